Background: an optimization exercise with open tools, aiming at small area. Do not read the settings as production practice. At most, simulation tests tie the RTL to the original design; equivalence was not proved. Order is by start time. A run may have started before the one above it ended, and the first run may already hold edits. Some runs may be left out. An edit can pass the tests and still lose a function that they never use. The RTL of runs 2 to 7, 21, 22 and 26 to 28 was laid out without a check of its function. No activity file was given, so power comes from the tool's default toggle rates.

$ cat design.v
package sidPkg;
  localparam int numVoices   = 3;
  localparam int voiceStride = 7;    
  localparam int accWidth  = 24;
  localparam int waveWidth = 12;
  localparam int envWidth  = 8;
  localparam int outWidth  = 16;
  typedef logic        [4:0]           regAddrT;
  typedef logic        [7:0]           regDataT;
  typedef logic        [15:0]          freqT;
  typedef logic        [11:0]          pwT;
  typedef logic        [waveWidth-1:0] waveT;
  typedef logic        [envWidth-1:0]  envT;
  typedef logic        [3:0]           rateT;
  typedef logic        [3:0]           volT;
  typedef logic signed [outWidth-1:0]  sampleT;
  localparam int offFreqLo         = 0;
  localparam int offFreqHi         = 1;
  localparam int offPwLo           = 2;
  localparam int offPwHi           = 3;    
  localparam int offControl        = 4;    
  localparam int offAttackDecay    = 5;
  localparam int offSustainRelease = 6;
  localparam regAddrT addrModeVol = 5'h18;
  localparam regAddrT addrOsc3    = 5'h1b;
  localparam regAddrT addrEnv3    = 5'h1c;
  function automatic logic [15:0] envRatePeriod(input rateT r);
    case (r)
      4'd0:    envRatePeriod = 16'd2;
      4'd1:    envRatePeriod = 16'd8;
      4'd2:    envRatePeriod = 16'd16;
      4'd3:    envRatePeriod = 16'd24;
      4'd4:    envRatePeriod = 16'd38;
      4'd5:    envRatePeriod = 16'd56;
      4'd6:    envRatePeriod = 16'd68;
      4'd7:    envRatePeriod = 16'd80;
      4'd8:    envRatePeriod = 16'd100;
      4'd9:    envRatePeriod = 16'd250;
      4'd10:   envRatePeriod = 16'd500;
      4'd11:   envRatePeriod = 16'd800;
      4'd12:   envRatePeriod = 16'd1000;
      4'd13:   envRatePeriod = 16'd3000;
      4'd14:   envRatePeriod = 16'd5000;
      default: envRatePeriod = 16'd8000;
    endcase
  endfunction
endpackage
`timescale 1ns/1ps
module sidRegs (
  input  logic            clk,
  input  logic            arstN,
  input  logic            we,
  input  sidPkg::regAddrT addr,
  input  sidPkg::regDataT dataW,
  input  sidPkg::waveT    osc3Wave,
  input  sidPkg::envT     env3,
  output sidPkg::freqT [sidPkg::numVoices-1:0]    freq        ,
  output sidPkg::pwT [sidPkg::numVoices-1:0]      pulseWidth  ,
  output logic [sidPkg::numVoices-1:0][2:0]      waveSel     ,
  output logic [sidPkg::numVoices-1:0]            testBit     ,
  output logic [sidPkg::numVoices-1:0]            gate        ,
  output sidPkg::rateT [sidPkg::numVoices-1:0]    attack      ,
  output sidPkg::rateT [sidPkg::numVoices-1:0]    decay       ,
  output sidPkg::rateT [sidPkg::numVoices-1:0]    sustain     ,
  output sidPkg::rateT [sidPkg::numVoices-1:0]    releaseRate ,
  output sidPkg::volT     volume,
  output logic            voice3Off,
  output sidPkg::regDataT dataR
);
  localparam int idxWidth = $clog2(sidPkg::numVoices);
  logic                isVoice;
  logic [idxWidth-1:0] voiceIdx;
  sidPkg::regAddrT     voiceOff;    
  sidPkg::regDataT     lastWrite;
  always_comb begin
    isVoice  = 1'b0;
    voiceIdx = '0;
    voiceOff = addr;
    for (int v = 0; v < sidPkg::numVoices; v++) begin
      if ({27'd0, addr} >= v * sidPkg::voiceStride &&
          {27'd0, addr} < (v + 1) * sidPkg::voiceStride) begin
        isVoice  = 1'b1;
        voiceIdx = idxWidth'(v);
        voiceOff = addr - 5'(v * sidPkg::voiceStride);
      end
    end
  end
  always_ff @(posedge clk or negedge arstN) begin
    if (!arstN) begin
      for (int v = 0; v < sidPkg::numVoices; v++) begin
        freq[v]        <= '0;
        pulseWidth[v]  <= '0;
        waveSel[v]     <= '0;
        testBit[v]     <= 1'b0;
        gate[v]        <= 1'b0;
        attack[v]      <= '0;
        decay[v]       <= '0;
        sustain[v]     <= '0;
        releaseRate[v] <= '0;
      end
      volume    <= '0;
      voice3Off <= 1'b0;
      lastWrite <= '0;
    end else if (we) begin
      lastWrite <= dataW;    
      if (isVoice) begin
        case (voiceOff)
          sidPkg::offFreqLo: freq[voiceIdx][7:0]        <= dataW;
          sidPkg::offFreqHi: freq[voiceIdx][15:8]       <= dataW;
          sidPkg::offPwLo:   pulseWidth[voiceIdx][7:0]  <= dataW;
          sidPkg::offPwHi:   pulseWidth[voiceIdx][11:8] <= dataW[3:0];
          sidPkg::offControl: begin
            gate[voiceIdx]    <= dataW[0];
            testBit[voiceIdx] <= dataW[3];
            waveSel[voiceIdx] <= dataW[6:4];    
          end
          sidPkg::offAttackDecay: begin
            attack[voiceIdx] <= dataW[7:4];
            decay[voiceIdx]  <= dataW[3:0];
          end
          sidPkg::offSustainRelease: begin
            sustain[voiceIdx]     <= dataW[7:4];
            releaseRate[voiceIdx] <= dataW[3:0];
          end
          default: ;
        endcase
      end else if (addr == sidPkg::addrModeVol) begin
        volume    <= dataW[3:0];
        voice3Off <= dataW[7];
      end
    end
  end
  always_comb begin
    case (addr)
      sidPkg::addrOsc3: dataR = osc3Wave[sidPkg::waveWidth-1 -: 8];    
      sidPkg::addrEnv3: dataR = env3;
      default:          dataR = lastWrite;
    endcase
  end
endmodule
`timescale 1ns/1ps
module sidVoice (
  input  logic         clk,
  input  logic         arstN,
  input  logic         clkEn,
  input  sidPkg::freqT freq,
  input  sidPkg::pwT   pulseWidth,
  input  logic [2:0]   waveSel,       
  input  logic         testBit,
  output sidPkg::waveT wave
);
  localparam int accTop = sidPkg::accWidth - 1;
  logic [sidPkg::accWidth-1:0] acc;
  sidPkg::waveT                triWave;
  sidPkg::waveT                sawWave;
  sidPkg::waveT                pulseWave;
  sidPkg::waveT                mixWave;
  always_ff @(posedge clk or negedge arstN) begin
    if (!arstN) begin
      acc <= '0;
    end else if (testBit) begin
      acc <= '0;    
    end else if (clkEn) begin
      acc <= acc + sidPkg::accWidth'(freq);
    end
  end
  always_comb begin
    sawWave   = acc[accTop -: sidPkg::waveWidth];
    triWave   = acc[accTop-1 -: sidPkg::waveWidth] ^ {sidPkg::waveWidth{acc[accTop]}};
    pulseWave = (acc[accTop -: sidPkg::waveWidth] >= pulseWidth) ? '1 : '0;
    mixWave = '1;
    if (waveSel[0]) begin
      mixWave = mixWave & triWave;
    end
    if (waveSel[1]) begin
      mixWave = mixWave & sawWave;
    end
    if (waveSel[2]) begin
      mixWave = mixWave & pulseWave;
    end
    if (waveSel == 3'b000) begin
      mixWave = '0;    
    end
  end
  always_ff @(posedge clk or negedge arstN) begin
    if (!arstN) begin
      wave <= '0;
    end else begin
      wave <= mixWave;
    end
  end
endmodule
`timescale 1ns/1ps
module sidEnvelope (
  input  logic         clk,
  input  logic         arstN,
  input  logic         clkEn,
  input  logic         gate,
  input  sidPkg::rateT attack,
  input  sidPkg::rateT decay,
  input  sidPkg::rateT sustain,
  input  sidPkg::rateT releaseRate,
  output sidPkg::envT  env
);
  typedef enum logic [1:0] {
    stRelease,    
    stAttack,
    stDecay,
    stSustain
  } envStateT;
  envStateT    state;
  logic        gateDly;
  logic [15:0] prescale;
  logic [15:0] period;
  logic        stepNow;
  sidPkg::envT sustainLevel;
  assign sustainLevel = {sustain, sustain};
  always_comb begin
    case (state)
      stAttack: period = sidPkg::envRatePeriod(attack);
      stDecay:  period = 16'(3 * sidPkg::envRatePeriod(decay));
      default:  period = 16'(3 * sidPkg::envRatePeriod(releaseRate));
    endcase
  end
  assign stepNow = (prescale == period - 16'd1);
  always_ff @(posedge clk or negedge arstN) begin
    if (!arstN) begin
      state    <= stRelease;
      gateDly  <= 1'b0;
      prescale <= '0;
      env      <= '0;
    end else begin
      gateDly <= gate;
      if (gate && !gateDly) begin
        state    <= stAttack;    
        prescale <= '0;
      end else if (!gate && gateDly) begin
        state    <= stRelease;
        prescale <= '0;
      end else if (clkEn) begin
        case (state)
          stAttack: begin
            if (env == '1) begin
              state <= stDecay;    
            end else if (stepNow) begin
              prescale <= '0;
              env      <= env + 1'b1;
              if (env == 8'hfe) begin
                state <= stDecay;
              end
            end else begin
              prescale <= prescale + 1'b1;
            end
          end
          stDecay: begin
            if (env == sustainLevel || env == '0) begin
              state    <= stSustain;
              prescale <= '0;
            end else if (stepNow) begin
              prescale <= '0;
              env      <= env - 1'b1;
              if (env - 1'b1 == sustainLevel) begin
                state <= stSustain;
              end
            end else begin
              prescale <= prescale + 1'b1;
            end
          end
          stSustain: begin
            prescale <= '0;    
          end
          default: begin
            if (env == '0) begin
              prescale <= '0;
            end else if (stepNow) begin
              prescale <= '0;
              env      <= env - 1'b1;
            end else begin
              prescale <= prescale + 1'b1;
            end
          end
        endcase
      end
    end
  end
endmodule
`timescale 1ns/1ps
module sidMixer (
  input  logic           clk,
  input  logic           arstN,
  input  sidPkg::waveT [sidPkg::numVoices-1:0]   wave ,
  input  sidPkg::envT [sidPkg::numVoices-1:0]    env  ,
  input  logic           voice3Off,
  input  sidPkg::volT    volume,
  output sidPkg::sampleT audioOut
);
  localparam int prodWidth  = sidPkg::waveWidth + sidPkg::envWidth + 1;
  localparam int sumWidth   = prodWidth + 2;
  localparam int scaleWidth = sidPkg::outWidth + 5;
  localparam logic signed [sumWidth-1:0] posLimit = sumWidth'(32767);
  localparam logic signed [sumWidth-1:0] negLimit = sumWidth'(-32768);
  logic [sidPkg::numVoices-1:0][sidPkg::waveWidth-1:0] voiceSigned;
  logic [sidPkg::numVoices-1:0][prodWidth-1:0] prod;
  logic signed [sumWidth-1:0]          sum;
  logic signed [sumWidth-1:0]          sumShift;
  sidPkg::sampleT                      clipped;
  sidPkg::sampleT                      clippedReg;
  logic signed [scaleWidth-1:0]        scaled;
  logic signed [scaleWidth-1:0]        scaledShift;
  always_comb begin
    for (int v = 0; v < sidPkg::numVoices; v++) begin
      voiceSigned[v] = {~wave[v][sidPkg::waveWidth-1], wave[v][sidPkg::waveWidth-2:0]};
    end
  end
  always_ff @(posedge clk or negedge arstN) begin
    if (!arstN) begin
      for (int v = 0; v < sidPkg::numVoices; v++) begin
        prod[v] <= '0;
      end
    end else begin
      for (int v = 0; v < sidPkg::numVoices; v++) begin
        prod[v] <= $signed(voiceSigned[v]) * $signed({1'b0, env[v]});
      end
    end
  end
  always_comb begin
    sum = $signed(prod[0]) + $signed(prod[1]);
    if (!voice3Off) begin
      sum = sum + $signed(prod[2]);    
    end
    sumShift = sum >>> 4;
    if (sumShift > posLimit) begin
      clipped = 16'sh7fff;
    end else if (sumShift < negLimit) begin
      clipped = -16'sh8000;
    end else begin
      clipped = sidPkg::sampleT'(sumShift);
    end
  end
  assign scaled      = clippedReg * $signed({1'b0, volume});
  assign scaledShift = scaled >>> 4;
  always_ff @(posedge clk or negedge arstN) begin
    if (!arstN) begin
      clippedReg <= '0;
      audioOut   <= '0;
    end else begin
      clippedReg <= clipped;
      audioOut   <= sidPkg::sampleT'(scaledShift);
    end
  end
endmodule
`timescale 1ns/1ps
module sidTop (
  input  logic            clk,
  input  logic            arstN,
  input  logic            clkEn,         
  input  logic            we,
  input  sidPkg::regAddrT addr,
  input  sidPkg::regDataT dataW,
  output sidPkg::regDataT dataR,
  output sidPkg::sampleT  audioOut
);
  sidPkg::freqT [sidPkg::numVoices-1:0] freq        ;
  sidPkg::pwT [sidPkg::numVoices-1:0]   pulseWidth  ;
  logic [sidPkg::numVoices-1:0][2:0]   waveSel     ;
  logic [sidPkg::numVoices-1:0]         testBit     ;
  logic [sidPkg::numVoices-1:0]         gate        ;
  sidPkg::rateT [sidPkg::numVoices-1:0] attack      ;
  sidPkg::rateT [sidPkg::numVoices-1:0] decay       ;
  sidPkg::rateT [sidPkg::numVoices-1:0] sustain     ;
  sidPkg::rateT [sidPkg::numVoices-1:0] releaseRate ;
  sidPkg::waveT [sidPkg::numVoices-1:0] wave        ;
  sidPkg::envT [sidPkg::numVoices-1:0]  env         ;
  sidPkg::volT  volume;
  logic         voice3Off;
  sidRegs iRegs (
    .clk         (clk),
    .arstN       (arstN),
    .we          (we),
    .addr        (addr),
    .dataW       (dataW),
    .osc3Wave    (wave[2]),     
    .env3        (env[2]),
    .freq        (freq),
    .pulseWidth  (pulseWidth),
    .waveSel     (waveSel),
    .testBit     (testBit),
    .gate        (gate),
    .attack      (attack),
    .decay       (decay),
    .sustain     (sustain),
    .releaseRate (releaseRate),
    .volume      (volume),
    .voice3Off   (voice3Off),
    .dataR       (dataR)
  );
  for (genvar v = 0; v < sidPkg::numVoices; v++) begin : genVoice
    sidVoice iVoice (
      .clk        (clk),
      .arstN      (arstN),
      .clkEn      (clkEn),
      .freq       (freq[v]),
      .pulseWidth (pulseWidth[v]),
      .waveSel    (waveSel[v]),
      .testBit    (testBit[v]),
      .wave       (wave[v])
    );
    sidEnvelope iEnv (
      .clk         (clk),
      .arstN       (arstN),
      .clkEn       (clkEn),
      .gate        (gate[v]),
      .attack      (attack[v]),
      .decay       (decay[v]),
      .sustain     (sustain[v]),
      .releaseRate (releaseRate[v]),
      .env         (env[v])
    );
  end
  sidMixer iMixer (
    .clk       (clk),
    .arstN     (arstN),
    .wave      (wave),
    .env       (env),
    .voice3Off (voice3Off),
    .volume    (volume),
    .audioOut  (audioOut)
  );
endmodule
$ cat run.sh
#!/bin/bash
# synth_recipe.tcl (not shown) runs the flow's synth.tcl, then flattens the netlist and writes it again
# the make line also repeats each setting of config.mk as NAME=value (left out here)
make -C /OpenROAD-flow-scripts/flow DESIGN_CONFIG=/design/flow/config.mk WORK_HOME=/design/flow/orfs CLKGATE_MAP_FILE= SYNTH_SCRIPT=/design/flow/synth_recipe.tcl finish
$ cat config.mk
export PLATFORM = sky130hd
export DESIGN_NAME = sidTop
export DESIGN_NICKNAME = sidTop
export VERILOG_FILES = /design/flow/design.v
export SDC_FILE = /design/flow/constraint.sdc
export NUM_CORES = 4
export LEC_CHECK = 0
export CAP_MARGIN = 20
export CORE_MARGIN = 2
export CORE_UTILIZATION = 40
export SLEW_MARGIN = 20
$ cat constraint.sdc
create_clock -name core_clock -period 9.0 [get_ports {clk}]
set_input_delay 1.8000 -clock core_clock [delete_from_list [all_inputs] [get_ports {clk}]]
set_output_delay 1.8000 -clock core_clock [all_outputs]
set_load 0.01 [all_outputs]
==> summary.txt, run 1 <==
Worst setup path
  • Slowest-stage cell, CP: clkdlybuf4s50_1
  • Required @ worst endpoint: 7.20 ns
  • Worst path arrival time: 4.35 ns
  • Startpoint types: input pin
  • Cells along the critical path: clkdlybuf4s50_1 > inv_1 > ha_1 > and4_1 > nor2_1 > nand2_1 > nand2_1 > clkdlybuf4s50_1
  • Crit Path Class: in -> out
  • CP peak stage delay: 0.66 ns
  • CP Capture Type: output port
  • Crit Path Max Fanout: 9
  • R2r worst-path depth: 21

Finish
  • Syn-to-layout area delta: 8.15%
  • Layout Cells excl Fill: 6437
  • Commonest non-fill, non-tap cell in the layout: inv_1
  • NumNets Final: 5635
  • Fillers: 10900
  • Share of layout cells above drive strength 1: 6.35%
  • Area of the multi-input gates: 0.0304 mm²
  • Design area: 0.0482 mm²
  • Most frequent cells in the layout: inv_1 (611), dfrtp_1 (444), ha_1 (433)
  • FF+latch area: 0.0111 mm²

Run status
  • Outcome: timing/DRC/antenna clean

Place
  • Hpwl dp: 79500 µm
  • Placed Cells: 6342
  • Dpl ws: 2.84 ns
  • Final Wtd Congestion: 0.870
  • PortBufs: 40
  • Post-DP Area: 0.0463 mm²

CTS
  • CTS max path bufs: 3
  • Postcts setup bufs: 0
  • Hold_buf cts: 0
  • H-tree depth: 2
  • Sink Count: 444
  • CTS tree: built
  • CTS Buf Count: 53
  • Clock latency at the later pin of the worst-skew pair: 0.65 ns
  • Post-CTS sizing: 0
  • Reg clk slew, reported paths: 0.06 ns
  • CTS root buffer: clkbuf_16

STA
  • Final setup fails: 0
  • PnR worst setup slack: 2.85 ns
  • Slew HR: 19.7%
  • Fin crit period: 6.15 ns
  • Fmax: 163 MHz
  • Fin. Hold Viols: 0
  • Worst-Margin Slew: 1.17 ns
  • Unrepaired setup endpoints after global routing: false
  • Fin Clk Skew: 0.0207 ns
  • Fin crit share: 68.3%
  • Sum of negative setup slack: 0 ns
  • Final Slew Violations: 0

Route
  • Detailed Route WL: 106000 µm
  • Drt drc: 0
  • Final ANT Viol Nets: 0
  • 1st-pass router iterations: 5
  • Wire per inst: 16.4 µm
  • Vias/cell: 5.31
  • DR vias: 34200
  • First DRT Iteration DRCs: 1898

Die
  • Die H: 338 µm
  • Initial Util: 40.3%
  • Std cell rows: 122
  • Die Area: 0.114 mm²
  • Die Span X: 338 µm
  • I/O pins: 41
  • Total core area: 0.111 mm²

GRT
  • Largest net degree at the start of global routing: 121
  • Vias in the first global route: 33700
  • First-pass GRT wire length: 176000 µm
  • Initial antenna violation count: 3
  • Gr usage total: 18.8%
  • GRT Residual Overflow: 0

Logic synthesis
  • Cell accounting for the most synthesized area: dfrtp_1
  • Area fraction of the dominant cell type after synthesis: 24.9%
  • Synth top area cells: dfrtp_1 (25%), fa_1 (12%), ha_1 (12%)
  • Cell variety after synth: 97
  • Syn_nets: 5702
  • Synth warnings: 4
  • Sequential fraction of the synthesis area: 24.9%
  • Syn Inst Count: 4977
  • Seq cells post-synth: 444
  • Synthesized area per cell: 8.95 µm²
  • Synth Flop Type: dfrtp_1
  • Synth async-reset ratio: 100%
  • Cell Area, Synth: 0.0445 mm²
  • Post-synth EDFFs: 0

Power
  • PD cells: 343 mW/mm²
  • Pleak: 23.4 nW
  • VDD IR max: 0.319 mV
  • Total power: 16.5 mW

Hold path
  • Hold path cells: 0
  • Hold crit path type: reg -> reg

Job
  • Max-cap violations: 0
logic make-up (layout without fill, tap and decap cells):
family,count (synthesis),after routing,synth area share (%)
other cells,2,3,0.0169
fa+ha+maj,708,708,24.5
simple gates,1516,1516,17.1
mux,216,216,5.42
xor+xnor,315,315,6.19
flops,444,444,24.9
buf+inv,809,780,6.93
compound gates,967,967,14.9
worst max-delay path, delay by kind of cell:
kind | cells | cell delay [ns]
fa+ha+maj | 1 | 0.23
buf+inv | 3 | 1.34
simple gates | 4 | 0.95
power by group:
part	internal [mW]	total, mW	switching (mW)
logic	4.65	10.9	6.21
clock network	1.39	2.31	0.921
registers	2.63	3.36	0.723
per-stage QoR:
step           hold WS, ns  utilization [%]
2_1_floorplan        0.378                -
3_3_place_gp         0.389             41.9
3_5_place_dp         0.397             41.9
4_1_cts              0.411             43.6
5_1_grt              0.422             43.6
6_report             0.404             43.6
registers in the layout, summed over array words and instances, names as in the netlist, 8 cells and up:
signal                  cells
iMixer.clippedReg          16
iRegs.decay                12
iRegs.freq                 48
iRegs.waveSel               9
genVoice.iVoice.wave       36
iRegs.sustain              12
iRegs.lastWrite             8
iRegs.pulseWidth           36
genVoice.iEnv.env          24
iMixer.audioOut            16
iMixer.prod                63
genVoice.iEnv.prescale     48
genVoice.iVoice.acc        72
iRegs.attack               12
iRegs.releaseRate          12
path summary, 6_finish.rpt:
| path | startpoint | endpoint | slack (ns) |
|---|---|---|---|
| max | addr[0] | dataR[6] | 2.85 |
| min | iRegs.gate[2]$_DFFE_PN0P_ | genVoice[2].iEnv.gateDly$_DFF_PN0_ | 0.40 |
| max reg2reg | iRegs.decay[5]$_DFFE_PN0P_ | genVoice[1].iEnv.prescale[14]$_DFFE_PN0P_ | 2.91 |
| min reg2reg | iRegs.gate[2]$_DFFE_PN0P_ | genVoice[2].iEnv.gateDly$_DFF_PN0_ | 0.40 |
| max in group asynchronous | arstN | iMixer.audioOut[10]$_DFF_PN0_ | 5.87 |
| min in group asynchronous | arstN | genVoice[2].iEnv.prescale[13]$_DFFE_PN0P_ | 1.11 |
cell usage after synthesis (96+ instances only):
master / n
dfrtp_1: 444
o21ai_0: 193
mux2_2: 130
ha_1: 433
inv_1: 611
and2_1: 230
nand2_1: 416
nand3_1: 96
nor3_1: 96
clkbuf_1: 153
xnor2_1: 232
nor2_1: 309
fa_1: 275
a21oi_1: 188
area by class of cell:
class / instances / area share [%]
timing repair buffer: 71 / 1.39
multi-input combinational: 3724 / 63.0
antenna: 1 / 0.00519
inverter: 616 / 4.80
clock buffer: 68 / 3.08
clock inverter: 25 / 0.769
sequential: 444 / 23.1
tap: 1488 / 3.86
per-layer routing:
| metal | global-route usage [%] | share of wire [%] | vias up |
|---|---|---|---|
| met5 | 0 | 0 | - |
| met2 | 30.8 | 46 | 589 |
| li1 | - | - | 16900 |
| met4 | 5.22 | 2.6 | 0 |
| met3 | 2.23 | 3.9 | 129 |
| met1 | 26.3 | 48 | 16600 |
--- run 2: outline of the changes from run 1 ---
design.v: 429 -> 1575 lines; modules unchanged: 0
  sidRegs: edited, 92 -> 75 lines
  sidVoice: edited, 51 -> 39 lines
  sidEnvelope: edited, 93 -> 88 lines
  sidMixer: edited, 64 -> 1205 lines, shown in part
  sidTop: edited, 77 -> 79 lines
  code outside the modules changed too, not shown
==> module sidRegs as of run 2 <==
module sidRegs (
  input  logic            clk,
  input  logic            arstN,
  input  logic            we,
  input  sidPkg::regAddrT addr,
  input  sidPkg::regDataT dataW,
  input  logic [7:0]      osc3Msb,
  input  sidPkg::envT     env3,
  output sidPkg::freqT [sidPkg::numVoices-1:0]    freq        ,
  output sidPkg::pwT [sidPkg::numVoices-1:0]      pulseWidth  ,
  output logic [sidPkg::numVoices-1:0][2:0]      waveSel     ,
  output logic [sidPkg::numVoices-1:0]            testBit     ,
  output logic [sidPkg::numVoices-1:0]            gate        ,
  output sidPkg::rateT [sidPkg::numVoices-1:0]    attack      ,
  output sidPkg::rateT [sidPkg::numVoices-1:0]    decay       ,
  output sidPkg::rateT [sidPkg::numVoices-1:0]    sustain     ,
  output sidPkg::rateT [sidPkg::numVoices-1:0]    releaseRate ,
  output sidPkg::volT     volume,
  output logic            voice3Off,
  output logic            voice3OffNext,
  output sidPkg::regDataT dataR
);
  sidPkg::regDataT lastWrite;
  logic            wrVol;
  assign wrVol         = we && (addr == sidPkg::addrModeVol);
  assign voice3OffNext = wrVol ? dataW[7] : voice3Off;
  always_ff @(posedge clk or negedge arstN) begin
    if (!arstN) begin
      freq        <= '0;
      pulseWidth  <= '0;
      waveSel     <= '0;
      testBit     <= '0;
      gate        <= '0;
      attack      <= '0;
      decay       <= '0;
      sustain     <= '0;
      releaseRate <= '0;
      volume      <= '0;
      voice3Off   <= 1'b0;
      lastWrite   <= '0;
    end else if (we) begin
      lastWrite <= dataW;
      for (int v = 0; v < sidPkg::numVoices; v++) begin
        if (addr == 5'(7 * v + 0)) freq[v][7:0]        <= dataW;
        if (addr == 5'(7 * v + 1)) freq[v][15:8]       <= dataW;
        if (addr == 5'(7 * v + 2)) pulseWidth[v][7:0]  <= dataW;
        if (addr == 5'(7 * v + 3)) pulseWidth[v][11:8] <= dataW[3:0];
        if (addr == 5'(7 * v + 4)) begin
          gate[v]    <= dataW[0];
          testBit[v] <= dataW[3];
          waveSel[v] <= dataW[6:4];
        end
        if (addr == 5'(7 * v + 5)) begin
          attack[v] <= dataW[7:4];
          decay[v]  <= dataW[3:0];
        end
        if (addr == 5'(7 * v + 6)) begin
          sustain[v]     <= dataW[7:4];
          releaseRate[v] <= dataW[3:0];
        end
      end
      if (addr == sidPkg::addrModeVol) begin
        volume    <= dataW[3:0];
        voice3Off <= dataW[7];
      end
    end
  end
  always_comb begin
    case (addr)
      sidPkg::addrOsc3: dataR = osc3Msb;
      sidPkg::addrEnv3: dataR = env3;
      default:          dataR = lastWrite;
    endcase
  end
endmodule
==> module sidVoice as of run 2 <==
module sidVoice (
  input  logic         clk,
  input  logic         arstN,
  input  logic         clkEn,
  input  sidPkg::freqT freq,
  input  sidPkg::pwT   pulseWidth,
  input  logic [2:0]   waveSel,       
  input  logic         testBit,
  output sidPkg::waveT wave
);
  logic [23:0] acc;
  logic [11:0] sawWave;
  logic [11:0] triWave;
  logic        pulseBit;
  logic [11:0] mixWave;
  always_ff @(posedge clk or negedge arstN) begin
    if (!arstN) begin
      acc <= '0;
    end else begin
      acc <= testBit ? 24'd0 : acc + {8'd0, freq & {16{clkEn}}};
    end
  end
  always_comb begin
    sawWave  = acc[23:12];
    triWave  = acc[22:11] ^ {12{acc[23]}};
    pulseBit = (acc[23:12] >= pulseWidth);
    mixWave  = (triWave | {12{~waveSel[0]}}) &
               (sawWave | {12{~waveSel[1]}}) &
               {12{pulseBit | ~waveSel[2]}} &
               {12{|waveSel}};
  end
  always_ff @(posedge clk or negedge arstN) begin
    if (!arstN) begin
      wave <= '0;
    end else begin
      wave <= mixWave;
    end
  end
endmodule
==> module sidEnvelope as of run 2 <==
module sidEnvelope (
  input  logic         clk,
  input  logic         arstN,
  input  logic         clkEn,
  input  logic         gate,
  input  sidPkg::rateT attack,
  input  sidPkg::rateT decay,
  input  sidPkg::rateT sustain,
  input  sidPkg::rateT releaseRate,
  output sidPkg::envT  env
);
  localparam logic [1:0] stRelease = 2'd0;
  localparam logic [1:0] stAttack  = 2'd1;
  localparam logic [1:0] stDecay   = 2'd2;
  localparam logic [1:0] stSustain = 2'd3;
  logic [1:0]  state;
  logic        gateDly;
  logic [15:0] prescale;
  logic [15:0] target;
  logic [3:0]  rate;
  logic        stepNow;
  logic [7:0]  sustainLevel;
  logic [7:0]  envDec;
  assign sustainLevel = {sustain, sustain};
  assign envDec       = env - 8'd1;
  always_comb begin
    case (state)
      stAttack: rate = attack;
      stDecay:  rate = decay;
      default:  rate = releaseRate;
    endcase
    target = sidPkg::envStepLast(state == stAttack, rate);
  end
  assign stepNow = (prescale == target);
  always_ff @(posedge clk or negedge arstN) begin
    if (!arstN) begin
      state    <= stRelease;
      gateDly  <= 1'b0;
      prescale <= '0;
      env      <= '0;
    end else begin
      gateDly <= gate;
      if (gate != gateDly) begin
        state    <= gate ? stAttack : stRelease;
        prescale <= '0;
      end else if (clkEn) begin
        case (state)
          stAttack: begin
            if (env == 8'hff) begin
              state <= stDecay;
            end else if (stepNow) begin
              prescale <= '0;
              env      <= env + 8'd1;
              if (env == 8'hfe) state <= stDecay;
            end else begin
              prescale <= prescale + 16'd1;
            end
          end
          stDecay: begin
            if (env == sustainLevel || env == 8'd0) begin
              state    <= stSustain;
              prescale <= '0;
            end else if (stepNow) begin
              prescale <= '0;
              env      <= envDec;
              if (envDec == sustainLevel) state <= stSustain;
            end else begin
              prescale <= prescale + 16'd1;
            end
          end
          stSustain: begin
            prescale <= '0;
          end
          default: begin
            if (env == 8'd0) begin
              prescale <= '0;
            end else if (stepNow) begin
              prescale <= '0;
              env      <= envDec;
            end else begin
              prescale <= prescale + 16'd1;
            end
          end
        endcase
      end
    end
  end
endmodule
==> module sidMixer, changes in run 2, first 68 of 1252 lines <==
@@ -3,62 +3,1203 @@
   input  logic           arstN,
   input  sidPkg::waveT [sidPkg::numVoices-1:0]   wave ,
   input  sidPkg::envT [sidPkg::numVoices-1:0]    env  ,
-  input  logic           voice3Off,
+  input  logic           voice3OffNext,
   input  sidPkg::volT    volume,
   output sidPkg::sampleT audioOut
 );
-  localparam int prodWidth  = sidPkg::waveWidth + sidPkg::envWidth + 1;
-  localparam int sumWidth   = prodWidth + 2;
-  localparam int scaleWidth = sidPkg::outWidth + 5;
-  localparam logic signed [sumWidth-1:0] posLimit = sumWidth'(32767);
-  localparam logic signed [sumWidth-1:0] negLimit = sumWidth'(-32768);
-  logic [sidPkg::numVoices-1:0][sidPkg::waveWidth-1:0] voiceSigned;
-  logic [sidPkg::numVoices-1:0][prodWidth-1:0] prod;
-  logic signed [sumWidth-1:0]          sum;
-  logic signed [sumWidth-1:0]          sumShift;
-  sidPkg::sampleT                      clipped;
-  sidPkg::sampleT                      clippedReg;
-  logic signed [scaleWidth-1:0]        scaled;
-  logic signed [scaleWidth-1:0]        scaledShift;
+  logic [7:0]         env2g;
+  logic signed [15:0] clipped;
+  logic signed [15:0] clipReg;
+  logic signed [15:0] clipDly;
+  assign env2g = env[2] & {8{~voice3OffNext}};
+  logic m0;
+  logic m1;
+  logic m2;
+  logic m3;
+  logic m4;
+  logic m5;
+  logic m6;
+  logic m7;
+  logic m8;
+  logic m9;
+  logic m10;
+  logic m11;
+  logic m12;
+  logic m13;
+  logic m14;
+  logic m15;
+  logic m16;
+  logic m17;
+  logic m18;
+  logic m19;
+  logic m20;
+  logic m21;
+  logic m22;
+  logic m23;
+  logic m24;
+  logic m25;
+  logic m26;
+  logic m27;
+  logic m28;
+  logic m29;
+  logic m30;
+  logic m31;
+  logic m32;
+  logic m33;
+  logic m34;
+  logic m35;
+  logic m36;
+  logic m37;
+  logic m38;
+  logic m39;
+  logic m40;
==> module sidTop as of run 2 <==
module sidTop (
  input  logic            clk,
  input  logic            arstN,
  input  logic            clkEn,         
  input  logic            we,
  input  sidPkg::regAddrT addr,
  input  sidPkg::regDataT dataW,
  output sidPkg::regDataT dataR,
  output sidPkg::sampleT  audioOut
);
  sidPkg::freqT [sidPkg::numVoices-1:0] freq        ;
  sidPkg::pwT [sidPkg::numVoices-1:0]   pulseWidth  ;
  logic [sidPkg::numVoices-1:0][2:0]   waveSel     ;
  logic [sidPkg::numVoices-1:0]         testBit     ;
  logic [sidPkg::numVoices-1:0]         gate        ;
  sidPkg::rateT [sidPkg::numVoices-1:0] attack      ;
  sidPkg::rateT [sidPkg::numVoices-1:0] decay       ;
  sidPkg::rateT [sidPkg::numVoices-1:0] sustain     ;
  sidPkg::rateT [sidPkg::numVoices-1:0] releaseRate ;
  sidPkg::waveT [sidPkg::numVoices-1:0] wave        ;
  sidPkg::envT [sidPkg::numVoices-1:0]  env         ;
  sidPkg::volT  volume;
  logic         voice3Off;
  logic         voice3OffNext;
  sidRegs iRegs (
    .clk           (clk),
    .arstN         (arstN),
    .we            (we),
    .addr          (addr),
    .dataW         (dataW),
    .osc3Msb       (wave[2][11:4]),
    .env3          (env[2]),
    .freq          (freq),
    .pulseWidth    (pulseWidth),
    .waveSel       (waveSel),
    .testBit       (testBit),
    .gate          (gate),
    .attack        (attack),
    .decay         (decay),
    .sustain       (sustain),
    .releaseRate   (releaseRate),
    .volume        (volume),
    .voice3Off     (voice3Off),
    .voice3OffNext (voice3OffNext),
    .dataR         (dataR)
  );
  for (genvar v = 0; v < sidPkg::numVoices; v++) begin : genVoice
    sidVoice iVoice (
      .clk        (clk),
      .arstN      (arstN),
      .clkEn      (clkEn),
      .freq       (freq[v]),
      .pulseWidth (pulseWidth[v]),
      .waveSel    (waveSel[v]),
      .testBit    (testBit[v]),
      .wave       (wave[v])
    );
    sidEnvelope iEnv (
      .clk         (clk),
      .arstN       (arstN),
      .clkEn       (clkEn),
      .gate        (gate[v]),
      .attack      (attack[v]),
      .decay       (decay[v]),
      .sustain     (sustain[v]),
      .releaseRate (releaseRate[v]),
      .env         (env[v])
    );
  end
  sidMixer iMixer (
    .clk           (clk),
    .arstN         (arstN),
    .wave          (wave),
    .env           (env),
    .voice3OffNext (voice3OffNext),
    .volume        (volume),
    .audioOut      (audioOut)
  );
endmodule
==> run 2 against run 1 <==
Still clean on timing, DRC and antenna. Combinational power fell by 42%. Clock power down 8%. Maximum frequency down 26%. Sequential power shrank 15%. Register-to-register slack worse by 1.1 ns. Global-route usage rose by 0.96 points. Via count decreased by 27%. Synthesized cell count decreased by 29%. Area after synthesis is 24% lower. Critical path depth rose by 19. Critical endpoint is now iMixer.clipReg[10]$_DFF_PN0_. Largest cell class unchanged. Highest routed layer unchanged.
==> summary.txt, run 2 <==
CTS
  • Post-CTS sizing: 0 (unchanged)
  • H-tree depth: 2 (unchanged)
  • CTS root buffer: clkbuf_16 (unchanged)
  • Reg clk slew, reported paths: 0.06 ns (about the same)
  • Hold_buf cts: 0 (unchanged)
  • Clock latency at the later pin of the worst-skew pair: 0.63 ns (was 0.65 ns)
  • CTS max path bufs: 3 (unchanged)
  • CTS tree: built (unchanged)
  • CTS Buf Count: 50 (was 53)
  • Postcts setup bufs: 0 (unchanged)
  • Sink Count: 397 (was 444)

Worst setup path
  • Crit Path Max Fanout: 21 (was 9)
  • Worst path arrival time: 8.80 ns (was 4.35 ns)
  • Reg2reg end: iMixer.clipReg[10]$_DFF_PN0_ (was genVoice[1].iEnv.prescale[14]$_DFFE_PN0P_)
  • Crit Path Class: in -> reg (was in -> out)
  • CP Capture Type: flop (was output port)
  • R2r worst-path depth: 23 (was 21)
  • Required @ worst endpoint: 9.45 ns (was 7.20 ns)
  • Startpoint types: input pin (unchanged)
  • R2r startpoint: genVoice[0].iEnv.env[5]$_DFFE_PN0P_ (was iRegs.decay[5]$_DFFE_PN0P_)
  • Flop2flop setup slack: 1.82 ns (was 2.91 ns)

Logic synthesis
  • Cell Area, Synth: 0.0336 mm² (was 0.0445 mm²)
  • Synth Flop Type: dfrtp_1 (unchanged)
  • Top-count cell post-synth: dfrtp_1 (was inv_1)
  • Seq cells post-synth: 397 (was 444)
  • Top cells by count, synth: dfrtp_1 (397), inv_1 (367), fa_1 (288) (was inv_1 (611), dfrtp_1 (444), ha_1 (433))
  • Post-synth EDFFs: 0 (unchanged)
  • Area fraction of the dominant cell type after synthesis: 29.5% (was 24.9%)
  • Sequential fraction of the synthesis area: 29.5% (was 24.9%)
  • Synth top area cells: dfrtp_1 (30%), fa_1 (17%), ha_1 (6.0%) (was dfrtp_1 (25%), fa_1 (12%), ha_1 (12%))
  • Synth warnings: 4 (unchanged)
  • Cell accounting for the most synthesized area: dfrtp_1 (unchanged)
  • Synth async-reset ratio: 100% (unchanged)
  • Synthesized area per cell: 9.49 µm² (was 8.95 µm²)
  • Cell variety after synth: 89 (was 97)
  • Syn_nets: 4013 (was 5702)
  • Syn Inst Count: 3546 (was 4977)

GRT
  • Initial antenna violation count: 4 (was 3)
  • First-pass GRT wire length: 137000 µm (was 176000 µm)
  • Gr usage total: 19.8% (was 18.8%)
  • Largest net degree at the start of global routing: 173 (was 121)
  • GRT Residual Overflow: 0 (unchanged)
  • Vias in the first global route: 24500 (was 33700)

Route
  • Wire per inst: 18.4 µm (was 16.4 µm)
  • Met1 Wirelength: 39400 µm (was 50500 µm)
  • Met3 Routed Length: 4640 µm (was 4140 µm)
  • Vias/cell: 5.42 (was 5.31)
  • Detailed Route WL: 84700 µm (was 106000 µm)
  • First DRT Iteration DRCs: 1798 (was 1898)
  • DR vias: 25000 (was 34200)
  • Met2 WL: 38600 µm (was 48500 µm)
  • 1st-pass router iterations: 5 (unchanged)
  • Drt drc: 0 (unchanged)
  • Final ANT Viol Nets: 0 (unchanged)
  • Max Used Layer: met4 (unchanged)

Power
  • PD cells: 307 mW/mm² (was 343 mW/mm²)
  • Pleak: 17.4 nW (was 23.4 nW)
  • VDD IR max: 0.430 mV (was 0.319 mV)

Hold path
  • HP Start: iMixer.clipReg[11]$_DFF_PN0_ (was iRegs.gate[2]$_DFFE_PN0P_)
  • Hold crit path type: reg -> reg (unchanged)
  • End of the worst hold path: iMixer.clipDly[11]$_DFF_PN0_ (was genVoice[2].iEnv.gateDly$_DFF_PN0_)
  • Hold path cells: 0 (unchanged)

Finish
  • Biggest regs: genVoice.iVoice.acc: 72 flops, genVoice.iEnv.prescale: 48 flops, iRegs.freq: 48 flops (was genVoice.iVoice.acc: 72 flops, iMixer.prod: 63 flops)
  • Design area: 0.0368 mm² (was 0.0482 mm²)
  • # diodes: 0 (was 1)
  • Layout Cells excl Fill: 4614 (was 6437)
  • Max reg flops: 72 (unchanged)
  • Share of layout cells above drive strength 1: 9.39% (was 6.35%)
  • Most frequent cells in the layout: dfrtp_1 (397), inv_1 (367), fa_1 (288) (was inv_1 (611), dfrtp_1 (444), ha_1 (433))
  • Syn-to-layout area delta: 9.38% (was 8.15%)
  • Largest Register: genVoice.iVoice.acc (unchanged)
  • NumNets Final: 3964 (was 5635)
  • Commonest non-fill, non-tap cell in the layout: dfrtp_1 (was inv_1)

STA
  • Unrepaired setup endpoints after global routing: false (unchanged)
  • Fin crit period: 8.35 ns (was 6.15 ns)
  • Fin Clk Skew: 0.0515 ns (was 0.0207 ns)
  • Slew HR: 28.4% (was 19.7%)
  • Fin crit share: 92.7% (was 68.3%)
  • PnR worst setup slack: 0.653 ns (was 2.85 ns)
  • Fmax: 120 MHz (was 163 MHz)
  • Final setup fails: 0 (unchanged)
  • Fin. Hold Viols: 0 (unchanged)
  • Final Slew Violations: 0 (unchanged)
  • Worst-Margin Slew: 1.07 ns (was 1.17 ns)
  • Sum of negative setup slack: 0 ns (unchanged)

Die
  • I/O pins: 41 (unchanged)
  • Die Area: 0.0864 mm² (was 0.114 mm²)
  • Std cell rows: 106 (was 122)
  • Initial Util: 40.3% (about the same)
  • Die Span X: 294 µm (was 338 µm)
  • Die H: 294 µm (was 338 µm)
  • Total core area: 0.0834 mm² (was 0.111 mm²)

Place
  • Post-DP Area: 0.0350 mm² (was 0.0463 mm²)
  • Dpl ws: 0.0306 ns (was 2.84 ns)
  • Hpwl dp: 61300 µm (was 79500 µm)
  • PortBufs: 40 (unchanged)
  • Placed Cells: 4525 (was 6342)
  • Final Wtd Congestion: 0.878 (was 0.870)

Job
  • Max-cap violations: 0 (unchanged)

Run status
  • Outcome: timing/DRC/antenna clean (unchanged)
==> run 2: cell count changes in the layout (fill, tap and decap cells not counted), sizes merged, moves of 25 or more <==
cell and change:
inv -241, xnor2 -117, and3 +37, a21oi -82, mux2 +25, nor2 -144, dfrtp -47, mux2i -52
a221oi -33, ha -271, nand2 -131, nand2b -35
==> run 2: stage by stage <==
step	util [%]	hold slack, ns	total power [mW]
after floorplan	-	0.331	7.52
after global placement	42.0	0.333	9.10
after detailed placement	42.0	0.335	9.20
after CTS	44.1	0.345	11.4
after global routing	44.1	0.351	12.4
final	44.1	0.342	11.3
==> run 2: power by group <==
group,leakage [nW],switching (mW),internal (mW)
Combinational,11.4,3.51,2.79
Clock,0.857,0.863,1.27
Sequential,5.14,0.588,2.27
==> run 2: worst max path at each step <==
| stage | end | slack (ns) | cells after the start | start |
|---|---|---|---|---|
| finish | iMixer.clipReg[10]$_DFF_PN0_ | 0.65 | 27 | addr[2] |
| global route | iMixer.clipReg[0]$_DFF_PN0_ | 0.22 | 27 | addr[2] |
| CTS | iMixer.clipReg[10]$_DFF_PN0_ | 0.65 | 27 | addr[2] |
| detailed placement | iMixer.clipReg[10]$_DFF_PN0_ | 0.03 | 27 | addr[1] |
| global placement | iMixer.clipReg[0]$_DFF_PN0_ | 0.09 | 27 | addr[2] |
| floorplan | iMixer.clipReg[10]$_DFF_PN0_ | 0.36 | 27 | addr[1] |
==> run 2: kinds of logic (layout without fill, tap and decap cells) <==
group | Yosys count | in the layout | synth area share [%]
flip-flops | 397 | 397 | 29.5
XOR/XNOR | 175 | 175 | 4.56
adder cells (fa/ha/maj) | 451 | 451 | 23.2
multiplexers | 184 | 184 | 6.17
AND/OR/NAND/NOR | 1179 | 1179 | 18.3
AO/OA/AOI/OAI | 603 | 603 | 11.9
buffers and inverters | 557 | 545 | 6.37
==> run 2: worst max-delay path: stages <==
cell and delay (ns):
clkdlybuf4s50_1 0.49, and4bb_2 0.27, a21boi_0 0.39, nor2_4 0.21, buf_4 0.24, and3_1 0.21, fa_1 0.53, inv_1 0.05
fa_1 0.41, inv_1 0.08, fa_1 0.43, fa_1 0.47, fa_1 0.41, fa_1 0.43, fa_1 0.39, fa_1 0.38
ha_1 0.22, a21oi_1 0.15, o21bai_1 0.07, a21oi_1 0.19, o21bai_1 0.08, a21oi_1 0.13, o31ai_1 0.09, or2_1 0.22
o211ai_1 0.16, buf_4 0.20, o21ai_0 0.10
==> run 2: layer usage <==
layer  vias up  global-route usage, %
met3       120                   3.01
met5         -                      0
met2       612                   31.3
met1     12500                   28.3
met4         0                   5.20
li1      11800                      -
==> run 2: layout make-up <==
type	instances	area (µm²)
inverter	371	1390
clock buffer	63	1370
sequential	397	9930
tap	1080	1350
multi-input combinational	2592	21600
clock inverter	26	378
fill	8012	46600
timing repair buffer	85	758
==> inputs of run 3 (changes only) <==
--- a/design.v
+++ b/design.v
@@ -170,15 +170,30 @@
   output sidPkg::waveT wave
 );
   logic [23:0] acc;
+  logic [23:0] accSum;
+  logic [15:0] addend;
+  logic [16:0] carry;
+  logic [23:16] allOnes;    
   logic [11:0] sawWave;
   logic [11:0] triWave;
   logic        pulseBit;
   logic [11:0] mixWave;
+  assign addend   = freq & {16{clkEn}};
+  assign carry[0] = 1'b0;
+  for (genvar k = 0; k < 16; k++) begin : genAdd
+    assign accSum[k]  = acc[k] ^ addend[k] ^ carry[k];
+    assign carry[k+1] = (acc[k] & addend[k]) | (acc[k] & carry[k]) | (addend[k] & carry[k]);
+  end
+  assign allOnes[16] = 1'b1;
+  for (genvar k = 17; k < 24; k++) begin : genOnes
+    assign allOnes[k] = allOnes[k-1] & acc[k-1];
+  end
+  assign accSum[23:16] = acc[23:16] ^ ({8{carry[16]}} & allOnes[23:16]);
   always_ff @(posedge clk or negedge arstN) begin
     if (!arstN) begin
       acc <= '0;
     end else begin
-      acc <= testBit ? 24'd0 : acc + {8'd0, freq & {16{clkEn}}};
+      acc <= accSum & {24{~testBit}};
     end
   end
   always_comb begin
@@ -215,24 +230,99 @@
   localparam logic [1:0] stDecay   = 2'd2;
   localparam logic [1:0] stSustain = 2'd3;
   logic [1:0]  state;
+  logic [1:0]  stateNext;
   logic        gateDly;
   logic [15:0] prescale;
   logic [15:0] target;
   logic [3:0]  rate;
   logic        stepNow;
   logic [7:0]  sustainLevel;
-  logic [7:0]  envDec;
+  logic        isAttack;
+  logic        edgeNow;
+  logic        tick;
+  logic        envFull;
+  logic        envZero;
+  logic        atSustain;
+  logic        clr;        
+  logic        inc;        
+  logic        step;       
+  logic [7:0]  envStep;    
+  logic [16:0] carry;
+  logic [8:0]  envCarry;
   assign sustainLevel = {sustain, sustain};
-  assign envDec       = env - 8'd1;
+  assign isAttack     = (state == stAttack);
+  assign edgeNow      = gate ^ gateDly;
+  assign tick         = clkEn & ~edgeNow;
+  assign envFull      = &env;
+  assign envZero      = ~|env;
+  assign atSustain    = (env == sustainLevel);
   always_comb begin
     case (state)
       stAttack: rate = attack;
       stDecay:  rate = decay;
       default:  rate = releaseRate;
     endcase
-    target = sidPkg::envStepLast(state == stAttack, rate);
+    target = sidPkg::envStepLast(isAttack, rate);
   end
   assign stepNow = (prescale == target);
+  assign envCarry[0] = 1'b1;
+  for (genvar k = 0; k < 8; k++) begin : genEnv
+    assign envStep[k]    = env[k] ^ envCarry[k];
+    assign envCarry[k+1] = envCarry[k] & (env[k] ^ ~isAttack);
+  end
+  always_comb begin
+    stateNext = state;
+    clr       = 1'b0;
+    inc       = 1'b0;
+    step      = 1'b0;
+    if (edgeNow) begin
+      stateNext = gate ? stAttack : stRelease;
+      clr       = 1'b1;
+    end else if (clkEn) begin
+      case (state)
+        stAttack: begin
+          if (envFull) begin
+            stateNext = stDecay;
+          end else if (stepNow) begin
+            clr  = 1'b1;
+            step = 1'b1;
+            if (env == 8'hfe) stateNext = stDecay;
+          end else begin
+            inc = 1'b1;
+          end
+        end
+        stDecay: begin
+          if (atSustain || envZero) begin
+            stateNext = stSustain;
+            clr       = 1'b1;
+          end else if (stepNow) begin
+            clr  = 1'b1;
+            step = 1'b1;
+            if (envStep == sustainLevel) stateNext = stSustain;
+          end else begin
+            inc = 1'b1;
+          end
+        end
+        stSustain: begin
+          clr = 1'b1;
+        end
+        default: begin
+          if (envZero) begin
+            clr = 1'b1;
+          end else if (stepNow) begin
+            clr  = 1'b1;
+            step = 1'b1;
+          end else begin
+            inc = 1'b1;
+          end
+        end
+      endcase
+    end
+  end
+  assign carry[0] = inc;
+  for (genvar k = 0; k < 16; k++) begin : genPre
+    assign carry[k+1] = carry[k] & prescale[k];
+  end
   always_ff @(posedge clk or negedge arstN) begin
     if (!arstN) begin
       state    <= stRelease;
@@ -240,50 +330,10 @@
       prescale <= '0;
       env      <= '0;
     end else begin
-      gateDly <= gate;
-      if (gate != gateDly) begin
-        state    <= gate ? stAttack : stRelease;
-        prescale <= '0;
-      end else if (clkEn) begin
-        case (state)
-          stAttack: begin
-            if (env == 8'hff) begin
-              state <= stDecay;
-            end else if (stepNow) begin
-              prescale <= '0;
-              env      <= env + 8'd1;
-              if (env == 8'hfe) state <= stDecay;
-            end else begin
-              prescale <= prescale + 16'd1;
-            end
-          end
-          stDecay: begin
-            if (env == sustainLevel || env == 8'd0) begin
-              state    <= stSustain;
-              prescale <= '0;
-            end else if (stepNow) begin
-              prescale <= '0;
-              env      <= envDec;
-              if (envDec == sustainLevel) state <= stSustain;
-            end else begin
-              prescale <= prescale + 16'd1;
-            end
-          end
-          stSustain: begin
-            prescale <= '0;
-          end
-          default: begin
-            if (env == 8'd0) begin
-              prescale <= '0;
-            end else if (stepNow) begin
-              prescale <= '0;
-              env      <= envDec;
-            end else begin
-              prescale <= prescale + 16'd1;
-            end
-          end
-        endcase
-      end
+      gateDly  <= gate;
+      state    <= stateNext;
+      prescale <= (prescale ^ carry[15:0]) & {16{~clr}};
+      if (step) env <= envStep;
     end
   end
 endmodule
==> run 3 against run 2 <==
Design area decreased by 3.5%. Routed wire length decreased by 7.8%. Sequential share of layout area increased by 0.98 points. Critical endpoint is now genVoice[1].iVoice.acc[23]$_DFF_PN0_. Area after synthesis decreased by 3.6%. Register-to-register slack got worse by 0.45 ns. Highest routed layer is now met5. Utilization increased by 0.052 points. Power increased by 1.3%. Die area decreased by 3.6%. Sequential cell count unchanged. Cell count decreased by 7.0%. Worst setup slack got worse by 0.20 ns.
==> summary.txt, run 3 <==
Finish
  • Largest Register: genVoice.iVoice.acc (unchanged)
  • Share of layout cells above drive strength 1: 10.8% (was 9.39%)
  • Max reg flops: 72 (unchanged)
  • Biggest regs: genVoice.iVoice.acc: 72 flops, genVoice.iEnv.prescale: 48 flops, iRegs.freq: 48 flops (unchanged)
  • Commonest non-fill, non-tap cell in the layout: dfrtp_1 (unchanged)
  • Design area: 0.0355 mm² (was 0.0368 mm²)
  • # diodes: 0 (unchanged)
  • Post-Route Utilization: 44.2% (was 44.1%)
  • Most frequent cells in the layout: dfrtp_1 (397), inv_1 (362), fa_1 (330) (was dfrtp_1 (397), inv_1 (367), fa_1 (288))
  • NumNets Final: 3693 (was 3964)
  • Syn-to-layout area delta: 9.53% (was 9.38%)

Route
  • Wire per inst: 18.2 µm (was 18.4 µm)
  • Detailed Route WL: 78100 µm (was 84700 µm)
  • Final ANT Viol Nets: 0 (unchanged)
  • Vias/cell: 5.24 (was 5.42)
  • 1st-pass router iterations: 6 (was 5)
  • Drt drc: 0 (unchanged)
  • First DRT Iteration DRCs: 1453 (was 1798)
  • DR vias: 22500 (was 25000)

Logic synthesis
  • Area fraction of the dominant cell type after synthesis: 30.6% (was 29.5%)
  • Synth top area cells: dfrtp_1 (31%), fa_1 (20%), ha_1 (5.8%) (was dfrtp_1 (30%), fa_1 (17%), ha_1 (6.0%))
  • Seq cells post-synth: 397 (unchanged)
  • Sequential fraction of the synthesis area: 30.6% (was 29.5%)
  • Syn_nets: 3711 (was 4013)
  • Cell accounting for the most synthesized area: dfrtp_1 (unchanged)
  • Top cells by count, synth: dfrtp_1 (397), inv_1 (362), fa_1 (330) (was dfrtp_1 (397), inv_1 (367), fa_1 (288))
  • Post-synth EDFFs: 0 (unchanged)
  • Synth async-reset ratio: 100% (unchanged)
  • Synthesized area per cell: 10.1 µm² (was 9.49 µm²)
  • Top-count cell post-synth: dfrtp_1 (unchanged)
  • Cell variety after synth: 103 (was 89)
  • Cell Area, Synth: 0.0324 mm² (was 0.0336 mm²)
  • Syn Inst Count: 3214 (was 3546)
  • Synth Flop Type: dfrtp_1 (unchanged)
  • Synth warnings: 4 (unchanged)

GRT
  • Vias in the first global route: 22800 (was 24500)
  • Gr usage total: 19.4% (was 19.8%)
  • Largest net degree at the start of global routing: 152 (was 173)
  • GRT Residual Overflow: 0 (unchanged)
  • First-pass GRT wire length: 128000 µm (was 137000 µm)
  • Initial antenna violation count: 2 (was 4)

CTS
  • Reg clk slew, reported paths: 0.06 ns (about the same)
  • Sink Count: 397 (unchanged)
  • CTS Buf Count: 48 (was 50)
  • Clock latency at the later pin of the worst-skew pair: 0.61 ns (was 0.63 ns)
  • CTS max path bufs: 3 (unchanged)
  • Hold_buf cts: 0 (unchanged)
  • H-tree depth: 2 (unchanged)
  • Post-CTS sizing: 0 (unchanged)
  • Postcts setup bufs: 0 (unchanged)
  • CTS tree: built (unchanged)
  • CTS root buffer: clkbuf_16 (unchanged)

Place
  • Post-DP Area: 0.0339 mm² (was 0.0350 mm²)
  • PortBufs: 40 (unchanged)
  • Hpwl dp: 56800 µm (was 61300 µm)
  • Final Wtd Congestion: 0.882 (was 0.878)

Power
  • Comb power frac: 57.6% (was 55.8%)
  • Total power: 11.4 mW (was 11.3 mW)
  • Reg power frac: 25.0% (was 25.3%)
  • Pleak: 16.5 nW (was 17.4 nW)
  • Clock Power Share: 17.3% (was 18.9%)
  • VDD IR max: 0.423 mV (was 0.430 mV)
  • Switching Share: 44.3% (was 43.9%)
  • Sw Pwr: 5.06 mW (was 4.96 mW)
  • Pint: 6.37 mW (was 6.33 mW)
  • PD cells: 322 mW/mm² (was 307 mW/mm²)

Worst setup path
  • Required @ worst endpoint: 9.46 ns (was 9.45 ns)
  • Crit Path Class: in -> reg (unchanged)
  • Startpoint types: input pin (unchanged)
  • Worst path arrival time: 9.00 ns (was 8.80 ns)
  • Crit Path Max Fanout: 15 (was 21)
  • CP Capture Type: flop (unchanged)

Hold path
  • Hold crit path type: reg -> reg (unchanged)

Die
  • Die Span X: 289 µm (was 294 µm)
  • Die Area: 0.0834 mm² (was 0.0864 mm²)
  • Total core area: 0.0804 mm² (was 0.0834 mm²)
  • Die H: 289 µm (was 294 µm)
  • I/O pins: 41 (unchanged)
  • Std cell rows: 104 (was 106)
  • Initial Util: 40.3% (about the same)

STA
  • Fin crit share: 94.9% (was 92.7%)
  • Slew HR: 22.0% (was 28.4%)
  • Worst-Margin Slew: 1.17 ns (was 1.07 ns)
  • Fin. Hold Viols: 0 (unchanged)
  • Fin Clk Skew: 0.0211 ns (was 0.0515 ns)
  • Unrepaired setup endpoints after global routing: false (unchanged)
  • Sum of negative setup slack: 0 ns (unchanged)
  • Final Slew Violations: 0 (unchanged)
  • Final setup fails: 0 (unchanged)
  • Fmax: 117 MHz (was 120 MHz)
  • Fin crit period: 8.54 ns (was 8.35 ns)

Run status
  • Outcome: timing/DRC/antenna clean (unchanged)

Job
  • Max-cap violations: 0 (unchanged)
[run 3: changes by cell type after synthesis, moves of 23 or more]
cell / delta
a21o_1: -41
a21oi_1: -47
and3_1: -54
clkbuf_1: -30
fa_1: +42
nor2_1: +33
nor3_1: -44
nor3b_1: -23
o21ai_0: -137
[run 3: worst paths after layout]
| path | from | slack [ns] | end | cells past startpoint |
|---|---|---|---|---|
| hold reg to reg | iMixer.clipReg[8]$_DFF_PN0_ | 0.34 | iMixer.clipDly[8]$_DFF_PN0_ | 0 |
| hold / removal | iMixer.clipReg[8]$_DFF_PN0_ | 0.34 | iMixer.clipDly[8]$_DFF_PN0_ | 0 |
| setup / recovery | clkEn | 0.46 | genVoice[1].iVoice.acc[23]$_DFF_PN0_ | 25 |
| setup reg to reg | genVoice[2].iEnv.state[0]$_DFFE_PN0P_ | 1.37 | genVoice[2].iEnv.prescale[15]$_DFF_PN0_ | 31 |
| min in group asynchronous | arstN | 1.14 | iMixer.audioOut[15]$_DFF_PN0_ | 1 |
| max in group asynchronous | arstN | 6.21 | genVoice[0].iVoice.acc[6]$_DFF_PN0_ | 3 |
[run 3: metrics by stage]
step,hold slack [ns],instances,setup WS (ns)
after global routing,0.350,4289,0.0335
final,0.343,4289,0.457
after floorplan,0.331,3214,0.0867
after CTS,0.344,4289,0.329
after global placement,0.332,4206,-0.233
after detailed placement,0.335,4206,-0.259
[run 3: metal layers]
metal	wire [µm]	up-vias	track usage [%]
li1	-	10500	-
met1	36300	11200	27.5
met2	35400	573	30.7
met3	4410	137	3.06
met4	2020	2	5.52
met5	19	-	0
[run 3: power by group through the flow]
stage	Sequential [mW]	Combinational (mW)	Clock, mW
2_1_floorplan	2.60	5.26	0
3_3_place_gp	2.89	6.51	0
3_5_place_dp	2.89	6.61	0
4_1_cts	2.86	6.65	2.05
5_1_grt	2.92	7.56	2.13
6_report	2.86	6.59	1.98
[run 3: cell families (layout without fill, tap and decap cells)]
| family | after synthesis | count (layout) | synth area share, % |
|---|---|---|---|
| AOI/OAI and AO/OA | 376 | 376 | 8.68 |
| xor gates and xnor gates | 163 | 163 | 4.43 |
| adders and majority gates | 483 | 483 | 26.3 |
| buffers and inverters | 532 | 547 | 6.47 |
| DFF | 397 | 397 | 30.6 |
| muxes | 188 | 188 | 6.46 |
| and+or+nand+nor | 1075 | 1075 | 17.1 |
[run 3: area by class of cell]
| cell class | count | area (µm²) |
|---|---|---|
| Sequential cell | 397 | 9930 |
| Clock inverter | 22 | 307 |
| Clock buffer | 61 | 1310 |
| Fill cell | 7758 | 44900 |
| Inverter | 370 | 1390 |
| Multi-Input combinational cell | 2285 | 20400 |
| Tap cell | 1060 | 1330 |
| Timing Repair Buffer | 94 | 833 |
[run 3: worst max-delay path: stages]
cell	delay [ns]
clkbuf_4	0.23
and2_1	0.17
ha_1	0.17
fa_1	0.20
fa_1	0.18
inv_1	0.06
fa_1	0.41
fa_1	0.42
fa_1	0.44
fa_1	0.44
fa_1	0.43
fa_1	0.43
fa_1	0.44
fa_1	0.46
fa_1	0.43
fa_1	0.44
fa_1	0.43
fa_1	0.40
inv_1	0.08
fa_1	0.20
nand4_1	0.14
nor2_1	0.24
nand4_1	0.14
xor2_1	0.15
nor2_1	0.05
==> inputs of run 4 (changes only) <==
--- a/config.mk
+++ b/config.mk
@@ -7,5 +7,6 @@
 export LEC_CHECK = 0
 export CAP_MARGIN = 20
 export CORE_MARGIN = 2
-export CORE_UTILIZATION = 40
+export CORE_UTILIZATION = 60
+export CTS_BUF_LIST = sky130_fd_sc_hd__clkbuf_4
 export SLEW_MARGIN = 20
==> run 4 against run 3 <==
Highest routed layer is now met4. Power down 2.8%. Design area down 2.4%. Critical path type unchanged. Combinational power up 1%. Die area down 33%. Largest power group unchanged. Global-route usage up 9.7 points. Critical endpoint unchanged.
==> summary.txt, run 4 <==
Logic synthesis
  • Cell variety after synth: 103 (unchanged)
  • Syn Inst Count: 3214 (unchanged)
  • Cell accounting for the most synthesized area: dfrtp_1 (unchanged)
  • Top cells by count, synth: dfrtp_1 (397), inv_1 (362), fa_1 (330) (unchanged)
  • Synth Flop Type: dfrtp_1 (unchanged)
  • Area fraction of the dominant cell type after synthesis: 30.6% (unchanged)
  • Top-count cell post-synth: dfrtp_1 (unchanged)
  • Sequential fraction of the synthesis area: 30.6% (unchanged)
  • Post-synth EDFFs: 0 (unchanged)
  • Cell Area, Synth: 0.0324 mm² (unchanged)
  • Seq cells post-synth: 397 (unchanged)
  • Synth warnings: 4 (unchanged)
  • Synth async-reset ratio: 100% (unchanged)
  • Syn_nets: 3711 (unchanged)
  • Synth top area cells: dfrtp_1 (31%), fa_1 (20%), ha_1 (5.8%) (unchanged)
  • Synthesized area per cell: 10.1 µm² (unchanged)

STA
  • Final Hold Slack: 0.317 ns (was 0.343 ns)
  • Fin Clk Skew: 0.0667 ns (was 0.0211 ns)
  • Fin. Hold Viols: 0 (unchanged)
  • Slew HR: 33.7% (was 22.0%)
  • Unrepaired setup endpoints after global routing: false (unchanged)
  • Fin crit share: 92.8% (was 94.9%)
  • Fin crit period: 8.35 ns (was 8.54 ns)
  • Final Slew Violations: 0 (unchanged)
  • Fmax: 120 MHz (was 117 MHz)
  • Sum of negative setup slack: 0 ns (unchanged)
  • Final setup fails: 0 (unchanged)
  • Worst-Margin Slew: 0.995 ns (was 1.17 ns)

Route
  • DR vias: 23100 (was 22500)
  • Drt drc: 0 (unchanged)
  • Wire per inst: 19.6 µm (was 18.2 µm)
  • 1st-pass router iterations: 6 (unchanged)
  • Vias/cell: 5.75 (was 5.24)
  • First DRT Iteration DRCs: 1587 (was 1453)
  • Final ANT Viol Nets: 0 (unchanged)
  • Detailed Route WL: 78500 µm (was 78100 µm)

Worst setup path
  • R2r worst-path depth: 32 (was 31)
  • Worst path arrival time: 9.11 ns (was 9.00 ns)
  • Worst Setup SP: clkEn (unchanged)
  • Crit Path Max Fanout: 18 (was 15)
  • Crit Path Class: in -> reg (unchanged)
  • CP Capture Type: flop (unchanged)
  • R2r startpoint: genVoice[1].iEnv.state[0]$_DFFE_PN0P_ (was genVoice[2].iEnv.state[0]$_DFFE_PN0P_)
  • Reg2reg end: genVoice[1].iEnv.prescale[15]$_DFF_PN0_ (was genVoice[2].iEnv.prescale[15]$_DFF_PN0_)
  • Required @ worst endpoint: 9.76 ns (was 9.46 ns)
  • Startpoint types: input pin (unchanged)
  • Flop2flop setup slack: 1.38 ns (was 1.37 ns)

Finish
  • Commonest non-fill, non-tap cell in the layout: dfrtp_1 (unchanged)
  • Max reg flops: 72 (unchanged)
  • Share of layout cells above drive strength 1: 12.8% (was 10.8%)
  • Largest Register: genVoice.iVoice.acc (unchanged)
  • Biggest regs: genVoice.iVoice.acc: 72 flops, genVoice.iEnv.prescale: 48 flops, iRegs.freq: 48 flops (unchanged)
  • NumNets Final: 3740 (was 3693)
  • Most frequent cells in the layout: dfrtp_1 (397), inv_1 (362), fa_1 (330) (unchanged)
  • Fillers: 4449 (was 7758)
  • Syn-to-layout area delta: 6.93% (was 9.53%)

Power
  • Pint: 5.95 mW (was 6.37 mW)
  • Sw Pwr: 5.17 mW (was 5.06 mW)
  • VDD IR max: 0.400 mV (was 0.423 mV)
  • Reg power frac: 26.0% (was 25.0%)
  • Switching Share: 46.5% (was 44.3%)
  • Pleak: 16.5 nW (about the same)
  • Total power: 11.1 mW (was 11.4 mW)
  • Clock Power Share: 14.1% (was 17.3%)
  • PD cells: 321 mW/mm² (was 322 mW/mm²)
  • Comb power frac: 59.9% (was 57.6%)

CTS
  • Clock latency at the later pin of the worst-skew pair: 0.91 ns (was 0.61 ns)
  • Post-CTS sizing: 0 (unchanged)
  • CTS max path bufs: 3 (unchanged)
  • Hold_buf cts: 0 (unchanged)
  • CTS tree: built (unchanged)
  • H-tree depth: 3 (was 2)
  • CTS Buf Count: 106 (was 48)
  • Reg clk slew, reported paths: 0.07 ns (was 0.06 ns)
  • Postcts setup bufs: 0 (unchanged)
  • Sink Count: 397 (unchanged)
  • CTS root buffer: clkbuf_4 (was clkbuf_16)

GRT
  • GRT Residual Overflow: 0 (unchanged)
  • Initial antenna violation count: 2 (unchanged)
  • Vias in the first global route: 24100 (was 22800)
  • Largest net degree at the start of global routing: 118 (was 152)
  • First-pass GRT wire length: 129000 µm (was 128000 µm)
  • Gr usage total: 29.0% (was 19.4%)

Die
  • Std cell rows: 85 (was 104)
  • Die Area: 0.0559 mm² (was 0.0834 mm²)
  • Die Span X: 236 µm (was 289 µm)
  • I/O pins: 41 (unchanged)
  • Die H: 236 µm (was 289 µm)
  • Initial Util: 60.5% (was 40.3%)
  • Total core area: 0.0536 mm² (was 0.0804 mm²)

Place
  • PortBufs: 40 (unchanged)
  • Final Wtd Congestion: 0.932 (was 0.882)
  • Hpwl dp: 57500 µm (was 56800 µm)

Run status
  • Outcome: timing/DRC/antenna clean (unchanged)

Hold path
  • End of the worst hold path: iMixer.clipDly[10]$_DFF_PN0_ (was iMixer.clipDly[8]$_DFF_PN0_)
  • HP Start: iMixer.clipReg[10]$_DFF_PN0_ (was iMixer.clipReg[8]$_DFF_PN0_)
  • Hold crit path type: reg -> reg (unchanged)
  • Hold path cells: 0 (unchanged)

Job
  • Max-cap violations: 0 (unchanged)
==> run 4: cell counts after synthesis <==
No cell type changed its count.
==> run 4: power groups by stage <==
stage | Sequential (mW) | Combinational, mW | Clock, mW
after global placement | 2.90 | 6.45 | 0
after CTS | 2.88 | 6.72 | 1.62
after detailed placement | 2.91 | 6.67 | 0
after global routing | 2.95 | 7.53 | 1.72
final | 2.89 | 6.66 | 1.57
after floorplan | 2.60 | 5.26 | 0
==> run 4: layer usage <==
| layer | track usage (%) | wire length [µm] | vias to the layer above |
|---|---|---|---|
| li1 | - | - | 10700 |
| met1 | 39.7 | 34200 | 11600 |
| met2 | 47.8 | 37900 | 647 |
| met3 | 4.46 | 4460 | 138 |
| met4 | 9.59 | 1950 | 0 |
| met5 | 0 | 0 | - |
==> run 4: kinds of logic (layout without fill, tap and decap cells) <==
family / count (synthesis) / in the layout / share of synthesized area [%]
and+or+nand+nor: 1075 / 1075 / 17.1
buffers and inverters: 532 / 634 / 6.47
adders and majority gates: 483 / 483 / 26.3
DFF: 397 / 397 / 30.6
AOI/OAI and AO/OA: 376 / 376 / 8.68
muxes: 188 / 188 / 6.46
xor gates and xnor gates: 163 / 163 / 4.43
other: 0 / 1 / 0
==> run 4: per-stage QoR <==
step	worst slack (ns)	cell area, µm²	std cells	util (%)
CTS	0.681	34600	4012	64.6
finish	0.647	34700	4013	64.7
floorplan	0.0867	32400	3214	-
global route	0.294	34700	4013	64.7
detailed placement	-0.283	33300	3831	62.2
global placement	-0.166	33300	3831	62.2
==> run 4: worst max-delay path, cell delays in order <==
cell     delay, ns
buf_2         0.10
buf_12        0.14
and2_1        0.15
ha_1          0.18
fa_1          0.20
fa_1          0.17
inv_1         0.06
fa_1          0.41
fa_1          0.43
fa_1          0.45
fa_1          0.44
fa_1          0.45
fa_1          0.43
fa_1          0.45
fa_1          0.44
fa_1          0.45
fa_1          0.44
fa_1          0.43
fa_1          0.39
inv_1         0.08
fa_1          0.23
nand4_1       0.13
nor2_1        0.25
nand4_1       0.16
xor2_1        0.17
nor2_1        0.05
==> run 4: final cells by class <==
type	count	area [µm²]	share of cell area (%)
multi-input cells	2285	20400	58.9
inverters	370	1390	4.01
well taps	696	871	2.51
diodes	1	2.50	0.00722
clock buffers	141	1060	3.05
flip-flops and latches	397	9930	28.7
repair buffers	83	753	2.17
clock inverters	40	241	0.696
==> run 4: worst max-delay path by stage <==
| stage | end | slack, ns | cells after the start |
|---|---|---|---|
| global route | genVoice[1].iVoice.acc[23]$_DFF_PN0_ | 0.29 | 26 |
| finish | genVoice[1].iVoice.acc[23]$_DFF_PN0_ | 0.65 | 26 |
| CTS | genVoice[1].iVoice.acc[23]$_DFF_PN0_ | 0.68 | 26 |
| global placement | genVoice[2].iVoice.acc[23]$_DFF_PN0_ | -0.17 | 26 |
| floorplan | genVoice[0].iVoice.acc[23]$_DFF_PN0_ | 0.09 | 26 |
| detailed placement | genVoice[1].iVoice.acc[23]$_DFF_PN0_ | -0.28 | 26 |
==> inputs of run 5 (changes only) <==
--- a/design.v
+++ b/design.v
@@ -319,7 +319,7 @@
       endcase
     end
   end
-  assign carry[0] = inc;
+  assign carry[0] = 1'b1;
   for (genvar k = 0; k < 16; k++) begin : genPre
     assign carry[k+1] = carry[k] & prescale[k];
   end
@@ -332,7 +332,7 @@
     end else begin
       gateDly  <= gate;
       state    <= stateNext;
-      prescale <= (prescale ^ carry[15:0]) & {16{~clr}};
+      prescale <= (prescale ^ (carry[15:0] & {16{inc}})) & {16{~clr}};
       if (step) env <= envStep;
     end
   end
==> run 5 against run 4 <==
Worst hold slack improved by 0.028 ns. Largest power group unchanged. First-iteration DRC count rose by 9.1%. Sequential cell count did not move.
==> summary.txt, run 5 <==
Worst setup path
  • CP most frequent cell: fa_1 (unchanged)
  • Worst path arrival time: 9.12 ns (was 9.11 ns)
  • Worst Setup SP: addr[2] (was clkEn)
  • CP Capture Type: flop (unchanged)
  • Required @ worst endpoint: 9.73 ns (was 9.76 ns)
  • Crit Path Max Fanout: 14 (was 18)
  • Top delay family on crit path: adder cells (unchanged)
  • R2r startpoint: genVoice[0].iEnv.env[1]$_DFFE_PN0P_ (was genVoice[1].iEnv.state[0]$_DFFE_PN0P_)
  • Startpoint types: input pin (unchanged)
  • Crit Path Class: in -> reg (unchanged)
  • CP peak stage delay: 0.58 ns (was 0.45 ns)
  • Slowest-stage cell, CP: clkdlybuf4s50_1 (was fa_1)
  • WP buf/inv: 4 (unchanged)

Finish
  • Most frequent cells in the layout: dfrtp_1 (397), inv_1 (396), fa_1 (330) (was dfrtp_1 (397), inv_1 (362), fa_1 (330))
  • Layout Cells excl Fill: 4079 (was 4013)
  • Area of the multi-input gates: 0.0203 mm² (was 0.0204 mm²)
  • Largest Register: genVoice.iVoice.acc (unchanged)
  • Commonest non-fill, non-tap cell in the layout: dfrtp_1 (unchanged)
  • NumNets Final: 3756 (was 3740)
  • Syn-to-layout area delta: 7.32% (was 6.93%)
  • Share of layout cells above drive strength 1: 12.7% (was 12.8%)
  • Biggest regs: genVoice.iVoice.acc: 72 flops, genVoice.iEnv.prescale: 48 flops, iRegs.freq: 48 flops (unchanged)
  • Max reg flops: 72 (unchanged)
  • FF+latch area: 0.00993 mm² (unchanged)
  • Fillers: 4483 (was 4449)

Die
  • Die H: 237 µm (was 236 µm)
  • Die Span X: 237 µm (was 236 µm)
  • Std cell rows: 85 (unchanged)
  • Total core area: 0.0537 mm² (was 0.0536 mm²)
  • Die Area: 0.0560 mm² (was 0.0559 mm²)
  • I/O pins: 41 (unchanged)
  • Initial Util: 60.5% (about the same)

Logic synthesis
  • Sequential fraction of the synthesis area: 30.6% (about the same)
  • Syn_nets: 3733 (was 3711)
  • Synthesized area per cell: 9.91 µm² (was 10.1 µm²)
  • Cell Area, Synth: 0.0325 mm² (was 0.0324 mm²)
  • Top cells by count, synth: dfrtp_1 (397), inv_1 (396), fa_1 (330) (was dfrtp_1 (397), inv_1 (362), fa_1 (330))
  • Seq cells post-synth: 397 (unchanged)
  • Synth async-reset ratio: 100% (unchanged)
  • Cell accounting for the most synthesized area: dfrtp_1 (unchanged)
  • Synth warnings: 4 (unchanged)
  • Cell variety after synth: 99 (was 103)
  • Synth Flop Type: dfrtp_1 (unchanged)
  • Post-synth EDFFs: 0 (unchanged)
  • Top-count cell post-synth: dfrtp_1 (unchanged)
  • Synth top area cells: dfrtp_1 (31%), fa_1 (20%), mux2_2 (5.6%) (was dfrtp_1 (31%), fa_1 (20%), ha_1 (5.8%))
  • Syn Inst Count: 3278 (was 3214)
  • Area fraction of the dominant cell type after synthesis: 30.6% (about the same)

Route
  • Met2 WL: 38200 µm (was 37900 µm)
  • Drt drc: 0 (unchanged)
  • DR vias: 23700 (was 23100)
  • Wire per inst: 19.7 µm (was 19.6 µm)
  • Detailed Route WL: 80300 µm (was 78500 µm)
  • Max Used Layer: met4 (unchanged)
  • Met3 Routed Length: 4670 µm (was 4460 µm)
  • 1st-pass router iterations: 8 (was 6)
  • First DRT Iteration DRCs: 1732 (was 1587)
  • Final ANT Viol Nets: 0 (unchanged)
  • Vias/cell: 5.82 (was 5.75)
  • Met1 Wirelength: 35100 µm (was 34200 µm)

GRT
  • GRT Residual Overflow: 0 (unchanged)
  • Gr usage total: 29.7% (was 29.0%)
  • Vias in the first global route: 24500 (was 24100)
  • First-pass GRT wire length: 131000 µm (was 129000 µm)
  • Initial antenna violation count: 2 (unchanged)
  • Largest net degree at the start of global routing: 161 (was 118)

Place
  • Hpwl dp: 59100 µm (was 57500 µm)
  • Placed Cells: 3889 (was 3831)
  • Final Wtd Congestion: 0.891 (was 0.932)
  • PortBufs: 40 (unchanged)

STA
  • Fin crit share: 93.3% (was 92.8%)
  • Sum of negative setup slack: 0 ns (unchanged)
  • Final setup fails: 0 (unchanged)
  • Worst-Margin Slew: 1.17 ns (was 0.995 ns)
  • Fmax: 119 MHz (was 120 MHz)
  • Fin Clk Skew: 0.0762 ns (was 0.0667 ns)
  • Fin. Hold Viols: 0 (unchanged)
  • Final Hold Slack: 0.345 ns (was 0.317 ns)
  • Final Slew Violations: 0 (unchanged)
  • Slew HR: 21.6% (was 33.7%)
  • Unrepaired setup endpoints after global routing: false (unchanged)
  • Fin crit period: 8.40 ns (was 8.35 ns)

CTS
  • CTS tree: built (unchanged)
  • Clock latency at the later pin of the worst-skew pair: 0.89 ns (was 0.91 ns)
  • CTS root buffer: clkbuf_4 (unchanged)
  • CTS max path bufs: 3 (unchanged)
  • Postcts setup bufs: 0 (unchanged)
  • Reg clk slew, reported paths: 0.07 ns (about the same)
  • Hold_buf cts: 0 (unchanged)
  • Sink Count: 397 (unchanged)
  • CTS Buf Count: 106 (unchanged)
  • H-tree depth: 3 (unchanged)
  • Post-CTS sizing: 0 (unchanged)

Hold path
  • Hold crit path type: reg -> reg (unchanged)
  • HP Start: iMixer.clipReg[8]$_DFF_PN0_ (was iMixer.clipReg[10]$_DFF_PN0_)

Job
  • Max-cap violations: 0 (unchanged)

Power
  • VDD IR max: 0.475 mV (was 0.400 mV)
  • Pleak: 16.1 nW (was 16.5 nW)
  • PD cells: 311 mW/mm² (was 321 mW/mm²)

Run status
  • Outcome: timing/DRC/antenna clean (unchanged)
-- run 5: changes by cell type in the layout (fill, tap and decap cells not counted), moves of 14 or more --
| cell | before | now |
|---|---|---|
| o21bai_1 | 16 | 2 |
| ha_1 | 150 | 108 |
| o21ai_0 | 42 | 87 |
| nand2_1 | 273 | 255 |
| nor2b_1 | 73 | 49 |
| xor2_1 | 55 | 40 |
| inv_1 | 362 | 396 |
| and3_1 | 68 | 83 |
| a221oi_1 | 1 | 26 |
| xnor2_1 | 107 | 156 |
| clkbuf_4 | 141 | 158 |
-- run 5: metrics by stage --
stage	util (%)	instance area, µm²	power, mW	worst slack [ns]
2_1_floorplan	-	32500	7.34	0.0283
3_3_place_gp	62.3	33500	9.03	-0.189
3_5_place_dp	62.3	33500	9.20	-0.297
4_1_cts	64.9	34800	10.9	0.619
5_1_grt	64.9	34900	11.8	0.316
6_report	64.9	34900	10.8	0.604
-- run 5: worst paths after layout --
check | end | slack [ns] | cells past startpoint
hold / removal | iMixer.clipDly[8]$_DFF_PN0_ | 0.35 | 0
setup reg to reg | iMixer.clipReg[1]$_DFF_PN0_ | 1.39 | 22
max in group asynchronous | genVoice[1].iEnv.prescale[4]$_DFF_PN0_ | 6.54 | 2
hold reg to reg | iMixer.clipDly[8]$_DFF_PN0_ | 0.35 | 0
setup / recovery | iMixer.clipReg[1]$_DFF_PN0_ | 0.60 | 25
min in group asynchronous | genVoice[0].iEnv.env[2]$_DFFE_PN0P_ | 0.96 | 1
-- run 5: cells by family after synthesis --
logic type | synth area share (%)
simple gates | 17.0
buf+inv | 6.87
fa+ha+maj | 24.5
compound gates | 9.32
flops | 30.6
xor+xnor | 5.29
mux | 6.43
-- run 5: layer usage --
layer,track usage (%),vias to the layer above
met2,48.1,642
met3,5.39,149
met4,9.90,0
met1,40.7,12000
met5,0,-
li1,-,10900
-- run 5: final cells by class --
type	instances	share of cell area [%]
antenna	4	0.0287
inverter	397	4.28
timing repair buffer	94	2.40
sequential	397	28.5
clock inverter	28	0.503
multi-input combinational	2305	58.4
clock buffer	158	3.40
tap	696	2.50
-- run 5: worst reg2reg max path: cells and delay by family, from the launching register on --
family / cells / cell delay (ns)
buffers and inverters: 4 / 0.32
flip-flops: 1 / 0.94
AND/OR/NAND/NOR: 2 / 0.36
adder cells (fa/ha/maj): 10 / 4.54
AO/OA/AOI/OAI: 6 / 1.29
-- run 5: report_power, final --
part	internal, mW	switching, mW	leakage [nW]
registers	2.26	0.563	5.15
logic	2.81	3.58	10.2
clock network	0.832	0.783	0.804
total	5.90	4.92	16.1
==> inputs of run 6 (changes only) <==
--- a/config.mk
+++ b/config.mk
@@ -8,5 +8,6 @@
 export CAP_MARGIN = 20
 export CORE_MARGIN = 2
 export CORE_UTILIZATION = 60
-export CTS_BUF_LIST = sky130_fd_sc_hd__clkbuf_4
+export CTS_BUF_LIST = sky130_fd_sc_hd__clkbuf_8
+export GPL_TIMING_DRIVEN = 0
 export SLEW_MARGIN = 20
==> run 6 against run 5 <==
Still clean. Maximum frequency fell by 4.6%. Sequential power shrank 5%. Clock power grew 9%. Synthesized cell count did not move. Sequential share of layout area shrank 0.58 points. Utilization increased by 1.4 points. Power increased by 5.4%. Die area stayed put. Clock-buffer cell count fell by 72. Global-route usage increased by 2.3 points. Critical path type unchanged.
==> summary.txt, run 6 <==
Logic synthesis
  • Synth top area cells: dfrtp_1 (31%), fa_1 (20%), mux2_2 (5.6%) (unchanged)
  • Sequential fraction of the synthesis area: 30.6% (unchanged)
  • Cell Area, Synth: 0.0325 mm² (unchanged)
  • Top-count cell post-synth: dfrtp_1 (unchanged)
  • Area fraction of the dominant cell type after synthesis: 30.6% (unchanged)
  • Top cells by count, synth: dfrtp_1 (397), inv_1 (396), fa_1 (330) (unchanged)
  • Cell accounting for the most synthesized area: dfrtp_1 (unchanged)
  • Syn Inst Count: 3278 (unchanged)
  • Cell variety after synth: 99 (unchanged)
  • Seq cells post-synth: 397 (unchanged)
  • Synthesized area per cell: 9.91 µm² (unchanged)
  • Post-synth EDFFs: 0 (unchanged)
  • Synth warnings: 4 (unchanged)
  • Synth Flop Type: dfrtp_1 (unchanged)
  • Syn_nets: 3733 (unchanged)
  • Synth async-reset ratio: 100% (unchanged)

GRT
  • GRT Residual Overflow: 0 (unchanged)
  • Vias in the first global route: 25100 (was 24500)
  • First-pass GRT wire length: 139000 µm (was 131000 µm)
  • Initial antenna violation count: 4 (was 2)
  • Gr usage total: 32.0% (was 29.7%)
  • Largest net degree at the start of global routing: 97 (was 161)

Finish
  • Largest Register: genVoice.iVoice.acc (unchanged)
  • Post-Route Utilization: 66.3% (was 64.9%)
  • Most frequent cells in the layout: inv_1 (411), dfrtp_1 (397), fa_1 (317) (was dfrtp_1 (397), inv_1 (396), fa_1 (330))
  • Max reg flops: 72 (unchanged)
  • Commonest non-fill, non-tap cell in the layout: inv_1 (was dfrtp_1)
  • Area of the multi-input gates: 0.0204 mm² (was 0.0203 mm²)
  • Layout Cells excl Fill: 4151 (was 4079)
  • Biggest regs: genVoice.iVoice.acc: 72 flops, genVoice.iEnv.prescale: 48 flops, iRegs.freq: 48 flops (unchanged)
  • Syn-to-layout area delta: 9.56% (was 7.32%)
  • Design area: 0.0356 mm² (was 0.0349 mm²)
  • NumNets Final: 3859 (was 3756)
  • Fillers: 4307 (was 4483)
  • Share of layout cells above drive strength 1: 11.9% (was 12.7%)
  • FF+latch area: 0.00993 mm² (unchanged)

Worst setup path
  • Required @ worst endpoint: 9.53 ns (was 9.73 ns)
  • Top delay family on crit path: adder cells (unchanged)
  • WP buf/inv: 6 (was 4)
  • Flop2flop setup slack: 0.57 ns (was 1.39 ns)
  • CP Capture Type: flop (unchanged)
  • Startpoint types: input pin (unchanged)
  • Worst path arrival time: 9.33 ns (was 9.12 ns)
  • Crit Path Class: in -> reg (unchanged)
  • CP peak stage delay: 0.79 ns (was 0.58 ns)
  • CP most frequent cell: fa_1 (unchanged)
  • Slowest-stage cell, CP: clkdlybuf4s50_1 (unchanged)
  • Crit Path Max Fanout: 8 (was 14)

STA
  • Fin Clk Skew: 0.0492 ns (was 0.0762 ns)
  • Fin crit share: 97.7% (was 93.3%)
  • Sum of negative setup slack: 0 ns (unchanged)
  • Slew HR: 17.3% (was 21.6%)
  • Fin. Hold Viols: 0 (unchanged)
  • PnR worst setup slack: 0.203 ns (was 0.604 ns)
  • Fin crit period: 8.80 ns (was 8.40 ns)
  • Final Slew Violations: 0 (unchanged)
  • Worst-Margin Slew: 1.24 ns (was 1.17 ns)
  • Final Hold Slack: 0.351 ns (was 0.345 ns)
  • Final setup fails: 0 (unchanged)
  • Fmax: 114 MHz (was 119 MHz)

Hold path
  • Hold crit path type: reg -> reg (unchanged)

Power
  • PD cells: 321 mW/mm² (was 311 mW/mm²)
  • VDD IR max: 0.523 mV (was 0.475 mV)
  • Total power: 11.4 mW (was 10.8 mW)
  • Pleak: 16.4 nW (was 16.1 nW)

Die
  • Die Area: 0.0560 mm² (unchanged)
  • Std cell rows: 85 (unchanged)
  • Total core area: 0.0537 mm² (unchanged)
  • Die H: 237 µm (unchanged)
  • Die Span X: 237 µm (unchanged)
  • Initial Util: 60.5% (unchanged)
  • I/O pins: 41 (unchanged)

CTS
  • Hold_buf cts: 0 (unchanged)
  • CTS root buffer: clkbuf_8 (was clkbuf_4)
  • H-tree depth: 3 (unchanged)
  • Reg clk slew, reported paths: 0.06 ns (was 0.07 ns)
  • CTS max path bufs: 3 (unchanged)
  • Sink Count: 397 (unchanged)
  • CTS Buf Count: 73 (was 106)
  • Clock latency at the later pin of the worst-skew pair: 0.68 ns (was 0.89 ns)
  • CTS tree: built (unchanged)

Job
  • Max-cap violations: 0 (unchanged)

Route
  • Vias/cell: 5.95 (was 5.82)
  • 1st-pass router iterations: 15 (was 8)
  • First DRT Iteration DRCs: 1972 (was 1732)
  • Wire per inst: 21.0 µm (was 19.7 µm)
  • Detailed Route WL: 87100 µm (was 80300 µm)
  • DR vias: 24700 (was 23700)
  • Drt drc: 0 (unchanged)
  • Final ANT Viol Nets: 0 (unchanged)

Place
  • Final Wtd Congestion: 0.933 (was 0.891)
  • Dpl ws: -2.42 ns (was -0.297 ns)
  • Post-DP Area: 0.0338 mm² (was 0.0335 mm²)
  • PortBufs: 35 (was 40)
  • Placed Cells: 4015 (was 3889)
  • Hpwl dp: 66000 µm (was 59100 µm)

Run status
  • Outcome: timing/DRC/antenna clean (unchanged)
==> run 6: cell types whose count changed in the layout (fill, tap and decap cells not counted), moves of 15 or more <==
cell,previous run,this run
clkbuf_1,0,110
clkbuf_8,0,88
inv_1,396,411
buf_4,50,18
clkinv_1,20,0
clkbuf_4,158,2
buf_2,5,34
==> run 6: power by group <==
part           internal (mW)  total, mW  switching (mW)  leakage [nW]
registers               2.27       2.70           0.428          5.15
logic                   2.89       6.95            4.06          10.4
clock network          0.942       1.77           0.830         0.820
==> run 6: worst paths after layout <==
path | startpoint | to | cells past startpoint
max | dataW[7] | iMixer.clipReg[3]$_DFF_PN0_ | 25
min | iMixer.clipReg[6]$_DFF_PN0_ | iMixer.clipDly[6]$_DFF_PN0_ | 0
max reg2reg | genVoice[0].iEnv.env[0]$_DFFE_PN0P_ | iMixer.clipReg[3]$_DFF_PN0_ | 26
min reg2reg | iMixer.clipReg[6]$_DFF_PN0_ | iMixer.clipDly[6]$_DFF_PN0_ | 0
max in group asynchronous | arstN | iRegs.decay[5]$_DFFE_PN0P_ | 4
min in group asynchronous | arstN | iMixer.audioOut[2]$_DFF_PN0_ | 1
==> run 6: layer usage <==
metal	track usage, %	part of all wire [%]	vias to the layer above
met4	13.2	4.1	0
met1	44.9	43	12500
met5	0	0	-
met2	49.5	46	875
met3	5.70	6.8	190
li1	-	-	11100
==> run 6: worst reg2reg max path, cell delays in order (launching register included) <==
cell and delay [ns]:
dfrtp_1 0.32, clkbuf_1 0.55, clkbuf_1 0.46, clkbuf_1 0.44
nand2_1 0.15, fa_1 0.52, inv_1 0.05, fa_1 0.47
inv_1 0.08, fa_1 0.54, inv_1 0.06, fa_1 0.55
fa_1 0.42, fa_1 0.40, fa_1 0.42, fa_1 0.39
fa_1 0.43, ha_1 0.35, and3_1 0.19, a21oi_2 0.21
a21oi_2 0.11, o21a_1 0.21, o211a_1 0.25, a211oi_4 0.37
buf_4 0.18, buf_4 0.10, o31ai_1 0.06
==> run 6: repair_timing <==
item,4_1_cts,5_1_grt
setup buffers,4,7
pin swaps,5,5
endpoints found under the setup margin,43,26
gates resized for setup,32,33
==> run 6: layout make-up <==
type | count | share of cell area, %
Clock buffer | 86 | 3.33
Tap cell | 696 | 2.45
Clock inverter | 39 | 0.802
Buffer | 178 | 2.29
Multi-Input combinational cell | 2305 | 57.4
Antenna cell | 1 | 0.00703
Timing Repair Buffer | 52 | 1.58
Inverter | 397 | 4.19
Sequential cell | 397 | 27.9
==> run 6: kinds of logic (layout without fill, tap and decap cells) <==
logic type	after synthesis	count (layout)	synth area share (%)
other	0	1	0
AOI/OAI and AO/OA	424	424	9.32
adders and majority gates	439	439	24.5
DFF	397	397	30.6
buffers and inverters	576	752	6.87
xor gates and xnor gates	196	196	5.29
and+or+nand+nor	1059	1059	17.0
muxes	187	187	6.43
==> inputs of run 7 (changes only) <==
--- a/config.mk
+++ b/config.mk
@@ -8,6 +8,6 @@
 export CAP_MARGIN = 20
 export CORE_MARGIN = 2
 export CORE_UTILIZATION = 60
-export CTS_BUF_LIST = sky130_fd_sc_hd__clkbuf_8
+export CTS_BUF_LIST = sky130_fd_sc_hd__clkbuf_4
 export GPL_TIMING_DRIVEN = 0
 export SLEW_MARGIN = 20
==> run 7 against run 6 <==
Via count is 0.84% higher. Sequential power about the same. Clock power shrank 12%. Synthesized cell count stayed put. Worst hold slack got worse by 0.042 ns. Still clean.
==> summary.txt, run 7 <==
Place
  • Final Wtd Congestion: 0.933 (unchanged)
  • PortBufs: 35 (unchanged)
  • Dpl ws: -2.42 ns (unchanged)
  • Hpwl dp: 66000 µm (unchanged)

STA
  • Fin crit share: 96.6% (was 97.7%)
  • Fin. Hold Viols: 0 (unchanged)
  • Unrepaired setup endpoints after global routing: false
  • PnR worst setup slack: 0.310 ns (was 0.203 ns)
  • Fin Clk Skew: 0.0796 ns (was 0.0492 ns)
  • Fmax: 115 MHz (was 114 MHz)
  • Sum of negative setup slack: 0 ns (unchanged)
  • Final setup fails: 0 (unchanged)
  • Worst-Margin Slew: 1.19 ns (was 1.24 ns)
  • Fin crit period: 8.69 ns (was 8.80 ns)
  • Final Slew Violations: 0 (unchanged)
  • Slew HR: 21.0% (was 17.3%)

Worst setup path
  • CP Capture Type: flop (unchanged)
  • Worst path arrival time: 9.42 ns (was 9.33 ns)
  • Crit Path Max Fanout: 10 (was 8)
  • R2r startpoint: genVoice[0].iEnv.env[0]$_DFFE_PN0P_ (unchanged)
  • Crit Path Class: in -> reg (unchanged)
  • Startpoint types: input pin (unchanged)
  • Required @ worst endpoint: 9.73 ns (was 9.53 ns)
  • Worst Setup SP: addr[3] (was dataW[7])
  • CP most frequent cell: fa_1 (unchanged)
  • CP peak stage delay: 0.58 ns (was 0.79 ns)
  • Slowest-stage cell, CP: clkdlybuf4s50_1 (unchanged)

GRT
  • Initial antenna violation count: 5 (was 4)
  • First-pass GRT wire length: 140000 µm (was 139000 µm)
  • Largest net degree at the start of global routing: 97 (unchanged)
  • Vias in the first global route: 25500 (was 25100)
  • GRT Residual Overflow: 0 (unchanged)
  • Gr usage total: 32.0% (about the same)

Logic synthesis
  • Synthesized area per cell: 9.91 µm² (unchanged)
  • Synth warnings: 4 (unchanged)
  • Cell Area, Synth: 0.0325 mm² (unchanged)
  • Area fraction of the dominant cell type after synthesis: 30.6% (unchanged)
  • Cell variety after synth: 99 (unchanged)
  • Synth Flop Type: dfrtp_1 (unchanged)
  • Cell accounting for the most synthesized area: dfrtp_1 (unchanged)
  • Post-synth EDFFs: 0 (unchanged)
  • Syn_nets: 3733 (unchanged)
  • Synth top area cells: dfrtp_1 (31%), fa_1 (20%), mux2_2 (5.6%) (unchanged)
  • Seq cells post-synth: 397 (unchanged)
  • Synth async-reset ratio: 100% (unchanged)
  • Top-count cell post-synth: dfrtp_1 (unchanged)
  • Top cells by count, synth: dfrtp_1 (397), inv_1 (396), fa_1 (330) (unchanged)
  • Sequential fraction of the synthesis area: 30.6% (unchanged)
  • Syn Inst Count: 3278 (unchanged)

Route
  • Final ANT Viol Nets: 0 (unchanged)
  • Vias/cell: 5.92 (was 5.95)
  • DR vias: 24900 (was 24700)
  • 1st-pass router iterations: 6 (was 15)
  • Wire per inst: 20.7 µm (was 21.0 µm)
  • Detailed Route WL: 86800 µm (was 87100 µm)
  • Drt drc: 0 (unchanged)
  • First DRT Iteration DRCs: 1957 (was 1972)

Finish
  • Commonest non-fill, non-tap cell in the layout: dfrtp_1 (was inv_1)
  • Biggest regs: genVoice.iVoice.acc: 72 flops, genVoice.iEnv.prescale: 48 flops, iRegs.freq: 48 flops (unchanged)
  • Most frequent cells in the layout: dfrtp_1 (397), inv_1 (396), fa_1 (324) (was inv_1 (411), dfrtp_1 (397), fa_1 (317))
  • Syn-to-layout area delta: 8.83% (was 9.56%)
  • Largest Register: genVoice.iVoice.acc (unchanged)
  • Max reg flops: 72 (unchanged)
  • NumNets Final: 3890 (was 3859)
  • Share of layout cells above drive strength 1: 12.6% (was 11.9%)

Die
  • I/O pins: 41 (unchanged)
  • Die Span X: 237 µm (unchanged)
  • Std cell rows: 85 (unchanged)
  • Total core area: 0.0537 mm² (unchanged)
  • Initial Util: 60.5% (unchanged)
  • Die Area: 0.0560 mm² (unchanged)
  • Die H: 237 µm (unchanged)

CTS
  • CTS Buf Count: 106 (was 73)
  • H-tree depth: 3 (unchanged)
  • Hold_buf cts: 0 (unchanged)
  • CTS max path bufs: 3 (unchanged)
  • Sink Count: 397 (unchanged)
  • Clock latency at the later pin of the worst-skew pair: 0.93 ns (was 0.68 ns)
  • CTS root buffer: clkbuf_4 (was clkbuf_8)
  • CTS tree: built (unchanged)
  • Reg clk slew, reported paths: 0.07 ns (was 0.06 ns)

Job
  • Max-cap violations: 0 (unchanged)

Hold path
  • HP Start: iMixer.clipReg[11]$_DFF_PN0_ (was iMixer.clipReg[6]$_DFF_PN0_)
  • Hold crit path type: reg -> reg (unchanged)

Run status
  • Outcome: timing/DRC/antenna clean (unchanged)

Power
  • PD cells: 315 mW/mm² (was 321 mW/mm²)
  • Pleak: 16.3 nW (was 16.4 nW)
  • VDD IR max: 0.566 mV (was 0.523 mV)
  • Total power: 11.1 mW (was 11.4 mW)
## run 7: cell type report
class	instances	area, µm²
Tap cell	696	871
Clock buffer	144	1080
Sequential cell	397	9930
Multi-Input combinational cell	2305	20400
Timing Repair Buffer	49	541
Buffer	179	808
Antenna cell	5	12.5
Clock inverter	31	194
Fill cell	4414	18400
Inverter	397	1490
## run 7: final timing paths
check	cells after the start	endpoint	slack, ns
max	26	iMixer.clipReg[11]$_DFF_PN0_	0.31
min	0	iMixer.clipDly[11]$_DFF_PN0_	0.31
max reg2reg	25	iMixer.clipReg[11]$_DFF_PN0_	0.61
min reg2reg	0	iMixer.clipDly[11]$_DFF_PN0_	0.31
max in group asynchronous	4	iRegs.decay[5]$_DFFE_PN0P_	6.54
min in group asynchronous	1	iMixer.clipReg[15]$_DFF_PN0_	0.81
## run 7: kinds of logic after synthesis
| group | after synthesis | share of synthesized area [%] |
|---|---|---|
| flip-flops | 397 | 30.6 |
| AND/OR/NAND/NOR | 1059 | 17.0 |
| adder cells (fa/ha/maj) | 439 | 24.5 |
| buffers and inverters | 576 | 6.87 |
| AO/OA/AOI/OAI | 424 | 9.32 |
| multiplexers | 187 | 6.43 |
| XOR/XNOR | 196 | 5.29 |
## run 7: repair_timing
action / 4_1_cts / 5_1_grt
pin swaps: 2 / 3
setup buffers: 4 / 4
resized for setup: 26 / 20
setup endpoints to repair: 41 / 27
## run 7: per-layer routing
metal	track usage (%)	part of all wire [%]	vias up
li1	-	-	11200
met1	44.8	43	12600
met2	49.4	46	891
met3	5.85	7.0	216
met4	13.8	4.4	2
met5	0	0.012	-
## run 7: metrics by stage
step,util [%],std cells,hold WS [ns],area (µm²)
6_report,65.8,4203,0.310,35300
5_1_grt,65.8,4202,0.356,35300
4_1_cts,65.6,4194,0.314,35300
3_5_place_dp,63.0,4015,0.336,33800
3_3_place_gp,62.7,4009,0.336,33700
2_1_floorplan,-,3278,0.331,32500
## run 7: where the power goes
group,switching [mW],internal [mW],leakage [nW]
Sequential,0.427,2.27,5.15
Combinational,4.03,2.84,10.4
Clock,0.788,0.771,0.754
## run 7: critical path: cells and delay by family
| family | cells | cell delay, ns |
|---|---|---|
| compound gates | 6 | 1.17 |
| fa+ha+maj | 9 | 3.87 |
| buf+inv | 6 | 1.59 |
| mux | 1 | 0.33 |
| simple gates | 4 | 0.67 |
==> inputs of run 8 (changes only) <==
--- a/design.v
+++ b/design.v
@@ -952,10 +952,10 @@
   assign m11 = ((wave[1][0] & env[1][2]) & (wave[1][1] & env[1][1])) | ((wave[1][0] & env[1][2]) & (wave[1][2] & env[1][0])) | ((wave[1][1] & env[1][1]) & (wave[1][2] & env[1][0]));
   assign m12 = m3 ^ m8 ^ m10;
   assign m13 = (m3 & m8) | (m3 & m10) | (m8 & m10);
-  assign m14 = (wave[2][0] & env2g[2]) ^ (wave[2][1] & env2g[1]) ^ (wave[2][2] & env2g[0]);
-  assign m15 = ((wave[2][0] & env2g[2]) & (wave[2][1] & env2g[1])) | ((wave[2][0] & env2g[2]) & (wave[2][2] & env2g[0])) | ((wave[2][1] & env2g[1]) & (wave[2][2] & env2g[0]));
-  assign m16 = m12 ^ m5 ^ m14;
-  assign m17 = (m12 & m5) | (m12 & m14) | (m5 & m14);
+  assign m14 = m12 ^ (wave[2][0] & env2g[2]) ^ (wave[2][1] & env2g[1]);
+  assign m15 = (m12 & (wave[2][0] & env2g[2])) | (m12 & (wave[2][1] & env2g[1])) | ((wave[2][0] & env2g[2]) & (wave[2][1] & env2g[1]));
+  assign m16 = (wave[2][2] & env2g[0]) ^ m5 ^ m14;
+  assign m17 = ((wave[2][2] & env2g[0]) & m5) | ((wave[2][2] & env2g[0]) & m14) | (m5 & m14);
   assign m18 = (wave[0][0] & env[0][3]) ^ (wave[0][1] & env[0][2]) ^ (wave[0][2] & env[0][1]);
   assign m19 = ((wave[0][0] & env[0][3]) & (wave[0][1] & env[0][2])) | ((wave[0][0] & env[0][3]) & (wave[0][2] & env[0][1])) | ((wave[0][1] & env[0][2]) & (wave[0][2] & env[0][1]));
   assign m20 = (wave[0][3] & env[0][0]) ^ (wave[1][0] & env[1][3]) ^ (wave[1][1] & env[1][2]);
@@ -964,12 +964,12 @@
   assign m23 = ((wave[1][2] & env[1][1]) & (wave[1][3] & env[1][0])) | ((wave[1][2] & env[1][1]) & m9) | ((wave[1][3] & env[1][0]) & m9);
   assign m24 = m11 ^ m18 ^ m20;
   assign m25 = (m11 & m18) | (m11 & m20) | (m18 & m20);
-  assign m26 = (wave[2][0] & env2g[3]) ^ (wave[2][1] & env2g[2]) ^ (wave[2][2] & env2g[1]);
-  assign m27 = ((wave[2][0] & env2g[3]) & (wave[2][1] & env2g[2])) | ((wave[2][0] & env2g[3]) & (wave[2][2] & env2g[1])) | ((wave[2][1] & env2g[2]) & (wave[2][2] & env2g[1]));
-  assign m28 = (wave[2][3] & env2g[0]) ^ m13 ^ m22;
-  assign m29 = ((wave[2][3] & env2g[0]) & m13) | ((wave[2][3] & env2g[0]) & m22) | (m13 & m22);
-  assign m30 = m24 ^ m15 ^ m26;
-  assign m31 = (m24 & m15) | (m24 & m26) | (m15 & m26);
+  assign m26 = m13 ^ m22 ^ m24;
+  assign m27 = (m13 & m22) | (m13 & m24) | (m22 & m24);
+  assign m28 = m26 ^ (wave[2][0] & env2g[3]) ^ (wave[2][1] & env2g[2]);
+  assign m29 = (m26 & (wave[2][0] & env2g[3])) | (m26 & (wave[2][1] & env2g[2])) | ((wave[2][0] & env2g[3]) & (wave[2][1] & env2g[2]));
+  assign m30 = (wave[2][2] & env2g[1]) ^ (wave[2][3] & env2g[0]) ^ m15;
+  assign m31 = ((wave[2][2] & env2g[1]) & (wave[2][3] & env2g[0])) | ((wave[2][2] & env2g[1]) & m15) | ((wave[2][3] & env2g[0]) & m15);
   assign m32 = m28 ^ m17 ^ m30;
   assign m33 = (m28 & m17) | (m28 & m30) | (m17 & m30);
   assign m34 = (wave[0][0] & env[0][4]) ^ (wave[0][1] & env[0][3]) ^ (wave[0][2] & env[0][2]);
@@ -982,18 +982,18 @@
   assign m41 = ((wave[1][4] & env[1][0]) & m19) | ((wave[1][4] & env[1][0]) & m21) | (m19 & m21);
   assign m42 = m34 ^ m36 ^ m38;
   assign m43 = (m34 & m36) | (m34 & m38) | (m36 & m38);
-  assign m44 = (wave[2][0] & env2g[4]) ^ (wave[2][1] & env2g[3]) ^ (wave[2][2] & env2g[2]);
-  assign m45 = ((wave[2][0] & env2g[4]) & (wave[2][1] & env2g[3])) | ((wave[2][0] & env2g[4]) & (wave[2][2] & env2g[2])) | ((wave[2][1] & env2g[3]) & (wave[2][2] & env2g[2]));
-  assign m46 = (wave[2][3] & env2g[1]) ^ (wave[2][4] & env2g[0]) ^ m23;
-  assign m47 = ((wave[2][3] & env2g[1]) & (wave[2][4] & env2g[0])) | ((wave[2][3] & env2g[1]) & m23) | ((wave[2][4] & env2g[0]) & m23);
-  assign m48 = m25 ^ m40 ^ m42;
-  assign m49 = (m25 & m40) | (m25 & m42) | (m40 & m42);
-  assign m50 = m27 ^ m44 ^ m46;
-  assign m51 = (m27 & m44) | (m27 & m46) | (m44 & m46);
-  assign m52 = m29 ^ m48 ^ m31;
-  assign m53 = (m29 & m48) | (m29 & m31) | (m48 & m31);
-  assign m54 = m50 ^ m33 ^ m52;
-  assign m55 = (m50 & m33) | (m50 & m52) | (m33 & m52);
+  assign m44 = m23 ^ m25 ^ m40;
+  assign m45 = (m23 & m25) | (m23 & m40) | (m25 & m40);
+  assign m46 = m42 ^ m27 ^ m44;
+  assign m47 = (m42 & m27) | (m42 & m44) | (m27 & m44);
+  assign m48 = m46 ^ (wave[2][0] & env2g[4]) ^ (wave[2][1] & env2g[3]);
+  assign m49 = (m46 & (wave[2][0] & env2g[4])) | (m46 & (wave[2][1] & env2g[3])) | ((wave[2][0] & env2g[4]) & (wave[2][1] & env2g[3]));
+  assign m50 = (wave[2][2] & env2g[2]) ^ (wave[2][3] & env2g[1]) ^ (wave[2][4] & env2g[0]);
+  assign m51 = ((wave[2][2] & env2g[2]) & (wave[2][3] & env2g[1])) | ((wave[2][2] & env2g[2]) & (wave[2][4] & env2g[0])) | ((wave[2][3] & env2g[1]) & (wave[2][4] & env2g[0]));
+  assign m52 = m29 ^ m48 ^ m50;
+  assign m53 = (m29 & m48) | (m29 & m50) | (m48 & m50);
+  assign m54 = m31 ^ m52 ^ m33;
+  assign m55 = (m31 & m52) | (m31 & m33) | (m52 & m33);
   assign m56 = (wave[0][0] & env[0][5]) ^ (wave[0][1] & env[0][4]) ^ (wave[0][2] & env[0][3]);
   assign m57 = ((wave[0][0] & env[0][5]) & (wave[0][1] & env[0][4])) | ((wave[0][0] & env[0][5]) & (wave[0][2] & env[0][3])) | ((wave[0][1] & env[0][4]) & (wave[0][2] & env[0][3]));
   assign m58 = (wave[0][3] & env[0][2]) ^ (wave[0][4] & env[0][1]) ^ (wave[0][5] & env[0][0]);
@@ -1006,22 +1006,22 @@
   assign m65 = (m35 & m37) | (m35 & m39) | (m37 & m39);
   assign m66 = m56 ^ m58 ^ m60;
   assign m67 = (m56 & m58) | (m56 & m60) | (m58 & m60);
-  assign m68 = m62 ^ (wave[2][0] & env2g[5]) ^ (wave[2][1] & env2g[4]);
-  assign m69 = (m62 & (wave[2][0] & env2g[5])) | (m62 & (wave[2][1] & env2g[4])) | ((wave[2][0] & env2g[5]) & (wave[2][1] & env2g[4]));
-  assign m70 = (wave[2][2] & env2g[3]) ^ (wave[2][3] & env2g[2]) ^ (wave[2][4] & env2g[1]);
-  assign m71 = ((wave[2][2] & env2g[3]) & (wave[2][3] & env2g[2])) | ((wave[2][2] & env2g[3]) & (wave[2][4] & env2g[1])) | ((wave[2][3] & env2g[2]) & (wave[2][4] & env2g[1]));
-  assign m72 = (wave[2][5] & env2g[0]) ^ m41 ^ m43;
-  assign m73 = ((wave[2][5] & env2g[0]) & m41) | ((wave[2][5] & env2g[0]) & m43) | (m41 & m43);
-  assign m74 = m64 ^ m66 ^ m45;
-  assign m75 = (m64 & m66) | (m64 & m45) | (m66 & m45);
-  assign m76 = m47 ^ m68 ^ m70;
-  assign m77 = (m47 & m68) | (m47 & m70) | (m68 & m70);
-  assign m78 = m49 ^ m72 ^ m74;
-  assign m79 = (m49 & m72) | (m49 & m74) | (m72 & m74);
-  assign m80 = m51 ^ m76 ^ m53;
-  assign m81 = (m51 & m76) | (m51 & m53) | (m76 & m53);
-  assign m82 = m78 ^ m55 ^ m80;
-  assign m83 = (m78 & m55) | (m78 & m80) | (m55 & m80);
+  assign m68 = m62 ^ m41 ^ m43;
+  assign m69 = (m62 & m41) | (m62 & m43) | (m41 & m43);
+  assign m70 = m64 ^ m66 ^ m45;
+  assign m71 = (m64 & m66) | (m64 & m45) | (m66 & m45);
+  assign m72 = m68 ^ m47 ^ m70;
+  assign m73 = (m68 & m47) | (m68 & m70) | (m47 & m70);
+  assign m74 = (wave[2][0] & env2g[5]) ^ (wave[2][1] & env2g[4]) ^ (wave[2][2] & env2g[3]);
+  assign m75 = ((wave[2][0] & env2g[5]) & (wave[2][1] & env2g[4])) | ((wave[2][0] & env2g[5]) & (wave[2][2] & env2g[3])) | ((wave[2][1] & env2g[4]) & (wave[2][2] & env2g[3]));
+  assign m76 = (wave[2][3] & env2g[2]) ^ (wave[2][4] & env2g[1]) ^ (wave[2][5] & env2g[0]);
+  assign m77 = ((wave[2][3] & env2g[2]) & (wave[2][4] & env2g[1])) | ((wave[2][3] & env2g[2]) & (wave[2][5] & env2g[0])) | ((wave[2][4] & env2g[1]) & (wave[2][5] & env2g[0]));
+  assign m78 = m72 ^ m49 ^ m51;
+  assign m79 = (m72 & m49) | (m72 & m51) | (m49 & m51);
+  assign m80 = m74 ^ m76 ^ m53;
+  assign m81 = (m74 & m76) | (m74 & m53) | (m76 & m53);
+  assign m82 = m78 ^ m80 ^ m55;
+  assign m83 = (m78 & m80) | (m78 & m55) | (m80 & m55);
   assign m84 = (wave[0][0] & env[0][6]) ^ (wave[0][1] & env[0][5]) ^ (wave[0][2] & env[0][4]);
   assign m85 = ((wave[0][0] & env[0][6]) & (wave[0][1] & env[0][5])) | ((wave[0][0] & env[0][6]) & (wave[0][2] & env[0][4])) | ((wave[0][1] & env[0][5]) & (wave[0][2] & env[0][4]));
   assign m86 = (wave[0][3] & env[0][3]) ^ (wave[0][4] & env[0][2]) ^ (wave[0][5] & env[0][1]);
@@ -1036,22 +1036,22 @@
   assign m95 = (m59 & m61) | (m59 & m63) | (m61 & m63);
   assign m96 = m84 ^ m86 ^ m88;
   assign m97 = (m84 & m86) | (m84 & m88) | (m86 & m88);
-  assign m98 = m90 ^ (wave[2][0] & env2g[6]) ^ (wave[2][1] & env2g[5]);
-  assign m99 = (m90 & (wave[2][0] & env2g[6])) | (m90 & (wave[2][1] & env2g[5])) | ((wave[2][0] & env2g[6]) & (wave[2][1] & env2g[5]));
-  assign m100 = (wave[2][2] & env2g[4]) ^ (wave[2][3] & env2g[3]) ^ (wave[2][4] & env2g[2]);
-  assign m101 = ((wave[2][2] & env2g[4]) & (wave[2][3] & env2g[3])) | ((wave[2][2] & env2g[4]) & (wave[2][4] & env2g[2])) | ((wave[2][3] & env2g[3]) & (wave[2][4] & env2g[2]));
-  assign m102 = (wave[2][5] & env2g[1]) ^ (wave[2][6] & env2g[0]) ^ m65;
-  assign m103 = ((wave[2][5] & env2g[1]) & (wave[2][6] & env2g[0])) | ((wave[2][5] & env2g[1]) & m65) | ((wave[2][6] & env2g[0]) & m65);
-  assign m104 = m67 ^ m92 ^ m94;
-  assign m105 = (m67 & m92) | (m67 & m94) | (m92 & m94);
-  assign m106 = m96 ^ m69 ^ m71;
-  assign m107 = (m96 & m69) | (m96 & m71) | (m69 & m71);
-  assign m108 = m98 ^ m100 ^ m102;
-  assign m109 = (m98 & m100) | (m98 & m102) | (m100 & m102);
-  assign m110 = m73 ^ m104 ^ m75;
-  assign m111 = (m73 & m104) | (m73 & m75) | (m104 & m75);
-  assign m112 = m106 ^ m77 ^ m108;
-  assign m113 = (m106 & m77) | (m106 & m108) | (m77 & m108);
+  assign m98 = m90 ^ m65 ^ m67;
+  assign m99 = (m90 & m65) | (m90 & m67) | (m65 & m67);
+  assign m100 = m92 ^ m94 ^ m96;
+  assign m101 = (m92 & m94) | (m92 & m96) | (m94 & m96);
+  assign m102 = m69 ^ m98 ^ m100;
+  assign m103 = (m69 & m98) | (m69 & m100) | (m98 & m100);
+  assign m104 = m71 ^ (wave[2][0] & env2g[6]) ^ (wave[2][1] & env2g[5]);
+  assign m105 = (m71 & (wave[2][0] & env2g[6])) | (m71 & (wave[2][1] & env2g[5])) | ((wave[2][0] & env2g[6]) & (wave[2][1] & env2g[5]));
+  assign m106 = (wave[2][2] & env2g[4]) ^ (wave[2][3] & env2g[3]) ^ (wave[2][4] & env2g[2]);
+  assign m107 = ((wave[2][2] & env2g[4]) & (wave[2][3] & env2g[3])) | ((wave[2][2] & env2g[4]) & (wave[2][4] & env2g[2])) | ((wave[2][3] & env2g[3]) & (wave[2][4] & env2g[2]));
+  assign m108 = (wave[2][5] & env2g[1]) ^ (wave[2][6] & env2g[0]) ^ m102;
+  assign m109 = ((wave[2][5] & env2g[1]) & (wave[2][6] & env2g[0])) | ((wave[2][5] & env2g[1]) & m102) | ((wave[2][6] & env2g[0]) & m102);
+  assign m110 = m73 ^ m75 ^ m77;
+  assign m111 = (m73 & m75) | (m73 & m77) | (m75 & m77);
+  assign m112 = m104 ^ m106 ^ m108;
+  assign m113 = (m104 & m106) | (m104 & m108) | (m106 & m108);
   assign m114 = m79 ^ m110 ^ m112;
   assign m115 = (m79 & m110) | (m79 & m112) | (m110 & m112);
   assign m116 = m81 ^ m114 ^ m83;
@@ -1072,30 +1072,30 @@
   assign m131 = (m89 & m91) | (m89 & m118) | (m91 & m118);
   assign m132 = m120 ^ m122 ^ m124;
   assign m133 = (m120 & m122) | (m120 & m124) | (m122 & m124);
-  assign m134 = m126 ^ (wave[2][0] & env2g[7]) ^ (wave[2][1] & env2g[6]);
-  assign m135 = (m126 & (wave[2][0] & env2g[7])) | (m126 & (wave[2][1] & env2g[6])) | ((wave[2][0] & env2g[7]) & (wave[2][1] & env2g[6]));
-  assign m136 = (wave[2][2] & env2g[5]) ^ (wave[2][3] & env2g[4]) ^ (wave[2][4] & env2g[3]);
-  assign m137 = ((wave[2][2] & env2g[5]) & (wave[2][3] & env2g[4])) | ((wave[2][2] & env2g[5]) & (wave[2][4] & env2g[3])) | ((wave[2][3] & env2g[4]) & (wave[2][4] & env2g[3]));
-  assign m138 = (wave[2][5] & env2g[2]) ^ (wave[2][6] & env2g[1]) ^ (wave[2][7] & env2g[0]);
-  assign m139 = ((wave[2][5] & env2g[2]) & (wave[2][6] & env2g[1])) | ((wave[2][5] & env2g[2]) & (wave[2][7] & env2g[0])) | ((wave[2][6] & env2g[1]) & (wave[2][7] & env2g[0]));
-  assign m140 = m93 ^ m95 ^ m97;
-  assign m141 = (m93 & m95) | (m93 & m97) | (m95 & m97);
-  assign m142 = m128 ^ m130 ^ m132;
-  assign m143 = (m128 & m130) | (m128 & m132) | (m130 & m132);
-  assign m144 = m99 ^ m101 ^ m103;
-  assign m145 = (m99 & m101) | (m99 & m103) | (m101 & m103);
-  assign m146 = m134 ^ m136 ^ m138;
-  assign m147 = (m134 & m136) | (m134 & m138) | (m136 & m138);
-  assign m148 = m105 ^ m140 ^ m142;
-  assign m149 = (m105 & m140) | (m105 & m142) | (m140 & m142);
-  assign m150 = m107 ^ m144 ^ m109;
-  assign m151 = (m107 & m144) | (m107 & m109) | (m144 & m109);
-  assign m152 = m146 ^ m148 ^ m111;
-  assign m153 = (m146 & m148) | (m146 & m111) | (m148 & m111);
-  assign m154 = m113 ^ m150 ^ m152;
-  assign m155 = (m113 & m150) | (m113 & m152) | (m150 & m152);
-  assign m156 = m115 ^ m154 ^ m117;
-  assign m157 = (m115 & m154) | (m115 & m117) | (m154 & m117);
+  assign m134 = m126 ^ m93 ^ m95;
+  assign m135 = (m126 & m93) | (m126 & m95) | (m93 & m95);
+  assign m136 = m97 ^ m128 ^ m130;
+  assign m137 = (m97 & m128) | (m97 & m130) | (m128 & m130);
+  assign m138 = m132 ^ m134 ^ m99;
+  assign m139 = (m132 & m134) | (m132 & m99) | (m134 & m99);
+  assign m140 = m101 ^ m136 ^ m138;
+  assign m141 = (m101 & m136) | (m101 & m138) | (m136 & m138);
+  assign m142 = m103 ^ (wave[2][0] & env2g[7]) ^ (wave[2][1] & env2g[6]);
+  assign m143 = (m103 & (wave[2][0] & env2g[7])) | (m103 & (wave[2][1] & env2g[6])) | ((wave[2][0] & env2g[7]) & (wave[2][1] & env2g[6]));
+  assign m144 = (wave[2][2] & env2g[5]) ^ (wave[2][3] & env2g[4]) ^ (wave[2][4] & env2g[3]);
+  assign m145 = ((wave[2][2] & env2g[5]) & (wave[2][3] & env2g[4])) | ((wave[2][2] & env2g[5]) & (wave[2][4] & env2g[3])) | ((wave[2][3] & env2g[4]) & (wave[2][4] & env2g[3]));
+  assign m146 = (wave[2][5] & env2g[2]) ^ (wave[2][6] & env2g[1]) ^ (wave[2][7] & env2g[0]);
+  assign m147 = ((wave[2][5] & env2g[2]) & (wave[2][6] & env2g[1])) | ((wave[2][5] & env2g[2]) & (wave[2][7] & env2g[0])) | ((wave[2][6] & env2g[1]) & (wave[2][7] & env2g[0]));
+  assign m148 = m140 ^ m105 ^ m107;
+  assign m149 = (m140 & m105) | (m140 & m107) | (m105 & m107);
+  assign m150 = m109 ^ m142 ^ m144;
+  assign m151 = (m109 & m142) | (m109 & m144) | (m142 & m144);
+  assign m152 = m146 ^ m111 ^ m113;
+  assign m153 = (m146 & m111) | (m146 & m113) | (m111 & m113);
+  assign m154 = m148 ^ m150 ^ m115;
+  assign m155 = (m148 & m150) | (m148 & m115) | (m150 & m115);
+  assign m156 = m152 ^ m154 ^ m117;
+  assign m157 = (m152 & m154) | (m152 & m117) | (m154 & m117);
   assign m158 = (wave[0][1] & env[0][7]) ^ (wave[0][2] & env[0][6]) ^ (wave[0][3] & env[0][5]);
   assign m159 = ((wave[0][1] & env[0][7]) & (wave[0][2] & env[0][6])) | ((wave[0][1] & env[0][7]) & (wave[0][3] & env[0][5])) | ((wave[0][2] & env[0][6]) & (wave[0][3] & env[0][5]));
   assign m160 = (wave[0][4] & env[0][4]) ^ (wave[0][5] & env[0][3]) ^ (wave[0][6] & env[0][2]);
@@ -1112,26 +1112,26 @@
   assign m171 = (m123 & m125) | (m123 & m127) | (m125 & m127);
   assign m172 = m158 ^ m160 ^ m162;
   assign m173 = (m158 & m160) | (m158 & m162) | (m160 & m162);
-  assign m174 = m164 ^ m166 ^ (wave[2][1] & env2g[7]);
-  assign m175 = (m164 & m166) | (m164 & (wave[2][1] & env2g[7])) | (m166 & (wave[2][1] & env2g[7]));
-  assign m176 = (wave[2][2] & env2g[6]) ^ (wave[2][3] & env2g[5]) ^ (wave[2][4] & env2g[4]);
-  assign m177 = ((wave[2][2] & env2g[6]) & (wave[2][3] & env2g[5])) | ((wave[2][2] & env2g[6]) & (wave[2][4] & env2g[4])) | ((wave[2][3] & env2g[5]) & (wave[2][4] & env2g[4]));
-  assign m178 = (wave[2][5] & env2g[3]) ^ (wave[2][6] & env2g[2]) ^ (wave[2][7] & env2g[1]);
-  assign m179 = ((wave[2][5] & env2g[3]) & (wave[2][6] & env2g[2])) | ((wave[2][5] & env2g[3]) & (wave[2][7] & env2g[1])) | ((wave[2][6] & env2g[2]) & (wave[2][7] & env2g[1]));
-  assign m180 = (wave[2][8] & env2g[0]) ^ m129 ^ m131;
-  assign m181 = ((wave[2][8] & env2g[0]) & m129) | ((wave[2][8] & env2g[0]) & m131) | (m129 & m131);
-  assign m182 = m133 ^ m168 ^ m170;
-  assign m183 = (m133 & m168) | (m133 & m170) | (m168 & m170);
-  assign m184 = m172 ^ m135 ^ m137;
-  assign m185 = (m172 & m135) | (m172 & m137) | (m135 & m137);
-  assign m186 = m139 ^ m174 ^ m176;
-  assign m187 = (m139 & m174) | (m139 & m176) | (m174 & m176);
-  assign m188 = m178 ^ m141 ^ m143;
-  assign m189 = (m178 & m141) | (m178 & m143) | (m141 & m143);
-  assign m190 = m180 ^ m182 ^ m145;
-  assign m191 = (m180 & m182) | (m180 & m145) | (m182 & m145);
-  assign m192 = m184 ^ m147 ^ m186;
-  assign m193 = (m184 & m147) | (m184 & m186) | (m147 & m186);
+  assign m174 = m164 ^ m166 ^ m129;
+  assign m175 = (m164 & m166) | (m164 & m129) | (m166 & m129);
+  assign m176 = m131 ^ m133 ^ m168;
+  assign m177 = (m131 & m133) | (m131 & m168) | (m133 & m168);
+  assign m178 = m170 ^ m172 ^ m135;
+  assign m179 = (m170 & m172) | (m170 & m135) | (m172 & m135);
+  assign m180 = m174 ^ m137 ^ m176;
+  assign m181 = (m174 & m137) | (m174 & m176) | (m137 & m176);
+  assign m182 = m178 ^ m139 ^ m180;
+  assign m183 = (m178 & m139) | (m178 & m180) | (m139 & m180);
+  assign m184 = (wave[2][1] & env2g[7]) ^ (wave[2][2] & env2g[6]) ^ (wave[2][3] & env2g[5]);
+  assign m185 = ((wave[2][1] & env2g[7]) & (wave[2][2] & env2g[6])) | ((wave[2][1] & env2g[7]) & (wave[2][3] & env2g[5])) | ((wave[2][2] & env2g[6]) & (wave[2][3] & env2g[5]));
+  assign m186 = (wave[2][4] & env2g[4]) ^ (wave[2][5] & env2g[3]) ^ (wave[2][6] & env2g[2]);
+  assign m187 = ((wave[2][4] & env2g[4]) & (wave[2][5] & env2g[3])) | ((wave[2][4] & env2g[4]) & (wave[2][6] & env2g[2])) | ((wave[2][5] & env2g[3]) & (wave[2][6] & env2g[2]));
+  assign m188 = (wave[2][7] & env2g[1]) ^ (wave[2][8] & env2g[0]) ^ m141;
+  assign m189 = ((wave[2][7] & env2g[1]) & (wave[2][8] & env2g[0])) | ((wave[2][7] & env2g[1]) & m141) | ((wave[2][8] & env2g[0]) & m141);
+  assign m190 = m143 ^ m145 ^ m147;
+  assign m191 = (m143 & m145) | (m143 & m147) | (m145 & m147);
+  assign m192 = m182 ^ m184 ^ m186;
+  assign m193 = (m182 & m184) | (m182 & m186) | (m184 & m186);
   assign m194 = m188 ^ m149 ^ m151;
   assign m195 = (m188 & m149) | (m188 & m151) | (m149 & m151);
   assign m196 = m190 ^ m192 ^ m153;
@@ -1154,30 +1154,30 @@
   assign m213 = (m163 & m165) | (m163 & m167) | (m165 & m167);
   assign m214 = m200 ^ m202 ^ m204;
   assign m215 = (m200 & m202) | (m200 & m204) | (m202 & m204);
-  assign m216 = m206 ^ m208 ^ (wave[2][2] & env2g[7]);
-  assign m217 = (m206 & m208) | (m206 & (wave[2][2] & env2g[7])) | (m208 & (wave[2][2] & env2g[7]));
-  assign m218 = (wave[2][3] & env2g[6]) ^ (wave[2][4] & env2g[5]) ^ (wave[2][5] & env2g[4]);
-  assign m219 = ((wave[2][3] & env2g[6]) & (wave[2][4] & env2g[5])) | ((wave[2][3] & env2g[6]) & (wave[2][5] & env2g[4])) | ((wave[2][4] & env2g[5]) & (wave[2][5] & env2g[4]));
-  assign m220 = (wave[2][6] & env2g[3]) ^ (wave[2][7] & env2g[2]) ^ (wave[2][8] & env2g[1]);
-  assign m221 = ((wave[2][6] & env2g[3]) & (wave[2][7] & env2g[2])) | ((wave[2][6] & env2g[3]) & (wave[2][8] & env2g[1])) | ((wave[2][7] & env2g[2]) & (wave[2][8] & env2g[1]));
-  assign m222 = (wave[2][9] & env2g[0]) ^ m169 ^ m171;
-  assign m223 = ((wave[2][9] & env2g[0]) & m169) | ((wave[2][9] & env2g[0]) & m171) | (m169 & m171);
-  assign m224 = m173 ^ m210 ^ m212;
-  assign m225 = (m173 & m210) | (m173 & m212) | (m210 & m212);
-  assign m226 = m214 ^ m175 ^ m177;
-  assign m227 = (m214 & m175) | (m214 & m177) | (m175 & m177);
-  assign m228 = m179 ^ m216 ^ m218;
-  assign m229 = (m179 & m216) | (m179 & m218) | (m216 & m218);
-  assign m230 = m220 ^ m222 ^ m181;
-  assign m231 = (m220 & m222) | (m220 & m181) | (m222 & m181);
+  assign m216 = m206 ^ m208 ^ m169;
+  assign m217 = (m206 & m208) | (m206 & m169) | (m208 & m169);
+  assign m218 = m171 ^ m173 ^ m210;
+  assign m219 = (m171 & m173) | (m171 & m210) | (m173 & m210);
+  assign m220 = m212 ^ m214 ^ m175;
+  assign m221 = (m212 & m214) | (m212 & m175) | (m214 & m175);
+  assign m222 = m216 ^ m177 ^ m218;
+  assign m223 = (m216 & m177) | (m216 & m218) | (m177 & m218);
+  assign m224 = m179 ^ m220 ^ m181;
+  assign m225 = (m179 & m220) | (m179 & m181) | (m220 & m181);
+  assign m226 = m222 ^ (wave[2][2] & env2g[7]) ^ (wave[2][3] & env2g[6]);
+  assign m227 = (m222 & (wave[2][2] & env2g[7])) | (m222 & (wave[2][3] & env2g[6])) | ((wave[2][2] & env2g[7]) & (wave[2][3] & env2g[6]));
+  assign m228 = (wave[2][4] & env2g[5]) ^ (wave[2][5] & env2g[4]) ^ (wave[2][6] & env2g[3]);
+  assign m229 = ((wave[2][4] & env2g[5]) & (wave[2][5] & env2g[4])) | ((wave[2][4] & env2g[5]) & (wave[2][6] & env2g[3])) | ((wave[2][5] & env2g[4]) & (wave[2][6] & env2g[3]));
+  assign m230 = (wave[2][7] & env2g[2]) ^ (wave[2][8] & env2g[1]) ^ (wave[2][9] & env2g[0]);
+  assign m231 = ((wave[2][7] & env2g[2]) & (wave[2][8] & env2g[1])) | ((wave[2][7] & env2g[2]) & (wave[2][9] & env2g[0])) | ((wave[2][8] & env2g[1]) & (wave[2][9] & env2g[0]));
   assign m232 = m183 ^ m224 ^ m185;
   assign m233 = (m183 & m224) | (m183 & m185) | (m224 & m185);
-  assign m234 = m226 ^ m187 ^ m189;
-  assign m235 = (m226 & m187) | (m226 & m189) | (m187 & m189);
-  assign m236 = m228 ^ m230 ^ m191;
-  assign m237 = (m228 & m230) | (m228 & m191) | (m230 & m191);
-  assign m238 = m232 ^ m193 ^ m234;
-  assign m239 = (m232 & m193) | (m232 & m234) | (m193 & m234);
+  assign m234 = m187 ^ m226 ^ m228;
+  assign m235 = (m187 & m226) | (m187 & m228) | (m226 & m228);
+  assign m236 = m230 ^ m189 ^ m191;
+  assign m237 = (m230 & m189) | (m230 & m191) | (m189 & m191);
+  assign m238 = m193 ^ m232 ^ m234;
+  assign m239 = (m193 & m232) | (m193 & m234) | (m232 & m234);
   assign m240 = m195 ^ m236 ^ m238;
   assign m241 = (m195 & m236) | (m195 & m238) | (m236 & m238);
   assign m242 = m197 ^ m240 ^ m199;
@@ -1198,30 +1198,30 @@
   assign m257 = (m205 & m207) | (m205 & m209) | (m207 & m209);
   assign m258 = m244 ^ m246 ^ m248;
   assign m259 = (m244 & m246) | (m244 & m248) | (m246 & m248);
-  assign m260 = m250 ^ m252 ^ (wave[2][3] & env2g[7]);
-  assign m261 = (m250 & m252) | (m250 & (wave[2][3] & env2g[7])) | (m252 & (wave[2][3] & env2g[7]));
-  assign m262 = (wave[2][4] & env2g[6]) ^ (wave[2][5] & env2g[5]) ^ (wave[2][6] & env2g[4]);
-  assign m263 = ((wave[2][4] & env2g[6]) & (wave[2][5] & env2g[5])) | ((wave[2][4] & env2g[6]) & (wave[2][6] & env2g[4])) | ((wave[2][5] & env2g[5]) & (wave[2][6] & env2g[4]));
-  assign m264 = (wave[2][7] & env2g[3]) ^ (wave[2][8] & env2g[2]) ^ (wave[2][9] & env2g[1]);
-  assign m265 = ((wave[2][7] & env2g[3]) & (wave[2][8] & env2g[2])) | ((wave[2][7] & env2g[3]) & (wave[2][9] & env2g[1])) | ((wave[2][8] & env2g[2]) & (wave[2][9] & env2g[1]));
-  assign m266 = (wave[2][10] & env2g[0]) ^ m211 ^ m213;
-  assign m267 = ((wave[2][10] & env2g[0]) & m211) | ((wave[2][10] & env2g[0]) & m213) | (m211 & m213);
-  assign m268 = m215 ^ m254 ^ m256;
-  assign m269 = (m215 & m254) | (m215 & m256) | (m254 & m256);
-  assign m270 = m258 ^ m217 ^ m219;
-  assign m271 = (m258 & m217) | (m258 & m219) | (m217 & m219);
-  assign m272 = m221 ^ m223 ^ m260;
-  assign m273 = (m221 & m223) | (m221 & m260) | (m223 & m260);
-  assign m274 = m262 ^ m264 ^ m266;
-  assign m275 = (m262 & m264) | (m262 & m266) | (m264 & m266);
+  assign m260 = m250 ^ m252 ^ m211;
+  assign m261 = (m250 & m252) | (m250 & m211) | (m252 & m211);
+  assign m262 = m213 ^ m215 ^ m254;
+  assign m263 = (m213 & m215) | (m213 & m254) | (m215 & m254);
+  assign m264 = m256 ^ m258 ^ m217;
+  assign m265 = (m256 & m258) | (m256 & m217) | (m258 & m217);
+  assign m266 = m260 ^ m219 ^ m262;
+  assign m267 = (m260 & m219) | (m260 & m262) | (m219 & m262);
+  assign m268 = m221 ^ m264 ^ m223;
+  assign m269 = (m221 & m264) | (m221 & m223) | (m264 & m223);
+  assign m270 = m266 ^ (wave[2][3] & env2g[7]) ^ (wave[2][4] & env2g[6]);
+  assign m271 = (m266 & (wave[2][3] & env2g[7])) | (m266 & (wave[2][4] & env2g[6])) | ((wave[2][3] & env2g[7]) & (wave[2][4] & env2g[6]));
+  assign m272 = (wave[2][5] & env2g[5]) ^ (wave[2][6] & env2g[4]) ^ (wave[2][7] & env2g[3]);
+  assign m273 = ((wave[2][5] & env2g[5]) & (wave[2][6] & env2g[4])) | ((wave[2][5] & env2g[5]) & (wave[2][7] & env2g[3])) | ((wave[2][6] & env2g[4]) & (wave[2][7] & env2g[3]));
+  assign m274 = (wave[2][8] & env2g[2]) ^ (wave[2][9] & env2g[1]) ^ (wave[2][10] & env2g[0]);
+  assign m275 = ((wave[2][8] & env2g[2]) & (wave[2][9] & env2g[1])) | ((wave[2][8] & env2g[2]) & (wave[2][10] & env2g[0])) | ((wave[2][9] & env2g[1]) & (wave[2][10] & env2g[0]));
   assign m276 = m225 ^ m268 ^ m227;
   assign m277 = (m225 & m268) | (m225 & m227) | (m268 & m227);
-  assign m278 = m270 ^ m229 ^ m231;
-  assign m279 = (m270 & m229) | (m270 & m231) | (m229 & m231);
+  assign m278 = m229 ^ m231 ^ m270;
+  assign m279 = (m229 & m231) | (m229 & m270) | (m231 & m270);
   assign m280 = m272 ^ m274 ^ m233;
   assign m281 = (m272 & m274) | (m272 & m233) | (m274 & m233);
-  assign m282 = m276 ^ m235 ^ m278;
-  assign m283 = (m276 & m235) | (m276 & m278) | (m235 & m278);
+  assign m282 = m235 ^ m276 ^ m278;
+  assign m283 = (m235 & m276) | (m235 & m278) | (m276 & m278);
   assign m284 = m237 ^ m280 ^ m239;
   assign m285 = (m237 & m280) | (m237 & m239) | (m280 & m239);
   assign m286 = m282 ^ m241 ^ m284;
@@ -1244,26 +1244,26 @@
   assign m303 = (m251 & m253) | (m251 & m290) | (m253 & m290);
   assign m304 = m292 ^ m294 ^ m296;
   assign m305 = (m292 & m294) | (m292 & m296) | (m294 & m296);
-  assign m306 = m298 ^ (wave[2][4] & env2g[7]) ^ (wave[2][5] & env2g[6]);
-  assign m307 = (m298 & (wave[2][4] & env2g[7])) | (m298 & (wave[2][5] & env2g[6])) | ((wave[2][4] & env2g[7]) & (wave[2][5] & env2g[6]));
-  assign m308 = (wave[2][6] & env2g[5]) ^ (wave[2][7] & env2g[4]) ^ (wave[2][8] & env2g[3]);
-  assign m309 = ((wave[2][6] & env2g[5]) & (wave[2][7] & env2g[4])) | ((wave[2][6] & env2g[5]) & (wave[2][8] & env2g[3])) | ((wave[2][7] & env2g[4]) & (wave[2][8] & env2g[3]));
-  assign m310 = (wave[2][9] & env2g[2]) ^ (wave[2][10] & env2g[1]) ^ (wave[2][11] | ~env2g[0]);
-  assign m311 = ((wave[2][9] & env2g[2]) & (wave[2][10] & env2g[1])) | ((wave[2][9] & env2g[2]) & (wave[2][11] | ~env2g[0])) | ((wave[2][10] & env2g[1]) & (wave[2][11] | ~env2g[0]));
-  assign m312 = m255 ^ m257 ^ m259;
-  assign m313 = (m255 & m257) | (m255 & m259) | (m257 & m259);
-  assign m314 = m300 ^ m302 ^ m304;
-  assign m315 = (m300 & m302) | (m300 & m304) | (m302 & m304);
-  assign m316 = m261 ^ m263 ^ m265;
-  assign m317 = (m261 & m263) | (m261 & m265) | (m263 & m265);
-  assign m318 = m267 ^ m306 ^ m308;
-  assign m319 = (m267 & m306) | (m267 & m308) | (m306 & m308);
-  assign m320 = m310 ^ m269 ^ m312;
-  assign m321 = (m310 & m269) | (m310 & m312) | (m269 & m312);
-  assign m322 = m314 ^ m271 ^ m316;
-  assign m323 = (m314 & m271) | (m314 & m316) | (m271 & m316);
-  assign m324 = m273 ^ m275 ^ m318;
-  assign m325 = (m273 & m275) | (m273 & m318) | (m275 & m318);
+  assign m306 = m298 ^ m255 ^ m257;
+  assign m307 = (m298 & m255) | (m298 & m257) | (m255 & m257);
+  assign m308 = m259 ^ m300 ^ m302;
+  assign m309 = (m259 & m300) | (m259 & m302) | (m300 & m302);
+  assign m310 = m304 ^ m261 ^ m306;
+  assign m311 = (m304 & m261) | (m304 & m306) | (m261 & m306);
+  assign m312 = m263 ^ m308 ^ m265;
+  assign m313 = (m263 & m308) | (m263 & m265) | (m308 & m265);
+  assign m314 = m267 ^ m310 ^ (wave[2][4] & env2g[7]);
+  assign m315 = (m267 & m310) | (m267 & (wave[2][4] & env2g[7])) | (m310 & (wave[2][4] & env2g[7]));
+  assign m316 = (wave[2][5] & env2g[6]) ^ (wave[2][6] & env2g[5]) ^ (wave[2][7] & env2g[4]);
+  assign m317 = ((wave[2][5] & env2g[6]) & (wave[2][6] & env2g[5])) | ((wave[2][5] & env2g[6]) & (wave[2][7] & env2g[4])) | ((wave[2][6] & env2g[5]) & (wave[2][7] & env2g[4]));
+  assign m318 = (wave[2][8] & env2g[3]) ^ (wave[2][9] & env2g[2]) ^ (wave[2][10] & env2g[1]);
+  assign m319 = ((wave[2][8] & env2g[3]) & (wave[2][9] & env2g[2])) | ((wave[2][8] & env2g[3]) & (wave[2][10] & env2g[1])) | ((wave[2][9] & env2g[2]) & (wave[2][10] & env2g[1]));
+  assign m320 = (wave[2][11] | ~env2g[0]) ^ m312 ^ m269;
+  assign m321 = ((wave[2][11] | ~env2g[0]) & m312) | ((wave[2][11] | ~env2g[0]) & m269) | (m312 & m269);
+  assign m322 = m271 ^ m273 ^ m275;
+  assign m323 = (m271 & m273) | (m271 & m275) | (m273 & m275);
+  assign m324 = m314 ^ m316 ^ m318;
+  assign m325 = (m314 & m316) | (m314 & m318) | (m316 & m318);
   assign m326 = m320 ^ m277 ^ m279;
   assign m327 = (m320 & m277) | (m320 & m279) | (m277 & m279);
   assign m328 = m322 ^ m324 ^ m281;
@@ -1288,28 +1288,28 @@
   assign m347 = (m293 & m295) | (m293 & m297) | (m295 & m297);
   assign m348 = m336 ^ m338 ^ m340;
   assign m349 = (m336 & m338) | (m336 & m340) | (m338 & m340);
-  assign m350 = m342 ^ m299 ^ (wave[2][5] & env2g[7]);
-  assign m351 = (m342 & m299) | (m342 & (wave[2][5] & env2g[7])) | (m299 & (wave[2][5] & env2g[7]));
-  assign m352 = (wave[2][6] & env2g[6]) ^ (wave[2][7] & env2g[5]) ^ (wave[2][8] & env2g[4]);
-  assign m353 = ((wave[2][6] & env2g[6]) & (wave[2][7] & env2g[5])) | ((wave[2][6] & env2g[6]) & (wave[2][8] & env2g[4])) | ((wave[2][7] & env2g[5]) & (wave[2][8] & env2g[4]));
-  assign m354 = (wave[2][9] & env2g[3]) ^ (wave[2][10] & env2g[2]) ^ (wave[2][11] | ~env2g[1]);
-  assign m355 = ((wave[2][9] & env2g[3]) & (wave[2][10] & env2g[2])) | ((wave[2][9] & env2g[3]) & (wave[2][11] | ~env2g[1])) | ((wave[2][10] & env2g[2]) & (wave[2][11] | ~env2g[1]));
-  assign m356 = m301 ^ m303 ^ m305;
-  assign m357 = (m301 & m303) | (m301 & m305) | (m303 & m305);
-  assign m358 = m344 ^ m346 ^ m348;
-  assign m359 = (m344 & m346) | (m344 & m348) | (m346 & m348);
-  assign m360 = m307 ^ m309 ^ m311;
-  assign m361 = (m307 & m309) | (m307 & m311) | (m309 & m311);
-  assign m362 = m350 ^ m352 ^ m354;
-  assign m363 = (m350 & m352) | (m350 & m354) | (m352 & m354);
-  assign m364 = m313 ^ m315 ^ m356;
-  assign m365 = (m313 & m315) | (m313 & m356) | (m315 & m356);
-  assign m366 = m358 ^ m317 ^ m360;
-  assign m367 = (m358 & m317) | (m358 & m360) | (m317 & m360);
-  assign m368 = m319 ^ m321 ^ m362;
-  assign m369 = (m319 & m321) | (m319 & m362) | (m321 & m362);
-  assign m370 = m364 ^ m323 ^ m325;
-  assign m371 = (m364 & m323) | (m364 & m325) | (m323 & m325);
+  assign m350 = m342 ^ m299 ^ m301;
+  assign m351 = (m342 & m299) | (m342 & m301) | (m299 & m301);
+  assign m352 = m303 ^ m305 ^ m344;
+  assign m353 = (m303 & m305) | (m303 & m344) | (m305 & m344);
+  assign m354 = m346 ^ m348 ^ m307;
+  assign m355 = (m346 & m348) | (m346 & m307) | (m348 & m307);
+  assign m356 = m350 ^ m309 ^ m352;
+  assign m357 = (m350 & m309) | (m350 & m352) | (m309 & m352);
+  assign m358 = m354 ^ m311 ^ m356;
+  assign m359 = (m354 & m311) | (m354 & m356) | (m311 & m356);
+  assign m360 = (wave[2][5] & env2g[7]) ^ (wave[2][6] & env2g[6]) ^ (wave[2][7] & env2g[5]);
+  assign m361 = ((wave[2][5] & env2g[7]) & (wave[2][6] & env2g[6])) | ((wave[2][5] & env2g[7]) & (wave[2][7] & env2g[5])) | ((wave[2][6] & env2g[6]) & (wave[2][7] & env2g[5]));
+  assign m362 = (wave[2][8] & env2g[4]) ^ (wave[2][9] & env2g[3]) ^ (wave[2][10] & env2g[2]);
+  assign m363 = ((wave[2][8] & env2g[4]) & (wave[2][9] & env2g[3])) | ((wave[2][8] & env2g[4]) & (wave[2][10] & env2g[2])) | ((wave[2][9] & env2g[3]) & (wave[2][10] & env2g[2]));
+  assign m364 = (wave[2][11] | ~env2g[1]) ^ m313 ^ m315;
+  assign m365 = ((wave[2][11] | ~env2g[1]) & m313) | ((wave[2][11] | ~env2g[1]) & m315) | (m313 & m315);
+  assign m366 = m317 ^ m319 ^ m358;
+  assign m367 = (m317 & m319) | (m317 & m358) | (m319 & m358);
+  assign m368 = m360 ^ m362 ^ m321;
+  assign m369 = (m360 & m362) | (m360 & m321) | (m362 & m321);
+  assign m370 = m323 ^ m325 ^ m364;
+  assign m371 = (m323 & m325) | (m323 & m364) | (m325 & m364);
   assign m372 = m366 ^ m368 ^ m327;
   assign m373 = (m366 & m368) | (m366 & m327) | (m368 & m327);
   assign m374 = m370 ^ m329 ^ m372;
@@ -1330,28 +1330,28 @@
   assign m389 = (m341 & m343) | (m341 & m378) | (m343 & m378);
   assign m390 = m380 ^ m382 ^ m384;
   assign m391 = (m380 & m382) | (m380 & m384) | (m382 & m384);
-  assign m392 = (wave[2][6] & env2g[7]) ^ (wave[2][7] & env2g[6]) ^ (wave[2][8] & env2g[5]);
-  assign m393 = ((wave[2][6] & env2g[7]) & (wave[2][7] & env2g[6])) | ((wave[2][6] & env2g[7]) & (wave[2][8] & env2g[5])) | ((wave[2][7] & env2g[6]) & (wave[2][8] & env2g[5]));
-  assign m394 = (wave[2][9] & env2g[4]) ^ (wave[2][10] & env2g[3]) ^ (wave[2][11] | ~env2g[2]);
-  assign m395 = ((wave[2][9] & env2g[4]) & (wave[2][10] & env2g[3])) | ((wave[2][9] & env2g[4]) & (wave[2][11] | ~env2g[2])) | ((wave[2][10] & env2g[3]) & (wave[2][11] | ~env2g[2]));
-  assign m396 = m345 ^ m347 ^ m349;
-  assign m397 = (m345 & m347) | (m345 & m349) | (m347 & m349);
-  assign m398 = m386 ^ m388 ^ m390;
-  assign m399 = (m386 & m388) | (m386 & m390) | (m388 & m390);
-  assign m400 = m351 ^ m353 ^ m355;
-  assign m401 = (m351 & m353) | (m351 & m355) | (m353 & m355);
-  assign m402 = m392 ^ m394 ^ m357;
-  assign m403 = (m392 & m394) | (m392 & m357) | (m394 & m357);
-  assign m404 = m359 ^ m396 ^ m398;
-  assign m405 = (m359 & m396) | (m359 & m398) | (m396 & m398);
-  assign m406 = m361 ^ m400 ^ m363;
-  assign m407 = (m361 & m400) | (m361 & m363) | (m400 & m363);
-  assign m408 = m365 ^ m402 ^ m404;
-  assign m409 = (m365 & m402) | (m365 & m404) | (m402 & m404);
-  assign m410 = m367 ^ m369 ^ m406;
-  assign m411 = (m367 & m369) | (m367 & m406) | (m369 & m406);
-  assign m412 = m408 ^ m371 ^ m410;
-  assign m413 = (m408 & m371) | (m408 & m410) | (m371 & m410);
+  assign m392 = m345 ^ m347 ^ m349;
+  assign m393 = (m345 & m347) | (m345 & m349) | (m347 & m349);
+  assign m394 = m386 ^ m388 ^ m390;
+  assign m395 = (m386 & m388) | (m386 & m390) | (m388 & m390);
+  assign m396 = m351 ^ m353 ^ m392;
+  assign m397 = (m351 & m353) | (m351 & m392) | (m353 & m392);
+  assign m398 = m394 ^ m355 ^ m357;
+  assign m399 = (m394 & m355) | (m394 & m357) | (m355 & m357);
+  assign m400 = m396 ^ (wave[2][6] & env2g[7]) ^ (wave[2][7] & env2g[6]);
+  assign m401 = (m396 & (wave[2][6] & env2g[7])) | (m396 & (wave[2][7] & env2g[6])) | ((wave[2][6] & env2g[7]) & (wave[2][7] & env2g[6]));
+  assign m402 = (wave[2][8] & env2g[5]) ^ (wave[2][9] & env2g[4]) ^ (wave[2][10] & env2g[3]);
+  assign m403 = ((wave[2][8] & env2g[5]) & (wave[2][9] & env2g[4])) | ((wave[2][8] & env2g[5]) & (wave[2][10] & env2g[3])) | ((wave[2][9] & env2g[4]) & (wave[2][10] & env2g[3]));
+  assign m404 = (wave[2][11] | ~env2g[2]) ^ m359 ^ m398;
+  assign m405 = ((wave[2][11] | ~env2g[2]) & m359) | ((wave[2][11] | ~env2g[2]) & m398) | (m359 & m398);
+  assign m406 = m361 ^ m363 ^ m400;
+  assign m407 = (m361 & m363) | (m361 & m400) | (m363 & m400);
+  assign m408 = m402 ^ m365 ^ m367;
+  assign m409 = (m402 & m365) | (m402 & m367) | (m365 & m367);
+  assign m410 = m404 ^ m406 ^ m369;
+  assign m411 = (m404 & m406) | (m404 & m369) | (m406 & m369);
+  assign m412 = m371 ^ m408 ^ m410;
+  assign m413 = (m371 & m408) | (m371 & m410) | (m408 & m410);
   assign m414 = m373 ^ m412 ^ m375;
   assign m415 = (m373 & m412) | (m373 & m375) | (m412 & m375);
   assign m416 = (wave[0][7] & env[0][7]) ^ (wave[0][8] & env[0][6]) ^ (wave[0][9] & env[0][5]);
@@ -1364,28 +1364,28 @@
   assign m423 = ((wave[1][11] | ~env[1][3]) & m379) | ((wave[1][11] | ~env[1][3]) & m381) | (m379 & m381);
   assign m424 = m383 ^ m385 ^ m416;
   assign m425 = (m383 & m385) | (m383 & m416) | (m385 & m416);
-  assign m426 = m418 ^ m420 ^ (wave[2][7] & env2g[7]);
-  assign m427 = (m418 & m420) | (m418 & (wave[2][7] & env2g[7])) | (m420 & (wave[2][7] & env2g[7]));
-  assign m428 = (wave[2][8] & env2g[6]) ^ (wave[2][9] & env2g[5]) ^ (wave[2][10] & env2g[4]);
-  assign m429 = ((wave[2][8] & env2g[6]) & (wave[2][9] & env2g[5])) | ((wave[2][8] & env2g[6]) & (wave[2][10] & env2g[4])) | ((wave[2][9] & env2g[5]) & (wave[2][10] & env2g[4]));
-  assign m430 = (wave[2][11] | ~env2g[3]) ^ m387 ^ m389;
-  assign m431 = ((wave[2][11] | ~env2g[3]) & m387) | ((wave[2][11] | ~env2g[3]) & m389) | (m387 & m389);
-  assign m432 = m391 ^ m422 ^ m424;
-  assign m433 = (m391 & m422) | (m391 & m424) | (m422 & m424);
-  assign m434 = m393 ^ m395 ^ m426;
-  assign m435 = (m393 & m395) | (m393 & m426) | (m395 & m426);
-  assign m436 = m428 ^ m397 ^ m399;
-  assign m437 = (m428 & m397) | (m428 & m399) | (m397 & m399);
-  assign m438 = m430 ^ m432 ^ m401;
-  assign m439 = (m430 & m432) | (m430 & m401) | (m432 & m401);
+  assign m426 = m418 ^ m420 ^ m387;
+  assign m427 = (m418 & m420) | (m418 & m387) | (m420 & m387);
+  assign m428 = m389 ^ m391 ^ m422;
+  assign m429 = (m389 & m391) | (m389 & m422) | (m391 & m422);
+  assign m430 = m424 ^ m426 ^ m393;
+  assign m431 = (m424 & m426) | (m424 & m393) | (m426 & m393);
+  assign m432 = m395 ^ m428 ^ m397;
+  assign m433 = (m395 & m428) | (m395 & m397) | (m428 & m397);
+  assign m434 = m430 ^ (wave[2][7] & env2g[7]) ^ (wave[2][8] & env2g[6]);
+  assign m435 = (m430 & (wave[2][7] & env2g[7])) | (m430 & (wave[2][8] & env2g[6])) | ((wave[2][7] & env2g[7]) & (wave[2][8] & env2g[6]));
+  assign m436 = (wave[2][9] & env2g[5]) ^ (wave[2][10] & env2g[4]) ^ (wave[2][11] | ~env2g[3]);
+  assign m437 = ((wave[2][9] & env2g[5]) & (wave[2][10] & env2g[4])) | ((wave[2][9] & env2g[5]) & (wave[2][11] | ~env2g[3])) | ((wave[2][10] & env2g[4]) & (wave[2][11] | ~env2g[3]));
+  assign m438 = m399 ^ m432 ^ m401;
+  assign m439 = (m399 & m432) | (m399 & m401) | (m432 & m401);
   assign m440 = m403 ^ m434 ^ m436;
   assign m441 = (m403 & m434) | (m403 & m436) | (m434 & m436);
   assign m442 = m405 ^ m407 ^ m438;
   assign m443 = (m405 & m407) | (m405 & m438) | (m407 & m438);
-  assign m444 = m409 ^ m440 ^ m411;
-  assign m445 = (m409 & m440) | (m409 & m411) | (m440 & m411);
-  assign m446 = m442 ^ m413 ^ m444;
-  assign m447 = (m442 & m413) | (m442 & m444) | (m413 & m444);
+  assign m444 = m440 ^ m409 ^ m442;
+  assign m445 = (m440 & m409) | (m440 & m442) | (m409 & m442);
+  assign m446 = m411 ^ m444 ^ m413;
+  assign m447 = (m411 & m444) | (m411 & m413) | (m444 & m413);
   assign m448 = (wave[0][8] & env[0][7]) ^ (wave[0][9] & env[0][6]) ^ (wave[0][10] & env[0][5]);
   assign m449 = ((wave[0][8] & env[0][7]) & (wave[0][9] & env[0][6])) | ((wave[0][8] & env[0][7]) & (wave[0][10] & env[0][5])) | ((wave[0][9] & env[0][6]) & (wave[0][10] & env[0][5]));
   assign m450 = (wave[0][11] | ~env[0][4]) ^ (wave[1][8] & env[1][7]) ^ (wave[1][9] & env[1][6]);
@@ -1394,16 +1394,16 @@
   assign m453 = ((wave[1][10] & env[1][5]) & (wave[1][11] | ~env[1][4])) | ((wave[1][10] & env[1][5]) & m417) | ((wave[1][11] | ~env[1][4]) & m417);
   assign m454 = m419 ^ m421 ^ m448;
   assign m455 = (m419 & m421) | (m419 & m448) | (m421 & m448);
-  assign m456 = m450 ^ (wave[2][8] & env2g[7]) ^ (wave[2][9] & env2g[6]);
-  assign m457 = (m450 & (wave[2][8] & env2g[7])) | (m450 & (wave[2][9] & env2g[6])) | ((wave[2][8] & env2g[7]) & (wave[2][9] & env2g[6]));
-  assign m458 = (wave[2][10] & env2g[5]) ^ (wave[2][11] | ~env2g[4]) ^ m423;
-  assign m459 = ((wave[2][10] & env2g[5]) & (wave[2][11] | ~env2g[4])) | ((wave[2][10] & env2g[5]) & m423) | ((wave[2][11] | ~env2g[4]) & m423);
-  assign m460 = m425 ^ m452 ^ m454;
-  assign m461 = (m425 & m452) | (m425 & m454) | (m452 & m454);
-  assign m462 = m427 ^ m429 ^ m456;
-  assign m463 = (m427 & m429) | (m427 & m456) | (m429 & m456);
-  assign m464 = m458 ^ m431 ^ m433;
-  assign m465 = (m458 & m431) | (m458 & m433) | (m431 & m433);
+  assign m456 = m450 ^ m423 ^ m425;
+  assign m457 = (m450 & m423) | (m450 & m425) | (m423 & m425);
+  assign m458 = m452 ^ m454 ^ m427;
+  assign m459 = (m452 & m454) | (m452 & m427) | (m454 & m427);
+  assign m460 = m429 ^ m456 ^ m458;
+  assign m461 = (m429 & m456) | (m429 & m458) | (m456 & m458);
+  assign m462 = m431 ^ (wave[2][8] & env2g[7]) ^ (wave[2][9] & env2g[6]);
+  assign m463 = (m431 & (wave[2][8] & env2g[7])) | (m431 & (wave[2][9] & env2g[6])) | ((wave[2][8] & env2g[7]) & (wave[2][9] & env2g[6]));
+  assign m464 = (wave[2][10] & env2g[5]) ^ (wave[2][11] | ~env2g[4]) ^ m433;
+  assign m465 = ((wave[2][10] & env2g[5]) & (wave[2][11] | ~env2g[4])) | ((wave[2][10] & env2g[5]) & m433) | ((wave[2][11] | ~env2g[4]) & m433);
   assign m466 = m460 ^ m435 ^ m437;
   assign m467 = (m460 & m435) | (m460 & m437) | (m435 & m437);
   assign m468 = m462 ^ m464 ^ m439;
@@ -1418,16 +1418,16 @@
   assign m477 = ((wave[1][9] & env[1][7]) & (wave[1][10] & env[1][6])) | ((wave[1][9] & env[1][7]) & (wave[1][11] | ~env[1][5])) | ((wave[1][10] & env[1][6]) & (wave[1][11] | ~env[1][5]));
   assign m478 = m449 ^ m451 ^ m474;
   assign m479 = (m449 & m451) | (m449 & m474) | (m451 & m474);
-  assign m480 = m476 ^ (wave[2][9] & env2g[7]) ^ (wave[2][10] & env2g[6]);
-  assign m481 = (m476 & (wave[2][9] & env2g[7])) | (m476 & (wave[2][10] & env2g[6])) | ((wave[2][9] & env2g[7]) & (wave[2][10] & env2g[6]));
-  assign m482 = (wave[2][11] | ~env2g[5]) ^ m453 ^ m455;
-  assign m483 = ((wave[2][11] | ~env2g[5]) & m453) | ((wave[2][11] | ~env2g[5]) & m455) | (m453 & m455);
-  assign m484 = m478 ^ m457 ^ m459;
-  assign m485 = (m478 & m457) | (m478 & m459) | (m457 & m459);
-  assign m486 = m480 ^ m461 ^ m482;
-  assign m487 = (m480 & m461) | (m480 & m482) | (m461 & m482);
-  assign m488 = m484 ^ m463 ^ m465;
-  assign m489 = (m484 & m463) | (m484 & m465) | (m463 & m465);
+  assign m480 = m476 ^ m453 ^ m455;
+  assign m481 = (m476 & m453) | (m476 & m455) | (m453 & m455);
+  assign m482 = m478 ^ m457 ^ m480;
+  assign m483 = (m478 & m457) | (m478 & m480) | (m457 & m480);
+  assign m484 = m459 ^ m482 ^ (wave[2][9] & env2g[7]);
+  assign m485 = (m459 & m482) | (m459 & (wave[2][9] & env2g[7])) | (m482 & (wave[2][9] & env2g[7]));
+  assign m486 = (wave[2][10] & env2g[6]) ^ (wave[2][11] | ~env2g[5]) ^ m461;
+  assign m487 = ((wave[2][10] & env2g[6]) & (wave[2][11] | ~env2g[5])) | ((wave[2][10] & env2g[6]) & m461) | ((wave[2][11] | ~env2g[5]) & m461);
+  assign m488 = m463 ^ m484 ^ m465;
+  assign m489 = (m463 & m484) | (m463 & m465) | (m484 & m465);
   assign m490 = m486 ^ m467 ^ m488;
   assign m491 = (m486 & m467) | (m486 & m488) | (m467 & m488);
   assign m492 = m469 ^ m490 ^ m471;
@@ -1436,30 +1436,30 @@
   assign m495 = ((wave[0][10] & env[0][7]) & (wave[0][11] | ~env[0][6])) | ((wave[0][10] & env[0][7]) & (wave[1][10] & env[1][7])) | ((wave[0][11] | ~env[0][6]) & (wave[1][10] & env[1][7]));
   assign m496 = (wave[1][11] | ~env[1][6]) ^ m475 ^ m477;
   assign m497 = ((wave[1][11] | ~env[1][6]) & m475) | ((wave[1][11] | ~env[1][6]) & m477) | (m475 & m477);
-  assign m498 = m494 ^ (wave[2][10] & env2g[7]) ^ (wave[2][11] | ~env2g[6]);
-  assign m499 = (m494 & (wave[2][10] & env2g[7])) | (m494 & (wave[2][11] | ~env2g[6])) | ((wave[2][10] & env2g[7]) & (wave[2][11] | ~env2g[6]));
-  assign m500 = m479 ^ m496 ^ m481;
-  assign m501 = (m479 & m496) | (m479 & m481) | (m496 & m481);
-  assign m502 = m498 ^ m483 ^ m485;
-  assign m503 = (m498 & m483) | (m498 & m485) | (m483 & m485);
-  assign m504 = m500 ^ m487 ^ m502;
-  assign m505 = (m500 & m487) | (m500 & m502) | (m487 & m502);
+  assign m498 = m494 ^ m479 ^ m496;
+  assign m499 = (m494 & m479) | (m494 & m496) | (m479 & m496);
+  assign m500 = m481 ^ m498 ^ m483;
+  assign m501 = (m481 & m498) | (m481 & m483) | (m498 & m483);
+  assign m502 = (wave[2][10] & env2g[7]) ^ (wave[2][11] | ~env2g[6]) ^ m500;
+  assign m503 = ((wave[2][10] & env2g[7]) & (wave[2][11] | ~env2g[6])) | ((wave[2][10] & env2g[7]) & m500) | ((wave[2][11] | ~env2g[6]) & m500);
+  assign m504 = m485 ^ m487 ^ m502;
+  assign m505 = (m485 & m487) | (m485 & m502) | (m487 & m502);
   assign m506 = m489 ^ m504 ^ m491;
   assign m507 = (m489 & m504) | (m489 & m491) | (m504 & m491);
   assign m508 = (wave[0][11] | ~env[0][7]) ^ (wave[1][11] | ~env[1][7]) ^ m495;
   assign m509 = ((wave[0][11] | ~env[0][7]) & (wave[1][11] | ~env[1][7])) | ((wave[0][11] | ~env[0][7]) & m495) | ((wave[1][11] | ~env[1][7]) & m495);
-  assign m510 = (wave[2][11] | ~env2g[7]) ^ m497 ^ m508;
-  assign m511 = ((wave[2][11] | ~env2g[7]) & m497) | ((wave[2][11] | ~env2g[7]) & m508) | (m497 & m508);
-  assign m512 = m499 ^ m510 ^ m501;
-  assign m513 = (m499 & m510) | (m499 & m501) | (m510 & m501);
+  assign m510 = m497 ^ m508 ^ m499;
+  assign m511 = (m497 & m508) | (m497 & m499) | (m508 & m499);
+  assign m512 = m510 ^ (wave[2][11] | ~env2g[7]) ^ m501;
+  assign m513 = (m510 & (wave[2][11] | ~env2g[7])) | (m510 & m501) | ((wave[2][11] | ~env2g[7]) & m501);
   assign m514 = m503 ^ m512 ^ m505;
   assign m515 = (m503 & m512) | (m503 & m505) | (m512 & m505);
   assign m516 = ~(m509 ^ m511);
   assign m517 = m509 | m511;
   assign m518 = m516 ^ m513 ^ m515;
   assign m519 = (m516 & m513) | (m516 & m515) | (m513 & m515);
-  assign sumA = {1'b1, m517, m518, m514, m506, m473, m447, m446, m414, m376, m332, m286, m242, m198, m156, m116, m82, m54, m32, m7, m6, m0};
-  assign sumB = {1'b0, m519, 1'b0, m507, m493, m492, m472, m415, m377, 1'b0, 1'b0, m243, 1'b0, m157, 1'b0, 1'b0, 1'b0, 1'b0, 1'b0, m16, 1'b0, 1'b0};
+  assign sumA = {1'b1, m517, m518, m514, m506, m492, m472, m446, m414, m376, m332, m286, m242, m198, m156, m116, m82, m54, m32, m7, m6, m0};
+  assign sumB = {1'b0, m519, 1'b0, m507, m493, m473, m447, m415, m377, 1'b0, 1'b0, m243, 1'b0, m157, 1'b0, 1'b0, 1'b0, 1'b0, 1'b0, m16, 1'b0, 1'b0};
   assign sum = sumA + sumB;
   assign q0 = (clipDly[2] & volume[0]) ^ (clipDly[1] & volume[1]) ^ (clipDly[0] & volume[2]);
   assign q1 = ((clipDly[2] & volume[0]) & (clipDly[1] & volume[1])) | ((clipDly[2] & volume[0]) & (clipDly[0] & volume[2])) | ((clipDly[1] & volume[1]) & (clipDly[0] & volume[2]));
==> flow/run.sh (new file) <==
#!/bin/bash
# Own layout flow: the standard synthesis, then full adders flipped to drop
# the inverters between them (flow/faflip.py), then the standard layout with
# clock tree synthesis told not to add dummy loads.
set -euo pipefail
R=$PWD/orfs/results/$FLOW_PLATFORM/sidTop/base

bash standard.sh "$R/1_2_yosys.v" > synth.log 2>&1
python3 flow/faflip.py "$R/1_2_yosys.v" "$R/1_2_yosys_flip.v" > faflip.log 2>&1
cp "$R/1_2_yosys.v" "$R/1_2_yosys_orig.v"
cp "$R/1_2_yosys_flip.v" "$R/1_2_yosys.v"

CTS="-sink_clustering_enable -repair_clock_nets -dont_use_dummy_load -buf_list sky130_fd_sc_hd__clkbuf_4"
bash standard.sh "CTS_ARGS=$CTS" finish > layout.log 2>&1
==> flow/faflip.py (new file) <==
"""Flip full adders (invert all inputs and outputs, which a full adder allows)
to remove inverters between them.  Reads and writes a flat Yosys netlist."""
import re, sys, collections

OUTPINS = {'X', 'Y', 'Q', 'Q_N', 'SUM', 'COUT', 'HI', 'LO'}


def parse(text):
    m = re.search(r'^module\s+(\S+)\s*\((.*?)\);', text, re.S | re.M)
    head_end = m.end()
    body_end = text.rindex('endmodule')
    body = text[head_end:body_end]
    insts = []
    other = []
    pos = 0
    inst_re = re.compile(r'^\s*(sky130_fd_sc_hd__\w+)\s+(\S+)\s*\((.*?)\);\s*$', re.S | re.M)
    for im in inst_re.finditer(body):
        other.append(body[pos:im.start()])
        pos = im.end()
        pins = [(p, n.strip()) for p, n in re.findall(r'\.(\w+)\(([^()]*)\)', im.group(3))]
        insts.append([im.group(1), im.group(2), pins])
    other.append(body[pos:])
    return text[:head_end], insts, ''.join(other), text[body_end:]


def esc(n):
    # an escaped identifier ends at white space
    return n + ' ' if n.startswith('\\') else n


def main(src, dst):
    text = open(src).read()
    head, insts, rest, tail = parse(text)
    ports = set()
    for d in re.findall(r'^\s*(?:input|output|inout)\s+(?:\[[^\]]*\]\s*)?([^;]+);', head + rest, re.M):
        for n in d.split(','):
            ports.add(n.strip())
    # nets that appear in assign statements are left alone
    assigned = set()
    for a in re.findall(r'assign\s+(.*?);', rest, re.S):
        for tok in re.findall(r'\\?[\w\[\]\.$]+', a):
            assigned.add(tok)

    def portlike(n):
        base = n.split('[')[0].strip()
        return base in ports or n in ports or n in assigned or base in assigned or n.startswith("1'")

    driver = {}
    for i, (typ, name, pins) in enumerate(insts):
        for p, n in pins:
            if p in OUTPINS:
                driver[n] = (i, p)
    # collapsible inverters: input and output both internal nets
    inv_of = {}     # output net -> input net
    for i, (typ, name, pins) in enumerate(insts):
        if '__inv_' in typ:
            d = dict(pins)
            if not portlike(d['Y']) and not portlike(d['A']):
                inv_of[d['Y']] = (d['A'], i)

    def root(n):
        par = 0
        while n in inv_of:
            n = inv_of[n][0]
            par ^= 1
        return n, par

    fa = [i for i, (t, _, _) in enumerate(insts) if '__fa_' in t]
    fa_set = set(fa)
    flip = {i: 0 for i in fa}
    # consumers: (inst, pin, root, parity)
    cons = collections.defaultdict(list)
    for i, (typ, name, pins) in enumerate(insts):
        if '__inv_' in typ and dict(pins)['Y'] in inv_of:
            continue
        for p, n in pins:
            if p in OUTPINS:
                continue
            r, par = root(n)
            cons[r].append((i, p, par))
    # roots that are driven by an FA output
    def avail(r):
        d = driver.get(r)
        if d and d[0] in fa_set:
            return flip[d[0]]
        return 0

    def cost_root(r):
        a = avail(r)
        for (i, p, par) in cons[r]:
            need = par ^ (flip[i] if i in fa_set else 0)
            if need != a:
                return 1
        return 0

    fa_roots = collections.defaultdict(set)
    for r, lst in cons.items():
        for (i, p, par) in lst:
            if i in fa_set:
                fa_roots[i].add(r)
    for i in fa:
        for p, n in insts[i][2]:
            if p in OUTPINS:
                fa_roots[i].add(n)
    before = sum(cost_root(r) for r in cons)
    changed = True
    it = 0
    while changed and it < 50:
        changed = False
        it += 1
        for i in fa:
            rs = fa_roots[i]
            c0 = sum(cost_root(r) for r in rs)
            flip[i] ^= 1
            c1 = sum(cost_root(r) for r in rs)
            if c1 < c0:
                changed = True
            else:
                flip[i] ^= 1
    after = sum(cost_root(r) for r in cons)
    old_invs = sum(1 for (t, _, _) in insts if '__inv_' in t)
    kept_invs = old_invs - len(inv_of)
    print(f"inverters: {old_invs} total, {len(inv_of)} collapsible; "
          f"needed before {before}, after {after}; flipped {sum(flip.values())} of {len(fa)} FAs",
          file=sys.stderr)
    if dst is None:
        return
    # rewrite: drop collapsible inverters, insert one inverter per root that needs one
    neg_net = {}
    new_insts = []
    decls = []
    k = 0
    for r in cons:
        a = avail(r)
        for (i, p, par) in cons[r]:
            need = par ^ (flip[i] if i in fa_set else 0)
            if need != a and r not in neg_net:
                nn = f"_fainv{k}_"
                k += 1
                neg_net[r] = nn
                decls.append(f"  wire {nn};")
                new_insts.append(["sky130_fd_sc_hd__inv_1", f"_fainvc{k}_", [("A", r), ("Y", nn)]])
    out = []
    for i, (typ, name, pins) in enumerate(insts):
        if '__inv_' in typ and dict(pins)['Y'] in inv_of:
            continue
        npins = []
        for p, n in pins:
            if p in OUTPINS:
                npins.append((p, n))
                continue
            r, par = root(n)
            need = par ^ (flip[i] if i in fa_set else 0)
            npins.append((p, r if need == avail(r) else neg_net[r]))
        out.append([typ, name, npins])
    out += new_insts
    lines = []
    for typ, name, pins in out:
        lines.append(f"  {typ} {name} (\n" + ",\n".join(f"    .{p}({esc(n)})" for p, n in pins) + "\n  );")
    text2 = head + "\n" + "\n".join(decls) + rest + "\n" + "\n".join(lines) + "\n" + tail
    open(dst, 'w').write(text2)


if __name__ == '__main__':
    main(sys.argv[1], sys.argv[2] if len(sys.argv) > 2 else None)
==> standard.sh (new file) <==
#!/bin/bash
# synth_recipe.tcl (not shown) runs the flow's synth.tcl, then flattens the netlist and writes it again
# the make line also repeats each setting of config.mk as NAME=value (left out here)
make -C /OpenROAD-flow-scripts/flow DESIGN_CONFIG=/design/flow/config.mk WORK_HOME=/design/flow/orfs CLKGATE_MAP_FILE= SYNTH_SCRIPT=/design/flow/synth_recipe.tcl "${@:-finish}"
--- a/config.mk
+++ b/config.mk
@@ -9,5 +9,4 @@
 export CORE_MARGIN = 2
 export CORE_UTILIZATION = 60
 export CTS_BUF_LIST = sky130_fd_sc_hd__clkbuf_4
-export GPL_TIMING_DRIVEN = 0
 export SLEW_MARGIN = 20
removed: run.sh
==> run 8 against run 7 <==
Register-to-register slack better by 0.10 ns. Cell count is 7.1% lower. Highest routed layer unchanged. Clock skew increased by 0.055 ns. Clock-buffer cell count is 37 lower. Worst setup slack gained 0.30 ns.
==> summary.txt, run 8 <==
Finish
  • Max reg flops: 72 (unchanged)
  • Post-Route Utilization: 64.4% (was 65.8%)
  • Fillers: 4252 (was 4414)
  • Biggest regs: genVoice.iVoice.acc: 72 flops, genVoice.iEnv.prescale: 48 flops, iRegs.freq: 48 flops (unchanged)
  • Commonest non-fill, non-tap cell in the layout: dfrtp_1 (unchanged)
  • Largest Register: genVoice.iVoice.acc (unchanged)
  • Most frequent cells in the layout: dfrtp_1 (397), fa_1 (330), nand2_1 (293) (was dfrtp_1 (397), inv_1 (396), fa_1 (324))
  • NumNets Final: 3667 (was 3890)
  • Share of layout cells above drive strength 1: 11.9% (was 12.6%)
  • Design area: 0.0339 mm² (was 0.0353 mm²)
  • Syn-to-layout area delta: 6.02% (was 8.83%)

Worst setup path
  • Crit Path Max Fanout: 10 (unchanged)
  • Flop2flop setup slack: 0.71 ns (was 0.61 ns)
  • Slowest-stage cell, CP: fa_1 (was clkdlybuf4s50_1)
  • Reg2reg end: iMixer.clipReg[3]$_DFF_PN0_ (was iMixer.clipReg[11]$_DFF_PN0_)
  • CP peak stage delay: 0.46 ns (was 0.58 ns)
  • Crit Path Class: in -> reg (unchanged)
  • R2r startpoint: genVoice[1].iEnv.env[4]$_DFFE_PN0P_ (was genVoice[0].iEnv.env[0]$_DFFE_PN0P_)
  • Worst path arrival time: 9.18 ns (was 9.42 ns)
  • CP Capture Type: flop (unchanged)
  • Startpoint types: input pin (unchanged)
  • Required @ worst endpoint: 9.80 ns (was 9.73 ns)
  • R2r worst-path depth: 23 (was 25)
  • CP most frequent cell: fa_1 (unchanged)

Die
  • I/O pins: 41 (unchanged)
  • Die H: 235 µm (was 237 µm)
  • Die Span X: 235 µm (was 237 µm)
  • Std cell rows: 84 (was 85)
  • Total core area: 0.0527 mm² (was 0.0537 mm²)
  • Die Area: 0.0552 mm² (was 0.0560 mm²)
  • Initial Util: 60.8% (was 60.5%)

Logic synthesis
  • Cell Area, Synth: 0.0320 mm² (was 0.0325 mm²)
  • Synthesized area per cell: 10.1 µm² (was 9.91 µm²)
  • Synth warnings: 4 (unchanged)
  • Syn Inst Count: 3174 (was 3278)
  • Syn_nets: 3629 (was 3733)

STA
  • Fin crit period: 8.39 ns (was 8.69 ns)
  • Fin. Hold Viols: 0 (unchanged)
  • Sum of negative setup slack: 0 ns (unchanged)
  • Worst-Margin Slew: 1.11 ns (was 1.19 ns)
  • Fin Clk Skew: 0.135 ns (was 0.0796 ns)
  • Slew HR: 25.9% (was 21.0%)
  • Unrepaired setup endpoints after global routing: false (unchanged)
  • Final Slew Violations: 0 (unchanged)
  • Final setup fails: 0 (unchanged)
  • Fin crit share: 93.2% (was 96.6%)
  • Fmax: 119 MHz (was 115 MHz)
  • Final Hold Slack: 0.315 ns (was 0.310 ns)

CTS
  • Reg clk slew, reported paths: 0.06 ns (was 0.07 ns)
  • CTS tree: built (unchanged)
  • Post-CTS sizing: 0 (was 26)
  • H-tree depth: 3 (unchanged)
  • CTS root buffer: clkbuf_4 (unchanged)
  • Clock latency at the later pin of the worst-skew pair: 0.92 ns (was 0.93 ns)
  • CTS max path bufs: 3 (unchanged)
  • Sink Count: 397 (unchanged)
  • Postcts setup bufs: 0 (was 4)
  • CTS Buf Count: 107 (was 106)
  • Hold_buf cts: 0 (unchanged)

Route
  • 1st-pass router iterations: 5 (was 6)
  • First DRT Iteration DRCs: 1669 (was 1957)
  • Detailed Route WL: 77500 µm (was 86800 µm)
  • Wire per inst: 19.8 µm (was 20.7 µm)
  • Final ANT Viol Nets: 0 (unchanged)
  • Met3 Routed Length: 4840 µm (was 6060 µm)
  • Max Used Layer: met5 (unchanged)
  • Drt drc: 0 (unchanged)
  • Met2 WL: 36800 µm (was 39600 µm)
  • Vias/cell: 5.97 (was 5.92)
  • DR vias: 23300 (was 24900)
  • Met1 Wirelength: 33300 µm (was 37400 µm)

Place
  • Hpwl dp: 58000 µm (was 66000 µm)
  • PortBufs: 40 (was 35)
  • Final Wtd Congestion: 0.912 (was 0.933)
  • Post-DP Area: 0.0331 mm² (was 0.0338 mm²)

GRT
  • Gr usage total: 28.8% (was 32.0%)
  • GRT Residual Overflow: 0 (unchanged)
  • First-pass GRT wire length: 127000 µm (was 140000 µm)
  • Initial antenna violation count: 5 (unchanged)
  • Vias in the first global route: 24200 (was 25500)
  • Largest net degree at the start of global routing: 157 (was 97)

Hold path
  • End of the worst hold path: genVoice[0].iEnv.gateDly$_DFF_PN0_ (was iMixer.clipDly[11]$_DFF_PN0_)
  • HP Start: iRegs.gate[0]$_DFFE_PN0P_ (was iMixer.clipReg[11]$_DFF_PN0_)
  • Hold path cells: 0 (unchanged)
  • Hold crit path type: reg -> reg (unchanged)

Run status
  • Outcome: timing/DRC/antenna clean (unchanged)

Job
  • Max-cap violations: 0 (unchanged)
[run 8: worst max path at each step]
stage          startpoint                              endpoint  slack, ns
2_1_floorplan       clkEn  genVoice[2].iVoice.acc[23]$_DFF_PN0_       0.03
3_3_place_gp        clkEn  genVoice[2].iVoice.acc[23]$_DFF_PN0_      -0.20
3_5_place_dp        clkEn  genVoice[2].iVoice.acc[22]$_DFF_PN0_      -0.27
4_1_cts             clkEn  genVoice[2].iVoice.acc[23]$_DFF_PN0_       0.63
5_1_grt             clkEn  genVoice[2].iVoice.acc[22]$_DFF_PN0_       0.35
6_report            clkEn  genVoice[2].iVoice.acc[23]$_DFF_PN0_       0.61
[run 8: layer usage]
metal  global-route usage, %  up-vias
li1                        -    10700
met1                    38.4    11700
met2                    47.0      736
met3                    5.86      156
met4                    10.7        2
met5                       0        -
[run 8: layout make-up]
class                   count  area, µm²  share of cell area, %
diodes                      8       20.0                 0.0590
inverters                 238        898                   2.65
well taps                 688        861                   2.54
repair buffers            106        926                   2.73
flip-flops and latches    397       9930                   29.3
multi-input cells        2362      20500                   60.4
clock buffers             107        803                   2.37
[run 8: per-stage QoR]
stage	setup WS [ns]	cells
floorplan	0.0308	3174
global placement	-0.202	3790
detailed placement	-0.272	3791
CTS	0.632	3898
global route	0.353	3905
finish	0.613	3906
[run 8: worst max-delay path, delay by kind of cell]
kind,cells,cell delay [ns]
and+or+nand+nor,6,0.90
buffers and inverters,4,0.37
adders and majority gates,16,5.92
xor gates and xnor gates,1,0.16
Power of run 8 is not shown: the default activity estimate is doubtful for this run.
==> inputs of run 9 (changes only) <==
==> run.sh (new file) <==
#!/bin/bash
# synth_recipe.tcl (not shown) runs the flow's synth.tcl, then flattens the netlist and writes it again
# the make line also repeats each setting of config.mk as NAME=value (left out here)
make -C /OpenROAD-flow-scripts/flow DESIGN_CONFIG=/design/flow/config.mk WORK_HOME=/design/flow/orfs CLKGATE_MAP_FILE= SYNTH_SCRIPT=/design/flow/synth_recipe.tcl finish
removed: flow/run.sh
removed: flow/faflip.py
removed: standard.sh
==> run 9 against run 8 <==
Clock-buffer cell count is 40 higher. First-iteration DRC count is 15% lower. Area after synthesis is 1.6% higher. Critical path depth is 1 lower. Highest routed layer is now met4.
==> summary.txt, run 9 <==
CTS
  • CTS tree: built (unchanged)
  • CTS Buf Count: 107 (unchanged)
  • Hold_buf cts: 0 (unchanged)
  • H-tree depth: 3 (unchanged)
  • Post-CTS sizing: 0 (unchanged)
  • Clock latency at the later pin of the worst-skew pair: 0.91 ns (was 0.92 ns)
  • CTS max path bufs: 3 (unchanged)
  • CTS root buffer: clkbuf_4 (unchanged)
  • Sink Count: 397 (unchanged)
  • Reg clk slew, reported paths: 0.06 ns (about the same)
  • Postcts setup bufs: 0 (unchanged)

Worst setup path
  • Flop2flop setup slack: 0.67 ns (was 0.71 ns)
  • Worst Setup SP: clkEn (unchanged)
  • R2r startpoint: genVoice[0].iEnv.env[5]$_DFFE_PN0P_ (was genVoice[1].iEnv.env[4]$_DFFE_PN0P_)
  • Startpoint types: input pin (unchanged)
  • Required @ worst endpoint: 9.69 ns (was 9.80 ns)
  • Worst setup endpoint: genVoice[2].iVoice.acc[23]$_DFF_PN0_ (unchanged)
  • CP most frequent cell: fa_1 (unchanged)
  • Worst path arrival time: 9.06 ns (was 9.18 ns)
  • Reg2reg end: iMixer.clipReg[14]$_DFF_PN0_ (was iMixer.clipReg[3]$_DFF_PN0_)
  • Crit Path Max Fanout: 6 (was 10)
  • R2r worst-path depth: 25 (was 23)
  • CP peak stage delay: 0.46 ns (about the same)
  • Crit Path Class: in -> reg (unchanged)
  • Slowest-stage cell, CP: fa_1 (unchanged)
  • CP Capture Type: flop (unchanged)

Die
  • Total core area: 0.0537 mm² (was 0.0527 mm²)
  • Die H: 237 µm (was 235 µm)
  • Die Span X: 237 µm (was 235 µm)
  • I/O pins: 41 (unchanged)
  • Std cell rows: 85 (was 84)
  • Initial Util: 60.6% (was 60.8%)
  • Die Area: 0.0561 mm² (was 0.0552 mm²)

GRT
  • Vias in the first global route: 25100 (was 24200)
  • GR Util met1: 38.1% (was 38.4%)
  • Largest net degree at the start of global routing: 158 (was 157)
  • Initial antenna violation count: 4 (was 5)
  • M2 GR Usage: 48.7% (was 47.0%)
  • Most Crowded Layer GR: met2 (unchanged)
  • Met3 usage in global routing: 4.83% (was 5.86%)
  • First-pass GRT wire length: 129000 µm (was 127000 µm)
  • GRT Residual Overflow: 0 (unchanged)
  • Gr usage total: 28.9% (was 28.8%)

Place
  • Hpwl dp: 58000 µm (about the same)
  • Post-DP Area: 0.0335 mm² (was 0.0331 mm²)
  • Placed Cells: 3925 (was 3791)
  • PortBufs: 40 (unchanged)
  • Final Wtd Congestion: 0.916 (was 0.912)

STA
  • Final Hold Slack: 0.346 ns (was 0.315 ns)
  • Worst-Margin Slew: 1.04 ns (was 1.11 ns)
  • Fin Clk Skew: 0.0829 ns (was 0.135 ns)
  • Fin crit share: 93.0% (was 93.2%)
  • Fmax: 119 MHz (about the same)
  • Fin. Hold Viols: 0 (unchanged)
  • Final setup fails: 0 (unchanged)
  • Unrepaired setup endpoints after global routing: false (unchanged)
  • Fin crit period: 8.37 ns (was 8.39 ns)
  • Slew HR: 30.3% (was 25.9%)
  • Final Slew Violations: 0 (unchanged)

Logic synthesis
  • Syn Inst Count: 3314 (was 3174)
  • Synth async-reset ratio: 100%
  • Synth top area cells: dfrtp_1 (31%), fa_1 (20%), mux2_2 (5.5%)
  • Synthesized area per cell: 9.82 µm² (was 10.1 µm²)
  • Post-synth EDFFs: 0
  • Top cells by count, synth: dfrtp_1 (397), inv_1 (375), fa_1 (330)
  • Synth warnings: 4 (unchanged)
  • Top-count cell post-synth: dfrtp_1
  • Syn_nets: 3769 (was 3629)
  • Sequential fraction of the synthesis area: 30.5%
  • Cell accounting for the most synthesized area: dfrtp_1
  • Synth Flop Type: dfrtp_1
  • Area fraction of the dominant cell type after synthesis: 30.5%
  • Seq cells post-synth: 397
  • Cell variety after synth: 93
  • Cell Area, Synth: 0.0325 mm² (was 0.0320 mm²)

Finish
  • Biggest regs: genVoice.iVoice.acc: 72 flops, genVoice.iEnv.prescale: 48 flops, iRegs.freq: 48 flops (unchanged)
  • Layout Cells excl Fill: 4112 (was 3906)
  • Fillers: 4379 (was 4252)
  • Max reg flops: 72 (unchanged)
  • Share of layout cells above drive strength 1: 12.3% (was 11.9%)
  • Post-Route Utilization: 64.9% (was 64.4%)
  • Design area: 0.0349 mm² (was 0.0339 mm²)
  • Largest Register: genVoice.iVoice.acc (unchanged)
  • NumNets Final: 3793 (was 3667)
  • Most frequent cells in the layout: dfrtp_1 (397), inv_1 (375), fa_1 (330) (was dfrtp_1 (397), fa_1 (330), nand2_1 (293))
  • Commonest non-fill, non-tap cell in the layout: dfrtp_1 (unchanged)
  • Syn-to-layout area delta: 7.15% (was 6.02%)

Route
  • Wire per inst: 18.9 µm (was 19.8 µm)
  • Vias/cell: 5.80 (was 5.97)
  • Drt drc: 0 (unchanged)
  • 1st-pass router iterations: 6 (was 5)
  • Final ANT Viol Nets: 0 (unchanged)
  • Detailed Route WL: 77800 µm (was 77500 µm)
  • First DRT Iteration DRCs: 1418 (was 1669)
  • DR vias: 23800 (was 23300)

Hold path
  • Hold crit path type: reg -> reg (unchanged)
  • HP Start: iMixer.clipReg[15]$_DFF_PN0_ (was iRegs.gate[0]$_DFFE_PN0P_)

Run status
  • Outcome: timing/DRC/antenna clean (unchanged)

Job
  • Max-cap violations: 0 (unchanged)
run 9: cell types whose count changed in the layout (fill, tap and decap cells not counted), moves of 2 or more:
| cell | change |
|---|---|
| diode_2 | -6 |
| inv_6 | +2 |
| clkinv_2 | +5 |
| clkbuf_4 | +40 |
| inv_2 | +2 |
| clkinv_4 | +2 |
| inv_1 | +139 |
| clkinv_1 | +25 |
| buf_4 | -14 |
run 9: cell type report:
type	instances	area (µm²)	area share [%]
multi-input cells	2362	20500	58.8
flip-flops and latches	397	9930	28.5
diodes	2	5.00	0.0144
clock buffers	147	1100	3.17
repair buffers	92	821	2.35
well taps	696	871	2.50
inverters	378	1420	4.08
clock inverters	38	211	0.607
run 9: logic make-up after synthesis:
family	after synthesis	synth area share (%)
multiplexers	194	6.62
XOR/XNOR	190	5.12
AO/OA/AOI/OAI	420	8.93
AND/OR/NAND/NOR	1119	17.7
flip-flops	397	30.5
buffers and inverters	555	6.57
adder cells (fa/ha/maj)	439	24.5
run 9: critical path: cells and delay by family:
family                     cells  cell delay (ns)
adders and majority gates     16             5.86
xor gates and xnor gates       1             0.17
and+or+nand+nor                6             0.88
buffers and inverters          3             0.32
run 9: routing by layer:
layer / up-vias / routed length, µm
met5: - / 0
li1: 11000 / -
met1: 12000 / 33400
met4: 0 / 2050
met3: 140 / 4260
met2: 664 / 38100
run 9: worst min path at each step:
| stage | end | slack (ns) | cells after the start |
|---|---|---|---|
| detailed placement | iMixer.clipDly[13]$_DFF_PN0_ | 0.33 | 0 |
| global route | iMixer.clipDly[13]$_DFF_PN0_ | 0.36 | 0 |
| floorplan | iMixer.clipDly[0]$_DFF_PN0_ | 0.33 | 0 |
| global placement | iMixer.clipDly[5]$_DFF_PN0_ | 0.33 | 0 |
| CTS | iMixer.clipDly[9]$_DFF_PN0_ | 0.35 | 0 |
| finish | iMixer.clipDly[15]$_DFF_PN0_ | 0.35 | 0 |
run 9: stage by stage:
stage               TNS [ns]  setup slack [ns]
finish                     0             0.626
floorplan                  0            0.0308
CTS                        0             0.644
global placement       -1.50            -0.160
global route               0             0.251
detailed placement     -2.75            -0.294
Power of run 9 is not shown: the default activity estimate is doubtful for this run.
==> inputs of run 10 (changes only) <==
==> flow/run.sh (new file) <==
#!/bin/bash
# Own layout flow: the standard synthesis, then a polarity clean-up of its
# netlist (flow/faflip.py: full adders and simple gates built in whichever
# polarity leaves the fewest inverters; registers untouched), then the
# standard layout with clock tree synthesis told not to add dummy loads.
set -euo pipefail
R=$PWD/orfs/results/$FLOW_PLATFORM/sidTop/base
LIB=$FLOW_HOME/platforms/$FLOW_PLATFORM/lib/sky130_fd_sc_hd__tt_025C_1v80.lib

bash standard.sh "$R/1_2_yosys.v" > synth.log 2>&1
cp "$R/1_2_yosys.v" "$R/1_2_yosys_orig.v"
python3 flow/faflip.py "$LIB" "$R/1_2_yosys_orig.v" "$R/1_2_yosys_flip.v" > faflip.log 2>&1
cp "$R/1_2_yosys_flip.v" "$R/1_2_yosys.v"

CTS="-sink_clustering_enable -repair_clock_nets -dont_use_dummy_load -buf_list sky130_fd_sc_hd__clkbuf_4"
bash standard.sh "CTS_ARGS=$CTS" finish > layout.log 2>&1
==> flow/faflip.py (new file) <==
"""Netlist polarity clean-up after the standard synthesis.

A full adder with all three inputs inverted gives both outputs inverted, and
many simple gates have a complementary cell with the same inputs (and2 and
nand2, a21o and a21oi, ...).  Yosys's full-adder extraction leaves many
inverters between adders; this chooses, per full adder and per simple gate,
which polarity to build so that the fewest inverters (by cell area) remain.
Registers and all other cells are left exactly as they are.

usage: faflip.py LIBERTY IN.v OUT.v
"""
import re, sys, collections, random
sys.path.insert(0, __import__('os').path.dirname(__file__))
import libinfo

INV_CELL = 'sky130_fd_sc_hd__inv_1'


def esc(n):
    # an escaped identifier ends at white space
    return n + ' ' if n.startswith('\\') else n


def parse(text):
    m = re.search(r'^module\s+(\S+)\s*\((.*?)\);', text, re.S | re.M)
    head_end = m.end()
    body_end = text.rindex('endmodule')
    body = text[head_end:body_end]
    insts = []
    other = []
    pos = 0
    inst_re = re.compile(r'^\s*(sky130_fd_sc_hd__\w+)\s+(\S+)\s*\((.*?)\);\s*$', re.S | re.M)
    for im in inst_re.finditer(body):
        other.append(body[pos:im.start()])
        pos = im.end()
        pins = [(p, n.strip()) for p, n in re.findall(r'\.(\w+)\(([^()]*)\)', im.group(3))]
        insts.append([im.group(1), im.group(2), pins])
    other.append(body[pos:])
    return text[:head_end], insts, ''.join(other), text[body_end:]


def main(libpath, src, dst):
    cells = libinfo.parse(libpath)
    comp = libinfo.complements(cells)
    area = {n: (c['area'] or 0.0) for n, c in cells.items()}
    outs = {n: set(c['out']) for n, c in cells.items()}
    text = open(src).read()
    head, insts, rest, tail = parse(text)
    ports = set()
    for d in re.findall(r'^\s*(?:input|output|inout)\s+(?:\[[^\]]*\]\s*)?([^;]+);', head + rest, re.M):
        for n in d.split(','):
            ports.add(n.strip())
    assigned = set()
    for a in re.findall(r'assign\s+(.*?);', rest, re.S):
        for tok in re.findall(r'\\?[\w\[\]\.$]+', a):
            assigned.add(tok)

    def portlike(n):
        base = n.split('[')[0].strip()
        return base in ports or n in ports or n in assigned or base in assigned or n.startswith("1'")

    def is_out(typ, p):
        return p in outs.get(typ, ())

    driver = {}
    for i, (typ, name, pins) in enumerate(insts):
        for p, n in pins:
            if is_out(typ, p):
                driver[n] = (i, p)
    # inverters and plain buffers between internal nets are folded away
    fold = {}     # output net -> (input net, parity)
    for i, (typ, name, pins) in enumerate(insts):
        short = typ.split('__')[1]
        if re.match(r'(inv|clkinv)_\d+$', short) or re.match(r'(buf|clkbuf)_\d+$', short):
            d = dict(pins)
            y = d.get('Y', d.get('X'))
            if y is not None and not portlike(y) and not portlike(d['A']):
                fold[y] = (d['A'], 1 if 'inv' in short else 0)

    def root(n):
        par = 0
        while n in fold:
            n, p = fold[n]
            par ^= p
        return n, par

    fa = [i for i, (t, _, _) in enumerate(insts) if re.search(r'__fa_\d+$', t)]
    fa_set = set(fa)
    # simple gates that may be swapped for their complement: only those whose
    # output is an internal net
    gates = []
    for i, (typ, name, pins) in enumerate(insts):
        if typ in comp and i not in fa_set:
            (o,) = outs[typ]
            onet = dict(pins)[o]
            if not portlike(onet):
                gates.append(i)
    gate_set = set(gates)
    gdelta = {i: area[comp[insts[i][0]]] - area[insts[i][0]] for i in gates}
    flip = {i: 0 for i in fa + gates}
    folded_cells = set()
    for i, (typ, name, pins) in enumerate(insts):
        d = dict(pins)
        y = d.get('Y', d.get('X'))
        if y in fold and len(pins) == 2:
            folded_cells.add(i)
    cons = collections.defaultdict(list)
    for i, (typ, name, pins) in enumerate(insts):
        if i in folded_cells:
            continue
        for p, n in pins:
            if is_out(typ, p):
                continue
            r, par = root(n)
            cons[r].append((i, p, par))
    # outputs of kept cells that nothing reads still count as roots
    inv_area = area[INV_CELL]

    def avail(r):
        d = driver.get(r)
        if d and (d[0] in fa_set or d[0] in gate_set) and d[0] not in folded_cells:
            return flip[d[0]]
        return 0

    def need_of(i, par):
        return par ^ (flip[i] if i in fa_set else 0)

    def cost_root(r):
        a = avail(r)
        for (i, p, par) in cons[r]:
            if need_of(i, par) != a:
                return inv_area
        return 0.0

    touch = collections.defaultdict(set)
    for r, lst in cons.items():
        for (i, p, par) in lst:
            if i in fa_set:
                touch[i].add(r)
    for i in fa + gates:
        for p, n in insts[i][2]:
            if is_out(insts[i][0], p):
                touch[i].add(n)

    def local(i):
        return sum(cost_root(r) for r in touch[i]) + (gdelta[i] if (i in gate_set and flip[i]) else 0.0)

    def total():
        return sum(cost_root(r) for r in cons) + sum(gdelta[i] for i in gates if flip[i])

    before = total()
    nodes = fa + gates

    def descend(order):
        changed = True
        while changed:
            changed = False
            for i in order:
                c0 = local(i)
                flip[i] ^= 1
                if local(i) < c0 - 1e-9:
                    changed = True
                else:
                    flip[i] ^= 1

    rng = random.Random(1)
    order = list(nodes)
    descend(order)
    best = total()
    best_flip = dict(flip)
    for _ in range(300):
        for i in rng.sample(nodes, max(1, len(nodes) // 40)):
            flip[i] ^= 1
        rng.shuffle(order)
        descend(order)
        c = total()
        if c <= best + 1e-9:
            best = c
            best_flip = dict(flip)
        else:
            flip.clear()
            flip.update(best_flip)
    flip.clear()
    flip.update(best_flip)
    after = total()
    folded_area = sum(area[insts[i][0]] for i in folded_cells)
    print(f"folded {len(folded_cells)} inverters/buffers ({folded_area:.1f} um2); "
          f"inverter+swap cost before {before:.1f}, after {after:.1f}; "
          f"flipped {sum(flip[i] for i in fa)} of {len(fa)} adders, "
          f"{sum(flip[i] for i in gates)} of {len(gates)} gates")
    # rewrite
    neg_net = {}
    new_insts = []
    decls = []
    k = 0
    for r in cons:
        a = avail(r)
        if any(need_of(i, par) != a for (i, p, par) in cons[r]):
            nn = f"_pfix{k}_"
            neg_net[r] = nn
            decls.append(f"  wire {nn};")
            new_insts.append([INV_CELL, f"_pfixc{k}_", [("A", r), ("Y", nn)]])
            k += 1
    out = []
    for i, (typ, name, pins) in enumerate(insts):
        if i in folded_cells:
            continue
        npins = []
        ntyp = typ
        if i in gate_set and flip[i]:
            ntyp = comp[typ]
            (o_old,) = outs[typ]
            (o_new,) = outs[ntyp]
        for p, n in pins:
            if is_out(typ, p):
                if ntyp != typ and p == o_old:
                    p = o_new
                npins.append((p, n))
                continue
            r, par = root(n)
            npins.append((p, r if need_of(i, par) == avail(r) else neg_net[r]))
        out.append([ntyp, name, npins])
    out += new_insts
    lines = []
    for typ, name, pins in out:
        lines.append(f"  {typ} {name} (\n" + ",\n".join(f"    .{p}({esc(n)})" for p, n in pins) + "\n  );")
    open(dst, 'w').write(head + "\n" + "\n".join(decls) + rest + "\n" + "\n".join(lines) + "\n" + tail)


if __name__ == '__main__':
    main(sys.argv[1], sys.argv[2], sys.argv[3])
==> flow/libinfo.py (new file) <==
"""Cell areas, pins and output functions from a liberty file, and pairs of
cells that compute each other's complement from the same input pins."""
import re, itertools


def parse(path):
    cells = {}
    cur = None
    pin = None
    depth = 0
    stack = []
    for line in open(path):
        s = line.strip()
        m = re.match(r'cell \("?([\w]+)"?\)\s*\{', s)
        if m:
            cur = {'name': m.group(1), 'area': None, 'in': [], 'out': {}, 'ff': False}
            cells[cur['name']] = cur
            stack.append('cell')
            continue
        m = re.match(r'pin \("?(\w+)"?\)\s*\{', s)
        if m and cur is not None:
            pin = {'name': m.group(1), 'dir': None, 'func': None}
            stack.append(('pin', pin))
            continue
        if s.endswith('{'):
            if re.match(r'(ff|latch|statetable)\b', s) and cur is not None:
                cur['ff'] = True
            stack.append('x')
            continue
        if s.startswith('}'):
            if stack:
                top = stack.pop()
                if isinstance(top, tuple) and cur is not None:
                    p = top[1]
                    if p['dir'] == 'input':
                        cur['in'].append(p['name'])
                    elif p['dir'] == 'output':
                        cur['out'][p['name']] = p['func']
                if top == 'cell':
                    cur = None
            continue
        if cur is None:
            continue
        m = re.match(r'area\s*:\s*([\d.]+)', s)
        if m and cur['area'] is None and stack and stack[-1] == 'cell':
            cur['area'] = float(m.group(1))
        if stack and isinstance(stack[-1], tuple):
            p = stack[-1][1]
            m = re.match(r'direction\s*:\s*"?(\w+)"?', s)
            if m:
                p['dir'] = m.group(1)
            m = re.match(r'function\s*:\s*"([^"]*)"', s)
            if m:
                p['func'] = m.group(1)
    return cells


def evalf(func, env):
    e = func.replace('!', ' not ').replace('&', ' and ').replace('|', ' or ').replace('^', ' != ')
    for k in sorted(env, key=len, reverse=True):
        e = re.sub(r'\b%s\b' % k, str(bool(env[k])), e)
    return bool(eval(e))


def table(cell):
    (o, f), = cell['out'].items()
    ins = sorted(cell['in'])
    return tuple(evalf(f, dict(zip(ins, bits))) for bits in itertools.product([0, 1], repeat=len(ins)))


def complements(cells, prefix='sky130_fd_sc_hd__'):
    simple = {}
    for n, c in cells.items():
        if c['ff'] or len(c['out']) != 1 or not c['in'] or c['area'] is None:
            continue
        (o, f), = c['out'].items()
        if f is None or len(c['in']) > 5:
            continue
        if any(x in n for x in ('lpflow', 'probe', 'clk', 'dly', 'buf', 'inv')):
            continue
        try:
            simple[n] = (tuple(sorted(c['in'])), table(c))
        except Exception:
            continue
    by = {}
    for n, (ins, t) in simple.items():
        by.setdefault((ins, t), []).append(n)
    pairs = {}
    for n, (ins, t) in simple.items():
        comp = tuple(not x for x in t)
        cands = by.get((ins, comp), [])
        if cands:
            # same drive strength suffix if possible, else smallest area
            suf = n.rsplit('_', 1)[-1]
            same = [c for c in cands if c.rsplit('_', 1)[-1] == suf]
            pool = same or cands
            pairs[n] = min(pool, key=lambda c: cells[c]['area'])
    return pairs


if __name__ == '__main__':
    import sys
    cells = parse(sys.argv[1])
    p = complements(cells)
    for a in sorted(p):
        b = p[a]
        print(a, cells[a]['area'], list(cells[a]['out'])[0], '->', b, cells[b]['area'], list(cells[b]['out'])[0])
==> standard.sh (new file) <==
#!/bin/bash
# synth_recipe.tcl (not shown) runs the flow's synth.tcl, then flattens the netlist and writes it again
# the make line also repeats each setting of config.mk as NAME=value (left out here)
make -C /OpenROAD-flow-scripts/flow DESIGN_CONFIG=/design/flow/config.mk WORK_HOME=/design/flow/orfs CLKGATE_MAP_FILE= SYNTH_SCRIPT=/design/flow/synth_recipe.tcl "${@:-finish}"
removed: run.sh
==> run 10 against run 9 <==
Utilization increased by 0.81 points. Clock-buffer cell count is 39 lower. Area after synthesis down 4.1%. Design area is 3.1% lower. Global-route usage grew 1.2 points. Maximum frequency is essentially flat. Non-clock buffer count is 17 higher. Via count down 2.0%. Synthesized cell count decreased by 9.7%. Largest cell class unchanged. Highest routed layer unchanged.
==> summary.txt, run 10 <==
STA
  • Fmax: 119 MHz (about the same)
  • PnR worst setup slack: 0.619 ns (was 0.626 ns)
  • Fin crit period: 8.38 ns (was 8.37 ns)
  • Final Slew Violations: 0 (unchanged)
  • Fin. Hold Viols: 0 (unchanged)
  • Slew HR: 23.1% (was 30.3%)
  • Fin crit share: 93.1% (was 93.0%)
  • Unrepaired setup endpoints after global routing: false (unchanged)
  • Fin Clk Skew: 0.134 ns (was 0.0829 ns)
  • Worst-Margin Slew: 1.15 ns (was 1.04 ns)
  • Final setup fails: 0 (unchanged)
  • Final Hold Slack: 0.346 ns (about the same)

Worst setup path
  • CP peak stage delay: 0.45 ns (was 0.46 ns)
  • WP buf/inv: 5 (was 3)
  • R2r startpoint: genVoice[0].iEnv.env[2]$_DFFE_PN0P_ (was genVoice[0].iEnv.env[5]$_DFFE_PN0P_)
  • CP most frequent cell: fa_1 (unchanged)
  • Required @ worst endpoint: 9.71 ns (was 9.69 ns)
  • Flop2flop setup slack: 0.71 ns (was 0.67 ns)
  • Top delay family on crit path: adder cells (unchanged)
  • Worst path arrival time: 9.09 ns (was 9.06 ns)
  • R2r worst-path depth: 21 (was 25)
  • CP Capture Type: flop (unchanged)
  • Crit Path Class: in -> reg (unchanged)
  • Slowest-stage cell, CP: fa_1 (unchanged)
  • Startpoint types: input pin (unchanged)
  • Crit Path Max Fanout: 6 (unchanged)
  • Reg2reg end: iMixer.clipReg[5]$_DFF_PN0_ (was iMixer.clipReg[14]$_DFF_PN0_)

Place
  • Hpwl dp: 56900 µm (was 58000 µm)
  • Post-DP Area: 0.0329 mm² (was 0.0335 mm²)
  • Dpl ws: -0.290 ns (was -0.294 ns)
  • PortBufs: 40 (unchanged)
  • Final Wtd Congestion: 0.910 (was 0.916)

GRT
  • First-pass GRT wire length: 127000 µm (was 129000 µm)
  • Largest net degree at the start of global routing: 178 (was 158)
  • Initial antenna violation count: 3 (was 4)
  • GRT Residual Overflow: 0 (unchanged)
  • Gr usage total: 30.1% (was 28.9%)
  • Vias in the first global route: 24300 (was 25100)

Die
  • Die Area: 0.0538 mm² (was 0.0561 mm²)
  • Die H: 232 µm (was 237 µm)
  • Initial Util: 60.7% (was 60.6%)
  • Total core area: 0.0514 mm² (was 0.0537 mm²)
  • I/O pins: 41 (unchanged)
  • Die Span X: 232 µm (was 237 µm)
  • Std cell rows: 83 (was 85)

Logic synthesis
  • Cell Area, Synth: 0.0312 mm² (was 0.0325 mm²)
  • Syn Inst Count: 2992 (was 3314)
  • Synth warnings: 4 (unchanged)
  • Syn_nets: 3447 (was 3769)
  • Synthesized area per cell: 10.4 µm² (was 9.82 µm²)

CTS
  • Clock latency at the later pin of the worst-skew pair: 0.91 ns (about the same)
  • CTS root buffer: clkbuf_4 (unchanged)
  • CTS tree: built (unchanged)
  • H-tree depth: 3 (unchanged)
  • CTS Buf Count: 108 (was 107)
  • Postcts setup bufs: 0 (unchanged)
  • Hold_buf cts: 0 (unchanged)
  • CTS max path bufs: 3 (unchanged)
  • Sink Count: 397 (unchanged)
  • Reg clk slew, reported paths: 0.06 ns (about the same)
  • Post-CTS sizing: 0 (unchanged)

Finish
  • Syn-to-layout area delta: 8.28% (was 7.15%)
  • Post-Route Utilization: 65.7% (was 64.9%)
  • NumNets Final: 3651 (was 3793)
  • Design area: 0.0338 mm² (was 0.0349 mm²)
  • Share of layout cells above drive strength 1: 12.0% (was 12.3%)
  • Largest Register: genVoice.iVoice.acc (unchanged)
  • Biggest regs: genVoice.iVoice.acc: 72 flops, genVoice.iEnv.prescale: 48 flops, iRegs.freq: 48 flops (unchanged)
  • Max reg flops: 72 (unchanged)
  • Most frequent cells in the layout: dfrtp_1 (397), fa_1 (330), nand2_1 (314) (was dfrtp_1 (397), inv_1 (375), fa_1 (330))
  • Fillers: 4241 (was 4379)
  • Commonest non-fill, non-tap cell in the layout: dfrtp_1 (unchanged)

Route
  • First DRT Iteration DRCs: 1507 (was 1418)
  • Wire per inst: 20.0 µm (was 18.9 µm)
  • Vias/cell: 6.02 (was 5.80)
  • Drt drc: 0 (unchanged)
  • DR vias: 23400 (was 23800)
  • 1st-pass router iterations: 6 (unchanged)
  • Detailed Route WL: 77700 µm (was 77800 µm)
  • Final ANT Viol Nets: 0 (unchanged)

Hold path
  • Hold path cells: 0 (unchanged)
  • Hold crit path type: reg -> reg (unchanged)
  • End of the worst hold path: iMixer.clipDly[15]$_DFF_PN0_ (unchanged)
  • HP Start: iMixer.clipReg[15]$_DFF_PN0_ (unchanged)

Run status
  • Outcome: timing/DRC/antenna clean (unchanged)

Job
  • Max-cap violations: 0 (unchanged)
==> run 10: final cells by class <==
cell class              instances  area [µm²]  area share [%]
well taps                     680         851            2.52
diodes                          5        12.5          0.0370
repair buffers                109         936            2.77
inverters                     218         818            2.42
multi-input cells            2362       20400            60.4
clock buffers                 108         811            2.40
flip-flops and latches        397        9930            29.4
==> run 10: worst max path at each step <==
stage	slack (ns)	start	endpoint	cells past startpoint
2_1_floorplan	0.07	clkEn	genVoice[2].iVoice.acc[23]$_DFF_PN0_	26
4_1_cts	0.61	clkEn	genVoice[1].iVoice.acc[20]$_DFF_PN0_	26
6_report	0.62	clkEn	genVoice[1].iVoice.acc[20]$_DFF_PN0_	26
3_3_place_gp	-0.21	clkEn	genVoice[2].iVoice.acc[23]$_DFF_PN0_	26
3_5_place_dp	-0.29	clkEn	genVoice[2].iVoice.acc[23]$_DFF_PN0_	26
5_1_grt	0.30	addr[0]	iMixer.clipReg[14]$_DFF_PN0_	30
==> run 10: stage by stage <==
step / instances / TNS, ns
4_1_cts: 3874 / 0
3_3_place_gp: 3765 / -1.74
2_1_floorplan: 2992 / 0
3_5_place_dp: 3766 / -3.64
6_report: 3879 / 0
5_1_grt: 3879 / 0
==> run 10: metal layers <==
layer	GRT usage [%]	vias up	wire length, µm
met5	0	-	0
met2	48.9	807	37000
li1	-	10700	-
met1	40.3	11700	32900
met4	10.3	0	2380
met3	6.24	158	5460
==> run 10: worst reg2reg max path, stage by stage, from the launching register on <==
cell     delay (ns)
dfrtp_1        0.82
and2_1         0.26
fa_1           0.44
fa_1           0.47
fa_1           0.48
fa_1           0.51
fa_1           0.54
fa_1           0.56
fa_1           0.43
fa_1           0.40
fa_1           0.42
fa_1           0.39
fa_1           0.38
ha_1           0.33
and4_1         0.18
a21oi_1        0.28
a21oi_1        0.15
a41o_1         0.29
or4_1          0.40
nand3_1        0.15
buf_12         0.14
o21ai_0        0.09
Power of run 10 is not shown: the default activity estimate is doubtful for this run.
==> inputs of run 11 (changes only) <==
--- a/flow/run.sh
+++ b/flow/run.sh
@@ -12,5 +12,5 @@
 python3 flow/faflip.py "$LIB" "$R/1_2_yosys_orig.v" "$R/1_2_yosys_flip.v" > faflip.log 2>&1
 cp "$R/1_2_yosys_flip.v" "$R/1_2_yosys.v"
 
-CTS="-sink_clustering_enable -repair_clock_nets -dont_use_dummy_load -buf_list sky130_fd_sc_hd__clkbuf_4"
+CTS="-sink_clustering_enable -repair_clock_nets -dont_use_dummy_load -buf_list sky130_fd_sc_hd__clkbuf_8 -sink_clustering_size 20 -sink_clustering_max_diameter 60"
 bash standard.sh "CTS_ARGS=$CTS" finish > layout.log 2>&1
==> run 11 against run 10 <==
Worst setup slack worse by 0.23 ns. Still clean. Utilization shrank 0.61 points. Design area down 0.92%. Critical path depth up 4. Global-route usage decreased by 0.44 points. Routed wire length shrank 0.82%. Via count is 1.8% lower. Register-to-register slack gained 0.07 ns. Clock-buffer cell count fell by 71. Synthesized cell count unchanged.
==> summary.txt, run 11 <==
STA
  • Final setup fails: 0 (unchanged)
  • Unrepaired setup endpoints after global routing: false (unchanged)
  • Fin. Hold Viols: 0 (unchanged)
  • Fin crit share: 95.7% (was 93.1%)
  • Final Slew Violations: 0 (unchanged)
  • Fmax: 116 MHz (was 119 MHz)
  • Slew HR: 21.9% (was 23.1%)
  • Fin Clk Skew: 0.0959 ns (was 0.134 ns)
  • Fin crit period: 8.61 ns (was 8.38 ns)
  • Worst-Margin Slew: 1.17 ns (was 1.15 ns)

Worst setup path
  • R2r worst-path depth: 21 (unchanged)
  • CP Capture Type: flop (unchanged)
  • CP most frequent cell: fa_1 (unchanged)
  • Required @ worst endpoint: 9.52 ns (was 9.71 ns)
  • WP buf/inv: 9 (was 5)
  • Worst Setup SP: addr[4] (was clkEn)
  • Startpoint types: input pin (unchanged)
  • Reg2reg end: iMixer.clipReg[14]$_DFF_PN0_ (was iMixer.clipReg[5]$_DFF_PN0_)
  • Slowest-stage cell, CP: clkdlybuf4s50_1 (was fa_1)
  • Top delay family on crit path: adder cells (unchanged)
  • Crit Path Class: in -> reg (unchanged)
  • R2r startpoint: genVoice[1].iEnv.env[6]$_DFFE_PN0P_ (was genVoice[0].iEnv.env[2]$_DFFE_PN0P_)
  • CP peak stage delay: 0.49 ns (was 0.45 ns)
  • Worst path arrival time: 9.12 ns (was 9.09 ns)
  • Crit Path Max Fanout: 11 (was 6)
  • Flop2flop setup slack: 0.78 ns (was 0.71 ns)

Route
  • Detailed Route WL: 77000 µm (was 77700 µm)
  • 1st-pass router iterations: 6 (unchanged)
  • Vias/cell: 6.03 (was 6.02)
  • Drt drc: 0 (unchanged)
  • DR vias: 22900 (was 23400)
  • Final ANT Viol Nets: 0 (unchanged)
  • First DRT Iteration DRCs: 1534 (was 1507)
  • Wire per inst: 20.3 µm (was 20.0 µm)

Die
  • I/O pins: 41 (unchanged)
  • Initial Util: 60.7% (unchanged)
  • Die H: 232 µm (unchanged)
  • Total core area: 0.0514 mm² (unchanged)
  • Die Span X: 232 µm (unchanged)
  • Std cell rows: 83 (unchanged)
  • Die Area: 0.0538 mm² (unchanged)

Hold path
  • Hold path cells: 0 (unchanged)
  • End of the worst hold path: iMixer.clipDly[11]$_DFF_PN0_ (was iMixer.clipDly[15]$_DFF_PN0_)
  • HP Start: iMixer.clipReg[11]$_DFF_PN0_ (was iMixer.clipReg[15]$_DFF_PN0_)
  • Hold crit path type: reg -> reg (unchanged)

Job
  • Max-cap violations: 0 (unchanged)

Logic synthesis
  • Synthesized area per cell: 10.4 µm² (unchanged)
  • Synth warnings: 4 (unchanged)
  • Syn_nets: 3447 (unchanged)
  • Syn Inst Count: 2992 (unchanged)
  • Cell Area, Synth: 0.0312 mm² (unchanged)

Place
  • Final Wtd Congestion: 0.910 (unchanged)
  • PortBufs: 40 (unchanged)
  • Post-DP Area: 0.0329 mm² (unchanged)
  • Hpwl dp: 56900 µm (unchanged)
  • Placed Cells: 3766 (unchanged)

CTS
  • CTS Buf Count: 37 (was 108)
  • Hold_buf cts: 0 (unchanged)
  • CTS tree: built (unchanged)
  • H-tree depth: 2 (was 3)
  • Reg clk slew, reported paths: 0.09 ns (was 0.06 ns)
  • Sink Count: 397 (unchanged)
  • CTS max path bufs: 3 (unchanged)
  • Clock latency at the later pin of the worst-skew pair: 0.64 ns (was 0.91 ns)
  • Postcts setup bufs: 0 (unchanged)
  • CTS root buffer: clkbuf_8 (was clkbuf_4)

Finish
  • NumNets Final: 3580 (was 3651)
  • Layout Cells excl Fill: 3803 (was 3879)
  • Biggest regs: genVoice.iVoice.acc: 72 flops, genVoice.iEnv.prescale: 48 flops, iRegs.freq: 48 flops (unchanged)
  • Most frequent cells in the layout: dfrtp_1 (397), fa_1 (330), nand2_1 (314) (unchanged)
  • Design area: 0.0335 mm² (was 0.0338 mm²)
  • Largest Register: genVoice.iVoice.acc (unchanged)
  • Syn-to-layout area delta: 7.28% (was 8.28%)
  • Commonest non-fill, non-tap cell in the layout: dfrtp_1 (unchanged)
  • # diodes: 0 (was 5)
  • Share of layout cells above drive strength 1: 10.0% (was 12.0%)
  • Max reg flops: 72 (unchanged)

GRT
  • First-pass GRT wire length: 126000 µm (was 127000 µm)
  • Vias in the first global route: 23700 (was 24300)
  • GRT Residual Overflow: 0 (unchanged)
  • Largest net degree at the start of global routing: 178 (unchanged)
  • Gr usage total: 29.6% (was 30.1%)
  • Initial antenna violation count: 1 (was 3)

Run status
  • Outcome: timing/DRC/antenna clean (unchanged)
==> run 11: worst max path at each step <==
stage,to,slack [ns],depth (start not counted)
2_1_floorplan,genVoice[2].iVoice.acc[23]$_DFF_PN0_,0.07,26
3_3_place_gp,genVoice[2].iVoice.acc[23]$_DFF_PN0_,-0.21,26
3_5_place_dp,genVoice[2].iVoice.acc[23]$_DFF_PN0_,-0.29,26
4_1_cts,genVoice[1].iVoice.acc[23]$_DFF_PN0_,0.33,26
5_1_grt,iMixer.clipReg[14]$_DFF_PN0_,0.01,30
6_report,iMixer.clipReg[14]$_DFF_PN0_,0.39,30
==> run 11: metrics by stage <==
step,utilization [%],TNS (ns),hold slack (ns),setup slack [ns]
floorplan,-,0,0.331,0.0749
global placement,64.0,-1.74,0.332,-0.211
detailed placement,64.1,-3.64,0.336,-0.290
CTS,65.1,0,0.357,0.329
global route,65.1,0,0.360,0.0104
finish,65.1,0,0.354,0.391
==> run 11: timing repair <==
action	in CTS	in global routing
endpoints found under the setup margin	0	1
hold endpoints to repair	0	0
gates resized for setup	0	1
==> run 11: area by class of cell <==
type	instances	area, µm²
flip-flops and latches	397	9930
well taps	680	851
inverters	218	818
repair buffers	109	938
clock buffers	37	509
fillers	4215	17900
multi-input cells	2362	20400
==> run 11: layer usage <==
layer | GRT usage, % | up-vias | share of wire [%]
met3 | 4.86 | 144 | 6.2
met2 | 48.6 | 672 | 47
met1 | 40.5 | 11600 | 43
li1 | - | 10500 | -
met5 | 0 | - | 0
met4 | 9.46 | 0 | 3.2
Power of run 11 is not shown: the default activity estimate is doubtful for this run.
==> inputs of run 12 (changes only) <==
==> flow/run.sh (replaced) <==
#!/bin/bash
# Own layout flow:
#  1. the standard synthesis (standard.sh), unchanged;
#  2. its combinational logic re-mapped for area with ABC (flow/remap.ys);
#     registers, full/half adders and tie cells are kept as they are;
#  3. a polarity clean-up (flow/faflip.py): full adders and simple gates
#     built in whichever polarity leaves the fewest inverters;
#  4. the standard layout from floorplan on, with clock tree synthesis told
#     not to add dummy loads.
set -euo pipefail
R=$PWD/orfs/results/$FLOW_PLATFORM/sidTop/base
LIB=$FLOW_HOME/platforms/$FLOW_PLATFORM/lib/sky130_fd_sc_hd__tt_025C_1v80.lib
YOSYS=$FLOW_HOME/../tools/install/yosys/bin/yosys
[[ -x $YOSYS ]] || YOSYS=yosys
PERIOD_PS=$(python3 -c "print(int(round(float('$FLOW_PERIOD_NS') * 1000)))")

bash standard.sh "$R/1_2_yosys.v" > synth.log 2>&1
cp "$R/1_2_yosys.v" "$R/1_2_yosys_std.v"

printf 'set_driving_cell sky130_fd_sc_hd__buf_1\nset_load 5\n' > remap.constr
KEEP=$(grep -oE "sky130_fd_sc_hd__(df|fa_|ha_|conb|edf|sdf|dl)[A-Za-z0-9_]*" "$R/1_2_yosys_std.v" | sort -u | tr '\n' ' ')
# the platform's don't-use cells (low-power and probe cells) stay out of the mapping
DONTUSE=$(grep -oE 'cell \("?sky130_fd_sc_hd__(lpflow|probe)[A-Za-z0-9_]*' "$LIB" | sed -E 's/cell \("?/-dont_use /' | sort -u | tr '\n' ' ')
sed -e "s|{LIB}|$LIB|g" -e "s|{DONTUSE}|$DONTUSE|" -e "s|{KEEP}|$KEEP|" -e "s|{IN}|$R/1_2_yosys_std.v|" \
    -e "s|{TOP}|$FLOW_TOP|" -e "s|{SCRIPT}|$PWD/flow/area.abc|" -e "s|{CONSTR}|$PWD/remap.constr|" \
    -e "s|{PERIOD_PS}|$PERIOD_PS|" -e "s|{OUT}|$R/1_2_yosys_remap.v|" -e "s|{STAT}|$PWD/remap_stat.txt|" \
    flow/remap.ys > remap.ys
$YOSYS -q -l remap.log -s remap.ys > remap.out 2>&1

python3 flow/faflip.py "$LIB" "$R/1_2_yosys_remap.v" "$R/1_2_yosys_flip.v" > faflip.log 2>&1
cp "$R/1_2_yosys_flip.v" "$R/1_2_yosys.v"

CTS="-sink_clustering_enable -repair_clock_nets -dont_use_dummy_load -buf_list sky130_fd_sc_hd__clkbuf_4"
bash standard.sh "CTS_ARGS=$CTS" finish > layout.log 2>&1
==> flow/area.abc (new file) <==
strash
dc2
dch -f
amap
topo
==> flow/remap.ys (new file) <==
# Re-map the combinational logic of the standard synthesis netlist for area.
# Registers, full/half adders and tie cells stay exactly as they are (kept as
# black boxes); everything between them goes through ABC again.
read_liberty -ignore_miss_func {LIB}
blackbox {KEEP}
read_verilog {IN}
hierarchy -top {TOP}
flatten
opt_clean
abc -script {SCRIPT} -liberty {LIB} {DONTUSE} -constr {CONSTR} -D {PERIOD_PS}
opt_clean -purge
hilomap -singleton -hicell sky130_fd_sc_hd__conb_1 HI -locell sky130_fd_sc_hd__conb_1 LO
write_verilog -noattr -nohex -nodec {OUT}
tee -o {STAT} stat -liberty {LIB}
==> run 12 against run 11 <==
Still clean on timing, DRC and antenna. Via count increased by 3.2%. Routed wire length increased by 1.2%. Design area decreased by 6.3%. Sequential cell count unchanged. First-iteration DRC count increased by 46%. Utilization increased by 2.0 points. Clock skew increased by 0.037 ns. Maximum frequency increased by 0.87%. Non-clock buffer count increased by 34. Clock-buffer cell count increased by 68. Critical endpoint is now iMixer.clipReg[6]$_DFF_PN0_.
==> summary.txt, run 12 <==
Finish
  • Design area: 0.0314 mm² (was 0.0335 mm²)
  • Biggest regs: genVoice.iVoice.acc: 72 flops, genVoice.iEnv.prescale: 48 flops, iRegs.freq: 48 flops (unchanged)
  • Largest Register: genVoice.iVoice.acc (unchanged)
  • NumNets Final: 3733 (was 3580)
  • Syn-to-layout area delta: 9.92% (was 7.28%)
  • Commonest non-fill, non-tap cell in the layout: nor2_1 (was dfrtp_1)
  • Max reg flops: 72 (unchanged)
  • Share of layout cells above drive strength 1: 6.78% (was 10.0%)
  • Most frequent cells in the layout: nor2_1 (613), dfrtp_1 (397), inv_1 (391) (was dfrtp_1 (397), fa_1 (330), nand2_1 (314))

CTS
  • Reg clk slew, reported paths: 0.06 ns (was 0.09 ns)
  • CTS Buf Count: 105 (was 37)
  • H-tree depth: 3 (was 2)
  • Sink Count: 397 (unchanged)
  • CTS max path bufs: 3 (unchanged)
  • CTS tree: built (unchanged)
  • CTS root buffer: clkbuf_4 (was clkbuf_8)
  • Clock latency at the later pin of the worst-skew pair: 0.89 ns (was 0.64 ns)

Run status
  • Outcome: timing/DRC/antenna clean (unchanged)

Place
  • Final Wtd Congestion: 0.997 (was 0.910)
  • Post-DP Area: 0.0305 mm² (was 0.0329 mm²)
  • PortBufs: 40 (unchanged)
  • Hpwl dp: 58800 µm (was 56900 µm)

Die
  • I/O pins: 41 (unchanged)
  • Die H: 222 µm (was 232 µm)
  • Die Area: 0.0493 mm² (was 0.0538 mm²)
  • Initial Util: 61.0% (was 60.7%)
  • Std cell rows: 79 (was 83)
  • Total core area: 0.0468 mm² (was 0.0514 mm²)
  • Die Span X: 222 µm (was 232 µm)

STA
  • Fin Clk Skew: 0.133 ns (was 0.0959 ns)
  • Worst-Margin Slew: 1.12 ns (was 1.17 ns)
  • Fin crit share: 94.8% (was 95.7%)
  • Final setup fails: 0 (unchanged)
  • Unrepaired setup endpoints after global routing: false (unchanged)
  • Fmax: 117 MHz (was 116 MHz)
  • Slew HR: 24.6% (was 21.9%)
  • Fin crit period: 8.53 ns (was 8.61 ns)
  • Fin. Hold Viols: 0 (unchanged)
  • Final Slew Violations: 0 (unchanged)

Route
  • Detailed Route WL: 78000 µm (was 77000 µm)
  • Drt drc: 0 (unchanged)
  • First DRT Iteration DRCs: 2244 (was 1534)
  • Final ANT Viol Nets: 0 (unchanged)
  • Wire per inst: 20.1 µm (was 20.3 µm)
  • Vias/cell: 6.10 (was 6.03)
  • 1st-pass router iterations: 6 (unchanged)
  • DR vias: 23700 (was 22900)

Logic synthesis
  • Syn Inst Count: 3027 (was 2992)
  • Synthesized area per cell: 9.43 µm² (was 10.4 µm²)
  • Synth warnings: 4 (unchanged)
  • Syn_nets: 3482 (was 3447)
  • Cell Area, Synth: 0.0285 mm² (was 0.0312 mm²)

Worst setup path
  • Worst path arrival time: 9.18 ns (was 9.12 ns)
  • Slowest-stage cell, CP: fa_1 (was clkdlybuf4s50_1)
  • Worst Setup SP: addr[0] (was addr[4])
  • Startpoint types: input pin (unchanged)
  • Worst setup endpoint: iMixer.clipReg[6]$_DFF_PN0_ (was iMixer.clipReg[14]$_DFF_PN0_)
  • CP peak stage delay: 0.48 ns (was 0.49 ns)
  • CP most frequent cell: nand2_1 (was fa_1)
  • Reg2reg end: iMixer.clipReg[6]$_DFF_PN0_ (was iMixer.clipReg[14]$_DFF_PN0_)
  • R2r startpoint: genVoice[0].iEnv.env[3]$_DFFE_PN0P_ (was genVoice[1].iEnv.env[6]$_DFFE_PN0P_)
  • Flop2flop setup slack: 0.62 ns (was 0.78 ns)
  • Crit Path Class: in -> reg (unchanged)
  • CP Capture Type: flop (unchanged)
  • Crit Path Max Fanout: 14 (was 11)
  • R2r worst-path depth: 36 (was 21)
  • Required @ worst endpoint: 9.64 ns (was 9.52 ns)

GRT
  • GRT Residual Overflow: 0 (unchanged)
  • Met3 usage in global routing: 7.58% (was 4.86%)
  • Initial antenna violation count: 2 (was 1)
  • Most Crowded Layer GR: met2 (unchanged)
  • Gr usage total: 32.4% (was 29.6%)
  • M2 GR Usage: 49.5% (was 48.6%)
  • First-pass GRT wire length: 125000 µm (was 126000 µm)
  • Vias in the first global route: 23800 (was 23700)
  • Largest net degree at the start of global routing: 140 (was 178)
  • GR Util met1: 46.0% (was 40.5%)

Hold path
  • Hold crit path type: reg -> reg (unchanged)

Job
  • Max-cap violations: 0 (unchanged)
==> run 12: critical path: cells and delay by family <==
kind	cells	cell delay, ns
AOI/OAI and AO/OA	4	0.73
adders and majority gates	7	2.91
and+or+nand+nor	22	2.60
buffers and inverters	8	1.12
==> run 12: cell type report <==
| class | count | area, µm² |
|---|---|---|
| antenna | 2 | 5.00 |
| clock buffer | 105 | 788 |
| fill | 3839 | 15400 |
| inverter | 405 | 1530 |
| multi-input combinational | 2226 | 17100 |
| sequential | 397 | 9930 |
| tap | 607 | 759 |
| timing repair buffer | 143 | 1210 |
==> run 12: metrics by stage <==
stage          std cells  setup TNS [ns]  setup WS [ns]  util [%]  hold slack (ns)
6_report            3885               0          0.465      67.1            0.331
4_1_cts             3880               0          0.228      66.9            0.324
3_5_place_dp        3775          -13.13         -0.583      65.2            0.336
2_1_floorplan       3027               0         0.0634         -            0.331
3_3_place_gp        3774           -6.72         -0.316      65.2            0.335
5_1_grt             3885               0         0.0425      67.1            0.326
==> run 12: how the worst min path moves through the flow <==
stage                                             from                      endpoint  cells past startpoint
after global routing      iMixer.clipReg[12]$_DFF_PN0_  iMixer.clipDly[12]$_DFF_PN0_                      0
after floorplan            iMixer.clipReg[0]$_DFF_PN0_   iMixer.clipDly[0]$_DFF_PN0_                      0
final                      iMixer.clipReg[9]$_DFF_PN0_   iMixer.clipDly[9]$_DFF_PN0_                      0
after detailed placement   iMixer.clipReg[8]$_DFF_PN0_   iMixer.clipDly[8]$_DFF_PN0_                      0
after global placement     iMixer.clipReg[0]$_DFF_PN0_   iMixer.clipDly[0]$_DFF_PN0_                      0
after CTS                 iMixer.clipReg[11]$_DFF_PN0_  iMixer.clipDly[11]$_DFF_PN0_                      0
==> run 12: what timing repair did <==
item | 4_1_cts | 5_1_grt
gates resized for setup | 0 | 8
setup endpoints to repair | 0 | 17
hold buffers | 0 | 0
setup buffers | 0 | 2
==> run 12: layer usage <==
layer / part of all wire, % / vias up
met5: 0 / -
met4: 3.3 / 0
met3: 9.3 / 209
met2: 46 / 1061
met1: 42 / 11700
li1: - / 10700
Power of run 12 is not shown: the default activity estimate is doubtful for this run.
==> inputs of run 13 (changes only) <==
--- a/flow/run.sh
+++ b/flow/run.sh
@@ -2,7 +2,7 @@
 # Own layout flow:
 #  1. the standard synthesis (standard.sh), unchanged;
 #  2. its combinational logic re-mapped for area with ABC (flow/remap.ys);
-#     registers, full/half adders and tie cells are kept as they are;
+#     registers, full adders and tie cells are kept as they are;
 #  3. a polarity clean-up (flow/faflip.py): full adders and simple gates
 #     built in whichever polarity leaves the fewest inverters;
 #  4. the standard layout from floorplan on, with clock tree synthesis told
@@ -18,7 +18,7 @@
 cp "$R/1_2_yosys.v" "$R/1_2_yosys_std.v"
 
 printf 'set_driving_cell sky130_fd_sc_hd__buf_1\nset_load 5\n' > remap.constr
-KEEP=$(grep -oE "sky130_fd_sc_hd__(df|fa_|ha_|conb|edf|sdf|dl)[A-Za-z0-9_]*" "$R/1_2_yosys_std.v" | sort -u | tr '\n' ' ')
+KEEP=$(grep -oE "sky130_fd_sc_hd__(df|fa_|conb|edf|sdf|dl)[A-Za-z0-9_]*" "$R/1_2_yosys_std.v" | sort -u | tr '\n' ' ')
 # the platform's don't-use cells (low-power and probe cells) stay out of the mapping
 DONTUSE=$(grep -oE 'cell \("?sky130_fd_sc_hd__(lpflow|probe)[A-Za-z0-9_]*' "$LIB" | sed -E 's/cell \("?/-dont_use /' | sort -u | tr '\n' ' ')
 sed -e "s|{LIB}|$LIB|g" -e "s|{DONTUSE}|$DONTUSE|" -e "s|{KEEP}|$KEEP|" -e "s|{IN}|$R/1_2_yosys_std.v|" \
==> flow/area.abc (replaced) <==
strash
dc2
dch -f
amap
strash
dch -f
amap
topo
--- a/flow/remap.ys
+++ b/flow/remap.ys
@@ -1,5 +1,5 @@
 # Re-map the combinational logic of the standard synthesis netlist for area.
-# Registers, full/half adders and tie cells stay exactly as they are (kept as
+# Registers, full adders and tie cells stay exactly as they are (kept as
 # black boxes); everything between them goes through ABC again.
 read_liberty -ignore_miss_func {LIB}
 blackbox {KEEP}
==> run 13 against run 12 <==
Worst hold slack got worse by 0.013 ns. Critical path depth fell by 14. Worst setup slack got worse by 0.050 ns. Clock skew is 0.039 ns higher. First-iteration DRC count down 8.9%. Routed wire length down 0.12%. Non-clock buffer count is 8 lower. Die area fell by 3.5%. Area after synthesis fell by 3.6%. Critical path type unchanged. Sequential share of layout area is 1.2 points higher. Utilization shrank 0.28 points. Register-to-register slack improved by 0.08 ns. Still clean.
==> summary.txt, run 13 <==
CTS
  • Postcts setup bufs: 0 (unchanged)
  • Sink Count: 397 (unchanged)
  • CTS root buffer: clkbuf_4 (unchanged)
  • Reg clk slew, reported paths: 0.07 ns (was 0.06 ns)
  • H-tree depth: 3 (unchanged)
  • CTS Buf Count: 104 (was 105)
  • CTS tree: built (unchanged)
  • Clock latency at the later pin of the worst-skew pair: 0.90 ns (was 0.89 ns)
  • CTS max path bufs: 3 (unchanged)

Route
  • Final ANT Viol Nets: 0 (unchanged)
  • Met3 Routed Length: 6710 µm (was 7230 µm)
  • Wire per inst: 20.2 µm (was 20.1 µm)
  • 1st-pass router iterations: 6 (unchanged)
  • Met1 Wirelength: 32000 µm (was 32600 µm)
  • Vias/cell: 6.10 (about the same)
  • Met2 WL: 36200 µm (was 35600 µm)
  • Drt drc: 0 (unchanged)
  • DR vias: 23500 (was 23700)
  • Detailed Route WL: 77900 µm (was 78000 µm)
  • Max Used Layer: met4 (unchanged)
  • First DRT Iteration DRCs: 2045 (was 2244)

Finish
  • Most frequent cells in the layout: nor2_1 (686), dfrtp_1 (393), inv_1 (360) (was nor2_1 (613), dfrtp_1 (397), inv_1 (391))
  • Largest Register: genVoice.iVoice.acc (unchanged)
  • Biggest regs: genVoice.iVoice.acc: 72 flops, genVoice.iEnv.prescale: 48 flops, iRegs.freq: 48 flops (unchanged)
  • Layout Cells excl Fill: 3859 (was 3885)
  • Max reg flops: 72 (unchanged)
  • Syn-to-layout area delta: 9.96% (was 9.92%)
  • NumNets Final: 3602 (was 3733)
  • Share of layout cells above drive strength 1: 6.79% (was 6.78%)
  • Commonest non-fill, non-tap cell in the layout: nor2_1 (unchanged)

Worst setup path
  • R2r worst-path depth: 28 (was 36)
  • Startpoint types: input pin (unchanged)
  • Crit Path Max Fanout: 10 (was 14)
  • Worst path arrival time: 9.29 ns (was 9.18 ns)
  • Crit Path Class: in -> reg (unchanged)
  • Required @ worst endpoint: 9.71 ns (was 9.64 ns)
  • CP Capture Type: flop (unchanged)

Place
  • PortBufs: 40 (unchanged)
  • Placed Cells: 3749 (was 3775)
  • Hpwl dp: 58300 µm (was 58800 µm)
  • Final Wtd Congestion: 0.996 (was 0.997)

STA
  • Fin Clk Skew: 0.171 ns (was 0.133 ns)
  • Worst-Margin Slew: 1.12 ns (about the same)
  • Fin. Hold Viols: 0 (unchanged)
  • Final Hold Slack: 0.318 ns (was 0.331 ns)
  • Fin crit share: 95.4% (was 94.8%)
  • Final Slew Violations: 0 (unchanged)
  • Final setup fails: 0 (unchanged)
  • Fmax: 116 MHz (was 117 MHz)
  • Fin crit period: 8.59 ns (was 8.53 ns)
  • Slew HR: 25.0% (was 24.6%)

GRT
  • GRT Residual Overflow: 0 (unchanged)
  • Gr usage total: 34.1% (was 32.4%)
  • Initial antenna violation count: 2 (unchanged)
  • Vias in the first global route: 24100 (was 23800)
  • First-pass GRT wire length: 126000 µm (was 125000 µm)
  • Largest net degree at the start of global routing: 132 (was 140)

Hold path
  • Hold path cells: 0 (unchanged)
  • Hold crit path type: reg -> reg (unchanged)

Die
  • Die Span X: 218 µm (was 222 µm)
  • Die H: 218 µm (was 222 µm)
  • Die Area: 0.0476 mm² (was 0.0493 mm²)
  • Std cell rows: 78 (was 79)
  • Total core area: 0.0453 mm² (was 0.0468 mm²)
  • Initial Util: 60.8% (was 61.0%)
  • I/O pins: 41 (unchanged)

Logic synthesis
  • Syn_nets: 3361 (was 3482)
  • Syn Inst Count: 3014 (was 3027)
  • Synthesized area per cell: 9.13 µm² (was 9.43 µm²)
  • Cell Area, Synth: 0.0275 mm² (was 0.0285 mm²)
  • Synth warnings: 4 (unchanged)

Run status
  • Outcome: timing/DRC/antenna clean (unchanged)

Job
  • Max-cap violations: 0 (unchanged)
-- run 13: metrics by stage --
stage / instance area (µm²) / utilization, % / TNS [ns] / worst slack, ns
final: 30300 / 66.8 / 0 / 0.415
after global placement: 29400 / 64.9 / -7.00 / -0.351
after global routing: 30300 / 66.8 / -0.00373 / -0.00373
after floorplan: 27500 / - / 0 / 0.0517
after CTS: 30200 / 66.7 / 0 / 0.228
after detailed placement: 29400 / 64.9 / -11.95 / -0.558
-- run 13: repair_timing --
action / 4_1_cts / 5_1_grt
gates resized for setup: 0 / 21
endpoints found under the setup margin: 0 / 18
hold buffers: 0 / 0
-- run 13: worst max-delay path, cell delays in order --
cell	delay [ns]
buf_2	0.22
and3_1	0.25
fa_1	0.22
fa_1	0.19
inv_1	0.06
fa_1	0.42
fa_1	0.44
fa_1	0.45
fa_1	0.45
fa_1	0.43
fa_1	0.45
fa_1	0.44
fa_1	0.45
fa_1	0.43
fa_1	0.43
fa_1	0.44
fa_1	0.40
inv_1	0.09
fa_1	0.22
nand2_1	0.08
nor2_1	0.12
nand2_1	0.08
nor2_1	0.14
nand2_1	0.09
nor2_1	0.13
nand2_1	0.09
a221oi_1	0.28
-- run 13: per-layer routing --
metal / global-route usage [%] / vias to the layer above
li1: - / 10700
met3: 7.13 / 224
met4: 12.7 / 0
met2: 53.8 / 1099
met1: 47.2 / 11500
met5: 0 / -
-- run 13: final timing paths --
path / from / to / slack, ns
worst max-delay path: clkEn / genVoice[1].iVoice.acc[23]$_DFF_PN0_ / 0.41
worst min-delay path: iMixer.clipReg[3]$_DFF_PN0_ / iMixer.clipDly[3]$_DFF_PN0_ / 0.32
worst max register to register: genVoice[1].iEnv.env[1]$_DFFE_PN0P_ / iMixer.clipReg[10]$_DFF_PN0_ / 0.70
worst min register to register: iMixer.clipReg[3]$_DFF_PN0_ / iMixer.clipDly[3]$_DFF_PN0_ / 0.32
max in group asynchronous: arstN / genVoice[0].iEnv.env[3]$_DFFE_PN0P_ / 6.51
min in group asynchronous: arstN / iRegs.sustain[10]$_DFFE_PN0P_ / 1.02
-- run 13: layout make-up --
type / count / area (µm²)
antenna: 6 / 15.0
clock buffer: 104 / 781
fill: 3742 / 15000
inverter: 376 / 1420
multi-input combinational: 2241 / 16200
sequential: 397 / 9940
tap: 600 / 751
timing repair buffer: 135 / 1130
Power of run 13 is not shown: the default activity estimate is doubtful for this run.
==> inputs of run 14 (changes only) <==
==> config.mk (replaced) <==
export PLATFORM = sky130hd
export DESIGN_NAME = sidTop
export DESIGN_NICKNAME = sidTop
export VERILOG_FILES = /design/flow/design.v
export SDC_FILE = /design/flow/constraint.sdc
export NUM_CORES = 4
export LEC_CHECK = 0
export CAP_MARGIN = 0
export CORE_MARGIN = 2
export CORE_UTILIZATION = 70
export CTS_BUF_LIST = sky130_fd_sc_hd__clkbuf_4
export SLEW_MARGIN = 0
==> run 14 against run 13 <==
First-iteration DRC count increased by 23%. Via count up 2.4%. Design area decreased by 0.46%. Non-clock buffer count is 12 lower. Global-route usage increased by 4.6 points. Critical endpoint is now iMixer.clipReg[0]$_DFF_PN0_. Area after synthesis did not move. Sequential share of layout area is 0.14 points higher. Highest routed layer unchanged. Critical path type unchanged.
==> summary.txt, run 14 <==
Logic synthesis
  • Synthesized area per cell: 9.13 µm² (unchanged)
  • Syn_nets: 3361 (unchanged)
  • Syn Inst Count: 3014 (unchanged)
  • Cell Area, Synth: 0.0275 mm² (unchanged)
  • Synth warnings: 4 (unchanged)

Finish
  • Fillers: 2622 (was 3742)
  • Max reg flops: 72 (unchanged)
  • Syn-to-layout area delta: 9.45% (was 9.96%)
  • Biggest regs: genVoice.iVoice.acc: 72 flops, genVoice.iEnv.prescale: 48 flops, iRegs.freq: 48 flops (unchanged)
  • Largest Register: genVoice.iVoice.acc (unchanged)
  • Most frequent cells in the layout: nor2_1 (690), dfrtp_1 (395), inv_1 (361) (was nor2_1 (686), dfrtp_1 (393), inv_1 (360))
  • Share of layout cells above drive strength 1: 6.41% (was 6.79%)
  • Layout Cells excl Fill: 3768 (was 3859)
  • NumNets Final: 3592 (was 3602)
  • Commonest non-fill, non-tap cell in the layout: nor2_1 (unchanged)

Place
  • Placed Cells: 3652 (was 3749)
  • PortBufs: 40 (unchanged)
  • Final Wtd Congestion: 1.02 (was 0.996)
  • Hpwl dp: 57100 µm (was 58300 µm)

Worst setup path
  • R2r startpoint: genVoice[1].iEnv.env[3]$_DFFE_PN0P_ (was genVoice[1].iEnv.env[1]$_DFFE_PN0P_)
  • CP most frequent cell: nand2_1 (was fa_1)
  • Reg2reg end: iMixer.clipReg[0]$_DFF_PN0_ (was iMixer.clipReg[10]$_DFF_PN0_)
  • Crit Path Max Fanout: 14 (was 10)
  • R2r worst-path depth: 39 (was 28)
  • Slowest-stage cell, CP: clkdlybuf4s50_1 (was fa_1)
  • Flop2flop setup slack: 0.41 ns (was 0.70 ns)
  • CP Capture Type: flop (unchanged)
  • Worst path arrival time: 9.42 ns (was 9.29 ns)
  • Required @ worst endpoint: 9.70 ns (was 9.71 ns)
  • CP peak stage delay: 0.49 ns (was 0.45 ns)
  • Startpoint types: input pin (unchanged)
  • Crit Path Class: in -> reg (unchanged)

Route
  • Final ANT Viol Nets: 0 (unchanged)
  • Met3 Routed Length: 7340 µm (was 6710 µm)
  • Detailed Route WL: 76600 µm (was 77900 µm)
  • Met2 WL: 36500 µm (was 36200 µm)
  • Vias/cell: 6.39 (was 6.10)
  • DR vias: 24100 (was 23500)
  • Drt drc: 0 (unchanged)
  • Wire per inst: 20.3 µm (was 20.2 µm)
  • First DRT Iteration DRCs: 2518 (was 2045)
  • Met1 Wirelength: 29400 µm (was 32000 µm)
  • 1st-pass router iterations: 8 (was 6)
  • Max Used Layer: met4 (unchanged)

CTS
  • Clock latency at the later pin of the worst-skew pair: 0.88 ns (was 0.90 ns)
  • H-tree depth: 3 (unchanged)
  • CTS Buf Count: 105 (was 104)
  • Sink Count: 397 (unchanged)
  • Hold_buf cts: 0 (unchanged)
  • Reg clk slew, reported paths: 0.06 ns (was 0.07 ns)
  • CTS root buffer: clkbuf_4 (unchanged)
  • CTS tree: built (unchanged)
  • CTS max path bufs: 3 (unchanged)

Run status
  • Outcome: timing/DRC/antenna clean (unchanged)

GRT
  • First-pass GRT wire length: 124000 µm (was 126000 µm)
  • Largest net degree at the start of global routing: 178 (was 132)
  • Gr usage total: 38.7% (was 34.1%)
  • Initial antenna violation count: 4 (was 2)
  • GRT Residual Overflow: 0 (unchanged)
  • Vias in the first global route: 24700 (was 24100)

Die
  • Total core area: 0.0387 mm² (was 0.0453 mm²)
  • Die Area: 0.0409 mm² (was 0.0476 mm²)
  • Die Span X: 202 µm (was 218 µm)
  • I/O pins: 41 (unchanged)
  • Std cell rows: 72 (was 78)
  • Initial Util: 71.0% (was 60.8%)
  • Die H: 202 µm (was 218 µm)

STA
  • Fmax: 115 MHz (was 116 MHz)
  • Fin. Hold Viols: 0 (unchanged)
  • Fin crit period: 8.71 ns (was 8.59 ns)
  • Fin crit share: 96.8% (was 95.4%)
  • Final Slew Violations: 0 (unchanged)
  • Final setup fails: 0 (unchanged)
  • Sum of negative setup slack: 0 ns (unchanged)
  • Worst-Margin Slew: 1.31 ns (was 1.12 ns)
  • Fin Clk Skew: 0.140 ns (was 0.171 ns)
  • Slew HR: 11.8% (was 25.0%)

Hold path
  • Hold path cells: 0 (unchanged)
  • End of the worst hold path: iMixer.clipDly[9]$_DFF_PN0_ (was iMixer.clipDly[3]$_DFF_PN0_)
  • Hold crit path type: reg -> reg (unchanged)
  • HP Start: iMixer.clipReg[9]$_DFF_PN0_ (was iMixer.clipReg[3]$_DFF_PN0_)

Job
  • Max-cap violations: 0 (unchanged)
[run 14: cell types whose count changed in the layout (fill, tap and decap cells not counted), moves of 2 or more]
| cell | previous run | this run |
|---|---|---|
| buf_4 | 94 | 81 |
| o21ai_0 | 151 | 142 |
| o21ai_1 | 2 | 8 |
| nor2_2 | 7 | 2 |
| nor2_1 | 686 | 690 |
| o21ai_2 | 2 | 5 |
| dfrtp_1 | 393 | 395 |
| dfrtp_2 | 4 | 2 |
| inv_2 | 2 | 0 |
[run 14: final cells by class]
cell class                      instances  area [µm²]  share of cell area, %
Antenna cell                            7        17.5                 0.0582
Clock buffer                          105         788                   2.62
Inverter                              376        1420                   4.70
Multi-Input combinational cell       2242       16300                   54.0
Sequential cell                       397        9940                   33.0
Tap cell                              518         648                   2.15
Timing Repair Buffer                  123        1050                   3.48
[run 14: per-stage QoR]
step / setup WS [ns] / hold slack, ns / util [%] / cell area [µm²]
2_1_floorplan: 0.0517 / 0.331 / - / 27500
3_3_place_gp: -0.259 / 0.333 / 75.4 / 29200
3_5_place_dp: -0.711 / 0.335 / 75.4 / 29200
4_1_cts: 0.0268 / 0.326 / 77.4 / 30000
5_1_grt: -0.177 / 0.338 / 77.7 / 30100
6_report: 0.286 / 0.327 / 77.7 / 30100
[run 14: metal layers]
metal / vias to the layer above / global-route usage (%)
li1: 10600 / -
met1: 11700 / 51.9
met2: 1386 / 61.2
met3: 309 / 9.30
met4: 0 / 17.2
met5: - / 0
[run 14: what timing repair did]
action | 4_1_cts | 5_1_grt
setup buffers | 0 | 3
setup endpoints to repair | 0 | 17
resized for setup | 0 | 33
[run 14: worst max path at each step]
stage | to | slack, ns | start
after floorplan | iMixer.clipReg[0]$_DFF_PN0_ | 0.05 | we
after global placement | iMixer.clipReg[0]$_DFF_PN0_ | -0.26 | addr[4]
after detailed placement | iMixer.clipReg[10]$_DFF_PN0_ | -0.71 | addr[4]
after CTS | iMixer.clipReg[10]$_DFF_PN0_ | 0.03 | addr[4]
after global routing | iMixer.clipReg[5]$_DFF_PN0_ | -0.18 | addr[1]
final | iMixer.clipReg[0]$_DFF_PN0_ | 0.29 | addr[4]
[run 14: worst max-delay path: cells and delay by family]
family | cells | cell delay [ns]
AOI/OAI and AO/OA | 10 | 1.28
adders and majority gates | 7 | 2.75
buffers and inverters | 9 | 1.34
and+or+nand+nor | 16 | 2.24
Power of run 14 is not shown: the default activity estimate is doubtful for this run.
==> inputs of run 15 (changes only) <==
==> config.mk (replaced) <==
export PLATFORM = sky130hd
export DESIGN_NAME = sidTop
export DESIGN_NICKNAME = sidTop
export VERILOG_FILES = /design/flow/design.v
export SDC_FILE = /design/flow/constraint.sdc
export NUM_CORES = 4
export LEC_CHECK = 0
export CAP_MARGIN = 20
export CORE_MARGIN = 2
export CORE_UTILIZATION = 60
export CTS_BUF_LIST = sky130_fd_sc_hd__clkbuf_4
export GPL_TIMING_DRIVEN = 0
export SLEW_MARGIN = 20
==> run 15 against run 14 <==
Worst setup slack improved by 0.034 ns. Global-route usage fell by 5.9 points. Largest cell class unchanged. Utilization fell by 11 points. Still clean.
==> summary.txt, run 15 <==
Run status
  • Outcome: timing/DRC/antenna clean (unchanged)

GRT
  • Largest net degree at the start of global routing: 100 (was 178)
  • Gr usage total: 32.9% (was 38.7%)
  • GRT Residual Overflow: 0 (unchanged)
  • Initial antenna violation count: 1 (was 4)
  • Vias in the first global route: 23200 (was 24700)
  • First-pass GRT wire length: 122000 µm (was 124000 µm)

Logic synthesis
  • Syn Inst Count: 3014 (unchanged)
  • Cell Area, Synth: 0.0275 mm² (unchanged)
  • Synth warnings: 4 (unchanged)
  • Syn_nets: 3361 (unchanged)
  • Synthesized area per cell: 9.13 µm² (unchanged)

Finish
  • Fillers: 3702 (was 2622)
  • Syn-to-layout area delta: 9.60% (was 9.45%)
  • Share of layout cells above drive strength 1: 6.74% (was 6.41%)
  • Biggest regs: genVoice.iVoice.acc: 72 flops, genVoice.iEnv.prescale: 48 flops, iRegs.freq: 48 flops (unchanged)
  • NumNets Final: 3552 (was 3592)
  • Area of the multi-input gates: 0.0164 mm² (was 0.0163 mm²)
  • Largest Register: genVoice.iVoice.acc (unchanged)
  • FF+latch area: 0.00994 mm² (about the same)
  • Commonest non-fill, non-tap cell in the layout: nor2_1 (unchanged)
  • Most frequent cells in the layout: nor2_1 (674), dfrtp_1 (390), inv_1 (354) (was nor2_1 (690), dfrtp_1 (395), inv_1 (361))
  • Max reg flops: 72 (unchanged)

Worst setup path
  • Worst path arrival time: 9.46 ns (was 9.42 ns)
  • Crit Path Class: in -> reg (unchanged)
  • Crit Path Max Fanout: 18 (was 14)
  • Required @ worst endpoint: 9.78 ns (was 9.70 ns)
  • Slowest-stage cell, CP: fa_1 (was clkdlybuf4s50_1)
  • CP Capture Type: flop (unchanged)
  • Startpoint types: input pin (unchanged)
  • CP peak stage delay: 0.44 ns (was 0.49 ns)
  • CP most frequent cell: fa_1 (was nand2_1)

CTS
  • CTS tree: built (unchanged)
  • Sink Count: 397 (unchanged)
  • Reg clk slew, reported paths: 0.06 ns (about the same)
  • CTS Buf Count: 106 (was 105)
  • CTS max path bufs: 3 (unchanged)
  • H-tree depth: 3 (unchanged)
  • CTS root buffer: clkbuf_4 (unchanged)
  • Clock latency at the later pin of the worst-skew pair: 0.89 ns (was 0.88 ns)

Route
  • 1st-pass router iterations: 6 (was 8)
  • Drt drc: 0 (unchanged)
  • Vias/cell: 6.09 (was 6.39)
  • Final ANT Viol Nets: 0 (unchanged)
  • Wire per inst: 19.9 µm (was 20.3 µm)
  • Detailed Route WL: 75700 µm (was 76600 µm)
  • First DRT Iteration DRCs: 2015 (was 2518)
  • DR vias: 23100 (was 24100)

STA
  • Fmax: 115 MHz (about the same)
  • Fin. Hold Viols: 0 (unchanged)
  • Final Slew Violations: 0 (unchanged)
  • Fin crit share: 96.4% (was 96.8%)
  • PnR worst setup slack: 0.320 ns (was 0.286 ns)
  • Slew HR: 26.6% (was 11.8%)
  • Fin Clk Skew: 0.122 ns (was 0.140 ns)
  • Fin crit period: 8.68 ns (was 8.71 ns)
  • Final setup fails: 0 (unchanged)
  • Worst-Margin Slew: 1.10 ns (was 1.31 ns)

Place
  • Final Wtd Congestion: 0.969 (was 1.02)
  • Dpl ws: -2.69 ns (was -0.711 ns)
  • Hpwl dp: 54600 µm (was 57100 µm)
  • PortBufs: 40 (unchanged)

Hold path
  • Hold crit path type: reg -> reg (unchanged)

Die
  • Initial Util: 60.8% (was 71.0%)
  • Die H: 218 µm (was 202 µm)
  • Die Area: 0.0476 mm² (was 0.0409 mm²)
  • Std cell rows: 78 (was 72)
  • I/O pins: 41 (unchanged)
  • Die Span X: 218 µm (was 202 µm)
  • Total core area: 0.0453 mm² (was 0.0387 mm²)

Job
  • Max-cap violations: 0 (unchanged)
==> run 15: area by class of cell <==
cell class	count	area share [%]
antenna	1	0.00830
timing repair inverter	1	0.0166
tap	600	2.49
sequential	397	33.0
clock buffer	106	2.64
timing repair buffer	80	2.78
multi-input combinational	2243	54.2
inverter	376	4.86
==> run 15: final timing paths <==
path / startpoint / endpoint / slack, ns / cells past startpoint
worst max-delay path: clkEn / genVoice[2].iVoice.acc[23]$_DFF_PN0_ / 0.32 / 29
worst max register to register: genVoice[0].iEnv.env[5]$_DFFE_PN0P_ / iMixer.clipReg[3]$_DFF_PN0_ / 0.55 / 29
max in group asynchronous: arstN / genVoice[0].iVoice.acc[2]$_DFF_PN0_ / 6.55 / 4
worst min-delay path: iMixer.clipReg[4]$_DFF_PN0_ / iMixer.clipDly[4]$_DFF_PN0_ / 0.34 / 0
worst min register to register: iMixer.clipReg[4]$_DFF_PN0_ / iMixer.clipDly[4]$_DFF_PN0_ / 0.34 / 0
min in group asynchronous: arstN / iMixer.audioOut[1]$_DFF_PN0_ / 0.88 / 1
==> run 15: stage by stage <==
step | utilization, % | hold slack, ns | std cells | instance area (µm²) | TNS, ns
after floorplan | - | 0.331 | 3014 | 27500 | 0
after detailed placement | 63.8 | 0.336 | 3661 | 28900 | -63.59
after global placement | 63.3 | 0.335 | 3654 | 28700 | -4384.97
final | 66.6 | 0.338 | 3804 | 30200 | 0
after CTS | 65.7 | 0.340 | 3769 | 29700 | 0
after global routing | 66.6 | 0.342 | 3804 | 30200 | -0.0226
==> run 15: timing repair <==
action | in CTS | in global routing
hold buffers | 0 | 0
setup buffers | 0 | 30
gates resized for setup | 20 | 65
gates cloned | 2 | 2
setup endpoints to repair | 28 | 25
pin swaps | 0 | 3
==> run 15: critical path: cells and delay by family <==
kind / cells / cell delay (ns)
buf+inv: 5 / 0.61
fa+ha+maj: 15 / 5.69
compound gates: 1 / 0.28
simple gates: 8 / 1.03
==> run 15: routing by layer <==
| layer | global-route usage [%] | routed length (µm) | up-vias |
|---|---|---|---|
| met5 | 0 | 0 | - |
| met4 | 12.4 | 2380 | 0 |
| met3 | 6.53 | 5880 | 174 |
| met1 | 46.0 | 31600 | 11400 |
| li1 | - | - | 10600 |
| met2 | 51.3 | 35900 | 1000 |
Power of run 15 is not shown: the default activity estimate is doubtful for this run.
==> inputs of run 16 (changes only) <==
--- a/flow/run.sh
+++ b/flow/run.sh
@@ -30,5 +30,5 @@
 python3 flow/faflip.py "$LIB" "$R/1_2_yosys_remap.v" "$R/1_2_yosys_flip.v" > faflip.log 2>&1
 cp "$R/1_2_yosys_flip.v" "$R/1_2_yosys.v"
 
-CTS="-sink_clustering_enable -repair_clock_nets -dont_use_dummy_load -buf_list sky130_fd_sc_hd__clkbuf_4"
+CTS="-sink_clustering_enable -repair_clock_nets -dont_use_dummy_load -buf_list sky130_fd_sc_hd__clkbuf_8 -sink_clustering_size 16 -sink_clustering_max_diameter 50"
 bash standard.sh "CTS_ARGS=$CTS" finish > layout.log 2>&1
==> flow/area.abc (replaced) <==
strash
dc2
dch -f
amap
strash
dc2
dch -f
amap
strash
dch -f
amap
topo
--- a/config.mk
+++ b/config.mk
@@ -9,5 +9,4 @@
 export CORE_MARGIN = 2
 export CORE_UTILIZATION = 60
 export CTS_BUF_LIST = sky130_fd_sc_hd__clkbuf_4
-export GPL_TIMING_DRIVEN = 0
 export SLEW_MARGIN = 20
==> run 16 against run 15 <==
Via count fell by 2.0%. First-iteration DRC count rose by 4.8%. Critical path depth fell by 1. Sequential share of layout area rose by 0.26 points. Maximum frequency rose by 1.1%. Critical path type unchanged.
==> summary.txt, run 16 <==
Run status
  • Outcome: timing/DRC/antenna clean (unchanged)

Finish
  • # diodes: 0 (was 1)
  • Design area: 0.0299 mm² (was 0.0302 mm²)
  • Biggest regs: genVoice.iVoice.acc: 72 flops, genVoice.iEnv.prescale: 48 flops, iRegs.freq: 48 flops (unchanged)
  • Max reg flops: 72 (unchanged)
  • Largest Register: genVoice.iVoice.acc (unchanged)
  • Share of layout cells above drive strength 1: 4.67% (was 6.74%)
  • Layout Cells excl Fill: 3771 (was 3804)
  • NumNets Final: 3520 (was 3552)
  • Most frequent cells in the layout: nor2_1 (693), dfrtp_1 (397), inv_1 (370) (was nor2_1 (674), dfrtp_1 (390), inv_1 (354))
  • Commonest non-fill, non-tap cell in the layout: nor2_1 (unchanged)
  • Syn-to-layout area delta: 9.14% (was 9.60%)

CTS
  • Reg clk slew, reported paths: 0.09 ns (was 0.06 ns)
  • CTS max path bufs: 3 (unchanged)
  • Clock latency at the later pin of the worst-skew pair: 0.67 ns (was 0.89 ns)
  • CTS tree: built (unchanged)
  • Sink Count: 397 (unchanged)
  • Hold_buf cts: 0 (unchanged)
  • CTS Buf Count: 43 (was 106)
  • Post-CTS sizing: 0 (was 20)
  • Postcts setup bufs: 0 (unchanged)
  • H-tree depth: 2 (was 3)
  • CTS root buffer: clkbuf_8 (was clkbuf_4)

Place
  • Hpwl dp: 56500 µm (was 54600 µm)
  • Post-DP Area: 0.0292 mm² (was 0.0289 mm²)
  • Final Wtd Congestion: 0.962 (was 0.969)
  • Dpl ws: -0.441 ns (was -2.69 ns)
  • Placed Cells: 3728 (was 3661)
  • PortBufs: 40 (unchanged)

STA
  • Slew HR: 21.4% (was 26.6%)
  • PnR worst setup slack: 0.414 ns (was 0.320 ns)
  • Fin crit period: 8.59 ns (was 8.68 ns)
  • Fin Clk Skew: 0.0880 ns (was 0.122 ns)
  • Fin. Hold Viols: 0 (unchanged)
  • Final Slew Violations: 0 (unchanged)
  • Final setup fails: 0 (unchanged)
  • Sum of negative setup slack: 0 ns (unchanged)
  • Fmax: 116 MHz (was 115 MHz)
  • Worst-Margin Slew: 1.17 ns (was 1.10 ns)
  • Fin crit share: 95.4% (was 96.4%)

Route
  • 1st-pass router iterations: 6 (unchanged)
  • DR vias: 22700 (was 23100)
  • Wire per inst: 19.7 µm (was 19.9 µm)
  • Detailed Route WL: 74200 µm (was 75700 µm)
  • First DRT Iteration DRCs: 2111 (was 2015)
  • Final ANT Viol Nets: 0 (unchanged)
  • Drt drc: 0 (unchanged)
  • Vias/cell: 6.01 (was 6.09)

Die
  • Die Area: 0.0474 mm² (was 0.0476 mm²)
  • Std cell rows: 78 (unchanged)
  • I/O pins: 41 (unchanged)
  • Die Span X: 218 µm (about the same)
  • Die H: 218 µm (about the same)
  • Total core area: 0.0452 mm² (was 0.0453 mm²)
  • Initial Util: 60.6% (was 60.8%)

Logic synthesis
  • Synth warnings: 4 (unchanged)
  • Cell Area, Synth: 0.0274 mm² (was 0.0275 mm²)
  • Synthesized area per cell: 9.12 µm² (was 9.13 µm²)
  • Syn_nets: 3350 (was 3361)
  • Syn Inst Count: 3003 (was 3014)

Worst setup path
  • Required @ worst endpoint: 9.56 ns (was 9.78 ns)
  • Startpoint types: input pin (unchanged)
  • CP most frequent cell: fa_1 (unchanged)
  • Worst Setup SP: clkEn (unchanged)
  • CP Capture Type: flop (unchanged)
  • Crit Path Class: in -> reg (unchanged)
  • R2r startpoint: genVoice[1].iVoice.wave[0]$_DFF_PN0_ (was genVoice[0].iEnv.env[5]$_DFFE_PN0P_)
  • R2r worst-path depth: 36 (was 29)
  • Crit Path Max Fanout: 8 (was 18)
  • Slowest-stage cell, CP: fa_1 (unchanged)
  • CP peak stage delay: 0.45 ns (was 0.44 ns)
  • Worst path arrival time: 9.15 ns (was 9.46 ns)

GRT
  • Initial antenna violation count: 0 (was 1)
  • First-pass GRT wire length: 120000 µm (was 122000 µm)
  • GRT Residual Overflow: 0 (unchanged)
  • Gr usage total: 32.4% (was 32.9%)
  • Vias in the first global route: 22600 (was 23200)
  • Largest net degree at the start of global routing: 145 (was 100)

Job
  • Max-cap violations: 0 (unchanged)

Hold path
  • Hold path cells: 0 (unchanged)
  • Hold crit path type: reg -> reg (unchanged)
  • HP Start: iMixer.clipReg[13]$_DFF_PN0_ (was iMixer.clipReg[4]$_DFF_PN0_)
-- run 16: through the flow --
step / hold WS [ns] / utilization, %
finish: 0.342 / 66.2
global route: 0.350 / 66.2
CTS: 0.345 / 66.0
detailed placement: 0.336 / 64.7
global placement: 0.336 / 64.6
floorplan: 0.331 / -
-- run 16: worst paths after layout --
| kind | endpoint | slack (ns) |
|---|---|---|
| worst max-delay path | genVoice[1].iVoice.acc[23]$_DFF_PN0_ | 0.41 |
| max in group asynchronous | genVoice[1].iEnv.env[6]$_DFFE_PN0P_ | 6.17 |
| worst min register to register | iMixer.clipDly[13]$_DFF_PN0_ | 0.34 |
| min in group asynchronous | iMixer.audioOut[1]$_DFF_PN0_ | 1.28 |
| worst min-delay path | iMixer.clipDly[13]$_DFF_PN0_ | 0.34 |
| worst max register to register | iMixer.clipReg[9]$_DFF_PN0_ | 0.69 |
-- run 16: layout make-up --
class	count	area, µm²
fillers	3784	15300
multi-input cells	2222	16100
inverters	384	1440
well taps	600	751
clock buffers	43	592
flip-flops and latches	397	9930
repair buffers	125	1090
-- run 16: routing by layer --
metal | up-vias | wire [µm] | track usage [%]
met5 | - | 0 | 0
met4 | 0 | 2340 | 10.3
met3 | 170 | 5770 | 6.03
met2 | 923 | 34100 | 50.4
met1 | 11200 | 32000 | 46.7
li1 | 10400 | - | -
-- run 16: worst max-delay path: cells and delay by family --
family | cells | cell delay, ns
AND/OR/NAND/NOR | 8 | 0.92
adder cells (fa/ha/maj) | 15 | 5.75
AO/OA/AOI/OAI | 1 | 0.30
buffers and inverters | 4 | 0.38
Power of run 16 is not shown: the default activity estimate is doubtful for this run.
==> inputs of run 17 (changes only) <==
==> flow/area.abc (replaced) <==
strash
dc2
dch -f
if -K 4
mfs2
strash
dc2
dch -f
amap
mfs
strash
dch -f
amap
mfs
strash
dch -f
amap
topo
==> run 17 against run 16 <==
Cell count is 1.2% lower. Register-to-register slack better by 0.06 ns. Critical path depth stayed put. Design area is 0.46% lower. Routed wire length is 0.44% higher. Non-clock buffer count is 3 higher. Via count is 1.6% lower. Clock-buffer cell count is 1 higher. Maximum frequency is 0.34% lower. Still clean on timing, DRC and antenna. First-iteration DRC count is 15% lower. Die area is 0.66% lower.
==> summary.txt, run 17 <==
Run status
  • Outcome: timing/DRC/antenna clean (unchanged)

Die
  • Initial Util: 60.3% (was 60.6%)
  • I/O pins: 41 (unchanged)
  • Die Span X: 217 µm (was 218 µm)
  • Total core area: 0.0451 mm² (was 0.0452 mm²)
  • Std cell rows: 78 (unchanged)
  • Die Area: 0.0471 mm² (was 0.0474 mm²)
  • Die H: 217 µm (was 218 µm)

GRT
  • Initial antenna violation count: 0 (unchanged)
  • First-pass GRT wire length: 119000 µm (was 120000 µm)
  • Gr usage total: 32.6% (was 32.4%)
  • Vias in the first global route: 22300 (was 22600)
  • Largest net degree at the start of global routing: 154 (was 145)
  • GRT Residual Overflow: 0 (unchanged)

Finish
  • Commonest non-fill, non-tap cell in the layout: nor2_1 (unchanged)
  • Max reg flops: 72 (unchanged)
  • NumNets Final: 3474 (was 3520)
  • Area of the multi-input gates: 0.0161 mm² (about the same)
  • Syn-to-layout area delta: 9.36% (was 9.14%)
  • Most frequent cells in the layout: nor2_1 (628), dfrtp_1 (397), inv_1 (330) (was nor2_1 (693), dfrtp_1 (397), inv_1 (370))
  • Fillers: 3811 (was 3784)
  • Share of layout cells above drive strength 1: 4.96% (was 4.67%)
  • Post-Route Utilization: 66.0% (was 66.2%)
  • Biggest regs: genVoice.iVoice.acc: 72 flops, genVoice.iEnv.prescale: 48 flops, iRegs.freq: 48 flops (unchanged)
  • FF+latch area: 0.00993 mm² (unchanged)
  • # diodes: 0 (unchanged)
  • Largest Register: genVoice.iVoice.acc (unchanged)

Logic synthesis
  • Synth warnings: 4 (unchanged)
  • Syn_nets: 3300 (was 3350)
  • Syn Inst Count: 2953 (was 3003)
  • Cell Area, Synth: 0.0272 mm² (was 0.0274 mm²)
  • Synthesized area per cell: 9.21 µm² (was 9.12 µm²)

Worst setup path
  • CP most frequent cell: fa_1 (unchanged)
  • Required @ worst endpoint: 9.50 ns (was 9.56 ns)
  • Slowest-stage cell, CP: fa_1 (unchanged)
  • CP Capture Type: flop (unchanged)
  • R2r worst-path depth: 39 (was 36)
  • Crit Path Max Fanout: 3 (was 8)
  • CP peak stage delay: 0.45 ns (about the same)
  • Startpoint types: input pin (unchanged)
  • Worst path arrival time: 9.12 ns (was 9.15 ns)
  • R2r startpoint: genVoice[0].iEnv.env[1]$_DFFE_PN0P_ (was genVoice[1].iVoice.wave[0]$_DFF_PN0_)
  • Flop2flop setup slack: 0.75 ns (was 0.69 ns)
  • Reg2reg end: iMixer.clipReg[11]$_DFF_PN0_ (was iMixer.clipReg[9]$_DFF_PN0_)
  • Crit Path Class: in -> reg (unchanged)

CTS
  • CTS Buf Count: 44 (was 43)
  • CTS root buffer: clkbuf_8 (unchanged)
  • Reg clk slew, reported paths: 0.08 ns (was 0.09 ns)
  • H-tree depth: 2 (unchanged)
  • Clock latency at the later pin of the worst-skew pair: 0.70 ns (was 0.67 ns)
  • CTS max path bufs: 3 (unchanged)
  • Sink Count: 397 (unchanged)
  • CTS tree: built (unchanged)

STA
  • Final Slew Violations: 0 (unchanged)
  • Fin. Hold Viols: 0 (unchanged)
  • Fin crit share: 95.7% (was 95.4%)
  • Final Hold Slack: 0.323 ns (was 0.342 ns)
  • Final setup fails: 0 (unchanged)
  • Slew HR: 23.2% (was 21.4%)
  • Sum of negative setup slack: 0 ns (unchanged)
  • Worst-Margin Slew: 1.15 ns (was 1.17 ns)
  • Unrepaired setup endpoints after global routing: false
  • Fmax: 116 MHz (about the same)
  • Fin crit period: 8.62 ns (was 8.59 ns)
  • Fin Clk Skew: 0.105 ns (was 0.0880 ns)

Route
  • Final ANT Viol Nets: 0 (unchanged)
  • Vias/cell: 5.99 (was 6.01)
  • Detailed Route WL: 74500 µm (was 74200 µm)
  • First DRT Iteration DRCs: 1785 (was 2111)
  • Wire per inst: 20.0 µm (was 19.7 µm)
  • 1st-pass router iterations: 6 (unchanged)
  • Drt drc: 0 (unchanged)
  • DR vias: 22300 (was 22700)

Place
  • Hpwl dp: 57000 µm (was 56500 µm)
  • Final Wtd Congestion: 1.00 (was 0.962)
  • PortBufs: 40 (unchanged)

Hold path
  • Hold crit path type: reg -> reg (unchanged)
  • Hold path cells: 0 (unchanged)
  • HP Start: iMixer.clipReg[3]$_DFF_PN0_ (was iMixer.clipReg[13]$_DFF_PN0_)
  • End of the worst hold path: iMixer.clipDly[3]$_DFF_PN0_ (was iMixer.clipDly[13]$_DFF_PN0_)

Job
  • Max-cap violations: 0 (unchanged)
-- run 17: stage by stage --
step	instance area, µm²	instances	worst slack [ns]
2_1_floorplan	27200	2953	0.00579
3_3_place_gp	29000	3677	-0.382
3_5_place_dp	29100	3678	-0.548
4_1_cts	29700	3722	0.0501
5_1_grt	29800	3725	0.00467
6_report	29800	3725	0.385
-- run 17: routing by layer --
layer	track usage, %	wire length [µm]	vias up
li1	-	-	10200
met1	43.9	30900	11000
met2	53.3	34900	879
met3	4.85	4960	218
met4	14.0	3750	0
met5	0	0	-
-- run 17: worst max-delay path by stage --
stage | startpoint | to | slack, ns
3_3_place_gp | clkEn | genVoice[0].iVoice.acc[23]$_DFF_PN0_ | -0.38
2_1_floorplan | clkEn | genVoice[2].iVoice.acc[23]$_DFF_PN0_ | 0.006
5_1_grt | clkEn | genVoice[2].iVoice.acc[23]$_DFF_PN0_ | 0.005
3_5_place_dp | clkEn | genVoice[0].iVoice.acc[23]$_DFF_PN0_ | -0.55
4_1_cts | clkEn | genVoice[0].iVoice.acc[23]$_DFF_PN0_ | 0.05
6_report | clkEn | genVoice[0].iVoice.acc[23]$_DFF_PN0_ | 0.38
-- run 17: final cells by class --
type                            count  area share (%)
Multi-Input combinational cell   2212            54.0
Tap cell                          600            2.52
Sequential cell                   397            33.4
Inverter                          344            4.34
Clock buffer                       44            2.04
Timing Repair Buffer              128            3.72
-- run 17: timing repair --
item / in CTS / in global routing
hold buffers: 0 / 0
endpoints found under the setup margin: 0 / 24
resized for setup: 0 / 24
setup buffers: 0 / 3
-- run 17: critical path, delay by kind of cell --
family	cells	cell delay, ns
buffers and inverters	4	0.45
adder cells (fa/ha/maj)	15	5.68
AND/OR/NAND/NOR	8	0.94
AO/OA/AOI/OAI	1	0.25
Power of run 17 is left out: the tool's default activity adds up to more than one toggle a clock period on the data nets, which glitch-free logic cannot reach.
==> inputs of run 18 (changes only) <==
--- a/config.mk
+++ b/config.mk
@@ -9,4 +9,5 @@
 export CORE_MARGIN = 2
 export CORE_UTILIZATION = 60
 export CTS_BUF_LIST = sky130_fd_sc_hd__clkbuf_4
+export GPL_TIMING_DRIVEN = 0
 export SLEW_MARGIN = 20
==> run 18 against run 17 <==
Die area stayed put. Utilization down 0.19 points. Synthesized cell count unchanged. Critical path type unchanged. Non-clock buffer count fell by 51. Maximum frequency down 0.63%. Cell count is 1.3% lower. Sequential cell count unchanged. Highest routed layer unchanged. Area after synthesis stayed put.
==> summary.txt, run 18 <==
GRT
  • First-pass GRT wire length: 120000 µm (was 119000 µm)
  • Gr usage total: 32.5% (was 32.6%)
  • Largest net degree at the start of global routing: 108 (was 154)
  • Vias in the first global route: 22400 (was 22300)
  • GRT Residual Overflow: 0 (unchanged)
  • Initial antenna violation count: 1 (was 0)

Die
  • Initial Util: 60.3% (unchanged)
  • Die Span X: 217 µm (unchanged)
  • Die H: 217 µm (unchanged)
  • Total core area: 0.0451 mm² (unchanged)
  • Die Area: 0.0471 mm² (unchanged)
  • Std cell rows: 78 (unchanged)
  • I/O pins: 41 (unchanged)

Hold path
  • HP Start: iMixer.clipReg[7]$_DFF_PN0_ (was iMixer.clipReg[3]$_DFF_PN0_)
  • Hold crit path type: reg -> reg (unchanged)

Finish
  • Commonest non-fill, non-tap cell in the layout: nor2_1 (unchanged)
  • Post-Route Utilization: 65.8% (was 66.0%)
  • Biggest regs: genVoice.iVoice.acc: 72 flops, genVoice.iEnv.prescale: 48 flops, iRegs.freq: 48 flops (unchanged)
  • Max reg flops: 72 (unchanged)
  • Fillers: 3774 (was 3811)
  • Share of layout cells above drive strength 1: 5.01% (was 4.96%)
  • Syn-to-layout area delta: 9.05% (was 9.36%)
  • NumNets Final: 3425 (was 3474)
  • Most frequent cells in the layout: nor2_1 (619), dfrtp_1 (393), inv_1 (324) (was nor2_1 (628), dfrtp_1 (397), inv_1 (330))
  • Largest Register: genVoice.iVoice.acc (unchanged)

Route
  • Vias/cell: 6.09 (was 5.99)
  • Wire per inst: 20.0 µm (about the same)
  • Drt drc: 0 (unchanged)
  • Final ANT Viol Nets: 0 (unchanged)
  • DR vias: 22400 (was 22300)
  • 1st-pass router iterations: 8 (was 6)
  • Detailed Route WL: 73500 µm (was 74500 µm)
  • First DRT Iteration DRCs: 2162 (was 1785)

Logic synthesis
  • Synthesized area per cell: 9.21 µm² (unchanged)
  • Synth warnings: 4 (unchanged)
  • Syn_nets: 3300 (unchanged)
  • Cell Area, Synth: 0.0272 mm² (unchanged)
  • Syn Inst Count: 2953 (unchanged)

STA
  • Fin crit share: 96.3% (was 95.7%)
  • Fmax: 115 MHz (was 116 MHz)
  • Slew HR: 27.4% (was 23.2%)
  • Fin. Hold Viols: 0 (unchanged)
  • Final setup fails: 0 (unchanged)
  • Fin crit period: 8.67 ns (was 8.62 ns)
  • Final Slew Violations: 0 (unchanged)
  • Fin Clk Skew: 0.0672 ns (was 0.105 ns)
  • Worst-Margin Slew: 1.09 ns (was 1.15 ns)

Worst setup path
  • Startpoint types: input pin (unchanged)
  • Worst Setup SP: clkEn (unchanged)
  • Required @ worst endpoint: 9.51 ns (was 9.50 ns)
  • CP Capture Type: flop (unchanged)
  • Crit Path Class: in -> reg (unchanged)
  • R2r startpoint: genVoice[0].iEnv.env[1]$_DFFE_PN0P_ (unchanged)
  • Crit Path Max Fanout: 19 (was 3)
  • Worst path arrival time: 9.18 ns (was 9.12 ns)

CTS
  • CTS max path bufs: 3 (unchanged)
  • Sink Count: 397 (unchanged)
  • Clock latency at the later pin of the worst-skew pair: 0.65 ns (was 0.70 ns)
  • Hold_buf cts: 0 (unchanged)
  • CTS root buffer: clkbuf_8 (unchanged)
  • H-tree depth: 2 (unchanged)
  • CTS Buf Count: 43 (was 44)
  • Reg clk slew, reported paths: 0.08 ns (about the same)
  • CTS tree: built (unchanged)

Job
  • Max-cap violations: 0 (unchanged)

Place
  • PortBufs: 40 (unchanged)
  • Hpwl dp: 54200 µm (was 57000 µm)
  • Final Wtd Congestion: 0.993 (was 1.00)

Run status
  • Outcome: timing/DRC/antenna clean (unchanged)
-- run 18: final timing paths --
check / endpoint / slack [ns] / cells after the start
worst max-delay path: genVoice[2].iVoice.acc[23]$_DFF_PN0_ / 0.33 / 28
worst min-delay path: iMixer.clipDly[7]$_DFF_PN0_ / 0.33 / 0
worst max register to register: iMixer.clipReg[13]$_DFF_PN0_ / 0.43 / 38
worst min register to register: iMixer.clipDly[7]$_DFF_PN0_ / 0.33 / 0
max in group asynchronous: genVoice[1].iVoice.acc[10]$_DFF_PN0_ / 6.66 / 3
min in group asynchronous: iMixer.audioOut[14]$_DFF_PN0_ / 1.10 / 1
-- run 18: layout make-up --
cell class / instances / area, µm² / area share (%)
Inverter: 344 / 1340 / 4.50
Timing Repair Buffer: 77 / 843 / 2.84
Sequential cell: 397 / 9940 / 33.5
Antenna cell: 1 / 2.50 / 0.00843
Clock buffer: 43 / 592 / 1.99
Tap cell: 600 / 751 / 2.53
Multi-Input combinational cell: 2215 / 16200 / 54.6
-- run 18: worst max-delay path, stage by stage --
cell,delay [ns]
buf_12,0.17
clkinv_8,0.14
nor2b_2,0.16
fa_1,0.21
fa_1,0.17
inv_1,0.05
fa_1,0.41
fa_1,0.43
fa_1,0.43
fa_1,0.44
fa_2,0.40
fa_2,0.39
fa_2,0.38
fa_2,0.38
fa_1,0.42
fa_1,0.42
fa_1,0.43
fa_1,0.40
inv_1,0.08
fa_1,0.21
nand2_1,0.12
nor2_2,0.18
nand2_1,0.11
nor2_2,0.16
nand2_1,0.11
nor2_2,0.17
nand2_1,0.09
a221oi_1,0.27
-- run 18: repair_timing --
item / 4_1_cts / 5_1_grt
resized for setup: 40 / 59
endpoints found under the setup margin: 41 / 26
cloned: 3 / 1
setup buffers: 1 / 26
pin swaps: 1 / 11
-- run 18: routing by layer --
layer,global-route usage (%),share of wire (%)
met1,45.4,42
met2,51.6,47
met3,4.71,6.6
met4,13.7,4.4
met5,0,0
-- run 18: through the flow --
stage | cell area, µm² | setup slack, ns | setup TNS (ns) | hold slack (ns) | instances
after global placement | 28400 | -10.77 | -4413.97 | 0.332 | 3593
after floorplan | 27200 | 0.00579 | 0 | 0.331 | 2953
after global routing | 29700 | -0.0148 | -0.0736 | 0.340 | 3676
after CTS | 29300 | 0.0187 | 0 | 0.327 | 3648
final | 29700 | 0.330 | 0 | 0.327 | 3677
after detailed placement | 28600 | -2.78 | -72.92 | 0.335 | 3601
Power of run 18 is left out for the same reason.
==> inputs of run 19 (changes only) <==
--- a/flow/run.sh
+++ b/flow/run.sh
@@ -4,7 +4,8 @@
 #  2. its combinational logic re-mapped for area with ABC (flow/remap.ys);
 #     registers, full adders and tie cells are kept as they are;
 #  3. a polarity clean-up (flow/faflip.py): full adders and simple gates
-#     built in whichever polarity leaves the fewest inverters;
+#     built in whichever polarity leaves the fewest inverters; then steps 2
+#     and 3 once more;
 #  4. the standard layout from floorplan on, with clock tree synthesis told
 #     not to add dummy loads.
 set -euo pipefail
@@ -28,7 +29,15 @@
 $YOSYS -q -l remap.log -s remap.ys > remap.out 2>&1
 
 python3 flow/faflip.py "$LIB" "$R/1_2_yosys_remap.v" "$R/1_2_yosys_flip.v" > faflip.log 2>&1
-cp "$R/1_2_yosys_flip.v" "$R/1_2_yosys.v"
+
+# a second round: ABC again around the re-polarised adders, then the clean-up
+sed -e "s|{LIB}|$LIB|g" -e "s|{DONTUSE}|$DONTUSE|" -e "s|{KEEP}|$KEEP|" -e "s|{IN}|$R/1_2_yosys_flip.v|" \
+    -e "s|{TOP}|$FLOW_TOP|" -e "s|{SCRIPT}|$PWD/flow/area.abc|" -e "s|{CONSTR}|$PWD/remap.constr|" \
+    -e "s|{PERIOD_PS}|$PERIOD_PS|" -e "s|{OUT}|$R/1_2_yosys_remap2.v|" -e "s|{STAT}|$PWD/remap2_stat.txt|" \
+    flow/remap.ys > remap2.ys
+$YOSYS -q -l remap2.log -s remap2.ys > remap2.out 2>&1
+python3 flow/faflip.py "$LIB" "$R/1_2_yosys_remap2.v" "$R/1_2_yosys_flip2.v" > faflip2.log 2>&1
+cp "$R/1_2_yosys_flip2.v" "$R/1_2_yosys.v"
 
 CTS="-sink_clustering_enable -repair_clock_nets -dont_use_dummy_load -buf_list sky130_fd_sc_hd__clkbuf_8 -sink_clustering_size 16 -sink_clustering_max_diameter 50"
 bash standard.sh "CTS_ARGS=$CTS" finish > layout.log 2>&1
==> run 19 against run 18 <==
Clock skew increased by 0.0030 ns. Design area decreased by 1.0%. Utilization increased by 0.45 points. Sequential share of layout area increased by 0.34 points. Die area decreased by 0.83%. Critical endpoint is now genVoice[1].iVoice.acc[23]$_DFF_PN0_. Largest cell class unchanged.
==> summary.txt, run 19 <==
Run status
  • Outcome: timing/DRC/antenna clean (unchanged)

GRT
  • Gr usage total: 31.0% (was 32.5%)
  • GRT Residual Overflow: 0 (unchanged)
  • Vias in the first global route: 22100 (was 22400)
  • Largest net degree at the start of global routing: 102 (was 108)
  • First-pass GRT wire length: 115000 µm (was 120000 µm)
  • Initial antenna violation count: 0 (was 1)

STA
  • Fin. Hold Viols: 0 (unchanged)
  • Fmax: 115 MHz (about the same)
  • Fin crit period: 8.69 ns (was 8.67 ns)
  • Slew HR: 35.8% (was 27.4%)
  • Fin Clk Skew: 0.0702 ns (was 0.0672 ns)
  • Final setup fails: 0 (unchanged)
  • Final Slew Violations: 0 (unchanged)
  • Fin crit share: 96.5% (was 96.3%)
  • Worst-Margin Slew: 0.953 ns (was 1.09 ns)

Place
  • Hpwl dp: 51400 µm (was 54200 µm)
  • Final Wtd Congestion: 0.932 (was 0.993)
  • PortBufs: 40 (unchanged)
  • Placed Cells: 3503 (was 3601)

Worst setup path
  • CP most frequent cell: fa_1 (unchanged)
  • Startpoint types: input pin (unchanged)
  • Worst path arrival time: 9.25 ns (was 9.18 ns)
  • Required @ worst endpoint: 9.56 ns (was 9.51 ns)
  • CP Capture Type: flop (unchanged)
  • Crit Path Class: in -> reg (unchanged)
  • Slowest-stage cell, CP: fa_1 (unchanged)
  • Crit Path Max Fanout: 17 (was 19)
  • CP peak stage delay: 0.44 ns (about the same)

Die
  • Total core area: 0.0443 mm² (was 0.0451 mm²)
  • Die Area: 0.0467 mm² (was 0.0471 mm²)
  • I/O pins: 41 (unchanged)
  • Die Span X: 216 µm (was 217 µm)
  • Initial Util: 60.9% (was 60.3%)
  • Die H: 216 µm (was 217 µm)
  • Std cell rows: 77 (was 78)

CTS
  • CTS Buf Count: 43 (unchanged)
  • CTS tree: built (unchanged)
  • Clock latency at the later pin of the worst-skew pair: 0.65 ns (about the same)
  • Hold_buf cts: 0 (unchanged)
  • CTS max path bufs: 3 (unchanged)
  • CTS root buffer: clkbuf_8 (unchanged)
  • Sink Count: 397 (unchanged)
  • Reg clk slew, reported paths: 0.09 ns (was 0.08 ns)
  • H-tree depth: 2 (unchanged)

Logic synthesis
  • Synth warnings: 4 (unchanged)
  • Syn_nets: 3205 (was 3300)
  • Syn Inst Count: 2858 (was 2953)
  • Cell Area, Synth: 0.0270 mm² (was 0.0272 mm²)
  • Synthesized area per cell: 9.44 µm² (was 9.21 µm²)

Hold path
  • Hold crit path type: reg -> reg (unchanged)

Finish
  • Layout Cells excl Fill: 3564 (was 3677)
  • # diodes: 0 (was 1)
  • Area of the multi-input gates: 0.0160 mm² (was 0.0162 mm²)
  • Biggest regs: genVoice.iVoice.acc: 72 flops, genVoice.iEnv.prescale: 48 flops, iRegs.freq: 48 flops (unchanged)
  • Syn-to-layout area delta: 8.83% (was 9.05%)
  • Commonest non-fill, non-tap cell in the layout: nor2_1 (unchanged)
  • Max reg flops: 72 (unchanged)
  • Share of layout cells above drive strength 1: 4.41% (was 5.01%)
  • Largest Register: genVoice.iVoice.acc (unchanged)
  • Most frequent cells in the layout: nor2_1 (689), dfrtp_1 (397), inv_1 (324) (was nor2_1 (619), dfrtp_1 (393), inv_1 (324))
  • NumNets Final: 3321 (was 3425)
  • Fillers: 3638 (was 3774)
  • FF+latch area: 0.00993 mm² (was 0.00994 mm²)

Route
  • 1st-pass router iterations: 5 (was 8)
  • First DRT Iteration DRCs: 1889 (was 2162)
  • Vias/cell: 6.14 (was 6.09)
  • Wire per inst: 19.6 µm (was 20.0 µm)
  • Final ANT Viol Nets: 0 (unchanged)
  • DR vias: 21900 (was 22400)
  • Detailed Route WL: 69900 µm (was 73500 µm)
  • Drt drc: 0 (unchanged)

Job
  • Max-cap violations: 0 (unchanged)
-- run 19: worst max-delay path: cells and delay by family --
family,cells,cell delay [ns]
AOI/OAI and AO/OA,1,0.24
adders and majority gates,15,5.57
and+or+nand+nor,8,1.02
buffers and inverters,5,0.61
-- run 19: path summary, 6_finish.rpt --
check | start | to | slack, ns | cells after the start
worst max-delay path | clkEn | genVoice[1].iVoice.acc[23]$_DFF_PN0_ | 0.31 | 29
worst min-delay path | iMixer.clipReg[11]$_DFF_PN0_ | iMixer.clipDly[11]$_DFF_PN0_ | 0.35 | 0
worst max register to register | genVoice[0].iEnv.env[0]$_DFFE_PN0P_ | iMixer.clipReg[4]$_DFF_PN0_ | 0.63 | 34
worst min register to register | iMixer.clipReg[11]$_DFF_PN0_ | iMixer.clipDly[11]$_DFF_PN0_ | 0.35 | 0
max in group asynchronous | arstN | genVoice[0].iVoice.acc[6]$_DFF_PN0_ | 6.40 | 4
min in group asynchronous | arstN | iMixer.audioOut[1]$_DFF_PN0_ | 0.96 | 1
-- run 19: timing repair --
action | 4_1_cts | 5_1_grt
gates cloned | 2 | 1
pin swaps | 1 | 10
endpoints found under the setup margin | 32 | 25
hold endpoints to repair | 0 | 0
resized for setup | 31 | 45
setup buffers | 2 | 12
-- run 19: layer usage --
metal,GRT usage [%],part of all wire [%],vias up
li1,-,-,9890
met3,5.23,7.8,161
met4,8.97,2.7,0
met1,45.1,42,11000
met2,48.7,47,879
met5,0,0,-
-- run 19: through the flow --
step           setup TNS, ns  util [%]  hold WS, ns  area [µm²]  worst slack (ns)
3_5_place_dp          -48.55      64.0        0.335       28400             -1.68
6_report                   0      66.2        0.346       29400             0.314
5_1_grt               -0.272      66.2        0.356       29400           -0.0478
2_1_floorplan              0         -        0.331       27000            0.0814
3_3_place_gp        -4423.45      63.4        0.336       28100            -10.93
4_1_cts                    0      65.7        0.349       29100          0.000953
-- run 19: cell type report --
type / count / share of cell area (%)
multi-input cells: 2132 / 54.6
clock buffers: 43 / 2.02
inverters: 331 / 4.29
flip-flops and latches: 397 / 33.8
repair buffers: 69 / 2.69
well taps: 592 / 2.52
Power of run 19 is not shown: the default activity estimate is doubtful for this run.
==> inputs of run 20 (changes only) <==
--- a/flow/run.sh
+++ b/flow/run.sh
@@ -39,5 +39,5 @@
 python3 flow/faflip.py "$LIB" "$R/1_2_yosys_remap2.v" "$R/1_2_yosys_flip2.v" > faflip2.log 2>&1
 cp "$R/1_2_yosys_flip2.v" "$R/1_2_yosys.v"
 
-CTS="-sink_clustering_enable -repair_clock_nets -dont_use_dummy_load -buf_list sky130_fd_sc_hd__clkbuf_8 -sink_clustering_size 16 -sink_clustering_max_diameter 50"
+CTS="-sink_clustering_enable -repair_clock_nets -dont_use_dummy_load -buf_list sky130_fd_sc_hd__clkbuf_8 -sink_clustering_size 20 -sink_clustering_max_diameter 40"
 bash standard.sh "CTS_ARGS=$CTS" finish > layout.log 2>&1
==> run 20 against run 19 <==
Still clean. Worst hold slack got worse by 0.010 ns. Maximum frequency decreased by 0.59%. Worst setup slack got worse by 0.051 ns. Synthesized cell count unchanged. Utilization increased by 0.76 points. Sequential cell count unchanged. Non-clock buffer count decreased by 3. Die area unchanged. Area after synthesis unchanged. Design area increased by 1.1%. Critical endpoint unchanged. Largest cell class unchanged. Highest routed layer unchanged.
==> summary.txt, run 20 <==
Die
  • Total core area: 0.0443 mm² (unchanged)
  • Initial Util: 60.9% (unchanged)
  • Std cell rows: 77 (unchanged)
  • I/O pins: 41 (unchanged)
  • Die H: 216 µm (unchanged)
  • Die Span X: 216 µm (unchanged)
  • Die Area: 0.0467 mm² (unchanged)

STA
  • Fin crit share: 97.1% (was 96.5%)
  • Fmax: 114 MHz (was 115 MHz)
  • Fin crit period: 8.74 ns (was 8.69 ns)
  • Final Hold Slack: 0.336 ns (was 0.346 ns)
  • Final Slew Violations: 0 (unchanged)
  • Fin. Hold Viols: 0 (unchanged)
  • Final setup fails: 0 (unchanged)
  • Worst-Margin Slew: 0.986 ns (was 0.953 ns)
  • Fin Clk Skew: 0.0866 ns (was 0.0702 ns)
  • Slew HR: 33.5% (was 35.8%)

Finish
  • NumNets Final: 3344 (was 3321)
  • # diodes: 0 (unchanged)
  • Commonest non-fill, non-tap cell in the layout: nor2_1 (unchanged)
  • Share of layout cells above drive strength 1: 5.14% (was 4.41%)
  • Fillers: 3588 (was 3638)
  • Largest Register: genVoice.iVoice.acc (unchanged)
  • Max reg flops: 72 (unchanged)
  • Biggest regs: genVoice.iVoice.acc: 72 flops, genVoice.iEnv.prescale: 48 flops, iRegs.freq: 48 flops (unchanged)
  • Most frequent cells in the layout: nor2_1 (689), dfrtp_1 (397), inv_1 (324) (unchanged)
  • Syn-to-layout area delta: 10.1% (was 8.83%)

GRT
  • GRT Residual Overflow: 0 (unchanged)
  • First-pass GRT wire length: 116000 µm (was 115000 µm)
  • Initial antenna violation count: 0 (unchanged)
  • Vias in the first global route: 22300 (was 22100)
  • Gr usage total: 31.5% (was 31.0%)
  • Largest net degree at the start of global routing: 102 (unchanged)

Worst setup path
  • Startpoint types: input pin (unchanged)
  • CP Capture Type: flop (unchanged)
  • Crit Path Max Fanout: 17 (unchanged)
  • R2r worst-path depth: 34 (unchanged)
  • Worst path arrival time: 9.30 ns (was 9.25 ns)
  • WP buf/inv: 5 (unchanged)
  • CP peak stage delay: 0.44 ns (about the same)
  • Required @ worst endpoint: 9.56 ns (about the same)
  • R2r startpoint: genVoice[0].iEnv.env[0]$_DFFE_PN0P_ (unchanged)
  • CP Depth: 29 (unchanged)
  • Worst setup endpoint: genVoice[1].iVoice.acc[23]$_DFF_PN0_ (unchanged)
  • Worst Setup SP: clkEn (unchanged)
  • Top delay family on crit path: adder cells (unchanged)
  • CP most frequent cell: fa_1 (unchanged)
  • Reg2reg end: iMixer.clipReg[4]$_DFF_PN0_ (unchanged)
  • Crit Path Class: in -> reg (unchanged)
  • Slowest-stage cell, CP: fa_1 (unchanged)
  • Flop2flop setup slack: 0.60 ns (was 0.63 ns)

Route
  • Detailed Route WL: 70800 µm (was 69900 µm)
  • Vias/cell: 6.14 (about the same)
  • Final ANT Viol Nets: 0 (unchanged)
  • 1st-pass router iterations: 8 (was 5)
  • DR vias: 22000 (was 21900)
  • Wire per inst: 19.7 µm (was 19.6 µm)
  • Drt drc: 0 (unchanged)
  • First DRT Iteration DRCs: 1980 (was 1889)

Job
  • Max-cap violations: 0 (unchanged)

Hold path
  • HP Start: iMixer.clipReg[6]$_DFF_PN0_ (was iMixer.clipReg[11]$_DFF_PN0_)
  • Hold crit path type: reg -> reg (unchanged)

Place
  • Hpwl dp: 51400 µm (unchanged)
  • Final Wtd Congestion: 0.932 (unchanged)
  • PortBufs: 40 (unchanged)

CTS
  • Sink Count: 397 (unchanged)
  • Hold_buf cts: 0 (unchanged)
  • CTS Buf Count: 68 (was 43)
  • CTS root buffer: clkbuf_8 (unchanged)
  • CTS tree: built (unchanged)
  • CTS max path bufs: 3 (unchanged)
  • Reg clk slew, reported paths: 0.07 ns (was 0.09 ns)
  • H-tree depth: 3 (was 2)
  • Clock latency at the later pin of the worst-skew pair: 0.68 ns (was 0.65 ns)

Logic synthesis
  • Synthesized area per cell: 9.44 µm² (unchanged)
  • Cell Area, Synth: 0.0270 mm² (unchanged)
  • Syn Inst Count: 2858 (unchanged)
  • Syn_nets: 3205 (unchanged)
  • Synth warnings: 4 (unchanged)

Run status
  • Outcome: timing/DRC/antenna clean (unchanged)
[run 20: final cells by class]
class                           instances  area [µm²]  share of cell area (%)
Sequential cell                       397        9930                    33.5
Multi-Input combinational cell       2133       16100                    54.1
Tap cell                              592         741                    2.49
Inverter                              331        1260                    4.24
Clock buffer                           68         936                    3.15
Timing Repair Buffer                   66         767                    2.58
[run 20: through the flow]
step | TNS [ns] | area, µm² | setup WS, ns | utilization (%) | std cells
5_1_grt | -0.630 | 29700 | -0.0832 | 67.0 | 3587
3_5_place_dp | -48.55 | 28400 | -1.68 | 64.0 | 3503
4_1_cts | 0 | 29400 | 0.0171 | 66.4 | 3575
6_report | 0 | 29700 | 0.262 | 67.0 | 3587
3_3_place_gp | -4423.45 | 28100 | -10.93 | 63.4 | 3490
2_1_floorplan | 0 | 27000 | 0.0814 | - | 2858
[run 20: repair_timing]
| item | 4_1_cts | 5_1_grt |
|---|---|---|
| gates cloned | 2 | 2 |
| endpoints found under the setup margin | 33 | 25 |
| pin swaps | 1 | 10 |
| resized for setup | 31 | 45 |
| setup buffers | 2 | 9 |
[run 20: worst min-delay path by stage]
| stage | endpoint | slack (ns) | cells past startpoint |
|---|---|---|---|
| 2_1_floorplan | iMixer.clipDly[0]$_DFF_PN0_ | 0.33 | 0 |
| 3_3_place_gp | iMixer.clipDly[11]$_DFF_PN0_ | 0.34 | 0 |
| 3_5_place_dp | iMixer.clipDly[4]$_DFF_PN0_ | 0.33 | 0 |
| 4_1_cts | iMixer.clipDly[6]$_DFF_PN0_ | 0.34 | 0 |
| 5_1_grt | iMixer.clipDly[7]$_DFF_PN0_ | 0.35 | 0 |
| 6_report | iMixer.clipDly[6]$_DFF_PN0_ | 0.34 | 0 |
[run 20: layer usage]
| layer | up-vias | track usage [%] | share of wire (%) |
|---|---|---|---|
| li1 | 9941 | - | - |
| met1 | 11000 | 44.9 | 42 |
| met2 | 885 | 49.0 | 47 |
| met3 | 152 | 6.10 | 8.0 |
| met4 | 0 | 10.3 | 2.9 |
| met5 | - | 0 | 0 |
Power of run 20 is not shown: the default activity estimate is doubtful for this run.
==> inputs of run 21 (changes only) <==
--- a/design.v
+++ b/design.v
@@ -171,24 +171,24 @@
 );
   logic [23:0] acc;
   logic [23:0] accSum;
-  logic [15:0] addend;
+  logic [15:0] lowSum;      
   logic [16:0] carry;
   logic [23:16] allOnes;    
   logic [11:0] sawWave;
   logic [11:0] triWave;
   logic        pulseBit;
   logic [11:0] mixWave;
-  assign addend   = freq & {16{clkEn}};
   assign carry[0] = 1'b0;
   for (genvar k = 0; k < 16; k++) begin : genAdd
-    assign accSum[k]  = acc[k] ^ addend[k] ^ carry[k];
-    assign carry[k+1] = (acc[k] & addend[k]) | (acc[k] & carry[k]) | (addend[k] & carry[k]);
+    assign lowSum[k]  = acc[k] ^ freq[k] ^ carry[k];
+    assign carry[k+1] = (acc[k] & freq[k]) | (acc[k] & carry[k]) | (freq[k] & carry[k]);
   end
+  assign accSum[15:0] = clkEn ? lowSum : acc[15:0];
   assign allOnes[16] = 1'b1;
   for (genvar k = 17; k < 24; k++) begin : genOnes
     assign allOnes[k] = allOnes[k-1] & acc[k-1];
   end
-  assign accSum[23:16] = acc[23:16] ^ ({8{carry[16]}} & allOnes[23:16]);
+  assign accSum[23:16] = acc[23:16] ^ ({8{carry[16] & clkEn}} & allOnes[23:16]);
   always_ff @(posedge clk or negedge arstN) begin
     if (!arstN) begin
       acc <= '0;
--- a/flow/run.sh
+++ b/flow/run.sh
@@ -39,5 +39,5 @@
 python3 flow/faflip.py "$LIB" "$R/1_2_yosys_remap2.v" "$R/1_2_yosys_flip2.v" > faflip2.log 2>&1
 cp "$R/1_2_yosys_flip2.v" "$R/1_2_yosys.v"
 
-CTS="-sink_clustering_enable -repair_clock_nets -dont_use_dummy_load -buf_list sky130_fd_sc_hd__clkbuf_8 -sink_clustering_size 20 -sink_clustering_max_diameter 40"
+CTS="-sink_clustering_enable -repair_clock_nets -dont_use_dummy_load -buf_list sky130_fd_sc_hd__clkbuf_8 -sink_clustering_size 16 -sink_clustering_max_diameter 50"
 bash standard.sh "CTS_ARGS=$CTS" finish > layout.log 2>&1
==> run 21 against run 20 <==
Area after synthesis rose by 0.88%. Register-to-register slack got worse by 0.14 ns. Via count fell by 0.10%. Maximum frequency rose by 1.4%. Worst hold slack got worse by 0.0026 ns. Synthesized cell count fell by 0.77%.
==> summary.txt, run 21 <==
Die
  • Initial Util: 60.4% (was 60.9%)
  • Die Area: 0.0471 mm² (was 0.0467 mm²)
  • Die Span X: 217 µm (was 216 µm)
  • Die H: 217 µm (was 216 µm)
  • Total core area: 0.0451 mm² (was 0.0443 mm²)
  • Std cell rows: 78 (was 77)
  • I/O pins: 41 (unchanged)

STA
  • Worst-Margin Slew: 0.943 ns (was 0.986 ns)
  • Slew HR: 36.4% (was 33.5%)
  • Fin crit share: 95.8% (was 97.1%)
  • Final setup fails: 0 (unchanged)
  • Fmax: 116 MHz (was 114 MHz)
  • Fin Clk Skew: 0.122 ns (was 0.0866 ns)
  • Final Slew Violations: 0 (unchanged)
  • Fin crit period: 8.62 ns (was 8.74 ns)
  • Fin. Hold Viols: 0 (unchanged)

GRT
  • First-pass GRT wire length: 117000 µm (was 116000 µm)
  • Initial antenna violation count: 0 (unchanged)
  • GRT Residual Overflow: 0 (unchanged)
  • Gr usage total: 31.3% (was 31.5%)
  • Vias in the first global route: 22400 (was 22300)
  • Largest net degree at the start of global routing: 103 (was 102)

Route
  • First DRT Iteration DRCs: 1983 (was 1980)
  • Vias/cell: 6.21 (was 6.14)
  • Drt drc: 0 (unchanged)
  • Final ANT Viol Nets: 0 (unchanged)
  • Wire per inst: 19.9 µm (was 19.7 µm)
  • Detailed Route WL: 70600 µm (was 70800 µm)
  • DR vias: 22000 (about the same)
  • 1st-pass router iterations: 8 (unchanged)

Worst setup path
  • Crit Path Max Fanout: 10 (was 17)
  • Crit Path Class: in -> reg (unchanged)
  • Required @ worst endpoint: 9.44 ns (was 9.56 ns)
  • Startpoint types: input pin (unchanged)
  • WP buf/inv: 4 (was 5)
  • CP most frequent cell: fa_1 (unchanged)
  • Top delay family on crit path: adder cells (unchanged)
  • Slowest-stage cell, CP: fa_1 (unchanged)
  • CP Capture Type: flop (unchanged)
  • Worst path arrival time: 9.06 ns (was 9.30 ns)
  • CP peak stage delay: 0.52 ns (was 0.44 ns)

Finish
  • Syn-to-layout area delta: 8.01% (was 10.1%)
  • NumNets Final: 3290 (was 3344)
  • Largest Register: genVoice.iVoice.acc (unchanged)
  • Commonest non-fill, non-tap cell in the layout: nor2_1 (unchanged)
  • Share of layout cells above drive strength 1: 3.30% (was 5.14%)
  • Layout Cells excl Fill: 3542 (was 3587)
  • Fillers: 3732 (was 3588)
  • Most frequent cells in the layout: nor2_1 (670), dfrtp_1 (397), fa_1 (330) (was nor2_1 (689), dfrtp_1 (397), inv_1 (324))
  • Biggest regs: genVoice.iVoice.acc: 72 flops, genVoice.iEnv.prescale: 48 flops, iRegs.freq: 48 flops (unchanged)
  • Max reg flops: 72 (unchanged)

Place
  • Placed Cells: 3487 (was 3503)
  • PortBufs: 40 (unchanged)
  • Hpwl dp: 52300 µm (was 51400 µm)
  • Final Wtd Congestion: 0.906 (was 0.932)

CTS
  • CTS tree: built (unchanged)
  • CTS max path bufs: 3 (unchanged)
  • Hold_buf cts: 0 (unchanged)
  • CTS root buffer: clkbuf_8 (unchanged)
  • Clock latency at the later pin of the worst-skew pair: 0.68 ns (about the same)
  • Reg clk slew, reported paths: 0.07 ns (about the same)
  • H-tree depth: 2 (was 3)
  • Sink Count: 397 (unchanged)
  • CTS Buf Count: 46 (was 68)

Run status
  • Outcome: timing/DRC/antenna clean (unchanged)

Logic synthesis
  • Synth warnings: 4 (unchanged)
  • Cell Area, Synth: 0.0272 mm² (was 0.0270 mm²)
  • Syn_nets: 3183 (was 3205)
  • Synthesized area per cell: 9.60 µm² (was 9.44 µm²)
  • Syn Inst Count: 2836 (was 2858)

Job
  • Max-cap violations: 0 (unchanged)

Hold path
  • Hold crit path type: reg -> reg (unchanged)
## run 21: cell type report
type	count	area, µm²	share of cell area, %
Antenna cell	1	2.50	0.00851
Clock buffer	46	633	2.15
Inverter	307	1160	3.94
Multi-Input combinational cell	2135	16300	55.4
Sequential cell	397	9930	33.8
Tap cell	600	751	2.55
Timing Repair Buffer	56	646	2.20
## run 21: routing by layer
layer / track usage (%) / up-vias / wire [µm]
li1: - / 10000 / -
met1: 45.5 / 11000 / 31400
met2: 49.6 / 808 / 32500
met3: 5.02 / 174 / 4780
met4: 8.40 / 0 / 1860
met5: 0 / - / 0
## run 21: stage by stage
step	setup TNS, ns	area [µm²]	utilization, %	setup WS (ns)	hold slack, ns
2_1_floorplan	0	27200	-	0.426	0.331
3_3_place_gp	-4332.23	28400	62.9	-10.89	0.336
3_5_place_dp	-36.23	28600	63.4	-2.47	0.335
4_1_cts	0	29300	65.0	0.0230	0.336
5_1_grt	-0.0300	29400	65.2	-0.0300	0.335
6_report	0	29400	65.2	0.380	0.333
## run 21: what timing repair did
| action | in CTS | in global routing |
|---|---|---|
| resized for setup | 23 | 16 |
| setup buffers | 2 | 2 |
| cloned | 2 | 1 |
| pin swaps | 5 | 4 |
| setup endpoints to repair | 16 | 16 |
## run 21: path summary, 6_finish.rpt
kind                                                startpoint                                      end  slack, ns  depth (start not counted)
min reg2reg                       iMixer.clipReg[15]$_DFF_PN0_             iMixer.clipDly[15]$_DFF_PN0_       0.33                          0
min in group asynchronous                                arstN  genVoice[0].iEnv.prescale[12]$_DFF_PN0_       1.08                          1
max in group asynchronous                                arstN  genVoice[2].iEnv.prescale[10]$_DFF_PN0_       6.59                          3
max                                                    addr[1]              iMixer.clipReg[6]$_DFF_PN0_       0.38                         29
max reg2reg                genVoice[0].iEnv.env[7]$_DFFE_PN0P_              iMixer.clipReg[6]$_DFF_PN0_       0.46                         26
min                               iMixer.clipReg[15]$_DFF_PN0_             iMixer.clipDly[15]$_DFF_PN0_       0.33                          0
## run 21: worst register-to-register path, cell delays in order, from the launching register on
cell and delay [ns]:
dfrtp_1 0.54, inv_1 0.55, nor2_1 0.15, fa_1 0.53, fa_1 0.48, fa_1 0.54, fa_1 0.45, fa_1 0.51
fa_1 0.54, fa_1 0.44, fa_1 0.40, fa_1 0.42, fa_1 0.39, fa_1 0.46, and3_4 0.20, nor2_1 0.14
nor2_2 0.07, a22oi_2 0.20, nand2_1 0.07, o21ai_1 0.16, o22ai_2 0.16, o21ai_2 0.21, o22ai_2 0.13, nor2_4 0.17
nor2_4 0.08, nor2_4 0.23, o21ai_0 0.13
Power of run 21 is not shown: the default activity estimate is doubtful for this run.
==> inputs of run 22 (changes only) <==
--- a/flow/run.sh
+++ b/flow/run.sh
@@ -7,7 +7,7 @@
 #     built in whichever polarity leaves the fewest inverters; then steps 2
 #     and 3 once more;
 #  4. the standard layout from floorplan on, with clock tree synthesis told
-#     not to add dummy loads.
+#     not to add dummy loads, and the port buffers made with buf_1.
 set -euo pipefail
 R=$PWD/orfs/results/$FLOW_PLATFORM/sidTop/base
 LIB=$FLOW_HOME/platforms/$FLOW_PLATFORM/lib/sky130_fd_sc_hd__tt_025C_1v80.lib
@@ -40,4 +40,4 @@
 cp "$R/1_2_yosys_flip2.v" "$R/1_2_yosys.v"
 
 CTS="-sink_clustering_enable -repair_clock_nets -dont_use_dummy_load -buf_list sky130_fd_sc_hd__clkbuf_8 -sink_clustering_size 16 -sink_clustering_max_diameter 50"
-bash standard.sh "CTS_ARGS=$CTS" finish > layout.log 2>&1
+bash standard.sh "CTS_ARGS=$CTS" "BUFFER_PORTS_ARGS=-buffer_cell sky130_fd_sc_hd__buf_1" finish > layout.log 2>&1
==> run 22 against run 21 <==
Die area did not move. Routed wire length barely moved. Worst hold slack improved by 0.016 ns. Still clean on timing, DRC and antenna. Utilization fell by 0.078 points. Largest cell class unchanged. Area after synthesis is the same. Global-route usage is 0.11 points higher. Cell count increased by 0.42%.
==> summary.txt, run 22 <==
CTS
  • CTS root buffer: clkbuf_8 (unchanged)
  • H-tree depth: 2 (unchanged)
  • CTS Buf Count: 42 (was 46)
  • CTS max path bufs: 3 (unchanged)
  • Reg clk slew, reported paths: 0.09 ns (was 0.07 ns)
  • Sink Count: 397 (unchanged)
  • Hold_buf cts: 0 (unchanged)
  • CTS tree: built (unchanged)
  • Clock latency at the later pin of the worst-skew pair: 0.68 ns (about the same)

GRT
  • Gr usage total: 31.4% (was 31.3%)
  • Vias in the first global route: 22400 (about the same)
  • Initial antenna violation count: 0 (unchanged)
  • Met3 usage in global routing: 3.98% (was 5.02%)
  • Most Crowded Layer GR: met2 (unchanged)
  • M2 GR Usage: 50.5% (was 49.6%)
  • First-pass GRT wire length: 117000 µm (about the same)
  • Largest net degree at the start of global routing: 49 (was 103)
  • GRT Residual Overflow: 0 (unchanged)
  • GR Util met1: 45.8% (was 45.5%)

Route
  • Wire per inst: 19.8 µm (was 19.9 µm)
  • Vias/cell: 6.18 (was 6.21)
  • Detailed Route WL: 70600 µm (about the same)
  • Drt drc: 0 (unchanged)
  • 1st-pass router iterations: 6 (was 8)
  • Final ANT Viol Nets: 0 (unchanged)
  • DR vias: 22000 (about the same)
  • First DRT Iteration DRCs: 1967 (was 1983)

Worst setup path
  • Required @ worst endpoint: 9.44 ns (about the same)
  • Top delay family on crit path: adder cells (unchanged)
  • Worst path arrival time: 9.05 ns (was 9.06 ns)
  • WP buf/inv: 1 (was 4)
  • CP Capture Type: flop (unchanged)
  • Startpoint types: flop (was input pin)
  • Crit Path Class: reg -> reg (was in -> reg)
  • CP peak stage delay: 0.61 ns (was 0.52 ns)
  • Slowest-stage cell, CP: dfrtp_1 (was fa_1)
  • CP most frequent cell: fa_1 (unchanged)
  • Crit Path Max Fanout: 10 (unchanged)

Die
  • Std cell rows: 78 (unchanged)
  • I/O pins: 41 (unchanged)
  • Die Span X: 217 µm (unchanged)
  • Die Area: 0.0471 mm² (unchanged)
  • Initial Util: 60.4% (unchanged)
  • Total core area: 0.0451 mm² (unchanged)
  • Die H: 217 µm (unchanged)

Hold path
  • Hold crit path type: reg -> reg (unchanged)

Logic synthesis
  • Cell Area, Synth: 0.0272 mm² (unchanged)
  • Syn Inst Count: 2836 (unchanged)
  • Synthesized area per cell: 9.60 µm² (unchanged)
  • Syn_nets: 3183 (unchanged)
  • Synth warnings: 4 (unchanged)

STA
  • Fin crit share: 95.7% (was 95.8%)
  • Fmax: 116 MHz (about the same)
  • Fin Clk Skew: 0.119 ns (was 0.122 ns)
  • Fin crit period: 8.61 ns (was 8.62 ns)
  • Final setup fails: 0 (unchanged)
  • Sum of negative setup slack: 0 ns (unchanged)
  • Worst-Margin Slew: 0.986 ns (was 0.943 ns)
  • Slew HR: 33.7% (was 36.4%)
  • Fin. Hold Viols: 0 (unchanged)
  • Final Slew Violations: 0 (unchanged)

Finish
  • Most frequent cells in the layout: nor2_1 (671), dfrtp_1 (397), fa_1 (330) (was nor2_1 (670), dfrtp_1 (397), fa_1 (330))
  • Largest Register: genVoice.iVoice.acc (unchanged)
  • Biggest regs: genVoice.iVoice.acc: 72 flops, genVoice.iEnv.prescale: 48 flops, iRegs.freq: 48 flops (unchanged)
  • Fillers: 3734 (was 3732)
  • Syn-to-layout area delta: 7.88% (was 8.01%)
  • NumNets Final: 3306 (was 3290)
  • Max reg flops: 72 (unchanged)
  • Share of layout cells above drive strength 1: 3.86% (was 3.30%)
  • Layout Cells excl Fill: 3557 (was 3542)
  • Post-Route Utilization: 65.1% (was 65.2%)
  • # diodes: 0 (was 1)
  • Commonest non-fill, non-tap cell in the layout: nor2_1 (unchanged)
  • Design area: 0.0294 mm² (about the same)

Place
  • Hpwl dp: 52600 µm (was 52300 µm)
  • Final Wtd Congestion: 0.954 (was 0.906)
  • Post-DP Area: 0.0285 mm² (was 0.0286 mm²)
  • Placed Cells: 3495 (was 3487)
  • PortBufs: 40 (unchanged)

Run status
  • Outcome: timing/DRC/antenna clean (unchanged)

Job
  • Max-cap violations: 0 (unchanged)
## run 22: through the flow
stage | setup slack, ns | hold WS [ns]
after floorplan | 0.426 | 0.331
after global placement | -13.71 | 0.336
after detailed placement | -2.26 | 0.336
after CTS | 0.0152 | 0.351
after global routing | -0.0410 | 0.355
final | 0.391 | 0.349
## run 22: layout make-up
| class | count | area, µm² | area share (%) |
|---|---|---|---|
| clock buffers | 42 | 578 | 1.97 |
| inverters | 307 | 1180 | 4.01 |
| repair buffers | 78 | 706 | 2.40 |
| flip-flops and latches | 397 | 9930 | 33.8 |
| multi-input cells | 2133 | 16200 | 55.2 |
| well taps | 600 | 751 | 2.56 |
## run 22: repair_timing
item                                    4_1_cts  5_1_grt
endpoints found under the setup margin       16       16
pin swaps                                     1        4
resized for setup                            16       23
setup buffers                                 1       18
cloned                                        0        1
## run 22: worst paths after layout
kind | startpoint | end | slack, ns | cells after the start
worst max-delay path | genVoice[1].iEnv.env[7]$_DFFE_PN0P_ | iMixer.clipReg[6]$_DFF_PN0_ | 0.39 | 26
worst min-delay path | iMixer.clipReg[4]$_DFF_PN0_ | iMixer.clipDly[4]$_DFF_PN0_ | 0.35 | 0
min in group asynchronous | arstN | genVoice[0].iEnv.prescale[14]$_DFF_PN0_ | 1.12 | 1
worst min register to register | iMixer.clipReg[4]$_DFF_PN0_ | iMixer.clipDly[4]$_DFF_PN0_ | 0.35 | 0
max in group asynchronous | arstN | iMixer.clipReg[13]$_DFF_PN0_ | 6.44 | 6
worst max register to register | genVoice[1].iEnv.env[7]$_DFFE_PN0P_ | iMixer.clipReg[6]$_DFF_PN0_ | 0.39 | 26
## run 22: worst register-to-register path, cell delays in order, from the launching register on
cell and delay [ns]:
dfrtp_1 0.61, inv_1 0.32, nor2_1 0.23, fa_1 0.46, fa_1 0.42, fa_1 0.54, fa_1 0.46, fa_1 0.52
fa_1 0.54, fa_1 0.44, fa_1 0.40, fa_1 0.41, fa_1 0.38, fa_1 0.47, and3_1 0.23, nor2_1 0.12
nor2_1 0.08, a22oi_1 0.23, nand2_1 0.08, o21ai_1 0.16, o22ai_2 0.16, o21ai_2 0.23, o22ai_1 0.17, nor2_2 0.25
nor2_4 0.10, nor2_4 0.25, o21ai_0 0.13
## run 22: routing by layer
| layer | wire length, µm | up-vias |
|---|---|---|
| li1 | - | 10000 |
| met1 | 31100 | 11000 |
| met2 | 33200 | 773 |
| met3 | 4810 | 130 |
| met4 | 1550 | 0 |
| met5 | 0 | - |
Power of run 22 is not shown: the default activity estimate is doubtful for this run.
==> inputs of run 23 (changes only) <==
--- a/design.v
+++ b/design.v
@@ -171,24 +171,24 @@
 );
   logic [23:0] acc;
   logic [23:0] accSum;
-  logic [15:0] lowSum;      
+  logic [15:0] addend;
   logic [16:0] carry;
   logic [23:16] allOnes;    
   logic [11:0] sawWave;
   logic [11:0] triWave;
   logic        pulseBit;
   logic [11:0] mixWave;
+  assign addend   = freq & {16{clkEn}};
   assign carry[0] = 1'b0;
   for (genvar k = 0; k < 16; k++) begin : genAdd
-    assign lowSum[k]  = acc[k] ^ freq[k] ^ carry[k];
-    assign carry[k+1] = (acc[k] & freq[k]) | (acc[k] & carry[k]) | (freq[k] & carry[k]);
+    assign accSum[k]  = acc[k] ^ addend[k] ^ carry[k];
+    assign carry[k+1] = (acc[k] & addend[k]) | (acc[k] & carry[k]) | (addend[k] & carry[k]);
   end
-  assign accSum[15:0] = clkEn ? lowSum : acc[15:0];
   assign allOnes[16] = 1'b1;
   for (genvar k = 17; k < 24; k++) begin : genOnes
     assign allOnes[k] = allOnes[k-1] & acc[k-1];
   end
-  assign accSum[23:16] = acc[23:16] ^ ({8{carry[16] & clkEn}} & allOnes[23:16]);
+  assign accSum[23:16] = acc[23:16] ^ ({8{carry[16]}} & allOnes[23:16]);
   always_ff @(posedge clk or negedge arstN) begin
     if (!arstN) begin
       acc <= '0;
--- a/flow/run.sh
+++ b/flow/run.sh
@@ -7,7 +7,7 @@
 #     built in whichever polarity leaves the fewest inverters; then steps 2
 #     and 3 once more;
 #  4. the standard layout from floorplan on, with clock tree synthesis told
-#     not to add dummy loads, and the port buffers made with buf_1.
+#     not to add dummy loads.
 set -euo pipefail
 R=$PWD/orfs/results/$FLOW_PLATFORM/sidTop/base
 LIB=$FLOW_HOME/platforms/$FLOW_PLATFORM/lib/sky130_fd_sc_hd__tt_025C_1v80.lib
@@ -40,4 +40,4 @@
 cp "$R/1_2_yosys_flip2.v" "$R/1_2_yosys.v"
 
 CTS="-sink_clustering_enable -repair_clock_nets -dont_use_dummy_load -buf_list sky130_fd_sc_hd__clkbuf_8 -sink_clustering_size 16 -sink_clustering_max_diameter 50"
-bash standard.sh "CTS_ARGS=$CTS" "BUFFER_PORTS_ARGS=-buffer_cell sky130_fd_sc_hd__buf_1" finish > layout.log 2>&1
+bash standard.sh "CTS_ARGS=$CTS" finish > layout.log 2>&1
--- a/flow/faflip.py
+++ b/flow/faflip.py
@@ -193,13 +193,18 @@
     new_insts = []
     decls = []
     k = 0
+    # fresh names: a prefix that no existing name in the netlist starts with
+    tag = 0
+    while f"_pfix{tag}x" in text:
+        tag += 1
+    pre = f"_pfix{tag}x"
     for r in cons:
         a = avail(r)
         if any(need_of(i, par) != a for (i, p, par) in cons[r]):
-            nn = f"_pfix{k}_"
+            nn = f"{pre}{k}_"
             neg_net[r] = nn
             decls.append(f"  wire {nn};")
-            new_insts.append([INV_CELL, f"_pfixc{k}_", [("A", r), ("Y", nn)]])
+            new_insts.append([INV_CELL, f"{pre}c{k}_", [("A", r), ("Y", nn)]])
             k += 1
     out = []
     for i, (typ, name, pins) in enumerate(insts):
==> run 23 against run 22 <==
Register-to-register slack improved by 0.20 ns. Worst setup slack lost 0.076 ns. Utilization is 0.85 points higher. Critical path depth grew 3. Clock skew down 0.023 ns. Worst hold slack lost 0.0042 ns. Clock-buffer cell count fell by 1. Area after synthesis down 0.86%. Die area decreased by 0.85%. Design area is 0.42% lower. Global-route usage is 0.82 points lower. Sequential cell count unchanged. Highest routed layer unchanged.
==> summary.txt, run 23 <==
Route
  • Final ANT Viol Nets: 0 (unchanged)
  • Wire per inst: 19.5 µm (was 19.8 µm)
  • Vias/cell: 6.11 (was 6.18)
  • 1st-pass router iterations: 6 (unchanged)
  • Drt drc: 0 (unchanged)
  • DR vias: 21700 (was 22000)
  • Detailed Route WL: 69200 µm (was 70600 µm)
  • First DRT Iteration DRCs: 1947 (was 1967)

Finish
  • Largest Register: genVoice.iVoice.acc (unchanged)
  • Share of layout cells above drive strength 1: 4.01% (was 3.86%)
  • Fillers: 3658 (was 3734)
  • FF+latch area: 0.00993 mm² (unchanged)
  • Biggest regs: genVoice.iVoice.acc: 72 flops, genVoice.iEnv.prescale: 48 flops, iRegs.freq: 48 flops (unchanged)
  • Syn-to-layout area delta: 8.36% (was 7.88%)
  • Area of the multi-input gates: 0.0160 mm² (was 0.0162 mm²)
  • NumNets Final: 3313 (was 3306)
  • Max reg flops: 72 (unchanged)
  • Most frequent cells in the layout: nor2_1 (689), dfrtp_1 (397), inv_1 (324) (was nor2_1 (671), dfrtp_1 (397), fa_1 (330))
  • Design area: 0.0292 mm² (was 0.0294 mm²)
  • Layout Cells excl Fill: 3556 (was 3557)
  • # diodes: 0 (unchanged)
  • Commonest non-fill, non-tap cell in the layout: nor2_1 (unchanged)

STA
  • Final setup fails: 0 (unchanged)
  • Fin crit period: 8.68 ns (was 8.61 ns)
  • Fmax: 115 MHz (was 116 MHz)
  • Fin Clk Skew: 0.0964 ns (was 0.119 ns)
  • Worst-Margin Slew: 0.957 ns (was 0.986 ns)
  • PnR worst setup slack: 0.315 ns (was 0.391 ns)
  • Fin. Hold Viols: 0 (unchanged)
  • Fin crit share: 96.5% (was 95.7%)
  • Final Slew Violations: 0 (unchanged)
  • Slew HR: 35.5% (was 33.7%)

Die
  • Die H: 216 µm (was 217 µm)
  • Std cell rows: 77 (was 78)
  • Die Span X: 216 µm (was 217 µm)
  • Die Area: 0.0467 mm² (was 0.0471 mm²)
  • Initial Util: 60.9% (was 60.4%)
  • Total core area: 0.0443 mm² (was 0.0451 mm²)
  • I/O pins: 41 (unchanged)

Worst setup path
  • Worst path arrival time: 9.24 ns (was 9.05 ns)
  • Crit Path Max Fanout: 16 (was 10)
  • WP buf/inv: 5 (was 1)
  • CP most frequent cell: fa_1 (unchanged)
  • Slowest-stage cell, CP: fa_1 (was dfrtp_1)
  • Startpoint types: input pin (was flop)
  • Top delay family on crit path: adder cells (unchanged)
  • CP Capture Type: flop (unchanged)
  • CP peak stage delay: 0.44 ns (was 0.61 ns)
  • Crit Path Class: in -> reg (was reg -> reg)
  • Flop2flop setup slack: 0.59 ns (was 0.39 ns)
  • Required @ worst endpoint: 9.56 ns (was 9.44 ns)

Logic synthesis
  • Syn Inst Count: 2859 (was 2836)
  • Syn_nets: 3206 (was 3183)
  • Synth warnings: 4 (unchanged)
  • Synthesized area per cell: 9.44 µm² (was 9.60 µm²)
  • Cell Area, Synth: 0.0270 mm² (was 0.0272 mm²)

CTS
  • H-tree depth: 2 (unchanged)
  • CTS max path bufs: 3 (unchanged)
  • CTS tree: built (unchanged)
  • Sink Count: 397 (unchanged)
  • Clock latency at the later pin of the worst-skew pair: 0.66 ns (was 0.68 ns)
  • Reg clk slew, reported paths: 0.08 ns (was 0.09 ns)
  • CTS root buffer: clkbuf_8 (unchanged)
  • Hold_buf cts: 0 (unchanged)
  • CTS Buf Count: 41 (was 42)

GRT
  • Initial antenna violation count: 0 (unchanged)
  • Gr usage total: 30.6% (was 31.4%)
  • GRT Residual Overflow: 0 (unchanged)
  • Largest net degree at the start of global routing: 93 (was 49)
  • Vias in the first global route: 21900 (was 22400)
  • First-pass GRT wire length: 113000 µm (was 117000 µm)

Place
  • Post-DP Area: 0.0283 mm² (was 0.0285 mm²)
  • Hpwl dp: 51200 µm (was 52600 µm)
  • PortBufs: 40 (unchanged)
  • Placed Cells: 3500 (was 3495)
  • Final Wtd Congestion: 0.932 (was 0.954)
  • Dpl ws: -1.79 ns (was -2.26 ns)

Run status
  • Outcome: timing/DRC/antenna clean (unchanged)

Hold path
  • Hold crit path type: reg -> reg (unchanged)

Job
  • Max-cap violations: 0 (unchanged)
-- run 23: final timing paths --
path	startpoint	end	cells after the start
worst max register to register	genVoice[0].iEnv.env[0]$_DFFE_PN0P_	iMixer.clipReg[2]$_DFF_PN0_	33
max in group asynchronous	arstN	iRegs.freq[32]$_DFFE_PN0P_	4
worst min-delay path	iMixer.clipReg[14]$_DFF_PN0_	iMixer.clipDly[14]$_DFF_PN0_	0
worst min register to register	iMixer.clipReg[14]$_DFF_PN0_	iMixer.clipDly[14]$_DFF_PN0_	0
min in group asynchronous	arstN	iRegs.sustain[9]$_DFFE_PN0P_	1
worst max-delay path	clkEn	genVoice[0].iVoice.acc[23]$_DFF_PN0_	29
-- run 23: layout make-up --
type,count,share of cell area [%]
clock buffer,41,1.93
tap,592,2.53
inverter,331,4.31
sequential,397,34.0
multi-input combinational,2133,54.8
timing repair buffer,62,2.44
-- run 23: timing repair --
item,4_1_cts,5_1_grt
gates cloned,1,2
gates resized for setup,30,35
pin swaps,1,4
setup endpoints to repair,32,25
setup buffers,4,6
-- run 23: through the flow --
stage                     hold WS [ns]  setup TNS, ns  util, %
after floorplan                  0.331              0        -
after global placement           0.335       -4370.72     63.5
after detailed placement         0.336         -50.26     63.9
after CTS                        0.347              0     65.5
after global routing             0.352         -0.162     66.0
final                            0.345              0     66.0
-- run 23: worst reg2reg max path, delay by kind of cell, from the launching register on --
kind            cells  cell delay, ns
buf+inv             6            1.06
flops               1            0.49
simple gates       10            1.05
fa+ha+maj          10            4.69
compound gates      7            0.99
-- run 23: metal layers --
layer / GRT usage (%) / vias to the layer above / wire, µm
met5: 0 / - / 0
met4: 10.6 / 0 / 2280
met3: 6.06 / 168 / 5800
met2: 47.3 / 854 / 31800
met1: 43.9 / 10800 / 29300
li1: - / 9879 / -
Power of run 23 is not shown: the default activity estimate is doubtful for this run.
==> inputs of run 24 (changes only) <==
--- a/flow/run.sh
+++ b/flow/run.sh
@@ -39,5 +39,5 @@
 python3 flow/faflip.py "$LIB" "$R/1_2_yosys_remap2.v" "$R/1_2_yosys_flip2.v" > faflip2.log 2>&1
 cp "$R/1_2_yosys_flip2.v" "$R/1_2_yosys.v"
 
-CTS="-sink_clustering_enable -repair_clock_nets -dont_use_dummy_load -buf_list sky130_fd_sc_hd__clkbuf_8 -sink_clustering_size 16 -sink_clustering_max_diameter 50"
+CTS="-sink_clustering_enable -repair_clock_nets -dont_use_dummy_load -buf_list sky130_fd_sc_hd__clkbuf_8 -sink_clustering_size 18 -sink_clustering_max_diameter 55"
 bash standard.sh "CTS_ARGS=$CTS" finish > layout.log 2>&1
--- a/flow/faflip.py
+++ b/flow/faflip.py
@@ -229,6 +229,19 @@
     lines = []
     for typ, name, pins in out:
         lines.append(f"  {typ} {name} (\n" + ",\n".join(f"    .{p}({esc(n)})" for p, n in pins) + "\n  );")
+    # sanity: every net driven at most once, and every read net still driven
+    drv_count = collections.Counter()
+    reads = set()
+    for typ, name, pins in out:
+        for p, n in pins:
+            if is_out(typ, p):
+                drv_count[n] += 1
+            else:
+                reads.add(n)
+    multi = [n for n, c in drv_count.items() if c > 1]
+    undriven = [n for n in reads if n not in drv_count and n not in driver and not portlike(n)]
+    if multi or undriven:
+        raise SystemExit(f"netlist check failed: multiply driven {multi[:5]}, undriven {undriven[:5]}")
     open(dst, 'w').write(head + "\n" + "\n".join(decls) + rest + "\n" + "\n".join(lines) + "\n" + tail)
 
 
==> run 24 against run 23 <==
Highest routed layer unchanged. Clock-buffer cell count fell by 1. Sequential share of layout area barely moved. Maximum frequency rose by 0.32%. Worst setup slack improved by 0.027 ns. Utilization barely moved. Register-to-register slack improved by 0.12 ns. Via count rose by 0.12%. Area after synthesis did not move. Clock skew rose by 0.031 ns. First-iteration DRC count rose by 1.1%. Die area did not move.
==> summary.txt, run 24 <==
Finish
  • Biggest regs: genVoice.iVoice.acc: 72 flops, genVoice.iEnv.prescale: 48 flops, iRegs.freq: 48 flops (unchanged)
  • Fillers: 3678 (was 3658)
  • NumNets Final: 3313 (unchanged)
  • Largest Register: genVoice.iVoice.acc (unchanged)
  • Max reg flops: 72 (unchanged)
  • Syn-to-layout area delta: 8.37% (was 8.36%)
  • Share of layout cells above drive strength 1: 4.01% (unchanged)
  • Commonest non-fill, non-tap cell in the layout: nor2_1 (unchanged)
  • Area of the multi-input gates: 0.0160 mm² (about the same)
  • Most frequent cells in the layout: nor2_1 (689), dfrtp_1 (397), inv_1 (324) (unchanged)
  • FF+latch area: 0.00993 mm² (unchanged)
  • # diodes: 0 (unchanged)

Die
  • Total core area: 0.0443 mm² (unchanged)
  • Die Span X: 216 µm (unchanged)
  • Std cell rows: 77 (unchanged)
  • Initial Util: 60.9% (unchanged)
  • Die H: 216 µm (unchanged)
  • I/O pins: 41 (unchanged)
  • Die Area: 0.0467 mm² (unchanged)

Worst setup path
  • Crit Path Class: in -> reg (unchanged)
  • Required @ worst endpoint: 9.58 ns (was 9.56 ns)
  • Slowest-stage cell, CP: fa_1 (unchanged)
  • CP Capture Type: flop (unchanged)
  • Worst path arrival time: 9.23 ns (was 9.24 ns)
  • Startpoint types: input pin (unchanged)
  • CP most frequent cell: fa_1 (unchanged)
  • Worst Setup SP: clkEn (unchanged)
  • R2r startpoint: genVoice[0].iEnv.env[0]$_DFFE_PN0P_ (unchanged)
  • CP peak stage delay: 0.43 ns (was 0.44 ns)
  • Crit Path Max Fanout: 16 (unchanged)

Logic synthesis
  • Synth warnings: 4 (unchanged)
  • Syn_nets: 3206 (unchanged)
  • Cell Area, Synth: 0.0270 mm² (unchanged)
  • Synthesized area per cell: 9.44 µm² (unchanged)
  • Syn Inst Count: 2859 (unchanged)

Route
  • DR vias: 21700 (about the same)
  • Vias/cell: 6.12 (was 6.11)
  • First DRT Iteration DRCs: 1968 (was 1947)
  • Final ANT Viol Nets: 0 (unchanged)
  • Wire per inst: 19.4 µm (was 19.5 µm)
  • 1st-pass router iterations: 6 (unchanged)
  • Detailed Route WL: 69100 µm (was 69200 µm)
  • Drt drc: 0 (unchanged)

GRT
  • Vias in the first global route: 21900 (about the same)
  • Gr usage total: 30.6% (about the same)
  • GRT Residual Overflow: 0 (unchanged)
  • First-pass GRT wire length: 113000 µm (about the same)
  • Largest net degree at the start of global routing: 93 (unchanged)
  • Initial antenna violation count: 0 (unchanged)

Place
  • PortBufs: 40 (unchanged)
  • Hpwl dp: 51200 µm (unchanged)
  • Dpl ws: -1.79 ns (unchanged)
  • Final Wtd Congestion: 0.932 (unchanged)

STA
  • Fmax: 116 MHz (was 115 MHz)
  • Final Hold Slack: 0.318 ns (was 0.345 ns)
  • Fin crit period: 8.66 ns (was 8.68 ns)
  • Sum of negative setup slack: 0 ns (unchanged)
  • Fin crit share: 96.2% (was 96.5%)
  • Fin Clk Skew: 0.127 ns (was 0.0964 ns)
  • Final Slew Violations: 0 (unchanged)
  • Slew HR: 35.0% (was 35.5%)
  • Fin. Hold Viols: 0 (unchanged)
  • Final setup fails: 0 (unchanged)
  • Worst-Margin Slew: 0.975 ns (was 0.957 ns)
  • PnR worst setup slack: 0.343 ns (was 0.315 ns)

CTS
  • Sink Count: 397 (unchanged)
  • H-tree depth: 2 (unchanged)
  • Clock latency at the later pin of the worst-skew pair: 0.68 ns (was 0.66 ns)
  • Reg clk slew, reported paths: 0.10 ns (was 0.08 ns)
  • CTS Buf Count: 40 (was 41)
  • Hold_buf cts: 0 (unchanged)
  • CTS tree: built (unchanged)
  • CTS root buffer: clkbuf_8 (unchanged)
  • CTS max path bufs: 3 (unchanged)

Hold path
  • HP Start: iMixer.clipReg[10]$_DFF_PN0_ (was iMixer.clipReg[14]$_DFF_PN0_)
  • Hold crit path type: reg -> reg (unchanged)

Job
  • Max-cap violations: 0 (unchanged)

Run status
  • Outcome: timing/DRC/antenna clean (unchanged)
-- run 24: cell types whose count changed in the layout (fill, tap and decap cells not counted) --
cell      previous run  this run
buf_12               4         5
buf_4               10        11
clkbuf_8            41        40
fa_1               315       316
fa_2                15        14
nor2b_2              1         2
nor2b_4              2         1
o21ai_2              3         2
o22ai_1             65        64
o22ai_2              1         2
-- run 24: worst paths after layout --
kind,endpoint,slack [ns],cells after the start
max,genVoice[0].iVoice.acc[23]$_DFF_PN0_,0.34,29
max in group asynchronous,iRegs.freq[32]$_DFFE_PN0P_,6.20,4
min in group asynchronous,iMixer.audioOut[0]$_DFF_PN0_,1.21,1
min,iMixer.clipDly[10]$_DFF_PN0_,0.32,0
min reg2reg,iMixer.clipDly[10]$_DFF_PN0_,0.32,0
max reg2reg,iMixer.clipReg[5]$_DFF_PN0_,0.71,34
-- run 24: cell type report --
class | instances | share of cell area [%]
Multi-Input combinational cell | 2132 | 54.8
Sequential cell | 397 | 34.0
Inverter | 331 | 4.30
Timing Repair Buffer | 64 | 2.54
Tap cell | 592 | 2.53
Clock buffer | 40 | 1.88
-- run 24: stage by stage --
step | cell area [µm²] | util, % | std cells
after floorplan | 27000 | - | 2859
after global placement | 28100 | 63.5 | 3491
after detailed placement | 28300 | 63.9 | 3500
after CTS | 29000 | 65.4 | 3545
after global routing | 29200 | 66.0 | 3556
final | 29200 | 66.0 | 3556
-- run 24: worst max-delay path, delay by kind of cell --
kind	cells	cell delay [ns]
AO/OA/AOI/OAI	1	0.23
buffers and inverters	5	0.60
AND/OR/NAND/NOR	8	1.01
adder cells (fa/ha/maj)	15	5.58
-- run 24: layer usage --
metal | global-route usage, % | up-vias | wire length, µm
met1 | 43.5 | 10800 | 29200
met5 | 0 | - | 0
met4 | 11.1 | 0 | 2390
met3 | 5.92 | 181 | 5710
met2 | 47.4 | 860 | 31800
li1 | - | 9870 | -
-- run 24: repair_timing --
item / 4_1_cts / 5_1_grt
endpoints found under the setup margin: 32 / 25
setup buffers: 4 / 8
pin swaps: 1 / 6
cloned: 1 / 1
resized for setup: 28 / 36
Power of run 24 is not shown: the default activity estimate is doubtful for this run.
==> inputs of run 25 (changes only) <==
--- a/flow/run.sh
+++ b/flow/run.sh
@@ -5,7 +5,7 @@
 #     registers, full adders and tie cells are kept as they are;
 #  3. a polarity clean-up (flow/faflip.py): full adders and simple gates
 #     built in whichever polarity leaves the fewest inverters; then steps 2
-#     and 3 once more;
+#     and 3 twice more;
 #  4. the standard layout from floorplan on, with clock tree synthesis told
 #     not to add dummy loads.
 set -euo pipefail
@@ -37,7 +37,15 @@
     flow/remap.ys > remap2.ys
 $YOSYS -q -l remap2.log -s remap2.ys > remap2.out 2>&1
 python3 flow/faflip.py "$LIB" "$R/1_2_yosys_remap2.v" "$R/1_2_yosys_flip2.v" > faflip2.log 2>&1
-cp "$R/1_2_yosys_flip2.v" "$R/1_2_yosys.v"
 
-CTS="-sink_clustering_enable -repair_clock_nets -dont_use_dummy_load -buf_list sky130_fd_sc_hd__clkbuf_8 -sink_clustering_size 18 -sink_clustering_max_diameter 55"
+# and a third
+sed -e "s|{LIB}|$LIB|g" -e "s|{DONTUSE}|$DONTUSE|" -e "s|{KEEP}|$KEEP|" -e "s|{IN}|$R/1_2_yosys_flip2.v|" \
+    -e "s|{TOP}|$FLOW_TOP|" -e "s|{SCRIPT}|$PWD/flow/area.abc|" -e "s|{CONSTR}|$PWD/remap.constr|" \
+    -e "s|{PERIOD_PS}|$PERIOD_PS|" -e "s|{OUT}|$R/1_2_yosys_remap3.v|" -e "s|{STAT}|$PWD/remap3_stat.txt|" \
+    flow/remap.ys > remap3.ys
+$YOSYS -q -l remap3.log -s remap3.ys > remap3.out 2>&1
+python3 flow/faflip.py "$LIB" "$R/1_2_yosys_remap3.v" "$R/1_2_yosys_flip3.v" > faflip3.log 2>&1
+cp "$R/1_2_yosys_flip3.v" "$R/1_2_yosys.v"
+
+CTS="-sink_clustering_enable -repair_clock_nets -dont_use_dummy_load -buf_list sky130_fd_sc_hd__clkbuf_8 -sink_clustering_size 16 -sink_clustering_max_diameter 50"
 bash standard.sh "CTS_ARGS=$CTS" finish > layout.log 2>&1
==> run 25 against run 24 <==
Synthesized cell count increased by 2.1%. Non-clock buffer count unchanged. Register-to-register slack got worse by 0.34 ns.
==> summary.txt, run 25 <==
Run status
  • Outcome: timing/DRC/antenna clean (unchanged)

Worst setup path
  • Startpoint types: input pin (unchanged)
  • Crit Path Class: in -> reg (unchanged)
  • Worst setup endpoint: genVoice[1].iVoice.acc[23]$_DFF_PN0_ (was genVoice[0].iVoice.acc[23]$_DFF_PN0_)
  • Flop2flop setup slack: 0.37 ns (was 0.71 ns)
  • Worst Setup SP: clkEn (unchanged)
  • CP most frequent cell: fa_1 (unchanged)
  • Reg2reg end: iMixer.clipReg[10]$_DFF_PN0_ (was iMixer.clipReg[5]$_DFF_PN0_)
  • R2r startpoint: genVoice[1].iEnv.env[3]$_DFFE_PN0P_ (was genVoice[0].iEnv.env[0]$_DFFE_PN0P_)
  • R2r worst-path depth: 33 (was 34)
  • CP peak stage delay: 0.44 ns (was 0.43 ns)
  • CP Capture Type: flop (unchanged)
  • Worst path arrival time: 9.26 ns (was 9.23 ns)
  • Crit Path Max Fanout: 22 (was 16)
  • Required @ worst endpoint: 9.50 ns (was 9.58 ns)
  • Slowest-stage cell, CP: fa_1 (unchanged)

GRT
  • Vias in the first global route: 21900 (about the same)
  • Gr usage total: 30.5% (was 30.6%)
  • First-pass GRT wire length: 112000 µm (was 113000 µm)
  • Largest net degree at the start of global routing: 96 (was 93)
  • GRT Residual Overflow: 0 (unchanged)
  • Initial antenna violation count: 1 (was 0)

Logic synthesis
  • Synthesized area per cell: 9.21 µm² (was 9.44 µm²)
  • Syn Inst Count: 2920 (was 2859)
  • Synth warnings: 4 (unchanged)
  • Cell Area, Synth: 0.0269 mm² (was 0.0270 mm²)
  • Syn_nets: 3267 (was 3206)

Die
  • Std cell rows: 77 (unchanged)
  • Initial Util: 60.8% (was 60.9%)
  • Total core area: 0.0442 mm² (was 0.0443 mm²)
  • I/O pins: 41 (unchanged)
  • Die H: 216 µm (about the same)
  • Die Area: 0.0465 mm² (was 0.0467 mm²)
  • Die Span X: 216 µm (about the same)

CTS
  • Reg clk slew, reported paths: 0.08 ns (was 0.10 ns)
  • CTS max path bufs: 3 (unchanged)
  • Clock latency at the later pin of the worst-skew pair: 0.66 ns (was 0.68 ns)
  • CTS Buf Count: 43 (was 40)
  • H-tree depth: 2 (unchanged)
  • CTS tree: built (unchanged)
  • CTS root buffer: clkbuf_8 (unchanged)
  • Sink Count: 397 (unchanged)

Finish
  • Biggest regs: genVoice.iVoice.acc: 72 flops, genVoice.iEnv.prescale: 48 flops, iRegs.freq: 48 flops (unchanged)
  • Post-Route Utilization: 66.3% (was 66.0%)
  • Largest Register: genVoice.iVoice.acc (unchanged)
  • NumNets Final: 3377 (was 3313)
  • Max reg flops: 72 (unchanged)
  • Share of layout cells above drive strength 1: 4.62% (was 4.01%)
  • # diodes: 0 (unchanged)
  • Most frequent cells in the layout: nor2_1 (718), dfrtp_1 (397), fa_1 (314) (was nor2_1 (689), dfrtp_1 (397), inv_1 (324))
  • Commonest non-fill, non-tap cell in the layout: nor2_1 (unchanged)
  • Design area: 0.0293 mm² (was 0.0292 mm²)
  • Syn-to-layout area delta: 9.02% (was 8.37%)

Place
  • Hpwl dp: 50400 µm (was 51200 µm)
  • PortBufs: 40 (unchanged)
  • Post-DP Area: 0.0282 mm² (was 0.0283 mm²)
  • Final Wtd Congestion: 0.918 (was 0.932)

STA
  • Final setup fails: 0 (unchanged)
  • Final Hold Slack: 0.305 ns (was 0.318 ns)
  • Fin Clk Skew: 0.108 ns (was 0.127 ns)
  • Fin. Hold Viols: 0 (unchanged)
  • Worst-Margin Slew: 1.04 ns (was 0.975 ns)
  • Fin crit share: 97.4% (was 96.2%)
  • Slew HR: 30.3% (was 35.0%)
  • Fmax: 114 MHz (was 116 MHz)
  • Final Slew Violations: 0 (unchanged)
  • Fin crit period: 8.77 ns (was 8.66 ns)

Route
  • First DRT Iteration DRCs: 1878 (was 1968)
  • Final ANT Viol Nets: 0 (unchanged)
  • Drt drc: 0 (unchanged)
  • Vias/cell: 6.02 (was 6.12)
  • 1st-pass router iterations: 7 (was 6)
  • Wire per inst: 19.1 µm (was 19.4 µm)
  • Detailed Route WL: 69000 µm (was 69100 µm)
  • DR vias: 21800 (was 21700)

Hold path
  • Hold crit path type: reg -> reg (unchanged)
  • Hold path cells: 0 (unchanged)

Job
  • Max-cap violations: 0 (unchanged)
## run 25: critical path, delay by kind of cell
family | cells | cell delay (ns)
compound gates | 1 | 0.24
fa+ha+maj | 15 | 5.58
buf+inv | 5 | 0.60
simple gates | 8 | 0.99
## run 25: per-layer routing
metal / share of wire, % / vias to the layer above / GRT usage [%]
met3: 7.7 / 179 / 4.43
met1: 42 / 10800 / 44.2
li1: - / 9978 / -
met5: 0 / - / 0
met2: 47 / 852 / 47.6
met4: 3.1 / 0 / 10.5
## run 25: through the flow
stage,std cells,worst slack [ns],TNS (ns)
after floorplan,2920,0.0528,0
after global placement,3552,-10.88,-4423.94
after detailed placement,3559,-2.73,-71.27
after CTS,3612,0.00594,0
after global routing,3620,-0.0294,-0.0294
final,3620,0.234,0
## run 25: worst min-delay path by stage
stage                                  from                      endpoint  slack [ns]
2_1_floorplan   iMixer.clipReg[0]$_DFF_PN0_   iMixer.clipDly[0]$_DFF_PN0_        0.33
3_3_place_gp    iMixer.clipReg[7]$_DFF_PN0_   iMixer.clipDly[7]$_DFF_PN0_        0.34
3_5_place_dp    iMixer.clipReg[7]$_DFF_PN0_   iMixer.clipDly[7]$_DFF_PN0_        0.33
4_1_cts        iMixer.clipReg[10]$_DFF_PN0_  iMixer.clipDly[10]$_DFF_PN0_        0.31
5_1_grt        iMixer.clipReg[10]$_DFF_PN0_  iMixer.clipDly[10]$_DFF_PN0_        0.32
6_report       iMixer.clipReg[10]$_DFF_PN0_  iMixer.clipDly[10]$_DFF_PN0_        0.30
## run 25: timing repair
action | in CTS | in global routing
hold buffers | 0 | 0
pin swaps | 4 | 7
setup buffers | 8 | 4
gates resized for setup | 48 | 40
endpoints found under the setup margin | 40 | 24
cloned | 2 | 0
## run 25: cell type report
cell class,count,area (µm²)
Inverter,308,1190
Fill cell,3552,14900
Multi-Input combinational cell,2216,16000
Sequential cell,397,9930
Tap cell,592,741
Clock buffer,43,592
Timing Repair Buffer,64,818
Power of run 25 is left out: the tool's default activity adds up to more than one toggle a clock period on the data nets, which glitch-free logic cannot reach.
==> inputs of run 26 (changes only) <==
--- a/design.v
+++ b/design.v
@@ -938,6 +938,7 @@
   logic q61;
   logic [19:0] sclA, sclB;
   logic [19:0] scl;
+  logic [20:0] sclC;
   assign m0 = (wave[0][0] & env[0][0]) ^ (wave[1][0] & env[1][0]) ^ (wave[2][0] & env2g[0]);
   assign m1 = ((wave[0][0] & env[0][0]) & (wave[1][0] & env[1][0])) | ((wave[0][0] & env[0][0]) & (wave[2][0] & env2g[0])) | ((wave[1][0] & env[1][0]) & (wave[2][0] & env2g[0]));
   assign m2 = (wave[0][0] & env[0][1]) ^ (wave[0][1] & env[0][0]) ^ (wave[1][0] & env[1][1]);
@@ -1525,7 +1526,11 @@
   assign q61 = (~(clipDly[15] & volume[2]) & (clipDly[14] & volume[3])) | (~(clipDly[15] & volume[2]) & q57) | ((clipDly[14] & volume[3]) & q57);
   assign sclA = {1'b1, ~(clipDly[15] & volume[3]), q60, q58, q54, q45, q41, q37, q33, q29, q25, q21, q17, q13, q9, q5, q4, q0, (clipDly[1] & volume[0]), (clipDly[0] & volume[0])};
   assign sclB = {1'b0, q61, q59, q55, 1'b0, q48, q44, q40, q36, q32, q28, q24, q20, q16, q12, q8, 1'b0, 1'b0, (clipDly[0] & volume[1]), 1'b0};
-  assign scl = sclA + sclB;
+  assign sclC[0] = 1'b0;
+  for (genvar k = 0; k < 20; k++) begin : gscl
+    assign scl[k] = sclA[k] ^ sclB[k] ^ sclC[k];
+    assign sclC[k+1] = (sclA[k] & sclB[k]) | (sclA[k] & sclC[k]) | (sclB[k] & sclC[k]);
+  end
   always_comb begin
     if (!sum[21] && (sum[20] || sum[19]))      clipped = 16'sh7fff;
     else if (sum[21] && !(sum[20] && sum[19])) clipped = -16'sh8000;
--- a/flow/run.sh
+++ b/flow/run.sh
@@ -5,7 +5,7 @@
 #     registers, full adders and tie cells are kept as they are;
 #  3. a polarity clean-up (flow/faflip.py): full adders and simple gates
 #     built in whichever polarity leaves the fewest inverters; then steps 2
-#     and 3 twice more;
+#     and 3 once more;
 #  4. the standard layout from floorplan on, with clock tree synthesis told
 #     not to add dummy loads.
 set -euo pipefail
@@ -37,15 +37,7 @@
     flow/remap.ys > remap2.ys
 $YOSYS -q -l remap2.log -s remap2.ys > remap2.out 2>&1
 python3 flow/faflip.py "$LIB" "$R/1_2_yosys_remap2.v" "$R/1_2_yosys_flip2.v" > faflip2.log 2>&1
-
-# and a third
-sed -e "s|{LIB}|$LIB|g" -e "s|{DONTUSE}|$DONTUSE|" -e "s|{KEEP}|$KEEP|" -e "s|{IN}|$R/1_2_yosys_flip2.v|" \
-    -e "s|{TOP}|$FLOW_TOP|" -e "s|{SCRIPT}|$PWD/flow/area.abc|" -e "s|{CONSTR}|$PWD/remap.constr|" \
-    -e "s|{PERIOD_PS}|$PERIOD_PS|" -e "s|{OUT}|$R/1_2_yosys_remap3.v|" -e "s|{STAT}|$PWD/remap3_stat.txt|" \
-    flow/remap.ys > remap3.ys
-$YOSYS -q -l remap3.log -s remap3.ys > remap3.out 2>&1
-python3 flow/faflip.py "$LIB" "$R/1_2_yosys_remap3.v" "$R/1_2_yosys_flip3.v" > faflip3.log 2>&1
-cp "$R/1_2_yosys_flip3.v" "$R/1_2_yosys.v"
+cp "$R/1_2_yosys_flip2.v" "$R/1_2_yosys.v"
 
 CTS="-sink_clustering_enable -repair_clock_nets -dont_use_dummy_load -buf_list sky130_fd_sc_hd__clkbuf_8 -sink_clustering_size 16 -sink_clustering_max_diameter 50"
 bash standard.sh "CTS_ARGS=$CTS" finish > layout.log 2>&1
==> run 26 against run 25 <==
Design area fell by 0.38%. Worst hold slack improved by 0.026 ns. Largest cell class unchanged. Routed wire length rose by 0.91%. Global-route usage rose by 0.64 points. First-iteration DRC count rose by 5.2%.
==> summary.txt, run 26 <==
Run status
  • Outcome: timing/DRC/antenna clean (unchanged)

Worst setup path
  • CP peak stage delay: 0.44 ns (about the same)
  • Crit Path Max Fanout: 25 (was 22)
  • Worst path arrival time: 9.19 ns (was 9.26 ns)
  • Required @ worst endpoint: 9.54 ns (was 9.50 ns)
  • Slowest-stage cell, CP: fa_1 (unchanged)
  • Flop2flop setup slack: 0.41 ns (was 0.37 ns)
  • Reg2reg end: iMixer.clipReg[0]$_DFF_PN0_ (was iMixer.clipReg[10]$_DFF_PN0_)
  • CP Capture Type: flop (unchanged)
  • WP buf/inv: 4 (was 5)
  • Crit Path Class: in -> reg (unchanged)
  • R2r worst-path depth: 26 (was 33)
  • CP most frequent cell: fa_1 (unchanged)
  • Startpoint types: input pin (unchanged)
  • Top delay family on crit path: adder cells (unchanged)
  • R2r startpoint: genVoice[0].iEnv.env[4]$_DFFE_PN0P_ (was genVoice[1].iEnv.env[3]$_DFFE_PN0P_)

Logic synthesis
  • Syn_nets: 3132 (was 3267)
  • Synthesized area per cell: 9.73 µm² (was 9.21 µm²)
  • Synth warnings: 4 (unchanged)
  • Syn Inst Count: 2771 (was 2920)
  • Cell Area, Synth: 0.0269 mm² (about the same)

Place
  • Dpl ws: -2.26 ns (was -2.73 ns)
  • Hpwl dp: 51300 µm (was 50400 µm)
  • PortBufs: 40 (unchanged)
  • Final Wtd Congestion: 0.925 (was 0.918)

STA
  • Final Slew Violations: 0 (unchanged)
  • Final Hold Slack: 0.331 ns (was 0.305 ns)
  • Fin crit share: 96.0% (was 97.4%)
  • Fin Clk Skew: 0.0726 ns (was 0.108 ns)
  • Fin. Hold Viols: 0 (unchanged)
  • Final setup fails: 0 (unchanged)
  • Fin crit period: 8.64 ns (was 8.77 ns)
  • Worst-Margin Slew: 1.11 ns (was 1.04 ns)
  • PnR worst setup slack: 0.357 ns (was 0.234 ns)
  • Fmax: 116 MHz (was 114 MHz)
  • Sum of negative setup slack: 0 ns (unchanged)
  • Slew HR: 25.9% (was 30.3%)

Die
  • I/O pins: 41 (unchanged)
  • Die Span X: 216 µm (about the same)
  • Die Area: 0.0466 mm² (was 0.0465 mm²)
  • Std cell rows: 77 (unchanged)
  • Initial Util: 60.8% (about the same)
  • Total core area: 0.0443 mm² (was 0.0442 mm²)
  • Die H: 216 µm (about the same)

Route
  • Wire per inst: 20.1 µm (was 19.1 µm)
  • DR vias: 21300 (was 21800)
  • Final ANT Viol Nets: 0 (unchanged)
  • Drt drc: 0 (unchanged)
  • First DRT Iteration DRCs: 1976 (was 1878)
  • 1st-pass router iterations: 8 (was 7)
  • Detailed Route WL: 69600 µm (was 69000 µm)
  • Vias/cell: 6.16 (was 6.02)

CTS
  • Hold_buf cts: 0 (unchanged)
  • CTS max path bufs: 3 (unchanged)
  • Sink Count: 397 (unchanged)
  • CTS tree: built (unchanged)
  • CTS Buf Count: 41 (was 43)
  • CTS root buffer: clkbuf_8 (unchanged)
  • Reg clk slew, reported paths: 0.10 ns (was 0.08 ns)
  • Clock latency at the later pin of the worst-skew pair: 0.64 ns (was 0.66 ns)
  • H-tree depth: 2 (unchanged)

Finish
  • Post-Route Utilization: 65.9% (was 66.3%)
  • Biggest regs: genVoice.iVoice.acc: 72 flops, genVoice.iEnv.prescale: 48 flops, iRegs.freq: 48 flops (unchanged)
  • Commonest non-fill, non-tap cell in the layout: nor2_1 (unchanged)
  • NumNets Final: 3234 (was 3377)
  • Largest Register: genVoice.iVoice.acc (unchanged)
  • Max reg flops: 72 (unchanged)
  • Syn-to-layout area delta: 8.33% (was 9.02%)
  • Fillers: 3616 (was 3552)
  • Share of layout cells above drive strength 1: 4.21% (was 4.62%)
  • Most frequent cells in the layout: nor2_1 (646), dfrtp_1 (397), fa_1 (329) (was nor2_1 (718), dfrtp_1 (397), fa_1 (314))

Hold path
  • End of the worst hold path: iMixer.clipDly[15]$_DFF_PN0_ (was iMixer.clipDly[10]$_DFF_PN0_)
  • Hold crit path type: reg -> reg (unchanged)
  • HP Start: iMixer.clipReg[15]$_DFF_PN0_ (was iMixer.clipReg[10]$_DFF_PN0_)
  • Hold path cells: 0 (unchanged)

GRT
  • Vias in the first global route: 21500 (was 21900)
  • GRT Residual Overflow: 0 (unchanged)
  • Initial antenna violation count: 1 (unchanged)
  • Gr usage total: 31.1% (was 30.5%)
  • Largest net degree at the start of global routing: 100 (was 96)
  • First-pass GRT wire length: 114000 µm (was 112000 µm)

Job
  • Max-cap violations: 0 (unchanged)
## run 26: what timing repair did
item,CTS,global route
setup buffers,3,6
endpoints found under the setup margin,40,24
resized for setup,42,43
cloned,1,2
pin swaps,1,9
## run 26: routing by layer
layer	global-route usage [%]	vias to the layer above	routed length, µm
met1	45.4	10700	30100
met2	48.8	842	32600
met5	0	-	0
met4	9.38	0	1730
li1	-	9623	-
met3	4.76	134	5190
## run 26: cell type report
cell class	count	area (µm²)	area share [%]
Antenna cell	1	2.50	0.00857
Clock buffer	41	564	1.93
Inverter	316	1220	4.18
Multi-Input combinational cell	2059	16100	55.0
Sequential cell	397	9930	34.0
Tap cell	592	741	2.54
Timing Repair Buffer	57	674	2.31
Timing Repair inverter	1	5.00	0.0171
## run 26: metrics by stage
step	cells	cell area (µm²)
finish	3464	29200
global route	3464	29200
CTS	3456	29000
detailed placement	3411	28300
global placement	3403	28100
floorplan	2771	27000
## run 26: worst max-delay path by stage
stage | from | endpoint | slack (ns) | cells after the start
2_1_floorplan | clkEn | genVoice[2].iVoice.acc[23]$_DFF_PN0_ | 0.08 | 27
3_3_place_gp | arstN | genVoice[1].iVoice.acc[4]$_DFF_PN0_ | -11.02 | 1
3_5_place_dp | we | iMixer.clipReg[0]$_DFF_PN0_ | -2.26 | 31
4_1_cts | clkEn | genVoice[0].iVoice.acc[23]$_DFF_PN0_ | 0.03 | 29
5_1_grt | addr[0] | iMixer.clipReg[0]$_DFF_PN0_ | -0.03 | 34
6_report | clkEn | genVoice[0].iVoice.acc[23]$_DFF_PN0_ | 0.36 | 28
Power of run 26 is not shown: the default activity estimate is doubtful for this run.
==> inputs of run 27 (changes only) <==
--- a/design.v
+++ b/design.v
@@ -938,7 +938,7 @@
   logic q61;
   logic [19:0] sclA, sclB;
   logic [19:0] scl;
-  logic [20:0] sclC;
+  logic [12:0] sclC;
   assign m0 = (wave[0][0] & env[0][0]) ^ (wave[1][0] & env[1][0]) ^ (wave[2][0] & env2g[0]);
   assign m1 = ((wave[0][0] & env[0][0]) & (wave[1][0] & env[1][0])) | ((wave[0][0] & env[0][0]) & (wave[2][0] & env2g[0])) | ((wave[1][0] & env[1][0]) & (wave[2][0] & env2g[0]));
   assign m2 = (wave[0][0] & env[0][1]) ^ (wave[0][1] & env[0][0]) ^ (wave[1][0] & env[1][1]);
@@ -1527,10 +1527,11 @@
   assign sclA = {1'b1, ~(clipDly[15] & volume[3]), q60, q58, q54, q45, q41, q37, q33, q29, q25, q21, q17, q13, q9, q5, q4, q0, (clipDly[1] & volume[0]), (clipDly[0] & volume[0])};
   assign sclB = {1'b0, q61, q59, q55, 1'b0, q48, q44, q40, q36, q32, q28, q24, q20, q16, q12, q8, 1'b0, 1'b0, (clipDly[0] & volume[1]), 1'b0};
   assign sclC[0] = 1'b0;
-  for (genvar k = 0; k < 20; k++) begin : gscl
+  for (genvar k = 0; k < 12; k++) begin : gscl
     assign scl[k] = sclA[k] ^ sclB[k] ^ sclC[k];
     assign sclC[k+1] = (sclA[k] & sclB[k]) | (sclA[k] & sclC[k]) | (sclB[k] & sclC[k]);
   end
+  assign scl[19:12] = sclA[19:12] + sclB[19:12] + {7'd0, sclC[12]};
   always_comb begin
     if (!sum[21] && (sum[20] || sum[19]))      clipped = 16'sh7fff;
     else if (sum[21] && !(sum[20] && sum[19])) clipped = -16'sh8000;
==> run 27 against run 26 <==
Still clean. Routed wire length up 2.2%. Utilization down 0.16 points. Design area up 1.9%. Critical path type unchanged. Critical endpoint is now iMixer.clipReg[13]$_DFF_PN0_. Highest routed layer unchanged.
==> summary.txt, run 27 <==
Run status
  • Outcome: timing/DRC/antenna clean (unchanged)

Logic synthesis
  • Synthesized area per cell: 9.44 µm² (was 9.73 µm²)
  • Syn_nets: 3264 (was 3132)
  • Cell Area, Synth: 0.0274 mm² (was 0.0269 mm²)
  • Syn Inst Count: 2907 (was 2771)
  • Synth warnings: 4 (unchanged)

Finish
  • NumNets Final: 3372 (was 3234)
  • Max reg flops: 72 (unchanged)
  • Design area: 0.0298 mm² (was 0.0292 mm²)
  • Most frequent cells in the layout: nor2_1 (717), dfrtp_1 (397), fa_1 (331) (was nor2_1 (646), dfrtp_1 (397), fa_1 (329))
  • Fillers: 3708 (was 3616)
  • Commonest non-fill, non-tap cell in the layout: nor2_1 (unchanged)
  • Syn-to-layout area delta: 8.49% (was 8.33%)
  • Share of layout cells above drive strength 1: 4.15% (was 4.21%)
  • Largest Register: genVoice.iVoice.acc (unchanged)
  • Biggest regs: genVoice.iVoice.acc: 72 flops, genVoice.iEnv.prescale: 48 flops, iRegs.freq: 48 flops (unchanged)
  • Post-Route Utilization: 65.7% (was 65.9%)

GRT
  • GRT Residual Overflow: 0 (unchanged)
  • Vias in the first global route: 22500 (was 21500)
  • First-pass GRT wire length: 116000 µm (was 114000 µm)
  • Gr usage total: 31.1% (about the same)
  • GR Util met1: 44.1% (was 45.4%)
  • Most Crowded Layer GR: met2 (unchanged)
  • Met3 usage in global routing: 6.04% (was 4.76%)
  • Largest net degree at the start of global routing: 101 (was 100)
  • Initial antenna violation count: 1 (unchanged)
  • M2 GR Usage: 48.8% (about the same)

CTS
  • Clock latency at the later pin of the worst-skew pair: 0.67 ns (was 0.64 ns)
  • H-tree depth: 2 (unchanged)
  • Sink Count: 397 (unchanged)
  • CTS max path bufs: 3 (unchanged)
  • CTS root buffer: clkbuf_8 (unchanged)
  • CTS Buf Count: 44 (was 41)
  • CTS tree: built (unchanged)
  • Hold_buf cts: 0 (unchanged)
  • Reg clk slew, reported paths: 0.08 ns (was 0.10 ns)

Route
  • Drt drc: 0 (unchanged)
  • Wire per inst: 19.7 µm (was 20.1 µm)
  • Detailed Route WL: 71100 µm (was 69600 µm)
  • First DRT Iteration DRCs: 1959 (was 1976)
  • 1st-pass router iterations: 6 (was 8)
  • Final ANT Viol Nets: 0 (unchanged)
  • Vias/cell: 6.14 (was 6.16)
  • DR vias: 22200 (was 21300)

Worst setup path
  • Slowest-stage cell, CP: or2_0 (was fa_1)
  • R2r startpoint: genVoice[0].iEnv.env[2]$_DFFE_PN0P_ (was genVoice[0].iEnv.env[4]$_DFFE_PN0P_)
  • Top delay family on crit path: adder cells (unchanged)
  • WP buf/inv: 5 (was 4)
  • CP most frequent cell: fa_1 (unchanged)
  • Required @ worst endpoint: 9.40 ns (was 9.54 ns)
  • CP peak stage delay: 0.76 ns (was 0.44 ns)
  • CP Capture Type: flop (unchanged)
  • Startpoint types: input pin (unchanged)
  • Crit Path Class: in -> reg (unchanged)
  • Crit Path Max Fanout: 15 (was 25)
  • Worst path arrival time: 9.15 ns (was 9.19 ns)
  • Worst Setup SP: addr[0] (was clkEn)

Place
  • Hpwl dp: 52500 µm (was 51300 µm)
  • PortBufs: 40 (unchanged)
  • Final Wtd Congestion: 0.952 (was 0.925)
  • Post-DP Area: 0.0288 mm² (was 0.0283 mm²)
  • Dpl ws: -2.98 ns (was -2.26 ns)

STA
  • Unrepaired setup endpoints after global routing: true
  • Final Slew Violations: 0 (unchanged)
  • Fin. Hold Viols: 0 (unchanged)
  • Slew HR: 27.7% (was 25.9%)
  • Fin crit share: 97.2% (was 96.0%)
  • Fmax: 114 MHz (was 116 MHz)
  • Fin Clk Skew: 0.140 ns (was 0.0726 ns)
  • Sum of negative setup slack: 0 ns (unchanged)
  • Final Hold Slack: 0.322 ns (was 0.331 ns)
  • Worst-Margin Slew: 1.09 ns (was 1.11 ns)
  • PnR worst setup slack: 0.249 ns (was 0.357 ns)
  • Final setup fails: 0 (unchanged)
  • Fin crit period: 8.75 ns (was 8.64 ns)

Die
  • Total core area: 0.0453 mm² (was 0.0443 mm²)
  • Die H: 218 µm (was 216 µm)
  • Die Area: 0.0474 mm² (was 0.0466 mm²)
  • Std cell rows: 78 (was 77)
  • Initial Util: 60.6% (was 60.8%)
  • I/O pins: 41 (unchanged)
  • Die Span X: 218 µm (was 216 µm)

Hold path
  • HP Start: iMixer.clipReg[6]$_DFF_PN0_ (was iMixer.clipReg[15]$_DFF_PN0_)
  • Hold crit path type: reg -> reg (unchanged)

Job
  • Max-cap violations: 0 (unchanged)

Power
  • VDD IR max: 0.162 mV
  • Pleak: 13.2 nW
  • PD cells: 233 mW/mm²
## run 27: cell types whose count changed in the layout (fill, tap and decap cells not counted), sizes merged, moves of 12 or more
cell	before	now
nor3	63	87
a21oi	121	136
nand2	197	213
nor2	658	734
a22oi	19	31
o21ai	114	130
a221oi	43	27
o22ai	64	36
## run 27: final timing paths
check,to,slack (ns),depth (start not counted)
setup / recovery,iMixer.clipReg[13]$_DFF_PN0_,0.25,30
hold / removal,iMixer.clipDly[6]$_DFF_PN0_,0.32,0
setup reg to reg,iMixer.clipReg[7]$_DFF_PN0_,0.55,32
hold reg to reg,iMixer.clipDly[6]$_DFF_PN0_,0.32,0
max in group asynchronous,iRegs.freq[1]$_DFFE_PN0P_,6.24,4
min in group asynchronous,genVoice[2].iEnv.env[7]$_DFFE_PN0P_,1.07,1
## run 27: routing by layer
metal,share of wire (%),up-vias,wire [µm]
li1,-,10000,-
met1,42,11100,29800
met2,47,925,33200
met3,8.5,156,6050
met4,2.9,0,2090
met5,0,-,0
## run 27: repair_timing
action	in CTS	in global routing
pin swaps	3	4
gates resized for setup	40	36
cloned	2	1
endpoints found under the setup margin	40	25
setup buffers	6	3
## run 27: final cells by class
class	instances	area [µm²]	area share [%]
Sequential cell	397	9930	33.4
Inverter	324	1250	4.21
Multi-Input combinational cell	2187	16500	55.4
Tap cell	600	751	2.52
Timing Repair Buffer	61	721	2.42
Clock buffer	44	606	2.03
Antenna cell	1	2.50	0.00841
## run 27: power breakdown
group          internal (mW)  switching, mW  total (mW)  leakage, nW
clock network          0.433          0.598        1.03        0.316
registers               2.09          0.217        2.31         4.96
logic                   1.36           2.25        3.61         7.90
total                   3.88           3.06        6.94         13.2
## run 27: per-stage QoR
step | instances | power (mW)
3_5_place_dp | 3558 | 5.83
2_1_floorplan | 2907 | 4.88
3_3_place_gp | 3547 | 5.71
6_report | 3614 | 6.94
4_1_cts | 3610 | 6.90
5_1_grt | 3614 | 7.56
==> inputs of run 28 (changes only) <==
--- a/design.v
+++ b/design.v
@@ -874,6 +874,7 @@
   logic m519;
   logic [21:0] sumA, sumB;
   logic [21:0] sum;
+  logic [10:0] sumC;
   logic q0;
   logic q1;
   logic q2;
@@ -938,7 +939,7 @@
   logic q61;
   logic [19:0] sclA, sclB;
   logic [19:0] scl;
-  logic [12:0] sclC;
+  logic [20:0] sclC;
   assign m0 = (wave[0][0] & env[0][0]) ^ (wave[1][0] & env[1][0]) ^ (wave[2][0] & env2g[0]);
   assign m1 = ((wave[0][0] & env[0][0]) & (wave[1][0] & env[1][0])) | ((wave[0][0] & env[0][0]) & (wave[2][0] & env2g[0])) | ((wave[1][0] & env[1][0]) & (wave[2][0] & env2g[0]));
   assign m2 = (wave[0][0] & env[0][1]) ^ (wave[0][1] & env[0][0]) ^ (wave[1][0] & env[1][1]);
@@ -1461,7 +1462,12 @@
   assign m519 = (m516 & m513) | (m516 & m515) | (m513 & m515);
   assign sumA = {1'b1, m517, m518, m514, m506, m492, m472, m446, m414, m376, m332, m286, m242, m198, m156, m116, m82, m54, m32, m7, m6, m0};
   assign sumB = {1'b0, m519, 1'b0, m507, m493, m473, m447, m415, m377, 1'b0, 1'b0, m243, 1'b0, m157, 1'b0, 1'b0, 1'b0, 1'b0, 1'b0, m16, 1'b0, 1'b0};
-  assign sum = sumA + sumB;
+  assign sumC[0] = 1'b0;
+  for (genvar k = 0; k < 10; k++) begin : gsum
+    assign sum[k] = sumA[k] ^ sumB[k] ^ sumC[k];
+    assign sumC[k+1] = (sumA[k] & sumB[k]) | (sumA[k] & sumC[k]) | (sumB[k] & sumC[k]);
+  end
+  assign sum[21:10] = sumA[21:10] + sumB[21:10] + {11'd0, sumC[10]};
   assign q0 = (clipDly[2] & volume[0]) ^ (clipDly[1] & volume[1]) ^ (clipDly[0] & volume[2]);
   assign q1 = ((clipDly[2] & volume[0]) & (clipDly[1] & volume[1])) | ((clipDly[2] & volume[0]) & (clipDly[0] & volume[2])) | ((clipDly[1] & volume[1]) & (clipDly[0] & volume[2]));
   assign q2 = (clipDly[3] & volume[0]) ^ (clipDly[2] & volume[1]) ^ (clipDly[1] & volume[2]);
@@ -1527,11 +1533,10 @@
   assign sclA = {1'b1, ~(clipDly[15] & volume[3]), q60, q58, q54, q45, q41, q37, q33, q29, q25, q21, q17, q13, q9, q5, q4, q0, (clipDly[1] & volume[0]), (clipDly[0] & volume[0])};
   assign sclB = {1'b0, q61, q59, q55, 1'b0, q48, q44, q40, q36, q32, q28, q24, q20, q16, q12, q8, 1'b0, 1'b0, (clipDly[0] & volume[1]), 1'b0};
   assign sclC[0] = 1'b0;
-  for (genvar k = 0; k < 12; k++) begin : gscl
+  for (genvar k = 0; k < 20; k++) begin : gscl
     assign scl[k] = sclA[k] ^ sclB[k] ^ sclC[k];
     assign sclC[k+1] = (sclA[k] & sclB[k]) | (sclA[k] & sclC[k]) | (sclB[k] & sclC[k]);
   end
-  assign scl[19:12] = sclA[19:12] + sclB[19:12] + {7'd0, sclC[12]};
   always_comb begin
     if (!sum[21] && (sum[20] || sum[19]))      clipped = 16'sh7fff;
     else if (sum[21] && !(sum[20] && sum[19])) clipped = -16'sh8000;
==> run 28 against run 27 <==
Design area fell by 1.5%. Non-clock buffer count grew 9. Clock skew fell by 0.0034 ns. Worst hold slack worse by 0.020 ns. Maximum frequency barely moved. Critical path type unchanged. Critical endpoint is now iMixer.clipReg[10]$_DFF_PN0_. Largest cell class unchanged.
==> summary.txt, run 28 <==
Finish
  • NumNets Final: 3256 (was 3372)
  • Share of layout cells above drive strength 1: 5.05% (was 4.15%)
  • Max reg flops: 72 (unchanged)
  • Commonest non-fill, non-tap cell in the layout: nor2_1 (unchanged)
  • Syn-to-layout area delta: 8.77% (was 8.49%)
  • Biggest regs: genVoice.iVoice.acc: 72 flops, genVoice.iEnv.prescale: 48 flops, iRegs.freq: 48 flops (unchanged)
  • Largest Register: genVoice.iVoice.acc (unchanged)
  • Most frequent cells in the layout: nor2_1 (649), dfrtp_1 (397), fa_1 (334) (was nor2_1 (717), dfrtp_1 (397), fa_1 (331))

Worst setup path
  • Crit Path Max Fanout: 9 (was 15)
  • Slowest-stage cell, CP: fa_1 (was or2_0)
  • Startpoint types: input pin (unchanged)
  • R2r worst-path depth: 35 (was 32)
  • CP peak stage delay: 0.48 ns (was 0.76 ns)
  • CP most frequent cell: nor2_1 (was fa_1)
  • Worst path arrival time: 9.21 ns (was 9.15 ns)
  • Required @ worst endpoint: 9.46 ns (was 9.40 ns)
  • CP Capture Type: flop (unchanged)
  • Crit Path Class: in -> reg (unchanged)

GRT
  • Gr usage total: 30.8% (was 31.1%)
  • First-pass GRT wire length: 114000 µm (was 116000 µm)
  • GRT Residual Overflow: 0 (unchanged)
  • Largest net degree at the start of global routing: 104 (was 101)
  • Initial antenna violation count: 1 (unchanged)
  • Vias in the first global route: 21600 (was 22500)

Logic synthesis
  • Synth warnings: 4 (unchanged)
  • Synthesized area per cell: 9.70 µm² (was 9.44 µm²)
  • Cell Area, Synth: 0.0269 mm² (was 0.0274 mm²)
  • Syn_nets: 3140 (was 3264)
  • Syn Inst Count: 2777 (was 2907)

CTS
  • Sink Count: 397 (unchanged)
  • CTS Buf Count: 42 (was 44)
  • H-tree depth: 2 (unchanged)
  • Hold_buf cts: 0 (unchanged)
  • Clock latency at the later pin of the worst-skew pair: 0.67 ns (about the same)
  • CTS root buffer: clkbuf_8 (unchanged)
  • CTS tree: built (unchanged)
  • Reg clk slew, reported paths: 0.08 ns (about the same)
  • CTS max path bufs: 3 (unchanged)

Place
  • Final Wtd Congestion: 0.922 (was 0.952)
  • Dpl ws: -2.05 ns (was -2.98 ns)
  • PortBufs: 40 (unchanged)
  • Hpwl dp: 51100 µm (was 52500 µm)

STA
  • Fin Clk Skew: 0.137 ns (was 0.140 ns)
  • Final Slew Violations: 0 (unchanged)
  • PnR worst setup slack: 0.258 ns (was 0.249 ns)
  • Fin crit share: 97.1% (was 97.2%)
  • Worst-Margin Slew: 1.12 ns (was 1.09 ns)
  • Fin. Hold Viols: 0 (unchanged)
  • Fmax: 114 MHz (about the same)
  • Fin crit period: 8.74 ns (was 8.75 ns)
  • Final setup fails: 0 (unchanged)
  • Slew HR: 24.6% (was 27.7%)

Hold path
  • Hold crit path type: reg -> reg (unchanged)
  • Hold path cells: 0 (unchanged)

Route
  • Final ANT Viol Nets: 0 (unchanged)
  • 1st-pass router iterations: 9 (was 6)
  • Drt drc: 0 (unchanged)
  • Vias/cell: 6.14 (about the same)
  • Wire per inst: 20.0 µm (was 19.7 µm)
  • First DRT Iteration DRCs: 1848 (was 1959)
  • DR vias: 21400 (was 22200)
  • Detailed Route WL: 69500 µm (was 71100 µm)

Job
  • Max-cap violations: 0 (unchanged)

Run status
  • Outcome: timing/DRC/antenna clean (unchanged)

Die
  • Die H: 216 µm (was 218 µm)
  • Total core area: 0.0442 mm² (was 0.0453 mm²)
  • Std cell rows: 77 (was 78)
  • I/O pins: 41 (unchanged)
  • Die Area: 0.0466 mm² (was 0.0474 mm²)
  • Initial Util: 60.9% (was 60.6%)
  • Die Span X: 216 µm (was 218 µm)
## run 28: path summary, 6_finish.rpt
kind	to	slack (ns)	start
worst max-delay path	iMixer.clipReg[10]$_DFF_PN0_	0.26	addr[1]
max in group asynchronous	genVoice[0].iEnv.env[7]$_DFFE_PN0P_	6.73	arstN
worst min register to register	iMixer.clipDly[10]$_DFF_PN0_	0.30	iMixer.clipReg[10]$_DFF_PN0_
worst max register to register	iMixer.clipReg[10]$_DFF_PN0_	0.34	genVoice[1].iEnv.env[2]$_DFFE_PN0P_
min in group asynchronous	genVoice[2].iVoice.wave[9]$_DFF_PN0_	1.10	arstN
worst min-delay path	iMixer.clipDly[10]$_DFF_PN0_	0.30	iMixer.clipReg[10]$_DFF_PN0_
## run 28: final cells by class
cell class                      instances  area [µm²]
Antenna cell                            1        2.50
Sequential cell                       397        9930
Fill cell                            3544       14900
Timing Repair inverter                  1        5.00
Timing Repair Buffer                   70         764
Tap cell                              592         741
Multi-Input combinational cell       2054       16000
Inverter                              327        1260
Clock buffer                           42         578
## run 28: through the flow
stage	std cells	util [%]	hold slack [ns]	setup TNS (ns)	cell area, µm²
after global placement	3409	63.5	0.335	-4416.22	28100
after CTS	3472	65.7	0.302	0	29100
after global routing	3483	66.3	0.307	-0.0206	29300
after detailed placement	3420	64.0	0.335	-51.04	28300
after floorplan	2777	-	0.331	0	26900
final	3484	66.3	0.302	0	29300
## run 28: timing repair
action	4_1_cts	5_1_grt
setup endpoints to repair	32	25
gates cloned	1	2
setup buffers	9	9
resized for setup	39	50
pin swaps	11	16
## run 28: worst max-delay path: cells and delay by family
kind	cells	cell delay [ns]
AOI/OAI and AO/OA	5	0.80
adders and majority gates	9	3.26
buffers and inverters	7	1.05
and+or+nand+nor	19	2.26
## run 28: per-layer routing
| metal | track usage (%) | vias up | part of all wire (%) |
|---|---|---|---|
| met5 | 0 | - | 0 |
| met4 | 9.02 | 0 | 2.6 |
| met3 | 4.90 | 145 | 7.9 |
| met2 | 48.2 | 838 | 46 |
| met1 | 45.1 | 10800 | 43 |
| li1 | - | 9629 | - |
Power of run 28 is not shown: the default activity estimate is doubtful for this run.
==> inputs of run 29 (changes only) <==
==> design.v: back to that of run 8 <==
--- a/flow/run.sh
+++ b/flow/run.sh
@@ -40,4 +40,4 @@
 cp "$R/1_2_yosys_flip2.v" "$R/1_2_yosys.v"
 
 CTS="-sink_clustering_enable -repair_clock_nets -dont_use_dummy_load -buf_list sky130_fd_sc_hd__clkbuf_8 -sink_clustering_size 16 -sink_clustering_max_diameter 50"
-bash standard.sh "CTS_ARGS=$CTS" finish > layout.log 2>&1
+bash standard.sh "CTS_ARGS=$CTS" RECOVER_POWER=100 finish > layout.log 2>&1
==> run 29 against run 28 <==
Worst hold slack better by 0.045 ns. Largest cell class unchanged. Global-route usage is 0.19 points lower. Synthesized cell count is 3.0% higher. Sequential share of layout area is 0.19 points higher. Clock skew is 0.043 ns lower. Now fails the layout checks on capacitance limit, slew limit.
==> summary.txt, run 29 <==
Route
  • Final ANT Viol Nets: 0 (unchanged)
  • Drt drc: 0 (unchanged)
  • Vias/cell: 6.11 (was 6.14)
  • Wire per inst: 19.5 µm (was 20.0 µm)
  • First DRT Iteration DRCs: 1920 (was 1848)
  • DR vias: 21700 (was 21400)
  • Detailed Route WL: 69200 µm (was 69500 µm)
  • 1st-pass router iterations: 6 (was 9)

Finish
  • Max reg flops: 72 (unchanged)
  • # diodes: 0 (was 1)
  • Post-Route Utilization: 65.7% (was 66.3%)
  • Syn-to-layout area delta: 7.99% (was 8.77%)
  • Share of layout cells above drive strength 1: 3.91% (was 5.05%)
  • Commonest non-fill, non-tap cell in the layout: nor2_1 (unchanged)
  • Largest Register: genVoice.iVoice.acc (unchanged)
  • Most frequent cells in the layout: nor2_1 (689), dfrtp_1 (397), inv_1 (324) (was nor2_1 (649), dfrtp_1 (397), fa_1 (334))
  • NumNets Final: 3313 (was 3256)
  • Biggest regs: genVoice.iVoice.acc: 72 flops, genVoice.iEnv.prescale: 48 flops, iRegs.freq: 48 flops (unchanged)
  • Layout Cells excl Fill: 3556 (was 3484)

Worst setup path
  • Required @ worst endpoint: 9.56 ns (was 9.46 ns)
  • Crit Path Max Fanout: 16 (was 9)
  • Crit Path Class: in -> reg (unchanged)
  • Slowest-stage cell, CP: fa_1 (unchanged)
  • CP peak stage delay: 0.44 ns (was 0.48 ns)
  • Worst path arrival time: 9.24 ns (was 9.21 ns)
  • CP most frequent cell: fa_1 (was nor2_1)
  • Startpoint types: input pin (unchanged)
  • CP Capture Type: flop (unchanged)
  • WP buf/inv: 5 (was 7)
  • Top delay family on crit path: adder cells (unchanged)

CTS
  • CTS tree: built (unchanged)
  • H-tree depth: 2 (unchanged)
  • Sink Count: 397 (unchanged)
  • CTS max path bufs: 3 (unchanged)
  • CTS Buf Count: 41 (was 42)
  • Reg clk slew, reported paths: 0.08 ns (about the same)
  • CTS root buffer: clkbuf_8 (unchanged)
  • Hold_buf cts: 0 (unchanged)
  • Clock latency at the later pin of the worst-skew pair: 0.66 ns (was 0.67 ns)

GRT
  • Vias in the first global route: 21900 (was 21600)
  • Initial antenna violation count: 0 (was 1)
  • First-pass GRT wire length: 113000 µm (was 114000 µm)
  • GRT Residual Overflow: 0 (unchanged)
  • Largest net degree at the start of global routing: 93 (was 104)
  • Gr usage total: 30.6% (was 30.8%)

STA
  • Final Slew Violations: 235 (was 0)
  • Worst-Margin Slew: 4.20 ns (was 1.12 ns)
  • Slew HR: -180% (was 24.6%)
  • Fin. Hold Viols: 0 (unchanged)
  • Fin Clk Skew: 0.0942 ns (was 0.137 ns)
  • Fin crit period: 8.68 ns (was 8.74 ns)
  • Final setup fails: 0 (unchanged)
  • Fin crit share: 96.5% (was 97.1%)
  • Final Hold Slack: 0.347 ns (was 0.302 ns)
  • PnR worst setup slack: 0.316 ns (was 0.258 ns)
  • Fmax: 115 MHz (was 114 MHz)

Place
  • Final Wtd Congestion: 0.932 (was 0.922)
  • Placed Cells: 3500 (was 3420)
  • Hpwl dp: 51200 µm (was 51100 µm)
  • Dpl ws: -1.79 ns (was -2.05 ns)
  • PortBufs: 40 (unchanged)

Run status
  • SO Faults: capacitance limit, slew limit
  • Outcome: failed layout checks (was timing/DRC/antenna clean)

Logic synthesis
  • Cell Area, Synth: 0.0270 mm² (was 0.0269 mm²)
  • Syn Inst Count: 2859 (was 2777)
  • Synth warnings: 4 (unchanged)
  • Syn_nets: 3206 (was 3140)
  • Synthesized area per cell: 9.44 µm² (was 9.70 µm²)

Die
  • Total core area: 0.0443 mm² (was 0.0442 mm²)
  • Die Area: 0.0467 mm² (was 0.0466 mm²)
  • Die H: 216 µm (about the same)
  • Initial Util: 60.9% (about the same)
  • I/O pins: 41 (unchanged)
  • Std cell rows: 77 (unchanged)
  • Die Span X: 216 µm (about the same)

Job
  • Max-cap violations: 3 (was 0)

Hold path
  • Hold crit path type: reg -> reg (unchanged)
[run 29: metal layers]
metal  track usage [%]  part of all wire (%)  vias up
met5                 0                     0        -
met4              10.6                   3.2        0
met3              6.06                   8.6      171
met2              47.3                    46      882
met1              43.9                    42    10800
li1                  -                     -     9870
[run 29: worst paths after layout]
path                       cells past startpoint                                    to  slack (ns)                                 from
max                                           29  genVoice[0].iVoice.acc[23]$_DFF_PN0_        0.32                                clkEn
min                                            0          iMixer.clipDly[14]$_DFF_PN0_        0.35         iMixer.clipReg[14]$_DFF_PN0_
max reg2reg                                   33           iMixer.clipReg[2]$_DFF_PN0_        0.59  genVoice[0].iEnv.env[0]$_DFFE_PN0P_
min reg2reg                                    0          iMixer.clipDly[14]$_DFF_PN0_        0.35         iMixer.clipReg[14]$_DFF_PN0_
max in group asynchronous                      4   genVoice[1].iVoice.acc[6]$_DFF_PN0_        2.32                                arstN
min in group asynchronous                      1          iRegs.sustain[9]$_DFFE_PN0P_        1.21                                arstN
[run 29: stage by stage]
stage | TNS [ns] | instance area, µm²
after floorplan | 0 | 27000
after global placement | -4370.72 | 28100
after detailed placement | -50.26 | 28300
after CTS | 0 | 29000
after global routing | -0.162 | 29100
final | 0 | 29100
[run 29: cell type report]
class,instances,area (µm²)
clock buffers,41,564
well taps,592,741
multi-input cells,2133,16000
repair buffers,62,616
flip-flops and latches,397,9930
inverters,331,1260
fillers,3672,15200
[run 29: repair_timing]
| action | in CTS | in global routing |
|---|---|---|
| setup buffers | 4 | 6 |
| gates resized for setup | 30 | 35 |
| pin swaps | 1 | 4 |
| endpoints found under the setup margin | 32 | 25 |
| cloned | 1 | 2 |
Power of run 29 is not shown: the default activity estimate is doubtful for this run.
==> inputs of run 30 (changes only) <==
--- a/flow/run.sh
+++ b/flow/run.sh
@@ -39,5 +39,5 @@
 python3 flow/faflip.py "$LIB" "$R/1_2_yosys_remap2.v" "$R/1_2_yosys_flip2.v" > faflip2.log 2>&1
 cp "$R/1_2_yosys_flip2.v" "$R/1_2_yosys.v"
 
-CTS="-sink_clustering_enable -repair_clock_nets -dont_use_dummy_load -buf_list sky130_fd_sc_hd__clkbuf_8 -sink_clustering_size 16 -sink_clustering_max_diameter 50"
-bash standard.sh "CTS_ARGS=$CTS" RECOVER_POWER=100 finish > layout.log 2>&1
+CTS="-sink_clustering_enable -repair_clock_nets -dont_use_dummy_load -buf_list {sky130_fd_sc_hd__clkbuf_8 sky130_fd_sc_hd__clkbuf_16} -sink_clustering_size 24 -sink_clustering_max_diameter 60"
+bash standard.sh "CTS_ARGS=$CTS" finish > layout.log 2>&1
==> run 30 against run 29 <==
The run now finishes clean. Non-clock buffer count grew 2. Sequential cell count unchanged. Sequential share of layout area shrank 0.51 points. Worst setup slack improved by 0.046 ns.
==> summary.txt, run 30 <==
STA
  • Final Hold Slack: 0.343 ns (was 0.347 ns)
  • Slew HR: 38.6% (was -180%)
  • Fin crit period: 8.64 ns (was 8.68 ns)
  • PnR worst setup slack: 0.362 ns (was 0.316 ns)
  • Fin crit share: 96.0% (was 96.5%)
  • Final Slew Violations: 0 (was 235)
  • Fin. Hold Viols: 0 (unchanged)
  • Sum of negative setup slack: 0 ns (unchanged)
  • Fin Clk Skew: 0.116 ns (was 0.0942 ns)
  • Unrepaired setup endpoints after global routing: true
  • Fmax: 116 MHz (was 115 MHz)
  • Final setup fails: 0 (unchanged)
  • Worst-Margin Slew: 0.918 ns (was 4.20 ns)

Job
  • Max-cap violations: 0 (was 3)

Place
  • Hpwl dp: 51200 µm (unchanged)
  • Dpl ws: -1.79 ns (unchanged)
  • Final Wtd Congestion: 0.932 (unchanged)
  • Post-DP Area: 0.0283 mm² (unchanged)
  • PortBufs: 40 (unchanged)

Route
  • 1st-pass router iterations: 9 (was 6)
  • Vias/cell: 6.12 (was 6.11)
  • Final ANT Viol Nets: 0 (unchanged)
  • Detailed Route WL: 69500 µm (was 69200 µm)
  • Wire per inst: 19.6 µm (was 19.5 µm)
  • First DRT Iteration DRCs: 1965 (was 1920)
  • Drt drc: 0 (unchanged)
  • DR vias: 21700 (about the same)

Run status
  • Outcome: timing/DRC/antenna clean (was failed layout checks)

Worst setup path
  • CP Capture Type: flop (unchanged)
  • Crit Path Max Fanout: 16 (unchanged)
  • R2r startpoint: genVoice[0].iEnv.env[0]$_DFFE_PN0P_ (unchanged)
  • Top delay family on crit path: adder cells (unchanged)
  • Worst path arrival time: 9.13 ns (was 9.24 ns)
  • Flop2flop setup slack: 0.74 ns (was 0.59 ns)
  • CP Depth: 29 (unchanged)
  • CP most frequent cell: fa_1 (unchanged)
  • Worst Setup SP: clkEn (unchanged)
  • Worst setup endpoint: genVoice[0].iVoice.acc[23]$_DFF_PN0_ (unchanged)
  • Slowest-stage cell, CP: fa_1 (unchanged)
  • Reg2reg end: iMixer.clipReg[2]$_DFF_PN0_ (unchanged)
  • CP peak stage delay: 0.43 ns (was 0.44 ns)
  • Required @ worst endpoint: 9.49 ns (was 9.56 ns)
  • Crit Path Class: in -> reg (unchanged)
  • Startpoint types: input pin (unchanged)
  • WP buf/inv: 5 (unchanged)
  • R2r worst-path depth: 34 (was 33)

Finish
  • Syn-to-layout area delta: 9.64% (was 7.99%)
  • Max reg flops: 72 (unchanged)
  • Design area: 0.0296 mm² (was 0.0291 mm²)
  • Largest Register: genVoice.iVoice.acc (unchanged)
  • Most frequent cells in the layout: nor2_1 (689), dfrtp_1 (397), inv_1 (324) (unchanged)
  • # diodes: 0 (unchanged)
  • Commonest non-fill, non-tap cell in the layout: nor2_1 (unchanged)
  • Share of layout cells above drive strength 1: 4.06% (was 3.91%)
  • Fillers: 3611 (was 3672)
  • Biggest regs: genVoice.iVoice.acc: 72 flops, genVoice.iEnv.prescale: 48 flops, iRegs.freq: 48 flops (unchanged)
  • NumNets Final: 3308 (was 3313)

GRT
  • Initial antenna violation count: 0 (unchanged)
  • GRT Residual Overflow: 0 (unchanged)
  • Vias in the first global route: 21900 (about the same)
  • Largest net degree at the start of global routing: 93 (unchanged)
  • First-pass GRT wire length: 114000 µm (was 113000 µm)
  • Gr usage total: 30.8% (was 30.6%)

Die
  • Die Area: 0.0467 mm² (unchanged)
  • Total core area: 0.0443 mm² (unchanged)
  • I/O pins: 41 (unchanged)
  • Std cell rows: 77 (unchanged)
  • Die Span X: 216 µm (unchanged)
  • Initial Util: 60.9% (unchanged)
  • Die H: 216 µm (unchanged)

Hold path
  • Hold crit path type: reg -> reg (unchanged)

CTS
  • Sink Count: 397 (unchanged)
  • CTS Buf Count: 35 (was 41)
  • H-tree depth: 2 (unchanged)
  • CTS tree: built (unchanged)
  • CTS max path bufs: 3 (unchanged)
  • Reg clk slew, reported paths: 0.07 ns (was 0.08 ns)
  • Clock latency at the later pin of the worst-skew pair: 0.61 ns (was 0.66 ns)
  • Hold_buf cts: 0 (unchanged)
  • CTS root buffer: clkbuf_16 (was clkbuf_8)

Logic synthesis
  • Syn_nets: 3206 (unchanged)
  • Syn Inst Count: 2859 (unchanged)
  • Cell Area, Synth: 0.0270 mm² (unchanged)
  • Synthesized area per cell: 9.44 µm² (unchanged)
  • Synth warnings: 4 (unchanged)
## run 30: cell count changes in the layout (fill, tap and decap cells not counted), sizes merged
cell / delta
o21ai: -1
clkbuf: -10
buf: +5
bufbuf: +1
## run 30: repair_timing
| action | 4_1_cts | 5_1_grt |
|---|---|---|
| setup buffers | 4 | 8 |
| gates cloned | 1 | 1 |
| resized for setup | 36 | 34 |
| endpoints found under the setup margin | 37 | 24 |
| pin swaps | 2 | 5 |
## run 30: final cells by class
| class | count | area (µm²) | area share, % |
|---|---|---|---|
| clock buffer | 35 | 876 | 2.96 |
| inverter | 331 | 1260 | 4.26 |
| multi-input combinational | 2132 | 16000 | 54.2 |
| sequential | 397 | 9930 | 33.6 |
| tap | 592 | 741 | 2.50 |
| timing repair buffer | 64 | 742 | 2.51 |
## run 30: worst min path at each step
stage | slack (ns) | startpoint | cells after the start | to
global route | 0.35 | iMixer.clipReg[9]$_DFF_PN0_ | 0 | iMixer.clipDly[9]$_DFF_PN0_
floorplan | 0.33 | iMixer.clipReg[0]$_DFF_PN0_ | 0 | iMixer.clipDly[0]$_DFF_PN0_
detailed placement | 0.34 | iMixer.clipReg[9]$_DFF_PN0_ | 0 | iMixer.clipDly[9]$_DFF_PN0_
global placement | 0.33 | iMixer.clipReg[14]$_DFF_PN0_ | 0 | iMixer.clipDly[14]$_DFF_PN0_
CTS | 0.35 | iMixer.clipReg[5]$_DFF_PN0_ | 0 | iMixer.clipDly[5]$_DFF_PN0_
finish | 0.34 | iMixer.clipReg[5]$_DFF_PN0_ | 0 | iMixer.clipDly[5]$_DFF_PN0_
## run 30: through the flow
step | utilization (%) | instances
after floorplan | - | 2859
after global placement | 63.5 | 3491
after detailed placement | 63.9 | 3500
after CTS | 66.2 | 3540
after global routing | 66.7 | 3551
final | 66.7 | 3551
## run 30: per-layer routing
| layer | global-route usage [%] | wire [µm] | vias to the layer above |
|---|---|---|---|
| li1 | - | - | 9876 |
| met1 | 43.8 | 29300 | 10900 |
| met2 | 48.0 | 32300 | 802 |
| met3 | 6.44 | 5620 | 161 |
| met4 | 10.3 | 2280 | 0 |
| met5 | 0 | 0 | - |
Power of run 30 is not shown: the default activity estimate is doubtful for this run.
==> inputs of run 31 (changes only) <==
--- a/flow/run.sh
+++ b/flow/run.sh
@@ -39,5 +39,5 @@
 python3 flow/faflip.py "$LIB" "$R/1_2_yosys_remap2.v" "$R/1_2_yosys_flip2.v" > faflip2.log 2>&1
 cp "$R/1_2_yosys_flip2.v" "$R/1_2_yosys.v"
 
-CTS="-sink_clustering_enable -repair_clock_nets -dont_use_dummy_load -buf_list {sky130_fd_sc_hd__clkbuf_8 sky130_fd_sc_hd__clkbuf_16} -sink_clustering_size 24 -sink_clustering_max_diameter 60"
+CTS="-sink_clustering_enable -repair_clock_nets -dont_use_dummy_load -buf_list sky130_fd_sc_hd__clkbuf_16 -sink_clustering_size 30 -sink_clustering_max_diameter 80"
 bash standard.sh "CTS_ARGS=$CTS" finish > layout.log 2>&1
==> run 31 against run 30 <==
Synthesized cell count unchanged. Via count decreased by 0.54%. Maximum frequency decreased by 0.20%. Register-to-register slack got worse by 0.12 ns. Routed wire length decreased by 0.51%. Clock skew decreased by 0.035 ns. Clock-buffer cell count decreased by 12. Design area decreased by 1.0%. Die area unchanged. Worst hold slack improved by 0.0044 ns. Highest routed layer unchanged.
==> summary.txt, run 31 <==
Run status
  • Outcome: timing/DRC/antenna clean (unchanged)

Logic synthesis
  • Syn_nets: 3206 (unchanged)
  • Cell Area, Synth: 0.0270 mm² (unchanged)
  • Synth warnings: 4 (unchanged)
  • Syn Inst Count: 2859 (unchanged)
  • Synthesized area per cell: 9.44 µm² (unchanged)

Worst setup path
  • CP peak stage delay: 0.52 ns (was 0.43 ns)
  • Top delay family on crit path: adder cells (unchanged)
  • Slowest-stage cell, CP: clkdlybuf4s50_1 (was fa_1)
  • Crit Path Class: in -> reg (unchanged)
  • CP most frequent cell: fa_1 (unchanged)
  • CP Capture Type: flop (unchanged)
  • Worst path arrival time: 9.10 ns (was 9.13 ns)
  • Crit Path Max Fanout: 14 (was 16)
  • WP buf/inv: 8 (was 5)
  • Flop2flop setup slack: 0.62 ns (was 0.74 ns)
  • Startpoint types: input pin (unchanged)
  • Required @ worst endpoint: 9.45 ns (was 9.49 ns)

Route
  • DR vias: 21600 (was 21700)
  • 1st-pass router iterations: 6 (was 9)
  • Detailed Route WL: 69200 µm (was 69500 µm)
  • First DRT Iteration DRCs: 1979 (was 1965)
  • Final ANT Viol Nets: 0 (unchanged)
  • Wire per inst: 19.5 µm (was 19.6 µm)
  • Drt drc: 0 (unchanged)
  • Vias/cell: 6.10 (was 6.12)

Die
  • Initial Util: 60.9% (unchanged)
  • Die Area: 0.0467 mm² (unchanged)
  • Total core area: 0.0443 mm² (unchanged)
  • Std cell rows: 77 (unchanged)
  • I/O pins: 41 (unchanged)
  • Die Span X: 216 µm (unchanged)
  • Die H: 216 µm (unchanged)

GRT
  • Largest net degree at the start of global routing: 93 (unchanged)
  • Initial antenna violation count: 0 (unchanged)
  • GRT Residual Overflow: 0 (unchanged)
  • Vias in the first global route: 21800 (was 21900)
  • Gr usage total: 30.4% (was 30.8%)
  • First-pass GRT wire length: 113000 µm (was 114000 µm)

CTS
  • CTS Buf Count: 23 (was 35)
  • H-tree depth: 1 (was 2)
  • CTS max path bufs: 3 (unchanged)
  • Clock latency at the later pin of the worst-skew pair: 0.61 ns (about the same)
  • Hold_buf cts: 0 (unchanged)
  • Reg clk slew, reported paths: 0.07 ns (about the same)
  • Sink Count: 397 (unchanged)
  • CTS root buffer: clkbuf_16 (unchanged)
  • CTS tree: built (unchanged)

STA
  • Slew HR: 36.7% (was 38.6%)
  • Fin Clk Skew: 0.0816 ns (was 0.116 ns)
  • Fin crit period: 8.66 ns (was 8.64 ns)
  • Final Hold Slack: 0.348 ns (was 0.343 ns)
  • Final setup fails: 0 (unchanged)
  • Final Slew Violations: 0 (unchanged)
  • Worst-Margin Slew: 0.940 ns (was 0.918 ns)
  • Fin crit share: 96.2% (was 96.0%)
  • Fin. Hold Viols: 0 (unchanged)
  • Fmax: 116 MHz (about the same)

Finish
  • Max reg flops: 72 (unchanged)
  • Fillers: 3660 (was 3611)
  • # diodes: 0 (unchanged)
  • NumNets Final: 3297 (was 3308)
  • Largest Register: genVoice.iVoice.acc (unchanged)
  • Biggest regs: genVoice.iVoice.acc: 72 flops, genVoice.iEnv.prescale: 48 flops, iRegs.freq: 48 flops (unchanged)
  • Most frequent cells in the layout: nor2_1 (689), dfrtp_1 (397), inv_1 (324) (unchanged)
  • Syn-to-layout area delta: 8.51% (was 9.64%)
  • Post-Route Utilization: 66.1% (was 66.7%)
  • Commonest non-fill, non-tap cell in the layout: nor2_1 (unchanged)
  • Share of layout cells above drive strength 1: 3.63% (was 4.06%)
  • Layout Cells excl Fill: 3540 (was 3551)

Place
  • PortBufs: 40 (unchanged)
  • Final Wtd Congestion: 0.932 (unchanged)
  • Hpwl dp: 51200 µm (unchanged)
  • Placed Cells: 3500 (unchanged)

Hold path
  • Hold crit path type: reg -> reg (unchanged)

Job
  • Max-cap violations: 0 (unchanged)
-- run 31: per-layer routing --
layer  share of wire [%]  GRT usage [%]  vias to the layer above
li1                    -              -                     9845
met2                  47           48.1                      868
met5                   0              0                        -
met1                  42           43.5                    10800
met3                 8.2           5.73                      144
met4                 3.1           8.95                        0
-- run 31: timing repair --
| action | 4_1_cts | 5_1_grt |
|---|---|---|
| setup buffers | 5 | 8 |
| setup endpoints to repair | 36 | 25 |
| pin swaps | 2 | 5 |
| gates cloned | 1 | 1 |
| endpoints found under the hold margin | 0 | 0 |
| resized for setup | 33 | 37 |
-- run 31: worst paths after layout --
path | to | cells after the start | start
worst max register to register | iMixer.clipReg[3]$_DFF_PN0_ | 33 | genVoice[0].iEnv.env[0]$_DFFE_PN0P_
worst min register to register | iMixer.clipDly[10]$_DFF_PN0_ | 0 | iMixer.clipReg[10]$_DFF_PN0_
worst min-delay path | iMixer.clipDly[10]$_DFF_PN0_ | 0 | iMixer.clipReg[10]$_DFF_PN0_
worst max-delay path | iMixer.clipReg[3]$_DFF_PN0_ | 35 | addr[4]
min in group asynchronous | iMixer.audioOut[15]$_DFF_PN0_ | 1 | arstN
max in group asynchronous | iRegs.pulseWidth[31]$_DFFE_PN0P_ | 4 | arstN
-- run 31: final cells by class --
class | instances | area [µm²] | area share [%]
Multi-Input combinational cell | 2132 | 16000 | 54.7
Sequential cell | 397 | 9930 | 33.9
Inverter | 331 | 1260 | 4.30
Timing Repair Buffer | 65 | 749 | 2.56
Tap cell | 592 | 741 | 2.53
Clock buffer | 23 | 576 | 1.97
-- run 31: worst register-to-register path: cells and delay by family (launching register included) --
family / cells / cell delay (ns)
adder cells (fa/ha/maj): 10 / 4.68
AND/OR/NAND/NOR: 10 / 1.07
flip-flops: 1 / 0.49
AO/OA/AOI/OAI: 7 / 0.98
buffers and inverters: 6 / 1.07
-- run 31: metrics by stage --
stage | worst slack, ns | area (µm²) | TNS (ns)
after floorplan | 0.0814 | 27000 | 0
after global placement | -10.80 | 28100 | -4370.72
after detailed placement | -1.79 | 28300 | -50.26
after CTS | 0.00187 | 29000 | 0
after global routing | -0.0356 | 29300 | -0.121
final | 0.344 | 29300 | 0
Power of run 31 is not shown: the default activity estimate is doubtful for this run.

[static timing again, ports no longer ideal]
No port has a modelled driver above. Below, the same layouts with a new extraction and two added sets of constraints. Step 1, drivers: a clkbuf_16 drives clk and a buf_2 each remaining input, both assumed. Step 2 also shifts input and output timing later by t, the mid clock arrival at the registers, as if the neighbouring blocks saw the same clock. Slacks: no drivers / after step 1 / after step 2; pairs: no drivers / after step 1.
run | shift t [ns] | setup WS [ns] | latest minus earliest clock arrival (ns) | worst register clock-pin slew, ns | cell pins on the clock port's net
run 1 | 0.707 | 2.851 / 2.807 / 2.807 | 0.024 / 0.024 | 0.07 / 0.07 | 1
run 2 | 0.663 | 0.653 / 0.685 / 0.021 | 0.051 / 0.051 | 0.07 / 0.07 | 1
run 3 | 0.659 | 0.457 / 0.454 / -0.205 | 0.022 / 0.022 | 0.07 / 0.07 | 1
run 4 | 0.933 | 0.647 / 0.680 / -0.254 | 0.071 / 0.071 | 0.08 / 0.08 | 1
run 5 | 0.909 | 0.604 / 0.623 / -0.286 | 0.077 / 0.077 | 0.08 / 0.08 | 1
run 6 | 0.722 | 0.203 / 0.243 / -0.479 | 0.050 / 0.050 | 0.09 / 0.09 | 1
run 7 | 0.948 | 0.310 / 0.346 / -0.602 | 0.080 / 0.080 | 0.09 / 0.09 | 1
run 8 | 0.902 | 0.613 / 0.640 / -0.263 | 0.164 / 0.163 | 0.06 / 0.06 | 1
run 9 | 0.923 | 0.626 / 0.652 / -0.271 | 0.087 / 0.086 | 0.07 / 0.07 | 1
run 10 | 0.889 | 0.619 / 0.644 / -0.245 | 0.150 / 0.150 | 0.07 / 0.07 | 1
run 11 | 0.663 | 0.391 / 0.426 / -0.237 | 0.126 / 0.126 | 0.12 / 0.12 | 1
run 12 | 0.877 | 0.465 / 0.499 / -0.378 | 0.132 / 0.132 | 0.07 / 0.07 | 1
run 13 | 0.874 | 0.415 / 0.445 / -0.429 | 0.180 / 0.180 | 0.07 / 0.07 | 1
run 14 | 0.870 | 0.286 / 0.303 / -0.567 | 0.140 / 0.140 | 0.07 / 0.07 | 1
run 15 | 0.886 | 0.320 / 0.327 / -0.559 | 0.126 / 0.125 | 0.07 / 0.07 | 1
run 16 | 0.668 | 0.414 / 0.393 / -0.276 | 0.119 / 0.119 | 0.10 / 0.10 | 1
run 17 | 0.682 | 0.385 / 0.411 / -0.272 | 0.145 / 0.145 | 0.10 / 0.10 | 1
run 18 | 0.658 | 0.330 / 0.313 / -0.345 | 0.093 / 0.093 | 0.10 / 0.10 | 1
run 19 | 0.673 | 0.314 / 0.321 / -0.353 | 0.081 / 0.081 | 0.10 / 0.10 | 1
run 20 | 0.698 | 0.262 / 0.270 / -0.428 | 0.098 / 0.097 | 0.09 / 0.09 | 1
run 21 | 0.665 | 0.380 / 0.416 / -0.250 | 0.135 / 0.135 | 0.10 / 0.10 | 1
run 22 | 0.675 | 0.391 / 0.391 / -0.244 | 0.128 / 0.129 | 0.10 / 0.10 | 1
run 23 | 0.667 | 0.315 / 0.321 / -0.346 | 0.120 / 0.120 | 0.10 / 0.10 | 1
run 24 | 0.669 | 0.343 / 0.348 / -0.321 | 0.128 / 0.128 | 0.11 / 0.11 | 1
run 25 | 0.661 | 0.234 / 0.228 / -0.433 | 0.109 / 0.109 | 0.10 / 0.10 | 1
run 26 | 0.660 | 0.357 / 0.350 / -0.310 | 0.086 / 0.087 | 0.10 / 0.10 | 1
run 27 | 0.662 | 0.249 / 0.241 / -0.421 | 0.151 / 0.151 | 0.10 / 0.10 | 1
run 28 | 0.655 | 0.258 / 0.289 / -0.366 | 0.137 / 0.137 | 0.10 / 0.10 | 1
run 29 | 0.665 | 0.316 / 0.322 / -0.343 | 0.123 / 0.123 | 0.10 / 0.10 | 1
run 30 | 0.613 | 0.362 / 0.372 / -0.241 | 0.117 / 0.118 | 0.10 / 0.10 | 1
run 31 | 0.625 | 0.344 / 0.370 / -0.255 | 0.088 / 0.088 | 0.11 / 0.11 | 1
For run 7, which loses most, drivers alone change the setup slack by +0.036 ns; drivers and shift together by -0.912 ns.
